This design comes from an exercise in tuning for small area and a short achievable clock period on the open sky130 flow, not from production work. RTL that was checked went through simulation tests only; none was proved equivalent to the original. Order is by start time. A run may have started before the one above it ended, and the first run may already hold edits. The series may have gaps, and a smaller design here may also do less where the tests do not look. No functional check of the RTL was part of runs 7, 8, 10 and 15. Power is estimated from default activity; no workload was simulated.

`flow/run.sh`:
```
#!/bin/bash
# synth_recipe.tcl (not shown) runs the flow's synth.tcl, then flattens the netlist and writes it again
# the make line also repeats each setting of config.mk as NAME=value (left out here)
make -C /OpenROAD-flow-scripts/flow DESIGN_CONFIG=/design/flow/config.mk WORK_HOME=/design/flow/orfs CLKGATE_MAP_FILE= SYNTH_SCRIPT=/design/flow/synth_recipe.tcl finish
```
`flow/constraint.sdc`:
```
create_clock -name core_clock -period 6.5 [get_ports {clk}]
set_input_delay 1.3000 -clock core_clock [delete_from_list [all_inputs] [get_ports {clk}]]
set_output_delay 1.3000 -clock core_clock [all_outputs]
set_load 0.01 [all_outputs]
```
`flow/config.mk`:
```
export PLATFORM = sky130hd
export DESIGN_NAME = branch_predictor
export DESIGN_NICKNAME = branch_predictor
export VERILOG_FILES = /design/flow/design.v
export SDC_FILE = /design/flow/constraint.sdc
export NUM_CORES = 4
export LEC_CHECK = 0
export CAP_MARGIN = 20
export CORE_MARGIN = 2
export CORE_UTILIZATION = 40
export SLEW_MARGIN = 20
```
`flow/design.v`:
```
module branch_predictor #(
    parameter int ENTRIES = 16,
    parameter int TAG_W   = 10
) (
    input  logic        clk,
    input  logic        rst_n,
    input  logic        f_valid,
    input  logic [63:0] f_pc,
    output logic        pred_taken,
    output logic [63:0] pred_target,
    input  logic        u_valid,
    input  logic        u_is_branch,
    input  logic [63:0] u_pc,
    input  logic        u_taken,
    input  logic [63:0] u_target,
    input  logic        u_pred_taken,
    input  logic [63:0] u_pred_target,
    output logic        mispredict,
    output logic [63:0] redirect_pc,
    output logic [31:0] branch_count,
    output logic [31:0] mispredict_count
);
    localparam int IDX_W = $clog2(ENTRIES);
    logic             tbl_valid  [ENTRIES];
    logic [TAG_W-1:0] tbl_tag    [ENTRIES];
    logic [63:0]      tbl_target [ENTRIES];
    logic [1:0]       tbl_ctr    [ENTRIES];
    logic [IDX_W-1:0] f_idx;
    logic [TAG_W-1:0] f_tag;
    logic             f_hit;
    logic [IDX_W-1:0] u_idx;
    logic [TAG_W-1:0] u_tag;
    logic             u_hit;
    logic             upd_en;
    logic             mis_cond;
    assign f_idx = f_pc[IDX_W+1:2];
    assign f_tag = f_pc[IDX_W+2 +: TAG_W];
    assign u_idx = u_pc[IDX_W+1:2];
    assign u_tag = u_pc[IDX_W+2 +: TAG_W];
    always_comb begin
        f_hit       = tbl_valid[f_idx] && (tbl_tag[f_idx] == f_tag);
        pred_taken  = f_valid && f_hit && tbl_ctr[f_idx][1];
        pred_target = pred_taken ? tbl_target[f_idx] : f_pc + 64'd4;
    end
    always_comb begin
        upd_en   = u_valid && u_is_branch;
        u_hit    = tbl_valid[u_idx] && (tbl_tag[u_idx] == u_tag);
        mis_cond = upd_en && ((u_taken != u_pred_taken) ||
                              (u_taken && (u_target != u_pred_target)));
    end
    always_ff @(posedge clk or negedge rst_n) begin
        if (!rst_n) begin
            for (int i = 0; i < ENTRIES; i++) begin
                tbl_valid[i] <= 1'b0;
                tbl_ctr[i]   <= 2'b01;
            end
        end else if (upd_en) begin
            if (u_hit) begin
                if (u_taken && tbl_ctr[u_idx] != 2'b11)
                    tbl_ctr[u_idx] <= tbl_ctr[u_idx] + 2'd1;
                else if (!u_taken && tbl_ctr[u_idx] != 2'b00)
                    tbl_ctr[u_idx] <= tbl_ctr[u_idx] - 2'd1;
            end else if (u_taken) begin
                tbl_valid[u_idx] <= 1'b1;
                tbl_ctr[u_idx]   <= 2'b10;
            end
        end
    end
    always_ff @(posedge clk) begin
        if (upd_en && u_taken) begin
            tbl_tag[u_idx]    <= u_tag;
            tbl_target[u_idx] <= u_target;
        end
    end
    always_ff @(posedge clk or negedge rst_n) begin
        if (!rst_n) begin
            mispredict       <= 1'b0;
            redirect_pc      <= 64'd0;
            branch_count     <= 32'd0;
            mispredict_count <= 32'd0;
        end else begin
            mispredict <= mis_cond;
            if (upd_en) begin
                redirect_pc <= u_taken ? u_target : u_pc + 64'd4;
                if (branch_count != 32'hFFFF_FFFF)
                    branch_count <= branch_count + 32'd1;
            end
            if (mis_cond && mispredict_count != 32'hFFFF_FFFF)
                mispredict_count <= mispredict_count + 32'd1;
        end
    end
endmodule
```
==> summary.txt, run 1 <==
Run status
The flow ran to the end and the layout has no timing, DRC or antenna violations.

Floorplanning
Pin placement for this block handled ~460 I/O pins. The die is just under 400 µm tall. The die covers 149000 µm². The core box area is 145000 µm².

The die is slightly below 400 µm wide. The floorplan has 140 rows. For this configuration, the core starts out at a cell density of 0.401.

Pwr
The sum of internal, switching and leakage power is 0.0199 W. Across the VDD grid, the largest voltage drop is 214 µV. The switching portion of total power is 0.232. Cell internal power was estimated by the tool at 0.0153 W. The switching power is 0.00461 W. The total power density per cell area is 279 nW/µm². The relative contribution of combinational cells to total power is 0.092. The share of total power dissipated in the clock network is 0.412. The leakage power is between 20 and 25 nW.

The share of total power dissipated in sequential elements is 0.495.

Timing
On the final layout, the worst clock skew is 28.4 ps. Setup repair after global routing left no endpoint under its margin. The transition time at the pin with the least slew margin is between 1000 and 1500 ps. For the final routed database, the setup TNS stands at 0 ps. The count of final max-slew check failures is 0.

The count of final setup violators is 0. Setup slack closes at around 210 ps. The total count of hold-check failures in the final report is 0. The max-slew headroom at the worst pin is 0.243.

The maximum achievable frequency is 159 MHz. The routed design could run at a clock period as short as 6290 ps. In the finished design, the share of the clock period the worst path needs comes to 0.967.

Placement
The count of port buffers added during placement is 456. The cell count after placement is 5623. The final weighted congestion of routability-driven global placement is 0.909. Once detailed placement completed, the half-perimeter wirelength came to roughly 120000 µm. The setup slack after placement is -37.6 ps.

Clocking
The root cell of the clock tree is sky130_fd_sc_hd__clkbuf_16. The number of levels the H-tree was split into is 4. The CTS sink count is 1361.

TritonCTS created around 140 clock buffers. After clock tree synthesis, the clock-pin slew on the worst setup and hold paths is approximately 60 ps. The CTS tree is done. The post-CTS setup repair buffer count is 0. The maximum count of clock buffers along a single path is 3. The clock latency at the later pin of the worst-skew pair is slightly below 800 ps.

Synth
The biggest area contributor in the post-synthesis netlist is sky130_fd_sc_hd__edfxtp_1. Yosys mapped a number of flops with a built-in enable equal to 1184. The synthesized instance count is about 3200.

The number of distinct standard cells referenced by the synthesized netlist is 68. The net count after synthesis is 3515. Summing every instance area after synthesis gives 58300 µm². The sequential-to-total area share from yosys stat is 0.686. The Yosys step of the flow raised 3 warnings. The average cell area after synthesis is 18.0 µm². Counting flops and latches in the post-synthesis netlist gives about 1400. Counting instances in the post-synthesis netlist gives the leading cell types as 1184 x sky130_fd_sc_hd__edfxtp_1, 393 x sky130_fd_sc_hd__mux4_2, 229 x sky130_fd_sc_hd__nand2_1, 161 x sky130_fd_sc_hd__dfrtp_1, 144 x sky130_fd_sc_hd__xor2_1. Sorting the synthesized cells by area gives the leading types as sky130_fd_sc_hd__edfxtp_1 61%, sky130_fd_sc_hd__mux4_2 15%, sky130_fd_sc_hd__dfrtp_1 6.9%.

In the synthesized netlist the dominant register cell turns out to be sky130_fd_sc_hd__edfxtp_1. By instance count, the leading cell after synthesis is sky130_fd_sc_hd__edfxtp_1. The top-area cell type share of the netlist area is 0.610. After synthesis, the share of flip-flops with an asynchronous set or reset is 0.130.

Global route
The overall fraction of global-route tracks in use is 0.247. The initial antenna violation count is 24. Summed over all layers, the global routing overflow is 0. For this run, global-route usage on met3 was measured as 0.0643.

For this run, global-route usage on met2 was measured as 0.382. The pin count of the biggest net entering global routing is 95. The global-route wire length before repair is about 260000 µm. The layer flagged by global routing as most heavily used is met2. The via count of the first global-routing pass is 34100. The met1 usage in global routing is 0.348.

Critical path
The worst setup path category is in -> out. The cell type of the slowest stage on the worst timing path is sky130_fd_sc_hd__mux4_2. The required time of the worst setup path is around 5200 ps. Along the worst path, the maximum fanout reaches 50.

Traced cell by cell, the critical path runs through buf_8, buf_12, mux4_2, mux4_2, xnor2_1, nand4_1, nor4b_4, buf_12, buf_12, mux2_2, clkdlybuf4s50_1. STA classifies the critical path startpoint as an input pin. Counting stages on the worst path, the most repeated cell is sky130_fd_sc_hd__buf_12. STA puts the critical path data arrival time at 4990 ps. For flop-to-flop paths, the worst setup slack is 2950 ps.

In this design, the stage delay of the slowest critical-path cell is 530 ps. STA classifies the critical path endpoint as an output pin.

Final layout
The finished layout holds 5885 standard cells, fillers aside. The final net count is slightly above 4000. The final core area utilization is 0.489. Relative to the synthesized area, the layout overhead comes to 22.0%.

Of the cells placed in the final design, the portion with a size suffix greater than 1 is 0.227.

Routing
The first-pass detailed-route iteration total is 5. In the routed design, unresolved DRC markers number 0. The total routed wirelength is 184000 µm.

The count of vias placed by the detailed router is 34100. After the first detailed-routing iteration, the DRC count stood at 4339. Dividing the detail-routed via count by the number of cells gives 5.79. The detail route stage leaves a number of antenna-violating nets equal to 0.

Dividing the detail-routed wire length by the instance count gives 31.3 µm.

Hold path
The path category of the worst min-delay check is reg -> reg.

Flow run
Across the run, the number of max-cap violations was 0.
-- placed cells by master (no fill, tap or decap), types with 24 or more instances in the layout --
master                            count
sky130_fd_sc_hd__o21ai_0            123
sky130_fd_sc_hd__clkdlybuf4s50_1    447
sky130_fd_sc_hd__nand2_1            227
sky130_fd_sc_hd__and3_1              35
sky130_fd_sc_hd__buf_12              26
sky130_fd_sc_hd__mux2_2              45
sky130_fd_sc_hd__nand4_1             39
sky130_fd_sc_hd__a21oi_1             59
sky130_fd_sc_hd__dfrtp_1            161
sky130_fd_sc_hd__clkbuf_16          144
sky130_fd_sc_hd__mux2i_1             64
sky130_fd_sc_hd__mux4_2             393
sky130_fd_sc_hd__nor4_1              26
sky130_fd_sc_hd__edfxtp_1          1184
sky130_fd_sc_hd__nand3_1             74
sky130_fd_sc_hd__xor2_1             143
sky130_fd_sc_hd__inv_1               24
sky130_fd_sc_hd__nor2_1              93
sky130_fd_sc_hd__xnor2_1            117
sky130_fd_sc_hd__clkbuf_1            39
sky130_fd_sc_hd__buf_4              157
-- registers in the layout, summed over array words and instances (netlist names) --
signal,flops
tbl_ctr,32
tbl_target,1024
tbl_valid,16
mispredict_count,32
mispredict,1
branch_count,32
redirect_pc,64
tbl_tag,160
-- final timing paths --
| kind | depth (start not counted) | end | start |
|---|---|---|---|
| max | 11 | pred_target[2] | f_pc[2] |
| min | 2 | redirect_pc[46] | redirect_pc[46] |
| max reg2reg | 10 | tbl_ctr[12][1] | tbl_tag[14][0] |
| min reg2reg | 2 | redirect_pc[46] | redirect_pc[46] |
| max in group asynchronous | 2 | redirect_pc[61] | rst_n |
| min in group asynchronous | 1 | branch_count[16] | rst_n |
-- area by class of cell --
class / instances / area [µm²]
inverter: 26 / 103
clock buffer: 190 / 3840
clock inverter: 66 / 827
sequential: 1361 / 40000
fill: 12100 / 74100
timing repair buffer: 638 / 6280
multi-input combinational: 1681 / 17600
tap: 1917 / 2400
antenna: 6 / 15.0
-- worst max-delay path: cells and delay by family --
kind / cells / cell delay [ps]
XOR/XNOR: 1 / 240
buffers and inverters: 5 / 1430
multiplexers: 3 / 1460
AND/OR/NAND/NOR: 2 / 500
-- logic make-up after synthesis --
kind of cell / Yosys count / synth area share
and+or+nand+nor: 615 / 0.0538
buffers and inverters: 200 / 0.0143
DFF: 1361 / 0.686
xor gates and xnor gates: 261 / 0.0392
muxes: 522 / 0.175
AOI/OAI and AO/OA: 273 / 0.0287
adders and majority gates: 10 / 0.00215
-- repair_timing --
item | CTS | global route
gates resized for setup | 1 | 0
hold buffers | 0 | 0
endpoints found under the setup margin | 7 | 0
endpoints found under the hold margin | 0 | 0
-- power groups by stage --
stage | clock network (W) | registers, W | logic, W
final | 0.00818 | 0.00984 | 0.00184
after global routing | 0.00865 | 0.00985 | 0.00195
after CTS | 0.00831 | 0.00983 | 0.00185
after detailed placement | 0 | 0.0100 | 0.00185
after global placement | 0 | 0.0100 | 0.00184
after floorplan | 0 | 0.0100 | 0.000796
-- per-layer routing --
layer,share of wire,wire length [µm]
met3,0.10,18400
met2,0.46,85100
met1,0.41,75400
met4,0.027,4940
met5,0.00073,134
-- metrics by stage --
| stage | instance area [µm²] | hold WS [ps] |
|---|---|---|
| 3_3_place_gp | 66400 | 462 |
| 5_1_grt | 71100 | 507 |
| 6_report | 71100 | 482 |
| 2_1_floorplan | 58300 | 459 |
| 3_5_place_dp | 66400 | 472 |
| 4_1_cts | 71100 | 485 |
==> inputs of run 2 (changes only) <==
--- a/flow/design.v
+++ b/flow/design.v
@@ -27,7 +27,6 @@
     logic [1:0]       tbl_ctr    [ENTRIES];
     logic [IDX_W-1:0] f_idx;
     logic [TAG_W-1:0] f_tag;
-    logic             f_hit;
     logic [IDX_W-1:0] u_idx;
     logic [TAG_W-1:0] u_tag;
     logic             u_hit;
@@ -37,10 +36,20 @@
     assign f_tag = f_pc[IDX_W+2 +: TAG_W];
     assign u_idx = u_pc[IDX_W+1:2];
     assign u_tag = u_pc[IDX_W+2 +: TAG_W];
+    logic [ENTRIES-1:0] f_sel;
+    logic [63:0]        f_hit_tgt;
+    logic [63:0]        f_inc;
+    for (genvar g = 0; g < ENTRIES; g++) begin : g_fsel
+        assign f_sel[g] = f_valid && (f_idx == g) && tbl_valid[g] && tbl_ctr[g][1] &&
+                          (tbl_tag[g] == f_tag);
+    end
     always_comb begin
-        f_hit       = tbl_valid[f_idx] && (tbl_tag[f_idx] == f_tag);
-        pred_taken  = f_valid && f_hit && tbl_ctr[f_idx][1];
-        pred_target = pred_taken ? tbl_target[f_idx] : f_pc + 64'd4;
+        f_hit_tgt = '0;
+        for (int i = 0; i < ENTRIES; i++)
+            f_hit_tgt = f_hit_tgt | ({64{f_sel[i]}} & tbl_target[i]);
+        f_inc       = {f_pc[63:2] + 62'd1, f_pc[1:0]};
+        pred_taken  = |f_sel;
+        pred_target = f_hit_tgt | ({64{~pred_taken}} & f_inc);
     end
     always_comb begin
         upd_en   = u_valid && u_is_branch;
--- a/flow/config.mk
+++ b/flow/config.mk
@@ -8,4 +8,5 @@
 export CAP_MARGIN = 20
 export CORE_MARGIN = 2
 export CORE_UTILIZATION = 40
+export SETUP_SLACK_MARGIN = 2.5
 export SLEW_MARGIN = 20
==> run 2 against run 1 <==
Clock-buffer cell count fell by 15. Clock skew fell by 4.9 ps. Maximum frequency rose by 25%. Cell area rose by 6.0%. Register-to-register slack improved by 210 ps. Cell count rose by 12%. Critical endpoint is now pred_target[45]. Largest cell class unchanged.
==> summary.txt, run 2 <==
Pwr
The internal portion of total power is 0.0148 W (-3.0%). The part of the total power dissipated in the clock network is 0.411 (about the same). The switching power is 0.00464 W (+0.66%). The total power density per cell area is 258 nW/µm² (-7.7%).

The switching portion of total power is 0.239 (+0.00664). The peak supply drop was 274 µV (+28%). The relative contribution of combinational cells to total power is 0.082 (-0.010). The leakage power is 26.0 nW (+10%). The register share of total power came to 0.507 (+0.012).

Global route
The pin count of the biggest net entering global routing is 86 (-9.5%). The global-route wire length before repair is 307000 µm (+19%). The global-route congestion overflow total is 0 (unchanged).

The via count of the first global-routing pass came to 38000 (+11%). The overall fraction of global-route tracks in use came to 0.310 (+0.0626). The initial antenna violation count is 22 (-8.3%).

Synth
The number of distinct standard cells referenced by the synthesized netlist is 66 (-2.9%). The post-synth design cell area is 56400 µm² (-3.2%). The synthesized instance count is 3761 (+16%).

The count of state elements after synthesis came to 1361 (unchanged). In the synthesized netlist, the cells that appear most often are 1184 x sky130_fd_sc_hd__edfxtp_1, 293 x sky130_fd_sc_hd__a22oi_1, 271 x sky130_fd_sc_hd__xnor2_1, 211 x sky130_fd_sc_hd__nand3_1, 182 x sky130_fd_sc_hd__nand2_1. The proportion of synthesized flip-flops having asynchronous set or reset is 0.130 (unchanged).

The top-area cell type share of the netlist area came to 0.630 (+0.0203). The average cell area after synthesis came to 15.0 µm² (-17%). The most used flip-flop cell after synthesis is sky130_fd_sc_hd__edfxtp_1. Sorting the synthesized cells by area gives the leading types as sky130_fd_sc_hd__edfxtp_1 63%, sky130_fd_sc_hd__dfrtp_1 7.1%, sky130_fd_sc_hd__xnor2_1 4.2%.

The sequential-to-total area share from yosys stat is 0.709 (+0.0228). The number of enable-type register cells in the synthesized netlist came to 1184 (unchanged). Summed over all instances, the cell type with the most area after synthesis is sky130_fd_sc_hd__edfxtp_1. The cell with the most instances after synthesis is sky130_fd_sc_hd__edfxtp_1. The net count after synthesis is 4034 (+15%). The warning count from the yosys run is 3 (unchanged).

Clocking
The CTS tree is done. The number of levels the H-tree was split into is 4 (unchanged). The clock buffer count from CTS is 140 (-2.1%).

The clock slew seen by the registers of the worst setup and hold paths is 60 ps (about the same). The quantity of hold-fixing buffers added after cts is 0 (unchanged). The CTS sink count is 1361 (unchanged). The cell sitting at the root of the clock tree is a sky130_fd_sc_hd__clkbuf_16. The maximum count of clock buffers along a single path came to 3 (unchanged). The clock latency at the later pin of the worst-skew pair was 780 ps (about the same).

Routing
The iteration-0 DRC count of the detailed router is 5926 (+37%). The average wire length per cell after detail routing is 34.4 µm (+10%). The met2 layer wire length in the routed design is 103000 µm (+21%). The met1 wire length is 87900 µm (+17%). The final routed DRC violation total came to 0 (unchanged). The residual antenna-violating net count after detailed routing was 0 (unchanged). The detailed router used layers up to and including met5. The count of vias placed by the detailed router is 40500 (+19%). The length of routed met3 wiring is 29100 µm (+58%). The via-per-instance ratio is 6.12 (+5.8%). The first-pass detailed-route iteration total was 6 (+1). The total routed wirelength is 227000 µm (+24%).

Timing
The setup TNS was 0 ps (unchanged). The transition time at the pin with the least slew margin is 1170 ps (+35.6 ps). The final period utilization is 0.774 (-0.193).

The count of final setup violators was 0 (unchanged). Setup repair after global routing could not meet its margin everywhere. The total count of hold-check failures in the final report is 0 (unchanged). The clock period minus final worst setup slack is 5030 ps (-1250 ps). The largest clock skew in the final design was 23.5 ps (-4.92 ps). The count of final max-slew check failures was 0 (unchanged). The max-slew headroom at the worst pin came to 0.219 (-0.0232). The worst slack on hold paths is 479 ps (-3.07 ps). The maximum achievable frequency is 199 MHz (+25%).

Critical path
The maximum net fanout on the critical path was 7 (-86%). For this design, the slowest cell found on the critical path is sky130_fd_sc_hd__nor4_4. The largest delay contributor family on the critical path is buffers and inverters.

The required time of the worst setup path is 5200 ps (about the same). The largest stage delay on the critical path is 390 ps (-140 ps). The endpoint identified for the worst register-to-register timing path is tbl_ctr[5][1]. The register-to-register setup slack is 3160 ps (+210 ps). The signal on the critical path passes through clkdlybuf4s15_2, nor2b_4, buf_4, nand3_2, nor4_4, buf_12, nor4_4, nand4_1, buf_6, buf_16, buf_12, buf_16, o21ai_2, buf_2. The count of cells along the worst register-to-register path came to 10 (unchanged). The buffers plus inverters on the worst setup path was 8 (+3). The critical path capture point type is an output pin. The arrival time at the worst endpoint is 3730 ps (-1260 ps). The start of the worst register-to-register path is tbl_tag[9][4].

The worst setup path category is in -> out. The worst setup path is launched from an input pin.

Hold path
The path category of the worst min-delay check is reg -> reg. The count of cells along the worst hold path is 2 (unchanged). For hold timing, the worst endpoint is redirect_pc[31].

In this run the most critical hold path is launched from redirect_pc[31].

Floorplanning
The core box area is 140000 µm² (-3.8%). The horizontal die dimension is 379 µm (-1.6%). The standard-cell row count is 137 (-2.1%). The die area is 144000 µm² (-3.2%). The die height was 379 µm (-1.6%). The starting utilization of the core area was 0.404 (+0.00241). The top-level I/O count came to 457 (unchanged).

Final layout
In the layout the commonest cells are 1184 x sky130_fd_sc_hd__edfxtp_1, 337 x sky130_fd_sc_hd__clkdlybuf4s50_1, 265 x sky130_fd_sc_hd__buf_4. The most common cell after layout, fill and taps aside is sky130_fd_sc_hd__edfxtp_1. The multi-input logic area is 17700 µm² (+0.63%). The largest registers in the layout are tbl_target x1024, tbl_tag x160, redirect_pc x64. Ranked by flip-flop count, first place goes to tbl_target. The share of layout cells above drive strength 1 was 0.247 (+0.0200). The fill cell instance count of the final layout came to 11200 (-7.2%).

The flip-flop and latch area came to 40000 µm² (unchanged). The final net count is 4890 (+19%). From synthesis to final layout, the design area changed by 33.6%. The number of flip-flops in the largest register is 1024 (unchanged).

Run status
The run finished with no timing, DRC or antenna violations.

Placement
The half-perimeter wire length after placement is 141000 µm (+18%). The count of port buffers added during placement was 456 (unchanged). The final weighted congestion of routability-driven global placement came to 0.930 (+2.4%).

Flow run
The max capacitance violation total came to 0 (unchanged).
[run 2: changes by cell type after synthesis, moves of 70 or more]
cell                       change
sky130_fd_sc_hd__a22oi_1     +283
sky130_fd_sc_hd__a221oi_1    +114
sky130_fd_sc_hd__nand3_1     +137
sky130_fd_sc_hd__xnor2_1     +154
sky130_fd_sc_hd__a22o_1      +109
sky130_fd_sc_hd__nor2_1       +70
sky130_fd_sc_hd__mux4_2      -380
[run 2: cells by family after synthesis]
family | Yosys count | synth area share
simple gates | 849 | 0.0772
flops | 1361 | 0.709
buf+inv | 237 | 0.0184
fa+ha+maj | 10 | 0.00222
xor+xnor | 414 | 0.0643
mux | 118 | 0.0282
compound gates | 772 | 0.100
[run 2: routing by layer]
layer | vias up | track usage
met5 | - | 0
met4 | 10 | 0.105
met3 | 364 | 0.0847
met2 | 2778 | 0.466
met1 | 20800 | 0.433
li1 | 16500 | -
[run 2: per-stage QoR]
step,cell area (µm²),utilization,setup slack [ps],total power [W],cells
5_1_grt,75400,0.539,1410,0.0199,6604
2_1_floorplan,58000,-,2070,0.0105,3761
3_3_place_gp,66000,0.472,328,0.0115,6119
4_1_cts,73600,0.527,1440,0.0194,6524
3_5_place_dp,66000,0.472,304,0.0115,6119
6_report,75400,0.539,1470,0.0194,6607
[run 2: cell type report]
type	instances	share of cell area
Inverter	28	0.00158
Antenna cell	4	0.000133
Timing Repair Buffer	923	0.142
Tap cell	1876	0.0311
Clock buffer	175	0.0493
Multi-Input combinational cell	2163	0.235
Sequential cell	1361	0.531
Clock inverter	77	0.0104
[run 2: timing repair]
action                                  4_1_cts  5_1_grt
endpoints found under the setup margin      225      139
cloned                                       34        8
resized for setup                           664      213
pin swaps                                   120      122
setup buffers                               119       71
[run 2: power by group through the flow]
stage                     Combinational, W  Clock (W)  Sequential [W]
after floorplan                   0.000517          0          0.0100
after global placement             0.00147          0          0.0100
after detailed placement           0.00148          0          0.0100
after CTS                          0.00155    0.00801         0.00984
after global routing               0.00167    0.00834         0.00986
final                              0.00160    0.00798         0.00985
[run 2: tightest hold or removal path, stage by stage (launching register included)]
cell	delay, ps
sky130_fd_sc_hd__dfrtp_1	340
sky130_fd_sc_hd__nand2_1	40
sky130_fd_sc_hd__o21ai_0	60
[run 2: worst max path at each step]
stage | end | cells after the start | slack, ps | startpoint
2_1_floorplan | tbl_ctr[6][1] | 16 | 2070 | u_pc[3]
3_3_place_gp | pred_target[16] | 13 | 330 | f_pc[10]
3_5_place_dp | pred_target[39] | 12 | 300 | f_pc[2]
4_1_cts | pred_target[46] | 14 | 1440 | f_pc[12]
5_1_grt | pred_target[42] | 16 | 1410 | f_pc[12]
6_report | pred_target[45] | 14 | 1470 | f_valid
==> inputs of run 3 (changes only) <==
--- a/flow/config.mk
+++ b/flow/config.mk
@@ -8,5 +8,5 @@
 export CAP_MARGIN = 20
 export CORE_MARGIN = 2
 export CORE_UTILIZATION = 40
-export SETUP_SLACK_MARGIN = 2.5
+export SETUP_SLACK_MARGIN = 3.5
 export SLEW_MARGIN = 20
==> run 3 against run 2 <==
Sequential power about the same. Sequential share of layout area down 2.0 points. Clock-buffer cell count rose by 9. Maximum frequency decreased by 2.5%. Clock skew is 4.2 ps higher. Synthesized area stayed put. Largest cell class unchanged. Highest routed layer unchanged.
==> summary.txt, run 3 <==
Routing
The total routed wirelength is 241000 µm (+5.9%). The first-pass detailed-route iteration total is 9 (+3). The via-per-instance ratio came to 6.14 (+0.26%). The residual antenna-violating net count after detailed routing was 0 (unchanged). The final routed DRC violation total came to 0 (unchanged). The iteration-0 DRC count of the detailed router is 6080 (+2.6%). The average wire length per cell after detail routing is 35.6 µm (+3.4%). The count of vias placed by the detailed router is 41500 (+2.7%).

Placement
The final weighted congestion of routability-driven global placement is 0.916 (-1.5%). The half-perimeter wire length after placement was 143000 µm (+1.6%). The count of port buffers added during placement is 456 (unchanged). The cell count after placement is 6107 (-0.20%).

Final layout
The final net count is 5046 (+3.2%). The number of flip-flops in the largest register is 1024 (unchanged). The most common cell after layout, fill and taps aside is sky130_fd_sc_hd__edfxtp_1. The area growth from synthesis to layout is 38.9%. The fill cell instance count of the final layout is 11000 (-2.0%). Leaving out fill and tap cells, the most frequent cells in the layout are 1184 x sky130_fd_sc_hd__edfxtp_1, 334 x sky130_fd_sc_hd__buf_4, 264 x sky130_fd_sc_hd__a22oi_1. The flip-flop and latch area is 40000 µm² (about the same).

The share of layout cells above drive strength 1 is 0.315 (+0.0682). The multi-input logic area was 19000 µm² (+7.4%). The largest registers in the layout are tbl_target x1024, tbl_tag x160, redirect_pc x64.

The number of cells in the finished layout apart from fillers is 6767 (+2.4%). The largest register by flop count is tbl_target.

Synth
The most used flip-flop cell after synthesis is sky130_fd_sc_hd__edfxtp_1. The count of state elements after synthesis came to 1361 (unchanged). The warning count from the yosys run was 3 (unchanged).

The proportion of synthesized flip-flops having asynchronous set or reset was 0.130 (unchanged). The average cell area after synthesis is 15.0 µm² (unchanged). The cell with the most instances after synthesis is sky130_fd_sc_hd__edfxtp_1. The number of enable-type register cells in the synthesized netlist is 1184 (unchanged). Counting instances in the post-synthesis netlist gives the leading cell types as 1184 x sky130_fd_sc_hd__edfxtp_1, 293 x sky130_fd_sc_hd__a22oi_1, 271 x sky130_fd_sc_hd__xnor2_1, 211 x sky130_fd_sc_hd__nand3_1, 182 x sky130_fd_sc_hd__nand2_1.

The post-synth design cell area is 56400 µm² (unchanged). The net count after synthesis was 4034 (unchanged). The sequential-to-total area share from yosys stat is 0.709 (unchanged).

The largest total area in the synthesized netlist belongs to sky130_fd_sc_hd__edfxtp_1. The synthesized instance count was 3761 (unchanged). The top-area cell type share of the netlist area is 0.630 (unchanged). By area the synthesized netlist is led by sky130_fd_sc_hd__edfxtp_1 63%, sky130_fd_sc_hd__dfrtp_1 7.1%, sky130_fd_sc_hd__xnor2_1 4.2%. The number of distinct standard cells referenced by the synthesized netlist came to 66 (unchanged).

Clocking
The clock buffer count from CTS is 142 (+1.4%). The maximum count of clock buffers along a single path is 3 (unchanged). The number of levels the H-tree was split into came to 4 (unchanged). The clock latency at the later pin of the worst-skew pair came to 780 ps (about the same). TritonCTS built the clock tree. The clock slew seen by the registers of the worst setup and hold paths came to 60 ps (about the same). CTS placed an instance of sky130_fd_sc_hd__clkbuf_16 at the clock tree root. The CTS sink count was 1361 (unchanged).

Timing
The clock period minus final worst setup slack was 5160 ps (+129 ps). The count of final max-slew check failures is 0 (unchanged). The worst slack on hold paths is 480 ps (+0.879 ps).

The count of final setup violators came to 0 (unchanged). The maximum achievable frequency is 194 MHz (-2.5%). The final period utilization is 0.794 (+0.0199). Setup repair after global routing could not meet its margin everywhere. The setup TNS was 0 ps (unchanged). The largest clock skew in the final design is 27.7 ps (+4.24 ps). The transition time at the pin with the least slew margin is 1010 ps (-154 ps). The max-slew headroom at the worst pin was 0.324 (+0.104). The total count of hold-check failures in the final report is 0 (unchanged).

Floorplanning
The standard-cell row count is 137 (unchanged). The die area is 144000 µm² (unchanged). The starting utilization of the core area is 0.404 (unchanged). The core box area is 140000 µm² (unchanged). The top-level I/O count is 457 (unchanged). The horizontal die dimension was 379 µm (unchanged). The die height is 379 µm (unchanged).

Global route
The pin count of the biggest net entering global routing was 95 (+10%). The global-route congestion overflow total came to 0 (unchanged). The global-route wire length before repair is 323000 µm (+5.2%). The initial antenna violation count is 33 (+50%).

The overall fraction of global-route tracks in use is 0.328 (+0.0179). The via count of the first global-routing pass is 39900 (+5.0%).

Critical path
The arrival time at the worst endpoint came to 3860 ps (+130 ps). The critical path is of the in -> out type. The worst setup path is launched from an input pin.

The critical path capture point type is an output pin. The maximum net fanout on the critical path came to 8 (+1). The required time of the worst setup path is 5200 ps (about the same). The count of cells along the worst register-to-register path was 11 (+1).

Pwr
The peak supply drop came to 283 µV (+3.0%). The leakage power is 28.1 nW (+8.1%). The total power density per cell area was 250 nW/µm² (-2.9%).

Run status
The run finished with no timing, DRC or antenna violations.

Hold path
The path class of the tightest hold or removal check is reg -> reg. The count of cells along the worst hold path is 2 (unchanged).

Flow run
The max capacitance violation total is 0 (unchanged).
-- run 3: logic make-up after synthesis --
group,after synthesis,synth area share
AO/OA/AOI/OAI,772,0.100
multiplexers,118,0.0282
flip-flops,1361,0.709
buffers and inverters,237,0.0184
adder cells (fa/ha/maj),10,0.00222
XOR/XNOR,414,0.0643
AND/OR/NAND/NOR,849,0.0772
-- run 3: worst paths after layout --
check	from	slack, ps	end
max	f_pc[13]	1340	pred_target[7]
min	redirect_pc[52]	480	redirect_pc[52]
max reg2reg	tbl_tag[9][4]	3070	tbl_ctr[3][1]
min reg2reg	redirect_pc[52]	480	redirect_pc[52]
max in group asynchronous	rst_n	4610	tbl_ctr[12][1]
min in group asynchronous	rst_n	560	redirect_pc[28]
-- run 3: through the flow --
stage               utilization  total power, W  setup slack [ps]  cell area (µm²)
CTS                       0.546          0.0195              1360            76300
global route              0.560          0.0201              1370            78300
global placement          0.473          0.0115               337            66000
detailed placement        0.473          0.0115               300            66000
finish                    0.561          0.0196              1340            78300
floorplan                     -          0.0106              2100            58500
-- run 3: repair_timing --
item | CTS | global route
gates cloned | 51 | 10
setup endpoints to repair | 1437 | 243
gates resized for setup | 1075 | 344
pin swaps | 174 | 171
setup buffers | 233 | 104
hold buffers | 0 | 0
-- run 3: layout make-up --
type | instances | share of cell area
inverters | 28 | 0.00160
well taps | 1876 | 0.0300
clock inverters | 71 | 0.00922
diodes | 7 | 0.000224
flip-flops and latches | 1361 | 0.511
clock buffers | 184 | 0.0484
repair buffers | 1074 | 0.157
multi-input cells | 2166 | 0.243
-- run 3: critical path, cell delays in order --
cell                      delay [ps]
sky130_fd_sc_hd__buf_8           120
sky130_fd_sc_hd__buf_12          150
sky130_fd_sc_hd__buf_6           120
sky130_fd_sc_hd__xnor2_2         130
sky130_fd_sc_hd__nand4_1         230
sky130_fd_sc_hd__nor4_4           90
sky130_fd_sc_hd__buf_4           150
sky130_fd_sc_hd__nor4_4          360
sky130_fd_sc_hd__nand4_1         210
sky130_fd_sc_hd__buf_6           190
sky130_fd_sc_hd__buf_12          130
sky130_fd_sc_hd__buf_12          130
sky130_fd_sc_hd__buf_12          130
sky130_fd_sc_hd__buf_6           120
sky130_fd_sc_hd__o21ai_4         140
sky130_fd_sc_hd__buf_6           130
-- run 3: per-layer routing --
metal,part of all wire,global-route usage,up-vias
li1,-,-,16900
met1,0.37,0.431,21200
met2,0.45,0.498,2949
met3,0.13,0.100,539
met4,0.052,0.149,18
met5,0.00054,0,-
-- run 3: where the power goes --
part	switching, W	internal [W]	total [W]	leakage [nW]
sequential	0.000166	0.00968	0.00985	12.9
clock	0.00352	0.00454	0.00806	2.19
combinational	0.000993	0.000709	0.00170	13.0
total	0.00468	0.0149	0.0196	28.1
==> inputs of run 4 (changes only) <==
--- a/flow/config.mk
+++ b/flow/config.mk
@@ -7,6 +7,6 @@
 export LEC_CHECK = 0
 export CAP_MARGIN = 20
 export CORE_MARGIN = 2
-export CORE_UTILIZATION = 40
-export SETUP_SLACK_MARGIN = 3.5
+export CORE_UTILIZATION = 65
+export SETUP_SLACK_MARGIN = 2.5
 export SLEW_MARGIN = 20
==> run 4 against run 3 <==
Via count grew 6.6%. Routed wire length shrank 3.6%. Register-to-register slack got worse by 210 ps. Largest power group unchanged. Maximum frequency decreased by 3.6%. Hold slack better by 1.9 ps. Clock-buffer cell count increased by 3. Critical endpoint is now pred_target[49]. Cell count decreased by 12%. Flip-flop and latch count did not move. Critical path type unchanged. Worst setup slack worse by 200 ps. Largest cell class unchanged. Sequential share of layout area is 2.3 points higher. Synthesized cell count did not move. Still clean on timing, DRC and antenna.
==> summary.txt, run 4 <==
Run status
The flow ran to the end and the layout has no timing, DRC or antenna violations.

Timing
The final period utilization is 0.824 (+0.0301). The max-slew headroom at the worst pin is 0.187 (-0.137). The post-layout worst setup margin was 1140 ps (-196 ps). The transition time at the pin with the least slew margin is 1220 ps (+204 ps). The setup TNS is 0 ps (unchanged). The count of final max-slew check failures is 0 (unchanged). The clock period minus final worst setup slack came to 5360 ps (+195 ps). The maximum achievable frequency is 187 MHz (-3.6%).

The count of final setup violators is 0 (unchanged). Setup repair after global routing could not meet its margin everywhere. The total count of hold-check failures in the final report was 0 (unchanged).

The largest clock skew in the final design is 30.7 ps (+3.00 ps).

Routing
The via-per-instance ratio is 7.46 (+21%). The final routed DRC violation total is 0 (unchanged). The count of vias placed by the detailed router came to 44300 (+6.6%). The residual antenna-violating net count after detailed routing is 0 (unchanged). The iteration-0 DRC count of the detailed router came to 8618 (+42%). The first-pass detailed-route iteration total came to 8 (-1). The total routed wirelength is 232000 µm (-3.6%).

The average wire length per cell after detail routing came to 39.1 µm (+9.9%).

Synth
The count of state elements after synthesis is 1361 (unchanged). The most used flip-flop cell after synthesis is sky130_fd_sc_hd__edfxtp_1. The synthesized instance count is 3761 (unchanged). The number of enable-type register cells in the synthesized netlist came to 1184 (unchanged).

The warning count from the yosys run is 3 (unchanged). The net count after synthesis was 4034 (unchanged). The number of distinct standard cells referenced by the synthesized netlist is 66 (unchanged). Of all cell types, the one taking the most synthesized area is sky130_fd_sc_hd__edfxtp_1. The cell with the most instances after synthesis is sky130_fd_sc_hd__edfxtp_1.

The top-area cell type share of the netlist area is 0.630 (unchanged). The average cell area after synthesis is 15.0 µm² (unchanged). By area the synthesized netlist is led by sky130_fd_sc_hd__edfxtp_1 63%, sky130_fd_sc_hd__dfrtp_1 7.1%, sky130_fd_sc_hd__xnor2_1 4.2%. The proportion of synthesized flip-flops having asynchronous set or reset came to 0.130 (unchanged). The sequential-to-total area share from yosys stat is 0.709 (unchanged). After synthesis, the most frequently instantiated cells are 1184 x sky130_fd_sc_hd__edfxtp_1, 293 x sky130_fd_sc_hd__a22oi_1, 271 x sky130_fd_sc_hd__xnor2_1, 211 x sky130_fd_sc_hd__nand3_1, 182 x sky130_fd_sc_hd__nand2_1. The post-synth design cell area is 56400 µm² (unchanged).

Floorplanning
The die height is 299 µm (-21%). The core box area is 86300 µm² (-38%). The die area is 89100 µm² (-38%). The top-level I/O count is 457 (unchanged).

The horizontal die dimension is 299 µm (-21%). The standard-cell row count is 108 (-21%). The starting utilization of the core area is 0.653 (+0.249).

Critical path
The arrival time at the worst endpoint is 4060 ps (+200 ps). The critical path capture point type is an output pin. The total stage count of the critical path is 17 (+1). The largest stage delay on the critical path came to 310 ps (-50 ps). The count of cells along the worst register-to-register path is 10 (-1). The most critical setup path has its endpoint at pred_target[49]. The buffers plus inverters on the worst setup path was 11 (+1). Among cell families on the critical path, the largest total delay comes from buffers and inverters. The launching element of the worst setup path is f_pc[6]. The end of the worst register-to-register path is tbl_ctr[10][1]. The critical path is of the in -> out type.

The register-to-register setup slack is 2860 ps (-210 ps). The required time of the worst setup path was 5200 ps (about the same). STA classifies the critical path startpoint as an input pin. In this design, the critical path's most frequently occurring cell is sky130_fd_sc_hd__buf_16.

The slowest stage of the critical path is the sky130_fd_sc_hd__nor4_4 cell. The signal on the critical path passes through buf_12, buf_16, xnor2_2, nand4_1, nor4_4, bufbuf_16, nor4_4, nand4_1, buf_4, buf_8, buf_16, buf_12, buf_16, buf_8, buf_4, o21ai_2, buf_2. The maximum net fanout on the critical path is 8 (unchanged).

The start of the worst register-to-register path is tbl_tag[6][3].

Clocking
The CTS sink count came to 1361 (unchanged). Clock tree synthesis selected as its root buffer the cell sky130_fd_sc_hd__clkbuf_16. The clock latency at the later pin of the worst-skew pair is 770 ps (about the same).

TritonCTS built the clock tree. The clock slew seen by the registers of the worst setup and hold paths is 60 ps (about the same). The number of levels the H-tree was split into is 4 (unchanged). The maximum count of clock buffers along a single path is 3 (unchanged). The clock buffer count from CTS is 138 (-2.8%).

Placement
The count of port buffers added during placement is 456 (unchanged). The half-perimeter wire length after placement came to 121000 µm (-16%). The setup slack after placement is 312 ps (+11.6 ps).

The final weighted congestion of routability-driven global placement is 0.976 (+6.5%).

Final layout
Leaving out fill and tap cells, the most frequent cell in the layout is sky130_fd_sc_hd__edfxtp_1. tbl_target holds more flip-flops than any other register. The share of layout cells above drive strength 1 was 0.265 (-0.0495). The number of flip-flops in the largest register is 1024 (unchanged).

The area growth from synthesis to layout is 32.9%. The final net count is 4936 (-2.2%). The largest registers in the layout are tbl_target x1024, tbl_tag x160, redirect_pc x64. In the layout the commonest cells are 1184 x sky130_fd_sc_hd__edfxtp_1, 338 x sky130_fd_sc_hd__clkdlybuf4s50_1, 274 x sky130_fd_sc_hd__buf_4.

Global route
The via count of the first global-routing pass is 42000 (+5.3%). The initial antenna violation count is 29 (-12%). The global-route congestion overflow total is 0 (unchanged).

The global-route wire length before repair was 307000 µm (-5.1%). The overall fraction of global-route tracks in use came to 0.493 (+0.165). The pin count of the biggest net entering global routing was 90 (-5.3%).

Pwr
The peak supply drop is 371 µV (+31%). The leakage power was 26.5 nW (-5.7%). The total power density per cell area is 258 nW/µm² (+2.9%). The sum of internal, switching and leakage power is 0.0193 W (-1.5%).

Hold path
The startpoint identified for the worst hold timing path is redirect_pc[48]. The tightest min-delay check is of the reg -> reg type.

Flow run
The max capacitance violation total is 0 (unchanged).
run 4: cell types whose count changed in the layout (fill, tap and decap cells not counted), sizes merged, moves of 4 or more:
cell / delta
clkdlybuf4s50: +184
dlygate4sd2: -139
buf: -102
clkbuf: -36
diode: +13
dlymetal6s2s: -10
clkinv: -7
bufbuf: +5
bufinv: -5
clkinvlp: -4
run 4: worst reg2reg max path, cell delays in order, from the launching register on:
cell and delay [ps]:
sky130_fd_sc_hd__edfxtp_1 480, sky130_fd_sc_hd__mux4_1 670, sky130_fd_sc_hd__o21ai_0 470, sky130_fd_sc_hd__or3_1 190
sky130_fd_sc_hd__o2111ai_1 190, sky130_fd_sc_hd__a2111oi_4 360, sky130_fd_sc_hd__buf_4 190, sky130_fd_sc_hd__a21oi_4 130
sky130_fd_sc_hd__buf_4 200, sky130_fd_sc_hd__nor4_4 250, sky130_fd_sc_hd__mux2_2 370
run 4: logic make-up (layout without fill, tap and decap cells):
group,count (synthesis),count (layout),synth area share
and+or+nand+nor,849,850,0.0772
DFF,1361,1361,0.709
xor gates and xnor gates,414,414,0.0643
buffers and inverters,237,1237,0.0184
muxes,118,118,0.0282
AOI/OAI and AO/OA,772,772,0.100
other,0,20,0
adders and majority gates,10,10,0.00222
run 4: timing repair:
action,CTS,global route
setup endpoints to repair,208,187
hold buffers,0,0
setup buffers,199,73
gates resized for setup,766,200
cloned,46,5
pin swaps,125,129
run 4: how the worst min path moves through the flow:
stage,slack [ps],cells after the start,endpoint
final,480,2,redirect_pc[48]
after global routing,500,2,redirect_pc[51]
after CTS,480,2,redirect_pc[48]
after detailed placement,470,2,redirect_pc[48]
after global placement,460,2,redirect_pc[19]
after floorplan,460,1,tbl_valid[11]
run 4: per-layer routing:
layer / share of wire / global-route usage / vias up
li1: - / - / 16600
met1: 0.30 / 0.613 / 21200
met2: 0.43 / 0.722 / 5112
met3: 0.18 / 0.185 / 1347
met4: 0.090 / 0.342 / 14
met5: 0.00037 / 0 / -
run 4: stage by stage:
step | instance area, µm² | hold WS [ps] | cells | utilization
4_1_cts | 73500 | 483 | 5839 | 0.852
3_3_place_gp | 64600 | 461 | 5355 | 0.748
3_5_place_dp | 64600 | 470 | 5355 | 0.748
6_report | 75000 | 482 | 5937 | 0.868
2_1_floorplan | 58000 | 465 | 3761 | -
5_1_grt | 75000 | 502 | 5932 | 0.868
run 4: area by class of cell:
cell class	count	area, µm²
flip-flops and latches	1361	40000
multi-input cells	2164	18000
fillers	3667	11400
repair buffers	970	11000
clock buffers	187	3870
well taps	1155	1450
clock inverters	52	424
inverters	28	113
diodes	20	50.0
run 4: power breakdown:
part	internal, W	total, W	switching [W]
clock network	0.00437	0.00788	0.00351
registers	0.00968	0.00987	0.000185
logic	0.000691	0.00157	0.000881
total	0.0147	0.0193	0.00457
==> inputs of run 5 (changes only) <==
==> flow/flow/run.sh (new file) <==
#!/bin/bash
export BUFFER_PORTS_ARGS="-buffer_cell sky130_fd_sc_hd__buf_2"
export IO_CONSTRAINTS="$PWD/flow/io.tcl"
bash standard.sh > standard.log 2>&1
==> flow/flow/io.tcl (new file) <==
set_io_pin_constraint -pin_names {f_valid f_pc[*] pred_taken pred_target[*]} -region top:*
==> flow/standard.sh (new file) <==
#!/bin/bash
# synth_recipe.tcl (not shown) runs the flow's synth.tcl, then flattens the netlist and writes it again
# the make line also repeats each setting of config.mk as NAME=value (left out here)
make -C /OpenROAD-flow-scripts/flow DESIGN_CONFIG=/design/flow/config.mk WORK_HOME=/design/flow/orfs CLKGATE_MAP_FILE= SYNTH_SCRIPT=/design/flow/synth_recipe.tcl "${@:-finish}"
--- a/flow/config.mk
+++ b/flow/config.mk
@@ -7,6 +7,6 @@
 export LEC_CHECK = 0
 export CAP_MARGIN = 20
 export CORE_MARGIN = 2
-export CORE_UTILIZATION = 65
+export CORE_UTILIZATION = 40
 export SETUP_SLACK_MARGIN = 2.5
 export SLEW_MARGIN = 20
removed: flow/run.sh
==> run 5 against run 4 <==
Routed wire length is 4.3% higher. Non-clock buffer count is 120 lower. Flip-flop and latch count stayed put. First-iteration DRC count is 20% lower. Cell area is 2.7% lower. Hold slack worse by 6.1 ps.
==> summary.txt, run 5 <==
Clocking
The clock latency at the later pin of the worst-skew pair is 780 ps (about the same). The clock slew seen by the registers of the worst setup and hold paths is 60 ps (about the same). The maximum count of clock buffers along a single path is 3 (unchanged). The root cell of the clock tree is sky130_fd_sc_hd__clkbuf_16. TritonCTS built the clock tree.

The CTS sink count is 1361 (unchanged). The quantity of hold-fixing buffers added after cts is 0 (unchanged). The clock buffer count from CTS is 143 (+3.6%). The number of levels the H-tree was split into was 4 (unchanged).

Synth
The average cell area after synthesis came to 15.0 µm² (unchanged). The post-synth design cell area is 56400 µm² (unchanged). Counting instances in the post-synthesis netlist gives the leading cell types as 1184 x sky130_fd_sc_hd__edfxtp_1, 293 x sky130_fd_sc_hd__a22oi_1, 271 x sky130_fd_sc_hd__xnor2_1, 211 x sky130_fd_sc_hd__nand3_1, 182 x sky130_fd_sc_hd__nand2_1.

The warning count from the yosys run was 3 (unchanged). The sequential-to-total area share from yosys stat is 0.709 (unchanged). The largest total area in the synthesized netlist belongs to sky130_fd_sc_hd__edfxtp_1.

The proportion of synthesized flip-flops having asynchronous set or reset is 0.130 (unchanged). In the post-synthesis netlist, the biggest area contributors are sky130_fd_sc_hd__edfxtp_1 63%, sky130_fd_sc_hd__dfrtp_1 7.1%, sky130_fd_sc_hd__xnor2_1 4.2%. The count of state elements after synthesis is 1361 (unchanged).

In the synthesized netlist the dominant register cell turns out to be sky130_fd_sc_hd__edfxtp_1. The top-area cell type share of the netlist area is 0.630 (unchanged). The number of distinct standard cells referenced by the synthesized netlist was 66 (unchanged). The number of enable-type register cells in the synthesized netlist is 1184 (unchanged). The cell with the most instances after synthesis is sky130_fd_sc_hd__edfxtp_1. The net count after synthesis is 4034 (unchanged).

The synthesized instance count is 3761 (unchanged).

Floorplanning
The core box area is 140000 µm² (+62%). The horizontal die dimension is 379 µm (+27%). The starting utilization of the core area was 0.404 (-0.249). The die area came to 144000 µm² (+62%). The top-level I/O count is 457 (unchanged). The standard-cell row count was 137 (+27%). The die height is 379 µm (+27%).

Final layout
The final net count is 4820 (-2.4%). The largest register by flop count is tbl_target. The share of layout cells above drive strength 1 is 0.318 (+0.0521). The area growth from synthesis to layout is 29.3%. The most common cell after layout, fill and taps aside is sky130_fd_sc_hd__edfxtp_1. The library cells used most frequently in the layout, excluding fill and tap cells, are 1184 x sky130_fd_sc_hd__edfxtp_1, 433 x sky130_fd_sc_hd__buf_2, 263 x sky130_fd_sc_hd__a22oi_1. The number of flip-flops in the largest register came to 1024 (unchanged).

The number of cells in the finished layout apart from fillers is 6550 (+10%). The largest registers in the layout are tbl_target x1024, tbl_tag x160, redirect_pc x64. The finished layout cell area is 72900 µm² (-2.7%).

Hold path
The path category of the worst min-delay check is reg -> reg. The launch instance of the worst min-delay path is redirect_pc[2]. The count of cells along the worst hold path came to 2 (unchanged).

Timing
The max-slew headroom at the worst pin is 0.239 (+0.0525). The setup TNS was 0 ps (unchanged). The count of final setup violators is 0 (unchanged).

The transition time at the pin with the least slew margin is 1140 ps (-80.1 ps). The total count of hold-check failures in the final report is 0 (unchanged). The largest clock skew in the final design is 19.9 ps (-10.8 ps). The clock period minus final worst setup slack came to 4900 ps (-460 ps).

The final period utilization is 0.754 (-0.0707). Setup repair after global routing could not meet its margin everywhere. The count of final max-slew check failures came to 0 (unchanged). The maximum achievable frequency was 204 MHz (+9.4%).

Flow run
The max capacitance violation total is 0 (unchanged).

Run status
The run finished with no timing, DRC or antenna violations.

Critical path
Among cell families on the critical path, the largest total delay comes from buffers and inverters. The launching element of the worst setup path is f_pc[8]. The worst setup path category is in -> out. The worst setup path is captured at an output pin. The required time of the worst setup path is 5200 ps (about the same). The buffers plus inverters on the worst setup path is 8 (-3). The signal on the critical path passes through buf_16, buf_8, xnor2_4, nand4_1, nor4_4, buf_6, buf_12, nor4_4, nand4_1, buf_12, buf_12, clkbuf_16, o21ai_2, buf_2.

Among all stages on the critical path, the largest delay is contributed by sky130_fd_sc_hd__nor4_4. Counting stages on the worst path, the most repeated cell is sky130_fd_sc_hd__buf_12. The count of cells along the worst register-to-register path is 13 (+3). The arrival time at the worst endpoint is 3600 ps (-460 ps). The total stage count of the critical path is 14 (-3). The startpoint type of the worst setup path is an input pin.

The maximum net fanout on the critical path is 7 (-1). The worst register-to-register path begins at tbl_valid[3]. The largest stage delay on the critical path is 410 ps (+100 ps).

Pwr
The total power density per cell area is 266 nW/µm² (+3.1%). The sum of internal, switching and leakage power is 0.0194 W (+0.31%). The leakage power is 25.7 nW (-2.8%).

The peak supply drop is 239 µV (-36%).

Placement
The cell count after placement is 6044 (+13%). The cell area reported after detailed placement is 62800 µm² (-2.7%). The final weighted congestion of routability-driven global placement is 0.984 (+0.89%). The count of port buffers added during placement is 456 (unchanged). The half-perimeter wire length after placement is 144000 µm (+20%).

Global route
The pin count of the biggest net entering global routing is 77 (-14%). The via count of the first global-routing pass is 37100 (-12%). The global-route wire length before repair is 309000 µm (+0.86%). The initial antenna violation count came to 32 (+10%). The global-route congestion overflow total is 0 (unchanged). The overall fraction of global-route tracks in use is 0.315 (-0.178).

Routing
The residual antenna-violating net count after detailed routing came to 0 (unchanged). The first-pass detailed-route iteration total was 9 (+1). The count of vias placed by the detailed router is 40700 (-8.1%). The via-per-instance ratio is 6.22 (-17%).

The average wire length per cell after detail routing is 36.9 µm (-5.5%). The iteration-0 DRC count of the detailed router is 6873 (-20%). The final routed DRC violation total was 0 (unchanged). The total routed wirelength came to 242000 µm (+4.3%).
-- run 5: report_power, final --
group | internal, W | switching [W] | leakage, nW
Clock | 0.00459 | 0.00353 | 2.21
Combinational | 0.000498 | 0.000895 | 10.6
Sequential | 0.00968 | 0.000179 | 12.9
-- run 5: worst paths after layout --
path / endpoint / slack [ps]
max: pred_target[56] / 1600
min: redirect_pc[2] / 480
max reg2reg: tbl_ctr[10][1] / 3010
min reg2reg: redirect_pc[2] / 480
max in group asynchronous: tbl_ctr[6][1] / 4680
min in group asynchronous: redirect_pc[17] / 540
-- run 5: kinds of logic after synthesis --
kind of cell	after synthesis	synth area share
adders and majority gates	10	0.00222
muxes	118	0.0282
DFF	1361	0.709
and+or+nand+nor	849	0.0772
buffers and inverters	237	0.0184
xor gates and xnor gates	414	0.0643
AOI/OAI and AO/OA	772	0.100
-- run 5: routing by layer --
| layer | wire length (µm) | track usage | vias to the layer above |
|---|---|---|---|
| met5 | 126 | 0 | - |
| met4 | 12600 | 0.142 | 20 |
| met1 | 87900 | 0.419 | 20800 |
| met3 | 31400 | 0.0805 | 493 |
| li1 | - | - | 16400 |
| met2 | 110000 | 0.485 | 2990 |
-- run 5: timing repair --
| action | in CTS | in global routing |
|---|---|---|
| setup buffers | 81 | 84 |
| setup endpoints to repair | 132 | 99 |
| gates resized for setup | 282 | 243 |
| gates cloned | 28 | 41 |
| pin swaps | 73 | 158 |
-- run 5: metrics by stage --
step / util / hold WS, ps / setup WS [ps]
CTS: 0.501 / 481 / 1580
global route: 0.522 / 503 / 1570
finish: 0.522 / 475 / 1600
detailed placement: 0.450 / 466 / 721
global placement: 0.449 / 460 / 762
floorplan: - / 465 / 2070
-- run 5: final cells by class --
class                           instances  area (µm²)
Clock inverter                         64         606
Tap cell                             1876        2350
Sequential cell                      1361       40000
Clock buffer                          198        3950
Timing Repair Buffer                  850        8120
Fill cell                           11600       66800
Multi-Input combinational cell       2163       17700
Antenna cell                           10        25.0
Inverter                               28         138
-- run 5: worst reg2reg max path, stage by stage, from the launching register on --
cell                        delay [ps]
sky130_fd_sc_hd__dfrtp_1           540
sky130_fd_sc_hd__a22oi_1           150
sky130_fd_sc_hd__mux4_2            500
sky130_fd_sc_hd__and3_1            190
sky130_fd_sc_hd__a211oi_2          190
sky130_fd_sc_hd__buf_4             170
sky130_fd_sc_hd__o2111ai_4         140
sky130_fd_sc_hd__a2111oi_4         370
sky130_fd_sc_hd__buf_4             190
sky130_fd_sc_hd__a21oi_4           110
sky130_fd_sc_hd__buf_12            190
sky130_fd_sc_hd__nor4_4            160
sky130_fd_sc_hd__buf_4             170
sky130_fd_sc_hd__mux2_2            320
==> inputs of run 6 (changes only) <==
==> flow/flow/run.sh (replaced) <==
#!/bin/bash
export BUFFER_PORTS_ARGS="-buffer_cell sky130_fd_sc_hd__buf_2"
bash standard.sh > standard.log 2>&1
--- a/flow/config.mk
+++ b/flow/config.mk
@@ -8,5 +8,8 @@
 export CAP_MARGIN = 20
 export CORE_MARGIN = 2
 export CORE_UTILIZATION = 40
+export CTS_BUF_LIST = sky130_fd_sc_hd__clkbuf_8 sky130_fd_sc_hd__clkbuf_16
+export CTS_CLUSTER_DIAMETER = 60
+export CTS_CLUSTER_SIZE = 30
 export SETUP_SLACK_MARGIN = 2.5
 export SLEW_MARGIN = 20
removed: flow/flow/io.tcl
==> run 6 against run 5 <==
Flip-flop and latch count did not move. Die area did not move. Combinational power fell by 4%. Total power fell by 5.0%. Routed wire length fell by 7.7%. Cell count fell by 2.7%. Maximum frequency fell by 2.1%. Clock skew fell by 2.7 ps. Via count fell by 3.8%. Largest cell class unchanged. Highest routed layer unchanged.
==> summary.txt, run 6 <==
Run status
The run finished with no timing, DRC or antenna violations.

Clocking
The quantity of hold-fixing buffers added after cts is 0 (unchanged). The clock buffer count from CTS is 106 (-26%). The maximum count of clock buffers along a single path is 3 (unchanged). The root cell of the clock tree is sky130_fd_sc_hd__clkbuf_16. The number of levels the H-tree was split into came to 3 (-1). The clock slew seen by the registers of the worst setup and hold paths was 70 ps (about the same).

TritonCTS built the clock tree. The clock latency at the later pin of the worst-skew pair is 740 ps (-40 ps). The CTS sink count was 1361 (unchanged).

Global route
The overall fraction of global-route tracks in use is 0.303 (-0.0118). The pin count of the biggest net entering global routing came to 98 (+27%). The initial antenna violation count was 32 (unchanged). The global-route congestion overflow total is 0 (unchanged).

The via count of the first global-routing pass is 36900 (-0.33%). The global-route wire length before repair is 301000 µm (-2.8%).

Synth
The net count after synthesis is 4034 (unchanged). The post-synth design cell area is 56400 µm² (unchanged). In the synthesized netlist the dominant register cell turns out to be sky130_fd_sc_hd__edfxtp_1. Sorting the synthesized cells by area gives the leading types as sky130_fd_sc_hd__edfxtp_1 63%, sky130_fd_sc_hd__dfrtp_1 7.1%, sky130_fd_sc_hd__xnor2_1 4.2%.

Counting instances in the post-synthesis netlist gives the leading cell types as 1184 x sky130_fd_sc_hd__edfxtp_1, 293 x sky130_fd_sc_hd__a22oi_1, 271 x sky130_fd_sc_hd__xnor2_1, 211 x sky130_fd_sc_hd__nand3_1, 182 x sky130_fd_sc_hd__nand2_1. The proportion of synthesized flip-flops having asynchronous set or reset is 0.130 (unchanged). The average cell area after synthesis is 15.0 µm² (unchanged). The synthesized instance count came to 3761 (unchanged). The count of state elements after synthesis came to 1361 (unchanged). The cell type with the highest aggregate area in the netlist is sky130_fd_sc_hd__edfxtp_1. The number of distinct standard cells referenced by the synthesized netlist is 66 (unchanged). The number of enable-type register cells in the synthesized netlist was 1184 (unchanged). Yosys instantiated no cell more often than sky130_fd_sc_hd__edfxtp_1. The top-area cell type share of the netlist area came to 0.630 (unchanged). The warning count from the yosys run is 3 (unchanged). The sequential-to-total area share from yosys stat is 0.709 (unchanged).

Placement
The setup slack after placement came to 774 ps (+53.2 ps). The final weighted congestion of routability-driven global placement is 0.919 (-6.6%). The half-perimeter wire length after placement is 134000 µm (-7.3%). The count of port buffers added during placement was 456 (unchanged). The cell area reported after detailed placement is 62600 µm² (-0.33%).

Hold path
The min-delay analysis places its worst path in the category reg -> reg. The worst hold path begins at redirect_pc[54].

Pwr
The internal portion of total power is 0.0138 W (-6.4%). The total power density per cell area is 261 nW/µm² (-2.0%). The switching portion of total power came to 0.249 (+0.0113). The switching power is 0.00458 W (-0.53%). The relative contribution of combinational cells to total power is 0.072 (about the same). The peak supply drop is 212 µV (-11%). The leakage power is 24.6 nW (-4.2%).

The part of the total power dissipated in the clock network is 0.394 (-0.025). The register share of total power is 0.534 (+0.025).

Floorplanning
The horizontal die dimension is 379 µm (unchanged). The top-level I/O count was 457 (unchanged). The standard-cell row count came to 137 (unchanged).

The die area is 144000 µm² (unchanged). The die height came to 379 µm (unchanged). The core box area came to 140000 µm² (unchanged). The starting utilization of the core area is 0.404 (unchanged).

Routing
The via-per-instance ratio was 6.15 (-1.1%). The residual antenna-violating net count after detailed routing was 0 (unchanged). The first-pass detailed-route iteration total is 7 (-2). The average wire length per cell after detail routing is 35.1 µm (-5.1%). The total routed wirelength is 223000 µm (-7.7%). The final routed DRC violation total is 0 (unchanged). The iteration-0 DRC count of the detailed router was 5215 (-24%). The count of vias placed by the detailed router is 39200 (-3.8%).

Final layout
The largest register by flop count is tbl_target. The area growth from synthesis to layout is 25.2%. The share of layout cells above drive strength 1 came to 0.298 (-0.0194).

The number of flip-flops in the largest register is 1024 (unchanged). The largest registers in the layout are tbl_target x1024, tbl_tag x160, redirect_pc x64. The finished layout cell area is 70600 µm² (-3.1%). In the layout the commonest cells are 1184 x sky130_fd_sc_hd__edfxtp_1, 420 x sky130_fd_sc_hd__buf_2, 265 x sky130_fd_sc_hd__a22oi_1. Leaving out fill and tap cells, the most frequent cell in the layout is sky130_fd_sc_hd__edfxtp_1. The final core area utilization is 0.506 (-0.0164). The final net count is 4664 (-3.2%).

Timing
The maximum achievable frequency was 200 MHz (-2.1%). The post-layout worst setup margin came to 1490 ps (-107 ps). The total count of hold-check failures in the final report is 0 (unchanged).

The count of final max-slew check failures came to 0 (unchanged). The count of final setup violators was 0 (unchanged). The transition time at the pin with the least slew margin came to 1130 ps (-6.39 ps). The final period utilization came to 0.770 (+0.0165). The clock period minus final worst setup slack is 5010 ps (+107 ps). Setup repair after global routing could not meet its margin everywhere. The setup TNS came to 0 ps (unchanged). The largest clock skew in the final design is 17.2 ps (-2.75 ps). The max-slew headroom at the worst pin is 0.243 (+0.00427).

Critical path
STA classifies the critical path startpoint as an input pin. The maximum net fanout on the critical path is 6 (-1). The launching element of the worst setup path is f_pc[2].

The critical path capture point type is an output pin. The startpoint identified for the worst register-to-register timing path is tbl_tag[9][2]. The worst setup path category is in -> out.

The arrival time at the worst endpoint is 3710 ps (+110 ps). The required time of the worst setup path is 5200 ps (about the same).

Flow run
The max capacitance violation total is 0 (unchanged).
## run 6: changes by cell type in the layout (fill, tap and decap cells not counted), sizes merged
cell / previous run / this run
clkbuf: 243 / 118
buf: 802 / 715
inv: 35 / 78
clkinv: 46 / 26
bufbuf: 3 / 7
bufinv: 8 / 11
clkinvlp: 3 / 5
diode: 10 / 12
## run 6: worst max-delay path, cell delays in order
cell                      delay [ps]
sky130_fd_sc_hd__buf_12          120
sky130_fd_sc_hd__inv_8            60
sky130_fd_sc_hd__ha_4            200
sky130_fd_sc_hd__nand4_1         290
sky130_fd_sc_hd__nor4_4          310
sky130_fd_sc_hd__buf_4           190
sky130_fd_sc_hd__buf_12          160
sky130_fd_sc_hd__nor4_2           50
sky130_fd_sc_hd__nand4_1         170
sky130_fd_sc_hd__buf_6           220
sky130_fd_sc_hd__nor2b_4          60
sky130_fd_sc_hd__or3_4           380
sky130_fd_sc_hd__buf_6           140
## run 6: cells by family after synthesis
| logic type | Yosys count | synth area share |
|---|---|---|
| simple gates | 849 | 0.0772 |
| xor+xnor | 414 | 0.0643 |
| buf+inv | 237 | 0.0184 |
| mux | 118 | 0.0282 |
| fa+ha+maj | 10 | 0.00222 |
| flops | 1361 | 0.709 |
| compound gates | 772 | 0.100 |
## run 6: worst paths after layout
kind	end	slack, ps	cells after the start
min in group asynchronous	redirect_pc[1]	570	1
max in group asynchronous	branch_count[10]	4560	2
max	pred_target[15]	1490	13
min	redirect_pc[54]	480	2
max reg2reg	tbl_ctr[15][1]	3090	10
min reg2reg	redirect_pc[54]	480	2
## run 6: per-stage QoR
step           hold WS, ps  total power, W  instances
2_1_floorplan          465          0.0105       3761
3_3_place_gp           460          0.0112       6010
3_5_place_dp           469          0.0113       6013
4_1_cts                482          0.0184       6328
5_1_grt                499          0.0189       6362
6_report               479          0.0184       6372
## run 6: per-layer routing
| metal | up-vias | wire (µm) | GRT usage |
|---|---|---|---|
| li1 | 16100 | - | - |
| met1 | 20100 | 85000 | 0.410 |
| met2 | 2553 | 103000 | 0.478 |
| met3 | 364 | 26800 | 0.0796 |
| met4 | 18 | 8300 | 0.0942 |
| met5 | - | 104 | 0 |
## run 6: area by class of cell
class / instances / area (µm²)
Timing Repair Buffer: 731 / 6640
Sequential cell: 1361 / 40000
Clock inverter: 92 / 1160
Antenna cell: 12 / 30.0
Clock buffer: 109 / 2720
Multi-Input combinational cell: 2163 / 17600
Inverter: 28 / 125
Fill cell: 11700 / 69100
Tap cell: 1876 / 2350
## run 6: power groups by stage
stage               Clock [W]  Sequential [W]  Combinational [W]
floorplan                   0          0.0100           0.000517
global placement            0          0.0100            0.00122
detailed placement          0          0.0100            0.00124
CTS                   0.00729         0.00983            0.00130
global route          0.00760         0.00985            0.00141
finish                0.00724         0.00983            0.00133
## run 6: what timing repair did
| action | in CTS | in global routing |
|---|---|---|
| setup buffers | 80 | 26 |
| setup endpoints to repair | 136 | 97 |
| gates resized for setup | 324 | 125 |
| hold endpoints to repair | 0 | 0 |
| gates cloned | 34 | 6 |
| pin swaps | 96 | 73 |
==> inputs of run 7 (changes only) <==
--- a/flow/design.v
+++ b/flow/design.v
@@ -36,20 +36,21 @@
     assign f_tag = f_pc[IDX_W+2 +: TAG_W];
     assign u_idx = u_pc[IDX_W+1:2];
     assign u_tag = u_pc[IDX_W+2 +: TAG_W];
-    logic [ENTRIES-1:0] f_sel;
-    logic [63:0]        f_hit_tgt;
+    logic [ENTRIES-1:0] f_dec;
+    logic [ENTRIES-1:0] f_match;
+    logic [63:0]        f_tgt;
     logic [63:0]        f_inc;
     for (genvar g = 0; g < ENTRIES; g++) begin : g_fsel
-        assign f_sel[g] = f_valid && (f_idx == g) && tbl_valid[g] && tbl_ctr[g][1] &&
-                          (tbl_tag[g] == f_tag);
+        assign f_dec[g]   = (f_idx == g);
+        assign f_match[g] = tbl_valid[g] && tbl_ctr[g][1] && (tbl_tag[g] == f_tag);
     end
     always_comb begin
-        f_hit_tgt = '0;
+        f_tgt = '0;
         for (int i = 0; i < ENTRIES; i++)
-            f_hit_tgt = f_hit_tgt | ({64{f_sel[i]}} & tbl_target[i]);
+            f_tgt = f_tgt | ({64{f_dec[i]}} & tbl_target[i]);
         f_inc       = {f_pc[63:2] + 62'd1, f_pc[1:0]};
-        pred_taken  = |f_sel;
-        pred_target = f_hit_tgt | ({64{~pred_taken}} & f_inc);
+        pred_taken  = f_valid && |(f_dec & f_match);
+        pred_target = pred_taken ? f_tgt : f_inc;
     end
     always_comb begin
         upd_en   = u_valid && u_is_branch;
==> run 7 against run 6 <==
Total power increased by 0.57%. Cell area shrank 0.70%. First-iteration DRC count is 7.9% higher. Utilization shrank 0.96 points. Die area up 0.95%. Register-to-register slack gained 20 ps. Synthesized cell count is 2.3% higher. Clock-buffer cell count is 10 lower. Global-route usage grew 0.18 points. Highest routed layer unchanged.
==> summary.txt, run 7 <==
Routing
The count of vias placed by the detailed router is 39800 (+1.7%). The residual antenna-violating net count after detailed routing is 0 (unchanged). The total routed wirelength came to 228000 µm (+1.9%).

The iteration-0 DRC count of the detailed router is 5626 (+7.9%). The average wire length per cell after detail routing came to 35.5 µm (+1.2%). The first-pass detailed-route iteration total is 6 (-1). The via-per-instance ratio was 6.21 (+1.1%).

The final routed DRC violation total is 0 (unchanged).

Clocking
The CTS sink count was 1361 (unchanged). The number of levels the H-tree was split into is 3 (unchanged). The clock buffer count from CTS is 97 (-8.5%).

The clock latency at the later pin of the worst-skew pair is 760 ps (+20 ps). The root buffer cell chosen for the clock tree is sky130_fd_sc_hd__clkbuf_16. TritonCTS built the clock tree. The clock slew seen by the registers of the worst setup and hold paths is 70 ps (about the same). The maximum count of clock buffers along a single path came to 3 (unchanged).

Timing
The total count of hold-check failures in the final report is 0 (unchanged). The post-layout worst setup margin is 1510 ps (+11.9 ps). The final period utilization is 0.768 (-0.00182).

The count of final max-slew check failures is 0 (unchanged). The setup TNS is 0 ps (unchanged). Setup repair after global routing could not meet its margin everywhere.

The transition time at the pin with the least slew margin was 1070 ps (-59.5 ps). The worst slack on hold paths came to 480 ps (+1.00 ps). The max-slew headroom at the worst pin is 0.280 (+0.0363). The clock period minus final worst setup slack is 4990 ps (-11.8 ps). The count of final setup violators is 0 (unchanged). The largest clock skew in the final design is 48.6 ps (+31.5 ps). The maximum achievable frequency is 200 MHz (+0.24%).

Placement
The count of port buffers added during placement is 456 (unchanged). The setup slack after placement came to 772 ps (-2.45 ps). The cell area reported after detailed placement came to 63300 µm² (+1.1%). The final weighted congestion of routability-driven global placement is 0.961 (+4.5%). The half-perimeter wire length after placement was 138000 µm (+3.4%).

Synth
The top-area cell type share of the netlist area is 0.624 (-0.00603). The count of state elements after synthesis is 1361 (unchanged). The compound-cell area share of the yosys netlist came to 0.0976 (-0.00274).

The warning count from the yosys run is 3 (unchanged). The proportion of synthesized flip-flops having asynchronous set or reset is 0.130 (unchanged). For this run, the leading register cell type out of synthesis is sky130_fd_sc_hd__edfxtp_1. The average cell area after synthesis came to 14.8 µm² (-1.3%). After synthesis, the largest family of logic cells by area is compound AO/OA/AOI/OAI gates. The simple-gate portion of the synthesized area came to 0.0864 (+0.00915).

The synthesized instance count is 3847 (+2.3%). The sequential-to-total area share from yosys stat was 0.703 (-0.00678). The cell with the most instances after synthesis is sky130_fd_sc_hd__edfxtp_1.

In the synthesized netlist, the cells that appear most often are 1184 x sky130_fd_sc_hd__edfxtp_1, 306 x sky130_fd_sc_hd__a22oi_1, 249 x sky130_fd_sc_hd__xor2_1, 225 x sky130_fd_sc_hd__nor2_1, 203 x sky130_fd_sc_hd__nand3_1. The number of distinct standard cells referenced by the synthesized netlist is 65 (-1.5%). The synthesized-area fraction occupied by xor and xnor cells was 0.0631 (-0.00123). The number of enable-type register cells in the synthesized netlist came to 1184 (unchanged). The post-synth design cell area is 56900 µm² (+0.97%). The portion of netlist area occupied by mux cells is 0.0306 (+0.00243). The cell type with the highest aggregate area in the netlist is sky130_fd_sc_hd__edfxtp_1. In the post-synthesis netlist, the biggest area contributors are sky130_fd_sc_hd__edfxtp_1 62%, sky130_fd_sc_hd__dfrtp_1 7.1%, sky130_fd_sc_hd__a22oi_1 4.0%. The net count after synthesis is 4120 (+2.1%). The post-synthesis adder-cell area fraction is 0.00220 (-0.0000212).

Final layout
The library cells used most frequently in the layout, excluding fill and tap cells, are 1184 x sky130_fd_sc_hd__edfxtp_1, 424 x sky130_fd_sc_hd__buf_2, 306 x sky130_fd_sc_hd__a22oi_1. The finished layout cell area is 70100 µm² (-0.70%). The final net count is 4697 (+0.71%). In the final layout, the registers with the most flip-flops are tbl_target x1024, tbl_tag x160, redirect_pc x64. Relative to the synthesized area, the layout overhead comes to 23.2%.

The library cell used most frequently in the layout, excluding fill and tap cells, is sky130_fd_sc_hd__edfxtp_1. The number of flip-flops in the largest register is 1024 (unchanged). Counting flops per register, the top entry is tbl_target. The share of layout cells above drive strength 1 is 0.290 (-0.00846).

Global route
The pin count of the biggest net entering global routing was 75 (-23%). The met3 routing resource usage after global routing came to 0.0806 (+0.00103). The global-route congestion overflow total is 0 (unchanged). The global-route wire length before repair was 309000 µm (+2.8%). The met1 usage in global routing came to 0.413 (+0.00288).

The overall fraction of global-route tracks in use was 0.305 (+0.00184). The met2 track utilization from global routing came to 0.458 (-0.0194). In this run the most used layer during global routing was met2. The via count of the first global-routing pass is 37700 (+2.0%). The initial antenna violation count is 51 (+59%).

Critical path
The required time of the worst setup path is 5200 ps (about the same). The maximum net fanout on the critical path is 18 (+12). STA classifies the critical path startpoint as an input pin. The arrival time at the worst endpoint came to 3690 ps (-20 ps). The worst setup path is captured at an output pin. The critical path is of the in -> out type.

Floorplanning
The core box area is 141000 µm² (+1.2%). The top-level I/O count is 457 (unchanged). The die area is 145000 µm² (+0.95%).

The die height is 381 µm (+0.48%). The standard-cell row count is 138 (+0.73%). The starting utilization of the core area is 0.403 (-0.00103). The horizontal die dimension is 381 µm (+0.48%).

Pwr
The sum of internal, switching and leakage power is 0.0185 W (+0.57%). The peak supply drop is 207 µV (-2.3%). The leakage power is 24.2 nW (-1.8%). The total power density per cell area came to 264 nW/µm² (+1.3%).

Flow run
The max capacitance violation total was 0 (unchanged).

Run status
The run finished with no timing, DRC or antenna violations.

Hold path
In this run the worst hold path is classified as reg -> reg.
[run 7: cell count changes in the layout (fill, tap and decap cells not counted), sizes merged, moves of 24 or more]
cell,change
and2,+25
a21oi,+41
nand2,-24
xor2,+106
o21ai,-37
buf,-38
xnor2,-110
nor2,+45
and3,+34
[run 7: kinds of logic after synthesis]
logic type                 after synthesis
xor gates and xnor gates               410
DFF                                   1361
adders and majority gates               10
AOI/OAI and AO/OA                      764
muxes                                  117
buffers and inverters                  246
and+or+nand+nor                        939
[run 7: power by group]
| part | switching [W] | total (W) | internal [W] |
|---|---|---|---|
| Clock | 0.00354 | 0.00686 | 0.00332 |
| Sequential | 0.000144 | 0.00981 | 0.00967 |
| Combinational | 0.00122 | 0.00183 | 0.000616 |
| Total | 0.00490 | 0.0185 | 0.0136 |
[run 7: critical path, cell delays in order]
cell                      delay, ps
sky130_fd_sc_hd__buf_8          150
sky130_fd_sc_hd__xnor2_2        280
sky130_fd_sc_hd__nand4_1        180
sky130_fd_sc_hd__or4_4          550
sky130_fd_sc_hd__nand4_1        110
sky130_fd_sc_hd__o41a_4         210
sky130_fd_sc_hd__buf_12         160
sky130_fd_sc_hd__buf_16         180
sky130_fd_sc_hd__buf_6          130
sky130_fd_sc_hd__mux2i_4        270
sky130_fd_sc_hd__buf_6          140
[run 7: layout make-up]
type	instances	area, µm²
antenna	15	37.5
clock buffer	99	2480
clock inverter	84	1110
fill	11900	71300
inverter	18	85.1
multi-input combinational	2262	18500
sequential	1361	40000
tap	1890	2360
timing repair buffer	684	5570
[run 7: layer usage]
| layer | wire, µm | share of wire |
|---|---|---|
| met5 | 274 | 0.0012 |
| met4 | 11400 | 0.050 |
| met3 | 27100 | 0.12 |
| met2 | 102000 | 0.45 |
| met1 | 87300 | 0.38 |
[run 7: final timing paths]
| check | startpoint | end | slack, ps | depth (start not counted) |
|---|---|---|---|---|
| worst max-delay path | f_pc[14] | pred_target[60] | 1510 | 11 |
| worst max register to register | tbl_tag[1][4] | tbl_ctr[1][1] | 3110 | 8 |
| worst min-delay path | redirect_pc[57] | redirect_pc[57] | 480 | 2 |
| max in group asynchronous | rst_n | redirect_pc[28] | 4710 | 2 |
| worst min register to register | redirect_pc[57] | redirect_pc[57] | 480 | 2 |
| min in group asynchronous | rst_n | branch_count[17] | 600 | 1 |
[run 7: metrics by stage]
step                utilization  std cells
CTS                       0.490       6381
global placement          0.447       6099
global route              0.496       6403
finish                    0.496       6413
floorplan                     -       3847
detailed placement        0.448       6100
[run 7: timing repair]
| item | in CTS | in global routing |
|---|---|---|
| cloned | 37 | 6 |
| setup endpoints to repair | 123 | 86 |
| resized for setup | 306 | 109 |
| pin swaps | 55 | 24 |
| setup buffers | 61 | 11 |
| hold buffers | 0 | 0 |
==> inputs of run 8 (changes only) <==
--- a/flow/config.mk
+++ b/flow/config.mk
@@ -11,5 +11,5 @@
 export CTS_BUF_LIST = sky130_fd_sc_hd__clkbuf_8 sky130_fd_sc_hd__clkbuf_16
 export CTS_CLUSTER_DIAMETER = 60
 export CTS_CLUSTER_SIZE = 30
-export SETUP_SLACK_MARGIN = 2.5
+export SETUP_SLACK_MARGIN = 3.0
 export SLEW_MARGIN = 20
==> run 8 against run 7 <==
Largest power group unchanged. Clock power grew 3.5%. Utilization grew 0.29 points. Largest cell class unchanged. Combinational power is essentially flat. Sequential power is essentially flat.
==> summary.txt, run 8 <==
Timing
The largest clock skew in the final design is 31.2 ps (-17.4 ps). The total count of hold-check failures in the final report is 0 (unchanged). The count of final max-slew check failures was 0 (unchanged). The clock period minus final worst setup slack is 4960 ps (-36.0 ps). The final period utilization is 0.763 (-0.00553).

Setup repair after global routing could not meet its margin everywhere. The max-slew headroom at the worst pin is 0.256 (-0.0235). The setup TNS was 0 ps (unchanged).

The transition time at the pin with the least slew margin is 1110 ps (+40.3 ps). The maximum achievable frequency came to 202 MHz (+0.72%). The count of final setup violators is 0 (unchanged).

Floorplanning
The die area is 145000 µm² (unchanged). The starting utilization of the core area was 0.403 (unchanged). The die height is 381 µm (unchanged). The core box area is 141000 µm² (unchanged).

The top-level I/O count came to 457 (unchanged). The horizontal die dimension is 381 µm (unchanged). The standard-cell row count was 138 (unchanged).

Final layout
Counting flops per register, the top entry is tbl_target. The area growth from synthesis to layout is 23.9%. The fill cell instance count of the final layout came to 11800 (-0.96%). The library cell used most frequently in the layout, excluding fill and tap cells, is sky130_fd_sc_hd__edfxtp_1. The share of layout cells above drive strength 1 is 0.292 (+0.00230). The number of flip-flops in the largest register is 1024 (unchanged).

In the layout the commonest cells are 1184 x sky130_fd_sc_hd__edfxtp_1, 409 x sky130_fd_sc_hd__buf_2, 306 x sky130_fd_sc_hd__a22oi_1. The final net count is 4703 (+0.13%). The largest registers in the layout are tbl_target x1024, tbl_tag x160, redirect_pc x64.

The number of cells in the finished layout apart from fillers is 6433 (+0.31%).

Routing
The total routed wirelength was 223000 µm (-1.9%). The average wire length per cell after detail routing is 34.7 µm (-2.2%). The first-pass detailed-route iteration total is 5 (-1). The final routed DRC violation total is 0 (unchanged). The residual antenna-violating net count after detailed routing was 0 (unchanged).

The iteration-0 DRC count of the detailed router is 5452 (-3.1%). The count of vias placed by the detailed router is 39700 (-0.24%). The via-per-instance ratio is 6.18 (-0.55%).

Clocking
The CTS sink count came to 1361 (unchanged). The clock latency at the later pin of the worst-skew pair is 750 ps (about the same). TritonCTS built the clock tree.

The clock buffer count from CTS is 99 (+2.1%). The number of levels the H-tree was split into is 3 (unchanged). The clock slew seen by the registers of the worst setup and hold paths came to 60 ps (about the same). The cell sitting at the root of the clock tree is a sky130_fd_sc_hd__clkbuf_16. The maximum count of clock buffers along a single path came to 3 (unchanged). The quantity of hold-fixing buffers added after cts is 0 (unchanged).

Synth
The most used flip-flop cell after synthesis is sky130_fd_sc_hd__edfxtp_1. The number of distinct standard cells referenced by the synthesized netlist is 65 (unchanged). The cell type with the highest aggregate area in the netlist is sky130_fd_sc_hd__edfxtp_1. The cell with the most instances after synthesis is sky130_fd_sc_hd__edfxtp_1.

The number of enable-type register cells in the synthesized netlist came to 1184 (unchanged). The net count after synthesis came to 4120 (unchanged). The post-synth design cell area is 56900 µm² (unchanged). The warning count from the yosys run is 3 (unchanged). The top-area cell type share of the netlist area came to 0.624 (unchanged). The average cell area after synthesis was 14.8 µm² (unchanged). The count of state elements after synthesis was 1361 (unchanged).

The sequential-to-total area share from yosys stat is 0.703 (unchanged). The synthesized instance count is 3847 (unchanged). The proportion of synthesized flip-flops having asynchronous set or reset came to 0.130 (unchanged). After synthesis, the cell types taking the most area are sky130_fd_sc_hd__edfxtp_1 62%, sky130_fd_sc_hd__dfrtp_1 7.1%, sky130_fd_sc_hd__a22oi_1 4.0%. After synthesis, the most frequently instantiated cells are 1184 x sky130_fd_sc_hd__edfxtp_1, 306 x sky130_fd_sc_hd__a22oi_1, 249 x sky130_fd_sc_hd__xor2_1, 225 x sky130_fd_sc_hd__nor2_1, 203 x sky130_fd_sc_hd__nand3_1.

Flow run
The max capacitance violation total is 0 (unchanged).

Critical path
The count of cells along the worst register-to-register path is 10 (+2). The worst setup path category is in -> out. The register-to-register setup slack is 3180 ps (+70 ps). The maximum net fanout on the critical path came to 9 (-9). The arrival time at the worst endpoint is 3660 ps (-30 ps). STA classifies the critical path startpoint as an input pin. The end of the critical path is pred_target[61].

The most critical setup path has its startpoint at f_pc[6]. In this run the critical register-to-register path is captured at tbl_ctr[13][1]. The required time of the worst setup path came to 5200 ps (about the same). The worst setup path is captured at an output pin. The start of the worst register-to-register path is tbl_tag[11][4].

Run status
The run finished with no timing, DRC or antenna violations.

Pwr
The peak supply drop was 261 µV (+26%). The leakage power came to 24.3 nW (+0.49%). The total power density per cell area is 265 nW/µm² (+0.59%).

Global route
The initial antenna violation count came to 58 (+14%). The global-route congestion overflow total is 0 (unchanged). The overall fraction of global-route tracks in use is 0.299 (-0.00535). The global-route wire length before repair is 306000 µm (-1.0%).

The pin count of the biggest net entering global routing is 87 (+16%). The via count of the first global-routing pass came to 37900 (+0.63%).

Placement
The final weighted congestion of routability-driven global placement came to 0.984 (+2.5%). The half-perimeter wire length after placement is 135000 µm (-2.3%). The cell count after placement is 6093 (-0.11%).

The count of port buffers added during placement is 456 (unchanged).

Hold path
The count of cells along the worst hold path came to 2 (unchanged). The path category of the worst min-delay check is reg -> reg.
[run 8: cell count changes in the layout (fill, tap and decap cells not counted), sizes merged, moves of 2 or more]
| cell | previous run | this run |
|---|---|---|
| diode | 15 | 26 |
| buf | 677 | 682 |
| and2 | 37 | 32 |
| clkbuf | 105 | 107 |
| inv | 55 | 58 |
| clkinv | 35 | 32 |
| clkinvlp | 4 | 8 |
| bufbuf | 1 | 4 |
[run 8: critical path: stages]
cell	delay, ps
sky130_fd_sc_hd__buf_6	130
sky130_fd_sc_hd__buf_12	160
sky130_fd_sc_hd__xnor2_1	200
sky130_fd_sc_hd__nand3_2	200
sky130_fd_sc_hd__nor3b_2	220
sky130_fd_sc_hd__nand3_1	120
sky130_fd_sc_hd__nand4_1	190
sky130_fd_sc_hd__o41a_4	240
sky130_fd_sc_hd__buf_12	220
sky130_fd_sc_hd__buf_16	160
sky130_fd_sc_hd__mux2_2	330
sky130_fd_sc_hd__buf_2	140
[run 8: timing repair]
item | 4_1_cts | 5_1_grt
gates resized for setup | 339 | 78
setup buffers | 71 | 14
pin swaps | 51 | 16
endpoints found under the setup margin | 265 | 146
gates cloned | 36 | 5
[run 8: cell families after synthesis]
family | after synthesis | share of synthesized area
flip-flops | 1361 | 0.703
AND/OR/NAND/NOR | 939 | 0.0864
AO/OA/AOI/OAI | 764 | 0.0976
XOR/XNOR | 410 | 0.0631
buffers and inverters | 246 | 0.0176
multiplexers | 117 | 0.0306
adder cells (fa/ha/maj) | 10 | 0.00220
[run 8: worst min path at each step]
stage	start	end	slack, ps
3_5_place_dp	redirect_pc[12]	redirect_pc[12]	470
3_3_place_gp	redirect_pc[12]	redirect_pc[12]	460
5_1_grt	redirect_pc[47]	redirect_pc[47]	510
4_1_cts	redirect_pc[12]	redirect_pc[12]	480
2_1_floorplan	tbl_valid[3]	tbl_valid[3]	460
6_report	redirect_pc[12]	redirect_pc[12]	480
[run 8: cell type report]
| class | count | area [µm²] | area share |
|---|---|---|---|
| Antenna cell | 26 | 65.1 | 0.000922 |
| Clock buffer | 101 | 2520 | 0.0357 |
| Clock inverter | 87 | 1290 | 0.0183 |
| Inverter | 18 | 103 | 0.00145 |
| Multi-Input combinational cell | 2258 | 18700 | 0.265 |
| Sequential cell | 1361 | 40000 | 0.567 |
| Tap cell | 1890 | 2360 | 0.0335 |
| Timing Repair Buffer | 692 | 5500 | 0.0780 |
[run 8: where the power goes]
| group | internal [W] | switching (W) | leakage (nW) |
|---|---|---|---|
| clock network | 0.00341 | 0.00369 | 1.82 |
| logic | 0.000629 | 0.00119 | 9.60 |
| registers | 0.00967 | 0.000141 | 12.9 |
[run 8: metal layers]
metal,vias to the layer above,share of wire,track usage,wire length [µm]
met1,20400,0.39,0.411,86300
met5,-,0.0011,0,237
met2,2603,0.45,0.458,100000
met3,424,0.12,0.0724,26400
li1,16300,-,-,-
met4,40,0.045,0.122,10100
[run 8: per-stage QoR]
stage / setup slack (ps) / utilization / hold slack (ps) / instance area (µm²) / total power [W]
final: 1540 / 0.499 / 477 / 70500 / 0.0187
after CTS: 1600 / 0.494 / 482 / 69800 / 0.0187
after detailed placement: 788 / 0.447 / 468 / 63300 / 0.0116
after global routing: 1510 / 0.498 / 509 / 70500 / 0.0192
after global placement: 840 / 0.447 / 460 / 63300 / 0.0116
after floorplan: 2090 / - / 465 / 58900 / 0.0107
==> inputs of run 9 (changes only) <==
--- a/flow/design.v
+++ b/flow/design.v
@@ -36,21 +36,20 @@
     assign f_tag = f_pc[IDX_W+2 +: TAG_W];
     assign u_idx = u_pc[IDX_W+1:2];
     assign u_tag = u_pc[IDX_W+2 +: TAG_W];
-    logic [ENTRIES-1:0] f_dec;
-    logic [ENTRIES-1:0] f_match;
-    logic [63:0]        f_tgt;
+    logic [ENTRIES-1:0] f_sel;
+    logic [63:0]        f_hit_tgt;
     logic [63:0]        f_inc;
     for (genvar g = 0; g < ENTRIES; g++) begin : g_fsel
-        assign f_dec[g]   = (f_idx == g);
-        assign f_match[g] = tbl_valid[g] && tbl_ctr[g][1] && (tbl_tag[g] == f_tag);
+        assign f_sel[g] = f_valid && (f_idx == g) && tbl_valid[g] && tbl_ctr[g][1] &&
+                          (tbl_tag[g] == f_tag);
     end
     always_comb begin
-        f_tgt = '0;
+        f_hit_tgt = '0;
         for (int i = 0; i < ENTRIES; i++)
-            f_tgt = f_tgt | ({64{f_dec[i]}} & tbl_target[i]);
+            f_hit_tgt = f_hit_tgt | ({64{f_sel[i]}} & tbl_target[i]);
         f_inc       = {f_pc[63:2] + 62'd1, f_pc[1:0]};
-        pred_taken  = f_valid && |(f_dec & f_match);
-        pred_target = pred_taken ? f_tgt : f_inc;
+        pred_taken  = |f_sel;
+        pred_target = f_hit_tgt | ({64{~pred_taken}} & f_inc);
     end
     always_comb begin
         upd_en   = u_valid && u_is_branch;
==> flow/flow/run.sh (replaced) <==
#!/bin/bash
# Standard ORFS layout; port buffers use buf_2 instead of the default delay-cell buffer.
export BUFFER_PORTS_ARGS="-buffer_cell sky130_fd_sc_hd__buf_2"
bash standard.sh > standard.log 2>&1
--- a/flow/config.mk
+++ b/flow/config.mk
@@ -8,8 +8,5 @@
 export CAP_MARGIN = 20
 export CORE_MARGIN = 2
 export CORE_UTILIZATION = 40
-export CTS_BUF_LIST = sky130_fd_sc_hd__clkbuf_8 sky130_fd_sc_hd__clkbuf_16
-export CTS_CLUSTER_DIAMETER = 60
-export CTS_CLUSTER_SIZE = 30
-export SETUP_SLACK_MARGIN = 3.0
+export SETUP_SLACK_MARGIN = 2.5
 export SLEW_MARGIN = 20
==> run 9 against run 8 <==
Hold slack better by 4.1 ps. Utilization is 0.49 points higher. First-iteration DRC count is 5.4% lower. Cell area is 0.23% lower. Worst setup slack worse by 28 ps. Die area is 0.94% lower. Sequential power is 0.4% higher. Cell count is 0.79% lower. Flip-flop and latch count stayed put. Non-clock buffer count is 6 higher. Sequential share of layout area is 0.13 points higher. Largest cell class unchanged. Highest routed layer unchanged.
==> summary.txt, run 9 <==
Run status
The flow ran to the end and the layout has no timing, DRC or antenna violations.

Routing
The iteration-0 DRC count of the detailed router is 5157 (-5.4%). The total routed wirelength is 221000 µm (-0.89%). The average wire length per cell after detail routing was 34.7 µm (about the same). The via-per-instance ratio is 6.13 (-0.80%). The count of vias placed by the detailed router is 39100 (-1.6%). The first-pass detailed-route iteration total is 6 (+1).

The final routed DRC violation total is 0 (unchanged). The residual antenna-violating net count after detailed routing came to 0 (unchanged).

Critical path
The cell type of the slowest stage on the worst timing path is sky130_fd_sc_hd__nor4_2. The kind of cell with the highest combined delay along the critical path is simple AND/OR/NAND/NOR gates. The buffers plus inverters on the worst setup path was 5 (unchanged).

The worst setup path is launched from an input pin. The critical path capture point type is an output pin. The largest stage delay on the critical path is 400 ps (+70 ps). The signal on the critical path passes through buf_12, inv_8, ha_4, nand4_1, nor4_2, bufbuf_16, nor4_4, nand4_1, buf_12, nor2b_4, or3_4, buf_6. The start of the worst register-to-register path is tbl_tag[9][2]. The required time of the worst setup path is 5200 ps (about the same). The maximum net fanout on the critical path is 7 (-2).

The arrival time at the worst endpoint is 3690 ps (+30 ps). The most critical setup path has its startpoint at f_pc[2]. The worst setup path is of the in -> out kind.

Final layout
Ranked by flip-flop count, first place goes to tbl_target. The final net count is 4670 (-0.70%). In the layout the commonest cells are 1184 x sky130_fd_sc_hd__edfxtp_1, 422 x sky130_fd_sc_hd__buf_2, 266 x sky130_fd_sc_hd__a22oi_1. The final core area utilization is 0.504 (+0.00493). In the final layout, the registers with the most flip-flops are tbl_target x1024, tbl_tag x160, redirect_pc x64.

Relative to the synthesized area, the layout overhead comes to 24.8%. The most common cell after layout, fill and taps aside is sky130_fd_sc_hd__edfxtp_1. The number of flip-flops in the largest register is 1024 (unchanged). The share of layout cells above drive strength 1 was 0.278 (-0.0135). The fill cell instance count of the final layout was 11700 (-0.65%).

Synth
The top-area cell type share of the netlist area is 0.630 (+0.00603). The cell with the most instances after synthesis is sky130_fd_sc_hd__edfxtp_1. The sequential-to-total area share from yosys stat is 0.709 (+0.00678). The number of distinct standard cells referenced by the synthesized netlist is 66 (+1.5%). The number of enable-type register cells in the synthesized netlist was 1184 (unchanged).

The warning count from the yosys run is 3 (unchanged). The proportion of synthesized flip-flops having asynchronous set or reset was 0.130 (unchanged). The net count after synthesis was 4034 (-2.1%). By area the synthesized netlist is led by sky130_fd_sc_hd__edfxtp_1 63%, sky130_fd_sc_hd__dfrtp_1 7.1%, sky130_fd_sc_hd__xnor2_1 4.2%.

The synthesized instance count came to 3761 (-2.2%). The post-synth design cell area is 56400 µm² (-0.96%). The cell type with the highest aggregate area in the netlist is sky130_fd_sc_hd__edfxtp_1. Counting instances in the post-synthesis netlist gives the leading cell types as 1184 x sky130_fd_sc_hd__edfxtp_1, 293 x sky130_fd_sc_hd__a22oi_1, 271 x sky130_fd_sc_hd__xnor2_1, 211 x sky130_fd_sc_hd__nand3_1, 182 x sky130_fd_sc_hd__nand2_1. The count of state elements after synthesis is 1361 (unchanged). The most used flip-flop cell after synthesis is sky130_fd_sc_hd__edfxtp_1. The average cell area after synthesis was 15.0 µm² (+1.3%).

Clocking
CTS placed an instance of sky130_fd_sc_hd__clkbuf_16 at the clock tree root. The quantity of hold-fixing buffers added after cts was 0 (unchanged). TritonCTS built the clock tree.

The maximum count of clock buffers along a single path came to 3 (unchanged). The CTS sink count is 1361 (unchanged). The number of levels the H-tree was split into was 4 (+1). The clock buffer count from CTS came to 145 (+46%). The clock slew seen by the registers of the worst setup and hold paths is 50 ps (about the same).

The clock latency at the later pin of the worst-skew pair is 770 ps (+20 ps).

Pwr
The total power density per cell area was 270 nW/µm² (+1.6%). The sum of internal, switching and leakage power is 0.0190 W (+1.4%). The peak supply drop is 276 µV (+5.6%). The leakage power is 24.4 nW (+0.37%).

Timing
The worst slack on hold paths is 481 ps (+4.10 ps). The maximum achievable frequency is 201 MHz (-0.56%). Setup repair after global routing could not meet its margin everywhere. The count of final setup violators is 0 (unchanged).

The largest clock skew in the final design is 18.9 ps (-12.3 ps). The clock period minus final worst setup slack is 4990 ps (+27.8 ps). The final period utilization is 0.767 (+0.00428). The transition time at the pin with the least slew margin was 1150 ps (+37.9 ps). The max-slew headroom at the worst pin is 0.231 (-0.0253).

The setup TNS is 0 ps (unchanged). The post-layout worst setup margin is 1510 ps (-27.8 ps). The total count of hold-check failures in the final report is 0 (unchanged). The count of final max-slew check failures is 0 (unchanged).

Global route
The pin count of the biggest net entering global routing was 98 (+13%). The global-route wire length before repair was 299000 µm (-2.4%). The global-route congestion overflow total is 0 (unchanged).

The initial antenna violation count is 29 (-50%). The via count of the first global-routing pass is 37300 (-1.7%). The overall fraction of global-route tracks in use is 0.300 (+0.000510).

Floorplanning
The core box area was 140000 µm² (-1.2%). The standard-cell row count is 137 (-0.72%). The die area is 144000 µm² (-0.94%). The horizontal die dimension is 379 µm (-0.47%).

The top-level I/O count is 457 (unchanged). The die height came to 379 µm (-0.47%). The starting utilization of the core area is 0.404 (+0.00103).

Placement
The setup slack after placement is 774 ps (-13.4 ps). The final weighted congestion of routability-driven global placement is 0.919 (-6.6%). The count of port buffers added during placement was 456 (unchanged). The half-perimeter wire length after placement is 134000 µm (-1.0%).

Hold path
The min-delay analysis places its worst path in the category reg -> reg. The launch instance of the worst min-delay path is redirect_pc[45].

Flow run
The max capacitance violation total is 0 (unchanged).
run 9: cell families after synthesis:
family,after synthesis,share of synthesized area
buffers and inverters,237,0.0184
muxes,118,0.0282
and+or+nand+nor,849,0.0772
DFF,1361,0.709
AOI/OAI and AO/OA,772,0.100
xor gates and xnor gates,414,0.0643
adders and majority gates,10,0.00222
run 9: area by class of cell:
class | instances | area, µm² | area share
inverters | 28 | 123 | 0.00174
multi-input cells | 2163 | 17400 | 0.247
diodes | 10 | 25.0 | 0.000356
flip-flops and latches | 1361 | 40000 | 0.568
repair buffers | 698 | 6110 | 0.0868
well taps | 1876 | 2350 | 0.0334
clock buffers | 183 | 3850 | 0.0548
clock inverters | 63 | 519 | 0.00738
run 9: path summary, 6_finish.rpt:
check / end / slack (ps) / depth (start not counted)
setup / recovery: pred_target[15] / 1510 / 12
hold / removal: redirect_pc[45] / 480 / 2
setup reg to reg: tbl_ctr[9][1] / 3100 / 10
hold reg to reg: redirect_pc[45] / 480 / 2
max in group asynchronous: branch_count[10] / 4580 / 2
min in group asynchronous: redirect_pc[0] / 540 / 1
run 9: report_power, final:
part           switching (W)  leakage, nW  internal [W]  total [W]
Sequential          0.000163         12.9       0.00969    0.00985
Combinational       0.000857         9.38      0.000465    0.00132
Clock                0.00342         2.13       0.00439    0.00781
run 9: metal layers:
layer / global-route usage / wire [µm] / part of all wire / up-vias
li1: - / - / - / 16100
met1: 0.412 / 85700 / 0.39 / 20000
met2: 0.464 / 101000 / 0.46 / 2558
met3: 0.0702 / 25500 / 0.12 / 402
met4: 0.112 / 8910 / 0.040 / 20
met5: 0 / 112 / 0.00051 / -
run 9: worst reg2reg max path: cells and delay by family (launching register included):
family,cells,cell delay (ps)
XOR/XNOR,1,140
AO/OA/AOI/OAI,3,790
flip-flops,1,430
buffers and inverters,1,260
multiplexers,3,1090
AND/OR/NAND/NOR,2,590
run 9: per-stage QoR:
step	instances	instance area, µm²
after global placement	6010	62500
after detailed placement	6013	62600
after global routing	6376	70400
after CTS	6349	69400
after floorplan	3761	58000
final	6382	70400
run 9: what timing repair did:
action                     in CTS  in global routing
setup buffers                  66                 16
pin swaps                      61                 69
setup endpoints to repair     131                 98
cloned                         24                  7
resized for setup             259                113
==> inputs of run 10 (changes only) <==
--- a/flow/design.v
+++ b/flow/design.v
@@ -36,20 +36,21 @@
     assign f_tag = f_pc[IDX_W+2 +: TAG_W];
     assign u_idx = u_pc[IDX_W+1:2];
     assign u_tag = u_pc[IDX_W+2 +: TAG_W];
-    logic [ENTRIES-1:0] f_sel;
-    logic [63:0]        f_hit_tgt;
+    logic [ENTRIES-1:0] f_dec;
+    logic [ENTRIES-1:0] f_match;
+    logic [63:0]        f_tgt;
     logic [63:0]        f_inc;
     for (genvar g = 0; g < ENTRIES; g++) begin : g_fsel
-        assign f_sel[g] = f_valid && (f_idx == g) && tbl_valid[g] && tbl_ctr[g][1] &&
-                          (tbl_tag[g] == f_tag);
+        assign f_dec[g]   = (f_idx == g);
+        assign f_match[g] = tbl_valid[g] && tbl_ctr[g][1] && (tbl_tag[g] == f_tag);
     end
     always_comb begin
-        f_hit_tgt = '0;
+        f_tgt = '0;
         for (int i = 0; i < ENTRIES; i++)
-            f_hit_tgt = f_hit_tgt | ({64{f_sel[i]}} & tbl_target[i]);
+            f_tgt = f_tgt | ({64{f_dec[i]}} & tbl_target[i]);
         f_inc       = {f_pc[63:2] + 62'd1, f_pc[1:0]};
-        pred_taken  = |f_sel;
-        pred_target = f_hit_tgt | ({64{~pred_taken}} & f_inc);
+        pred_taken  = f_valid && |(f_dec & f_match);
+        pred_target = pred_taken ? f_tgt : f_inc;
     end
     always_comb begin
         upd_en   = u_valid && u_is_branch;
==> flow/flow/run.sh (replaced) <==
#!/bin/bash
export BUFFER_PORTS_ARGS="-buffer_cell sky130_fd_sc_hd__buf_2"
export IO_CONSTRAINTS="$PWD/flow/io.tcl"
bash standard.sh > standard.log 2>&1
==> flow/flow/io.tcl (new file) <==
set_io_pin_constraint -pin_names {f_valid f_pc[*] pred_taken pred_target[*]} -region top:*
--- a/flow/config.mk
+++ b/flow/config.mk
@@ -7,6 +7,6 @@
 export LEC_CHECK = 0
 export CAP_MARGIN = 20
 export CORE_MARGIN = 2
-export CORE_UTILIZATION = 40
+export CORE_UTILIZATION = 60
 export SETUP_SLACK_MARGIN = 2.5
 export SLEW_MARGIN = 20
==> run 10 against run 9 <==
Still clean on timing, DRC and antenna. Worst setup slack lost 83 ps. Synthesized cell count grew 2.3%. Clock-buffer cell count grew 3. Hold slack is essentially flat. Synthesized area grew 0.97%. Routed wire length shrank 3.4%. Sequential power is essentially flat. Clock power shrank 2%. Cell area shrank 1.0%. Clock skew grew 4.2 ps. Largest power group unchanged.
==> summary.txt, run 10 <==
Run status
The flow ran to the end and the layout has no timing, DRC or antenna violations.

Floorplanning
The top-level I/O count is 457 (unchanged). The starting utilization of the core area is 0.607 (+0.204). The horizontal die dimension is 312 µm (-18%). The standard-cell row count is 112 (-18%).

The die area is 97400 µm² (-32%). The core box area was 93700 µm² (-33%). The die height is 312 µm (-18%).

Timing
The count of final max-slew check failures is 0 (unchanged). The setup TNS is 0 ps (unchanged). The count of final setup violators is 0 (unchanged). The largest clock skew in the final design was 23.2 ps (+4.24 ps). The maximum achievable frequency is 197 MHz (-1.6%). The transition time at the pin with the least slew margin was 1200 ps (+47.2 ps). The max-slew headroom at the worst pin is 0.199 (-0.0315). The final period utilization is 0.780 (+0.0127). The total count of hold-check failures in the final report is 0 (unchanged). Setup repair after global routing could not meet its margin everywhere.

The clock period minus final worst setup slack came to 5070 ps (+82.6 ps).

Synth
The average cell area after synthesis was 14.8 µm² (-1.3%). The most common cell in the synthesized netlist is sky130_fd_sc_hd__edfxtp_1. The number of enable-type register cells in the synthesized netlist came to 1184 (unchanged). The proportion of synthesized flip-flops having asynchronous set or reset is 0.130 (unchanged).

The net count after synthesis came to 4120 (+2.1%). The sequential-to-total area share from yosys stat is 0.703 (-0.00678). In the synthesized netlist, the cells that appear most often are 1184 x sky130_fd_sc_hd__edfxtp_1, 306 x sky130_fd_sc_hd__a22oi_1, 249 x sky130_fd_sc_hd__xor2_1, 225 x sky130_fd_sc_hd__nor2_1, 203 x sky130_fd_sc_hd__nand3_1. By area the synthesized netlist is led by sky130_fd_sc_hd__edfxtp_1 62%, sky130_fd_sc_hd__dfrtp_1 7.1%, sky130_fd_sc_hd__a22oi_1 4.0%. The count of state elements after synthesis was 1361 (unchanged). The cell type with the highest aggregate area in the netlist is sky130_fd_sc_hd__edfxtp_1. Among all flip-flop cells after synthesis, the most frequent one is sky130_fd_sc_hd__edfxtp_1. The number of distinct standard cells referenced by the synthesized netlist was 65 (-1.5%). The synthesized instance count is 3847 (+2.3%). The top-area cell type share of the netlist area came to 0.624 (-0.00603). The warning count from the yosys run is 3 (unchanged).

The post-synth design cell area is 56900 µm² (+0.97%).

Flow run
The max capacitance violation total is 0 (unchanged).

Clocking
The quantity of hold-fixing buffers added after cts is 0 (unchanged). The clock slew seen by the registers of the worst setup and hold paths is 60 ps (about the same). The clock buffer count from CTS is 137 (-5.5%). The maximum count of clock buffers along a single path was 3 (unchanged).

The CTS tree is done. The CTS sink count was 1361 (unchanged). The number of levels the H-tree was split into is 4 (unchanged). The root buffer cell chosen for the clock tree is sky130_fd_sc_hd__clkbuf_16.

The clock latency at the later pin of the worst-skew pair is 760 ps (about the same).

Final layout
The final net count is 4728 (+1.2%). The area growth from synthesis to layout is 22.3%. The multi-input logic area is 18300 µm² (+5.0%). In the final layout, the registers with the most flip-flops are tbl_target x1024, tbl_tag x160, redirect_pc x64. The fill cell instance count of the final layout is 5865 (-50%). The top cell types in the final layout, fill and taps aside, are 1184 x sky130_fd_sc_hd__edfxtp_1, 409 x sky130_fd_sc_hd__buf_2, 306 x sky130_fd_sc_hd__a22oi_1. The most common cell after layout, fill and taps aside is sky130_fd_sc_hd__edfxtp_1. The share of layout cells above drive strength 1 is 0.278 (-0.000741). The flip-flop and latch area is 40000 µm² (unchanged). The largest register by flop count is tbl_target.

The number of flip-flops in the largest register came to 1024 (unchanged).

Routing
The count of vias placed by the detailed router is 40600 (+3.7%). The final routed DRC violation total is 0 (unchanged). The via-per-instance ratio came to 6.94 (+13%). The residual antenna-violating net count after detailed routing is 0 (unchanged).

The first-pass detailed-route iteration total is 6 (unchanged). The total routed wirelength is 214000 µm (-3.4%). The average wire length per cell after detail routing is 36.6 µm (+5.5%). The iteration-0 DRC count of the detailed router was 6188 (+20%).

Global route
The pin count of the biggest net entering global routing is 103 (+5.1%). The via count of the first global-routing pass is 38800 (+4.0%). The global-route wire length before repair came to 291000 µm (-2.5%). The global-route congestion overflow total is 0 (unchanged). The overall fraction of global-route tracks in use is 0.430 (+0.130).

The initial antenna violation count is 36 (+24%).

Placement
The half-perimeter wire length after placement is 128000 µm (-4.0%). The final weighted congestion of routability-driven global placement is 0.986 (+7.3%). The count of port buffers added during placement is 456 (unchanged).

Critical path
The worst setup path is captured at an output pin. The startpoint type of the worst setup path is an input pin. The end of the worst register-to-register path is tbl_ctr[10][1]. The maximum net fanout on the critical path is 4 (-3). The worst setup path category is in -> out.

The buffers plus inverters on the worst setup path came to 5 (unchanged). The largest delay contributor family on the critical path is simple AND/OR/NAND/NOR gates. The count of cells along the worst register-to-register path is 9 (-1). The arrival time at the worst endpoint is 3770 ps (+80 ps).

The cell type of the slowest stage on the worst timing path is sky130_fd_sc_hd__nor4_4. The register-to-register setup slack was 3110 ps (about the same). Traced cell by cell, the critical path runs through buf_12, ha_4, buf_6, nand3_4, or2_4, nor4_4, nand4_1, buf_4, nor2_4, buf_12, nand3_4, xnor2_2, mux2_4, buf_6.

The required time of the worst setup path is 5200 ps (about the same). The worst register-to-register path begins at tbl_tag[13][2]. The largest stage delay on the critical path was 390 ps (about the same).

Hold path
The launch instance of the worst min-delay path is redirect_pc[63]. The count of cells along the worst hold path is 2 (unchanged). For hold timing, the worst endpoint is redirect_pc[63].

The min-delay analysis places its worst path in the category reg -> reg.

Pwr
The peak supply drop is 256 µV (-7.4%). The sum of internal, switching and leakage power is 0.0193 W (+1.7%). The total power density per cell area is 277 nW/µm² (+2.7%). The leakage power was 24.4 nW (about the same).
run 10: through the flow:
step                      hold WS, ps  std cells  utilization  setup slack, ps  area [µm²]
after global routing              491       5833        0.743             1390       69600
final                             482       5844        0.743             1430       69600
after detailed placement          468       5444        0.664              610       62300
after global placement            459       5443        0.664              650       62300
after CTS                         482       5773        0.730             1560       68500
after floorplan                   465       3847            -             2070       58500
run 10: worst max-delay path by stage:
| stage | start | depth (start not counted) | endpoint |
|---|---|---|---|
| after global routing | f_pc[2] | 14 | pred_target[62] |
| final | f_pc[2] | 14 | pred_target[62] |
| after floorplan | f_pc[15] | 9 | pred_target[63] |
| after detailed placement | f_pc[7] | 10 | pred_target[58] |
| after CTS | f_pc[2] | 13 | pred_target[60] |
| after global placement | f_pc[7] | 10 | pred_target[58] |
run 10: cell type report:
class                      count  area share
clock inverter                60     0.00756
sequential                  1361       0.574
tap                         1254      0.0225
antenna                       28     0.00101
timing repair buffer         684      0.0769
clock buffer                 186      0.0541
inverter                      18     0.00111
multi-input combinational   2253       0.262
run 10: tightest hold or removal path, stage by stage (launching register included):
cell and delay, ps:
sky130_fd_sc_hd__dfrtp_1 340, sky130_fd_sc_hd__nand2_1 50, sky130_fd_sc_hd__o21ai_0 60
run 10: logic make-up after synthesis:
| family | count (synthesis) | synth area share |
|---|---|---|
| multiplexers | 117 | 0.0306 |
| buffers and inverters | 246 | 0.0176 |
| AO/OA/AOI/OAI | 764 | 0.0976 |
| flip-flops | 1361 | 0.703 |
| AND/OR/NAND/NOR | 939 | 0.0864 |
| XOR/XNOR | 410 | 0.0631 |
| adder cells (fa/ha/maj) | 10 | 0.00220 |
run 10: where the power goes:
group          leakage [nW]  switching (W)  internal, W  total [W]
Combinational          9.40        0.00120     0.000600    0.00180
Clock                  2.09        0.00335      0.00429    0.00764
Sequential             12.9       0.000173      0.00968    0.00986
run 10: per-layer routing:
metal / vias up / share of wire / global-route usage / routed length, µm
met4: 8 / 0.076 / 0.291 / 16300
met3: 640 / 0.12 / 0.104 / 26300
li1: 16400 / - / - / -
met1: 20400 / 0.34 / 0.551 / 73600
met5: - / 0.00024 / 0 / 51
met2: 3129 / 0.46 / 0.657 / 97600
run 10: timing repair:
action,in CTS,in global routing
pin swaps,40,40
setup buffers,67,36
resized for setup,283,118
endpoints found under the setup margin,114,115
gates cloned,16,7
==> inputs of run 11 (changes only) <==
--- a/flow/design.v
+++ b/flow/design.v
@@ -36,22 +36,23 @@
     assign f_tag = f_pc[IDX_W+2 +: TAG_W];
     assign u_idx = u_pc[IDX_W+1:2];
     assign u_tag = u_pc[IDX_W+2 +: TAG_W];
-    logic [ENTRIES-1:0] f_dec;
-    logic [ENTRIES-1:0] f_match;
-    logic [63:0]        f_tgt;
-    logic [63:0]        f_inc;
-    for (genvar g = 0; g < ENTRIES; g++) begin : g_fsel
-        assign f_dec[g]   = (f_idx == g);
-        assign f_match[g] = tbl_valid[g] && tbl_ctr[g][1] && (tbl_tag[g] == f_tag);
+    logic [ENTRIES*TAG_W-1:0] tag_flat;
+    logic [ENTRIES*64-1:0]    tgt_flat;
+    logic [ENTRIES-1:0]       taken_bit;
+    for (genvar g = 0; g < ENTRIES; g++) begin : g_flat
+        assign tag_flat[g*TAG_W +: TAG_W] = tbl_tag[g];
+        assign tgt_flat[g*64 +: 64]       = tbl_target[g];
+        assign taken_bit[g]               = tbl_valid[g] && tbl_ctr[g][1];
     end
-    always_comb begin
-        f_tgt = '0;
-        for (int i = 0; i < ENTRIES; i++)
-            f_tgt = f_tgt | ({64{f_dec[i]}} & tbl_target[i]);
-        f_inc       = {f_pc[63:2] + 62'd1, f_pc[1:0]};
-        pred_taken  = f_valid && |(f_dec & f_match);
-        pred_target = pred_taken ? f_tgt : f_inc;
-    end
+    branch_predictor_lookup #(.ENTRIES(ENTRIES), .TAG_W(TAG_W)) u_lookup (
+        .f_valid    (f_valid),
+        .f_pc       (f_pc),
+        .tag_flat   (tag_flat),
+        .tgt_flat   (tgt_flat),
+        .taken_bit  (taken_bit),
+        .pred_taken (pred_taken),
+        .pred_target(pred_target)
+    );
     always_comb begin
         upd_en   = u_valid && u_is_branch;
         u_hit    = tbl_valid[u_idx] && (tbl_tag[u_idx] == u_tag);
@@ -82,6 +83,9 @@
             tbl_target[u_idx] <= u_target;
         end
     end
+    logic [32:0] bc_inc, mc_inc;
+    assign bc_inc = {1'b0, branch_count} + 33'd1;
+    assign mc_inc = {1'b0, mispredict_count} + 33'd1;
     always_ff @(posedge clk or negedge rst_n) begin
         if (!rst_n) begin
             mispredict       <= 1'b0;
@@ -92,11 +96,45 @@
             mispredict <= mis_cond;
             if (upd_en) begin
                 redirect_pc <= u_taken ? u_target : u_pc + 64'd4;
-                if (branch_count != 32'hFFFF_FFFF)
-                    branch_count <= branch_count + 32'd1;
+                if (!bc_inc[32])
+                    branch_count <= bc_inc[31:0];
             end
-            if (mis_cond && mispredict_count != 32'hFFFF_FFFF)
-                mispredict_count <= mispredict_count + 32'd1;
+            if (mis_cond && !mc_inc[32])
+                mispredict_count <= mc_inc[31:0];
         end
     end
 endmodule
+module branch_predictor_lookup #(
+    parameter int ENTRIES = 16,
+    parameter int TAG_W   = 10
+) (
+    input  logic                     f_valid,
+    input  logic [63:0]              f_pc,
+    input  logic [ENTRIES*TAG_W-1:0] tag_flat,
+    input  logic [ENTRIES*64-1:0]    tgt_flat,
+    input  logic [ENTRIES-1:0]       taken_bit,
+    output logic                     pred_taken,
+    output logic [63:0]              pred_target
+);
+    localparam int IDX_W = $clog2(ENTRIES);
+    logic [IDX_W-1:0]   f_idx;
+    logic [TAG_W-1:0]   f_tag;
+    logic [ENTRIES-1:0] f_dec;
+    logic [ENTRIES-1:0] f_match;
+    logic [63:0]        f_tgt;
+    logic [63:0]        f_inc;
+    assign f_idx = f_pc[IDX_W+1:2];
+    assign f_tag = f_pc[IDX_W+2 +: TAG_W];
+    for (genvar g = 0; g < ENTRIES; g++) begin : g_fsel
+        assign f_dec[g]   = (f_idx == g);
+        assign f_match[g] = taken_bit[g] && (tag_flat[g*TAG_W +: TAG_W] == f_tag);
+    end
+    always_comb begin
+        f_tgt = '0;
+        for (int i = 0; i < ENTRIES; i++)
+            f_tgt = f_tgt | ({64{f_dec[i]}} & tgt_flat[i*64 +: 64]);
+        f_inc       = {f_pc[63:2] + 62'd1, f_pc[1:0]};
+        pred_taken  = f_valid && |(f_dec & f_match);
+        pred_target = pred_taken ? f_tgt : f_inc;
+    end
+endmodule
==> flow/flow/run.sh (replaced) <==
#!/bin/bash
# Standard ORFS layout; port buffers use buf_2 instead of the default delay-cell buffer.
export BUFFER_PORTS_ARGS="-buffer_cell sky130_fd_sc_hd__buf_2"
bash standard.sh > standard.log 2>&1
--- a/flow/config.mk
+++ b/flow/config.mk
@@ -7,6 +7,7 @@
 export LEC_CHECK = 0
 export CAP_MARGIN = 20
 export CORE_MARGIN = 2
-export CORE_UTILIZATION = 60
+export CORE_UTILIZATION = 40
 export SETUP_SLACK_MARGIN = 2.5
 export SLEW_MARGIN = 20
+export SYNTH_HIERARCHICAL = 1
removed: flow/flow/io.tcl
==> run 11 against run 10 <==
Flip-flop and latch count did not move. Clock skew rose by 8.2 ps. Non-clock buffer count fell by 17. Maximum frequency rose by 0.73%. Largest cell class unchanged. Cell area fell by 0.33%. Critical path depth fell by 2. Utilization fell by 25 points. Synthesized area rose by 0.72%. Die area rose by 50%. Hold slack got worse by 3.5 ps.
==> summary.txt, run 11 <==
Critical path
The start of the worst register-to-register path is tbl_tag[10][6]. The end of the worst register-to-register path is tbl_ctr[0][1]. The worst setup path category is in -> out.

The required time of the worst setup path is 5200 ps (about the same). The critical path starts at f_pc[14]. The maximum net fanout on the critical path is 9 (+5). The arrival time at the worst endpoint came to 3730 ps (-40 ps). The register-to-register setup slack is 3230 ps (+120 ps). STA classifies the critical path startpoint as an input pin. STA classifies the critical path endpoint as an output pin. In this run the worst setup path terminates at pred_target[12]. The count of cells along the worst register-to-register path is 10 (+1).

Synth
The warning count from the yosys run is 10 (+7). The commonest cells after synthesis are 1184 x sky130_fd_sc_hd__edfxtp_1, 309 x sky130_fd_sc_hd__xnor2_1, 274 x sky130_fd_sc_hd__a22oi_1, 162 x sky130_fd_sc_hd__nand4_1, 161 x sky130_fd_sc_hd__dfrtp_1. The number of enable-type register cells in the synthesized netlist was 1184 (unchanged). The portion of netlist area occupied by mux cells came to 0.0410 (+0.0104). The compound-cell area share of the yosys netlist is 0.0932 (-0.00441). The proportion of synthesized flip-flops having asynchronous set or reset came to 0.130 (unchanged). The number of distinct standard cells referenced by the synthesized netlist is 77 (+18%). The largest family of logic cells by synthesized area is compound AO/OA/AOI/OAI gates. The average cell area after synthesis is 15.4 µm² (+4.0%). The sequential-to-total area share from yosys stat is 0.698 (-0.00501). The net count after synthesis was 3999 (-2.9%). The simple-gate portion of the synthesized area is 0.0819 (-0.00450). For this run, the leading register cell type out of synthesis is sky130_fd_sc_hd__edfxtp_1.

The top-area cell type share of the netlist area is 0.620 (-0.00445). sky130_fd_sc_hd__edfxtp_1 is the most common cell in the netlist. The post-synth design cell area is 57400 µm² (+0.72%).

The synthesized instance count is 3726 (-3.1%). The post-synthesis adder-cell area fraction is 0.00218 (-0.0000157). After synthesis, the cell types taking the most area are sky130_fd_sc_hd__edfxtp_1 62%, sky130_fd_sc_hd__dfrtp_1 7.0%, sky130_fd_sc_hd__xnor2_1 4.7%. The cell type with the highest aggregate area in the netlist is sky130_fd_sc_hd__edfxtp_1. The synthesized-area fraction occupied by xor and xnor cells is 0.0619 (-0.00121).

The count of state elements after synthesis is 1361 (unchanged).

Timing
The maximum achievable frequency was 199 MHz (+0.73%). The setup TNS is 0 ps (unchanged). The largest clock skew in the final design came to 31.3 ps (+8.16 ps). The worst slack on hold paths is 478 ps (-3.46 ps). The final period utilization is 0.774 (-0.00562). The count of final setup violators is 0 (unchanged).

The max-slew headroom at the worst pin is 0.230 (+0.0310). The transition time at the pin with the least slew margin is 1150 ps (-46.3 ps). The count of final max-slew check failures is 0 (unchanged). The total count of hold-check failures in the final report was 0 (unchanged). The clock period minus final worst setup slack is 5030 ps (-36.5 ps). The post-layout worst setup margin is 1470 ps (+36.5 ps). Setup repair after global routing could not meet its margin everywhere.

Placement
The count of port buffers added during placement is 456 (unchanged). The cell count after placement came to 5968 (+9.6%). The final weighted congestion of routability-driven global placement is 0.919 (-6.8%). The half-perimeter wire length after placement is 135000 µm (+5.0%). The setup slack after placement is 539 ps (-70.6 ps).

Final layout
The share of layout cells above drive strength 1 is 0.260 (-0.0173). Ranked by flip-flop count, first place goes to tbl_target. The final net count was 4596 (-2.8%).

The largest registers in the layout are tbl_target x1024, tbl_tag x160, redirect_pc x64. The most common cell after layout, fill and taps aside is sky130_fd_sc_hd__edfxtp_1. Compared with the post-synthesis result, the final layout area differs by 21.0%. The fill cell instance count of the final layout came to 12200 (+110%). The number of cells in the finished layout apart from fillers is 6337 (+8.4%).

The flip-flop and latch area is 40000 µm² (unchanged). The number of flip-flops in the largest register is 1024 (unchanged). The multi-input logic area is 17000 µm² (-6.9%). In the layout the commonest cells are 1184 x sky130_fd_sc_hd__edfxtp_1, 420 x sky130_fd_sc_hd__buf_2, 302 x sky130_fd_sc_hd__xnor2_1.

Routing
The total routed wirelength is 221000 µm (+3.5%). The first-pass detailed-route iteration total was 6 (unchanged). The average wire length per cell after detail routing is 34.9 µm (-4.6%). The residual antenna-violating net count after detailed routing is 0 (unchanged).

The via-per-instance ratio is 6.18 (-11%). The iteration-0 DRC count of the detailed router is 5404 (-13%). The count of vias placed by the detailed router came to 39200 (-3.4%).

The final routed DRC violation total is 0 (unchanged).

Floorplanning
The starting utilization of the core area was 0.404 (-0.203). The die height is 383 µm (+23%). The horizontal die dimension was 383 µm (+23%). The die area came to 146000 µm² (+50%). The standard-cell row count is 138 (+23%).

The top-level I/O count is 457 (unchanged). The core box area is 142000 µm² (+51%).

Flow run
The max capacitance violation total is 0 (unchanged).

Global route
The global-route wire length before repair is 303000 µm (+4.1%). The global-route congestion overflow total is 0 (unchanged). The initial antenna violation count is 38 (+5.6%). The pin count of the biggest net entering global routing is 86 (-17%). The via count of the first global-routing pass came to 37600 (-2.9%). The overall fraction of global-route tracks in use is 0.297 (-0.133).

Hold path
The path category of the worst min-delay check is reg -> reg.

Run status
The run finished with no timing, DRC or antenna violations.

Pwr
The total power density per cell area is 282 nW/µm² (+1.9%). The internal portion of total power was 0.0148 W (+1.7%). The register share of total power is 0.501 (-0.010).

The sum of internal, switching and leakage power is 0.0196 W (+1.5%). The peak supply drop is 218 µV (-15%). The switching portion of total power is 0.244 (-0.00121).

The relative contribution of combinational cells to total power is 0.085 (-0.008). The switching power came to 0.00477 W (+1.0%). The part of the total power dissipated in the clock network is 0.413 (+0.017). The leakage power is 23.7 nW (-2.9%).

Clocking
The maximum count of clock buffers along a single path is 3 (unchanged). The number of levels the H-tree was split into is 4 (unchanged). The clock latency at the later pin of the worst-skew pair is 780 ps (+20 ps). The clock slew seen by the registers of the worst setup and hold paths came to 60 ps (about the same). The CTS sink count came to 1361 (unchanged).

The clock buffer count from CTS was 144 (+5.1%). The CTS tree is done. The root cell of the clock tree is sky130_fd_sc_hd__clkbuf_16.
-- run 11: metrics by stage --
stage	cell area (µm²)	utilization
floorplan	57500	-
global placement	62200	0.438
detailed placement	62300	0.439
CTS	69100	0.487
global route	69400	0.489
finish	69400	0.489
-- run 11: how the worst min path moves through the flow --
stage | from | endpoint | slack, ps | cells past startpoint
2_1_floorplan | tbl_valid[2] | tbl_valid[2] | 450 | 1
3_3_place_gp | redirect_pc[27] | redirect_pc[27] | 460 | 2
3_5_place_dp | redirect_pc[16] | redirect_pc[16] | 470 | 2
4_1_cts | redirect_pc[43] | redirect_pc[43] | 480 | 2
5_1_grt | redirect_pc[47] | redirect_pc[47] | 490 | 2
6_report | redirect_pc[43] | redirect_pc[43] | 480 | 2
-- run 11: cells by family after synthesis --
kind of cell,after synthesis
multiplexers,172
flip-flops,1361
AO/OA/AOI/OAI,699
AND/OR/NAND/NOR,827
XOR/XNOR,405
buffers and inverters,252
adder cells (fa/ha/maj),10
-- run 11: cell type report --
class | instances | share of cell area
Timing Repair Buffer | 667 | 0.0763
Clock inverter | 71 | 0.0103
Sequential cell | 1361 | 0.576
Inverter | 32 | 0.00178
Antenna cell | 8 | 0.000288
Clock buffer | 191 | 0.0558
Multi-Input combinational cell | 2117 | 0.245
Tap cell | 1890 | 0.0341
-- run 11: routing by layer --
| layer | global-route usage | share of wire | vias up |
|---|---|---|---|
| met2 | 0.454 | 0.45 | 2501 |
| met1 | 0.402 | 0.39 | 20200 |
| met3 | 0.0829 | 0.12 | 397 |
| met4 | 0.111 | 0.041 | 18 |
| li1 | - | - | 16000 |
| met5 | 0 | 0.00050 | - |
-- run 11: timing repair --
action / 4_1_cts / 5_1_grt
setup buffers: 73 / 1
pin swaps: 35 / 8
setup endpoints to repair: 131 / 108
gates resized for setup: 220 / 34
hold endpoints to repair: 0 / 0
cloned: 20 / 4
hold buffers: 0 / 0
-- run 11: critical path: stages --
cell and delay, ps:
sky130_fd_sc_hd__buf_4 150, sky130_fd_sc_hd__bufbuf_16 300, sky130_fd_sc_hd__xnor2_2 240, sky130_fd_sc_hd__nand4_1 210
sky130_fd_sc_hd__nor3_2 240, sky130_fd_sc_hd__nor4_2 90, sky130_fd_sc_hd__a41oi_4 200, sky130_fd_sc_hd__buf_12 200
sky130_fd_sc_hd__buf_12 170, sky130_fd_sc_hd__buf_16 150, sky130_fd_sc_hd__mux2_4 310, sky130_fd_sc_hd__buf_6 120
-- run 11: power by group through the flow --
stage | Sequential (W) | Combinational [W] | Clock (W)
after floorplan | 0.0100 | 0.000668 | 0
final | 0.00982 | 0.00167 | 0.00810
after global placement | 0.00999 | 0.00153 | 0
after global routing | 0.00984 | 0.00176 | 0.00852
after CTS | 0.00982 | 0.00165 | 0.00816
after detailed placement | 0.0100 | 0.00154 | 0
==> inputs of run 12 (changes only) <==
--- a/flow/config.mk
+++ b/flow/config.mk
@@ -8,6 +8,9 @@
 export CAP_MARGIN = 20
 export CORE_MARGIN = 2
 export CORE_UTILIZATION = 40
+export CTS_BUF_LIST = sky130_fd_sc_hd__clkbuf_8 sky130_fd_sc_hd__clkbuf_16
+export CTS_CLUSTER_DIAMETER = 60
+export CTS_CLUSTER_SIZE = 30
 export SETUP_SLACK_MARGIN = 2.5
 export SLEW_MARGIN = 20
 export SYNTH_HIERARCHICAL = 1
==> run 12 against run 11 <==
Still clean. Register-to-register slack worse by 40 ps. Worst setup slack worse by 7.0 ps. Non-clock buffer count increased by 4. Flip-flop and latch count unchanged. Routed wire length decreased by 0.34%. Combinational power about the same. Cell count decreased by 0.93%. Maximum frequency is 0.14% lower. Clock skew rose by 12 ps. Largest cell class unchanged.
==> summary.txt, run 12 <==
Run status
The flow ran to the end and the layout has no timing, DRC or antenna violations.

Routing
The iteration-0 DRC count of the detailed router is 5286 (-2.2%). The via-per-instance ratio is 6.21 (+0.50%). The average wire length per cell after detail routing is 35.1 µm (+0.60%). The first-pass detailed-route iteration total is 5 (-1).

The count of vias placed by the detailed router was 39000 (-0.43%). The residual antenna-violating net count after detailed routing was 0 (unchanged). The final routed DRC violation total is 0 (unchanged). The total routed wirelength is 220000 µm (-0.34%).

Timing
The transition time at the pin with the least slew margin is 1170 ps (+18.9 ps). The total count of hold-check failures in the final report is 0 (unchanged). The final period utilization is 0.775 (+0.00107).

The maximum achievable frequency came to 198 MHz (-0.14%). The clock period minus final worst setup slack is 5040 ps (+6.98 ps). The post-layout worst setup margin is 1460 ps (-6.98 ps). The count of final max-slew check failures is 0 (unchanged). The count of final setup violators was 0 (unchanged). Setup repair after global routing could not meet its margin everywhere. The largest clock skew in the final design is 43.1 ps (+11.8 ps). The max-slew headroom at the worst pin is 0.218 (-0.0126). The setup TNS is 0 ps (unchanged).

Synth
The net count after synthesis came to 3999 (unchanged). The number of enable-type register cells in the synthesized netlist is 1184 (unchanged). The top-area cell type share of the netlist area is 0.620 (unchanged). The average cell area after synthesis was 15.4 µm² (unchanged). Yosys attributes the largest share of cell area to sky130_fd_sc_hd__edfxtp_1 62%, sky130_fd_sc_hd__dfrtp_1 7.0%, sky130_fd_sc_hd__xnor2_1 4.7%. The synthesized instance count came to 3726 (unchanged). Among all flip-flop cells after synthesis, the most frequent one is sky130_fd_sc_hd__edfxtp_1.

The post-synth design cell area was 57400 µm² (unchanged). The warning count from the yosys run was 10 (unchanged). The proportion of synthesized flip-flops having asynchronous set or reset came to 0.130 (unchanged). The sequential-to-total area share from yosys stat came to 0.698 (unchanged). The number of distinct standard cells referenced by the synthesized netlist is 77 (unchanged). The cell with the most instances after synthesis is sky130_fd_sc_hd__edfxtp_1.

The count of state elements after synthesis is 1361 (unchanged). After synthesis, the most frequently instantiated cells are 1184 x sky130_fd_sc_hd__edfxtp_1, 309 x sky130_fd_sc_hd__xnor2_1, 274 x sky130_fd_sc_hd__a22oi_1, 162 x sky130_fd_sc_hd__nand4_1, 161 x sky130_fd_sc_hd__dfrtp_1. The biggest area contributor in the post-synthesis netlist is sky130_fd_sc_hd__edfxtp_1.

Floorplanning
The die area is 146000 µm² (unchanged). The top-level I/O count was 457 (unchanged). The core box area came to 142000 µm² (unchanged).

The starting utilization of the core area is 0.404 (unchanged). The standard-cell row count is 138 (unchanged). The die height is 383 µm (unchanged).

The horizontal die dimension is 383 µm (unchanged).

Pwr
The total power density per cell area is 269 nW/µm² (-4.7%). The relative contribution of combinational cells to total power is 0.091 (+0.006). The part of the total power dissipated in the clock network is 0.378 (-0.035). The register share of total power is 0.531 (+0.030). The switching power was 0.00481 W (+0.73%). The sum of internal, switching and leakage power is 0.0185 W (-5.8%). The switching portion of total power was 0.260 (+0.0168).

The leakage power is 23.3 nW (-1.5%). The peak supply drop is 221 µV (+1.5%). The internal portion of total power is 0.0137 W (-7.9%).

Placement
The final weighted congestion of routability-driven global placement is 0.919 (unchanged). The cell count after placement is 5968 (unchanged). The half-perimeter wire length after placement was 135000 µm (unchanged). The setup slack after placement is 539 ps (unchanged). The count of port buffers added during placement is 456 (unchanged).

Critical path
The cell type of the slowest stage on the worst timing path is sky130_fd_sc_hd__mux2_4. The required time of the worst setup path is 5200 ps (about the same). Counting stages on the worst path, the most repeated cell is sky130_fd_sc_hd__buf_12.

The largest stage delay on the critical path is 360 ps (+50 ps). The arrival time at the worst endpoint is 3740 ps (about the same). The critical path is of the in -> out type. The startpoint type of the worst setup path is an input pin. The largest delay contributor family on the critical path is buffers and inverters. The critical path capture point type is an output pin. The count of cells along the worst register-to-register path is 9 (-1). The maximum net fanout on the critical path is 14 (+5). The total stage count of the critical path came to 12 (unchanged). The buffers plus inverters on the worst setup path is 6 (unchanged). The signal on the critical path passes through buf_6, buf_4, xnor2_1, nand4_1, nor3_2, nor4_4, a41oi_4, buf_12, buf_12, buf_12, mux2_4, buf_6.

Clocking
The quantity of hold-fixing buffers added after cts was 0 (unchanged). TritonCTS built the clock tree. The maximum count of clock buffers along a single path is 3 (unchanged).

The number of levels the H-tree was split into is 3 (-1). The clock buffer count from CTS was 106 (-26%). The root cell of the clock tree is sky130_fd_sc_hd__clkbuf_16.

The clock latency at the later pin of the worst-skew pair is 770 ps (about the same). The clock slew seen by the registers of the worst setup and hold paths is 70 ps (about the same). The CTS sink count is 1361 (unchanged).

Final layout
In the final layout, the registers with the most flip-flops are tbl_target x1024, tbl_tag x160, redirect_pc x64. The share of layout cells above drive strength 1 came to 0.265 (+0.00453). The final net count was 4562 (-0.74%). In the layout the commonest cells are 1184 x sky130_fd_sc_hd__edfxtp_1, 416 x sky130_fd_sc_hd__buf_2, 302 x sky130_fd_sc_hd__xnor2_1.

The number of flip-flops in the largest register came to 1024 (unchanged). The area growth from synthesis to layout is 19.7%. The fill cell instance count of the final layout was 12300 (+0.38%). The number of cells in the finished layout apart from fillers came to 6278 (-0.93%).

The final core area utilization is 0.483 (-0.00556). The largest register by flop count is tbl_target. The library cell used most frequently in the layout, excluding fill and tap cells, is sky130_fd_sc_hd__edfxtp_1.

Hold path
The count of cells along the worst hold path is 2 (unchanged). The min-delay analysis places its worst path in the category reg -> reg.

Global route
The overall fraction of global-route tracks in use was 0.295 (-0.00212). The via count of the first global-routing pass is 37300 (-0.95%). The global-route wire length before repair is 301000 µm (-0.61%). The initial antenna violation count is 32 (-16%).

The global-route congestion overflow total is 0 (unchanged). The pin count of the biggest net entering global routing was 86 (unchanged).

Flow run
The max capacitance violation total is 0 (unchanged).
==> run 12: worst paths after layout <==
check	from	to	slack [ps]
max	f_pc[8]	pred_target[23]	1460
min	redirect_pc[36]	redirect_pc[36]	480
max reg2reg	tbl_tag[8][5]	tbl_ctr[12][1]	3190
min reg2reg	redirect_pc[36]	redirect_pc[36]	480
max in group asynchronous	rst_n	branch_count[11]	4550
min in group asynchronous	rst_n	mispredict_count[17]	550
==> run 12: area by class of cell <==
class	instances	area, µm²	area share
Antenna cell	6	15.0	0.000219
Clock buffer	107	2670	0.0389
Clock inverter	94	1040	0.0152
Inverter	32	126	0.00184
Multi-Input combinational cell	2117	17000	0.248
Sequential cell	1361	40000	0.583
Tap cell	1890	2360	0.0345
Timing Repair Buffer	671	5360	0.0781
==> run 12: power groups by stage <==
stage                     Combinational, W  Sequential, W  Clock, W
after floorplan                   0.000668         0.0100         0
after global placement             0.00153        0.00999         0
after detailed placement           0.00154         0.0100         0
after CTS                          0.00165        0.00980   0.00703
after global routing               0.00177        0.00983   0.00735
final                              0.00168        0.00981   0.00697
==> run 12: cell families after synthesis <==
group | after synthesis | synth area share
xor+xnor | 405 | 0.0619
fa+ha+maj | 10 | 0.00218
simple gates | 827 | 0.0819
flops | 1361 | 0.698
buf+inv | 252 | 0.0223
compound gates | 699 | 0.0932
mux | 172 | 0.0410
==> run 12: repair_timing <==
item / in CTS / in global routing
pin swaps: 40 / 3
cloned: 18 / 3
endpoints found under the setup margin: 135 / 113
resized for setup: 223 / 49
setup buffers: 77 / 4
==> run 12: metrics by stage <==
stage	hold WS, ps	area, µm²
after floorplan	445	57500
after global placement	459	62200
after detailed placement	466	62300
after CTS	482	68200
after global routing	496	68600
final	480	68600
==> run 12: worst reg2reg max path, delay by kind of cell (launching register included) <==
kind,cells,cell delay (ps)
buf+inv,1,230
mux,4,1520
compound gates,1,260
flops,1,450
simple gates,3,750
==> run 12: layer usage <==
layer	vias to the layer above	share of wire	routed length [µm]	GRT usage
li1	15900	-	-	-
met1	20200	0.39	86200	0.404
met2	2449	0.45	100000	0.457
met3	373	0.12	25400	0.0746
met4	20	0.039	8610	0.0990
met5	-	0.00053	117	0
==> inputs of run 13 (changes only) <==
==> flow/flow/run.sh (replaced) <==
#!/bin/bash
# Standard ORFS layout; port buffers use buf_2 instead of the default delay-cell buffer,
# and the fetch-lookup pins are kept together on one edge.
export BUFFER_PORTS_ARGS="-buffer_cell sky130_fd_sc_hd__buf_2"
export IO_CONSTRAINTS="$PWD/flow/io.tcl"
bash standard.sh > standard.log 2>&1
==> flow/flow/io.tcl (new file) <==
set_io_pin_constraint -pin_names {f_valid f_pc[2] f_pc[3] f_pc[4] f_pc[5] f_pc[6] f_pc[7] f_pc[8] f_pc[9] f_pc[10] f_pc[11] f_pc[12] f_pc[13] f_pc[14] f_pc[15] pred_taken pred_target[*]} -region top:100-280
==> run 13 against run 12 <==
Still clean on timing, DRC and antenna. Die area unchanged. Synthesized area unchanged. First-iteration DRC count increased by 12%. Global-route usage increased by 3.5 points. Sequential power about the same. Combinational power increased by 11%. Routed wire length increased by 12%. Clock-buffer cell count decreased by 1. Maximum frequency decreased by 2.9%. Register-to-register slack about the same. Critical path type unchanged.
==> summary.txt, run 13 <==
Critical path
The critical path goes through buf_12, clkinv_8, ha_4, and3b_4, buf_6, bufbuf_16, a221oi_2, nand4_1, mux2_4, buf_6. The worst setup path category is in -> out. The required time of the worst setup path is 5200 ps (about the same). The critical path capture point type is an output pin.

In this design, the largest share of critical-path delay is due to simple AND/OR/NAND/NOR gates. The arrival time at the worst endpoint is 3890 ps (+150 ps). The cell type of the slowest stage on the worst timing path is sky130_fd_sc_hd__nand4_1. The maximum net fanout on the critical path is 8 (-6).

The largest stage delay on the critical path was 630 ps (+270 ps). Counting stages on the worst path, the most repeated cell is sky130_fd_sc_hd__buf_6. The buffers plus inverters on the worst setup path is 5 (-1). The startpoint type of the worst setup path is an input pin.

Floorplanning
The die area is 146000 µm² (unchanged). The starting utilization of the core area is 0.404 (unchanged). The top-level I/O count was 457 (unchanged).

The core box area came to 142000 µm² (unchanged). The die height is 383 µm (unchanged). The standard-cell row count is 138 (unchanged). The horizontal die dimension is 383 µm (unchanged).

Placement
The count of port buffers added during placement was 456 (unchanged). The cell area reported after detailed placement is 62500 µm² (+0.37%). The half-perimeter wire length after placement is 151000 µm (+12%). The final weighted congestion of routability-driven global placement was 1.01 (+10%).

The cell count after placement is 5989 (+0.35%).

Clocking
The clock latency at the later pin of the worst-skew pair is 740 ps (-30 ps). The maximum count of clock buffers along a single path is 3 (unchanged). The quantity of hold-fixing buffers added after cts was 0 (unchanged).

The clock slew seen by the registers of the worst setup and hold paths is 80 ps (about the same). The clock buffer count from CTS came to 105 (-0.94%). Clock tree synthesis selected as its root buffer the cell sky130_fd_sc_hd__clkbuf_16. The CTS sink count is 1361 (unchanged). The number of levels the H-tree was split into came to 3 (unchanged). TritonCTS built the clock tree.

Timing
The clock period minus final worst setup slack is 5190 ps (+148 ps). The setup TNS is 0 ps (unchanged). The largest clock skew in the final design is 26.5 ps (-16.6 ps). The transition time at the pin with the least slew margin was 1110 ps (-61.2 ps).

The max-slew headroom at the worst pin is 0.260 (+0.0427). The count of final setup violators is 0 (unchanged). Setup repair after global routing could not meet its margin everywhere.

The maximum achievable frequency is 193 MHz (-2.9%). The total count of hold-check failures in the final report is 0 (unchanged). The final period utilization is 0.798 (+0.0228). The count of final max-slew check failures is 0 (unchanged).

Synth
The cell with the most instances after synthesis is sky130_fd_sc_hd__edfxtp_1. The warning count from the yosys run is 10 (unchanged). The post-synth design cell area was 57400 µm² (unchanged).

The net count after synthesis is 3999 (unchanged). The sequential-to-total area share from yosys stat is 0.698 (unchanged). The proportion of synthesized flip-flops having asynchronous set or reset was 0.130 (unchanged). After synthesis, the cell types taking the most area are sky130_fd_sc_hd__edfxtp_1 62%, sky130_fd_sc_hd__dfrtp_1 7.0%, sky130_fd_sc_hd__xnor2_1 4.7%. The number of enable-type register cells in the synthesized netlist is 1184 (unchanged). The average cell area after synthesis is 15.4 µm² (unchanged).

The count of state elements after synthesis is 1361 (unchanged). The number of distinct standard cells referenced by the synthesized netlist came to 77 (unchanged). In the synthesized netlist, the cells that appear most often are 1184 x sky130_fd_sc_hd__edfxtp_1, 309 x sky130_fd_sc_hd__xnor2_1, 274 x sky130_fd_sc_hd__a22oi_1, 162 x sky130_fd_sc_hd__nand4_1, 161 x sky130_fd_sc_hd__dfrtp_1.

In the synthesized netlist the dominant register cell turns out to be sky130_fd_sc_hd__edfxtp_1. The synthesized instance count is 3726 (unchanged). The top-area cell type share of the netlist area is 0.620 (unchanged). The cell type with the highest aggregate area in the netlist is sky130_fd_sc_hd__edfxtp_1.

Pwr
The relative contribution of combinational cells to total power is 0.099 (+0.008). The switching power came to 0.00501 W (+4.1%). The total power density per cell area was 270 nW/µm² (+0.51%).

The sum of internal, switching and leakage power is 0.0188 W (+1.9%). The switching portion of total power is 0.266 (+0.00578). The register share of total power was 0.521 (-0.010).

The internal portion of total power is 0.0138 W (+1.1%). The part of the total power dissipated in the clock network came to 0.380 (+0.002). The peak supply drop was 201 µV (-9.0%). The leakage power was 23.7 nW (+1.8%).

Global route
The overall fraction of global-route tracks in use is 0.330 (+0.0353). The global-route congestion overflow total is 0 (unchanged). The via count of the first global-routing pass is 37400 (+0.32%). The pin count of the biggest net entering global routing was 92 (+7.0%).

The initial antenna violation count is 48 (+50%). The global-route wire length before repair is 328000 µm (+9.0%).

Routing
The final routed DRC violation total is 0 (unchanged). The residual antenna-violating net count after detailed routing is 0 (unchanged). The average wire length per cell after detail routing is 38.8 µm (+11%).

The total routed wirelength came to 246000 µm (+12%). The via-per-instance ratio is 6.24 (+0.44%). The count of vias placed by the detailed router is 39600 (+1.4%).

The iteration-0 DRC count of the detailed router is 5944 (+12%). The first-pass detailed-route iteration total is 5 (unchanged).

Final layout
The finished layout cell area is 69600 µm² (+1.4%). The largest register by flop count is tbl_target. The final net count is 4610 (+1.1%). The most common cell after layout, fill and taps aside is sky130_fd_sc_hd__edfxtp_1. The largest registers in the layout are tbl_target x1024, tbl_tag x160, redirect_pc x64. In the layout the commonest cells are 1184 x sky130_fd_sc_hd__edfxtp_1, 421 x sky130_fd_sc_hd__buf_2, 297 x sky130_fd_sc_hd__xnor2_1.

From synthesis to final layout, the design area changed by 21.3%. The number of flip-flops in the largest register is 1024 (unchanged). The share of layout cells above drive strength 1 is 0.281 (+0.0157). The number of cells in the finished layout apart from fillers is 6338 (+0.96%).

Flow run
The max capacitance violation total is 0 (unchanged).

Run status
The flow ran to the end and the layout has no timing, DRC or antenna violations.

Hold path
The min-delay analysis places its worst path in the category reg -> reg.
[run 13: cell counts after synthesis]
Identical to the previous run, type by type.
[run 13: power by group through the flow]
| stage | combinational, W | clock (W) | sequential [W] |
|---|---|---|---|
| 2_1_floorplan | 0.000668 | 0 | 0.0100 |
| 3_3_place_gp | 0.00166 | 0 | 0.00999 |
| 3_5_place_dp | 0.00167 | 0 | 0.00999 |
| 4_1_cts | 0.00180 | 0.00719 | 0.00980 |
| 5_1_grt | 0.00193 | 0.00750 | 0.00983 |
| 6_report | 0.00187 | 0.00714 | 0.00980 |
[run 13: metal layers]
metal | vias up | share of wire | GRT usage
li1 | 16100 | - | -
met1 | 20300 | 0.36 | 0.415
met2 | 2657 | 0.44 | 0.498
met3 | 478 | 0.12 | 0.0992
met4 | 18 | 0.078 | 0.208
met5 | - | 0.00046 | 0
[run 13: cell families (layout without fill, tap and decap cells)]
family	after synthesis	after routing	share of synthesized area
AOI/OAI and AO/OA	699	699	0.0932
buffers and inverters	252	949	0.0223
and+or+nand+nor	827	833	0.0819
adders and majority gates	10	10	0.00218
muxes	172	172	0.0410
xor gates and xnor gates	405	405	0.0619
DFF	1361	1361	0.698
other	0	19	0
[run 13: layout make-up]
cell class                 instances  area, µm²
fill                           12200      72400
sequential                      1361      40000
multi-input combinational       2119      17300
timing repair buffer             718       5960
clock buffer                     106       2650
tap                             1890       2360
clock inverter                    93       1130
inverter                          32        138
antenna                           19       47.5
[run 13: path summary, 6_finish.rpt]
| check | slack, ps | depth (start not counted) | startpoint | to |
|---|---|---|---|---|
| max | 1310 | 10 | f_pc[2] | pred_target[62] |
| max in group asynchronous | 4640 | 2 | rst_n | redirect_pc[19] |
| max reg2reg | 3180 | 9 | tbl_tag[9][7] | tbl_ctr[13][1] |
| min in group asynchronous | 530 | 1 | rst_n | mispredict_count[14] |
| min reg2reg | 480 | 2 | redirect_pc[47] | redirect_pc[47] |
| min | 480 | 2 | redirect_pc[47] | redirect_pc[47] |
[run 13: stage by stage]
stage / hold WS, ps / utilization / worst slack [ps]
2_1_floorplan: 445 / - / 2100
5_1_grt: 500 / 0.490 / 1400
6_report: 480 / 0.490 / 1310
3_3_place_gp: 457 / 0.440 / 633
3_5_place_dp: 465 / 0.440 / 647
4_1_cts: 485 / 0.484 / 1470
[run 13: repair_timing]
item | CTS | global route
setup endpoints to repair | 130 | 125
resized for setup | 209 | 87
cloned | 28 | 5
setup buffers | 77 | 21
pin swaps | 40 | 35
[run 13: worst reg2reg max path, cell delays in order (launching register included)]
cell and delay (ps):
sky130_fd_sc_hd__edfxtp_1 450, sky130_fd_sc_hd__mux4_2 480, sky130_fd_sc_hd__a22oi_1 430, sky130_fd_sc_hd__a21oi_1 130, sky130_fd_sc_hd__nor4_1 250, sky130_fd_sc_hd__and4bb_4 330
sky130_fd_sc_hd__a41oi_4 190, sky130_fd_sc_hd__buf_4 250, sky130_fd_sc_hd__nor4_2 310, sky130_fd_sc_hd__mux2_2 370
==> inputs of run 14 (changes only) <==
==> flow/flow/run.sh (replaced) <==
#!/bin/bash
# Standard ORFS layout; port buffers use buf_2 instead of the default delay-cell buffer.
export BUFFER_PORTS_ARGS="-buffer_cell sky130_fd_sc_hd__buf_2"
bash standard.sh > standard.log 2>&1
--- a/flow/config.mk
+++ b/flow/config.mk
@@ -7,7 +7,7 @@
 export LEC_CHECK = 0
 export CAP_MARGIN = 20
 export CORE_MARGIN = 2
-export CORE_UTILIZATION = 40
+export CORE_UTILIZATION = 60
 export CTS_BUF_LIST = sky130_fd_sc_hd__clkbuf_8 sky130_fd_sc_hd__clkbuf_16
 export CTS_CLUSTER_DIAMETER = 60
 export CTS_CLUSTER_SIZE = 30
removed: flow/flow/io.tcl
==> run 14 against run 13 <==
Still clean. Hold slack gained 3.1 ps. Sequential power barely moved. Sequential share of layout area rose by 2.2 points. Synthesized area unchanged. Combinational power decreased by 17%. Utilization increased by 22 points. Clock power shrank 5.7%. Cell area fell by 3.7%. Largest cell class unchanged.
==> summary.txt, run 14 <==
Synth
The warning count from the yosys run was 10 (unchanged). The number of enable-type register cells in the synthesized netlist is 1184 (unchanged). sky130_fd_sc_hd__edfxtp_1 is the most common cell in the netlist. The average cell area after synthesis is 15.4 µm² (unchanged).

The cell type with the highest aggregate area in the netlist is sky130_fd_sc_hd__edfxtp_1. The sequential-to-total area share from yosys stat is 0.698 (unchanged). The count of state elements after synthesis is 1361 (unchanged).

In the synthesized netlist, the cells that appear most often are 1184 x sky130_fd_sc_hd__edfxtp_1, 309 x sky130_fd_sc_hd__xnor2_1, 274 x sky130_fd_sc_hd__a22oi_1, 162 x sky130_fd_sc_hd__nand4_1, 161 x sky130_fd_sc_hd__dfrtp_1. The post-synth design cell area is 57400 µm² (unchanged). After synthesis, the cell types taking the most area are sky130_fd_sc_hd__edfxtp_1 62%, sky130_fd_sc_hd__dfrtp_1 7.0%, sky130_fd_sc_hd__xnor2_1 4.7%. The net count after synthesis is 3999 (unchanged). The synthesized instance count was 3726 (unchanged). The top-area cell type share of the netlist area is 0.620 (unchanged). The proportion of synthesized flip-flops having asynchronous set or reset is 0.130 (unchanged). The number of distinct standard cells referenced by the synthesized netlist is 77 (unchanged). The most used flip-flop cell after synthesis is sky130_fd_sc_hd__edfxtp_1.

Run status
The run finished with no timing, DRC or antenna violations.

Critical path
The largest individual stage delay along the critical path comes from the cell sky130_fd_sc_hd__xnor2_1. The startpoint type of the worst setup path is an input pin. The critical path capture point type is an output pin. The worst setup path category is in -> out.

The required time of the worst setup path is 5200 ps (about the same). The maximum net fanout on the critical path is 19 (+11). Traced cell by cell, the critical path runs through buf_6, xnor2_1, nand4_1, nor3_2, nor4_4, a41oi_4, buf_12, buf_16, buf_12, mux2_4, buf_6.

The arrival time at the worst endpoint is 3710 ps (-180 ps). The largest stage delay on the critical path came to 390 ps (-240 ps). The register-to-register setup slack is 3080 ps (-100 ps).

Timing
The setup TNS is 0 ps (unchanged). The final period utilization is 0.770 (-0.0280). The largest clock skew in the final design is 32.3 ps (+5.78 ps). The count of final max-slew check failures is 0 (unchanged).

Setup repair after global routing could not meet its margin everywhere. The worst slack on hold paths is 483 ps (+3.06 ps). The max-slew headroom at the worst pin is 0.298 (+0.0374). The clock period minus final worst setup slack was 5010 ps (-182 ps).

The count of final setup violators is 0 (unchanged). The maximum achievable frequency is 200 MHz (+3.6%). The transition time at the pin with the least slew margin is 1050 ps (-58.5 ps). The total count of hold-check failures in the final report is 0 (unchanged).

Placement
The half-perimeter wire length after placement came to 121000 µm (-20%). The final weighted congestion of routability-driven global placement is 1.01 (about the same). The count of port buffers added during placement is 456 (unchanged).

Pwr
The total power density per cell area is 270 nW/µm² (-0.14%). The switching power is 0.00476 W (-4.8%). The leakage power was 22.9 nW (-3.6%).

The relative contribution of combinational cells to total power is 0.087 (-0.012). The peak supply drop is 274 µV (+36%). The internal portion of total power is 0.0133 W (-3.4%). The sum of internal, switching and leakage power was 0.0181 W (-3.8%).

The switching portion of total power came to 0.263 (-0.00281). The part of the total power dissipated in the clock network is 0.372 (-0.008). The register share of total power is 0.542 (+0.021).

Clocking
The CTS sink count came to 1361 (unchanged). The number of levels the H-tree was split into is 3 (unchanged). The clock slew seen by the registers of the worst setup and hold paths is 70 ps (about the same).

The quantity of hold-fixing buffers added after cts is 0 (unchanged). TritonCTS built the clock tree. The maximum count of clock buffers along a single path is 3 (unchanged). The tree is rooted in a sky130_fd_sc_hd__clkbuf_16. The clock buffer count from CTS was 96 (-8.6%). The clock latency at the later pin of the worst-skew pair is 720 ps (-20 ps).

Floorplanning
The top-level I/O count is 457 (unchanged). The die height is 313 µm (-18%). The standard-cell row count is 113 (-18%). The horizontal die dimension is 313 µm (-18%).

The core box area is 94900 µm² (-33%). The starting utilization of the core area is 0.605 (+0.200). The die area is 98100 µm² (-33%).

Global route
The via count of the first global-routing pass is 38300 (+2.6%). The pin count of the biggest net entering global routing came to 94 (+2.2%). The global-route wire length before repair is 278000 µm (-15%). The overall fraction of global-route tracks in use is 0.403 (+0.0736). The global-route congestion overflow total is 0 (unchanged). The initial antenna violation count is 26 (-46%).

Hold path
The min-delay analysis places its worst path in the category reg -> reg.

Final layout
The final net count is 4507 (-2.2%). The share of layout cells above drive strength 1 came to 0.247 (-0.0333). The register with the most flip-flops in the final layout is tbl_target. The most common cell after layout, fill and taps aside is sky130_fd_sc_hd__edfxtp_1. In the final layout, the registers with the most flip-flops are tbl_target x1024, tbl_tag x160, redirect_pc x64. The number of flip-flops in the largest register is 1024 (unchanged). Leaving out fill and tap cells, the most frequent cells in the layout are 1184 x sky130_fd_sc_hd__edfxtp_1, 420 x sky130_fd_sc_hd__buf_2, 297 x sky130_fd_sc_hd__xnor2_1. The area growth from synthesis to layout is 16.8%.

Routing
The via-per-instance ratio is 6.93 (+11%). The residual antenna-violating net count after detailed routing was 0 (unchanged). The total routed wirelength is 199000 µm (-19%). The count of vias placed by the detailed router was 38800 (-2.0%). The final routed DRC violation total is 0 (unchanged). The first-pass detailed-route iteration total is 8 (+3).

The iteration-0 DRC count of the detailed router is 5885 (-0.99%). The average wire length per cell after detail routing was 35.6 µm (-8.3%).

Flow run
The max capacitance violation total is 0 (unchanged).
## run 14: logic make-up after synthesis
logic type                 count (synthesis)  synth area share
DFF                                     1361             0.698
buffers and inverters                    252            0.0223
xor gates and xnor gates                 405            0.0619
muxes                                    172            0.0410
adders and majority gates                 10           0.00218
AOI/OAI and AO/OA                        699            0.0932
and+or+nand+nor                          827            0.0819
## run 14: worst paths after layout
| path | from | end | cells after the start |
|---|---|---|---|
| max in group asynchronous | rst_n | redirect_pc[49] | 2 |
| min reg2reg | redirect_pc[5] | redirect_pc[5] | 2 |
| max reg2reg | tbl_tag[9][2] | tbl_ctr[7][1] | 9 |
| min | redirect_pc[5] | redirect_pc[5] | 2 |
| max | f_pc[6] | pred_target[23] | 11 |
| min in group asynchronous | rst_n | branch_count[14] | 1 |
## run 14: layout make-up
cell class / count / area, µm²
timing repair buffer: 630 / 4780
sequential: 1361 / 40000
inverter: 32 / 135
fill: 6356 / 27900
antenna: 11 / 27.5
clock buffer: 98 / 2450
tap: 1265 / 1580
clock inverter: 80 / 1140
multi-input combinational: 2113 / 16900
## run 14: metrics by stage
step                cell area (µm²)   util  std cells  setup slack, ps
finish                        67000  0.706       5590             1490
global route                  67000  0.706       5585             1480
CTS                           66600  0.702       5571             1600
detailed placement            61400  0.647       5336              722
global placement              61300  0.647       5334              864
floorplan                     57500      -       3726             2100
## run 14: repair_timing
item | in CTS | in global routing
cloned | 10 | 0
hold endpoints to repair | 0 | 0
setup buffers | 47 | 8
resized for setup | 199 | 56
endpoints found under the setup margin | 132 | 113
pin swaps | 36 | 16
## run 14: layer usage
layer  GRT usage  share of wire  vias to the layer above
met5           0        0.00089                        -
met4       0.239          0.068                       26
met3      0.0926           0.12                      577
met2       0.644           0.47                     2799
met1       0.509           0.34                    19500
li1            -              -                    15800
## run 14: worst max-delay path: cells and delay by family
family	cells	cell delay (ps)
AOI/OAI and AO/OA	1	250
xor gates and xnor gates	1	390
buffers and inverters	5	780
and+or+nand+nor	3	630
muxes	1	320
## run 14: power by group through the flow
stage               Sequential, W  Combinational [W]  Clock (W)
finish                    0.00980            0.00156    0.00673
global route              0.00981            0.00164    0.00709
CTS                       0.00979            0.00152    0.00676
detailed placement        0.00999            0.00145          0
global placement          0.00998            0.00143          0
floorplan                  0.0100           0.000668          0
==> inputs of run 15 (changes only) <==
--- a/flow/design.v
+++ b/flow/design.v
@@ -120,21 +120,23 @@
     logic [IDX_W-1:0]   f_idx;
     logic [TAG_W-1:0]   f_tag;
     logic [ENTRIES-1:0] f_dec;
-    logic [ENTRIES-1:0] f_match;
     logic [63:0]        f_tgt;
     logic [63:0]        f_inc;
     assign f_idx = f_pc[IDX_W+1:2];
     assign f_tag = f_pc[IDX_W+2 +: TAG_W];
+    logic [TAG_W-1:0] f_tag_sel;
     for (genvar g = 0; g < ENTRIES; g++) begin : g_fsel
-        assign f_dec[g]   = (f_idx == g);
-        assign f_match[g] = taken_bit[g] && (tag_flat[g*TAG_W +: TAG_W] == f_tag);
+        assign f_dec[g] = (f_idx == g);
     end
     always_comb begin
-        f_tgt = '0;
-        for (int i = 0; i < ENTRIES; i++)
-            f_tgt = f_tgt | ({64{f_dec[i]}} & tgt_flat[i*64 +: 64]);
+        f_tgt     = '0;
+        f_tag_sel = '0;
+        for (int i = 0; i < ENTRIES; i++) begin
+            f_tgt     = f_tgt     | ({64{f_dec[i]}}    & tgt_flat[i*64 +: 64]);
+            f_tag_sel = f_tag_sel | ({TAG_W{f_dec[i]}} & tag_flat[i*TAG_W +: TAG_W]);
+        end
         f_inc       = {f_pc[63:2] + 62'd1, f_pc[1:0]};
-        pred_taken  = f_valid && |(f_dec & f_match);
+        pred_taken  = f_valid && |(f_dec & taken_bit) && (f_tag_sel == f_tag);
         pred_target = pred_taken ? f_tgt : f_inc;
     end
 endmodule
==> run 15 against run 14 <==
Still clean. Clock power is essentially flat. Combinational power barely moved. Cell area is 1.8% lower. Maximum frequency decreased by 9.8%. Clock-buffer cell count fell by 1. Sequential power is essentially flat.
==> summary.txt, run 15 <==
Run status
The run finished with no timing, DRC or antenna violations.

Final layout
The largest registers in the layout are tbl_target x1024, tbl_tag x160, redirect_pc x64. In the layout the commonest cells are 1184 x sky130_fd_sc_hd__edfxtp_1, 428 x sky130_fd_sc_hd__buf_2, 251 x sky130_fd_sc_hd__a22oi_1. Leaving out fill and tap cells, the most frequent cell in the layout is sky130_fd_sc_hd__edfxtp_1. The fill cell instance count of the final layout is 6128 (-3.6%). The finished layout cell area was 65800 µm² (-1.8%). The share of layout cells above drive strength 1 was 0.246 (-0.00116). The largest register by flop count is tbl_target. The number of flip-flops in the largest register was 1024 (unchanged). The final net count is 4436 (-1.6%). The area growth from synthesis to layout is 16.8% (about the same).

Routing
The final routed DRC violation total was 0 (unchanged). The first-pass detailed-route iteration total is 6 (-2). The average wire length per cell after detail routing is 35.9 µm (+0.93%). The via-per-instance ratio was 7.10 (+2.4%). The count of vias placed by the detailed router came to 39200 (+1.0%). The total routed wirelength came to 198000 µm (-0.41%). The residual antenna-violating net count after detailed routing is 0 (unchanged).

The iteration-0 DRC count of the detailed router was 6646 (+13%).

Clocking
The clock buffer count from CTS is 97 (+1.0%). The number of levels the H-tree was split into is 3 (unchanged). The root buffer cell chosen for the clock tree is sky130_fd_sc_hd__clkbuf_16.

The clock latency at the later pin of the worst-skew pair was 720 ps (about the same). The CTS tree is done. The clock slew seen by the registers of the worst setup and hold paths is 80 ps (about the same). The maximum count of clock buffers along a single path is 3 (unchanged). The CTS sink count is 1361 (unchanged).

Global route
The global-route congestion overflow total is 0 (unchanged). The initial antenna violation count is 30 (+15%). The global-route wire length before repair is 275000 µm (-1.0%). The overall fraction of global-route tracks in use is 0.410 (+0.00660). The met2 track utilization from global routing came to 0.619 (-0.0245). The met3 routing resource usage after global routing is 0.114 (+0.0217). After global routing, the most crowded layer is met2. The met1 usage in global routing is 0.554 (+0.0448). The pin count of the biggest net entering global routing came to 144 (+53%).

The via count of the first global-routing pass is 37900 (-1.2%).

Synth
Sorting the synthesized cells by area gives the leading types as sky130_fd_sc_hd__edfxtp_1 63%, sky130_fd_sc_hd__dfrtp_1 7.2%, sky130_fd_sc_hd__a22oi_1 3.5%. The number of distinct standard cells referenced by the synthesized netlist is 76 (-1.3%). The proportion of synthesized flip-flops having asynchronous set or reset came to 0.130 (unchanged). The synthesized instance count is 3660 (-1.8%). The warning count from the yosys run is 10 (unchanged).

The cell with the most instances after synthesis is sky130_fd_sc_hd__edfxtp_1. The synthesized design spends more area on one cell type than any other, namely sky130_fd_sc_hd__edfxtp_1. The top-area cell type share of the netlist area is 0.631 (+0.0111). The number of enable-type register cells in the synthesized netlist is 1184 (unchanged). The most used flip-flop cell after synthesis is sky130_fd_sc_hd__edfxtp_1. The post-synth design cell area came to 56300 µm² (-1.8%).

The net count after synthesis is 3933 (-1.7%). The sequential-to-total area share from yosys stat is 0.710 (+0.0125). The average cell area after synthesis is 15.4 µm² (about the same). The count of state elements after synthesis was 1361 (unchanged).

By count the netlist is led by 1184 x sky130_fd_sc_hd__edfxtp_1, 259 x sky130_fd_sc_hd__a22oi_1, 171 x sky130_fd_sc_hd__a22o_1, 161 x sky130_fd_sc_hd__dfrtp_1, 159 x sky130_fd_sc_hd__nand2_1.

Placement
The half-perimeter wire length after placement was 117000 µm (-3.6%). The final weighted congestion of routability-driven global placement is 0.989 (-2.5%). The cell area reported after detailed placement was 60800 µm² (-0.88%). The count of port buffers added during placement is 456 (unchanged).

Critical path
The startpoint type of the worst setup path is an input pin. The worst setup path is of the in -> out kind. The register-to-register setup slack is 3100 ps (+20 ps). The cell type of the slowest stage on the worst timing path is sky130_fd_sc_hd__a222oi_1. In this design, the critical path's most frequently occurring cell is sky130_fd_sc_hd__buf_12.

The largest stage delay on the critical path is 340 ps (-50 ps). Walking the worst path, the cells encountered are buf_12, inv_12, ha_4, buf_6, buf_4, a222oi_1, nor2_1, o21ai_1, nand2_1, xor2_1, nor4_1, and4b_4, buf_12, buf_12, buf_12, buf_16, mux2i_1, buf_2. The maximum net fanout on the critical path is 6 (-13). In this run the critical register-to-register path is launched from tbl_tag[10][2]. The critical path capture point type is an output pin. The required time of the worst setup path is 5200 ps (about the same). The end of the worst register-to-register path is tbl_ctr[4][1]. The count of cells along the worst register-to-register path is 8 (-1).

The largest delay contributor family on the critical path is buffers and inverters. The arrival time at the worst endpoint is 4250 ps (+540 ps). The buffers plus inverters on the worst setup path is 9 (+4).

Floorplanning
The horizontal die dimension came to 310 µm (-0.87%). The core box area is 93200 µm² (-1.8%). The starting utilization of the core area was 0.605 (about the same).

The standard-cell row count is 112 (-0.88%). The top-level I/O count is 457 (unchanged). The die area came to 96400 µm² (-1.7%).

The die height is 310 µm (-0.87%).

Hold path
The count of cells along the worst hold path is 2 (unchanged). The path category of the worst min-delay check is reg -> reg. The launch instance of the worst min-delay path is redirect_pc[45]. The path with the worst hold slack has its endpoint at redirect_pc[45].

Timing
The clock period minus final worst setup slack is 5550 ps (+542 ps). The maximum achievable frequency is 180 MHz (-9.8%). Setup repair after global routing could not meet its margin everywhere.

The total count of hold-check failures in the final report is 0 (unchanged). The count of final max-slew check failures is 0 (unchanged). The setup TNS is 0 ps (unchanged). The final period utilization was 0.854 (+0.0834). The transition time at the pin with the least slew margin was 1150 ps (+98.0 ps). The count of final setup violators is 0 (unchanged). The max-slew headroom at the worst pin is 0.234 (-0.0637). The largest clock skew in the final design came to 46.2 ps (+13.9 ps).

Pwr
The register share of total power came to 0.540 (-0.002). The total power density per cell area was 276 nW/µm² (+2.2%). The part of the total power dissipated in the clock network is 0.373 (about the same).

The switching portion of total power is 0.265 (+0.00172). The internal portion of total power is 0.0133 W (+0.13%). The leakage power is 22.7 nW (-0.62%). The relative contribution of combinational cells to total power was 0.087 (about the same). The peak supply drop is 246 µV (-10%).

The switching power is 0.00481 W (+1.0%).

Flow run
The max capacitance violation total came to 0 (unchanged).
run 15: changes by cell type after synthesis, moves of 29 or more:
cell,previous run,this run
sky130_fd_sc_hd__a221oi_1,129,158
sky130_fd_sc_hd__nor3_1,63,32
sky130_fd_sc_hd__a22o_1,133,171
sky130_fd_sc_hd__mux2_1,1,35
sky130_fd_sc_hd__nand4_1,162,115
sky130_fd_sc_hd__xnor2_1,309,148
sky130_fd_sc_hd__clkbuf_1,70,141
run 15: what timing repair did:
action	in CTS	in global routing
pin swaps	26	10
setup endpoints to repair	137	127
gates resized for setup	104	29
setup buffers	45	5
cloned	6	1
hold buffers	0	0
run 15: layout make-up:
| type | instances | area [µm²] | area share |
|---|---|---|---|
| Sequential cell | 1361 | 40000 | 0.608 |
| Multi-Input combinational cell | 2044 | 15900 | 0.242 |
| Timing Repair Buffer | 624 | 4480 | 0.0681 |
| Clock buffer | 97 | 2430 | 0.0369 |
| Tap cell | 1254 | 1570 | 0.0238 |
| Clock inverter | 84 | 1160 | 0.0176 |
| Inverter | 35 | 163 | 0.00247 |
| Antenna cell | 17 | 42.5 | 0.000647 |
run 15: worst max path at each step:
stage,start,end,cells after the start
2_1_floorplan,f_pc[3],pred_target[10],13
6_report,f_pc[3],pred_target[40],18
3_5_place_dp,f_pc[2],pred_target[13],13
3_3_place_gp,f_pc[2],pred_target[39],13
5_1_grt,f_pc[3],pred_target[50],17
4_1_cts,f_pc[3],pred_target[52],16
run 15: worst register-to-register path: stages, from the launching register on:
cell and delay [ps]:
sky130_fd_sc_hd__edfxtp_1 420, sky130_fd_sc_hd__mux4_2 470, sky130_fd_sc_hd__a22o_1 270, sky130_fd_sc_hd__a221oi_2 350
sky130_fd_sc_hd__xor2_1 300, sky130_fd_sc_hd__and3_2 340, sky130_fd_sc_hd__a41oi_4 230, sky130_fd_sc_hd__nor4_1 520
sky130_fd_sc_hd__mux2_2 390
run 15: kinds of logic after synthesis:
logic type	count (synthesis)	synth area share
AND/OR/NAND/NOR	781	0.0738
adder cells (fa/ha/maj)	10	0.00222
AO/OA/AOI/OAI	807	0.110
buffers and inverters	257	0.0198
flip-flops	1361	0.710
XOR/XNOR	253	0.0393
multiplexers	191	0.0444
run 15: per-stage QoR:
step	power [W]	hold WS, ps	std cells	worst slack [ps]	util
CTS	0.0181	468	5493	1090	0.703
finish	0.0182	480	5516	952	0.706
floorplan	0.0107	445	3660	1670	-
global placement	0.0114	458	5261	490	0.653
global route	0.0186	492	5508	830	0.706
detailed placement	0.0115	465	5261	403	0.653
run 15: power by group through the flow:
stage	Combinational (W)	Clock (W)	Sequential [W]
floorplan	0.000660	0	0.0100
detailed placement	0.00147	0	0.00999
global route	0.00167	0.00710	0.00982
global placement	0.00144	0	0.00998
finish	0.00159	0.00676	0.00980
CTS	0.00154	0.00678	0.00979
run 15: per-layer routing:
layer / wire length [µm] / part of all wire / up-vias
met3: 28400 / 0.14 / 523
met2: 88200 / 0.44 / 3257
met4: 10600 / 0.053 / 18
met1: 70900 / 0.36 / 19700
li1: - / - / 15700
met5: 124 / 0.00063 / -
==> inputs of run 16 (changes only) <==
--- a/flow/design.v
+++ b/flow/design.v
@@ -120,23 +120,21 @@
     logic [IDX_W-1:0]   f_idx;
     logic [TAG_W-1:0]   f_tag;
     logic [ENTRIES-1:0] f_dec;
+    logic [ENTRIES-1:0] f_match;
     logic [63:0]        f_tgt;
     logic [63:0]        f_inc;
     assign f_idx = f_pc[IDX_W+1:2];
     assign f_tag = f_pc[IDX_W+2 +: TAG_W];
-    logic [TAG_W-1:0] f_tag_sel;
     for (genvar g = 0; g < ENTRIES; g++) begin : g_fsel
-        assign f_dec[g] = (f_idx == g);
+        assign f_dec[g]   = (f_idx == g);
+        assign f_match[g] = taken_bit[g] && (tag_flat[g*TAG_W +: TAG_W] == f_tag);
     end
     always_comb begin
-        f_tgt     = '0;
-        f_tag_sel = '0;
-        for (int i = 0; i < ENTRIES; i++) begin
-            f_tgt     = f_tgt     | ({64{f_dec[i]}}    & tgt_flat[i*64 +: 64]);
-            f_tag_sel = f_tag_sel | ({TAG_W{f_dec[i]}} & tag_flat[i*TAG_W +: TAG_W]);
-        end
+        f_tgt = '0;
+        for (int i = 0; i < ENTRIES; i++)
+            f_tgt = f_tgt | ({64{f_dec[i]}} & tgt_flat[i*64 +: 64]);
         f_inc       = {f_pc[63:2] + 62'd1, f_pc[1:0]};
-        pred_taken  = f_valid && |(f_dec & taken_bit) && (f_tag_sel == f_tag);
+        pred_taken  = f_valid && |(f_dec & f_match);
         pred_target = pred_taken ? f_tgt : f_inc;
     end
 endmodule
--- a/flow/config.mk
+++ b/flow/config.mk
@@ -11,6 +11,6 @@
 export CTS_BUF_LIST = sky130_fd_sc_hd__clkbuf_8 sky130_fd_sc_hd__clkbuf_16
 export CTS_CLUSTER_DIAMETER = 60
 export CTS_CLUSTER_SIZE = 30
-export SETUP_SLACK_MARGIN = 2.5
+export SETUP_SLACK_MARGIN = 1.7
 export SLEW_MARGIN = 20
 export SYNTH_HIERARCHICAL = 1
==> run 16 against run 15 <==
Largest power group unchanged. Sequential power hardly changed. Routed wire length is 0.31% lower. Clock power is 3.4% lower. Hold slack better by 17 ps. Still clean. Synthesized area is 1.8% higher. Non-clock buffer count is 17 lower. Flip-flop and latch count stayed put. First-iteration DRC count is 7.3% lower.
==> summary.txt, run 16 <==
Run status
The run finished with no timing, DRC or antenna violations.

Synth
After synthesis, the largest family of logic cells by area is compound AO/OA/AOI/OAI gates. Ranked by total cell area, the synthesized netlist is headed by sky130_fd_sc_hd__edfxtp_1 62%, sky130_fd_sc_hd__dfrtp_1 7.0%, sky130_fd_sc_hd__xnor2_1 4.7%. The top-area cell type share of the netlist area came to 0.620 (-0.0111). The portion of netlist area occupied by mux cells is 0.0410 (-0.00338). The synthesized-area fraction occupied by xor and xnor cells is 0.0619 (+0.0225). The compound-cell area share of the yosys netlist is 0.0932 (-0.0172). The simple-gate portion of the synthesized area is 0.0819 (+0.00803). The most used flip-flop cell after synthesis is sky130_fd_sc_hd__edfxtp_1. The count of state elements after synthesis is 1361 (unchanged). The average cell area after synthesis was 15.4 µm² (about the same). The post-synthesis adder-cell area fraction came to 0.00218 (-0.0000392). The warning count from the yosys run is 10 (unchanged). The net count after synthesis is 3999 (+1.7%).

By count the netlist is led by 1184 x sky130_fd_sc_hd__edfxtp_1, 309 x sky130_fd_sc_hd__xnor2_1, 274 x sky130_fd_sc_hd__a22oi_1, 162 x sky130_fd_sc_hd__nand4_1, 161 x sky130_fd_sc_hd__dfrtp_1. Summed over all instances, the cell type with the most area after synthesis is sky130_fd_sc_hd__edfxtp_1. The post-synth design cell area came to 57400 µm² (+1.8%). The sequential-to-total area share from yosys stat is 0.698 (-0.0125). In the post-synthesis netlist, the cell with the most instances is sky130_fd_sc_hd__edfxtp_1.

The synthesized instance count is 3726 (+1.8%). The number of distinct standard cells referenced by the synthesized netlist came to 77 (+1.3%). The proportion of synthesized flip-flops having asynchronous set or reset is 0.130 (unchanged). The number of enable-type register cells in the synthesized netlist is 1184 (unchanged).

Global route
The pin count of the biggest net entering global routing is 106 (-26%). The initial antenna violation count came to 14 (-53%). The global-route congestion overflow total came to 0 (unchanged). The global-route wire length before repair was 277000 µm (+0.63%). The overall fraction of global-route tracks in use came to 0.398 (-0.0116).

The via count of the first global-routing pass was 38000 (+0.34%).

Floorplanning
The core box area is 94900 µm² (+1.8%). The die area is 98100 µm² (+1.8%). The starting utilization of the core area is 0.605 (about the same). The horizontal die dimension is 313 µm (+0.88%).

The standard-cell row count was 113 (+0.89%). The die height is 313 µm (+0.88%). The top-level I/O count is 457 (unchanged).

Clocking
The CTS tree is done. The clock buffer count from CTS is 90 (-7.2%). The CTS sink count came to 1361 (unchanged).

The clock slew seen by the registers of the worst setup and hold paths came to 80 ps (about the same). The clock latency at the later pin of the worst-skew pair was 710 ps (about the same). The number of levels the H-tree was split into is 3 (unchanged). In this run the clock root is driven by a sky130_fd_sc_hd__clkbuf_16. The maximum count of clock buffers along a single path is 3 (unchanged).

Timing
The clock period minus final worst setup slack is 4990 ps (-558 ps). The worst slack on hold paths came to 497 ps (+17.4 ps). The final period utilization came to 0.768 (-0.0858). The total count of hold-check failures in the final report came to 0 (unchanged). The maximum achievable frequency came to 200 MHz (+11%). Setup repair after global routing could not meet its margin everywhere.

The transition time at the pin with the least slew margin is 1090 ps (-59.9 ps). The largest clock skew in the final design is 34.9 ps (-11.3 ps). The max-slew headroom at the worst pin is 0.272 (+0.0382). The count of final setup violators is 0 (unchanged). The setup TNS is 0 ps (unchanged).

The post-layout worst setup margin is 1510 ps (+558 ps). The count of final max-slew check failures came to 0 (unchanged).

Pwr
The total power density per cell area is 270 nW/µm² (-2.2%). The register share of total power is 0.546 (+0.006). The switching portion of total power is 0.260 (-0.00547).

The peak supply drop is 246 µV (-0.17%). The switching power is 0.00466 W (-3.2%). The relative contribution of combinational cells to total power is 0.090 (+0.003). The leakage power came to 22.6 nW (-0.51%). The internal portion of total power is 0.0133 W (-0.40%). The part of the total power dissipated in the clock network is 0.364 (-0.009).

Routing
The residual antenna-violating net count after detailed routing came to 0 (unchanged). The length of routed met3 wiring is 26800 µm (-5.7%). The met1 wire length came to 73100 µm (+3.1%). The average wire length per cell after detail routing is 35.5 µm (-1.2%).

The via-per-instance ratio is 6.99 (-1.5%). The count of vias placed by the detailed router is 38900 (-0.62%). The first-pass detailed-route iteration total is 6 (unchanged). The top routing layer in use is met5. The met2 layer wire length in the routed design is 90100 µm (+2.1%).

The total routed wirelength came to 198000 µm (-0.31%). The iteration-0 DRC count of the detailed router is 6162 (-7.3%). The final routed DRC violation total was 0 (unchanged).

Placement
The setup slack after placement came to 677 ps (+274 ps). The final weighted congestion of routability-driven global placement came to 1.01 (+2.5%). The cell area reported after detailed placement is 61500 µm² (+1.1%). The half-perimeter wire length after placement is 120000 µm (+2.7%). The count of port buffers added during placement is 456 (unchanged).

Critical path
The endpoint identified for the worst register-to-register timing path is tbl_ctr[6][1]. The start of the worst register-to-register path is tbl_tag[10][6]. The maximum net fanout on the critical path is 7 (+1). By startpoint and endpoint, the worst setup path is classified as in -> out. The worst setup path is captured at an output pin. The register-to-register setup slack was 2800 ps (-300 ps). The count of cells along the worst register-to-register path was 9 (+1). The arrival time at the worst endpoint is 3690 ps (-560 ps). The required time of the worst setup path is 5200 ps (about the same). STA classifies the critical path startpoint as an input pin.

Final layout
In the final layout, the registers with the most flip-flops are tbl_target x1024, tbl_tag x160, redirect_pc x64. The fill cell instance count of the final layout was 6311 (+3.0%). The number of flip-flops in the largest register was 1024 (unchanged). In the layout the commonest cells are 1184 x sky130_fd_sc_hd__edfxtp_1, 431 x sky130_fd_sc_hd__buf_2, 303 x sky130_fd_sc_hd__xnor2_1. The share of layout cells above drive strength 1 is 0.244 (-0.00253). The library cell used most frequently in the layout, excluding fill and tap cells, is sky130_fd_sc_hd__edfxtp_1. The final net count is 4482 (+1.0%). Counting flops per register, the top entry is tbl_target. The finished layout cell area was 66500 µm² (+1.1%). Relative to the synthesized area, the layout overhead comes to 15.9%.

Hold path
In this run the most critical hold path is launched from redirect_pc[47]. The count of cells along the worst hold path is 2 (unchanged). The end point of the most critical hold path is redirect_pc[47].

The path category of the worst min-delay check is reg -> reg.

Flow run
The max capacitance violation total was 0 (unchanged).
==> run 16: metrics by stage <==
stage,std cells,util,total power (W)
after floorplan,3726,-,0.0107
after global placement,5329,0.648,0.0115
after detailed placement,5329,0.648,0.0115
after CTS,5540,0.696,0.0179
after global routing,5553,0.701,0.0184
final,5564,0.701,0.0179
==> run 16: timing repair <==
item,CTS,global route
endpoints found under the setup margin,65,64
gates resized for setup,155,49
setup buffers,33,6
gates cloned,10,4
hold buffers,0,0
pin swaps,22,14
==> run 16: area by class of cell <==
| type | instances | area (µm²) | area share |
|---|---|---|---|
| inverter | 32 | 135 | 0.00203 |
| sequential | 1361 | 40000 | 0.602 |
| clock buffer | 92 | 2300 | 0.0346 |
| tap | 1265 | 1580 | 0.0238 |
| multi-input combinational | 2117 | 16900 | 0.254 |
| timing repair buffer | 607 | 4440 | 0.0668 |
| clock inverter | 76 | 1100 | 0.0166 |
| antenna | 14 | 35.0 | 0.000527 |
==> run 16: layer usage <==
metal / vias to the layer above / GRT usage
li1: 15800 / -
met1: 19700 / 0.560
met2: 3074 / 0.616
met3: 367 / 0.0981
met4: 4 / 0.137
met5: - / 0
==> run 16: cell families after synthesis <==
logic type,after synthesis
adders and majority gates,10
and+or+nand+nor,827
AOI/OAI and AO/OA,699
DFF,1361
buffers and inverters,252
muxes,172
xor gates and xnor gates,405
==> run 16: power groups by stage <==
stage               clock network [W]  registers [W]  logic (W)
floorplan                           0         0.0100   0.000663
global placement                    0        0.00998    0.00147
detailed placement                  0        0.00999    0.00150
CTS                           0.00656        0.00980    0.00156
global route                  0.00686        0.00982    0.00169
finish                        0.00653        0.00980    0.00162
==> run 16: worst max path at each step <==
stage / from / to
2_1_floorplan: u_taken / tbl_tag[3][0]
3_3_place_gp: f_pc[2] / pred_target[45]
3_5_place_dp: f_pc[2] / pred_target[55]
4_1_cts: f_pc[2] / pred_target[6]
5_1_grt: f_pc[3] / pred_target[58]
6_report: f_pc[2] / pred_target[59]
==> run 16: worst max-delay path, stage by stage <==
cell                        delay [ps]
sky130_fd_sc_hd__buf_12            110
sky130_fd_sc_hd__ha_4              180
sky130_fd_sc_hd__nor3b_4           280
sky130_fd_sc_hd__nand4_1           220
sky130_fd_sc_hd__nor3_4            300
sky130_fd_sc_hd__nor4_4            100
sky130_fd_sc_hd__a41oi_4           250
sky130_fd_sc_hd__buf_12            170
sky130_fd_sc_hd__buf_16            160
sky130_fd_sc_hd__buf_12            120
sky130_fd_sc_hd__clkbuf_16         150
sky130_fd_sc_hd__mux2i_1           180
sky130_fd_sc_hd__buf_2             160
==> inputs of run 17 (changes only) <==
==> flow/flow/run.sh (replaced) <==
#!/bin/bash
# Standard ORFS layout with smaller port buffers (buf_1) and a clock tree without dummy loads.
export BUFFER_PORTS_ARGS="-buffer_cell sky130_fd_sc_hd__buf_1"
export CTS_ARGS="-sink_clustering_enable -repair_clock_nets -dont_use_dummy_load -sink_clustering_size 30 -sink_clustering_max_diameter 60 -buf_list {sky130_fd_sc_hd__clkbuf_8 sky130_fd_sc_hd__clkbuf_16}"
bash standard.sh > standard.log 2>&1
==> run 17 against run 16 <==
Total power shrank 7.2%. Synthesized area stayed put. Sequential power hardly changed. Cell area fell by 1.7%. Largest cell class unchanged.
==> summary.txt, run 17 <==
Run status
The flow ran to the end and the layout has no timing, DRC or antenna violations.

Final layout
The share of layout cells above drive strength 1 is 0.157 (-0.0863). The library cell used most frequently in the layout, excluding fill and tap cells, is sky130_fd_sc_hd__edfxtp_1. The finished layout cell area is 65400 µm² (-1.7%). In the final layout, the registers with the most flip-flops are tbl_target x1024, tbl_tag x160, redirect_pc x64. The register with the most flip-flops in the final layout is tbl_target.

In the layout the commonest cells are 1184 x sky130_fd_sc_hd__edfxtp_1, 380 x sky130_fd_sc_hd__buf_1, 304 x sky130_fd_sc_hd__xnor2_1. The number of cells in the finished layout apart from fillers is 5558 (-0.11%). The final net count is 4564 (+1.8%). The area growth from synthesis to layout is 14.0%. The number of flip-flops in the largest register is 1024 (unchanged).

Floorplanning
The core box area is 94900 µm² (unchanged). The standard-cell row count was 113 (unchanged). The starting utilization of the core area is 0.605 (unchanged). The die height is 313 µm (unchanged). The die area is 98100 µm² (unchanged). The horizontal die dimension is 313 µm (unchanged).

The top-level I/O count came to 457 (unchanged).

Routing
The residual antenna-violating net count after detailed routing is 0 (unchanged). The iteration-0 DRC count of the detailed router is 6301 (+2.3%). The via-per-instance ratio was 7.04 (+0.71%).

The first-pass detailed-route iteration total is 8 (+2). The final routed DRC violation total came to 0 (unchanged). The count of vias placed by the detailed router is 39100 (+0.60%).

The average wire length per cell after detail routing is 36.2 µm (+1.8%). The total routed wirelength was 201000 µm (+1.7%).

Clocking
The tree is rooted in a sky130_fd_sc_hd__clkbuf_16. TritonCTS built the clock tree. The clock slew seen by the registers of the worst setup and hold paths was 70 ps (about the same). The maximum count of clock buffers along a single path is 3 (unchanged). The clock buffer count from CTS is 92 (+2.2%).

The quantity of hold-fixing buffers added after cts came to 0 (unchanged). The number of levels the H-tree was split into is 3 (unchanged). The CTS sink count is 1361 (unchanged). The clock latency at the later pin of the worst-skew pair was 690 ps (-20 ps).

Pwr
The internal portion of total power is 0.0127 W (-4.4%). The total power density per cell area is 255 nW/µm² (-5.6%). The switching power is 0.00396 W (-15%).

The relative contribution of combinational cells to total power is 0.097 (+0.007). The part of the total power dissipated in the clock network is 0.314 (-0.050). The register share of total power was 0.589 (+0.043). The leakage power came to 21.3 nW (-5.9%).

The peak supply drop is 198 µV (-19%). The sum of internal, switching and leakage power was 0.0167 W (-7.2%). The switching portion of total power is 0.238 (-0.0218).

Placement
The cell count after placement is 5391 (+1.2%). The cell area reported after detailed placement is 61300 µm² (-0.31%). The half-perimeter wire length after placement is 124000 µm (+3.5%). The final weighted congestion of routability-driven global placement was 1.01 (-0.42%). The count of port buffers added during placement is 456 (unchanged).

Synth
In the synthesized netlist, the cells that appear most often are 1184 x sky130_fd_sc_hd__edfxtp_1, 309 x sky130_fd_sc_hd__xnor2_1, 274 x sky130_fd_sc_hd__a22oi_1, 162 x sky130_fd_sc_hd__nand4_1, 161 x sky130_fd_sc_hd__dfrtp_1. The number of distinct standard cells referenced by the synthesized netlist was 77 (unchanged). The proportion of synthesized flip-flops having asynchronous set or reset is 0.130 (unchanged).

The post-synth design cell area was 57400 µm² (unchanged). The count of state elements after synthesis came to 1361 (unchanged). In the post-synthesis netlist, the cell with the most instances is sky130_fd_sc_hd__edfxtp_1. In the post-synthesis netlist, the biggest area contributors are sky130_fd_sc_hd__edfxtp_1 62%, sky130_fd_sc_hd__dfrtp_1 7.0%, sky130_fd_sc_hd__xnor2_1 4.7%. The most used flip-flop cell after synthesis is sky130_fd_sc_hd__edfxtp_1. The sequential-to-total area share from yosys stat was 0.698 (unchanged). The warning count from the yosys run was 10 (unchanged). The average cell area after synthesis is 15.4 µm² (unchanged). The net count after synthesis came to 3999 (unchanged). The largest total area in the synthesized netlist belongs to sky130_fd_sc_hd__edfxtp_1. The top-area cell type share of the netlist area is 0.620 (unchanged).

The synthesized instance count is 3726 (unchanged). The number of enable-type register cells in the synthesized netlist is 1184 (unchanged).

Critical path
The setup path with the least slack is of type in -> out. The start of the worst register-to-register path is tbl_tag[10][2]. The arrival time at the worst endpoint is 3660 ps (-30 ps). The startpoint type of the worst setup path is an input pin.

The worst register-to-register path ends at tbl_ctr[8][1]. The count of cells along the worst register-to-register path came to 8 (-1). The maximum net fanout on the critical path is 19 (+12). The required time of the worst setup path is 5200 ps (about the same). The register-to-register setup slack is 2760 ps (-40 ps). The critical path capture point type is an output pin.

Global route
The overall fraction of global-route tracks in use is 0.405 (+0.00684). The global-route wire length before repair was 280000 µm (+1.4%). The pin count of the biggest net entering global routing is 178 (+68%).

The via count of the first global-routing pass is 38100 (+0.40%). The global-route congestion overflow total is 0 (unchanged). The initial antenna violation count is 13 (-1).

Timing
The total count of hold-check failures in the final report is 0 (unchanged). The count of final max-slew check failures came to 0 (unchanged). The largest clock skew in the final design is 78.7 ps (+43.8 ps).

The count of final setup violators is 0 (unchanged). The max-slew headroom at the worst pin was 0.189 (-0.0832). The final period utilization came to 0.763 (-0.00511). The clock period minus final worst setup slack is 4960 ps (-33.2 ps). The transition time at the pin with the least slew margin was 1220 ps (+127 ps).

The maximum achievable frequency is 202 MHz (+0.67%). Setup repair after global routing could not meet its margin everywhere. The setup TNS is 0 ps (unchanged).

Hold path
The count of cells along the worst hold path is 2 (unchanged). The worst hold path begins at redirect_pc[1]. The path category of the worst min-delay check is reg -> reg. The path with the worst hold slack has its endpoint at redirect_pc[1].

Flow run
The max capacitance violation total was 0 (unchanged).
-- run 17: critical path, stage by stage --
cell                      delay (ps)
sky130_fd_sc_hd__buf_1           100
sky130_fd_sc_hd__buf_8           180
sky130_fd_sc_hd__xnor2_2         290
sky130_fd_sc_hd__nand4_1         230
sky130_fd_sc_hd__nor3_2          290
sky130_fd_sc_hd__nor4_2           90
sky130_fd_sc_hd__a41oi_4         240
sky130_fd_sc_hd__buf_12          220
sky130_fd_sc_hd__buf_16          190
sky130_fd_sc_hd__mux2_4          320
sky130_fd_sc_hd__buf_6           120
-- run 17: power groups by stage --
stage	Sequential (W)	Clock [W]	Combinational, W
2_1_floorplan	0.0100	0	0.000663
3_3_place_gp	0.00999	0	0.00147
3_5_place_dp	0.0100	0	0.00149
4_1_cts	0.00981	0.00521	0.00157
5_1_grt	0.00983	0.00549	0.00169
6_report	0.00982	0.00523	0.00162
-- run 17: stage by stage --
step	utilization	hold slack [ps]	worst slack (ps)
detailed placement	0.646	469	604
global route	0.689	508	1520
floorplan	-	445	1580
CTS	0.686	488	1620
global placement	0.646	464	737
finish	0.689	488	1540
-- run 17: logic make-up after synthesis --
logic type | count (synthesis) | synth area share
AOI/OAI and AO/OA | 699 | 0.0932
xor gates and xnor gates | 405 | 0.0619
adders and majority gates | 10 | 0.00218
buffers and inverters | 252 | 0.0223
DFF | 1361 | 0.698
muxes | 172 | 0.0410
and+or+nand+nor | 827 | 0.0819
-- run 17: final cells by class --
| cell class | count | area (µm²) |
|---|---|---|
| diodes | 4 | 10.0 |
| multi-input cells | 2121 | 16900 |
| inverters | 32 | 130 |
| fillers | 6439 | 29500 |
| repair buffers | 683 | 4480 |
| clock buffers | 92 | 2300 |
| well taps | 1265 | 1580 |
| flip-flops and latches | 1361 | 40000 |
-- run 17: layer usage --
metal	global-route usage	share of wire	wire, µm	vias up
met5	0	0.00024	49	-
li1	-	-	-	15800
met1	0.557	0.37	73400	19800
met4	0.166	0.046	9320	8
met3	0.113	0.14	28100	430
met2	0.617	0.45	90100	3075
-- run 17: how the worst max path moves through the flow --
stage / endpoint / slack (ps) / cells after the start / from
4_1_cts: pred_target[52] / 1620 / 13 / f_pc[2]
3_5_place_dp: pred_target[63] / 600 / 9 / f_pc[4]
6_report: pred_target[31] / 1540 / 11 / f_pc[13]
3_3_place_gp: pred_target[63] / 740 / 9 / f_pc[4]
2_1_floorplan: tbl_tag[3][0] / 1580 / 5 / u_taken
5_1_grt: pred_target[16] / 1520 / 12 / f_pc[8]
-- run 17: timing repair --
item                       CTS  global route
cloned                      14             2
setup buffers               50             4
gates resized for setup    232            47
pin swaps                   25             6
setup endpoints to repair   65            88
==> inputs of run 18 (changes only) <==
==> flow/flow/run.sh (replaced) <==
#!/bin/bash
# Standard ORFS layout with smaller port buffers (buf_1) and a clock tree without dummy loads.
export BUFFER_PORTS_ARGS="-buffer_cell sky130_fd_sc_hd__buf_1"
export CTS_ARGS="-sink_clustering_enable -repair_clock_nets -dont_use_dummy_load -sink_clustering_size 30 -sink_clustering_max_diameter 60 -buf_list {sky130_fd_sc_hd__clkbuf_8 sky130_fd_sc_hd__clkbuf_16}"
export GLOBAL_PLACEMENT_ARGS="-timing_driven_net_weight_max 8 -timing_driven_nets_percentage 20"
bash standard.sh > standard.log 2>&1
==> run 18 against run 17 <==
Still clean. Clock skew is 8.5 ps higher. Utilization increased by 0.62 points. Total power grew 0.54%. Clock power is 1% higher. Flip-flop and latch count stayed put. Register-to-register slack got worse by 130 ps. Synthesized cell count stayed put. Routed wire length grew 4.8%. Maximum frequency increased by 0.38%. Non-clock buffer count increased by 13. Cell area increased by 0.89%. Combinational power about the same. Critical endpoint is now pred_target[21].
==> summary.txt, run 18 <==
Floorplanning
The die area is 98100 µm² (unchanged). The standard-cell row count came to 113 (unchanged). The core box area was 94900 µm² (unchanged). The top-level I/O count is 457 (unchanged). The starting utilization of the core area came to 0.605 (unchanged). The die height is 313 µm (unchanged). The horizontal die dimension is 313 µm (unchanged).

Final layout
The share of layout cells above drive strength 1 is 0.161 (+0.00405). The number of flip-flops in the largest register is 1024 (unchanged). Leaving out fill and tap cells, the most frequent cells in the layout are 1184 x sky130_fd_sc_hd__edfxtp_1, 372 x sky130_fd_sc_hd__buf_1, 303 x sky130_fd_sc_hd__xnor2_1. The area growth from synthesis to layout is 15.0%. The final net count is 4574 (+0.22%). The multi-input logic area is 16800 µm² (-0.24%). The flip-flop and latch area is 40000 µm² (unchanged). The most common cell after layout, fill and taps aside is sky130_fd_sc_hd__edfxtp_1.

In the final layout, the registers with the most flip-flops are tbl_target x1024, tbl_tag x160, redirect_pc x64. The fill cell instance count of the final layout is 6357 (-1.3%). The largest register by flop count is tbl_target.

Timing
The count of final max-slew check failures is 0 (unchanged). The total count of hold-check failures in the final report is 0 (unchanged). The final period utilization came to 0.760 (-0.00286). The post-layout worst setup margin is 1560 ps (+18.6 ps). The largest clock skew in the final design was 87.2 ps (+8.49 ps). The clock period minus final worst setup slack came to 4940 ps (-18.6 ps).

The maximum achievable frequency is 202 MHz (+0.38%). The count of final setup violators is 0 (unchanged). The max-slew headroom at the worst pin came to 0.223 (+0.0342).

The setup TNS is 0 ps (unchanged). Setup repair after global routing could not meet its margin everywhere. The transition time at the pin with the least slew margin is 1170 ps (-51.3 ps).

Flow run
The max capacitance violation total is 0 (unchanged).

Synth
The top-area cell type share of the netlist area came to 0.620 (unchanged). The portion of netlist area occupied by mux cells is 0.0410 (unchanged). The net count after synthesis is 3999 (unchanged). The simple-gate portion of the synthesized area is 0.0819 (unchanged). The synthesized instance count was 3726 (unchanged). Yosys attributes the largest share of cell area to sky130_fd_sc_hd__edfxtp_1 62%, sky130_fd_sc_hd__dfrtp_1 7.0%, sky130_fd_sc_hd__xnor2_1 4.7%.

By count the netlist is led by 1184 x sky130_fd_sc_hd__edfxtp_1, 309 x sky130_fd_sc_hd__xnor2_1, 274 x sky130_fd_sc_hd__a22oi_1, 162 x sky130_fd_sc_hd__nand4_1, 161 x sky130_fd_sc_hd__dfrtp_1. The post-synth design cell area was 57400 µm² (unchanged). The synthesized-area fraction occupied by xor and xnor cells came to 0.0619 (unchanged). Summed over all instances, the cell type with the most area after synthesis is sky130_fd_sc_hd__edfxtp_1.

The most common cell in the synthesized netlist is sky130_fd_sc_hd__edfxtp_1. The post-synthesis adder-cell area fraction is 0.00218 (unchanged). After synthesis, the largest family of logic cells by area is compound AO/OA/AOI/OAI gates. The most used flip-flop cell after synthesis is sky130_fd_sc_hd__edfxtp_1. The number of distinct standard cells referenced by the synthesized netlist is 77 (unchanged).

The proportion of synthesized flip-flops having asynchronous set or reset is 0.130 (unchanged). The number of enable-type register cells in the synthesized netlist was 1184 (unchanged). The compound-cell area share of the yosys netlist is 0.0932 (unchanged). The count of state elements after synthesis was 1361 (unchanged).

The warning count from the yosys run came to 10 (unchanged). The sequential-to-total area share from yosys stat was 0.698 (unchanged). The average cell area after synthesis is 15.4 µm² (unchanged).

Global route
The overall fraction of global-route tracks in use is 0.424 (+0.0191). The global-route congestion overflow total came to 0 (unchanged). The initial antenna violation count is 17 (+4). The via count of the first global-routing pass is 38800 (+1.8%). The global-route wire length before repair came to 292000 µm (+4.0%).

The pin count of the biggest net entering global routing came to 178 (unchanged).

Placement
The setup slack after placement came to 712 ps (+108 ps). The half-perimeter wire length after placement was 131000 µm (+5.1%). The final weighted congestion of routability-driven global placement was 1.08 (+6.6%).

The count of port buffers added during placement came to 456 (unchanged).

Pwr
The leakage power is 21.5 nW (+1.3%). The total power density per cell area is 254 nW/µm² (-0.35%). The peak supply drop is 228 µV (+15%).

Critical path
Traced cell by cell, the critical path runs through buf_12, clkinv_8, ha_4, buf_4, and3b_1, a22o_1, a221oi_1, nand3_1, nor2_1, mux2i_1, buf_2. The largest individual stage delay along the critical path comes from the cell sky130_fd_sc_hd__and3b_1. The maximum net fanout on the critical path is 10 (-9). The arrival time at the worst endpoint came to 3640 ps (-20 ps).

The startpoint type of the worst setup path is an input pin. The critical path capture point type is an output pin. The required time of the worst setup path is 5200 ps (about the same). The critical path is of the in -> out type. The largest stage delay on the critical path came to 450 ps (+130 ps).

Routing
The via-per-instance ratio was 7.16 (+1.6%). The first-pass detailed-route iteration total is 6 (-2). The residual antenna-violating net count after detailed routing came to 0 (unchanged). The total routed wirelength is 211000 µm (+4.8%). The met1 wire length is 74500 µm (+1.4%). The met2 layer wire length in the routed design is 93900 µm (+4.3%). The top routing layer in use is met5. The average wire length per cell after detail routing is 37.8 µm (+4.5%).

The length of routed met3 wiring is 31500 µm (+12%). The iteration-0 DRC count of the detailed router is 6678 (+6.0%). The count of vias placed by the detailed router is 39900 (+1.9%).

The final routed DRC violation total is 0 (unchanged).

Clocking
The clock buffer count from CTS is 94 (+2.2%). The quantity of hold-fixing buffers added after cts is 0 (unchanged). The maximum count of clock buffers along a single path is 3 (unchanged). The clock slew seen by the registers of the worst setup and hold paths is 50 ps (-20 ps). The number of levels the H-tree was split into is 3 (unchanged). The CTS tree is done. The CTS sink count is 1361 (unchanged). CTS placed an instance of sky130_fd_sc_hd__clkbuf_16 at the clock tree root. The clock latency at the later pin of the worst-skew pair is 700 ps (about the same).

Run status
The flow ran to the end and the layout has no timing, DRC or antenna violations.

Hold path
The path class of the tightest hold or removal check is reg -> reg.
-- run 18: cell counts after synthesis --
Identical to the previous run, type by type.
-- run 18: timing repair --
action,4_1_cts,5_1_grt
cloned,18,4
endpoints found under the setup margin,85,69
endpoints found under the hold margin,0,0
resized for setup,211,103
setup buffers,53,14
pin swaps,33,15
-- run 18: critical path: cells and delay by family --
kind	cells	cell delay (ps)
and+or+nand+nor	3	950
AOI/OAI and AO/OA	2	570
buffers and inverters	4	500
adders and majority gates	1	180
muxes	1	130
-- run 18: final timing paths --
| path | endpoint | from | depth (start not counted) | slack (ps) |
|---|---|---|---|---|
| hold reg to reg | redirect_pc[38] | redirect_pc[38] | 2 | 480 |
| setup / recovery | pred_target[21] | f_pc[2] | 11 | 1560 |
| max in group asynchronous | redirect_pc[50] | rst_n | 2 | 4880 |
| min in group asynchronous | branch_count[25] | rst_n | 2 | 860 |
| setup reg to reg | tbl_ctr[9][1] | tbl_tag[10][7] | 9 | 2630 |
| hold / removal | redirect_pc[38] | redirect_pc[38] | 2 | 480 |
-- run 18: cells by family after synthesis --
logic type	Yosys count
XOR/XNOR	405
adder cells (fa/ha/maj)	10
flip-flops	1361
buffers and inverters	252
multiplexers	172
AO/OA/AOI/OAI	699
AND/OR/NAND/NOR	827
-- run 18: area by class of cell --
cell class	count	area share
inverters	32	0.00212
well taps	1265	0.0240
flip-flops and latches	1361	0.606
repair buffers	696	0.0763
multi-input cells	2116	0.255
clock buffers	94	0.0357
diodes	9	0.000341
-- run 18: layer usage --
metal / vias to the layer above / GRT usage
met4: 12 / 0.183
met2: 3558 / 0.637
met3: 531 / 0.133
met5: - / 0
li1: 15800 / -
met1: 19900 / 0.577
-- run 18: stage by stage --
step                power, W  cell area, µm²   util  hold slack [ps]  cells
global route          0.0171           66000  0.695              511   5568
floorplan             0.0107           57400      -              445   3726
CTS                   0.0167           65400  0.690              484   5545
global placement      0.0115           61300  0.646              461   5378
finish                0.0168           66000  0.695              483   5573
detailed placement    0.0115           61300  0.646              461   5380
-- run 18: power by group --
| part | internal (W) | switching [W] | total, W |
|---|---|---|---|
| logic | 0.000553 | 0.00110 | 0.00165 |
| registers | 0.00967 | 0.000148 | 0.00982 |
| clock network | 0.00254 | 0.00274 | 0.00528 |
| total | 0.0128 | 0.00398 | 0.0168 |
==> inputs of run 19 (changes only) <==
==> flow/flow/run.sh (replaced) <==
#!/bin/bash
# Standard ORFS layout with smaller port buffers (buf_1) and a clock tree without dummy loads.
export BUFFER_PORTS_ARGS="-buffer_cell sky130_fd_sc_hd__buf_1"
export CTS_ARGS="-sink_clustering_enable -repair_clock_nets -dont_use_dummy_load -sink_clustering_size 30 -sink_clustering_max_diameter 60 -buf_list {sky130_fd_sc_hd__clkbuf_8 sky130_fd_sc_hd__clkbuf_16}"
bash standard.sh > standard.log 2>&1
--- a/flow/config.mk
+++ b/flow/config.mk
@@ -7,7 +7,7 @@
 export LEC_CHECK = 0
 export CAP_MARGIN = 20
 export CORE_MARGIN = 2
-export CORE_UTILIZATION = 60
+export CORE_UTILIZATION = 50
 export CTS_BUF_LIST = sky130_fd_sc_hd__clkbuf_8 sky130_fd_sc_hd__clkbuf_16
 export CTS_CLUSTER_DIAMETER = 60
 export CTS_CLUSTER_SIZE = 30
==> run 19 against run 18 <==
Global-route usage fell by 6.6 points. Still clean. Clock-buffer cell count is 12 higher. Die area up 20%. Routed wire length grew 1.5%. Critical endpoint is now pred_target[38]. Critical path depth up 1. Clock skew decreased by 32 ps. Sequential power barely moved. Critical path type unchanged. Highest routed layer unchanged.
==> summary.txt, run 19 <==
Final layout
In the layout the commonest cells are 1184 x sky130_fd_sc_hd__edfxtp_1, 382 x sky130_fd_sc_hd__buf_1, 274 x sky130_fd_sc_hd__a22oi_1. The largest register by flop count is tbl_target. The area growth from synthesis to layout is 17.1%. The number of flip-flops in the largest register was 1024 (unchanged). The most common cell after layout, fill and taps aside is sky130_fd_sc_hd__edfxtp_1. The largest registers in the layout are tbl_target x1024, tbl_tag x160, redirect_pc x64. The share of layout cells above drive strength 1 came to 0.169 (+0.00785). The final net count was 4605 (+0.68%).

Timing
The transition time at the pin with the least slew margin is 1140 ps (-25.0 ps). The count of final setup violators is 0 (unchanged). The largest clock skew in the final design is 55.6 ps (-31.6 ps). The worst slack on hold paths is 479 ps (-4.20 ps). The setup TNS was 0 ps (unchanged). The post-layout worst setup margin is 1500 ps (-61.5 ps). The total count of hold-check failures in the final report is 0 (unchanged). The clock period minus final worst setup slack was 5000 ps (+61.5 ps). The final period utilization is 0.769 (+0.00947). The maximum achievable frequency is 200 MHz (-1.2%).

The max-slew headroom at the worst pin is 0.240 (+0.0167). The count of final max-slew check failures is 0 (unchanged). Setup repair after global routing could not meet its margin everywhere.

Synth
By count the netlist is led by 1184 x sky130_fd_sc_hd__edfxtp_1, 309 x sky130_fd_sc_hd__xnor2_1, 274 x sky130_fd_sc_hd__a22oi_1, 162 x sky130_fd_sc_hd__nand4_1, 161 x sky130_fd_sc_hd__dfrtp_1. The count of state elements after synthesis is 1361 (unchanged). The number of distinct standard cells referenced by the synthesized netlist is 77 (unchanged).

The cell with the most instances after synthesis is sky130_fd_sc_hd__edfxtp_1. The synthesized instance count came to 3726 (unchanged). The average cell area after synthesis is 15.4 µm² (unchanged).

The most used flip-flop cell after synthesis is sky130_fd_sc_hd__edfxtp_1. The number of enable-type register cells in the synthesized netlist is 1184 (unchanged). The synthesized design spends more area on one cell type than any other, namely sky130_fd_sc_hd__edfxtp_1. The sequential-to-total area share from yosys stat is 0.698 (unchanged). The post-synth design cell area is 57400 µm² (unchanged). Sorting the synthesized cells by area gives the leading types as sky130_fd_sc_hd__edfxtp_1 62%, sky130_fd_sc_hd__dfrtp_1 7.0%, sky130_fd_sc_hd__xnor2_1 4.7%. The top-area cell type share of the netlist area came to 0.620 (unchanged). The proportion of synthesized flip-flops having asynchronous set or reset was 0.130 (unchanged).

The net count after synthesis is 3999 (unchanged). The warning count from the yosys run came to 10 (unchanged).

Global route
The via count of the first global-routing pass came to 37100 (-4.5%). The initial antenna violation count is 21 (+4). The overall fraction of global-route tracks in use is 0.358 (-0.0663). The pin count of the biggest net entering global routing was 120 (-33%). The global-route congestion overflow total is 0 (unchanged). The global-route wire length before repair is 292000 µm (about the same).

Hold path
The tightest min-delay check is of the reg -> reg type.

Pwr
The peak supply drop came to 185 µV (-19%). The leakage power came to 22.0 nW (+2.3%). The total power density per cell area was 257 nW/µm² (+1.0%).

Clocking
The number of levels the H-tree was split into came to 3 (unchanged). The maximum count of clock buffers along a single path is 3 (unchanged). The quantity of hold-fixing buffers added after cts is 0 (unchanged). The clock latency at the later pin of the worst-skew pair came to 710 ps (about the same). The clock slew seen by the registers of the worst setup and hold paths is 50 ps (about the same). The CTS sink count is 1361 (unchanged). TritonCTS built the clock tree. In this run the clock root is driven by a sky130_fd_sc_hd__clkbuf_16. The clock buffer count from CTS came to 106 (+13%).

Floorplanning
The standard-cell row count is 124 (+9.7%). The die height was 343 µm (+9.4%). The core box area is 114000 µm² (+20%). The horizontal die dimension came to 343 µm (+9.4%). The die area is 117000 µm² (+20%).

The top-level I/O count is 457 (unchanged). The starting utilization of the core area is 0.503 (-0.102).

Run status
The flow ran to the end and the layout has no timing, DRC or antenna violations.

Routing
The first-pass detailed-route iteration total is 7 (+1). The total routed wirelength is 214000 µm (+1.5%). The iteration-0 DRC count of the detailed router is 5864 (-12%). The average wire length per cell after detail routing is 36.6 µm (-3.2%). The count of vias placed by the detailed router is 39000 (-2.2%). The via-per-instance ratio came to 6.67 (-6.8%). The residual antenna-violating net count after detailed routing came to 0 (unchanged). The final routed DRC violation total is 0 (unchanged).

Critical path
The maximum net fanout on the critical path came to 10 (unchanged). The required time of the worst setup path came to 5200 ps (about the same). The arrival time at the worst endpoint came to 3700 ps (+60 ps). STA classifies the critical path startpoint as an input pin. STA classifies the critical path endpoint as an output pin. The worst setup path category is in -> out.

Placement
The final weighted congestion of routability-driven global placement is 0.948 (-12%). The count of port buffers added during placement is 456 (unchanged). The half-perimeter wire length after placement came to 128000 µm (-2.1%). The setup slack after placement is 394 ps (-318 ps).

Flow run
The max capacitance violation total came to 0 (unchanged).
run 19: worst paths after layout:
check                           startpoint         endpoint  slack [ps]  cells past startpoint
max                                f_pc[8]  pred_target[38]        1500                     12
min                        redirect_pc[16]  redirect_pc[16]         480                      2
max reg2reg                 tbl_tag[13][8]   tbl_ctr[14][1]        2810                      9
min reg2reg                redirect_pc[16]  redirect_pc[16]         480                      2
max in group asynchronous            rst_n  redirect_pc[48]        4390                      2
min in group asynchronous            rst_n  redirect_pc[45]         750                      1
run 19: logic make-up after synthesis:
logic type / share of synthesized area
DFF: 0.698
muxes: 0.0410
adders and majority gates: 0.00218
xor gates and xnor gates: 0.0619
buffers and inverters: 0.0223
AOI/OAI and AO/OA: 0.0932
and+or+nand+nor: 0.0819
run 19: metrics by stage:
stage / util / std cells / area (µm²) / power [W]
floorplan: - / 3726 / 57400 / 0.0107
global placement: 0.541 / 5638 / 61700 / 0.0115
detailed placement: 0.541 / 5638 / 61700 / 0.0115
CTS: 0.585 / 5831 / 66700 / 0.0172
global route: 0.589 / 5843 / 67100 / 0.0176
finish: 0.589 / 5848 / 67100 / 0.0172
run 19: where the power goes:
part	switching, W	leakage (nW)	total [W]	internal [W]
clock	0.00288	1.31	0.00573	0.00286
combinational	0.00111	7.85	0.00169	0.000578
sequential	0.000126	12.9	0.00980	0.00968
total	0.00412	22.0	0.0172	0.0131
run 19: worst max-delay path: stages:
cell	delay, ps
sky130_fd_sc_hd__buf_2	130
sky130_fd_sc_hd__bufbuf_16	300
sky130_fd_sc_hd__xnor2_2	230
sky130_fd_sc_hd__nand4_1	190
sky130_fd_sc_hd__nor3_2	240
sky130_fd_sc_hd__nor4_2	80
sky130_fd_sc_hd__a41oi_4	250
sky130_fd_sc_hd__buf_12	170
sky130_fd_sc_hd__buf_12	160
sky130_fd_sc_hd__clkbuf_16	180
sky130_fd_sc_hd__mux2_4	300
sky130_fd_sc_hd__buf_6	120
run 19: timing repair:
action,CTS,global route
gates cloned,25,4
setup buffers,62,5
gates resized for setup,268,92
endpoints found under the setup margin,65,82
pin swaps,57,19
run 19: cell type report:
cell class                 instances  area (µm²)
sequential                      1361       40000
antenna                            6        15.0
inverter                          32         133
tap                             1512        1890
timing repair buffer             715        5290
clock buffer                     106        2650
multi-input combinational       2116       17200
fill                            9006       46900
run 19: per-layer routing:
layer  vias to the layer above  GRT usage  part of all wire  wire, µm
met5                         -          0            0.0015       318
met4                        20      0.117             0.036      7750
met3                       368     0.0951              0.13     27100
met2                      2589      0.542              0.45     96400
met1                     20100      0.506              0.38     82200
li1                      15900          -                 -         -
==> inputs of run 20 (changes only) <==
--- a/flow/config.mk
+++ b/flow/config.mk
@@ -7,7 +7,7 @@
 export LEC_CHECK = 0
 export CAP_MARGIN = 20
 export CORE_MARGIN = 2
-export CORE_UTILIZATION = 50
+export CORE_UTILIZATION = 66
 export CTS_BUF_LIST = sky130_fd_sc_hd__clkbuf_8 sky130_fd_sc_hd__clkbuf_16
 export CTS_CLUSTER_DIAMETER = 60
 export CTS_CLUSTER_SIZE = 30
==> run 20 against run 19 <==
Cell count fell by 6.4%. Via count rose by 2.1%. Global-route usage rose by 9.5 points. Still clean on timing, DRC and antenna. Die area fell by 24%. Non-clock buffer count fell by 2. Register-to-register slack got worse by 30 ps. Synthesized cell count did not move. Clock-buffer cell count fell by 13.
==> summary.txt, run 20 <==
Pwr
The leakage power is 21.8 nW (-1.2%). The total power density per cell area is 252 nW/µm² (-1.7%). The peak supply drop is 252 µV (+36%).

Routing
The average wire length per cell after detail routing is 37.2 µm (+1.8%). The first-pass detailed-route iteration total is 6 (-1). The final routed DRC violation total was 0 (unchanged). The iteration-0 DRC count of the detailed router is 6664 (+14%). The top routing layer in use is met5.

The total routed wirelength was 204000 µm (-4.6%). The length of routed met3 wiring is 27000 µm (about the same). The residual antenna-violating net count after detailed routing is 0 (unchanged). The met1 wire length came to 64700 µm (-21%). The count of vias placed by the detailed router is 39900 (+2.1%).

The via-per-instance ratio is 7.28 (+9.1%). The met2 layer wire length in the routed design is 94700 µm (-1.8%).

Final layout
The share of layout cells above drive strength 1 is 0.164 (-0.00513). The final core area utilization is 0.764 (+0.176). The area growth from synthesis to layout is 15.3%.

The final net count is 4588 (-0.37%). Leaving out fill and tap cells, the most frequent cell in the layout is sky130_fd_sc_hd__edfxtp_1. The number of cells in the finished layout apart from fillers is 5475 (-6.4%). The finished layout cell area is 66100 µm² (-1.5%). The top cell types in the final layout, fill and taps aside, are 1184 x sky130_fd_sc_hd__edfxtp_1, 373 x sky130_fd_sc_hd__buf_1, 274 x sky130_fd_sc_hd__a22oi_1. In the final layout, the registers with the most flip-flops are tbl_target x1024, tbl_tag x160, redirect_pc x64. The largest register by flop count is tbl_target. The number of flip-flops in the largest register is 1024 (unchanged).

Critical path
The start of the worst register-to-register path is tbl_tag[11][0]. The worst setup path category is in -> out. The buffers plus inverters on the worst setup path is 5 (-1). The register-to-register setup slack came to 2780 ps (-30 ps). The required time of the worst setup path is 5200 ps (about the same). The maximum net fanout on the critical path is 20 (+10). The largest stage delay on the critical path is 330 ps (+30 ps). The most frequent cell on the critical path is sky130_fd_sc_hd__buf_12.

The slowest stage of the critical path is the sky130_fd_sc_hd__nor3_2 cell. Broken down by cell family, the worst path's largest delay share belongs to buffers and inverters. Walking the worst path, the cells encountered are clkbuf_2, buf_12, xnor2_2, nand4_1, nor3_2, nor4_4, a41oi_4, buf_12, buf_16, mux2_4, buf_6.

The critical path capture point type is an output pin. The arrival time at the worst endpoint is 3720 ps (+20 ps). The end of the worst register-to-register path is tbl_ctr[5][1]. The count of cells along the worst register-to-register path came to 9 (unchanged). The worst setup path is launched from an input pin.

Floorplanning
The horizontal die dimension is 299 µm (-13%). The die height is 299 µm (-13%). The standard-cell row count was 108 (-13%). The starting utilization of the core area was 0.663 (+0.160). The die area is 89300 µm² (-24%). The top-level I/O count is 457 (unchanged). The core box area is 86500 µm² (-24%).

Global route
The overall fraction of global-route tracks in use is 0.453 (+0.0949). The initial antenna violation count was 11 (-48%). The global-route congestion overflow total is 0 (unchanged).

The pin count of the biggest net entering global routing was 113 (-5.8%). The via count of the first global-routing pass is 39300 (+5.9%). The global-route wire length before repair is 283000 µm (-3.0%).

Placement
The cell area reported after detailed placement is 61200 µm² (-0.84%). The cell count after placement is 5287 (-6.2%). The final weighted congestion of routability-driven global placement is 1.07 (+13%). The count of port buffers added during placement came to 456 (unchanged). The half-perimeter wire length after placement came to 125000 µm (-2.4%).

Run status
The run finished with no timing, DRC or antenna violations.

Timing
The count of final max-slew check failures is 0 (unchanged). The maximum achievable frequency was 199 MHz (-0.48%). Setup repair after global routing could not meet its margin everywhere. The max-slew headroom at the worst pin is 0.188 (-0.0521). The total count of hold-check failures in the final report is 0 (unchanged). The worst slack on hold paths is 481 ps (+2.31 ps). The clock period minus final worst setup slack is 5020 ps (+23.9 ps). The setup TNS was 0 ps (unchanged). The largest clock skew in the final design is 68.8 ps (+13.2 ps). The transition time at the pin with the least slew margin is 1220 ps (+75.3 ps). The count of final setup violators is 0 (unchanged).

The final period utilization is 0.773 (+0.00368).

Synth
The count of state elements after synthesis is 1361 (unchanged). The cell with the most instances after synthesis is sky130_fd_sc_hd__edfxtp_1. The most used flip-flop cell after synthesis is sky130_fd_sc_hd__edfxtp_1. The sequential-to-total area share from yosys stat was 0.698 (unchanged).

The average cell area after synthesis is 15.4 µm² (unchanged). The number of enable-type register cells in the synthesized netlist was 1184 (unchanged). The post-synth design cell area is 57400 µm² (unchanged).

The net count after synthesis is 3999 (unchanged). The biggest area contributor in the post-synthesis netlist is sky130_fd_sc_hd__edfxtp_1. The top-area cell type share of the netlist area came to 0.620 (unchanged). The number of distinct standard cells referenced by the synthesized netlist is 77 (unchanged). Ranked by total cell area, the synthesized netlist is headed by sky130_fd_sc_hd__edfxtp_1 62%, sky130_fd_sc_hd__dfrtp_1 7.0%, sky130_fd_sc_hd__xnor2_1 4.7%.

The commonest cells after synthesis are 1184 x sky130_fd_sc_hd__edfxtp_1, 309 x sky130_fd_sc_hd__xnor2_1, 274 x sky130_fd_sc_hd__a22oi_1, 162 x sky130_fd_sc_hd__nand4_1, 161 x sky130_fd_sc_hd__dfrtp_1. The proportion of synthesized flip-flops having asynchronous set or reset is 0.130 (unchanged). The warning count from the yosys run is 10 (unchanged). The synthesized instance count is 3726 (unchanged).

Clocking
The clock buffer count from CTS came to 93 (-12%). The clock latency at the later pin of the worst-skew pair is 700 ps (about the same). The quantity of hold-fixing buffers added after cts is 0 (unchanged). The maximum count of clock buffers along a single path is 3 (unchanged). The CTS tree is done. The number of levels the H-tree was split into is 3 (unchanged). The tree is rooted in a sky130_fd_sc_hd__clkbuf_16.

The CTS sink count came to 1361 (unchanged). The clock slew seen by the registers of the worst setup and hold paths is 60 ps (about the same).

Hold path
The count of cells along the worst hold path came to 2 (unchanged). The worst hold path terminates at redirect_pc[26]. The min-delay analysis places its worst path in the category reg -> reg.

The launch instance of the worst min-delay path is redirect_pc[26].

Flow run
The max capacitance violation total is 0 (unchanged).
-- run 20: cell counts after synthesis --
No cell type changed its count.
-- run 20: kinds of logic after synthesis --
| family | count (synthesis) | share of synthesized area |
|---|---|---|
| buf+inv | 252 | 0.0223 |
| flops | 1361 | 0.698 |
| fa+ha+maj | 10 | 0.00218 |
| xor+xnor | 405 | 0.0619 |
| compound gates | 699 | 0.0932 |
| mux | 172 | 0.0410 |
| simple gates | 827 | 0.0819 |
-- run 20: worst max path at each step --
| stage | from | to | depth (start not counted) |
|---|---|---|---|
| 6_report | f_pc[12] | pred_target[3] | 11 |
| 5_1_grt | f_pc[3] | pred_target[21] | 13 |
| 4_1_cts | f_pc[2] | pred_target[32] | 12 |
| 3_5_place_dp | f_pc[10] | pred_target[38] | 8 |
| 3_3_place_gp | f_pc[10] | pred_target[38] | 8 |
| 2_1_floorplan | u_taken | tbl_tag[3][0] | 5 |
-- run 20: where the power goes --
group | leakage [nW] | internal (W) | switching, W
sequential | 12.9 | 0.00967 | 0.000133
clock | 1.15 | 0.00252 | 0.00272
combinational | 7.75 | 0.000567 | 0.00106
total | 21.8 | 0.0128 | 0.00391
-- run 20: routing by layer --
metal  up-vias  track usage
met4        10        0.310
met3       749        0.107
met2      3505        0.717
met1     19700        0.559
li1      15900            -
met5         -            0
-- run 20: final cells by class --
cell class / instances / area (µm²)
sequential: 1361 / 40000
multi-input combinational: 2114 / 17000
antenna: 7 / 17.5
clock buffer: 93 / 2330
inverter: 32 / 144
tap: 1155 / 1450
fill: 5109 / 20400
timing repair buffer: 713 / 5170
-- run 20: per-stage QoR --
step                total power (W)  setup slack (ps)
global placement             0.0114               654
detailed placement           0.0114               659
global route                 0.0170              1470
CTS                          0.0166              1560
floorplan                    0.0107              1580
finish                       0.0167              1480
-- run 20: what timing repair did --
item | 4_1_cts | 5_1_grt
resized for setup | 286 | 71
pin swaps | 50 | 25
endpoints found under the setup margin | 65 | 88
setup buffers | 41 | 24
cloned | 19 | 2
-- run 20: worst min-delay path, stage by stage (launching register included) --
cell                      delay (ps)
sky130_fd_sc_hd__dfrtp_1         340
sky130_fd_sc_hd__nand2_1          50
sky130_fd_sc_hd__o21ai_0          60
==> inputs of run 21 (changes only) <==
--- a/flow/config.mk
+++ b/flow/config.mk
@@ -7,10 +7,11 @@
 export LEC_CHECK = 0
 export CAP_MARGIN = 20
 export CORE_MARGIN = 2
-export CORE_UTILIZATION = 66
+export CORE_UTILIZATION = 60
 export CTS_BUF_LIST = sky130_fd_sc_hd__clkbuf_8 sky130_fd_sc_hd__clkbuf_16
 export CTS_CLUSTER_DIAMETER = 60
 export CTS_CLUSTER_SIZE = 30
 export SETUP_SLACK_MARGIN = 1.7
 export SLEW_MARGIN = 20
 export SYNTH_HIERARCHICAL = 1
+export TNS_END_PERCENT = 10
==> run 21 against run 20 <==
Still clean. Sequential share of layout area grew 0.87 points. Die area grew 9.9%. Register-to-register slack lost 60 ps. Largest power group unchanged. Highest routed layer unchanged.
==> summary.txt, run 21 <==
Pwr
The register share of total power is 0.590 (+0.002). The switching portion of total power is 0.237 (+0.00288). The peak supply drop is 198 µV (-21%). The part of the total power dissipated in the clock network is 0.314 (about the same).

The leakage power came to 21.2 nW (-2.9%). The internal portion of total power is 0.0127 W (-0.55%). The relative contribution of combinational cells to total power was 0.097 (about the same). The switching power is 0.00395 W (+1.1%). The total power density per cell area is 255 nW/µm² (+1.3%).

Floorplanning
The top-level I/O count was 457 (unchanged). The horizontal die dimension was 313 µm (+4.8%). The die height is 313 µm (+4.8%). The starting utilization of the core area is 0.605 (-0.0586). The core box area was 94900 µm² (+9.7%). The die area came to 98100 µm² (+9.9%).

The standard-cell row count is 113 (+4.6%).

Synth
The top-area cell type share of the netlist area is 0.620 (unchanged). The proportion of synthesized flip-flops having asynchronous set or reset is 0.130 (unchanged). The count of state elements after synthesis was 1361 (unchanged). The average cell area after synthesis was 15.4 µm² (unchanged). The cell type with the highest aggregate area in the netlist is sky130_fd_sc_hd__edfxtp_1. The net count after synthesis is 3999 (unchanged). The cell with the most instances after synthesis is sky130_fd_sc_hd__edfxtp_1. The synthesized instance count is 3726 (unchanged).

The number of enable-type register cells in the synthesized netlist came to 1184 (unchanged). In the synthesized netlist the dominant register cell turns out to be sky130_fd_sc_hd__edfxtp_1. Counting instances in the post-synthesis netlist gives the leading cell types as 1184 x sky130_fd_sc_hd__edfxtp_1, 309 x sky130_fd_sc_hd__xnor2_1, 274 x sky130_fd_sc_hd__a22oi_1, 162 x sky130_fd_sc_hd__nand4_1, 161 x sky130_fd_sc_hd__dfrtp_1. The sequential-to-total area share from yosys stat is 0.698 (unchanged). By area the synthesized netlist is led by sky130_fd_sc_hd__edfxtp_1 62%, sky130_fd_sc_hd__dfrtp_1 7.0%, sky130_fd_sc_hd__xnor2_1 4.7%. The number of distinct standard cells referenced by the synthesized netlist was 77 (unchanged). The post-synth design cell area is 57400 µm² (unchanged). The warning count from the yosys run is 10 (unchanged).

Critical path
In this design, the largest share of critical-path delay is due to buffers and inverters. The largest stage delay on the critical path is 400 ps (+70 ps). The buffers plus inverters on the worst setup path is 5 (unchanged). Traced cell by cell, the critical path runs through clkbuf_2, buf_8, xnor2_1, nand4_1, nor3_2, nor4_2, a41oi_4, buf_12, buf_16, mux2_4, buf_1.

The arrival time at the worst endpoint came to 3700 ps (-20 ps). The critical path is of the in -> out type. The startpoint type of the worst setup path is an input pin. The critical path capture point type is an output pin. The maximum net fanout on the critical path is 11 (-45%). The required time of the worst setup path is 5200 ps (about the same). The cell type of the slowest stage on the worst timing path is sky130_fd_sc_hd__xnor2_1.

Routing
The iteration-0 DRC count of the detailed router came to 6389 (-4.1%). The residual antenna-violating net count after detailed routing is 0 (unchanged). The via-per-instance ratio is 7.05 (-3.1%). The total routed wirelength is 201000 µm (-1.4%). The count of vias placed by the detailed router is 39200 (-1.6%). The first-pass detailed-route iteration total is 6 (unchanged). The final routed DRC violation total is 0 (unchanged).

The average wire length per cell after detail routing came to 36.2 µm (-2.9%).

Global route
The via count of the first global-routing pass was 38100 (-3.0%). The initial antenna violation count came to 14 (+3). The global-route wire length before repair is 280000 µm (-0.90%). The global-route congestion overflow total is 0 (unchanged). The pin count of the biggest net entering global routing is 178 (+58%). The overall fraction of global-route tracks in use came to 0.405 (-0.0478).

Clocking
The root cell of the clock tree is sky130_fd_sc_hd__clkbuf_16. TritonCTS built the clock tree. The CTS sink count came to 1361 (unchanged).

The maximum count of clock buffers along a single path is 3 (unchanged). The clock buffer count from CTS is 92 (-1.1%). The clock latency at the later pin of the worst-skew pair is 700 ps (about the same). The quantity of hold-fixing buffers added after cts is 0 (unchanged). The number of levels the H-tree was split into is 3 (unchanged). The clock slew seen by the registers of the worst setup and hold paths is 70 ps (about the same).

Timing
Setup repair after global routing could not meet its margin everywhere. The clock period minus final worst setup slack is 5000 ps (-25.2 ps). The transition time at the pin with the least slew margin is 1210 ps (-2.12 ps).

The setup TNS came to 0 ps (unchanged). The max-slew headroom at the worst pin came to 0.191 (+0.00334). The total count of hold-check failures in the final report came to 0 (unchanged). The count of final max-slew check failures is 0 (unchanged). The maximum achievable frequency is 200 MHz (+0.50%). The final period utilization came to 0.769 (-0.00387). The count of final setup violators is 0 (unchanged). The largest clock skew in the final design is 81.5 ps (+12.7 ps).

Flow run
The max capacitance violation total is 0 (unchanged).

Final layout
The most common cell after layout, fill and taps aside is sky130_fd_sc_hd__edfxtp_1. The share of layout cells above drive strength 1 was 0.149 (-0.0154). The area growth from synthesis to layout is 13.6%. Counting flops per register, the top entry is tbl_target.

The final net count is 4565 (-0.50%). In the layout the commonest cells are 1184 x sky130_fd_sc_hd__edfxtp_1, 406 x sky130_fd_sc_hd__buf_1, 303 x sky130_fd_sc_hd__xnor2_1. The largest registers in the layout are tbl_target x1024, tbl_tag x160, redirect_pc x64. The final core area utilization came to 0.687 (-0.0774). The number of flip-flops in the largest register is 1024 (unchanged).

Placement
The half-perimeter wire length after placement was 124000 µm (-0.45%). The final weighted congestion of routability-driven global placement is 1.01 (-5.6%). The count of port buffers added during placement was 456 (unchanged).

Hold path
The path category of the worst min-delay check is reg -> reg.

Run status
The run finished with no timing, DRC or antenna violations.
-- run 21: final timing paths --
kind / start / to / slack [ps] / cells past startpoint
max: f_pc[8] / pred_target[23] / 1500 / 11
min: redirect_pc[1] / redirect_pc[1] / 490 / 2
max reg2reg: tbl_tag[11][6] / tbl_ctr[8][1] / 2720 / 8
min reg2reg: redirect_pc[1] / redirect_pc[1] / 490 / 2
max in group asynchronous: rst_n / mispredict_count[25] / 4860 / 2
min in group asynchronous: rst_n / tbl_ctr[2][1] / 860 / 2
-- run 21: layout make-up --
cell class | count | area, µm²
flip-flops and latches | 1361 | 40000
fillers | 6489 | 29700
multi-input cells | 2121 | 16800
repair buffers | 684 | 4340
clock buffers | 92 | 2300
well taps | 1265 | 1580
inverters | 32 | 133
diodes | 3 | 7.51
-- run 21: cell families (layout without fill, tap and decap cells) --
kind of cell	after synthesis	in the layout	synth area share
AOI/OAI and AO/OA	699	699	0.0932
xor gates and xnor gates	405	405	0.0619
adders and majority gates	10	10	0.00218
buffers and inverters	252	808	0.0223
DFF	1361	1361	0.698
muxes	172	172	0.0410
other	0	3	0
and+or+nand+nor	827	835	0.0819
-- run 21: power groups by stage --
stage	combinational [W]	sequential (W)	clock, W
global route	0.00168	0.00983	0.00549
finish	0.00161	0.00982	0.00522
floorplan	0.000663	0.0100	0
CTS	0.00156	0.00981	0.00521
detailed placement	0.00149	0.0100	0
global placement	0.00147	0.00999	0
-- run 21: through the flow --
| step | setup slack, ps | hold slack [ps] | total power, W | instance area [µm²] | std cells |
|---|---|---|---|---|---|
| final | 1500 | 486 | 0.0166 | 65200 | 5558 |
| after global routing | 1540 | 508 | 0.0170 | 65200 | 5557 |
| after CTS | 1620 | 488 | 0.0166 | 64900 | 5547 |
| after detailed placement | 604 | 469 | 0.0115 | 61300 | 5391 |
| after global placement | 737 | 464 | 0.0115 | 61300 | 5391 |
| after floorplan | 1580 | 445 | 0.0107 | 57400 | 3726 |
-- run 21: what timing repair did --
action | 4_1_cts | 5_1_grt
cloned | 14 | 2
setup endpoints to repair | 65 | 88
pin swaps | 23 | 12
resized for setup | 174 | 36
endpoints found under the hold margin | 0 | 0
setup buffers | 50 | 5
-- run 21: routing by layer --
metal	GRT usage	wire, µm	part of all wire	vias to the layer above
li1	-	-	-	15800
met1	0.557	73700	0.37	19700
met2	0.620	90000	0.45	3230
met3	0.113	28200	0.14	428
met4	0.158	9050	0.045	8
met5	0	52	0.00026	-
-- run 21: worst reg2reg max path: cells and delay by family (launching register included) --
kind               cells  cell delay (ps)
and+or+nand+nor        3             1610
muxes                  2              890
DFF                    1              430
AOI/OAI and AO/OA      3              760
==> inputs of run 22 (changes only) <==
--- a/flow/config.mk
+++ b/flow/config.mk
@@ -14,4 +14,4 @@
 export SETUP_SLACK_MARGIN = 1.7
 export SLEW_MARGIN = 20
 export SYNTH_HIERARCHICAL = 1
-export TNS_END_PERCENT = 10
+export TNS_END_PERCENT = 35
==> run 22 against run 21 <==
Critical path type unchanged. Largest cell class unchanged. Highest routed layer unchanged. Die area unchanged. Flip-flop and latch count stayed put. Synthesized cell count did not move. Clock skew decreased by 6.1 ps. Global-route usage about the same. Still clean on timing, DRC and antenna. Worst setup slack improved by 84 ps. Via count rose by 0.13%.
==> summary.txt, run 22 <==
Timing
The count of final setup violators was 0 (unchanged). The count of final max-slew check failures is 0 (unchanged). The total count of hold-check failures in the final report is 0 (unchanged). The setup TNS is 0 ps (unchanged). The largest clock skew in the final design was 75.4 ps (-6.10 ps). The maximum achievable frequency is 203 MHz (+1.7%). The max-slew headroom at the worst pin came to 0.174 (-0.0171). The post-layout worst setup margin is 1580 ps (+83.7 ps).

The transition time at the pin with the least slew margin is 1240 ps (+25.7 ps). The clock period minus final worst setup slack was 4920 ps (-83.7 ps). Setup repair after global routing could not meet its margin everywhere. The final period utilization is 0.756 (-0.0129).

Critical path
The required time of the worst setup path came to 5200 ps (about the same). The register-to-register setup slack is 2720 ps (about the same). The maximum net fanout on the critical path is 9 (-2). The critical path capture point type is an output pin. The end of the critical path is pred_target[23]. The worst setup path is of the in -> out kind. The count of cells along the worst register-to-register path is 8 (unchanged).

The start of the worst register-to-register path is tbl_tag[10][2]. The arrival time at the worst endpoint is 3620 ps (-80 ps). The worst register-to-register path ends at tbl_ctr[8][1]. The critical path starts at f_pc[10].

The startpoint type of the worst setup path is an input pin.

Global route
The initial antenna violation count is 11 (-3). The pin count of the biggest net entering global routing is 178 (unchanged). The global-route wire length before repair is 280000 µm (about the same). The overall fraction of global-route tracks in use is 0.405 (about the same). The via count of the first global-routing pass is 38100 (+0.079%). The global-route congestion overflow total came to 0 (unchanged).

Routing
The average wire length per cell after detail routing was 36.1 µm (about the same). The via-per-instance ratio came to 7.07 (+0.17%). The iteration-0 DRC count of the detailed router is 6030 (-5.6%). The residual antenna-violating net count after detailed routing is 0 (unchanged). The total routed wirelength is 201000 µm (about the same). The count of vias placed by the detailed router is 39300 (+0.13%). The first-pass detailed-route iteration total is 6 (unchanged). The final routed DRC violation total was 0 (unchanged).

Placement
The count of port buffers added during placement is 456 (unchanged). The setup slack after placement came to 604 ps (unchanged). The final weighted congestion of routability-driven global placement was 1.01 (unchanged).

The half-perimeter wire length after placement is 124000 µm (unchanged).

Synth
By area the synthesized netlist is led by sky130_fd_sc_hd__edfxtp_1 62%, sky130_fd_sc_hd__dfrtp_1 7.0%, sky130_fd_sc_hd__xnor2_1 4.7%. The top-area cell type share of the netlist area is 0.620 (unchanged). The number of distinct standard cells referenced by the synthesized netlist came to 77 (unchanged). The net count after synthesis was 3999 (unchanged).

The proportion of synthesized flip-flops having asynchronous set or reset was 0.130 (unchanged). For this run, the leading register cell type out of synthesis is sky130_fd_sc_hd__edfxtp_1. Sorting the synthesized cells by how often they occur yields 1184 x sky130_fd_sc_hd__edfxtp_1, 309 x sky130_fd_sc_hd__xnor2_1, 274 x sky130_fd_sc_hd__a22oi_1, 162 x sky130_fd_sc_hd__nand4_1, 161 x sky130_fd_sc_hd__dfrtp_1. The average cell area after synthesis came to 15.4 µm² (unchanged). The cell with the most instances after synthesis is sky130_fd_sc_hd__edfxtp_1.

The count of state elements after synthesis is 1361 (unchanged). The post-synth design cell area came to 57400 µm² (unchanged). The number of enable-type register cells in the synthesized netlist is 1184 (unchanged). The largest total area in the synthesized netlist belongs to sky130_fd_sc_hd__edfxtp_1. The synthesized instance count was 3726 (unchanged). The warning count from the yosys run is 10 (unchanged). The sequential-to-total area share from yosys stat came to 0.698 (unchanged).

Final layout
The fill cell instance count of the final layout is 6480 (-0.14%). The largest register by flop count is tbl_target. The final net count was 4561 (-0.088%).

The share of layout cells above drive strength 1 is 0.150 (+0.00107). The library cell used most frequently in the layout, excluding fill and tap cells, is sky130_fd_sc_hd__edfxtp_1. In the layout the commonest cells are 1184 x sky130_fd_sc_hd__edfxtp_1, 395 x sky130_fd_sc_hd__buf_1, 304 x sky130_fd_sc_hd__xnor2_1. The number of flip-flops in the largest register is 1024 (unchanged). The area growth from synthesis to layout is 13.6% (about the same). The multi-input logic area is 16800 µm² (-0.25%). The flip-flop and latch area came to 40000 µm² (unchanged). In the final layout, the registers with the most flip-flops are tbl_target x1024, tbl_tag x160, redirect_pc x64.

Clocking
The clock latency at the later pin of the worst-skew pair is 690 ps (about the same). TritonCTS built the clock tree. The cell sitting at the root of the clock tree is a sky130_fd_sc_hd__clkbuf_16.

The number of levels the H-tree was split into came to 3 (unchanged). The clock buffer count from CTS is 92 (unchanged). The clock slew seen by the registers of the worst setup and hold paths is 40 ps (-30 ps). The maximum count of clock buffers along a single path is 3 (unchanged). The CTS sink count is 1361 (unchanged).

Floorplanning
The core box area is 94900 µm² (unchanged). The horizontal die dimension is 313 µm (unchanged). The top-level I/O count came to 457 (unchanged). The standard-cell row count came to 113 (unchanged). The die area came to 98100 µm² (unchanged). The die height is 313 µm (unchanged).

The starting utilization of the core area is 0.605 (unchanged).

Pwr
The part of the total power dissipated in the clock network came to 0.314 (about the same). The switching portion of total power was 0.237 (about the same). The switching power is 0.00395 W (about the same). The peak supply drop is 199 µV (+0.31%). The leakage power is 21.2 nW (about the same).

The relative contribution of combinational cells to total power came to 0.097 (about the same). The total power density per cell area came to 255 nW/µm² (about the same). The internal portion of total power is 0.0127 W (about the same). The register share of total power is 0.590 (about the same).

Flow run
The max capacitance violation total is 0 (unchanged).

Hold path
In this run the most critical hold path is launched from redirect_pc[21]. The worst hold path belongs to the class reg -> reg.

Run status
The run finished with no timing, DRC or antenna violations.
[run 22: cell counts after synthesis]
Identical to the previous run, type by type.
[run 22: timing repair]
action,in CTS,in global routing
hold endpoints to repair,0,0
endpoints found under the setup margin,65,88
gates cloned,14,1
gates resized for setup,203,24
setup buffers,50,2
hold buffers,0,0
pin swaps,25,4
[run 22: layout make-up]
cell class | instances | share of cell area
Multi-Input combinational cell | 2121 | 0.257
Antenna cell | 5 | 0.000192
Sequential cell | 1361 | 0.614
Timing Repair Buffer | 680 | 0.0670
Inverter | 32 | 0.00200
Clock buffer | 92 | 0.0353
Tap cell | 1265 | 0.0243
[run 22: metal layers]
layer,part of all wire,GRT usage,wire length (µm)
met5,0.00019,0,38
met4,0.046,0.161,9260
met3,0.14,0.112,28400
met2,0.45,0.619,89900
met1,0.36,0.558,73200
[run 22: how the worst min path moves through the flow]
stage                     cells after the start  slack [ps]                   end
after floorplan                               1         450          tbl_valid[2]
after global placement                        2         460       redirect_pc[41]
after detailed placement                      2         470       redirect_pc[38]
after CTS                                     2         490       redirect_pc[21]
after global routing                          1         510  mispredict_count[15]
final                                         2         490       redirect_pc[21]
[run 22: logic make-up after synthesis]
kind of cell               count (synthesis)  synth area share
xor gates and xnor gates                 405            0.0619
muxes                                    172            0.0410
and+or+nand+nor                          827            0.0819
adders and majority gates                 10           0.00218
AOI/OAI and AO/OA                        699            0.0932
buffers and inverters                    252            0.0223
DFF                                     1361             0.698
[run 22: critical path, cell delays in order]
cell and delay [ps]:
sky130_fd_sc_hd__buf_2 180, sky130_fd_sc_hd__buf_4 260, sky130_fd_sc_hd__xnor2_1 150, sky130_fd_sc_hd__nand4_1 200
sky130_fd_sc_hd__nor3_2 290, sky130_fd_sc_hd__nor4_2 90, sky130_fd_sc_hd__a41oi_4 240, sky130_fd_sc_hd__buf_12 210
sky130_fd_sc_hd__buf_16 180, sky130_fd_sc_hd__mux2_4 310, sky130_fd_sc_hd__buf_1 130
[run 22: power by group through the flow]
stage                     registers, W  logic (W)  clock network, W
after global placement         0.00999    0.00147                 0
after floorplan                 0.0100   0.000663                 0
after detailed placement        0.0100    0.00149                 0
after global routing           0.00983    0.00168           0.00549
after CTS                      0.00981    0.00156           0.00521
final                          0.00982    0.00161           0.00522
[run 22: stage by stage]
stage	util	hold slack, ps	power, W	cells	area, µm²
2_1_floorplan	-	445	0.0107	3726	57400
3_3_place_gp	0.646	464	0.0115	5391	61300
3_5_place_dp	0.646	469	0.0115	5391	61300
4_1_cts	0.685	488	0.0166	5547	65000
5_1_grt	0.687	508	0.0170	5552	65100
6_report	0.687	487	0.0166	5556	65200
==> inputs of run 23 (changes only) <==
--- a/flow/config.mk
+++ b/flow/config.mk
@@ -11,7 +11,7 @@
 export CTS_BUF_LIST = sky130_fd_sc_hd__clkbuf_8 sky130_fd_sc_hd__clkbuf_16
 export CTS_CLUSTER_DIAMETER = 60
 export CTS_CLUSTER_SIZE = 30
-export SETUP_SLACK_MARGIN = 1.7
+export SETUP_SLACK_MARGIN = 2.1
 export SLEW_MARGIN = 20
 export SYNTH_HIERARCHICAL = 1
 export TNS_END_PERCENT = 35
==> run 23 against run 22 <==
Sequential share of layout area fell by 0.22 points. Clock skew fell by 9.5 ps. Combinational power barely moved. Die area did not move. Routed wire length fell by 2.6%. Flip-flop and latch count did not move. Critical endpoint is now pred_target[32]. Still clean.
==> summary.txt, run 23 <==
Run status
The flow ran to the end and the layout has no timing, DRC or antenna violations.

Timing
The transition time at the pin with the least slew margin is 1180 ps (-60.3 ps). Setup repair after global routing could not meet its margin everywhere. The maximum achievable frequency was 199 MHz (-2.0%). The clock period minus final worst setup slack is 5020 ps (+100 ps). The worst slack on hold paths is 486 ps (-0.711 ps). The count of final max-slew check failures is 0 (unchanged). The largest clock skew in the final design was 65.9 ps (-9.48 ps). The total count of hold-check failures in the final report is 0 (unchanged). The count of final setup violators came to 0 (unchanged). The final period utilization is 0.772 (+0.0154). The max-slew headroom at the worst pin was 0.214 (+0.0402).

The setup TNS is 0 ps (unchanged).

Hold path
The launch instance of the worst min-delay path is redirect_pc[43]. The worst hold path belongs to the class reg -> reg.

Synth
The post-synth design cell area is 57400 µm² (unchanged). The count of state elements after synthesis is 1361 (unchanged). The warning count from the yosys run is 10 (unchanged). The net count after synthesis is 3999 (unchanged).

The most used flip-flop cell after synthesis is sky130_fd_sc_hd__edfxtp_1. The average cell area after synthesis is 15.4 µm² (unchanged). The cell with the most instances after synthesis is sky130_fd_sc_hd__edfxtp_1. The sequential-to-total area share from yosys stat is 0.698 (unchanged). The proportion of synthesized flip-flops having asynchronous set or reset came to 0.130 (unchanged). The number of enable-type register cells in the synthesized netlist was 1184 (unchanged).

The number of distinct standard cells referenced by the synthesized netlist is 77 (unchanged). After synthesis, the cell types taking the most area are sky130_fd_sc_hd__edfxtp_1 62%, sky130_fd_sc_hd__dfrtp_1 7.0%, sky130_fd_sc_hd__xnor2_1 4.7%. The synthesized instance count is 3726 (unchanged). By count the netlist is led by 1184 x sky130_fd_sc_hd__edfxtp_1, 309 x sky130_fd_sc_hd__xnor2_1, 274 x sky130_fd_sc_hd__a22oi_1, 162 x sky130_fd_sc_hd__nand4_1, 161 x sky130_fd_sc_hd__dfrtp_1. The top-area cell type share of the netlist area is 0.620 (unchanged). The cell type with the highest aggregate area in the netlist is sky130_fd_sc_hd__edfxtp_1.

Global route
The overall fraction of global-route tracks in use is 0.396 (-0.00934). The initial antenna violation count is 18 (+7). The global-route congestion overflow total came to 0 (unchanged). The via count of the first global-routing pass is 37900 (-0.65%). The global-route wire length before repair is 275000 µm (-1.9%).

The pin count of the biggest net entering global routing came to 108 (-39%).

Final layout
The finished layout cell area came to 65400 µm² (+0.36%). Relative to the synthesized area, the layout overhead comes to 14.0%. In the final layout, the registers with the most flip-flops are tbl_target x1024, tbl_tag x160, redirect_pc x64. The fill cell instance count of the final layout is 6423 (-0.88%). The share of layout cells above drive strength 1 is 0.150 (-0.000281). The library cells used most frequently in the layout, excluding fill and tap cells, are 1184 x sky130_fd_sc_hd__edfxtp_1, 387 x sky130_fd_sc_hd__buf_1, 307 x sky130_fd_sc_hd__xnor2_1. The number of flip-flops in the largest register came to 1024 (unchanged). The library cell used most frequently in the layout, excluding fill and tap cells, is sky130_fd_sc_hd__edfxtp_1. The final net count came to 4549 (-0.26%). Counting flops per register, the top entry is tbl_target.

Critical path
The worst setup path category is in -> out. The startpoint type of the worst setup path is an input pin. The end of the critical path is pred_target[32]. The required time of the worst setup path is 5200 ps (about the same). The count of cells along the worst register-to-register path was 9 (+1). The critical path capture point type is an output pin. The end of the worst register-to-register path is tbl_ctr[1][1]. The start of the worst register-to-register path is tbl_tag[11][8].

The register-to-register setup slack was 2890 ps (+170 ps). The arrival time at the worst endpoint is 3720 ps (+100 ps). The most critical setup path has its startpoint at f_pc[4]. The maximum net fanout on the critical path is 8 (-1).

Flow run
The max capacitance violation total was 0 (unchanged).

Floorplanning
The top-level I/O count is 457 (unchanged). The die area is 98100 µm² (unchanged). The standard-cell row count is 113 (unchanged). The core box area is 94900 µm² (unchanged).

The die height is 313 µm (unchanged). The horizontal die dimension is 313 µm (unchanged). The starting utilization of the core area is 0.605 (unchanged).

Clocking
The cell sitting at the root of the clock tree is a sky130_fd_sc_hd__clkbuf_16. The clock slew seen by the registers of the worst setup and hold paths is 70 ps (+30 ps). The maximum count of clock buffers along a single path is 3 (unchanged). The quantity of hold-fixing buffers added after cts is 0 (unchanged). The clock latency at the later pin of the worst-skew pair is 710 ps (+20 ps). The CTS tree is done. The number of levels the H-tree was split into came to 3 (unchanged). The CTS sink count is 1361 (unchanged). The clock buffer count from CTS is 95 (+3.3%).

Routing
The first-pass detailed-route iteration total is 8 (+2). The iteration-0 DRC count of the detailed router came to 6340 (+5.1%). The final routed DRC violation total is 0 (unchanged).

The average wire length per cell after detail routing is 35.3 µm (-2.4%). The total routed wirelength is 196000 µm (-2.6%). The count of vias placed by the detailed router is 38700 (-1.5%). The residual antenna-violating net count after detailed routing is 0 (unchanged). The via-per-instance ratio was 6.97 (-1.4%).

Pwr
The total power density per cell area was 255 nW/µm² (about the same). The sum of internal, switching and leakage power was 0.0167 W (+0.28%). The leakage power is 21.3 nW (+0.44%). The peak supply drop is 216 µV (+8.7%).

Placement
The count of port buffers added during placement was 456 (unchanged). The cell area reported after detailed placement is 61300 µm² (about the same). The half-perimeter wire length after placement was 121000 µm (-2.5%). The final weighted congestion of routability-driven global placement is 0.994 (-1.5%).
run 23: changes by cell type in the layout (fill, tap and decap cells not counted), sizes merged:
cell,previous run,this run
and3,54,52
bufbuf,1,4
and3b,13,8
buf,665,657
diode,5,8
inv,31,30
clkinv,1,2
run 23: timing repair:
item | 4_1_cts | 5_1_grt
setup endpoints to repair | 97 | 106
pin swaps | 27 | 19
cloned | 7 | 2
resized for setup | 167 | 113
hold endpoints to repair | 0 | 0
setup buffers | 31 | 19
run 23: worst max-delay path: stages:
cell,delay (ps)
sky130_fd_sc_hd__buf_6,130
sky130_fd_sc_hd__bufbuf_16,290
sky130_fd_sc_hd__and3b_4,300
sky130_fd_sc_hd__nand4_1,160
sky130_fd_sc_hd__nor3_2,220
sky130_fd_sc_hd__nor4_4,90
sky130_fd_sc_hd__a41oi_4,340
sky130_fd_sc_hd__buf_6,180
sky130_fd_sc_hd__buf_16,140
sky130_fd_sc_hd__buf_8,120
sky130_fd_sc_hd__mux2_4,310
sky130_fd_sc_hd__buf_6,120
run 23: worst min-delay path by stage:
stage / endpoint / slack [ps] / cells past startpoint
2_1_floorplan: tbl_valid[2] / 450 / 1
3_3_place_gp: redirect_pc[20] / 460 / 2
3_5_place_dp: redirect_pc[43] / 470 / 2
4_1_cts: redirect_pc[43] / 490 / 2
5_1_grt: redirect_pc[49] / 510 / 2
6_report: redirect_pc[43] / 490 / 2
run 23: metal layers:
layer / global-route usage / up-vias / part of all wire
met5: 0 / - / 0.00041
met4: 0.143 / 12 / 0.038
met3: 0.102 / 370 / 0.14
met2: 0.608 / 3057 / 0.46
met1: 0.553 / 19400 / 0.37
li1: - / 15800 / -
run 23: stage by stage:
stage	util	std cells	setup slack (ps)
after global placement	0.647	5385	818
final	0.689	5547	1480
after detailed placement	0.647	5385	779
after floorplan	-	3726	1580
after CTS	0.683	5518	1540
after global routing	0.689	5544	1460
run 23: kinds of logic after synthesis:
| family | count (synthesis) | synth area share |
|---|---|---|
| AOI/OAI and AO/OA | 699 | 0.0932 |
| xor gates and xnor gates | 405 | 0.0619 |
| adders and majority gates | 10 | 0.00218 |
| buffers and inverters | 252 | 0.0223 |
| DFF | 1361 | 0.698 |
| muxes | 172 | 0.0410 |
| and+or+nand+nor | 827 | 0.0819 |
run 23: final cells by class:
cell class | count | area, µm² | area share
Clock buffer | 95 | 2380 | 0.0364
Tap cell | 1265 | 1580 | 0.0242
Sequential cell | 1361 | 40000 | 0.612
Antenna cell | 8 | 20.0 | 0.000306
Timing Repair Buffer | 672 | 4510 | 0.0690
Inverter | 32 | 140 | 0.00214
Multi-Input combinational cell | 2114 | 16800 | 0.256
run 23: power breakdown:
part           total (W)  internal, W  switching (W)  leakage [nW]
logic            0.00159     0.000534        0.00106          7.20
clock network    0.00529      0.00257        0.00271          1.17
registers        0.00981      0.00967       0.000137          12.9
total             0.0167       0.0128        0.00391          21.3
==> inputs of run 24 (changes only) <==
==> flow/flow/run.sh (replaced) <==
#!/bin/bash
# Standard ORFS layout with smaller port buffers (buf_1) and a clock tree without dummy loads.
export BUFFER_PORTS_ARGS="-buffer_cell sky130_fd_sc_hd__buf_1"
export CTS_ARGS="-sink_clustering_enable -repair_clock_nets -dont_use_dummy_load -sink_clustering_size 30 -sink_clustering_max_diameter 60 -buf_list {sky130_fd_sc_hd__clkbuf_8 sky130_fd_sc_hd__clkbuf_16}"
bash standard.sh MATCH_CELL_FOOTPRINT=0 finish > standard.log 2>&1
--- a/flow/config.mk
+++ b/flow/config.mk
@@ -11,7 +11,7 @@
 export CTS_BUF_LIST = sky130_fd_sc_hd__clkbuf_8 sky130_fd_sc_hd__clkbuf_16
 export CTS_CLUSTER_DIAMETER = 60
 export CTS_CLUSTER_SIZE = 30
-export SETUP_SLACK_MARGIN = 2.1
+export SETUP_SLACK_MARGIN = 1.7
 export SLEW_MARGIN = 20
 export SYNTH_HIERARCHICAL = 1
 export TNS_END_PERCENT = 35
==> run 24 against run 23 <==
Register-to-register slack worse by 150 ps. Cell count is 0.13% higher. Synthesized area stayed put. Largest power group unchanged.
==> summary.txt, run 24 <==
Run status
The flow ran to the end and the layout has no timing, DRC or antenna violations.

Routing
The via-per-instance ratio was 7.04 (+1.0%). The count of vias placed by the detailed router is 39100 (+1.2%). The final routed DRC violation total came to 0 (unchanged). The iteration-0 DRC count of the detailed router came to 6380 (+0.63%).

The average wire length per cell after detail routing is 36.1 µm (+2.4%). The total routed wirelength was 201000 µm (+2.6%). The first-pass detailed-route iteration total is 6 (-2). The residual antenna-violating net count after detailed routing is 0 (unchanged).

Global route
The pin count of the biggest net entering global routing is 178 (+65%). The overall fraction of global-route tracks in use is 0.405 (+0.00929). The via count of the first global-routing pass is 38000 (+0.43%).

The global-route wire length before repair came to 280000 µm (+2.0%). The global-route congestion overflow total is 0 (unchanged). The initial antenna violation count is 11 (-7).

Synth
By area the synthesized netlist is led by sky130_fd_sc_hd__edfxtp_1 62%, sky130_fd_sc_hd__dfrtp_1 7.0%, sky130_fd_sc_hd__xnor2_1 4.7%. The cell with the most instances after synthesis is sky130_fd_sc_hd__edfxtp_1. The post-synth design cell area is 57400 µm² (unchanged).

The average cell area after synthesis is 15.4 µm² (unchanged). The number of enable-type register cells in the synthesized netlist is 1184 (unchanged). By count the netlist is led by 1184 x sky130_fd_sc_hd__edfxtp_1, 309 x sky130_fd_sc_hd__xnor2_1, 274 x sky130_fd_sc_hd__a22oi_1, 162 x sky130_fd_sc_hd__nand4_1, 161 x sky130_fd_sc_hd__dfrtp_1.

The synthesized instance count is 3726 (unchanged). The synthesized design spends more area on one cell type than any other, namely sky130_fd_sc_hd__edfxtp_1. The count of state elements after synthesis came to 1361 (unchanged).

The warning count from the yosys run was 10 (unchanged). The proportion of synthesized flip-flops having asynchronous set or reset was 0.130 (unchanged). The sequential-to-total area share from yosys stat was 0.698 (unchanged). The top-area cell type share of the netlist area is 0.620 (unchanged). The most used flip-flop cell after synthesis is sky130_fd_sc_hd__edfxtp_1.

The net count after synthesis came to 3999 (unchanged). The number of distinct standard cells referenced by the synthesized netlist was 77 (unchanged).

Floorplanning
The horizontal die dimension is 313 µm (unchanged). The top-level I/O count is 457 (unchanged). The starting utilization of the core area is 0.605 (unchanged). The core box area came to 94900 µm² (unchanged). The die area is 98100 µm² (unchanged). The standard-cell row count is 113 (unchanged). The die height came to 313 µm (unchanged).

Clocking
The maximum count of clock buffers along a single path is 3 (unchanged). The CTS sink count is 1361 (unchanged). The number of levels the H-tree was split into is 3 (unchanged). The quantity of hold-fixing buffers added after cts is 0 (unchanged). TritonCTS built the clock tree. The clock latency at the later pin of the worst-skew pair is 690 ps (-20 ps). The tree is rooted in a sky130_fd_sc_hd__clkbuf_16. The clock buffer count from CTS is 92 (-3.2%).

The clock slew seen by the registers of the worst setup and hold paths is 40 ps (-30 ps).

Placement
The half-perimeter wire length after placement is 124000 µm (+2.6%). The cell area reported after detailed placement is 61300 µm² (about the same). The count of port buffers added during placement is 456 (unchanged). The final weighted congestion of routability-driven global placement is 1.01 (+1.5%).

Timing
The total count of hold-check failures in the final report is 0 (unchanged). The count of final setup violators is 0 (unchanged). The largest clock skew in the final design is 77.7 ps (+11.8 ps). The setup TNS was 0 ps (unchanged). The max-slew headroom at the worst pin is 0.178 (-0.0365).

The clock period minus final worst setup slack is 4990 ps (-21.5 ps). The transition time at the pin with the least slew margin is 1230 ps (+54.7 ps). The final period utilization is 0.768 (-0.00331).

The count of final max-slew check failures is 0 (unchanged). The maximum achievable frequency is 200 MHz (+0.43%). Setup repair after global routing could not meet its margin everywhere.

Critical path
The worst setup path is captured at an output pin. The arrival time at the worst endpoint is 3690 ps (-30 ps). The critical path is of the in -> out type. The maximum net fanout on the critical path came to 11 (+3). The required time of the worst setup path is 5200 ps (about the same). The worst setup path is launched from an input pin.

Pwr
The total power density per cell area is 256 nW/µm² (+0.29%). The peak supply drop is 199 µV (-8.0%). The leakage power is 21.1 nW (-0.90%). The sum of internal, switching and leakage power is 0.0166 W (-0.27%).

Final layout
The number of flip-flops in the largest register is 1024 (unchanged). The final core area utilization is 0.685 (-0.00385). The finished layout cell area is 65000 µm² (-0.56%). The largest register by flop count is tbl_target. Leaving out fill and tap cells, the most frequent cell in the layout is sky130_fd_sc_hd__edfxtp_1. The library cells used most frequently in the layout, excluding fill and tap cells, are 1184 x sky130_fd_sc_hd__edfxtp_1, 420 x sky130_fd_sc_hd__buf_1, 305 x sky130_fd_sc_hd__xnor2_1.

Relative to the synthesized area, the layout overhead comes to 13.4%. In the final layout, the registers with the most flip-flops are tbl_target x1024, tbl_tag x160, redirect_pc x64. The share of layout cells above drive strength 1 is 0.144 (-0.00548). The final net count is 4559 (+0.22%).

Hold path
The path class of the tightest hold or removal check is reg -> reg.

Flow run
The max capacitance violation total was 0 (unchanged).
run 24: cell counts after synthesis:
Identical to the previous run, type by type.
run 24: power breakdown:
group	total, W	switching, W	internal [W]
Clock	0.00522	0.00273	0.00249
Combinational	0.00161	0.00108	0.000523
Sequential	0.00982	0.000141	0.00967
run 24: cells by family after synthesis:
kind of cell	after synthesis	synth area share
AO/OA/AOI/OAI	699	0.0932
XOR/XNOR	405	0.0619
adder cells (fa/ha/maj)	10	0.00218
buffers and inverters	252	0.0223
flip-flops	1361	0.698
multiplexers	172	0.0410
AND/OR/NAND/NOR	827	0.0819
run 24: per-layer routing:
layer / wire [µm] / vias up / track usage / share of wire
li1: - / 15800 / - / -
met3: 28800 / 418 / 0.109 / 0.14
met2: 90400 / 3104 / 0.622 / 0.45
met4: 9010 / 6 / 0.157 / 0.045
met1: 72400 / 19800 / 0.558 / 0.36
met5: 43 / - / 0 / 0.00021
run 24: final timing paths:
kind                                 startpoint  cells after the start                    to  slack [ps]
min in group asynchronous                 rst_n                      2         tbl_ctr[2][1]         860
worst min register to register  redirect_pc[38]                      2       redirect_pc[38]         490
worst max register to register   tbl_tag[11][6]                      8         tbl_ctr[8][1]        2740
max in group asynchronous                 rst_n                      2  mispredict_count[25]        4870
worst min-delay path            redirect_pc[38]                      2       redirect_pc[38]         490
worst max-delay path                    f_pc[2]                     11       pred_target[56]        1510
run 24: timing repair:
| action | CTS | global route |
|---|---|---|
| pin swaps | 24 | 6 |
| resized for setup | 163 | 52 |
| endpoints found under the setup margin | 65 | 88 |
| cloned | 13 | 0 |
| setup buffers | 48 | 4 |
run 24: per-stage QoR:
step / setup slack, ps / instances / hold WS, ps
2_1_floorplan: 1580 / 3726 / 445
3_3_place_gp: 737 / 5391 / 464
3_5_place_dp: 604 / 5391 / 469
4_1_cts: 1600 / 5544 / 488
5_1_grt: 1490 / 5550 / 508
6_report: 1510 / 5554 / 487
run 24: final cells by class:
class / instances / area, µm²
Fill cell: 6497 / 29800
Sequential cell: 1361 / 40000
Antenna cell: 5 / 12.5
Tap cell: 1265 / 1580
Multi-Input combinational cell: 2121 / 16800
Clock buffer: 92 / 2300
Timing Repair Buffer: 678 / 4220
Inverter: 32 / 140
run 24: worst max-delay path: stages:
cell	delay [ps]
sky130_fd_sc_hd__buf_12	110
sky130_fd_sc_hd__clkinv_8	60
sky130_fd_sc_hd__ha_4	190
sky130_fd_sc_hd__and3b_4	210
sky130_fd_sc_hd__buf_12	160
sky130_fd_sc_hd__buf_4	220
sky130_fd_sc_hd__a22o_1	250
sky130_fd_sc_hd__a221oi_1	410
sky130_fd_sc_hd__nand4_1	310
sky130_fd_sc_hd__mux2_4	330
sky130_fd_sc_hd__buf_1	130
==> inputs of run 25 (changes only) <==
==> flow/flow/run.sh (replaced) <==
#!/bin/bash
# Standard ORFS layout with smaller port buffers (buf_1) and a clock tree without dummy loads.
export BUFFER_PORTS_ARGS="-buffer_cell sky130_fd_sc_hd__buf_1"
export CTS_ARGS="-sink_clustering_enable -repair_clock_nets -dont_use_dummy_load -sink_clustering_size 30 -sink_clustering_max_diameter 60 -buf_list {sky130_fd_sc_hd__clkbuf_8 sky130_fd_sc_hd__clkbuf_16}"
bash standard.sh MATCH_CELL_FOOTPRINT=0 RECOVER_POWER=50 finish > standard.log 2>&1
==> run 25 against run 24 <==
Cell area shrank 0.33%. Clock power is essentially flat. Worst setup slack lost 240 ps. Routed wire length is essentially flat. Now fails the layout checks on max-capacitance violations, max-slew violations. Non-clock buffer count is the same. Sequential share of layout area grew 0.20 points. Total power is essentially flat. Clock-buffer cell count is the same. Largest power group unchanged. Flip-flop and latch count is the same. Combinational power is essentially flat. Clock skew shrank 4.7 ps. Global-route usage is the same.
==> summary.txt, run 25 <==
Clocking
The clock slew seen by the registers of the worst setup and hold paths is 70 ps (+30 ps). The clock latency at the later pin of the worst-skew pair is 690 ps (about the same). The CTS tree is done. The number of levels the H-tree was split into is 3 (unchanged). The CTS sink count was 1361 (unchanged). The maximum count of clock buffers along a single path is 3 (unchanged). The quantity of hold-fixing buffers added after cts was 0 (unchanged). The root cell of the clock tree is sky130_fd_sc_hd__clkbuf_16. The clock buffer count from CTS is 92 (unchanged).

Synth
The sequential-to-total area share from yosys stat is 0.698 (unchanged). The warning count from the yosys run came to 10 (unchanged). The top-area cell type share of the netlist area is 0.620 (unchanged). The number of distinct standard cells referenced by the synthesized netlist was 77 (unchanged).

The net count after synthesis is 3999 (unchanged). By instance count, the leading cell after synthesis is sky130_fd_sc_hd__edfxtp_1. After synthesis, the most frequently instantiated cells are 1184 x sky130_fd_sc_hd__edfxtp_1, 309 x sky130_fd_sc_hd__xnor2_1, 274 x sky130_fd_sc_hd__a22oi_1, 162 x sky130_fd_sc_hd__nand4_1, 161 x sky130_fd_sc_hd__dfrtp_1. The proportion of synthesized flip-flops having asynchronous set or reset is 0.130 (unchanged). The number of enable-type register cells in the synthesized netlist is 1184 (unchanged). The synthesized instance count is 3726 (unchanged).

The count of state elements after synthesis came to 1361 (unchanged). The post-synth design cell area is 57400 µm² (unchanged). The cell type with the highest aggregate area in the netlist is sky130_fd_sc_hd__edfxtp_1.

Sorting the synthesized cells by area gives the leading types as sky130_fd_sc_hd__edfxtp_1 62%, sky130_fd_sc_hd__dfrtp_1 7.0%, sky130_fd_sc_hd__xnor2_1 4.7%. The most used flip-flop cell after synthesis is sky130_fd_sc_hd__edfxtp_1. The average cell area after synthesis was 15.4 µm² (unchanged).

Final layout
The final net count is 4559 (unchanged). The number of cells in the finished layout apart from fillers is 5552 (-0.036%). The share of layout cells above drive strength 1 is 0.130 (-0.0135). The finished layout cell area came to 64800 µm² (-0.33%).

Leaving out fill and tap cells, the most frequent cell in the layout is sky130_fd_sc_hd__edfxtp_1. The largest registers in the layout are tbl_target x1024, tbl_tag x160, redirect_pc x64. Ranked by flip-flop count, first place goes to tbl_target. Leaving out fill and tap cells, the most frequent cells in the layout are 1184 x sky130_fd_sc_hd__edfxtp_1, 392 x sky130_fd_sc_hd__buf_1, 305 x sky130_fd_sc_hd__xnor2_1. The number of flip-flops in the largest register was 1024 (unchanged). The area growth from synthesis to layout is 13.0%.

Run status
The run did not pass the layout checks because of max-capacitance violations, max-slew violations. The run finished, with violations left.

Routing
The average wire length per cell after detail routing was 36.1 µm (about the same). The count of vias placed by the detailed router is 39000 (-0.16%). The total routed wirelength is 201000 µm (about the same).

The first-pass detailed-route iteration total was 6 (unchanged). The via-per-instance ratio is 7.03 (-0.12%). The iteration-0 DRC count of the detailed router is 6488 (+1.7%).

The residual antenna-violating net count after detailed routing was 0 (unchanged). The final routed DRC violation total is 0 (unchanged).

Critical path
The setup path with the least slack is of type in -> reg. The maximum net fanout on the critical path was 22 (+11). The largest delay contributor family on the critical path is simple AND/OR/NAND/NOR gates. STA classifies the critical path endpoint as a register. The required time of the worst setup path came to 6860 ps (+1660 ps). The arrival time at the worst endpoint is 5590 ps (+1900 ps). The largest individual stage delay along the critical path comes from the cell sky130_fd_sc_hd__clkbuf_1. The buffers plus inverters on the worst setup path is 2 (-3). The startpoint type of the worst setup path is an input pin. The signal on the critical path passes through buf_1, clkbuf_1, and3_1, nand2_1, nor4_1, nand4_1, nor3_1, xor2_1, mux2i_1, o21ai_0.

The largest stage delay on the critical path was 1100 ps (+690 ps).

Pwr
The switching power came to 0.00395 W (-0.14%). The sum of internal, switching and leakage power was 0.0166 W (about the same). The leakage power is 20.9 nW (-0.99%). The part of the total power dissipated in the clock network came to 0.314 (about the same).

The internal portion of total power is 0.0127 W (about the same). The peak supply drop is 199 µV (about the same). The relative contribution of combinational cells to total power is 0.096 (about the same).

The total power density per cell area is 257 nW/µm² (+0.25%). The switching portion of total power is 0.237 (about the same). The register share of total power came to 0.590 (about the same).

Placement
The cell count after placement is 5391 (unchanged). The final weighted congestion of routability-driven global placement is 1.01 (unchanged). The cell area reported after detailed placement came to 61300 µm² (unchanged). The count of port buffers added during placement is 456 (unchanged).

The half-perimeter wire length after placement came to 124000 µm (unchanged).

Timing
The largest clock skew in the final design was 73.0 ps (-4.66 ps). The max-slew headroom at the worst pin is -1.83 (-2.01). The setup TNS came to 0 ps (unchanged). Setup repair after global routing could not meet its margin everywhere. The final period utilization was 0.805 (+0.0364). The clock period minus final worst setup slack is 5230 ps (+236 ps). The count of final setup violators is 0 (unchanged). The transition time at the pin with the least slew margin is 4240 ps (+3010 ps). The count of final max-slew check failures is 322 (+322). The total count of hold-check failures in the final report came to 0 (unchanged). The maximum achievable frequency came to 191 MHz (-4.5%).

Flow run
The max capacitance violation total is 12 (+12).

Floorplanning
The starting utilization of the core area is 0.605 (unchanged). The core box area is 94900 µm² (unchanged). The standard-cell row count is 113 (unchanged).

The die height came to 313 µm (unchanged). The top-level I/O count was 457 (unchanged). The die area is 98100 µm² (unchanged). The horizontal die dimension came to 313 µm (unchanged).

Global route
The global-route congestion overflow total is 0 (unchanged). The global-route wire length before repair came to 280000 µm (unchanged). The via count of the first global-routing pass came to 38000 (unchanged). The pin count of the biggest net entering global routing is 178 (unchanged). The overall fraction of global-route tracks in use came to 0.405 (unchanged). The initial antenna violation count is 12 (+1).

Hold path
The path category of the worst min-delay check is reg -> reg.
-- run 25: cell counts after synthesis --
No cell type changed its count.
-- run 25: power by group through the flow --
stage          Clock (W)  Sequential [W]  Combinational, W
6_report         0.00522         0.00982           0.00159
4_1_cts          0.00521         0.00981           0.00155
5_1_grt          0.00548         0.00984           0.00167
3_5_place_dp           0          0.0100           0.00149
2_1_floorplan          0          0.0100          0.000663
3_3_place_gp           0         0.00999           0.00147
-- run 25: area by class of cell --
cell class | instances | area (µm²)
repair buffers | 678 | 4010
inverters | 32 | 140
flip-flops and latches | 1361 | 40000
fillers | 6550 | 30100
clock buffers | 92 | 2300
multi-input cells | 2121 | 16800
diodes | 3 | 7.51
well taps | 1265 | 1580
-- run 25: cells by family (layout without fill, tap and decap cells) --
kind of cell,after synthesis,in the layout,synth area share
buf+inv,252,802,0.0223
xor+xnor,405,405,0.0619
mux,172,172,0.0410
flops,1361,1361,0.698
other cells,0,3,0
fa+ha+maj,10,10,0.00218
simple gates,827,835,0.0819
compound gates,699,699,0.0932
-- run 25: tightest hold or removal path: stages (launching register included) --
cell and delay, ps:
sky130_fd_sc_hd__dfrtp_1 350, sky130_fd_sc_hd__nand2_1 50, sky130_fd_sc_hd__o21ai_0 60
-- run 25: what timing repair did --
item                                    in CTS  in global routing
endpoints found under the setup margin      65                 88
setup buffers                               48                  4
resized for setup                          163                 52
gates cloned                                13                  0
pin swaps                                   24                  6
-- run 25: metrics by stage --
step / hold WS (ps) / setup slack (ps) / util
final: 486 / 1270 / 0.683
after global routing: 508 / 1060 / 0.683
after CTS: 488 / 1600 / 0.683
after detailed placement: 469 / 604 / 0.646
after global placement: 464 / 737 / 0.646
after floorplan: 445 / 1580 / -
-- run 25: routing by layer --
metal | vias to the layer above | global-route usage | wire (µm)
met3 | 450 | 0.109 | 29000
met5 | - | 0 | 43
met1 | 19600 | 0.558 | 72300
met2 | 3150 | 0.622 | 89400
li1 | 15800 | - | -
met4 | 6 | 0.157 | 9750
-- run 25: worst paths after layout --
path	slack [ps]	from	cells past startpoint	end
max	1270	u_pc[11]	10	redirect_pc[55]
min	490	redirect_pc[1]	2	redirect_pc[1]
max reg2reg	2640	tbl_tag[10][2]	9	tbl_ctr[11][1]
min reg2reg	490	redirect_pc[1]	2	redirect_pc[1]
max in group asynchronous	4810	rst_n	2	mispredict_count[25]
min in group asynchronous	870	rst_n	2	redirect_pc[5]
==> inputs of run 26 (changes only) <==
==> flow/flow/run.sh (replaced) <==
#!/bin/bash
# Standard ORFS layout with smaller port buffers (buf_1) and a clock tree without dummy loads.
export BUFFER_PORTS_ARGS="-buffer_cell sky130_fd_sc_hd__buf_1"
export CTS_ARGS="-sink_clustering_enable -repair_clock_nets -dont_use_dummy_load -sink_clustering_size 30 -sink_clustering_max_diameter 60 -buf_list {sky130_fd_sc_hd__clkbuf_8 sky130_fd_sc_hd__clkbuf_16}"
bash standard.sh > standard.log 2>&1
--- a/flow/config.mk
+++ b/flow/config.mk
@@ -11,6 +11,7 @@
 export CTS_BUF_LIST = sky130_fd_sc_hd__clkbuf_8 sky130_fd_sc_hd__clkbuf_16
 export CTS_CLUSTER_DIAMETER = 60
 export CTS_CLUSTER_SIZE = 30
+export PLACE_DENSITY = 0.7
 export SETUP_SLACK_MARGIN = 1.7
 export SLEW_MARGIN = 20
 export SYNTH_HIERARCHICAL = 1
==> run 26 against run 25 <==
Highest routed layer unchanged. Critical endpoint is now pred_target[2]. Die area is the same. Utilization grew 1.8 points. Largest power group unchanged. Routed wire length increased by 4.4%. Sequential power about the same. Synthesized area stayed put. First-iteration DRC count up 12%. The run now finishes clean.
==> summary.txt, run 26 <==
Synth
The warning count from the yosys run is 10 (unchanged). The most used flip-flop cell after synthesis is sky130_fd_sc_hd__edfxtp_1. The post-synth design cell area is 57400 µm² (unchanged).

The sequential-to-total area share from yosys stat was 0.698 (unchanged). The top-area cell type share of the netlist area is 0.620 (unchanged). Sorting the synthesized cells by how often they occur yields 1184 x sky130_fd_sc_hd__edfxtp_1, 309 x sky130_fd_sc_hd__xnor2_1, 274 x sky130_fd_sc_hd__a22oi_1, 162 x sky130_fd_sc_hd__nand4_1, 161 x sky130_fd_sc_hd__dfrtp_1.

The number of enable-type register cells in the synthesized netlist came to 1184 (unchanged). The count of state elements after synthesis came to 1361 (unchanged). The synthesized instance count was 3726 (unchanged).

The net count after synthesis is 3999 (unchanged). Sorting the synthesized cells by area gives the leading types as sky130_fd_sc_hd__edfxtp_1 62%, sky130_fd_sc_hd__dfrtp_1 7.0%, sky130_fd_sc_hd__xnor2_1 4.7%. The average cell area after synthesis was 15.4 µm² (unchanged). Yosys instantiated no cell more often than sky130_fd_sc_hd__edfxtp_1. The proportion of synthesized flip-flops having asynchronous set or reset came to 0.130 (unchanged). The number of distinct standard cells referenced by the synthesized netlist is 77 (unchanged).

The cell type with the highest aggregate area in the netlist is sky130_fd_sc_hd__edfxtp_1.

Timing
The setup TNS came to 0 ps (unchanged). The count of final setup violators came to 0 (unchanged). The max-slew headroom at the worst pin is 0.140 (+1.97). The count of final max-slew check failures came to 0 (-100%).

Setup repair after global routing could not meet its margin everywhere. The largest clock skew in the final design came to 94.0 ps (+21.0 ps). The final period utilization is 0.768 (-0.0370). The clock period minus final worst setup slack is 4990 ps (-240 ps). The maximum achievable frequency is 200 MHz (+4.8%). The transition time at the pin with the least slew margin is 1290 ps (-2960 ps). The worst slack on hold paths is 475 ps (-11.0 ps). The post-layout worst setup margin was 1510 ps (+240 ps). The total count of hold-check failures in the final report came to 0 (unchanged).

Final layout
The fill cell instance count of the final layout was 6365 (-2.8%). The area growth from synthesis to layout is 16.0%. The number of flip-flops in the largest register is 1024 (unchanged). The finished layout cell area came to 66500 µm² (+2.6%). The largest registers in the layout are tbl_target x1024, tbl_tag x160, redirect_pc x64. The share of layout cells above drive strength 1 came to 0.155 (+0.0247).

The largest register by flop count is tbl_target. The final net count was 4619 (+1.3%). Leaving out fill and tap cells, the most frequent cells in the layout are 1184 x sky130_fd_sc_hd__edfxtp_1, 435 x sky130_fd_sc_hd__buf_1, 274 x sky130_fd_sc_hd__a22oi_1. Leaving out fill and tap cells, the most frequent cell in the layout is sky130_fd_sc_hd__edfxtp_1.

Critical path
The critical path capture point type is an output pin. The maximum net fanout on the critical path is 11 (-50%). The count of cells along the worst register-to-register path is 8 (-1). The setup path with the least slack is of type in -> out. The required time of the worst setup path is 5200 ps (-1660 ps). The arrival time at the worst endpoint is 3690 ps (-1900 ps). STA classifies the critical path startpoint as an input pin.

Clocking
The quantity of hold-fixing buffers added after cts is 0 (unchanged). The number of levels the H-tree was split into came to 3 (unchanged). The maximum count of clock buffers along a single path was 3 (unchanged). The clock slew seen by the registers of the worst setup and hold paths is 40 ps (-30 ps). The clock latency at the later pin of the worst-skew pair is 710 ps (+20 ps). TritonCTS built the clock tree. The CTS sink count was 1361 (unchanged). The tree is rooted in a sky130_fd_sc_hd__clkbuf_16. The clock buffer count from CTS is 98 (+6.5%).

Routing
The met2 layer wire length in the routed design was 91000 µm (+1.7%). The total routed wirelength is 209000 µm (+4.4%). The first-pass detailed-route iteration total was 6 (unchanged). The iteration-0 DRC count of the detailed router is 7280 (+12%). The final routed DRC violation total came to 0 (unchanged). The via-per-instance ratio is 7.14 (+1.5%). The length of routed met3 wiring is 32900 µm (+13%). The average wire length per cell after detail routing is 37.2 µm (+3.1%). The met1 wire length was 72800 µm (+0.70%).

The highest layer touched by signal routing is met5. The count of vias placed by the detailed router came to 40100 (+2.7%). The residual antenna-violating net count after detailed routing was 0 (unchanged).

Global route
The global-route congestion overflow total is 0 (unchanged). The global-route wire length before repair is 287000 µm (+2.5%). The pin count of the biggest net entering global routing is 130 (-27%). The via count of the first global-routing pass is 37800 (-0.63%). The overall fraction of global-route tracks in use is 0.421 (+0.0162).

The initial antenna violation count is 20 (+8).

Floorplanning
The die height was 313 µm (unchanged). The die area is 98100 µm² (unchanged). The core box area is 94900 µm² (unchanged). The top-level I/O count is 457 (unchanged). The horizontal die dimension is 313 µm (unchanged). The standard-cell row count is 113 (unchanged).

The starting utilization of the core area is 0.605 (unchanged).

Run status
The run finished with no timing, DRC or antenna violations.

Pwr
The sum of internal, switching and leakage power is 0.0169 W (+1.8%). The internal portion of total power is 0.0129 W (+1.7%). The peak supply drop came to 189 µV (-4.8%). The relative contribution of combinational cells to total power came to 0.098 (+0.002).

The total power density per cell area is 254 nW/µm² (-0.84%). The part of the total power dissipated in the clock network is 0.323 (+0.009). The register share of total power is 0.579 (-0.011). The switching power was 0.00403 W (+2.1%).

The leakage power was 21.8 nW (+4.5%). The switching portion of total power is 0.238 (+0.000844).

Placement
The count of port buffers added during placement is 456 (unchanged). The cell area reported after detailed placement is 61300 µm² (about the same). The final weighted congestion of routability-driven global placement is 0.972 (-3.6%). The half-perimeter wire length after placement was 124000 µm (-0.46%). The setup slack after placement is 824 ps (+221 ps).

Flow run
The max capacitance violation total was 0 (-12).

Hold path
The count of cells along the worst hold path is 2 (unchanged). The path class of the tightest hold or removal check is reg -> reg.
==> run 26: changes by cell type in the layout (fill, tap and decap cells not counted), moves of 20 or more <==
cell                       change
sky130_fd_sc_hd__xnor2_1      -32
sky130_fd_sc_hd__nor2_2       -20
sky130_fd_sc_hd__buf_1        +43
sky130_fd_sc_hd__nor2_1       +23
sky130_fd_sc_hd__xnor2_2      +29
sky130_fd_sc_hd__clkbuf_1     -86
sky130_fd_sc_hd__buf_4        +84
==> run 26: cell families after synthesis <==
group           Yosys count  share of synthesized area
compound gates          699                     0.0932
fa+ha+maj                10                    0.00218
xor+xnor                405                     0.0619
buf+inv                 252                     0.0223
mux                     172                     0.0410
simple gates            827                     0.0819
flops                  1361                      0.698
==> run 26: layer usage <==
metal  GRT usage  vias up
li1            -    15900
met1       0.585    20000
met2       0.618     3564
met3       0.120      565
met4       0.207       12
met5           0        -
==> run 26: final cells by class <==
type | count | area (µm²) | share of cell area
Antenna cell | 11 | 27.5 | 0.000414
Tap cell | 1265 | 1580 | 0.0238
Timing Repair Buffer | 738 | 5400 | 0.0812
Sequential cell | 1361 | 40000 | 0.601
Multi-Input combinational cell | 2115 | 16900 | 0.254
Inverter | 32 | 133 | 0.00199
Clock buffer | 98 | 2450 | 0.0369
==> run 26: power by group through the flow <==
stage / clock [W] / combinational, W / sequential, W
final: 0.00546 / 0.00166 / 0.00981
after global routing: 0.00572 / 0.00171 / 0.00982
after CTS: 0.00543 / 0.00159 / 0.00980
after detailed placement: 0 / 0.00147 / 0.00999
after global placement: 0 / 0.00145 / 0.00999
after floorplan: 0 / 0.000663 / 0.0100
==> run 26: final timing paths <==
| kind | end | from | slack (ps) |
|---|---|---|---|
| max in group asynchronous | redirect_pc[52] | rst_n | 4520 |
| min in group asynchronous | mispredict_count[9] | rst_n | 680 |
| hold reg to reg | redirect_pc[18] | redirect_pc[18] | 480 |
| setup / recovery | pred_target[2] | f_pc[8] | 1510 |
| hold / removal | redirect_pc[18] | redirect_pc[18] | 480 |
| setup reg to reg | tbl_ctr[4][1] | tbl_tag[8][6] | 2640 |
==> run 26: repair_timing <==
action,in CTS,in global routing
setup buffers,71,10
gates cloned,26,5
resized for setup,196,46
pin swaps,50,25
endpoints found under the setup margin,76,75
==> run 26: worst max-delay path, cell delays in order <==
cell and delay (ps):
sky130_fd_sc_hd__buf_2 140, sky130_fd_sc_hd__buf_12 170, sky130_fd_sc_hd__xnor2_4 220, sky130_fd_sc_hd__nand4_1 250
sky130_fd_sc_hd__nor3_2 320, sky130_fd_sc_hd__nor4_2 100, sky130_fd_sc_hd__a41oi_4 280, sky130_fd_sc_hd__buf_12 200
sky130_fd_sc_hd__buf_16 190, sky130_fd_sc_hd__mux2_4 360, sky130_fd_sc_hd__buf_6 130
==> run 26: through the flow <==
stage | util | std cells
5_1_grt | 0.701 | 5611
6_report | 0.701 | 5620
3_5_place_dp | 0.647 | 5399
3_3_place_gp | 0.646 | 5396
4_1_cts | 0.697 | 5594
2_1_floorplan | - | 3726
==> inputs of run 27 (changes only) <==
--- a/flow/config.mk
+++ b/flow/config.mk
@@ -7,11 +7,10 @@
 export LEC_CHECK = 0
 export CAP_MARGIN = 20
 export CORE_MARGIN = 2
-export CORE_UTILIZATION = 60
+export CORE_UTILIZATION = 57
 export CTS_BUF_LIST = sky130_fd_sc_hd__clkbuf_8 sky130_fd_sc_hd__clkbuf_16
 export CTS_CLUSTER_DIAMETER = 60
 export CTS_CLUSTER_SIZE = 30
-export PLACE_DENSITY = 0.7
 export SETUP_SLACK_MARGIN = 1.7
 export SLEW_MARGIN = 20
 export SYNTH_HIERARCHICAL = 1
==> run 27 against run 26 <==
Global-route usage is 4.5 points lower. Register-to-register slack better by 90 ps. Routed wire length decreased by 6.0%. Synthesized area unchanged. Still clean on timing, DRC and antenna. Non-clock buffer count decreased by 45. Hold slack improved by 16 ps. Maximum frequency decreased by 0.79%. Total power fell by 2.0%. Critical path depth increased by 3. Worst setup slack worse by 40 ps. Critical endpoint is now pred_target[59]. Clock power down 5.5%. Synthesized cell count stayed put.
==> summary.txt, run 27 <==
Critical path
The arrival time at the worst endpoint is 3730 ps (+40 ps). The register-to-register setup slack is 2730 ps (+90 ps). The startpoint type of the worst setup path is an input pin.

The required time of the worst setup path is 5200 ps (about the same). The count of cells along the worst register-to-register path is 9 (+1). The cell type of the slowest stage on the worst timing path is sky130_fd_sc_hd__nand4_1. The largest stage delay on the critical path is 260 ps (-100 ps). The endpoint identified for the worst register-to-register timing path is tbl_ctr[9][1].

The maximum net fanout on the critical path was 6 (-5). The start of the worst register-to-register path is tbl_tag[10][0]. STA classifies the critical path endpoint as an output pin.

The critical path is of the in -> out type. In this design, the critical path's most frequently occurring cell is sky130_fd_sc_hd__buf_12. Traced cell by cell, the critical path runs through buf_4, buf_12, xnor2_2, nand4_1, nor3_2, nor4_2, a41oi_4, buf_12, buf_16, buf_12, buf_12, buf_16, mux2i_1, buf_2.

Clocking
The clock slew seen by the registers of the worst setup and hold paths was 60 ps (+20 ps). In this run the clock root is driven by a sky130_fd_sc_hd__clkbuf_16. The number of levels the H-tree was split into is 3 (unchanged). The clock buffer count from CTS is 90 (-8.2%).

The quantity of hold-fixing buffers added after cts is 0 (unchanged). TritonCTS built the clock tree. The maximum count of clock buffers along a single path is 3 (unchanged).

The clock latency at the later pin of the worst-skew pair was 680 ps (-30 ps). The CTS sink count is 1361 (unchanged).

Global route
The global-route wire length before repair is 274000 µm (-4.8%). The met3 routing resource usage after global routing is 0.102 (-0.0178). The met1 usage in global routing came to 0.524 (-0.0608). The initial antenna violation count is 12 (-40%). The pin count of the biggest net entering global routing came to 178 (+37%). The met2 track utilization from global routing is 0.579 (-0.0390).

After global routing, the most crowded layer is met2. The global-route congestion overflow total was 0 (unchanged). The overall fraction of global-route tracks in use is 0.376 (-0.0450).

The via count of the first global-routing pass is 37400 (-1.0%).

Floorplanning
The starting utilization of the core area came to 0.574 (-0.0302). The die height is 321 µm (+2.6%). The die area is 103000 µm² (+5.2%).

The standard-cell row count was 116 (+2.7%). The horizontal die dimension is 321 µm (+2.6%). The core box area came to 99900 µm² (+5.3%). The top-level I/O count was 457 (unchanged).

Synth
The cell type with the highest aggregate area in the netlist is sky130_fd_sc_hd__edfxtp_1. The warning count from the yosys run is 10 (unchanged). The count of state elements after synthesis is 1361 (unchanged). In the post-synthesis netlist, the biggest area contributors are sky130_fd_sc_hd__edfxtp_1 62%, sky130_fd_sc_hd__dfrtp_1 7.0%, sky130_fd_sc_hd__xnor2_1 4.7%. The average cell area after synthesis came to 15.4 µm² (unchanged). For this run, the leading register cell type out of synthesis is sky130_fd_sc_hd__edfxtp_1. The number of enable-type register cells in the synthesized netlist is 1184 (unchanged). The sequential-to-total area share from yosys stat came to 0.698 (unchanged). The post-synth design cell area is 57400 µm² (unchanged).

The net count after synthesis is 3999 (unchanged). By count the netlist is led by 1184 x sky130_fd_sc_hd__edfxtp_1, 309 x sky130_fd_sc_hd__xnor2_1, 274 x sky130_fd_sc_hd__a22oi_1, 162 x sky130_fd_sc_hd__nand4_1, 161 x sky130_fd_sc_hd__dfrtp_1. The top-area cell type share of the netlist area is 0.620 (unchanged).

The proportion of synthesized flip-flops having asynchronous set or reset is 0.130 (unchanged). Yosys instantiated no cell more often than sky130_fd_sc_hd__edfxtp_1. The number of distinct standard cells referenced by the synthesized netlist is 77 (unchanged). The synthesized instance count is 3726 (unchanged).

Routing
The via-per-instance ratio is 6.88 (-3.6%). The count of vias placed by the detailed router is 38500 (-4.1%). The final routed DRC violation total came to 0 (unchanged). The first-pass detailed-route iteration total was 6 (unchanged). The residual antenna-violating net count after detailed routing was 0 (unchanged). The average wire length per cell after detail routing is 35.2 µm (-5.5%). The total routed wirelength is 197000 µm (-6.0%). The iteration-0 DRC count of the detailed router is 5814 (-20%).

Final layout
Compared with the post-synthesis result, the final layout area differs by 14.5%. The fill cell instance count of the final layout came to 7067 (+11%). The largest registers in the layout are tbl_target x1024, tbl_tag x160, redirect_pc x64.

The largest register by flop count is tbl_target. The final net count is 4565 (-1.2%). In the layout the commonest cells are 1184 x sky130_fd_sc_hd__edfxtp_1, 390 x sky130_fd_sc_hd__buf_1, 285 x sky130_fd_sc_hd__xnor2_1. The share of layout cells above drive strength 1 was 0.155 (about the same). The number of flip-flops in the largest register is 1024 (unchanged).

The finished layout cell area is 65700 µm² (-1.3%). The most common cell after layout, fill and taps aside is sky130_fd_sc_hd__edfxtp_1.

Timing
The transition time at the pin with the least slew margin came to 1140 ps (-143 ps). The clock period minus final worst setup slack is 5030 ps (+39.5 ps). The setup TNS is 0 ps (unchanged). The count of final setup violators came to 0 (unchanged). The final period utilization was 0.774 (+0.00608). Setup repair after global routing could not meet its margin everywhere.

The largest clock skew in the final design is 67.0 ps (-27.0 ps). The total count of hold-check failures in the final report was 0 (unchanged). The maximum achievable frequency was 199 MHz (-0.79%). The count of final max-slew check failures was 0 (unchanged). The max-slew headroom at the worst pin is 0.238 (+0.0983).

Pwr
The leakage power is 21.4 nW (-2.0%). The total power density per cell area is 252 nW/µm² (-0.79%). The peak supply drop is 217 µV (+15%).

Placement
The cell area reported after detailed placement is 61400 µm² (about the same). The half-perimeter wire length after placement is 122000 µm (-1.7%). The final weighted congestion of routability-driven global placement came to 1.01 (+4.1%). The count of port buffers added during placement is 456 (unchanged).

Flow run
The max capacitance violation total is 0 (unchanged).

Hold path
The count of cells along the worst hold path is 2 (unchanged). In this run the worst hold path is classified as reg -> reg. The end point of the most critical hold path is redirect_pc[61]. In this run the most critical hold path is launched from redirect_pc[61].

Run status
The flow ran to the end and the layout has no timing, DRC or antenna violations.
==> run 27: final cells by class <==
class                           count  area [µm²]  share of cell area
Antenna cell                        5        12.5            0.000191
Clock buffer                       90        2250              0.0343
Inverter                           32         138             0.00210
Multi-Input combinational cell   2114       16900               0.257
Sequential cell                  1361       40000               0.609
Tap cell                         1298        1620              0.0247
Timing Repair Buffer              693        4780              0.0728
==> run 27: worst max-delay path by stage <==
stage | cells past startpoint | startpoint | endpoint
3_5_place_dp | 12 | f_pc[2] | pred_target[34]
5_1_grt | 14 | f_pc[15] | pred_target[54]
3_3_place_gp | 12 | f_pc[2] | pred_target[39]
6_report | 14 | f_pc[15] | pred_target[59]
2_1_floorplan | 5 | u_taken | tbl_tag[3][0]
4_1_cts | 14 | f_pc[3] | pred_target[34]
==> run 27: logic make-up (layout without fill, tap and decap cells) <==
logic type      after synthesis  after routing  share of synthesized area
simple gates                827            828                     0.0819
flops                      1361           1361                      0.698
mux                         172            172                     0.0410
buf+inv                     252            815                     0.0223
other cells                   0              5                          0
compound gates              699            699                     0.0932
fa+ha+maj                    10             10                    0.00218
xor+xnor                    405            405                     0.0619
==> run 27: power breakdown <==
part / total (W) / leakage, nW / switching, W / internal (W)
sequential: 0.00981 / 12.9 / 0.000140 / 0.00967
combinational: 0.00160 / 7.38 / 0.00106 / 0.000544
clock: 0.00516 / 1.11 / 0.00272 / 0.00244
==> run 27: critical path, delay by kind of cell <==
kind | cells | cell delay, ps
buffers and inverters | 8 | 1130
AND/OR/NAND/NOR | 3 | 590
XOR/XNOR | 1 | 240
AO/OA/AOI/OAI | 1 | 230
multiplexers | 1 | 210
==> run 27: per-stage QoR <==
stage                     setup WS, ps  total power, W  hold slack [ps]  std cells   util
after floorplan                   1580          0.0107              445       3726      -
after global placement             980          0.0114              461       5414  0.615
after detailed placement           869          0.0115              472       5414  0.615
after CTS                         1550          0.0165              492       5561  0.651
after global routing              1440          0.0170              507       5589  0.658
final                             1470          0.0166              492       5593  0.658
==> run 27: what timing repair did <==
action,4_1_cts,5_1_grt
pin swaps,35,28
cloned,8,7
setup buffers,49,19
gates resized for setup,189,87
setup endpoints to repair,65,80
==> run 27: metal layers <==
metal  part of all wire  routed length [µm]  vias up
li1                   -                   -    15800
met1               0.38               74900    19600
met2               0.46               89600     2755
met3               0.13               25200      330
met4              0.036                7000        0
met5                  0                   0        -
==> inputs of run 28 (changes only) <==
--- a/flow/config.mk
+++ b/flow/config.mk
@@ -7,11 +7,11 @@
 export LEC_CHECK = 0
 export CAP_MARGIN = 20
 export CORE_MARGIN = 2
-export CORE_UTILIZATION = 57
+export CORE_UTILIZATION = 60
 export CTS_BUF_LIST = sky130_fd_sc_hd__clkbuf_8 sky130_fd_sc_hd__clkbuf_16
 export CTS_CLUSTER_DIAMETER = 60
 export CTS_CLUSTER_SIZE = 30
-export SETUP_SLACK_MARGIN = 1.7
+export SETUP_SLACK_MARGIN = 1.55
 export SLEW_MARGIN = 20
 export SYNTH_HIERARCHICAL = 1
 export TNS_END_PERCENT = 35
==> run 28 against run 27 <==
Global-route usage rose by 2.5 points. Routed wire length rose by 1.1%. Via count rose by 0.78%. Clock-buffer cell count rose by 1. Sequential share of layout area rose by 0.82 points. Combinational power barely moved. Clock power barely moved. Total power fell by 0.12%. Clock skew rose by 5.2 ps. Sequential power barely moved. Cell area fell by 1.3%. Largest power group unchanged.
==> summary.txt, run 28 <==
Synth
The proportion of synthesized flip-flops having asynchronous set or reset is 0.130 (unchanged). The net count after synthesis is 3999 (unchanged). The warning count from the yosys run is 10 (unchanged). The top-area cell type share of the netlist area is 0.620 (unchanged).

In the synthesized netlist, the cells that appear most often are 1184 x sky130_fd_sc_hd__edfxtp_1, 309 x sky130_fd_sc_hd__xnor2_1, 274 x sky130_fd_sc_hd__a22oi_1, 162 x sky130_fd_sc_hd__nand4_1, 161 x sky130_fd_sc_hd__dfrtp_1. The number of distinct standard cells referenced by the synthesized netlist is 77 (unchanged). The post-synth design cell area came to 57400 µm² (unchanged). The number of enable-type register cells in the synthesized netlist came to 1184 (unchanged). The synthesized instance count came to 3726 (unchanged).

The biggest area contributor in the post-synthesis netlist is sky130_fd_sc_hd__edfxtp_1. The average cell area after synthesis is 15.4 µm² (unchanged). The cell with the most instances after synthesis is sky130_fd_sc_hd__edfxtp_1. The count of state elements after synthesis is 1361 (unchanged). The most used flip-flop cell after synthesis is sky130_fd_sc_hd__edfxtp_1. Sorting the synthesized cells by area gives the leading types as sky130_fd_sc_hd__edfxtp_1 62%, sky130_fd_sc_hd__dfrtp_1 7.0%, sky130_fd_sc_hd__xnor2_1 4.7%. The sequential-to-total area share from yosys stat is 0.698 (unchanged).

Clocking
The number of levels the H-tree was split into is 3 (unchanged). The CTS sink count was 1361 (unchanged). The maximum count of clock buffers along a single path came to 3 (unchanged). The clock latency at the later pin of the worst-skew pair came to 690 ps (about the same). The clock buffer count from CTS is 91 (+1.1%).

The root cell of the clock tree is sky130_fd_sc_hd__clkbuf_16. TritonCTS built the clock tree. The clock slew seen by the registers of the worst setup and hold paths is 50 ps (about the same).

Critical path
The largest individual stage delay along the critical path comes from the cell sky130_fd_sc_hd__nand4_1. The worst setup path category is in -> out. The most frequent cell on the critical path is sky130_fd_sc_hd__buf_4. The count of cells along the worst register-to-register path came to 9 (unchanged).

The critical path capture point type is an output pin. The signal on the critical path passes through buf_4, ha_4, nor3b_4, buf_4, buf_12, a22o_1, a221oi_1, nand4_1, mux2_4, buf_1. The required time of the worst setup path is 5200 ps (about the same). The most critical setup path has its startpoint at f_pc[3]. STA classifies the critical path startpoint as an input pin.

The largest stage delay on the critical path is 420 ps (+160 ps). The maximum net fanout on the critical path came to 64 (+58). In this run the critical register-to-register path is launched from tbl_tag[15][4]. The arrival time at the worst endpoint was 3710 ps (-20 ps).

Routing
The first-pass detailed-route iteration total is 7 (+1). The iteration-0 DRC count of the detailed router was 6168 (+6.1%). The residual antenna-violating net count after detailed routing is 0 (unchanged). The count of vias placed by the detailed router is 38800 (+0.78%). The total routed wirelength is 199000 µm (+1.1%). The via-per-instance ratio is 7.04 (+2.3%). The average wire length per cell after detail routing is 36.1 µm (+2.6%).

The final routed DRC violation total came to 0 (unchanged).

Floorplanning
The top-level I/O count is 457 (unchanged). The starting utilization of the core area came to 0.605 (+0.0302). The die height came to 313 µm (-2.5%). The die area is 98100 µm² (-4.9%).

The horizontal die dimension came to 313 µm (-2.5%). The core box area is 94900 µm² (-5.0%). The standard-cell row count is 113 (-2.6%).

Placement
The count of port buffers added during placement came to 456 (unchanged). The cell count after placement is 5367 (-0.87%). The final weighted congestion of routability-driven global placement came to 1.02 (+0.40%).

The half-perimeter wire length after placement is 119000 µm (-1.9%).

Pwr
The sum of internal, switching and leakage power is 0.0166 W (-0.12%). The peak supply drop is 220 µV (+1.3%). The leakage power is 20.9 nW (-2.2%).

The total power density per cell area is 256 nW/µm² (+1.2%).

Timing
The count of final setup violators is 0 (unchanged). The max-slew headroom at the worst pin is 0.217 (-0.0208). The final period utilization is 0.770 (-0.00355). The maximum achievable frequency is 200 MHz (+0.46%). The largest clock skew in the final design was 72.2 ps (+5.16 ps).

The clock period minus final worst setup slack was 5010 ps (-23.1 ps). The transition time at the pin with the least slew margin is 1160 ps (+20.4 ps). Setup repair after global routing could not meet its margin everywhere. The count of final max-slew check failures is 0 (unchanged). The setup TNS is 0 ps (unchanged).

The total count of hold-check failures in the final report is 0 (unchanged).

Final layout
The final core area utilization was 0.683 (+0.0254). In the final layout, the registers with the most flip-flops are tbl_target x1024, tbl_tag x160, redirect_pc x64. In the layout the commonest cells are 1184 x sky130_fd_sc_hd__edfxtp_1, 430 x sky130_fd_sc_hd__buf_1, 290 x sky130_fd_sc_hd__xnor2_1. The number of flip-flops in the largest register came to 1024 (unchanged). The number of cells in the finished layout apart from fillers came to 5509 (-1.5%).

The register with the most flip-flops in the final layout is tbl_target. The area growth from synthesis to layout is 13.0%. The final net count is 4509 (-1.2%). The fill cell instance count of the final layout is 6566 (-7.1%). Leaving out fill and tap cells, the most frequent cell in the layout is sky130_fd_sc_hd__edfxtp_1. The share of layout cells above drive strength 1 is 0.130 (-0.0249).

Hold path
The count of cells along the worst hold path came to 1 (-1). The path category of the worst min-delay check is reg -> reg. The startpoint identified for the worst hold timing path is branch_count[5].

Global route
The global-route congestion overflow total is 0 (unchanged). The overall fraction of global-route tracks in use was 0.402 (+0.0253). The via count of the first global-routing pass came to 37700 (+0.77%). The initial antenna violation count is 25 (+13). The pin count of the biggest net entering global routing is 178 (unchanged).

The global-route wire length before repair was 277000 µm (+1.2%).

Run status
The run finished with no timing, DRC or antenna violations.

Flow run
The max capacitance violation total is 0 (unchanged).
[run 28: cell counts after synthesis]
Identical to the previous run, type by type.
[run 28: path summary, 6_finish.rpt]
check | slack, ps | endpoint
worst min register to register | 490 | branch_count[5]
worst max register to register | 2450 | tbl_ctr[11][1]
min in group asynchronous | 830 | branch_count[23]
worst max-delay path | 1490 | pred_target[57]
worst min-delay path | 490 | branch_count[5]
max in group asynchronous | 4890 | redirect_pc[35]
[run 28: repair_timing]
item / in CTS / in global routing
endpoints found under the setup margin: 64 / 65
setup buffers: 13 / 17
pin swaps: 11 / 30
resized for setup: 88 / 71
gates cloned: 7 / 4
hold buffers: 0 / 0
[run 28: per-stage QoR]
| stage | setup slack (ps) | instance area (µm²) | hold WS [ps] |
|---|---|---|---|
| floorplan | 410 | 57400 | 445 |
| global placement | 452 | 61200 | 464 |
| detailed placement | 435 | 61200 | 470 |
| CTS | 1520 | 64200 | 487 |
| global route | 1480 | 64800 | 504 |
| finish | 1490 | 64800 | 485 |
[run 28: layout make-up]
cell class | count | area (µm²) | area share
multi-input cells | 2113 | 16800 | 0.259
well taps | 1265 | 1580 | 0.0244
inverters | 32 | 128 | 0.00197
diodes | 10 | 25.0 | 0.000386
repair buffers | 637 | 4030 | 0.0622
flip-flops and latches | 1361 | 40000 | 0.617
clock buffers | 91 | 2280 | 0.0351
[run 28: worst max-delay path: cells and delay by family]
kind,cells,cell delay (ps)
AND/OR/NAND/NOR,2,580
buffers and inverters,4,630
AO/OA/AOI/OAI,2,500
multiplexers,1,410
adder cells (fa/ha/maj),1,200
[run 28: layer usage]
| metal | up-vias | global-route usage | wire length (µm) |
|---|---|---|---|
| met1 | 19600 | 0.564 | 72200 |
| met3 | 410 | 0.109 | 28800 |
| met5 | - | 0 | 131 |
| met4 | 18 | 0.146 | 8470 |
| met2 | 3094 | 0.610 | 89300 |
| li1 | 15700 | - | - |
[run 28: cell families after synthesis]
| kind of cell | after synthesis | synth area share |
|---|---|---|
| DFF | 1361 | 0.698 |
| adders and majority gates | 10 | 0.00218 |
| and+or+nand+nor | 827 | 0.0819 |
| buffers and inverters | 252 | 0.0223 |
| xor gates and xnor gates | 405 | 0.0619 |
| muxes | 172 | 0.0410 |
| AOI/OAI and AO/OA | 699 | 0.0932 |
[run 28: power by group]
group / internal (W) / switching [W] / total (W)
combinational: 0.000515 / 0.00106 / 0.00158
clock: 0.00247 / 0.00270 / 0.00517
sequential: 0.00967 / 0.000138 / 0.00981
==> inputs of run 29 (changes only) <==
==> flow/flow/run.sh (replaced) <==
#!/bin/bash
# Standard ORFS layout with smaller port buffers (buf_1) and a clock tree without dummy loads.
export BUFFER_PORTS_ARGS="-buffer_cell sky130_fd_sc_hd__buf_1"
export CTS_ARGS="-sink_clustering_enable -repair_clock_nets -dont_use_dummy_load -sink_clustering_size 35 -sink_clustering_max_diameter 60 -buf_list {sky130_fd_sc_hd__clkbuf_8 sky130_fd_sc_hd__clkbuf_16}"
bash standard.sh > standard.log 2>&1
--- a/flow/config.mk
+++ b/flow/config.mk
@@ -10,8 +10,8 @@
 export CORE_UTILIZATION = 60
 export CTS_BUF_LIST = sky130_fd_sc_hd__clkbuf_8 sky130_fd_sc_hd__clkbuf_16
 export CTS_CLUSTER_DIAMETER = 60
-export CTS_CLUSTER_SIZE = 30
-export SETUP_SLACK_MARGIN = 1.55
+export CTS_CLUSTER_SIZE = 35
+export SETUP_SLACK_MARGIN = 1.7
 export SLEW_MARGIN = 20
 export SYNTH_HIERARCHICAL = 1
 export TNS_END_PERCENT = 35
==> run 29 against run 28 <==
First-iteration DRC count is 0.81% lower. Clock power barely moved. Sequential power hardly changed. Clock skew grew 29 ps. Hold slack improved by 2.3 ps. Synthesized cell count did not move. Via count increased by 0.78%. Maximum frequency up 1.6%. Largest power group unchanged. Highest routed layer unchanged.
==> summary.txt, run 29 <==
Pwr
The peak supply drop was 199 µV (-9.7%). The total power density per cell area was 255 nW/µm² (-0.21%). The leakage power is 21.2 nW (+1.2%).

Critical path
In this design, the critical path's most frequently occurring cell is sky130_fd_sc_hd__buf_1. Walking the worst path, the cells encountered are buf_1, buf_8, xnor2_1, nand4_1, nor3_2, nor4_2, a41oi_4, buf_12, buf_16, mux2_4, buf_1. The worst setup path is captured at an output pin. In this run the worst setup path begins at f_pc[15]. The start of the worst register-to-register path is tbl_tag[10][2].

The required time of the worst setup path is 5200 ps (about the same). The arrival time at the worst endpoint is 3630 ps (-80 ps). The startpoint type of the worst setup path is an input pin.

The cell type of the slowest stage on the worst timing path is sky130_fd_sc_hd__xnor2_1. The largest stage delay on the critical path is 330 ps (-90 ps). The maximum net fanout on the critical path came to 17 (-73%). The worst setup path category is in -> out.

Timing
The total count of hold-check failures in the final report is 0 (unchanged). The count of final max-slew check failures came to 0 (unchanged). The transition time at the pin with the least slew margin is 1220 ps (+59.4 ps). The final period utilization is 0.758 (-0.0120). The setup TNS was 0 ps (unchanged). The maximum achievable frequency is 203 MHz (+1.6%). Setup repair after global routing could not meet its margin everywhere. The worst slack on hold paths is 487 ps (+2.28 ps). The count of final setup violators came to 0 (unchanged). The clock period minus final worst setup slack came to 4930 ps (-78.2 ps). The largest clock skew in the final design is 102 ps (+29.3 ps). The max-slew headroom at the worst pin is 0.185 (-0.0325).

Final layout
The share of layout cells above drive strength 1 is 0.150 (+0.0197). The most common cell after layout, fill and taps aside is sky130_fd_sc_hd__edfxtp_1. The number of flip-flops in the largest register is 1024 (unchanged). The final net count came to 4560 (+1.1%). In the layout the commonest cells are 1184 x sky130_fd_sc_hd__edfxtp_1, 394 x sky130_fd_sc_hd__buf_1, 303 x sky130_fd_sc_hd__xnor2_1. The area growth from synthesis to layout is 13.6%. The fill cell instance count of the final layout is 6482 (-1.3%). The largest registers in the layout are tbl_target x1024, tbl_tag x160, redirect_pc x64. The register with the most flip-flops in the final layout is tbl_target.

Clocking
The CTS sink count was 1361 (unchanged). The clock latency at the later pin of the worst-skew pair is 730 ps (+40 ps). The maximum count of clock buffers along a single path was 3 (unchanged). The CTS tree is done.

The number of levels the H-tree was split into is 3 (unchanged). The clock slew seen by the registers of the worst setup and hold paths was 70 ps (+20 ps). The quantity of hold-fixing buffers added after cts is 0 (unchanged). The clock buffer count from CTS came to 91 (unchanged).

The root cell of the clock tree is sky130_fd_sc_hd__clkbuf_16.

Routing
The total routed wirelength is 200000 µm (+0.78%). The average wire length per cell after detail routing is 36.1 µm (-0.11%). The via-per-instance ratio was 7.03 (-0.10%). The final routed DRC violation total is 0 (unchanged). The iteration-0 DRC count of the detailed router is 6118 (-0.81%). The count of vias placed by the detailed router is 39100 (+0.78%). The residual antenna-violating net count after detailed routing is 0 (unchanged). The first-pass detailed-route iteration total is 6 (-1).

Synth
Among all flip-flop cells after synthesis, the most frequent one is sky130_fd_sc_hd__edfxtp_1. The synthesized-area fraction occupied by xor and xnor cells is 0.0619 (unchanged). The net count after synthesis was 3999 (unchanged). Sorting the synthesized cells by area gives the leading types as sky130_fd_sc_hd__edfxtp_1 62%, sky130_fd_sc_hd__dfrtp_1 7.0%, sky130_fd_sc_hd__xnor2_1 4.7%. The proportion of synthesized flip-flops having asynchronous set or reset is 0.130 (unchanged).

The simple-gate portion of the synthesized area is 0.0819 (unchanged). The number of enable-type register cells in the synthesized netlist is 1184 (unchanged). The sequential-to-total area share from yosys stat is 0.698 (unchanged).

The synthesized instance count is 3726 (unchanged). Of all cell types, the one taking the most synthesized area is sky130_fd_sc_hd__edfxtp_1. The average cell area after synthesis is 15.4 µm² (unchanged). The count of state elements after synthesis is 1361 (unchanged). The warning count from the yosys run came to 10 (unchanged). The post-synth design cell area is 57400 µm² (unchanged). The portion of netlist area occupied by mux cells is 0.0410 (unchanged). The cell with the most instances after synthesis is sky130_fd_sc_hd__edfxtp_1.

The compound-cell area share of the yosys netlist is 0.0932 (unchanged). Sorting the synthesized cells by how often they occur yields 1184 x sky130_fd_sc_hd__edfxtp_1, 309 x sky130_fd_sc_hd__xnor2_1, 274 x sky130_fd_sc_hd__a22oi_1, 162 x sky130_fd_sc_hd__nand4_1, 161 x sky130_fd_sc_hd__dfrtp_1. The post-synthesis adder-cell area fraction was 0.00218 (unchanged). The number of distinct standard cells referenced by the synthesized netlist is 77 (unchanged). The top-area cell type share of the netlist area is 0.620 (unchanged). The largest family of logic cells by synthesized area is compound AO/OA/AOI/OAI gates.

Floorplanning
The die height is 313 µm (unchanged). The core box area came to 94900 µm² (unchanged). The standard-cell row count was 113 (unchanged). The starting utilization of the core area was 0.605 (unchanged). The die area was 98100 µm² (unchanged). The top-level I/O count was 457 (unchanged). The horizontal die dimension is 313 µm (unchanged).

Hold path
In this run the worst hold path is classified as reg -> reg. The launch instance of the worst min-delay path is redirect_pc[1].

Flow run
The max capacitance violation total is 0 (unchanged).

Global route
The initial antenna violation count is 14 (-44%). The global-route wire length before repair was 280000 µm (+1.1%). The pin count of the biggest net entering global routing was 178 (unchanged). The global-route congestion overflow total is 0 (unchanged). The via count of the first global-routing pass is 38100 (+1.1%). The overall fraction of global-route tracks in use came to 0.405 (+0.00309).

Placement
The half-perimeter wire length after placement is 124000 µm (+4.2%). The count of port buffers added during placement came to 456 (unchanged). The final weighted congestion of routability-driven global placement is 1.01 (-0.66%).

Run status
The run finished with no timing, DRC or antenna violations.
[run 29: cell counts after synthesis]
Identical to the previous run, type by type.
[run 29: worst paths after layout]
| check | to | slack [ps] | cells past startpoint |
|---|---|---|---|
| worst max-delay path | pred_target[23] | 1570 | 11 |
| worst min register to register | redirect_pc[1] | 490 | 2 |
| min in group asynchronous | redirect_pc[5] | 880 | 2 |
| max in group asynchronous | redirect_pc[34] | 4860 | 2 |
| worst max register to register | tbl_ctr[8][1] | 2670 | 8 |
| worst min-delay path | redirect_pc[1] | 490 | 2 |
[run 29: cells by family after synthesis]
family	count (synthesis)
AOI/OAI and AO/OA	699
DFF	1361
buffers and inverters	252
and+or+nand+nor	827
muxes	172
xor gates and xnor gates	405
adders and majority gates	10
[run 29: per-stage QoR]
stage	total power, W	setup WS, ps	instances	area [µm²]	utilization
after CTS	0.0166	1620	5546	65000	0.685
after floorplan	0.0107	1580	3726	57400	-
after global routing	0.0170	1540	5552	65100	0.686
after global placement	0.0115	737	5391	61300	0.646
final	0.0166	1570	5558	65100	0.687
after detailed placement	0.0115	604	5391	61300	0.646
[run 29: layout make-up]
type / count / area [µm²] / area share
Antenna cell: 8 / 20.0 / 0.000307
Clock buffer: 91 / 2280 / 0.0350
Inverter: 32 / 130 / 0.00200
Multi-Input combinational cell: 2121 / 16800 / 0.257
Sequential cell: 1361 / 40000 / 0.614
Tap cell: 1265 / 1580 / 0.0243
Timing Repair Buffer: 680 / 4360 / 0.0670
[run 29: report_power, final]
part           leakage (nW)  switching [W]  internal [W]
clock network          1.12        0.00272       0.00247
logic                  7.16        0.00108      0.000525
registers              12.9       0.000144       0.00967
total                  21.2        0.00394        0.0127
[run 29: timing repair]
item,4_1_cts,5_1_grt
pin swaps,26,4
setup endpoints to repair,65,88
hold endpoints to repair,0,0
setup buffers,50,3
cloned,14,1
gates resized for setup,204,23
[run 29: layer usage]
layer,GRT usage,vias to the layer above,share of wire
li1,-,15800,-
met1,0.553,19600,0.36
met2,0.612,3221,0.44
met3,0.121,435,0.14
met4,0.169,10,0.047
met5,0,-,0.00040
[run 29: critical path: cells and delay by family]
family	cells	cell delay, ps
simple gates	3	560
compound gates	1	230
buf+inv	5	800
mux	1	310
xor+xnor	1	330
==> inputs of run 30 (changes only) <==
==> flow/flow/run.sh (replaced) <==
#!/bin/bash
# Standard ORFS layout with smaller port buffers (buf_1) and a clock tree without dummy loads.
export BUFFER_PORTS_ARGS="-buffer_cell sky130_fd_sc_hd__buf_1"
export CTS_ARGS="-sink_clustering_enable -repair_clock_nets -dont_use_dummy_load -sink_clustering_size 30 -sink_clustering_max_diameter 60 -buf_list {sky130_fd_sc_hd__clkbuf_8 sky130_fd_sc_hd__clkbuf_16}"
bash standard.sh > standard.log 2>&1
--- a/flow/config.mk
+++ b/flow/config.mk
@@ -10,7 +10,8 @@
 export CORE_UTILIZATION = 60
 export CTS_BUF_LIST = sky130_fd_sc_hd__clkbuf_8 sky130_fd_sc_hd__clkbuf_16
 export CTS_CLUSTER_DIAMETER = 60
-export CTS_CLUSTER_SIZE = 35
+export CTS_CLUSTER_SIZE = 30
+export GPL_ROUTABILITY_DRIVEN = 0
 export SETUP_SLACK_MARGIN = 1.7
 export SLEW_MARGIN = 20
 export SYNTH_HIERARCHICAL = 1
==> run 30 against run 29 <==
Via count increased by 1.3%. Cell area increased by 1.4%. Global-route usage increased by 0.21 points.
==> summary.txt, run 30 <==
Pwr
The leakage power is 21.6 nW (+2.1%). The part of the total power dissipated in the clock network is 0.320 (+0.008). The peak supply drop is 209 µV (+5.1%). The internal portion of total power is 0.0128 W (+1.4%). The switching power came to 0.00401 W (+1.7%). The total power density per cell area came to 255 nW/µm² (+0.11%). The relative contribution of combinational cells to total power was 0.098 (about the same). The switching portion of total power is 0.238 (+0.000476). The sum of internal, switching and leakage power is 0.0169 W (+1.5%). The register share of total power is 0.582 (-0.009).

Run status
The flow ran to the end and the layout has no timing, DRC or antenna violations.

Critical path
The total stage count of the critical path was 13 (+2). The register-to-register setup slack is 2700 ps (+30 ps). The largest delay contributor family on the critical path is buffers and inverters. The startpoint type of the worst setup path is an input pin. The count of cells along the worst register-to-register path is 9 (+1). The required time of the worst setup path is 5200 ps (about the same). The worst register-to-register path begins at tbl_tag[11][6].

The slowest stage of the critical path is the sky130_fd_sc_hd__nor3_2 cell. The maximum net fanout on the critical path is 8 (-9). The cell that appears most often on the critical path is sky130_fd_sc_hd__buf_12. The largest stage delay on the critical path came to 350 ps (+20 ps).

The arrival time at the worst endpoint was 3740 ps (+110 ps). The end of the worst register-to-register path is tbl_ctr[11][1]. The setup path with the least slack is of type in -> out. The signal on the critical path passes through buf_2, buf_12, buf_4, xnor2_2, nand4_1, nor3_2, nor4_4, a41oi_4, buf_12, buf_12, buf_16, mux2_4, buf_6. The buffers plus inverters on the worst setup path is 7 (+2).

The critical path capture point type is an output pin.

Hold path
The worst hold path begins at redirect_pc[18]. The end point of the most critical hold path is redirect_pc[18]. The min-delay analysis places its worst path in the category reg -> reg.

The count of cells along the worst hold path is 2 (unchanged).

Floorplanning
The top-level I/O count is 457 (unchanged). The standard-cell row count is 113 (unchanged). The die height is 313 µm (unchanged). The core box area is 94900 µm² (unchanged). The starting utilization of the core area is 0.605 (unchanged). The horizontal die dimension is 313 µm (unchanged). The die area is 98100 µm² (unchanged).

Global route
The pin count of the biggest net entering global routing is 178 (unchanged). The overall fraction of global-route tracks in use is 0.407 (+0.00206). The global-route wire length before repair is 282000 µm (+0.62%). The initial antenna violation count came to 15 (+1). The via count of the first global-routing pass came to 38600 (+1.3%).

The global-route congestion overflow total is 0 (unchanged).

Timing
Setup repair after global routing could not meet its margin everywhere. The largest clock skew in the final design was 32.8 ps (-68.7 ps). The setup TNS is 0 ps (unchanged).

The transition time at the pin with the least slew margin is 1140 ps (-79.4 ps). The total count of hold-check failures in the final report was 0 (unchanged). The final period utilization is 0.775 (+0.0170). The count of final setup violators is 0 (unchanged). The maximum achievable frequency was 198 MHz (-2.2%). The count of final max-slew check failures is 0 (unchanged). The max-slew headroom at the worst pin was 0.238 (+0.0529).

The clock period minus final worst setup slack is 5040 ps (+110 ps). The worst slack on hold paths is 485 ps (-2.79 ps).

Routing
The iteration-0 DRC count of the detailed router came to 5997 (-2.0%). The residual antenna-violating net count after detailed routing came to 0 (unchanged). The total routed wirelength is 202000 µm (+0.64%).

The final routed DRC violation total is 0 (unchanged). The via-per-instance ratio is 7.09 (+0.86%). The first-pass detailed-route iteration total is 6 (unchanged). The average wire length per cell after detail routing was 36.1 µm (+0.21%). The count of vias placed by the detailed router is 39600 (+1.3%).

Final layout
The number of cells in the finished layout apart from fillers came to 5582 (+0.43%). The library cells used most frequently in the layout, excluding fill and tap cells, are 1184 x sky130_fd_sc_hd__edfxtp_1, 412 x sky130_fd_sc_hd__buf_1, 274 x sky130_fd_sc_hd__a22oi_1. The share of layout cells above drive strength 1 is 0.159 (+0.00930). Compared with the post-synthesis result, the final layout area differs by 15.1%.

The fill cell instance count of the final layout is 6378 (-1.6%). Leaving out fill and tap cells, the most frequent cell in the layout is sky130_fd_sc_hd__edfxtp_1. The largest registers in the layout are tbl_target x1024, tbl_tag x160, redirect_pc x64. The number of flip-flops in the largest register came to 1024 (unchanged). The largest register by flop count is tbl_target. The final net count was 4586 (+0.57%).

Clocking
The number of levels the H-tree was split into was 3 (unchanged). The clock buffer count from CTS is 97 (+6.6%). The clock slew seen by the registers of the worst setup and hold paths is 40 ps (-30 ps). TritonCTS built the clock tree. The clock latency at the later pin of the worst-skew pair is 700 ps (-30 ps). The CTS sink count is 1361 (unchanged). The root cell of the clock tree is sky130_fd_sc_hd__clkbuf_16. The maximum count of clock buffers along a single path came to 3 (unchanged).

Synth
Yosys attributes the largest share of cell area to sky130_fd_sc_hd__edfxtp_1 62%, sky130_fd_sc_hd__dfrtp_1 7.0%, sky130_fd_sc_hd__xnor2_1 4.7%. The cell with the most instances after synthesis is sky130_fd_sc_hd__edfxtp_1. The average cell area after synthesis came to 15.4 µm² (unchanged).

The synthesized instance count was 3726 (unchanged). The top-area cell type share of the netlist area is 0.620 (unchanged). The compound-cell area share of the yosys netlist is 0.0932 (unchanged). By count the netlist is led by 1184 x sky130_fd_sc_hd__edfxtp_1, 309 x sky130_fd_sc_hd__xnor2_1, 274 x sky130_fd_sc_hd__a22oi_1, 162 x sky130_fd_sc_hd__nand4_1, 161 x sky130_fd_sc_hd__dfrtp_1.

The most used flip-flop cell after synthesis is sky130_fd_sc_hd__edfxtp_1. The post-synth design cell area is 57400 µm² (unchanged). The warning count from the yosys run was 10 (unchanged).

The simple-gate portion of the synthesized area came to 0.0819 (unchanged). The largest family of logic cells by synthesized area is compound AO/OA/AOI/OAI gates. The biggest area contributor in the post-synthesis netlist is sky130_fd_sc_hd__edfxtp_1. The net count after synthesis is 3999 (unchanged). The synthesized-area fraction occupied by xor and xnor cells is 0.0619 (unchanged). The number of distinct standard cells referenced by the synthesized netlist is 77 (unchanged). The portion of netlist area occupied by mux cells came to 0.0410 (unchanged). The proportion of synthesized flip-flops having asynchronous set or reset is 0.130 (unchanged). The sequential-to-total area share from yosys stat is 0.698 (unchanged). The post-synthesis adder-cell area fraction is 0.00218 (unchanged). The number of enable-type register cells in the synthesized netlist is 1184 (unchanged). The count of state elements after synthesis is 1361 (unchanged).

Placement
The half-perimeter wire length after placement is 121000 µm (-2.6%). The cell count after placement is 5382 (-0.17%). The count of port buffers added during placement is 456 (unchanged).

Flow run
The max capacitance violation total is 0 (unchanged).
-- run 30: kinds of logic after synthesis --
kind of cell / after synthesis
buffers and inverters: 252
multiplexers: 172
flip-flops: 1361
AO/OA/AOI/OAI: 699
XOR/XNOR: 405
adder cells (fa/ha/maj): 10
AND/OR/NAND/NOR: 827
-- run 30: final cells by class --
type                       instances  area, µm²  area share
sequential                      1361      40000       0.606
multi-input combinational       2115      17100       0.259
timing repair buffer             706       4790      0.0726
clock buffer                      97       2430      0.0368
tap                             1265       1580      0.0240
inverter                          32        138     0.00208
antenna                            6       15.0    0.000227
-- run 30: tightest hold or removal path, cell delays in order (launching register included) --
cell and delay [ps]:
sky130_fd_sc_hd__dfrtp_1 340, sky130_fd_sc_hd__nand2_1 50, sky130_fd_sc_hd__o21ai_0 60
-- run 30: repair_timing --
action | 4_1_cts | 5_1_grt
pin swaps | 47 | 38
hold endpoints to repair | 0 | 0
setup buffers | 66 | 12
hold buffers | 0 | 0
setup endpoints to repair | 65 | 84
resized for setup | 183 | 92
cloned | 13 | 4
-- run 30: power by group through the flow --
stage               Sequential [W]  Clock (W)  Combinational [W]
finish                     0.00981    0.00540            0.00165
global route               0.00982    0.00571            0.00171
CTS                        0.00980    0.00540            0.00156
detailed placement         0.00999          0            0.00148
global placement           0.00998          0            0.00146
floorplan                   0.0100          0           0.000663
-- run 30: how the worst max path moves through the flow --
stage	start	end	slack, ps
2_1_floorplan	u_taken	tbl_tag[3][0]	1580
3_3_place_gp	f_pc[5]	pred_target[63]	950
3_5_place_dp	f_pc[5]	pred_target[63]	790
4_1_cts	f_pc[13]	pred_target[63]	1630
5_1_grt	f_pc[14]	pred_target[31]	1470
6_report	f_pc[7]	pred_target[31]	1460
-- run 30: metal layers --
| layer | global-route usage | share of wire | vias to the layer above |
|---|---|---|---|
| li1 | - | - | 15900 |
| met1 | 0.562 | 0.36 | 20000 |
| met2 | 0.619 | 0.45 | 3198 |
| met3 | 0.112 | 0.14 | 545 |
| met4 | 0.163 | 0.047 | 8 |
| met5 | 0 | 0.00028 | - |
-- run 30: metrics by stage --
step           worst slack (ps)  cell area, µm²   util
2_1_floorplan              1580           57400      -
3_3_place_gp                949           61300  0.646
3_5_place_dp                791           61300  0.646
4_1_cts                    1630           65300  0.689
5_1_grt                    1470           66000  0.696
6_report                   1460           66000  0.696
==> inputs of run 31 (changes only) <==
--- a/flow/config.mk
+++ b/flow/config.mk
@@ -7,11 +7,10 @@
 export LEC_CHECK = 0
 export CAP_MARGIN = 20
 export CORE_MARGIN = 2
-export CORE_UTILIZATION = 60
+export CORE_UTILIZATION = 62
 export CTS_BUF_LIST = sky130_fd_sc_hd__clkbuf_8 sky130_fd_sc_hd__clkbuf_16
 export CTS_CLUSTER_DIAMETER = 60
 export CTS_CLUSTER_SIZE = 30
-export GPL_ROUTABILITY_DRIVEN = 0
 export SETUP_SLACK_MARGIN = 1.7
 export SLEW_MARGIN = 20
 export SYNTH_HIERARCHICAL = 1
==> run 31 against run 30 <==
Synthesized area unchanged. Cell area decreased by 0.59%. Worst setup slack got worse by 25 ps. Total power decreased by 1.1%. Sequential share of layout area increased by 0.36 points. First-iteration DRC count decreased by 3.5%. Via count decreased by 0.58%. Clock-buffer cell count decreased by 4.
==> summary.txt, run 31 <==
Clocking
TritonCTS built the clock tree. The CTS sink count was 1361 (unchanged). The clock buffer count from CTS is 93 (-4.1%). The number of levels the H-tree was split into is 3 (unchanged). The clock slew seen by the registers of the worst setup and hold paths is 60 ps (+20 ps). The quantity of hold-fixing buffers added after cts is 0 (unchanged). The maximum count of clock buffers along a single path is 3 (unchanged). The root cell of the clock tree is sky130_fd_sc_hd__clkbuf_16.

The clock latency at the later pin of the worst-skew pair is 700 ps (about the same).

Final layout
Leaving out fill and tap cells, the most frequent cells in the layout are 1184 x sky130_fd_sc_hd__edfxtp_1, 400 x sky130_fd_sc_hd__buf_1, 293 x sky130_fd_sc_hd__xnor2_1. The largest register by flop count is tbl_target. The most common cell after layout, fill and taps aside is sky130_fd_sc_hd__edfxtp_1. Relative to the synthesized area, the layout overhead comes to 14.5%. The number of flip-flops in the largest register came to 1024 (unchanged). The final net count is 4562 (-0.52%). The share of layout cells above drive strength 1 is 0.149 (-0.0103). The largest registers in the layout are tbl_target x1024, tbl_tag x160, redirect_pc x64.

Critical path
The cell type of the slowest stage on the worst timing path is sky130_fd_sc_hd__nand4_1. The required time of the worst setup path is 5200 ps (about the same). The signal on the critical path passes through buf_1, buf_6, clkbuf_16, xnor2_4, nand4_1, nor3_2, nor4_4, a41oi_4, buf_12, buf_12, buf_12, buf_12, buf_16, mux2i_2, buf_2. The arrival time at the worst endpoint is 3760 ps (+20 ps).

The largest stage delay on the critical path is 270 ps (-80 ps). The most frequent cell on the critical path is sky130_fd_sc_hd__buf_12. The critical path capture point type is an output pin. The startpoint type of the worst setup path is an input pin.

The maximum net fanout on the critical path was 7 (-1). The setup path with the least slack is of type in -> out. The largest delay contributor family on the critical path is buffers and inverters.

The buffers plus inverters on the worst setup path is 9 (+2).

Timing
The max-slew headroom at the worst pin is 0.254 (+0.0158). The largest clock skew in the final design is 54.2 ps (+21.4 ps). The count of final max-slew check failures is 0 (unchanged). The setup TNS is 0 ps (unchanged). The final period utilization is 0.779 (+0.00388). The transition time at the pin with the least slew margin is 1120 ps (-23.6 ps). The maximum achievable frequency is 197 MHz (-0.50%). Setup repair after global routing could not meet its margin everywhere. The total count of hold-check failures in the final report was 0 (unchanged). The clock period minus final worst setup slack is 5060 ps (+25.2 ps).

The count of final setup violators came to 0 (unchanged). The post-layout worst setup margin was 1440 ps (-25.2 ps).

Floorplanning
The core box area is 91700 µm² (-3.4%). The top-level I/O count is 457 (unchanged). The starting utilization of the core area is 0.626 (+0.0211). The die height is 308 µm (-1.6%).

The horizontal die dimension is 308 µm (-1.6%). The die area is 95000 µm² (-3.2%). The standard-cell row count is 111 (-1.8%).

Synth
The most used flip-flop cell after synthesis is sky130_fd_sc_hd__edfxtp_1. The post-synth design cell area is 57400 µm² (unchanged). The warning count from the yosys run is 10 (unchanged). sky130_fd_sc_hd__edfxtp_1 takes more of the synthesized area than any other cell. In the post-synthesis netlist, the cell with the most instances is sky130_fd_sc_hd__edfxtp_1. The number of enable-type register cells in the synthesized netlist is 1184 (unchanged). In the synthesized netlist, the cells that appear most often are 1184 x sky130_fd_sc_hd__edfxtp_1, 309 x sky130_fd_sc_hd__xnor2_1, 274 x sky130_fd_sc_hd__a22oi_1, 162 x sky130_fd_sc_hd__nand4_1, 161 x sky130_fd_sc_hd__dfrtp_1. The top-area cell type share of the netlist area is 0.620 (unchanged). The number of distinct standard cells referenced by the synthesized netlist came to 77 (unchanged). The count of state elements after synthesis is 1361 (unchanged). The synthesized instance count is 3726 (unchanged). Sorting the synthesized cells by area gives the leading types as sky130_fd_sc_hd__edfxtp_1 62%, sky130_fd_sc_hd__dfrtp_1 7.0%, sky130_fd_sc_hd__xnor2_1 4.7%. The sequential-to-total area share from yosys stat is 0.698 (unchanged).

The average cell area after synthesis is 15.4 µm² (unchanged). The proportion of synthesized flip-flops having asynchronous set or reset was 0.130 (unchanged). The net count after synthesis is 3999 (unchanged).

Pwr
The total power density per cell area is 254 nW/µm² (-0.53%). The leakage power is 21.4 nW (-0.74%). The peak supply drop was 239 µV (+14%).

Routing
The total routed wirelength is 200000 µm (-1.1%). The first-pass detailed-route iteration total is 8 (+2). The count of vias placed by the detailed router is 39400 (-0.58%). The via-per-instance ratio was 7.18 (+1.2%). The residual antenna-violating net count after detailed routing came to 0 (unchanged). The iteration-0 DRC count of the detailed router came to 5787 (-3.5%). The average wire length per cell after detail routing is 36.4 µm (+0.68%). The final routed DRC violation total is 0 (unchanged).

Global route
The via count of the first global-routing pass was 37700 (-2.3%). The global-route congestion overflow total was 0 (unchanged). The global-route wire length before repair came to 276000 µm (-2.1%). The initial antenna violation count is 16 (+1). The pin count of the biggest net entering global routing is 99 (-44%). The overall fraction of global-route tracks in use was 0.417 (+0.00993).

Placement
At the end of routability-driven placement, the weighted congestion stood at 0.975. The setup slack after placement was 820 ps (+29.1 ps). The count of port buffers added during placement is 456 (unchanged). The half-perimeter wire length after placement was 122000 µm (+0.60%).

Flow run
The max capacitance violation total is 0 (unchanged).

Run status
The flow ran to the end and the layout has no timing, DRC or antenna violations.

Hold path
The path category of the worst min-delay check is reg -> reg.
[run 31: final timing paths]
check                           startpoint               to  slack (ps)  cells past startpoint
max reg2reg                 tbl_tag[11][2]    tbl_ctr[8][1]        2860                      8
max                               f_pc[14]  pred_target[53]        1440                     15
max in group asynchronous            rst_n  redirect_pc[44]        4610                      2
min                        redirect_pc[14]  redirect_pc[14]         480                      2
min in group asynchronous            rst_n  redirect_pc[10]         640                      1
min reg2reg                redirect_pc[14]  redirect_pc[14]         480                      2
[run 31: power breakdown]
group	internal [W]	switching [W]	total (W)	leakage, nW
clock network	0.00252	0.00276	0.00528	1.15
registers	0.00967	0.000128	0.00980	12.9
logic	0.000540	0.00105	0.00159	7.41
total	0.0127	0.00394	0.0167	21.4
[run 31: timing repair]
| item | in CTS | in global routing |
|---|---|---|
| gates resized for setup | 198 | 94 |
| setup buffers | 43 | 11 |
| setup endpoints to repair | 75 | 94 |
| pin swaps | 35 | 25 |
| cloned | 16 | 3 |
[run 31: logic make-up after synthesis]
| logic type | count (synthesis) | synth area share |
|---|---|---|
| flops | 1361 | 0.698 |
| simple gates | 827 | 0.0819 |
| compound gates | 699 | 0.0932 |
| xor+xnor | 405 | 0.0619 |
| buf+inv | 252 | 0.0223 |
| mux | 172 | 0.0410 |
| fa+ha+maj | 10 | 0.00218 |
[run 31: area by class of cell]
cell class                      instances  area, µm²
Antenna cell                           10       25.0
Clock buffer                           93       2330
Fill cell                            6038      26000
Sequential cell                      1361      40000
Inverter                               32        133
Multi-Input combinational cell       2115      16900
Timing Repair Buffer                  686       4810
Tap cell                             1186       1480
[run 31: worst min-delay path, stage by stage (launching register included)]
cell and delay, ps:
sky130_fd_sc_hd__dfrtp_1 340, sky130_fd_sc_hd__nand2_1 50, sky130_fd_sc_hd__o21ai_0 60
[run 31: per-stage QoR]
stage / std cells / power, W / hold slack, ps / util / cell area, µm²
4_1_cts: 5459 / 0.0166 / 482 / 0.710 / 65100
3_3_place_gp: 5306 / 0.0114 / 461 / 0.667 / 61100
2_1_floorplan: 3726 / 0.0107 / 445 / - / 57400
5_1_grt: 5477 / 0.0170 / 502 / 0.716 / 65600
3_5_place_dp: 5307 / 0.0114 / 469 / 0.667 / 61100
6_report: 5483 / 0.0167 / 480 / 0.716 / 65600
[run 31: metal layers]
metal	global-route usage	share of wire
met1	0.536	0.34
met2	0.653	0.46
met3	0.109	0.13
met4	0.228	0.065
met5	0	0.00059

==> separate check: timing with driven ports <==
In the flow no input, the clock included, has a driving cell. The finished layouts below were timed again as built, in two steps. Step 1 sets driving cells, clkbuf_16 on the clock port and buf_2 on the other inputs (assumed; they add their load-dependent delay and slew). Step 2 adds t to the input delays and takes it off the output delays; t is the mean of the earliest and latest rising clock arrival at the registers after step 1. Input paths then give back, and output paths get back, about the clock's delay inside the block. Slacks: ideal ports / drivers / drivers and shift; pairs: ideal ports / drivers.
run | t (ns) | setup slack, ns | hold slack, ns | cell pins on the clock port's net
run 1 | 0.841 | 0.214 / 0.145 / 0.145 | 0.482 / 0.482 / 0.482 | 1
run 2 | 0.847 | 1.466 / 1.422 / 1.422 | 0.479 / 0.479 / 0.479 | 1
run 3 | 0.851 | 1.336 / 1.297 / 1.297 | 0.480 / 0.480 / 0.480 | 1
run 4 | 0.835 | 1.141 / 1.095 / 1.095 | 0.482 / 0.482 / 0.482 | 1
run 5 | 0.845 | 1.601 / 1.412 / 1.412 | 0.475 / 0.475 / 0.475 | 1
run 6 | 0.815 | 1.493 / 1.437 / 1.437 | 0.479 / 0.479 / 0.479 | 1
run 7 | 0.814 | 1.505 / 1.300 / 1.300 | 0.480 / 0.480 / 0.480 | 1
run 8 | 0.816 | 1.541 / 1.426 / 1.426 | 0.477 / 0.477 / 0.477 | 1
run 9 | 0.837 | 1.513 / 1.453 / 1.453 | 0.481 / 0.481 / 0.481 | 1
run 10 | 0.833 | 1.431 / 1.366 / 1.366 | 0.482 / 0.482 / 0.482 | 1
run 11 | 0.840 | 1.467 / 1.365 / 1.365 | 0.478 / 0.478 / 0.478 | 1
run 12 | 0.825 | 1.460 / 1.349 / 1.349 | 0.480 / 0.480 / 0.480 | 1
run 13 | 0.824 | 1.312 / 1.243 / 1.243 | 0.480 / 0.480 / 0.480 | 1
run 14 | 0.782 | 1.494 / 1.416 / 1.416 | 0.483 / 0.483 / 0.483 | 1
run 15 | 0.777 | 0.952 / 0.862 / 0.862 | 0.480 / 0.447 / 0.480 | 1
run 16 | 0.757 | 1.510 / 1.448 / 1.128 | 0.497 / 0.484 / 0.497 | 1
run 17 | 0.736 | 1.543 / 1.498 / 1.066 | 0.488 / 0.488 / 0.488 | 1
run 18 | 0.737 | 1.562 / 1.460 / 1.036 | 0.483 / 0.483 / 0.483 | 1
run 19 | 0.760 | 1.500 / 1.442 / 1.173 | 0.479 / 0.479 / 0.479 | 1
run 20 | 0.730 | 1.476 / 1.343 / 1.223 | 0.481 / 0.481 / 0.481 | 1
run 21 | 0.738 | 1.501 / 1.458 / 0.943 | 0.486 / 0.486 / 0.486 | 1
run 22 | 0.739 | 1.585 / 1.507 / 0.910 | 0.487 / 0.487 / 0.487 | 1
run 23 | 0.742 | 1.485 / 1.447 / 1.400 | 0.486 / 0.486 / 0.486 | 1
run 24 | 0.739 | 1.506 / 1.443 / 0.977 | 0.487 / 0.487 / 0.487 | 1
run 25 | 0.739 | 1.270 / 1.314 / 0.575 | 0.486 / 0.486 / 0.486 | 1
run 26 | 0.741 | 1.510 / 1.471 / 1.020 | 0.475 / 0.475 / 0.475 | 1
run 27 | 0.734 | 1.471 / 1.429 / 1.051 | 0.492 / 0.492 / 0.492 | 1
run 28 | 0.730 | 1.494 / 1.451 / 0.909 | 0.485 / 0.485 / 0.485 | 1
run 29 | 0.744 | 1.572 / 1.501 / 0.878 | 0.487 / 0.487 / 0.487 | 1
run 30 | 0.739 | 1.462 / 1.436 / 1.055 | 0.485 / 0.485 / 0.485 | 1
run 31 | 0.759 | 1.437 / 1.373 / 0.972 | 0.480 / 0.480 / 0.480 | 1
The setup slack of run 25, which loses most, moves by +0.044 ns with the drivers and by -0.695 ns with both steps.
